Background: an optimization exercise with open tools, aiming at small area, a short achievable clock period and few clock cycles per item. Do not read the settings as production practice.
At most, simulation tests tie the RTL to the original design; equivalence was not proved.
The runs stand in the order in which they began. Some may have run side by side, so a run need not build on the results above it, and the first need not be the original design.
Some runs may be left out. An edit can pass the tests and still lose a function that they never use.
No functional check of the RTL was part of runs 6, 12 to 14, 18 to 20, 24 to 26, 29 and 32.
Power and IR drop assume default switching activity.

## design.v

```verilog
module expu_accumulator #(
    parameter int EXP_BITS  = 8,
    parameter int MANT_BITS = 7,
    parameter int N_ROWS    = 8,
    parameter int ACC_WIDTH = 32,
    parameter int ACC_FRAC  = 16,
    localparam int WIDTH    = EXP_BITS + MANT_BITS + 1
) (
    input  logic                      clk_i,
    input  logic                      rst_ni,
    input  logic                      clear_i,
    input  logic                      enable_i,
    input  logic                      valid_i,
    output logic                      ready_o,
    input  logic [N_ROWS-1:0]         strb_i,
    input  logic [N_ROWS*WIDTH-1:0]   op_i,
    input  logic                      last_i,
    output logic [ACC_WIDTH-1:0]      sum_o,
    output logic                      overflow_o,
    output logic                      valid_o,
    input  logic                      ready_i
);
    localparam int BIAS      = 2**(EXP_BITS-1) - 1;
    localparam int INT_BITS  = ACC_WIDTH - ACC_FRAC;
    localparam int SUM_WIDTH = ACC_WIDTH + $clog2(N_ROWS);
    localparam logic [ACC_WIDTH-1:0] ACC_MAX = '1;
    function automatic logic [ACC_WIDTH:0] convert_lane(input logic [WIDTH-1:0] x);
        logic [EXP_BITS-1:0]  e;
        logic [ACC_WIDTH-1:0] sig;
        int                   unb;
        int                   k;
        e   = x[WIDTH-2 -: EXP_BITS];
        sig = ACC_WIDTH'({1'b1, x[MANT_BITS-1:0]});
        unb = int'(e) - BIAS;
        k   = unb - MANT_BITS + ACC_FRAC;
        if (x[WIDTH-1] || e == '0)
            convert_lane = '0;
        else if (e == '1 || unb >= INT_BITS)
            convert_lane = {1'b1, ACC_MAX};
        else if (k >= 0)
            convert_lane = {1'b0, sig << k};
        else
            convert_lane = {1'b0, sig >> (-k)};
    endfunction
    logic                 s1_valid_q, s1_valid_d;
    logic                 s1_last_q,  s1_last_d;
    logic                 s1_sat_q,   s1_sat_d;
    logic [ACC_WIDTH-1:0] s1_sum_q,   s1_sum_d;
    logic [ACC_WIDTH-1:0] acc_q,      acc_d;
    logic                 sticky_q,   sticky_d;
    logic [ACC_WIDTH-1:0] sum_q,      sum_d;
    logic                 ovf_q,      ovf_d;
    logic                 valid_q,    valid_d;
    logic [ACC_WIDTH:0]   lane_conv;
    logic [SUM_WIDTH-1:0] lane_sum;
    logic                 lane_sat;
    logic                 beat_sat;
    logic [ACC_WIDTH-1:0] beat_sum;
    logic [ACC_WIDTH:0]   acc_ext;
    logic [ACC_WIDTH-1:0] acc_total;
    logic                 sticky_total;
    logic                 stall;
    logic                 accept;
    always_comb begin
        lane_conv = '0;
        lane_sum  = '0;
        lane_sat  = 1'b0;
        for (int i = 0; i < N_ROWS; i++) begin
            lane_conv = convert_lane(op_i[i*WIDTH +: WIDTH]);
            if (strb_i[i]) begin
                lane_sum = lane_sum + SUM_WIDTH'(lane_conv[ACC_WIDTH-1:0]);
                lane_sat = lane_sat | lane_conv[ACC_WIDTH];
            end
        end
        beat_sat = lane_sat || (lane_sum > SUM_WIDTH'(ACC_MAX));
        beat_sum = (lane_sum > SUM_WIDTH'(ACC_MAX)) ? ACC_MAX : lane_sum[ACC_WIDTH-1:0];
    end
    assign stall   = s1_valid_q & s1_last_q & valid_q & ~ready_i;
    assign ready_o = enable_i & ~stall & ~clear_i;
    assign accept  = valid_i & ready_o;
    assign acc_ext      = {1'b0, acc_q} + {1'b0, s1_sum_q};
    assign acc_total    = acc_ext[ACC_WIDTH] ? ACC_MAX : acc_ext[ACC_WIDTH-1:0];
    assign sticky_total = sticky_q | s1_sat_q | acc_ext[ACC_WIDTH];
    always_comb begin
        s1_valid_d = s1_valid_q;
        s1_last_d  = s1_last_q;
        s1_sat_d   = s1_sat_q;
        s1_sum_d   = s1_sum_q;
        acc_d      = acc_q;
        sticky_d   = sticky_q;
        sum_d      = sum_q;
        ovf_d      = ovf_q;
        valid_d    = valid_q;
        if (clear_i) begin
            s1_valid_d = 1'b0;
            s1_last_d  = 1'b0;
            s1_sat_d   = 1'b0;
            s1_sum_d   = '0;
            acc_d      = '0;
            sticky_d   = 1'b0;
            sum_d      = '0;
            ovf_d      = 1'b0;
            valid_d    = 1'b0;
        end else if (enable_i) begin
            if (valid_q && ready_i)
                valid_d = 1'b0;
            if (!stall) begin
                s1_valid_d = accept;
                if (accept) begin
                    s1_last_d = last_i;
                    s1_sat_d  = beat_sat;
                    s1_sum_d  = beat_sum;
                end
                if (s1_valid_q) begin
                    if (s1_last_q) begin
                        sum_d    = acc_total;
                        ovf_d    = sticky_total;
                        valid_d  = 1'b1;
                        acc_d    = '0;
                        sticky_d = 1'b0;
                    end else begin
                        acc_d    = acc_total;
                        sticky_d = sticky_total;
                    end
                end
            end
        end
    end
    always_ff @(posedge clk_i or negedge rst_ni) begin
        if (!rst_ni) begin
            s1_valid_q <= 1'b0;
            s1_last_q  <= 1'b0;
            s1_sat_q   <= 1'b0;
            s1_sum_q   <= '0;
            acc_q      <= '0;
            sticky_q   <= 1'b0;
            sum_q      <= '0;
            ovf_q      <= 1'b0;
            valid_q    <= 1'b0;
        end else begin
            s1_valid_q <= s1_valid_d;
            s1_last_q  <= s1_last_d;
            s1_sat_q   <= s1_sat_d;
            s1_sum_q   <= s1_sum_d;
            acc_q      <= acc_d;
            sticky_q   <= sticky_d;
            sum_q      <= sum_d;
            ovf_q      <= ovf_d;
            valid_q    <= valid_d;
        end
    end
    assign sum_o      = sum_q;
    assign overflow_o = ovf_q;
    assign valid_o    = valid_q;
endmodule
```

## run.sh

```bash
#!/bin/bash
# synth_recipe.tcl (not shown) runs the flow's synth.tcl, then flattens the netlist and writes it again
# the make line also repeats each setting of config.mk as NAME=value (left out here)
make -C /OpenROAD-flow-scripts/flow DESIGN_CONFIG=/design/flow/config.mk WORK_HOME=/design/flow/orfs CLKGATE_MAP_FILE= SYNTH_SCRIPT=/design/flow/synth_recipe.tcl finish
```

## config.mk

```make
export PLATFORM = sky130hd
export DESIGN_NAME = expu_accumulator
export DESIGN_NICKNAME = expu_accumulator
export VERILOG_FILES = /design/flow/design.v
export SDC_FILE = /design/flow/constraint.sdc
export NUM_CORES = 4
export LEC_CHECK = 0
export CAP_MARGIN = 20
export CORE_MARGIN = 2
export CORE_UTILIZATION = 40
export SLEW_MARGIN = 20
```

## constraint.sdc

```tcl
create_clock -name core_clock -period 22.0 [get_ports {clk_i}]
set_input_delay 4.4000 -clock core_clock [delete_from_list [all_inputs] [get_ports {clk_i}]]
set_output_delay 4.4000 -clock core_clock [all_outputs]
set_load 0.01 [all_outputs]
```

==> impl_metrics.py, run 1 <==
metrics = {
    "global_routing": {
        "grt_pass1_vias": 33200,
        "track_usage_pct": 26.7,
        "grt_pass1_wl_um": 183000,
        "gr-total-overflow": 0,
        "antenna_found_initial": 0,
        "grt_max_degree": 72,
    },
    "synthesis": {
        "syn_area_um2": 32600,
        "synth_seq_cells": 102,
        "muxShareOfSynthArea_pct": 4.25,
        "synthXorXnorAreaFrac_pct": 8.50,
        "avgSynthCellArea_um2": 6.65,
        "synth_adder_area_share_pct": 13.4,
        "ys.flop_type": "dfrtp_1",
        "yosysSeqAreaShare_pct": 7.82,
        "ys_async_sr_fraction_pct": 100,
        "synth_comb_area_leader": "compound AO/OA/AOI/OAI gates",
        "ys_types": 118,
        "synth-compound-area-share_pct": 34.9,
        "synth_edf_count": 0,
        "yosysWarnings": 1,
        "synthSimpleGateAreaFrac_pct": 26.2,
        "syn_inst": 4912,
    },
    "setup_path": {
        "crit_top_cell": "ha_1",
        "crit_path_max_incr_delay_ns": 0.52,
        "reg2reg_depth": 17,
        "timing.rr.end": "acc_q[19]$_DFFE_PN0P_",
        "crit_path_end_kind": "register",
        "r2r-start": "s1_sum_q[0]$_DFFE_PN0P_",
        "cp_data_required_time_ns": 22.27,
        "crit_fanout": 8,
        "start_kind": "input port",
        "path_class": "input port to register",
        "cp.arrival_ns": 21.33,
        "slowest_stage": "clkdlybuf4s50_1",
        "r2r_setup_slack_ns": 17.22,
    },
    "layout": {
        "drive_gt1_share_pct": 7.35,
        "antenna_cells": 0,
        "fin_cells": 6014,
        "n_fill_cell": 8494,
        "syn_to_final_growth_pct": 11.3,
        "fin_area_um2": 36300,
        "final_nets": 5436,
    },
    "clocking": {
        "clk_pin_slew_ns": 0.08,
        "htree_levels": 3,
        "root_buffer": "clkbuf_16",
        "cts_max_path_buffers": 2,
        "clock_sinks": 102,
        "clock_latency_ns": 0.35,
        "cts_hold_buf": 0,
        "cts_buffers": 9,
        "cts_tree": "done",
    },
    "min_path": {
        "holdCritPathClass": "register to register",
        "hold_end": "sum_q[23]$_DFFE_PN0P_",
        "hold_path_depth": 2,
        "hold_start": "sum_q[23]$_DFFE_PN0P_",
    },
    "placement": {
        "preCtsSetupSlack_ns": 0.0538,
        "hpwlAfterDp_um": 94300,
        "gp_congestion": 0.997,
        "place_area_um2": 35500,
        "placed_cells": 5987,
        "port_buffers": 177,
    },
    "timing": {
        "setup_viol": 0,
        "tightest_slew_ns": 1.15,
        "hold_viol": 0,
        "skew_ns": 0.00905,
        "period_share_pct": 95.7,
        "slew_violations": 0,
        "whs_ns": 0.482,
        "layout_setup_ws_ns": 0.946,
        "fmax_ghz": 0.0475,
        "fin_crit_ns": 21.05,
        "tns_ns": 0,
        "max_slew_margin_pct": 22.7,
    },
    "outcome": {
        "status": "no timing/DRC/antenna violations",
    },
    "routing": {
        "wl_um": 118000,
        "drc": 0,
        "viasPerCell": 6.13,
        "via_count": 36900,
        "post_drt_wl_per_cell_um": 19.5,
        "postRouteAntennaNets": 0,
        "drt_first_iter_violations": 3875,
        "dr.pass1.iters": 6,
    },
    "pwr": {
        "peakVddDrop_mv": 0.0401,
        "powerDensity_nw_per_um2": 69.4,
        "power.leakage_nw": 15.2,
    },
    "floorplanning": {
        "pin_count": 178,
        "fp.dieArea_um2": 83900,
        "die_w_um": 290,
        "start_util_pct": 40.5,
        "core_um2": 80700,
        "die_h_um": 290,
        "std_cell_rows": 104,
    },
    "flow_run": {
        "cap_viol_max_count": 0,
    },
}
## sequential cells by signal, indices dropped and copies added, names as in the netlist
name and flops:
acc_q 32, s1_sum_q 32, sum_q 32, ovf_q 1, s1_last_q 1, s1_sat_q 1
s1_valid_q 1, sticky_q 1, valid_q 1
## kinds of logic (layout without fill, tap and decap cells)
group,Yosys count,after routing
simple gates,1836,1836
compound gates,1781,1781
buf+inv,419,461
fa+ha+maj,346,346
xor+xnor,312,312
mux,116,116
flops,102,102
## synthesized netlist by cell type (all sizes together), types with 58 or more instances
library cell	count	area share, %
a211oi	63	1.5
a21o	121	2.8
a21oi	545	8.4
a31oi	98	1.9
clkbuf	215	2.5
dfrtp	102	7.8
ha	336	13
inv	159	1.8
nand2	633	7.3
nand3	155	2.4
nand4	67	1.3
nor2	489	5.6
nor2b	58	1.1
nor3	109	1.7
o21a	88	2.1
o21ai	383	6.0
xnor2	205	5.6
xor2	106	2.9
## worst max-delay path: cells and delay by family
kind | cells | cell delay (ns)
XOR/XNOR | 5 | 0.59
multiplexers | 3 | 0.88
adder cells (fa/ha/maj) | 9 | 2.84
buffers and inverters | 6 | 1.33
AO/OA/AOI/OAI | 40 | 7.87
AND/OR/NAND/NOR | 19 | 3.39
## per-layer routing
metal | vias to the layer above | track usage (%) | wire length [um]
li1 | 18200 | - | -
met1 | 17200 | 40.4 | 56900
met2 | 1345 | 41.6 | 51000
met3 | 135 | 1.56 | 7200
met4 | 0 | 4.81 | 2410
met5 | - | 0 | 0
## final cells by class
| type | count | area [um2] | area share [%] |
|---|---|---|---|
| repair buffers | 284 | 2620 | 7.21 |
| flip-flops and latches | 102 | 2550 | 7.03 |
| well taps | 1060 | 1330 | 3.65 |
| clock inverters | 7 | 66.3 | 0.183 |
| multi-input cells | 4391 | 28900 | 79.6 |
| clock buffers | 9 | 225 | 0.620 |
| inverters | 161 | 608 | 1.67 |
## power by group
part | leakage [nW] | switching [mW] | total, mW | internal, mW
Clock | 0.144 | 0.0790 | 0.159 | 0.0795
Combinational | 13.7 | 1.30 | 2.11 | 0.810
Sequential | 1.40 | 0.0387 | 0.253 | 0.214
Total | 15.2 | 1.42 | 2.52 | 1.10
## stage by stage
stage	power, mW	util [%]
floorplan	1.69	-
global placement	2.26	44.0
detailed placement	2.26	44.0
CTS	2.43	44.3
global route	2.71	45.0
finish	2.52	45.0
## layout by cell type (no fill, tap or decap), types with 36 or more instances in the layout
master	Yosys	layout
xnor2_1	202	200
o21ai_0	324	316
nor2_1	487	486
a21oi_1	541	530
ha_1	336	326
o211ai_1	57	57
or3_1	41	41
mux2i_1	48	47
dfrtp_1	102	102
a211oi_1	60	55
xor2_1	105	105
o22ai_1	54	52
o21a_1	86	85
and2_1	43	43
a21o_1	120	120
nor3_1	108	106
nor2b_1	58	56
o21ai_1	52	52
clkdlybuf4s50_1	0	167
nand3_1	153	151
o21bai_1	39	36
nand4_1	67	67
nand2b_1	57	57
mux2_2	52	52
inv_1	158	155
nand2_1	633	633
buf_4	1	103
a31oi_1	95	91
and3_1	50	50
## repair_timing
item,in CTS,in global routing
setup endpoints to repair,0,33
resized for setup,0,98
setup buffers,0,8
## worst max-delay path by stage
stage	from	endpoint	cells past startpoint
after global routing	op_i[7]	s1_sum_q[27]$_DFFE_PN0P_	85
after global placement	op_i[7]	s1_sum_q[20]$_DFFE_PN0P_	79
after floorplan	op_i[23]	s1_sum_q[10]$_DFFE_PN0P_	83
after CTS	op_i[7]	s1_sum_q[20]$_DFFE_PN0P_	81
final	op_i[7]	s1_sum_q[23]$_DFFE_PN0P_	82
after detailed placement	op_i[7]	s1_sum_q[20]$_DFFE_PN0P_	81
Testbench counts, summed over its fixed seeds: cycles 4,816, items 4,800.
==> run 2: changes to the inputs <==
==> design.v (replaced) <==
module expu_accumulator #(
    parameter int EXP_BITS  = 8,
    parameter int MANT_BITS = 7,
    parameter int N_ROWS    = 8,
    parameter int ACC_WIDTH = 32,
    parameter int ACC_FRAC  = 16,
    localparam int WIDTH    = EXP_BITS + MANT_BITS + 1
) (
    input  logic                      clk_i,
    input  logic                      rst_ni,
    input  logic                      clear_i,
    input  logic                      enable_i,
    input  logic                      valid_i,
    output logic                      ready_o,
    input  logic [N_ROWS-1:0]         strb_i,
    input  logic [N_ROWS*WIDTH-1:0]   op_i,
    input  logic                      last_i,
    output logic [ACC_WIDTH-1:0]      sum_o,
    output logic                      overflow_o,
    output logic                      valid_o,
    input  logic                      ready_i
);
    localparam int SUM_WIDTH = ACC_WIDTH + 4;
    logic                 valid_q, part_q, ovf_q;
    logic [ACC_WIDTH-1:0] acc_q;
    logic handover, accept, keep;
    logic [N_ROWS-1:0] lane_sat;
    logic [ACC_WIDTH-1:0] lane_val [N_ROWS];
    logic [SUM_WIDTH-1:0] total;
    assign handover = valid_q & ready_i & enable_i & ~clear_i;
    assign ready_o  = enable_i & ~clear_i & (~valid_q | ready_i);
    assign accept   = valid_i & ready_o;
    assign keep     = part_q | (valid_q & ~handover);
    for (genvar i = 0; i < N_ROWS; i++) begin : g_lane
        logic [WIDTH-1:0] x;
        logic [7:0]       e;
        logic             on, inr;
        logic [4:0]       sh;
        logic [38:0]      wide;
        assign x   = op_i[i*WIDTH +: WIDTH];
        assign e   = x[14:7];
        assign on  = accept & strb_i[i] & ~x[15];
        assign inr = (e >= 8'd111) & (e <= 8'd142);
        assign lane_sat[i] = on & (e >= 8'd143);
        assign sh  = e[4:0] + 5'd17;
        assign wide = {31'd0, {on & inr}, x[6:0] & {7{on & inr}}} << sh;
        assign lane_val[i] = wide[38:7];
    end
    always_comb begin
        total = keep ? SUM_WIDTH'(acc_q) : '0;
        for (int i = 0; i < N_ROWS; i++) total = total + SUM_WIDTH'(lane_val[i]);
    end
    always_ff @(posedge clk_i or negedge rst_ni) begin
        if (!rst_ni) begin
            valid_q <= 1'b0;
            part_q  <= 1'b0;
            ovf_q   <= 1'b0;
        end else if (clear_i) begin
            valid_q <= 1'b0;
            part_q  <= 1'b0;
        end else begin
            if (accept) begin
                valid_q <= last_i;
                part_q  <= ~last_i;
            end else if (handover) begin
                valid_q <= 1'b0;
            end
            ovf_q <= (keep & ovf_q) | (|lane_sat) | (|total[SUM_WIDTH-1:ACC_WIDTH]);
        end
    end
    always_ff @(posedge clk_i) begin
        acc_q <= total[ACC_WIDTH-1:0];
    end
    assign sum_o      = acc_q | {ACC_WIDTH{ovf_q}};
    assign overflow_o = ovf_q;
    assign valid_o    = valid_q;
endmodule
==> run 2 against run 1 <==
Net effect: still clean on timing, DRC and antenna; first-iteration DRC count down 73%; fmax up 71%; area after synthesis down 56%; via count down 63%; critical endpoint is now ovf_q$_DFFE_PN0N_; largest cell class unchanged.
==> impl_metrics.py, run 2 <==
metrics = {
    "layout": {
        "layout_commonest_cell": "inv_1",
        "largest_reg_flops": 32,
        "top_register": "acc_q",
        "final_nets": 2428,
        "drive_gt1_share_pct": 5.37,
        "final_cell_mix": "inv_1, nand2_1, fa_1",
        "antenna_cells": 0,
        "syn_to_final_growth_pct": 15.7,
    },
    "setup_path": {
        "crit_top_cell": "fa_1",
        "crit_path_end_kind": "register",
        "r2r_setup_slack_ns": 13.94,
        "cp_data_required_time_ns": 22.16,
        "slowest_stage": "clkdlybuf4s50_1",
        "crit_fanout": 18,
        "start_kind": "input port",
        "crit_path_max_incr_delay_ns": 0.84,
        "path_class": "input port to register",
        "cp.arrival_ns": 12.44,
    },
    "routing": {
        "postRouteAntennaNets": 0,
        "viasPerCell": 5.59,
        "post_drt_wl_per_cell_um": 21.4,
        "drc": 0,
        "via_count": 13800,
        "wl_um": 52800,
        "drt_first_iter_violations": 1046,
        "dr.pass1.iters": 5,
    },
    "floorplanning": {
        "die_h_um": 194,
        "core_um2": 35500,
        "start_util_pct": 40.6,
        "std_cell_rows": 69,
        "fp.dieArea_um2": 37500,
        "pin_count": 178,
        "die_w_um": 194,
    },
    "timing": {
        "max_slew_margin_pct": 23.3,
        "tns_ns": 0,
        "period_share_pct": 55.8,
        "tightest_slew_ns": 1.15,
        "fin_crit_ns": 12.28,
        "rsz0062_at_grt": "false",
        "setup_viol": 0,
        "hold_viol": 0,
        "fmax_ghz": 0.0814,
        "skew_ns": 0.00798,
        "slew_violations": 0,
        "whs_ns": 0.567,
    },
    "synthesis": {
        "synth_seq_cells": 35,
        "syn_inst": 1904,
        "avgSynthCellArea_um2": 7.56,
        "yosysWarnings": 2,
        "yosysSeqAreaShare_pct": 4.97,
        "synth_common_cells": "inv_1, nand2_1, fa_1, nor2_1, a21oi_1",
        "netlist.area_leader.share_pct": 30.9,
        "ys_types": 82,
        "syn_area_um2": 14400,
        "synth.most_common_cell": "inv_1",
        "ys.flop_type": "dfxtp_1",
        "synth_edf_count": 0,
        "ys_async_sr_fraction_pct": 8.57,
        "synth_area_leaders": "fa_1, inv_1, nand2_1, nor2_1, ha_1",
        "yosysTopAreaCell": "fa_1",
    },
    "global_routing": {
        "grt_pass1_vias": 14000,
        "antenna_found_initial": 1,
        "gr-total-overflow": 0,
        "track_usage_pct": 28.5,
        "grt_pass1_wl_um": 82600,
        "grt_max_degree": 36,
    },
    "pwr": {
        "power.share.switching_pct": 44.0,
        "p_sw_uw": 199,
        "p_total_uw": 452,
        "powerDensity_nw_per_um2": 27.2,
        "clockPowerShare_pct": 18.0,
        "peakVddDrop_mv": 0.0377,
        "internal_power_uw": 253,
        "pwr-share-seq_pct": 17.7,
        "comb_power_share_pct": 64.3,
        "power.leakage_nw": 7.45,
    },
    "clocking": {
        "cts_hold_buf": 0,
        "cts_tree": "done",
        "clock_sinks": 35,
        "cts_buffers": 5,
        "clock_latency_ns": 0.28,
        "htree_levels": 2,
        "clk_pin_slew_ns": 0.06,
        "cts_resized": 0,
        "cts_setup_buffers": 0,
        "cts_max_path_buffers": 2,
        "root_buffer": "clkbuf_16",
    },
    "flow_run": {
        "cap_viol_max_count": 0,
    },
    "placement": {
        "hpwlAfterDp_um": 46600,
        "gp_congestion": 0.976,
        "port_buffers": 177,
    },
    "outcome": {
        "status": "no timing/DRC/antenna violations",
    },
    "min_path": {
        "holdCritPathClass": "register to register",
    },
}
## run 2: cell count changes after synthesis, sizes merged, moves of 214 or more
cell / before / now
a21oi: 545 / 105
nand2: 633 / 241
fa: 8 / 222
o21ai: 383 / 48
nor2: 489 / 199
ha: 336 / 53
## run 2: final timing paths
| check | startpoint | cells past startpoint | endpoint |
|---|---|---|---|
| worst min register to register | part_q$_DFFE_PN0P_ | 2 | part_q$_DFFE_PN0P_ |
| max in group asynchronous | rst_ni | 1 | ovf_q$_DFFE_PN0N_ |
| worst max register to register | valid_q$_DFFE_PN0P_ | 24 | ovf_q$_DFFE_PN0N_ |
| worst max-delay path | op_i[87] | 25 | ovf_q$_DFFE_PN0N_ |
| worst min-delay path | part_q$_DFFE_PN0P_ | 2 | part_q$_DFFE_PN0P_ |
| min in group asynchronous | rst_ni | 1 | valid_q$_DFFE_PN0P_ |
## run 2: power groups by stage
| stage | logic, mW | registers, mW | clock network, mW |
|---|---|---|---|
| after floorplan | 0.181 | 0.0789 | 0 |
| after global placement | 0.286 | 0.0810 | 0 |
| after detailed placement | 0.288 | 0.0815 | 0 |
| after CTS | 0.290 | 0.0802 | 0.0822 |
| after global routing | 0.320 | 0.0816 | 0.0861 |
| final | 0.291 | 0.0800 | 0.0812 |
## run 2: cells by family after synthesis
kind of cell | Yosys count | share of synthesized area (%)
simple gates | 760 | 24.8
buf+inv | 344 | 9.09
flops | 35 | 4.97
compound gates | 355 | 16.5
mux | 59 | 4.50
fa+ha+maj | 275 | 35.5
xor+xnor | 76 | 4.63
## run 2: critical path: cells and delay by family
kind / cells / cell delay (ns)
AOI/OAI and AO/OA: 8 / 2.52
buffers and inverters: 3 / 0.96
and+or+nand+nor: 7 / 1.42
adders and majority gates: 7 / 3.13
## run 2: through the flow
| stage | util, % | instances | area, um2 | setup WS, ns |
|---|---|---|---|---|
| floorplan | - | 1904 | 14400 | 10.97 |
| global placement | 46.4 | 2463 | 16500 | 9.61 |
| detailed placement | 46.4 | 2463 | 16500 | 9.56 |
| CTS | 46.9 | 2471 | 16600 | 9.83 |
| global route | 46.9 | 2472 | 16600 | 9.22 |
| finish | 46.9 | 2472 | 16600 | 9.72 |
## run 2: area by class of cell
| class | instances | area [um2] |
|---|---|---|
| fillers | 3677 | 18800 |
| flip-flops and latches | 35 | 716 |
| multi-input cells | 1525 | 12400 |
| clock buffers | 5 | 125 |
| well taps | 461 | 577 |
| repair buffers | 187 | 1850 |
| inverters | 256 | 961 |
| clock inverters | 3 | 43.8 |
## run 2: metal layers
layer  vias to the layer above  part of all wire [%]  track usage (%)
li1                       6544                     -                -
met1                      6741                    42             37.5
met2                       460                    48             49.2
met3                        65                   6.0             3.64
met4                         2                   3.4             8.06
met5                         -                 0.023                0
Testbench counts for the RTL of run 2, summed over its fixed seeds: cycles 4,808, items 4,800.
==> run 3: changes to the inputs <==
--- a/design.v
+++ b/design.v
@@ -1 +1,46 @@
+module expu_lane (
+    input  logic [15:0] x,
+    input  logic        en,
+    output logic [31:0] val,
+    output logic        sat
+);
+    logic [7:0]  e;
+    logic        on;
+    logic [14:0] f;
+    logic [4:0]  oh;
+    logic [63:0] w;
+    assign e   = x[14:7];
+    assign on  = en & ~x[15];
+    assign sat = on & (e >= 8'd143);
+    assign f   = {7'd0, 1'b1, x[6:0]} << e[2:0];
+    assign oh[0] = on & (e == 8'd111);
+    assign oh[1] = on & (e[7:3] == 5'd14);
+    assign oh[2] = on & (e[7:3] == 5'd15);
+    assign oh[3] = on & (e[7:3] == 5'd16);
+    assign oh[4] = on & (e[7:3] == 5'd17) & (e[2:0] != 3'd7);
+    always_comb begin
+        w = '0;
+        for (int k = 0; k < 5; k++) w = w | ({49'd0, f & {15{oh[k]}}} << (8*k));
+    end
+    assign val = w[45:14];
+endmodule
+module expu_fa (
+    input  logic a,
+    input  logic b,
+    input  logic c,
+    output logic s,
+    output logic co
+);
+    assign s  = a ^ b ^ c;
+    assign co = (a & b) | (a & c) | (b & c);
+endmodule
+module expu_ha (
+    input  logic a,
+    input  logic b,
+    output logic s,
+    output logic co
+);
+    assign s  = a ^ b;
+    assign co = a & b;
+endmodule
 module expu_accumulator #(
@@ -22,9 +67,9 @@
 );
-    localparam int SUM_WIDTH = ACC_WIDTH + 4;
     logic                 valid_q, part_q, ovf_q;
     logic [ACC_WIDTH-1:0] acc_q;
-    logic handover, accept, keep;
-    logic [N_ROWS-1:0] lane_sat;
+    logic                 handover, accept, keep;
+    logic [N_ROWS-1:0]    lane_sat;
     logic [ACC_WIDTH-1:0] lane_val [N_ROWS];
-    logic [SUM_WIDTH-1:0] total;
+    logic [ACC_WIDTH-1:0] acc_base, row_a, row_b, total;
+    logic                 tree_high, carry;
     assign handover = valid_q & ready_i & enable_i & ~clear_i;
@@ -33,21 +78,238 @@
     assign keep     = part_q | (valid_q & ~handover);
+    assign acc_base = acc_q & {ACC_WIDTH{keep}};
     for (genvar i = 0; i < N_ROWS; i++) begin : g_lane
-        logic [WIDTH-1:0] x;
-        logic [7:0]       e;
-        logic             on, inr;
-        logic [4:0]       sh;
-        logic [38:0]      wide;
-        assign x   = op_i[i*WIDTH +: WIDTH];
-        assign e   = x[14:7];
-        assign on  = accept & strb_i[i] & ~x[15];
-        assign inr = (e >= 8'd111) & (e <= 8'd142);
-        assign lane_sat[i] = on & (e >= 8'd143);
-        assign sh  = e[4:0] + 5'd17;
-        assign wide = {31'd0, {on & inr}, x[6:0] & {7{on & inr}}} << sh;
-        assign lane_val[i] = wide[38:7];
+        expu_lane u_lane (
+            .x   (op_i[i*WIDTH +: WIDTH]),
+            .en  (accept & strb_i[i]),
+            .val (lane_val[i]),
+            .sat (lane_sat[i])
+        );
     end
-    always_comb begin
-        total = keep ? SUM_WIDTH'(acc_q) : '0;
-        for (int i = 0; i < N_ROWS; i++) total = total + SUM_WIDTH'(lane_val[i]);
-    end
+    logic ts0, tc0, ts1, tc1, ts2, tc2, ts3, tc3, ts4, tc4, ts5, tc5, ts6, tc6, ts7, tc7, ts8, tc8, ts9, tc9, ts10, tc10, ts11, tc11, ts12, tc12, ts13, tc13, ts14, tc14, ts15, tc15, ts16, tc16, ts17, tc17, ts18, tc18, ts19, tc19, ts20, tc20, ts21, tc21, ts22, tc22, ts23, tc23, ts24, tc24, ts25, tc25, ts26, tc26, ts27, tc27, ts28, tc28, ts29, tc29, ts30, tc30, ts31, tc31, ts32, tc32, ts33, tc33, ts34, tc34, ts35, tc35, ts36, tc36, ts37, tc37, ts38, tc38, ts39, tc39, ts40, tc40, ts41, tc41, ts42, tc42, ts43, tc43, ts44, tc44, ts45, tc45, ts46, tc46, ts47, tc47, ts48, tc48, ts49, tc49, ts50, tc50, ts51, tc51, ts52, tc52, ts53, tc53, ts54, tc54, ts55, tc55, ts56, tc56, ts57, tc57, ts58, tc58, ts59, tc59, ts60, tc60, ts61, tc61, ts62, tc62, ts63, tc63, ts64, tc64, ts65, tc65, ts66, tc66, ts67, tc67, ts68, tc68, ts69, tc69, ts70, tc70, ts71, tc71, ts72, tc72, ts73, tc73, ts74, tc74, ts75, tc75, ts76, tc76, ts77, tc77, ts78, tc78, ts79, tc79, ts80, tc80, ts81, tc81, ts82, tc82, ts83, tc83, ts84, tc84, ts85, tc85, ts86, tc86, ts87, tc87, ts88, tc88, ts89, tc89, ts90, tc90, ts91, tc91, ts92, tc92, ts93, tc93, ts94, tc94, ts95, tc95, ts96, tc96, ts97, tc97, ts98, tc98, ts99, tc99, ts100, tc100, ts101, tc101, ts102, tc102, ts103, tc103, ts104, tc104, ts105, tc105, ts106, tc106, ts107, tc107, ts108, tc108, ts109, tc109, ts110, tc110, ts111, tc111, ts112, tc112, ts113, tc113, ts114, tc114, ts115, tc115, ts116, tc116, ts117, tc117, ts118, tc118, ts119, tc119, ts120, tc120, ts121, tc121, ts122, tc122, ts123, tc123, ts124, tc124, ts125, tc125, ts126, tc126, ts127, tc127, ts128, tc128, ts129, tc129, ts130, tc130, ts131, tc131, ts132, tc132, ts133, tc133, ts134, tc134, ts135, tc135, ts136, tc136, ts137, tc137, ts138, tc138, ts139, tc139, ts140, tc140, ts141, tc141, ts142, tc142, ts143, tc143, ts144, tc144, ts145, tc145, ts146, tc146, ts147, tc147, ts148, tc148, ts149, tc149, ts150, tc150, ts151, tc151, ts152, tc152, ts153, tc153, ts154, tc154, ts155, tc155, ts156, tc156, ts157, tc157, ts158, tc158, ts159, tc159, ts160, tc160, ts161, tc161, ts162, tc162, ts163, tc163, ts164, tc164, ts165, tc165, ts166, tc166, ts167, tc167, ts168, tc168, ts169, tc169, ts170, tc170, ts171, tc171, ts172, tc172, ts173, tc173, ts174, tc174, ts175, tc175, ts176, tc176, ts177, tc177, ts178, tc178, ts179, tc179, ts180, tc180, ts181, tc181, ts182, tc182, ts183, tc183, ts184, tc184, ts185, tc185, ts186, tc186, ts187, tc187, ts188, tc188, ts189, tc189, ts190, tc190, ts191, tc191, ts192, tc192, ts193, tc193, ts194, tc194, ts195, tc195, ts196, tc196, ts197, tc197, ts198, tc198, ts199, tc199, ts200, tc200, ts201, tc201, ts202, tc202, ts203, tc203, ts204, tc204, ts205, tc205, ts206, tc206, ts207, tc207, ts208, tc208, ts209, tc209, ts210, tc210, ts211, tc211, ts212, tc212, ts213, tc213, ts214, tc214, ts215, tc215, ts216, tc216, ts217, tc217, ts218, tc218, ts219, tc219, ts220, tc220, ts221, tc221;
+    expu_fa u_fa0 (.a(lane_val[0][0]), .b(lane_val[1][0]), .c(lane_val[2][0]), .s(ts0), .co(tc0));
+    expu_ha u_ha1 (.a(lane_val[3][0]), .b(lane_val[4][0]), .s(ts1), .co(tc1));
+    expu_fa u_fa2 (.a(lane_val[0][1]), .b(lane_val[1][1]), .c(lane_val[2][1]), .s(ts2), .co(tc2));
+    expu_fa u_fa3 (.a(lane_val[3][1]), .b(lane_val[4][1]), .c(lane_val[5][1]), .s(ts3), .co(tc3));
+    expu_ha u_ha4 (.a(lane_val[6][1]), .b(lane_val[7][1]), .s(ts4), .co(tc4));
+    expu_fa u_fa5 (.a(lane_val[0][2]), .b(lane_val[1][2]), .c(lane_val[2][2]), .s(ts5), .co(tc5));
+    expu_fa u_fa6 (.a(lane_val[3][2]), .b(lane_val[4][2]), .c(lane_val[5][2]), .s(ts6), .co(tc6));
+    expu_fa u_fa7 (.a(lane_val[6][2]), .b(lane_val[7][2]), .c(acc_base[2]), .s(ts7), .co(tc7));
+    expu_fa u_fa8 (.a(lane_val[0][3]), .b(lane_val[1][3]), .c(lane_val[2][3]), .s(ts8), .co(tc8));
+    expu_fa u_fa9 (.a(lane_val[3][3]), .b(lane_val[4][3]), .c(lane_val[5][3]), .s(ts9), .co(tc9));
+    expu_fa u_fa10 (.a(lane_val[6][3]), .b(lane_val[7][3]), .c(acc_base[3]), .s(ts10), .co(tc10));
+    expu_fa u_fa11 (.a(lane_val[0][4]), .b(lane_val[1][4]), .c(lane_val[2][4]), .s(ts11), .co(tc11));
+    expu_fa u_fa12 (.a(lane_val[3][4]), .b(lane_val[4][4]), .c(lane_val[5][4]), .s(ts12), .co(tc12));
+    expu_fa u_fa13 (.a(lane_val[6][4]), .b(lane_val[7][4]), .c(acc_base[4]), .s(ts13), .co(tc13));
+    expu_fa u_fa14 (.a(lane_val[0][5]), .b(lane_val[1][5]), .c(lane_val[2][5]), .s(ts14), .co(tc14));
+    expu_fa u_fa15 (.a(lane_val[3][5]), .b(lane_val[4][5]), .c(lane_val[5][5]), .s(ts15), .co(tc15));
+    expu_fa u_fa16 (.a(lane_val[6][5]), .b(lane_val[7][5]), .c(acc_base[5]), .s(ts16), .co(tc16));
+    expu_fa u_fa17 (.a(lane_val[0][6]), .b(lane_val[1][6]), .c(lane_val[2][6]), .s(ts17), .co(tc17));
+    expu_fa u_fa18 (.a(lane_val[3][6]), .b(lane_val[4][6]), .c(lane_val[5][6]), .s(ts18), .co(tc18));
+    expu_fa u_fa19 (.a(lane_val[6][6]), .b(lane_val[7][6]), .c(acc_base[6]), .s(ts19), .co(tc19));
+    expu_fa u_fa20 (.a(lane_val[0][7]), .b(lane_val[1][7]), .c(lane_val[2][7]), .s(ts20), .co(tc20));
+    expu_fa u_fa21 (.a(lane_val[3][7]), .b(lane_val[4][7]), .c(lane_val[5][7]), .s(ts21), .co(tc21));
+    expu_fa u_fa22 (.a(lane_val[6][7]), .b(lane_val[7][7]), .c(acc_base[7]), .s(ts22), .co(tc22));
+    expu_fa u_fa23 (.a(lane_val[0][8]), .b(lane_val[1][8]), .c(lane_val[2][8]), .s(ts23), .co(tc23));
+    expu_fa u_fa24 (.a(lane_val[3][8]), .b(lane_val[4][8]), .c(lane_val[5][8]), .s(ts24), .co(tc24));
+    expu_fa u_fa25 (.a(lane_val[6][8]), .b(lane_val[7][8]), .c(acc_base[8]), .s(ts25), .co(tc25));
+    expu_fa u_fa26 (.a(lane_val[0][9]), .b(lane_val[1][9]), .c(lane_val[2][9]), .s(ts26), .co(tc26));
+    expu_fa u_fa27 (.a(lane_val[3][9]), .b(lane_val[4][9]), .c(lane_val[5][9]), .s(ts27), .co(tc27));
+    expu_fa u_fa28 (.a(lane_val[6][9]), .b(lane_val[7][9]), .c(acc_base[9]), .s(ts28), .co(tc28));
+    expu_fa u_fa29 (.a(lane_val[0][10]), .b(lane_val[1][10]), .c(lane_val[2][10]), .s(ts29), .co(tc29));
+    expu_fa u_fa30 (.a(lane_val[3][10]), .b(lane_val[4][10]), .c(lane_val[5][10]), .s(ts30), .co(tc30));
+    expu_fa u_fa31 (.a(lane_val[6][10]), .b(lane_val[7][10]), .c(acc_base[10]), .s(ts31), .co(tc31));
+    expu_fa u_fa32 (.a(lane_val[0][11]), .b(lane_val[1][11]), .c(lane_val[2][11]), .s(ts32), .co(tc32));
+    expu_fa u_fa33 (.a(lane_val[3][11]), .b(lane_val[4][11]), .c(lane_val[5][11]), .s(ts33), .co(tc33));
+    expu_fa u_fa34 (.a(lane_val[6][11]), .b(lane_val[7][11]), .c(acc_base[11]), .s(ts34), .co(tc34));
+    expu_fa u_fa35 (.a(lane_val[0][12]), .b(lane_val[1][12]), .c(lane_val[2][12]), .s(ts35), .co(tc35));
+    expu_fa u_fa36 (.a(lane_val[3][12]), .b(lane_val[4][12]), .c(lane_val[5][12]), .s(ts36), .co(tc36));
+    expu_fa u_fa37 (.a(lane_val[6][12]), .b(lane_val[7][12]), .c(acc_base[12]), .s(ts37), .co(tc37));
+    expu_fa u_fa38 (.a(lane_val[0][13]), .b(lane_val[1][13]), .c(lane_val[2][13]), .s(ts38), .co(tc38));
+    expu_fa u_fa39 (.a(lane_val[3][13]), .b(lane_val[4][13]), .c(lane_val[5][13]), .s(ts39), .co(tc39));
+    expu_fa u_fa40 (.a(lane_val[6][13]), .b(lane_val[7][13]), .c(acc_base[13]), .s(ts40), .co(tc40));
+    expu_fa u_fa41 (.a(lane_val[0][14]), .b(lane_val[1][14]), .c(lane_val[2][14]), .s(ts41), .co(tc41));
+    expu_fa u_fa42 (.a(lane_val[3][14]), .b(lane_val[4][14]), .c(lane_val[5][14]), .s(ts42), .co(tc42));
+    expu_fa u_fa43 (.a(lane_val[6][14]), .b(lane_val[7][14]), .c(acc_base[14]), .s(ts43), .co(tc43));
+    expu_fa u_fa44 (.a(lane_val[0][15]), .b(lane_val[1][15]), .c(lane_val[2][15]), .s(ts44), .co(tc44));
+    expu_fa u_fa45 (.a(lane_val[3][15]), .b(lane_val[4][15]), .c(lane_val[5][15]), .s(ts45), .co(tc45));
+    expu_fa u_fa46 (.a(lane_val[6][15]), .b(lane_val[7][15]), .c(acc_base[15]), .s(ts46), .co(tc46));
+    expu_fa u_fa47 (.a(lane_val[0][16]), .b(lane_val[1][16]), .c(lane_val[2][16]), .s(ts47), .co(tc47));
+    expu_fa u_fa48 (.a(lane_val[3][16]), .b(lane_val[4][16]), .c(lane_val[5][16]), .s(ts48), .co(tc48));
+    expu_fa u_fa49 (.a(lane_val[6][16]), .b(lane_val[7][16]), .c(acc_base[16]), .s(ts49), .co(tc49));
+    expu_fa u_fa50 (.a(lane_val[0][17]), .b(lane_val[1][17]), .c(lane_val[2][17]), .s(ts50), .co(tc50));
+    expu_fa u_fa51 (.a(lane_val[3][17]), .b(lane_val[4][17]), .c(lane_val[5][17]), .s(ts51), .co(tc51));
+    expu_fa u_fa52 (.a(lane_val[6][17]), .b(lane_val[7][17]), .c(acc_base[17]), .s(ts52), .co(tc52));
+    expu_fa u_fa53 (.a(lane_val[0][18]), .b(lane_val[1][18]), .c(lane_val[2][18]), .s(ts53), .co(tc53));
+    expu_fa u_fa54 (.a(lane_val[3][18]), .b(lane_val[4][18]), .c(lane_val[5][18]), .s(ts54), .co(tc54));
+    expu_fa u_fa55 (.a(lane_val[6][18]), .b(lane_val[7][18]), .c(acc_base[18]), .s(ts55), .co(tc55));
+    expu_fa u_fa56 (.a(lane_val[0][19]), .b(lane_val[1][19]), .c(lane_val[2][19]), .s(ts56), .co(tc56));
+    expu_fa u_fa57 (.a(lane_val[3][19]), .b(lane_val[4][19]), .c(lane_val[5][19]), .s(ts57), .co(tc57));
+    expu_fa u_fa58 (.a(lane_val[6][19]), .b(lane_val[7][19]), .c(acc_base[19]), .s(ts58), .co(tc58));
+    expu_fa u_fa59 (.a(lane_val[0][20]), .b(lane_val[1][20]), .c(lane_val[2][20]), .s(ts59), .co(tc59));
+    expu_fa u_fa60 (.a(lane_val[3][20]), .b(lane_val[4][20]), .c(lane_val[5][20]), .s(ts60), .co(tc60));
+    expu_fa u_fa61 (.a(lane_val[6][20]), .b(lane_val[7][20]), .c(acc_base[20]), .s(ts61), .co(tc61));
+    expu_fa u_fa62 (.a(lane_val[0][21]), .b(lane_val[1][21]), .c(lane_val[2][21]), .s(ts62), .co(tc62));
+    expu_fa u_fa63 (.a(lane_val[3][21]), .b(lane_val[4][21]), .c(lane_val[5][21]), .s(ts63), .co(tc63));
+    expu_fa u_fa64 (.a(lane_val[6][21]), .b(lane_val[7][21]), .c(acc_base[21]), .s(ts64), .co(tc64));
+    expu_fa u_fa65 (.a(lane_val[0][22]), .b(lane_val[1][22]), .c(lane_val[2][22]), .s(ts65), .co(tc65));
+    expu_fa u_fa66 (.a(lane_val[3][22]), .b(lane_val[4][22]), .c(lane_val[5][22]), .s(ts66), .co(tc66));
+    expu_fa u_fa67 (.a(lane_val[6][22]), .b(lane_val[7][22]), .c(acc_base[22]), .s(ts67), .co(tc67));
+    expu_fa u_fa68 (.a(lane_val[0][23]), .b(lane_val[1][23]), .c(lane_val[2][23]), .s(ts68), .co(tc68));
+    expu_fa u_fa69 (.a(lane_val[3][23]), .b(lane_val[4][23]), .c(lane_val[5][23]), .s(ts69), .co(tc69));
+    expu_fa u_fa70 (.a(lane_val[6][23]), .b(lane_val[7][23]), .c(acc_base[23]), .s(ts70), .co(tc70));
+    expu_fa u_fa71 (.a(lane_val[0][24]), .b(lane_val[1][24]), .c(lane_val[2][24]), .s(ts71), .co(tc71));
+    expu_fa u_fa72 (.a(lane_val[3][24]), .b(lane_val[4][24]), .c(lane_val[5][24]), .s(ts72), .co(tc72));
+    expu_fa u_fa73 (.a(lane_val[6][24]), .b(lane_val[7][24]), .c(acc_base[24]), .s(ts73), .co(tc73));
+    expu_fa u_fa74 (.a(lane_val[0][25]), .b(lane_val[1][25]), .c(lane_val[2][25]), .s(ts74), .co(tc74));
+    expu_fa u_fa75 (.a(lane_val[3][25]), .b(lane_val[4][25]), .c(lane_val[5][25]), .s(ts75), .co(tc75));
+    expu_fa u_fa76 (.a(lane_val[6][25]), .b(lane_val[7][25]), .c(acc_base[25]), .s(ts76), .co(tc76));
+    expu_fa u_fa77 (.a(lane_val[0][26]), .b(lane_val[1][26]), .c(lane_val[2][26]), .s(ts77), .co(tc77));
+    expu_fa u_fa78 (.a(lane_val[3][26]), .b(lane_val[4][26]), .c(lane_val[5][26]), .s(ts78), .co(tc78));
+    expu_fa u_fa79 (.a(lane_val[6][26]), .b(lane_val[7][26]), .c(acc_base[26]), .s(ts79), .co(tc79));
+    expu_fa u_fa80 (.a(lane_val[0][27]), .b(lane_val[1][27]), .c(lane_val[2][27]), .s(ts80), .co(tc80));
+    expu_fa u_fa81 (.a(lane_val[3][27]), .b(lane_val[4][27]), .c(lane_val[5][27]), .s(ts81), .co(tc81));
+    expu_fa u_fa82 (.a(lane_val[6][27]), .b(lane_val[7][27]), .c(acc_base[27]), .s(ts82), .co(tc82));
+    expu_fa u_fa83 (.a(lane_val[0][28]), .b(lane_val[1][28]), .c(lane_val[2][28]), .s(ts83), .co(tc83));
+    expu_fa u_fa84 (.a(lane_val[3][28]), .b(lane_val[4][28]), .c(lane_val[5][28]), .s(ts84), .co(tc84));
+    expu_fa u_fa85 (.a(lane_val[6][28]), .b(lane_val[7][28]), .c(acc_base[28]), .s(ts85), .co(tc85));
+    expu_fa u_fa86 (.a(lane_val[0][29]), .b(lane_val[1][29]), .c(lane_val[2][29]), .s(ts86), .co(tc86));
+    expu_fa u_fa87 (.a(lane_val[3][29]), .b(lane_val[4][29]), .c(lane_val[5][29]), .s(ts87), .co(tc87));
+    expu_fa u_fa88 (.a(lane_val[6][29]), .b(lane_val[7][29]), .c(acc_base[29]), .s(ts88), .co(tc88));
+    expu_fa u_fa89 (.a(lane_val[0][30]), .b(lane_val[1][30]), .c(lane_val[2][30]), .s(ts89), .co(tc89));
+    expu_fa u_fa90 (.a(lane_val[3][30]), .b(lane_val[4][30]), .c(lane_val[5][30]), .s(ts90), .co(tc90));
+    expu_fa u_fa91 (.a(lane_val[6][30]), .b(lane_val[7][30]), .c(acc_base[30]), .s(ts91), .co(tc91));
+    expu_fa u_fa92 (.a(lane_val[0][31]), .b(lane_val[1][31]), .c(lane_val[2][31]), .s(ts92), .co(tc92));
+    expu_fa u_fa93 (.a(lane_val[3][31]), .b(lane_val[4][31]), .c(lane_val[5][31]), .s(ts93), .co(tc93));
+    expu_fa u_fa94 (.a(lane_val[6][31]), .b(lane_val[7][31]), .c(acc_base[31]), .s(ts94), .co(tc94));
+    expu_fa u_fa95 (.a(ts0), .b(ts1), .c(lane_val[5][0]), .s(ts95), .co(tc95));
+    expu_fa u_fa96 (.a(tc0), .b(tc1), .c(ts2), .s(ts96), .co(tc96));
+    expu_ha u_ha97 (.a(ts3), .b(ts4), .s(ts97), .co(tc97));
+    expu_fa u_fa98 (.a(tc2), .b(tc3), .c(tc4), .s(ts98), .co(tc98));
+    expu_fa u_fa99 (.a(ts5), .b(ts6), .c(ts7), .s(ts99), .co(tc99));
+    expu_fa u_fa100 (.a(tc5), .b(tc6), .c(tc7), .s(ts100), .co(tc100));
+    expu_fa u_fa101 (.a(ts8), .b(ts9), .c(ts10), .s(ts101), .co(tc101));
+    expu_fa u_fa102 (.a(tc8), .b(tc9), .c(tc10), .s(ts102), .co(tc102));
+    expu_fa u_fa103 (.a(ts11), .b(ts12), .c(ts13), .s(ts103), .co(tc103));
+    expu_fa u_fa104 (.a(tc11), .b(tc12), .c(tc13), .s(ts104), .co(tc104));
+    expu_fa u_fa105 (.a(ts14), .b(ts15), .c(ts16), .s(ts105), .co(tc105));
+    expu_fa u_fa106 (.a(tc14), .b(tc15), .c(tc16), .s(ts106), .co(tc106));
+    expu_fa u_fa107 (.a(ts17), .b(ts18), .c(ts19), .s(ts107), .co(tc107));
+    expu_fa u_fa108 (.a(tc17), .b(tc18), .c(tc19), .s(ts108), .co(tc108));
+    expu_fa u_fa109 (.a(ts20), .b(ts21), .c(ts22), .s(ts109), .co(tc109));
+    expu_fa u_fa110 (.a(tc20), .b(tc21), .c(tc22), .s(ts110), .co(tc110));
+    expu_fa u_fa111 (.a(ts23), .b(ts24), .c(ts25), .s(ts111), .co(tc111));
+    expu_fa u_fa112 (.a(tc23), .b(tc24), .c(tc25), .s(ts112), .co(tc112));
+    expu_fa u_fa113 (.a(ts26), .b(ts27), .c(ts28), .s(ts113), .co(tc113));
+    expu_fa u_fa114 (.a(tc26), .b(tc27), .c(tc28), .s(ts114), .co(tc114));
+    expu_fa u_fa115 (.a(ts29), .b(ts30), .c(ts31), .s(ts115), .co(tc115));
+    expu_fa u_fa116 (.a(tc29), .b(tc30), .c(tc31), .s(ts116), .co(tc116));
+    expu_fa u_fa117 (.a(ts32), .b(ts33), .c(ts34), .s(ts117), .co(tc117));
+    expu_fa u_fa118 (.a(tc32), .b(tc33), .c(tc34), .s(ts118), .co(tc118));
+    expu_fa u_fa119 (.a(ts35), .b(ts36), .c(ts37), .s(ts119), .co(tc119));
+    expu_fa u_fa120 (.a(tc35), .b(tc36), .c(tc37), .s(ts120), .co(tc120));
+    expu_fa u_fa121 (.a(ts38), .b(ts39), .c(ts40), .s(ts121), .co(tc121));
+    expu_fa u_fa122 (.a(tc38), .b(tc39), .c(tc40), .s(ts122), .co(tc122));
+    expu_fa u_fa123 (.a(ts41), .b(ts42), .c(ts43), .s(ts123), .co(tc123));
+    expu_fa u_fa124 (.a(tc41), .b(tc42), .c(tc43), .s(ts124), .co(tc124));
+    expu_fa u_fa125 (.a(ts44), .b(ts45), .c(ts46), .s(ts125), .co(tc125));
+    expu_fa u_fa126 (.a(tc44), .b(tc45), .c(tc46), .s(ts126), .co(tc126));
+    expu_fa u_fa127 (.a(ts47), .b(ts48), .c(ts49), .s(ts127), .co(tc127));
+    expu_fa u_fa128 (.a(tc47), .b(tc48), .c(tc49), .s(ts128), .co(tc128));
+    expu_fa u_fa129 (.a(ts50), .b(ts51), .c(ts52), .s(ts129), .co(tc129));
+    expu_fa u_fa130 (.a(tc50), .b(tc51), .c(tc52), .s(ts130), .co(tc130));
+    expu_fa u_fa131 (.a(ts53), .b(ts54), .c(ts55), .s(ts131), .co(tc131));
+    expu_fa u_fa132 (.a(tc53), .b(tc54), .c(tc55), .s(ts132), .co(tc132));
+    expu_fa u_fa133 (.a(ts56), .b(ts57), .c(ts58), .s(ts133), .co(tc133));
+    expu_fa u_fa134 (.a(tc56), .b(tc57), .c(tc58), .s(ts134), .co(tc134));
+    expu_fa u_fa135 (.a(ts59), .b(ts60), .c(ts61), .s(ts135), .co(tc135));
+    expu_fa u_fa136 (.a(tc59), .b(tc60), .c(tc61), .s(ts136), .co(tc136));
+    expu_fa u_fa137 (.a(ts62), .b(ts63), .c(ts64), .s(ts137), .co(tc137));
+    expu_fa u_fa138 (.a(tc62), .b(tc63), .c(tc64), .s(ts138), .co(tc138));
+    expu_fa u_fa139 (.a(ts65), .b(ts66), .c(ts67), .s(ts139), .co(tc139));
+    expu_fa u_fa140 (.a(tc65), .b(tc66), .c(tc67), .s(ts140), .co(tc140));
+    expu_fa u_fa141 (.a(ts68), .b(ts69), .c(ts70), .s(ts141), .co(tc141));
+    expu_fa u_fa142 (.a(tc68), .b(tc69), .c(tc70), .s(ts142), .co(tc142));
+    expu_fa u_fa143 (.a(ts71), .b(ts72), .c(ts73), .s(ts143), .co(tc143));
+    expu_fa u_fa144 (.a(tc71), .b(tc72), .c(tc73), .s(ts144), .co(tc144));
+    expu_fa u_fa145 (.a(ts74), .b(ts75), .c(ts76), .s(ts145), .co(tc145));
+    expu_fa u_fa146 (.a(tc74), .b(tc75), .c(tc76), .s(ts146), .co(tc146));
+    expu_fa u_fa147 (.a(ts77), .b(ts78), .c(ts79), .s(ts147), .co(tc147));
+    expu_fa u_fa148 (.a(tc77), .b(tc78), .c(tc79), .s(ts148), .co(tc148));
+    expu_fa u_fa149 (.a(ts80), .b(ts81), .c(ts82), .s(ts149), .co(tc149));
+    expu_fa u_fa150 (.a(tc80), .b(tc81), .c(tc82), .s(ts150), .co(tc150));
+    expu_fa u_fa151 (.a(ts83), .b(ts84), .c(ts85), .s(ts151), .co(tc151));
+    expu_fa u_fa152 (.a(tc83), .b(tc84), .c(tc85), .s(ts152), .co(tc152));
+    expu_fa u_fa153 (.a(ts86), .b(ts87), .c(ts88), .s(ts153), .co(tc153));
+    expu_fa u_fa154 (.a(tc86), .b(tc87), .c(tc88), .s(ts154), .co(tc154));
+    expu_fa u_fa155 (.a(ts89), .b(ts90), .c(ts91), .s(ts155), .co(tc155));
+    expu_fa u_fa156 (.a(tc89), .b(tc90), .c(tc91), .s(ts156), .co(tc156));
+    expu_fa u_fa157 (.a(ts92), .b(ts93), .c(ts94), .s(ts157), .co(tc157));
+    expu_ha u_ha158 (.a(ts95), .b(lane_val[6][0]), .s(ts158), .co(tc158));
+    expu_fa u_fa159 (.a(tc95), .b(ts96), .c(ts97), .s(ts159), .co(tc159));
+    expu_fa u_fa160 (.a(tc96), .b(tc97), .c(ts98), .s(ts160), .co(tc160));
+    expu_fa u_fa161 (.a(tc98), .b(tc99), .c(ts100), .s(ts161), .co(tc161));
+    expu_fa u_fa162 (.a(tc100), .b(tc101), .c(ts102), .s(ts162), .co(tc162));
+    expu_fa u_fa163 (.a(tc102), .b(tc103), .c(ts104), .s(ts163), .co(tc163));
+    expu_fa u_fa164 (.a(tc104), .b(tc105), .c(ts106), .s(ts164), .co(tc164));
+    expu_fa u_fa165 (.a(tc106), .b(tc107), .c(ts108), .s(ts165), .co(tc165));
+    expu_fa u_fa166 (.a(tc108), .b(tc109), .c(ts110), .s(ts166), .co(tc166));
+    expu_fa u_fa167 (.a(tc110), .b(tc111), .c(ts112), .s(ts167), .co(tc167));
+    expu_fa u_fa168 (.a(tc112), .b(tc113), .c(ts114), .s(ts168), .co(tc168));
+    expu_fa u_fa169 (.a(tc114), .b(tc115), .c(ts116), .s(ts169), .co(tc169));
+    expu_fa u_fa170 (.a(tc116), .b(tc117), .c(ts118), .s(ts170), .co(tc170));
+    expu_fa u_fa171 (.a(tc118), .b(tc119), .c(ts120), .s(ts171), .co(tc171));
+    expu_fa u_fa172 (.a(tc120), .b(tc121), .c(ts122), .s(ts172), .co(tc172));
+    expu_fa u_fa173 (.a(tc122), .b(tc123), .c(ts124), .s(ts173), .co(tc173));
+    expu_fa u_fa174 (.a(tc124), .b(tc125), .c(ts126), .s(ts174), .co(tc174));
+    expu_fa u_fa175 (.a(tc126), .b(tc127), .c(ts128), .s(ts175), .co(tc175));
+    expu_fa u_fa176 (.a(tc128), .b(tc129), .c(ts130), .s(ts176), .co(tc176));
+    expu_fa u_fa177 (.a(tc130), .b(tc131), .c(ts132), .s(ts177), .co(tc177));
+    expu_fa u_fa178 (.a(tc132), .b(tc133), .c(ts134), .s(ts178), .co(tc178));
+    expu_fa u_fa179 (.a(tc134), .b(tc135), .c(ts136), .s(ts179), .co(tc179));
+    expu_fa u_fa180 (.a(tc136), .b(tc137), .c(ts138), .s(ts180), .co(tc180));
+    expu_fa u_fa181 (.a(tc138), .b(tc139), .c(ts140), .s(ts181), .co(tc181));
+    expu_fa u_fa182 (.a(tc140), .b(tc141), .c(ts142), .s(ts182), .co(tc182));
+    expu_fa u_fa183 (.a(tc142), .b(tc143), .c(ts144), .s(ts183), .co(tc183));
+    expu_fa u_fa184 (.a(tc144), .b(tc145), .c(ts146), .s(ts184), .co(tc184));
+    expu_fa u_fa185 (.a(tc146), .b(tc147), .c(ts148), .s(ts185), .co(tc185));
+    expu_fa u_fa186 (.a(tc148), .b(tc149), .c(ts150), .s(ts186), .co(tc186));
+    expu_fa u_fa187 (.a(tc150), .b(tc151), .c(ts152), .s(ts187), .co(tc187));
+    expu_fa u_fa188 (.a(tc152), .b(tc153), .c(ts154), .s(ts188), .co(tc188));
+    expu_fa u_fa189 (.a(tc154), .b(tc155), .c(ts156), .s(ts189), .co(tc189));
+    expu_ha u_ha190 (.a(ts158), .b(lane_val[7][0]), .s(ts190), .co(tc190));
+    expu_fa u_fa191 (.a(tc158), .b(ts159), .c(acc_base[1]), .s(ts191), .co(tc191));
+    expu_fa u_fa192 (.a(tc159), .b(ts160), .c(ts99), .s(ts192), .co(tc192));
+    expu_fa u_fa193 (.a(tc160), .b(ts161), .c(ts101), .s(ts193), .co(tc193));
+    expu_fa u_fa194 (.a(tc161), .b(ts162), .c(ts103), .s(ts194), .co(tc194));
+    expu_fa u_fa195 (.a(tc162), .b(ts163), .c(ts105), .s(ts195), .co(tc195));
+    expu_fa u_fa196 (.a(tc163), .b(ts164), .c(ts107), .s(ts196), .co(tc196));
+    expu_fa u_fa197 (.a(tc164), .b(ts165), .c(ts109), .s(ts197), .co(tc197));
+    expu_fa u_fa198 (.a(tc165), .b(ts166), .c(ts111), .s(ts198), .co(tc198));
+    expu_fa u_fa199 (.a(tc166), .b(ts167), .c(ts113), .s(ts199), .co(tc199));
+    expu_fa u_fa200 (.a(tc167), .b(ts168), .c(ts115), .s(ts200), .co(tc200));
+    expu_fa u_fa201 (.a(tc168), .b(ts169), .c(ts117), .s(ts201), .co(tc201));
+    expu_fa u_fa202 (.a(tc169), .b(ts170), .c(ts119), .s(ts202), .co(tc202));
+    expu_fa u_fa203 (.a(tc170), .b(ts171), .c(ts121), .s(ts203), .co(tc203));
+    expu_fa u_fa204 (.a(tc171), .b(ts172), .c(ts123), .s(ts204), .co(tc204));
+    expu_fa u_fa205 (.a(tc172), .b(ts173), .c(ts125), .s(ts205), .co(tc205));
+    expu_fa u_fa206 (.a(tc173), .b(ts174), .c(ts127), .s(ts206), .co(tc206));
+    expu_fa u_fa207 (.a(tc174), .b(ts175), .c(ts129), .s(ts207), .co(tc207));
+    expu_fa u_fa208 (.a(tc175), .b(ts176), .c(ts131), .s(ts208), .co(tc208));
+    expu_fa u_fa209 (.a(tc176), .b(ts177), .c(ts133), .s(ts209), .co(tc209));
+    expu_fa u_fa210 (.a(tc177), .b(ts178), .c(ts135), .s(ts210), .co(tc210));
+    expu_fa u_fa211 (.a(tc178), .b(ts179), .c(ts137), .s(ts211), .co(tc211));
+    expu_fa u_fa212 (.a(tc179), .b(ts180), .c(ts139), .s(ts212), .co(tc212));
+    expu_fa u_fa213 (.a(tc180), .b(ts181), .c(ts141), .s(ts213), .co(tc213));
+    expu_fa u_fa214 (.a(tc181), .b(ts182), .c(ts143), .s(ts214), .co(tc214));
+    expu_fa u_fa215 (.a(tc182), .b(ts183), .c(ts145), .s(ts215), .co(tc215));
+    expu_fa u_fa216 (.a(tc183), .b(ts184), .c(ts147), .s(ts216), .co(tc216));
+    expu_fa u_fa217 (.a(tc184), .b(ts185), .c(ts149), .s(ts217), .co(tc217));
+    expu_fa u_fa218 (.a(tc185), .b(ts186), .c(ts151), .s(ts218), .co(tc218));
+    expu_fa u_fa219 (.a(tc186), .b(ts187), .c(ts153), .s(ts219), .co(tc219));
+    expu_fa u_fa220 (.a(tc187), .b(ts188), .c(ts155), .s(ts220), .co(tc220));
+    expu_fa u_fa221 (.a(tc188), .b(ts189), .c(ts157), .s(ts221), .co(tc221));
+    assign row_a = {tc220, tc219, tc218, tc217, tc216, tc215, tc214, tc213, tc212, tc211, tc210, tc209, tc208, tc207, tc206, tc205, tc204, tc203, tc202, tc201, tc200, tc199, tc198, tc197, tc196, tc195, tc194, tc193, tc192, tc191, tc190, ts190};
+    assign row_b = {ts221, ts220, ts219, ts218, ts217, ts216, ts215, ts214, ts213, ts212, ts211, ts210, ts209, ts208, ts207, ts206, ts205, ts204, ts203, ts202, ts201, ts200, ts199, ts198, ts197, ts196, ts195, ts194, ts193, ts192, ts191, acc_base[0]};
+    assign tree_high = tc92 | tc93 | tc94 | tc156 | tc157 | tc189 | tc221;
+    assign {carry, total} = {1'b0, row_a} + {1'b0, row_b};
     always_ff @(posedge clk_i or negedge rst_ni) begin
@@ -67,3 +329,3 @@
             end
-            ovf_q <= (keep & ovf_q) | (|lane_sat) | (|total[SUM_WIDTH-1:ACC_WIDTH]);
+            ovf_q <= (keep & ovf_q) | (|lane_sat) | tree_high | carry;
         end
@@ -71,3 +333,3 @@
     always_ff @(posedge clk_i) begin
-        acc_q <= total[ACC_WIDTH-1:0];
+        acc_q <= total;
     end
--- a/config.mk
+++ b/config.mk
@@ -11 +11,2 @@
 export SLEW_MARGIN = 20
+export SYNTH_HIERARCHICAL = 1
==> run 3 against run 2 <==
Net effect: sequential share of layout area grew 0.35 points; clock skew grew 0.00092 ns; fmax grew 5.0%; via count shrank 5.6%; cell count shrank 15%; count of clock-buffer cells in the layout grew 2; routed wire length shrank 1.8%; non-clock buffer count shrank 9; synthesized cell count shrank 18%; register-to-register slack gained 0.66 ns; sequential power shrank 16%; setup slack gained 0.58 ns; critical path type unchanged; critical endpoint is now acc_q[23]$_DFF_P_; largest power group unchanged.
==> impl_metrics.py, run 3 <==
metrics = {
    "outcome": {
        "status": "no timing/DRC/antenna violations",
    },
    "synthesis": {
        "ys_async_sr_fraction_pct": 8.57,
        "yosysWarnings": 9,
        "ys.flop_type": "dfxtp_1",
        "muxShareOfSynthArea_pct": 9.16,
        "synth.most_common_cell": "fa_1",
        "synth_seq_cells": 35,
        "synth-compound-area-share_pct": 22.4,
        "synth_common_cells": "fa_1, nor2_1, o22ai_1, nand2_1, a21oi_1",
        "avgSynthCellArea_um2": 8.66,
        "yosysTopAreaCell": "fa_1",
        "synth_adder_area_share_pct": 35.9,
        "synthSimpleGateAreaFrac_pct": 20.0,
        "syn_area_um2": 13500,
        "yosysSeqAreaShare_pct": 5.32,
        "ys_types": 66,
        "syn_inst": 1554,
        "synth_area_leaders": "fa_1, o22ai_1, dfxtp_1, nor2_1, a21oi_1",
        "synth_edf_count": 0,
        "synth_comb_area_leader": "adder cells",
        "synthXorXnorAreaFrac_pct": 1.69,
        "netlist.area_leader.share_pct": 32.4,
    },
    "setup_path": {
        "start_kind": "input port",
        "crit_fanout": 10,
        "reg2reg_depth": 19,
        "r2r-start": "valid_q$_DFFE_PN0P_",
        "timing.rr.end": "acc_q[23]$_DFF_P_",
        "path_class": "input port to register",
        "cp_data_required_time_ns": 22.19,
        "crit_path_end_kind": "register",
        "cp.arrival_ns": 11.88,
        "r2r_setup_slack_ns": 14.60,
    },
    "clocking": {
        "clock_sinks": 35,
        "clock_latency_ns": 0.30,
        "cts_setup_buffers": 0,
        "clk_pin_slew_ns": 0.06,
        "cts_resized": 0,
        "root_buffer": "clkbuf_16",
        "cts_tree": "done",
        "cts_hold_buf": 0,
        "htree_levels": 2,
        "cts_buffers": 5,
        "cts_max_path_buffers": 2,
    },
    "min_path": {
        "hold_path_depth": 2,
        "hold_start": "part_q$_DFFE_PN0P_",
        "hold_end": "part_q$_DFFE_PN0P_",
        "holdCritPathClass": "register to register",
    },
    "layout": {
        "layout_commonest_cell": "fa_1",
        "fin_cells": 2089,
        "drive_gt1_share_pct": 6.76,
        "final_cell_mix": "fa_1, clkdlybuf4s50_1, nor2_1",
        "largest_reg_flops": 32,
        "syn_to_final_growth_pct": 14.4,
        "n_fill_cell": 3329,
        "antenna_cells": 0,
        "final_nets": 2038,
        "top_register": "acc_q",
    },
    "timing": {
        "fmax_ghz": 0.0855,
        "tightest_slew_ns": 1.07,
        "tns_ns": 0,
        "setup_viol": 0,
        "max_slew_margin_pct": 28.6,
        "rsz0062_at_grt": "false",
        "skew_ns": 0.00891,
        "hold_viol": 0,
        "slew_violations": 0,
        "fin_crit_ns": 11.70,
        "period_share_pct": 53.2,
    },
    "routing": {
        "via_count": 13000,
        "wl_um": 51900,
        "drc": 0,
        "postRouteAntennaNets": 0,
        "drt_first_iter_violations": 1530,
        "viasPerCell": 6.24,
        "dr.pass1.iters": 6,
        "post_drt_wl_per_cell_um": 24.8,
    },
    "floorplanning": {
        "pin_count": 178,
        "fp.dieArea_um2": 35100,
        "std_cell_rows": 67,
        "die_h_um": 187,
        "start_util_pct": 40.3,
        "core_um2": 33400,
        "die_w_um": 187,
    },
    "pwr": {
        "peakVddDrop_mv": 0.0242,
        "clockPowerShare_pct": 24.7,
        "comb_power_share_pct": 54.5,
        "internal_power_uw": 192,
        "power.share.switching_pct": 40.7,
        "powerDensity_nw_per_um2": 21.0,
        "power.leakage_nw": 6.70,
        "pwr-share-seq_pct": 20.9,
        "p_sw_uw": 131,
    },
    "placement": {
        "hpwlAfterDp_um": 44300,
        "gp_congestion": 1.02,
        "placed_cells": 2081,
        "port_buffers": 177,
    },
    "global_routing": {
        "grt_pass1_wl_um": 79200,
        "antenna_found_initial": 0,
        "gr-total-overflow": 0,
        "grt_pass1_vias": 12700,
        "track_usage_pct": 29.8,
        "grt_max_degree": 36,
    },
    "flow_run": {
        "cap_viol_max_count": 0,
    },
}
## run 3: cell types whose count changed after synthesis, moves of 30 or more
cell / previous run / this run
inv_1: 255 / 49
and2_1: 45 / 5
nor2_1: 199 / 150
o22ai_1: 11 / 120
nor2b_1: 13 / 60
nand2_1: 241 / 106
o21ai_0: 38 / 68
## run 3: metal layers
layer | up-vias | share of wire (%) | GRT usage (%)
li1 | 5856 | - | -
met1 | 6431 | 44 | 43.1
met2 | 679 | 44 | 45.2
met3 | 67 | 9.4 | 6.32
met4 | 0 | 3.1 | 8.03
met5 | - | 0 | 0
## run 3: layout make-up
cell class	instances	area, um2	share of cell area (%)
multi-input cells	1371	12000	77.9
repair buffers	178	1780	11.6
flip-flops and latches	35	716	4.65
well taps	448	561	3.64
inverters	49	184	1.19
clock buffers	7	153	0.991
clock inverters	1	7.51	0.0488
## run 3: worst max-delay path by stage
stage,end,start
floorplan,ovf_q$_DFFE_PN0N_,ready_i
global placement,acc_q[23]$_DFF_P_,clear_i
detailed placement,acc_q[23]$_DFF_P_,clear_i
CTS,acc_q[23]$_DFF_P_,clear_i
global route,acc_q[23]$_DFF_P_,clear_i
finish,acc_q[23]$_DFF_P_,clear_i
## run 3: critical path, cell delays in order
cell and delay [ns]:
clkdlybuf4s50_1 0.54, inv_1 0.15, and3_1 0.75, and3_1 0.28
nand4b_1 0.12, or3b_1 0.48, or2_0 0.40, o22ai_1 0.36
fa_1 0.52, fa_1 0.49, fa_1 0.56, fa_1 0.43
ha_1 0.34, o21ai_0 0.13, a21boi_0 0.40, nand2_1 0.17
o211ai_1 0.65, o31ai_1 0.31, nor2b_1 0.22, xnor2_1 0.15
## run 3: power by group through the flow
| stage | sequential [mW] | clock [mW] | combinational, mW |
|---|---|---|---|
| 4_1_cts | 0.0673 | 0.0806 | 0.173 |
| 2_1_floorplan | 0.0665 | 0 | 0.0931 |
| 3_5_place_dp | 0.0687 | 0 | 0.172 |
| 5_1_grt | 0.0676 | 0.0830 | 0.188 |
| 3_3_place_gp | 0.0685 | 0 | 0.172 |
| 6_report | 0.0674 | 0.0797 | 0.176 |
## run 3: cells by family after synthesis
group,Yosys count
flops,35
compound gates,460
buf+inv,148
simple gates,532
mux,98
xor+xnor,26
fa+ha+maj,255
## run 3: per-module statistics from Yosys, one instance, submodules excluded
module | times used | cell area (um2)
expu_accumulator | 1 | 3070
expu_fa | 217 | 20.0
expu_lane | 8 | 747
expu_ha | 5 | 12.5
## run 3: per-stage QoR
step	hold WS (ns)	util, %	setup slack [ns]	area, um2	total power, mW
CTS	0.594	46.2	10.39	15400	0.321
finish	0.588	46.2	10.30	15400	0.323
floorplan	0.537	-	11.86	13500	0.160
global placement	0.575	45.7	10.18	15200	0.241
global route	0.652	46.2	9.97	15400	0.339
detailed placement	0.585	45.7	10.10	15200	0.240
Testbench counts for the RTL of run 3, summed over its fixed seeds: cycles 4,808, items 4,800.
==> run 4: changes to the inputs <==
==> flow/run.sh (new file) <==
#!/bin/bash
# The standard layout (standard.sh: the ORFS flow, standard synthesis included), with one
# change: the input and output port buffers are the smallest plain buffer, buf_1, instead of the
# cell buffer_ports picks by itself (a 10 um2 delay buffer).
set -euo pipefail
export BUFFER_PORTS_ARGS="-buffer_cell sky130_fd_sc_hd__buf_1"
bash standard.sh > standard_make.log 2>&1
==> standard.sh (new file) <==
#!/bin/bash
# synth_recipe.tcl (not shown) runs the flow's synth.tcl, then flattens the netlist and writes it again
# the make line also repeats each setting of config.mk as NAME=value (left out here)
make -C /OpenROAD-flow-scripts/flow DESIGN_CONFIG=/design/flow/config.mk WORK_HOME=/design/flow/orfs CLKGATE_MAP_FILE= SYNTH_SCRIPT=/design/flow/synth_recipe.tcl "${@:-finish}"
removed: run.sh
==> run 4 against run 3 <==
Net effect: hold slack improved by 0.012 ns; total power decreased by 12%; clock power decreased by about 10%; combinational power decreased by 17%; synthesized cell count unchanged; critical path type unchanged; die area unchanged; first-iteration DRC count decreased by 2.4%; still clean; fmax increased by 4.3%; core utilization decreased by 3.4 points; sequential power about the same; routed wire length decreased by 1.1%.
==> impl_metrics.py, run 4 <==
metrics = {
    "outcome": {
        "status": "no timing/DRC/antenna violations",
    },
    "placement": {
        "gp_congestion": 1.03,
        "port_buffers": 177,
        "hpwlAfterDp_um": 43800,
        "place_area_um2": 14100,
    },
    "pwr": {
        "powerDensity_nw_per_um2": 20.0,
        "peakVddDrop_mv": 0.0317,
        "p_total_uw": 285,
        "power.leakage_nw": 6.21,
    },
    "timing": {
        "max_slew_margin_pct": 29.4,
        "period_share_pct": 51.0,
        "tns_ns": 0,
        "tightest_slew_ns": 1.06,
        "fmax_ghz": 0.0891,
        "slew_violations": 0,
        "skew_ns": 0.00699,
        "hold_viol": 0,
        "setup_viol": 0,
        "whs_ns": 0.600,
        "rsz0062_at_grt": "false",
        "fin_crit_ns": 11.22,
    },
    "global_routing": {
        "grt_pass1_vias": 12500,
        "track_usage_pct": 29.2,
        "antenna_found_initial": 2,
        "grt_max_degree": 36,
        "grt_pass1_wl_um": 77400,
        "gr-total-overflow": 0,
    },
    "clocking": {
        "clock_sinks": 35,
        "cts_setup_buffers": 0,
        "htree_levels": 2,
        "cts_hold_buf": 0,
        "clock_latency_ns": 0.30,
        "cts_buffers": 5,
        "cts_tree": "done",
        "root_buffer": "clkbuf_16",
        "clk_pin_slew_ns": 0.06,
        "cts_max_path_buffers": 2,
        "cts_resized": 0,
    },
    "routing": {
        "viasPerCell": 6.26,
        "post_drt_wl_per_cell_um": 24.6,
        "postRouteAntennaNets": 0,
        "drt_first_iter_violations": 1494,
        "wl_um": 51300,
        "drc": 0,
        "dr.pass1.iters": 7,
        "via_count": 13100,
    },
    "synthesis": {
        "synth_edf_count": 0,
        "synth_seq_cells": 35,
        "ys_async_sr_fraction_pct": 8.57,
        "synth_area_leaders": "fa_1, o22ai_1, dfxtp_1, nor2_1, a21oi_1",
        "syn_area_um2": 13500,
        "yosysSeqAreaShare_pct": 5.32,
        "avgSynthCellArea_um2": 8.66,
        "ys_types": 66,
        "yosysTopAreaCell": "fa_1",
        "netlist.area_leader.share_pct": 32.4,
        "syn_inst": 1554,
        "ys.flop_type": "dfxtp_1",
        "yosysWarnings": 9,
        "synth.most_common_cell": "fa_1",
        "synth_common_cells": "fa_1, nor2_1, o22ai_1, nand2_1, a21oi_1",
    },
    "setup_path": {
        "path_class": "input port to register",
        "start_kind": "input port",
        "cp.arrival_ns": 11.41,
        "crit_path_end_kind": "register",
        "cp_data_required_time_ns": 22.19,
        "crit_top_cell": "fa_1",
        "crit_fanout": 10,
        "crit_path_max_incr_delay_ns": 0.72,
        "slowest_stage": "and3_1",
        "critical_path.cell_chain": "buf_1 > inv_1 > and3_1 > and3_1 > nand4b_1 > or3b_1 > or2_0 > o22ai_1 > fa_1 > fa_1 > fa_1 > fa_1 > ha_1 > o21ai_0 > a21boi_0 > nand2_1 > o211ai_1 > o32a_1 > a41oi_1 > xnor2_1",
    },
    "layout": {
        "largest_reg_flops": 32,
        "final_nets": 2038,
        "utilization_pct": 42.8,
        "drive_gt1_share_pct": 6.64,
        "final_cell_mix": "fa_1, buf_1, nor2_1",
        "layout_commonest_cell": "fa_1",
        "antenna_cells": 0,
        "syn_to_final_growth_pct": 6.03,
        "n_fill_cell": 3436,
        "fin_area_um2": 14300,
        "top_register": "acc_q",
    },
    "floorplanning": {
        "start_util_pct": 40.3,
        "core_um2": 33400,
        "pin_count": 178,
        "die_w_um": 187,
        "fp.dieArea_um2": 35100,
        "die_h_um": 187,
        "std_cell_rows": 67,
    },
    "min_path": {
        "holdCritPathClass": "register to register",
    },
    "flow_run": {
        "cap_viol_max_count": 0,
    },
}
## run 4: cell types whose count changed in the layout (fill, tap and decap cells not counted), sizes merged
cell	before	now
clkdlybuf4s50	177	0
clkinvlp	1	0
clkinv	0	1
buf	1	178
## run 4: per-module statistics from Yosys, one instance, submodules excluded
| module | cells inside | flip-flops and latches | area [um2] | copies in the design |
|---|---|---|---|---|
| expu_accumulator | 380 | 35 | 3070 | 1 |
| expu_ha | 1 | 0 | 12.5 | 5 |
| expu_lane | 119 | 0 | 747 | 8 |
| expu_fa | 1 | 0 | 20.0 | 217 |
## run 4: per-stage QoR
step | std cells | setup slack (ns)
5_1_grt | 2089 | 10.40
3_3_place_gp | 2081 | 10.68
3_5_place_dp | 2081 | 10.57
4_1_cts | 2089 | 10.87
2_1_floorplan | 1554 | 11.86
6_report | 2089 | 10.78
## run 4: where the power goes
part	internal, mW	switching (mW)
clock network	0.0419	0.0297
registers	0.0643	0.00302
logic	0.0506	0.0958
## run 4: critical path, delay by kind of cell
kind / cells / cell delay (ns)
compound gates: 6 / 2.02
fa+ha+maj: 5 / 2.34
simple gates: 6 / 2.18
xor+xnor: 1 / 0.16
buf+inv: 2 / 0.29
## run 4: metal layers
metal / share of wire [%] / wire, um / global-route usage (%)
met1: 43 / 22100 / 42.1
met2: 44 / 22300 / 43.4
met3: 9.5 / 4890 / 6.17
met4: 3.9 / 2010 / 10.1
met5: 0 / 0 / 0
## run 4: layout make-up
class	count	area (um2)	share of cell area, %
Multi-Input combinational cell	1371	12000	84.1
Clock buffer	7	133	0.929
Sequential cell	35	716	5.02
Tap cell	448	561	3.93
Inverter	49	184	1.29
Clock inverter	1	5.00	0.0351
Timing Repair Buffer	178	672	4.71
## run 4: path summary, 6_finish.rpt
path / end / cells after the start / slack (ns) / startpoint
max reg2reg: acc_q[25]$_DFF_P_ / 19 / 14.68 / valid_q$_DFFE_PN0P_
min reg2reg: part_q$_DFFE_PN0P_ / 2 / 0.60 / part_q$_DFFE_PN0P_
max: acc_q[25]$_DFF_P_ / 20 / 10.78 / clear_i
max in group asynchronous: part_q$_DFFE_PN0P_ / 1 / 17.96 / rst_ni
min: part_q$_DFFE_PN0P_ / 2 / 0.60 / part_q$_DFFE_PN0P_
min in group asynchronous: ovf_q$_DFFE_PN0N_ / 1 / 3.89 / rst_ni
## run 4: kinds of logic (layout without fill, tap and decap cells)
| kind of cell | after synthesis | after routing | synth area share, % |
|---|---|---|---|
| AND/OR/NAND/NOR | 532 | 532 | 20.0 |
| AO/OA/AOI/OAI | 460 | 460 | 22.4 |
| adder cells (fa/ha/maj) | 255 | 255 | 35.9 |
| buffers and inverters | 148 | 235 | 5.54 |
| multiplexers | 98 | 98 | 9.16 |
| flip-flops | 35 | 35 | 5.32 |
| XOR/XNOR | 26 | 26 | 1.69 |
==> run 5: changes to the inputs <==
--- a/design.v
+++ b/design.v
@@ -1,27 +1 @@
-module expu_lane (
-    input  logic [15:0] x,
-    input  logic        en,
-    output logic [31:0] val,
-    output logic        sat
-);
-    logic [7:0]  e;
-    logic        on;
-    logic [14:0] f;
-    logic [4:0]  oh;
-    logic [63:0] w;
-    assign e   = x[14:7];
-    assign on  = en & ~x[15];
-    assign sat = on & (e >= 8'd143);
-    assign f   = {7'd0, 1'b1, x[6:0]} << e[2:0];
-    assign oh[0] = on & (e == 8'd111);
-    assign oh[1] = on & (e[7:3] == 5'd14);
-    assign oh[2] = on & (e[7:3] == 5'd15);
-    assign oh[3] = on & (e[7:3] == 5'd16);
-    assign oh[4] = on & (e[7:3] == 5'd17) & (e[2:0] != 3'd7);
-    always_comb begin
-        w = '0;
-        for (int k = 0; k < 5; k++) w = w | ({49'd0, f & {15{oh[k]}}} << (8*k));
-    end
-    assign val = w[45:14];
-endmodule
 module expu_fa (
@@ -45,2 +19,34 @@
 endmodule
+module expu_add8 (
+    input  logic [7:0] a,
+    input  logic [7:0] b,
+    input  logic       ci,
+    input  logic       xi,
+    output logic [7:0] s,
+    output logic       co
+);
+    logic [7:0] p, g, c;
+    logic       g10, p10, g32, p32, g54, p54, g76, p76, g7654, p7654;
+    for (genvar i = 0; i < 8; i++) begin : g_pg
+        expu_ha u_pg (.a(a[i]), .b(b[i]), .s(p[i]), .co(g[i]));
+    end
+    assign c[0]  = p[0] ? ci : g[0];
+    assign c[1]  = g[1] | (p[1] & c[0]);
+    assign g32   = p[3] ? g[2] : g[3];
+    assign p32   = p[3] & p[2];
+    assign c[2]  = p[2] ? c[1] : g[2];
+    assign c[3]  = g32 | (p32 & c[1]);
+    assign g54   = p[5] ? g[4] : g[5];
+    assign p54   = p[5] & p[4];
+    assign g76   = p[7] ? g[6] : g[7];
+    assign p76   = p[7] & p[6];
+    assign g7654 = g76 | (p76 & g54);
+    assign p7654 = p76 & p54;
+    assign c[4]  = p[4] ? c[3] : g[4];
+    assign c[5]  = g54 | (p54 & c[3]);
+    assign c[6]  = g[6] | (p[6] & c[5]);
+    assign c[7]  = g7654 | (p7654 & c[3]);
+    assign s     = p ^ {c[6:0], ci};
+    assign co    = c[7] | xi;
+endmodule
 module expu_accumulator #(
@@ -67,4 +73,7 @@
 );
+    localparam int BLK   = 8;                   
+    localparam int N_BLK = ACC_WIDTH / BLK;
     logic                 valid_q, part_q, ovf_q;
-    logic [ACC_WIDTH-1:0] acc_q;
+    logic [ACC_WIDTH-1:0] acc_q;                
+    logic [N_BLK-1:1]     cy_q;                 
     logic                 handover, accept, keep;
@@ -73,3 +82,6 @@
     logic [ACC_WIDTH-1:0] acc_base, row_a, row_b, total;
-    logic                 tree_high, carry;
+    logic [N_BLK-1:1]     cy_base, cy_d;
+    logic                 tree_high, ovf_early, ovf_d;
+    logic [ACC_WIDTH-1:0] res;
+    logic                 res_carry, res_ovf;
     assign handover = valid_q & ready_i & enable_i & ~clear_i;
@@ -79,11 +91,83 @@
     assign acc_base = acc_q & {ACC_WIDTH{keep}};
+    assign cy_base  = cy_q & {(N_BLK-1){keep}};
     for (genvar i = 0; i < N_ROWS; i++) begin : g_lane
-        expu_lane u_lane (
-            .x   (op_i[i*WIDTH +: WIDTH]),
-            .en  (accept & strb_i[i]),
-            .val (lane_val[i]),
-            .sat (lane_sat[i])
-        );
+        logic [15:0] x;
+        logic [7:0]  e;
+        logic        on;
+        logic [8:0]  g;
+        logic [10:0] h;
+        logic [14:0] f;
+        logic [4:0]  oh;
+        assign x  = op_i[i*WIDTH +: WIDTH];
+        assign e  = x[14:7];
+        assign on = accept & strb_i[i] & ~x[15];
+        assign lane_sat[i] = on & (e >= 8'd143);
+        assign g[0] = x[0] & ~e[0];
+        for (genvar k = 1; k < 7; k++) begin : g_g
+            assign g[k] = e[0] ? x[k-1] : x[k];
+        end
+        assign g[7] = e[0] ? x[6] : 1'b1;
+        assign g[8] = e[0];
+        for (genvar k = 0; k < 11; k++) begin : g_h
+            if (k < 2)      assign h[k] = g[k] & ~e[1];
+            else if (k < 9) assign h[k] = e[1] ? g[k-2] : g[k];
+            else            assign h[k] = g[k-2] & e[1];
+        end
+        for (genvar k = 0; k < 15; k++) begin : g_f
+            if (k < 4)       assign f[k] = h[k] & ~e[2];
+            else if (k < 11) assign f[k] = e[2] ? h[k-4] : h[k];
+            else             assign f[k] = h[k-4] & e[2];
+        end
+        assign oh[0] = on & (e == 8'd111);
+        assign oh[1] = on & (e[7:3] == 5'd14);
+        assign oh[2] = on & (e[7:3] == 5'd15);
+        assign oh[3] = on & (e[7:3] == 5'd16);
+        assign oh[4] = on & (e[7:3] == 5'd17) & (e[2:0] != 3'd7);
+        for (genvar j = 0; j < ACC_WIDTH; j++) begin : g_val
+            logic t;
+            always_comb begin
+                t = 1'b0;
+                for (int k = 0; k < 5; k++)
+                    if (j + 14 - 8*k >= 0 && j + 14 - 8*k <= 14) t = t | (oh[k] & f[j + 14 - 8*k]);
+            end
+            assign lane_val[i][j] = t;
+        end
     end
-    logic ts0, tc0, ts1, tc1, ts2, tc2, ts3, tc3, ts4, tc4, ts5, tc5, ts6, tc6, ts7, tc7, ts8, tc8, ts9, tc9, ts10, tc10, ts11, tc11, ts12, tc12, ts13, tc13, ts14, tc14, ts15, tc15, ts16, tc16, ts17, tc17, ts18, tc18, ts19, tc19, ts20, tc20, ts21, tc21, ts22, tc22, ts23, tc23, ts24, tc24, ts25, tc25, ts26, tc26, ts27, tc27, ts28, tc28, ts29, tc29, ts30, tc30, ts31, tc31, ts32, tc32, ts33, tc33, ts34, tc34, ts35, tc35, ts36, tc36, ts37, tc37, ts38, tc38, ts39, tc39, ts40, tc40, ts41, tc41, ts42, tc42, ts43, tc43, ts44, tc44, ts45, tc45, ts46, tc46, ts47, tc47, ts48, tc48, ts49, tc49, ts50, tc50, ts51, tc51, ts52, tc52, ts53, tc53, ts54, tc54, ts55, tc55, ts56, tc56, ts57, tc57, ts58, tc58, ts59, tc59, ts60, tc60, ts61, tc61, ts62, tc62, ts63, tc63, ts64, tc64, ts65, tc65, ts66, tc66, ts67, tc67, ts68, tc68, ts69, tc69, ts70, tc70, ts71, tc71, ts72, tc72, ts73, tc73, ts74, tc74, ts75, tc75, ts76, tc76, ts77, tc77, ts78, tc78, ts79, tc79, ts80, tc80, ts81, tc81, ts82, tc82, ts83, tc83, ts84, tc84, ts85, tc85, ts86, tc86, ts87, tc87, ts88, tc88, ts89, tc89, ts90, tc90, ts91, tc91, ts92, tc92, ts93, tc93, ts94, tc94, ts95, tc95, ts96, tc96, ts97, tc97, ts98, tc98, ts99, tc99, ts100, tc100, ts101, tc101, ts102, tc102, ts103, tc103, ts104, tc104, ts105, tc105, ts106, tc106, ts107, tc107, ts108, tc108, ts109, tc109, ts110, tc110, ts111, tc111, ts112, tc112, ts113, tc113, ts114, tc114, ts115, tc115, ts116, tc116, ts117, tc117, ts118, tc118, ts119, tc119, ts120, tc120, ts121, tc121, ts122, tc122, ts123, tc123, ts124, tc124, ts125, tc125, ts126, tc126, ts127, tc127, ts128, tc128, ts129, tc129, ts130, tc130, ts131, tc131, ts132, tc132, ts133, tc133, ts134, tc134, ts135, tc135, ts136, tc136, ts137, tc137, ts138, tc138, ts139, tc139, ts140, tc140, ts141, tc141, ts142, tc142, ts143, tc143, ts144, tc144, ts145, tc145, ts146, tc146, ts147, tc147, ts148, tc148, ts149, tc149, ts150, tc150, ts151, tc151, ts152, tc152, ts153, tc153, ts154, tc154, ts155, tc155, ts156, tc156, ts157, tc157, ts158, tc158, ts159, tc159, ts160, tc160, ts161, tc161, ts162, tc162, ts163, tc163, ts164, tc164, ts165, tc165, ts166, tc166, ts167, tc167, ts168, tc168, ts169, tc169, ts170, tc170, ts171, tc171, ts172, tc172, ts173, tc173, ts174, tc174, ts175, tc175, ts176, tc176, ts177, tc177, ts178, tc178, ts179, tc179, ts180, tc180, ts181, tc181, ts182, tc182, ts183, tc183, ts184, tc184, ts185, tc185, ts186, tc186, ts187, tc187, ts188, tc188, ts189, tc189, ts190, tc190, ts191, tc191, ts192, tc192, ts193, tc193, ts194, tc194, ts195, tc195, ts196, tc196, ts197, tc197, ts198, tc198, ts199, tc199, ts200, tc200, ts201, tc201, ts202, tc202, ts203, tc203, ts204, tc204, ts205, tc205, ts206, tc206, ts207, tc207, ts208, tc208, ts209, tc209, ts210, tc210, ts211, tc211, ts212, tc212, ts213, tc213, ts214, tc214, ts215, tc215, ts216, tc216, ts217, tc217, ts218, tc218, ts219, tc219, ts220, tc220, ts221, tc221;
+    logic ts0, tc0, ts1, tc1, ts2, tc2, ts3, tc3, ts4, tc4, ts5, tc5;
+    logic ts6, tc6, ts7, tc7, ts8, tc8, ts9, tc9, ts10, tc10, ts11, tc11;
+    logic ts12, tc12, ts13, tc13, ts14, tc14, ts15, tc15, ts16, tc16, ts17, tc17;
+    logic ts18, tc18, ts19, tc19, ts20, tc20, ts21, tc21, ts22, tc22, ts23, tc23;
+    logic ts24, tc24, ts25, tc25, ts26, tc26, ts27, tc27, ts28, tc28, ts29, tc29;
+    logic ts30, tc30, ts31, tc31, ts32, tc32, ts33, tc33, ts34, tc34, ts35, tc35;
+    logic ts36, tc36, ts37, tc37, ts38, tc38, ts39, tc39, ts40, tc40, ts41, tc41;
+    logic ts42, tc42, ts43, tc43, ts44, tc44, ts45, tc45, ts46, tc46, ts47, tc47;
+    logic ts48, tc48, ts49, tc49, ts50, tc50, ts51, tc51, ts52, tc52, ts53, tc53;
+    logic ts54, tc54, ts55, tc55, ts56, tc56, ts57, tc57, ts58, tc58, ts59, tc59;
+    logic ts60, tc60, ts61, tc61, ts62, tc62, ts63, tc63, ts64, tc64, ts65, tc65;
+    logic ts66, tc66, ts67, tc67, ts68, tc68, ts69, tc69, ts70, tc70, ts71, tc71;
+    logic ts72, tc72, ts73, tc73, ts74, tc74, ts75, tc75, ts76, tc76, ts77, tc77;
+    logic ts78, tc78, ts79, tc79, ts80, tc80, ts81, tc81, ts82, tc82, ts83, tc83;
+    logic ts84, tc84, ts85, tc85, ts86, tc86, ts87, tc87, ts88, tc88, ts89, tc89;
+    logic ts90, tc90, ts91, tc91, ts92, tc92, ts93, tc93, ts94, tc94, ts95, tc95;
+    logic ts96, tc96, ts97, tc97, ts98, tc98, ts99, tc99, ts100, tc100, ts101, tc101;
+    logic ts102, tc102, ts103, tc103, ts104, tc104, ts105, tc105, ts106, tc106, ts107, tc107;
+    logic ts108, tc108, ts109, tc109, ts110, tc110, ts111, tc111, ts112, tc112, ts113, tc113;
+    logic ts114, tc114, ts115, tc115, ts116, tc116, ts117, tc117, ts118, tc118, ts119, tc119;
+    logic ts120, tc120, ts121, tc121, ts122, tc122, ts123, tc123, ts124, tc124, ts125, tc125;
+    logic ts126, tc126, ts127, tc127, ts128, tc128, ts129, tc129, ts130, tc130, ts131, tc131;
+    logic ts132, tc132, ts133, tc133, ts134, tc134, ts135, tc135, ts136, tc136, ts137, tc137;
+    logic ts138, tc138, ts139, tc139, ts140, tc140, ts141, tc141, ts142, tc142, ts143, tc143;
+    logic ts144, tc144, ts145, tc145, ts146, tc146, ts147, tc147, ts148, tc148, ts149, tc149;
+    logic ts150, tc150, ts151, tc151, ts152, tc152, ts153, tc153, ts154, tc154, ts155, tc155;
+    logic ts156, tc156, ts157, tc157, ts158, tc158, ts159, tc159, ts160, tc160, ts161, tc161;
+    logic ts162, tc162, ts163, tc163, ts164, tc164, ts165, tc165, ts166, tc166, ts167, tc167;
+    logic ts168, tc168, ts169, tc169, ts170, tc170, ts171, tc171, ts172, tc172, ts173, tc173;
+    logic ts174, tc174, ts175, tc175, ts176, tc176, ts177, tc177, ts178, tc178, ts179, tc179;
+    logic ts180, tc180, ts181, tc181, ts182, tc182, ts183, tc183, ts184, tc184, ts185, tc185;
+    logic ts186, tc186, ts187, tc187, ts188, tc188, ts189, tc189, ts190, tc190, ts191, tc191;
+    logic ts192, tc192, ts193, tc193, ts194, tc194, ts195, tc195, ts196, tc196, ts197, tc197;
+    logic ts198, tc198, ts199, tc199, ts200, tc200, ts201, tc201, ts202, tc202, ts203, tc203;
+    logic ts204, tc204, ts205, tc205, ts206, tc206, ts207, tc207, ts208, tc208, ts209, tc209;
+    logic ts210, tc210, ts211, tc211, ts212, tc212, ts213, tc213, ts214, tc214, ts215, tc215;
+    logic ts216, tc216, ts217, tc217, ts218, tc218, ts219, tc219, ts220, tc220, ts221, tc221;
     expu_fa u_fa0 (.a(lane_val[0][0]), .b(lane_val[1][0]), .c(lane_val[2][0]), .s(ts0), .co(tc0));
@@ -313,3 +397,26 @@
     assign tree_high = tc92 | tc93 | tc94 | tc156 | tc157 | tc189 | tc221;
-    assign {carry, total} = {1'b0, row_a} + {1'b0, row_b};
+    assign ovf_early = (keep & ovf_q) | (|lane_sat) | tree_high;
+    for (genvar k = 0; k < N_BLK; k++) begin : g_blk
+        logic ci, xi, co;
+        if (k == 0) begin : g_c0
+            assign ci = 1'b0;
+        end else begin : g_ck
+            assign ci = cy_base[k];
+        end
+        if (k == N_BLK - 1) begin : g_top
+            assign xi    = ovf_early;
+            assign ovf_d = co;
+        end else begin : g_mid
+            assign xi        = 1'b0;
+            assign cy_d[k+1] = co;
+        end
+        expu_add8 u_add (
+            .a  (row_a[BLK*k +: BLK]),
+            .b  (row_b[BLK*k +: BLK]),
+            .ci (ci),
+            .xi (xi),
+            .s  (total[BLK*k +: BLK]),
+            .co (co)
+        );
+    end
     always_ff @(posedge clk_i or negedge rst_ni) begin
@@ -322,2 +429,3 @@
             part_q  <= 1'b0;
+            ovf_q   <= ovf_d;
         end else begin
@@ -329,3 +437,3 @@
             end
-            ovf_q <= (keep & ovf_q) | (|lane_sat) | tree_high | carry;
+            ovf_q <= ovf_d;
         end
@@ -334,5 +442,13 @@
         acc_q <= total;
+        cy_q  <= cy_d;
+    end
+    always_comb begin
+        logic [ACC_WIDTH-1:0] cy_vec;
+        cy_vec = '0;
+        for (int k = 1; k < N_BLK; k++) cy_vec[BLK*k] = cy_q[k];
+        {res_carry, res} = {1'b0, acc_q} + {1'b0, cy_vec};
     end
-    assign sum_o      = acc_q | {ACC_WIDTH{ovf_q}};
-    assign overflow_o = ovf_q;
+    assign res_ovf = ovf_q | res_carry;
+    assign sum_o      = res | {ACC_WIDTH{res_ovf}};
+    assign overflow_o = res_ovf;
     assign valid_o    = valid_q;
==> run 5 against run 4 <==
Net effect: highest routed layer unchanged; first-iteration DRC count down 45%; synthesized cell count down 14%; clock power rose by 13%; area after synthesis is 9.4% lower; critical path type unchanged; non-clock buffer count unchanged; die area shrank 9.2%; still clean on timing, DRC and antenna; cell area decreased by 7.8%; routed wire length decreased by 14%.
==> impl_metrics.py, run 5 <==
metrics = {
    "layout": {
        "syn_to_final_growth_pct": 7.99,
        "fin_cells": 1849,
        "antenna_cells": 0,
        "n_fill_cell": 2992,
        "layout_commonest_cell": "fa_1",
        "top_register": "acc_q",
        "largest_reg_flops": 32,
        "register_area_um2": 776,
        "multi_input_area_um2": 11000,
        "final_nets": 1867,
        "drive_gt1_share_pct": 4.32,
        "final_cell_mix": "fa_1, buf_1, nor2_1",
        "fin_area_um2": 13200,
        "largestRegisters": "acc_q x32, cy_q x3",
    },
    "min_path": {
        "hold_start": "valid_q$_DFFE_PN0P_",
        "hold_path_depth": 2,
        "holdCritPathClass": "register to register",
        "hold_end": "valid_q$_DFFE_PN0P_",
    },
    "setup_path": {
        "critical_path.cell_chain": "buf_1 > nor2b_4 > and3_2 > and3_1 > nand3_1 > o22ai_1 > fa_1 > fa_1 > fa_1 > fa_1 > ha_1 > mux2_2 > ha_1 > o21ai_1 > a31o_2 > o21ai_1 > ha_1 > nor2_1 > xnor2_1",
        "r2r_setup_slack_ns": 15.79,
        "crit_top_cell": "fa_1",
        "crit_buf_inv": 1,
        "critPathTopFamily": "adder cells",
        "r2r-start": "valid_q$_DFFE_PN0P_",
        "start_kind": "input port",
        "crit_path_start": "enable_i",
        "crit_fanout": 22,
        "slowest_stage": "and3_2",
        "cp.arrival_ns": 10.27,
        "crit_path_end_kind": "register",
        "path_class": "input port to register",
        "timing.rr.end": "acc_q[23]$_DFF_P_",
        "crit_path_max_incr_delay_ns": 0.56,
        "cp_data_required_time_ns": 22.22,
        "reg2reg_depth": 18,
    },
    "pwr": {
        "internal_power_uw": 159,
        "pwr-share-seq_pct": 26.9,
        "powerDensity_nw_per_um2": 20.5,
        "power.leakage_nw": 6.02,
        "comb_power_share_pct": 43.0,
        "p_sw_uw": 110,
        "power.share.switching_pct": 40.8,
        "peakVddDrop_mv": 0.0226,
        "clockPowerShare_pct": 30.1,
    },
    "clocking": {
        "cts_hold_buf": 0,
        "cts_tree": "done",
        "root_buffer": "clkbuf_16",
        "clk_pin_slew_ns": 0.07,
        "cts_buffers": 5,
        "cts_setup_buffers": 0,
        "cts_max_path_buffers": 2,
        "cts_resized": 0,
        "htree_levels": 2,
        "clock_sinks": 38,
        "clock_latency_ns": 0.30,
    },
    "flow_run": {
        "cap_viol_max_count": 0,
    },
    "synthesis": {
        "syn_inst": 1342,
        "avgSynthCellArea_um2": 9.08,
        "synth_common_cells": "fa_1, nor2_1, o22ai_1, mux2i_1, nand2_1",
        "synth_area_leaders": "fa_1, o22ai_1, mux2i_1, dfxtp_1, nor2_1",
        "ys_async_sr_fraction_pct": 7.89,
        "synth_seq_cells": 38,
        "netlist.area_leader.share_pct": 35.6,
        "syn_area_um2": 12200,
        "synth.most_common_cell": "fa_1",
        "yosysSeqAreaShare_pct": 6.36,
        "yosysTopAreaCell": "fa_1",
        "ys.flop_type": "dfxtp_1",
        "synth_edf_count": 0,
        "yosysWarnings": 9,
        "ys_types": 60,
    },
    "timing": {
        "skew_ns": 0.0133,
        "max_slew_margin_pct": 48.6,
        "slew_violations": 0,
        "setup_viol": 0,
        "hold_viol": 0,
        "tns_ns": 0,
        "tightest_slew_ns": 0.771,
        "fin_crit_ns": 10.05,
        "fmax_ghz": 0.0995,
        "rsz0062_at_grt": "false",
        "period_share_pct": 45.7,
    },
    "floorplanning": {
        "std_cell_rows": 63,
        "die_w_um": 179,
        "start_util_pct": 40.9,
        "core_um2": 29800,
        "fp.dieArea_um2": 31900,
        "pin_count": 178,
        "die_h_um": 179,
    },
    "routing": {
        "drt_first_iter_violations": 821,
        "dr.pass1.iters": 5,
        "drc": 0,
        "wl_um": 44200,
        "via_count": 10800,
        "viasPerCell": 5.86,
        "postRouteAntennaNets": 0,
        "post_drt_wl_per_cell_um": 23.9,
    },
    "placement": {
        "placed_cells": 1841,
        "gp_congestion": 0.987,
        "hpwlAfterDp_um": 39200,
        "place_area_um2": 13000,
        "port_buffers": 177,
    },
    "global_routing": {
        "track_usage_pct": 27.7,
        "grt_max_degree": 37,
        "grt_pass1_wl_um": 64400,
        "antenna_found_initial": 0,
        "grt_pass1_vias": 10200,
        "gr-total-overflow": 0,
    },
    "outcome": {
        "status": "no timing/DRC/antenna violations",
    },
}
## run 5: cell types whose count changed after synthesis, sizes merged, moves of 27 or more
cell | previous run | this run
or2 | 41 | 0
mux2 | 41 | 14
nand2b | 12 | 41
nand2 | 106 | 72
a21o | 28 | 1
o22ai | 120 | 160
mux2i | 41 | 87
o21ai | 70 | 31
inv | 49 | 20
a21oi | 93 | 51
## run 5: Yosys stat by module, one instance, submodules excluded
module | copies in the design | area [um2] | cells
expu_accumulator | 1 | 6510 | 972
expu_add8 | 4 | 218 | 29
expu_fa | 217 | 20.0 | 1
expu_ha | 37 | 12.5 | 1
## run 5: metrics by stage
step                      utilization, %  hold slack, ns  total power, mW  setup slack, ns
after global routing                44.2           0.619            0.285            11.60
final                               44.2           0.604            0.269            11.95
after floorplan                        -           0.537            0.149            12.72
after global placement              43.6           0.586            0.187            11.76
after detailed placement            43.6           0.593            0.188            11.72
after CTS                           44.2           0.610            0.269            12.00
## run 5: worst register-to-register path: stages (launching register included)
cell	delay [ns]
dfrtp_1	0.42
nand2b_1	0.12
and3_2	0.56
and3_1	0.32
nand3_1	0.51
o22ai_1	0.40
fa_1	0.51
fa_1	0.44
fa_1	0.55
fa_1	0.43
ha_1	0.33
mux2_2	0.35
ha_1	0.22
o21ai_1	0.24
a31o_2	0.23
o21ai_1	0.08
ha_1	0.18
nor2_1	0.11
xnor2_1	0.12
## run 5: cell type report
type	instances	area share [%]
clock buffers	7	1.17
multi-input cells	1215	83.5
flip-flops and latches	38	5.89
well taps	390	3.71
inverters	20	0.570
clock inverters	1	0.0570
repair buffers	178	5.11
## run 5: worst max-delay path by stage
stage,end,slack (ns),cells past startpoint
after floorplan,acc_q[23]$_DFF_P_,12.72,20
after global placement,acc_q[23]$_DFF_P_,11.76,19
after detailed placement,acc_q[23]$_DFF_P_,11.72,19
after CTS,acc_q[23]$_DFF_P_,12.00,19
after global routing,acc_q[23]$_DFF_P_,11.60,19
final,acc_q[23]$_DFF_P_,11.95,19
## run 5: kinds of logic (layout without fill, tap and decap cells)
family	after synthesis	count (layout)	share of synthesized area, %
adder cells (fa/ha/maj)	266	266	40.7
other	1	5	0.0308
AND/OR/NAND/NOR	507	507	21.7
flip-flops	38	38	6.36
multiplexers	109	109	9.92
AO/OA/AOI/OAI	288	288	14.8
XOR/XNOR	40	40	2.87
buffers and inverters	93	206	3.62
## run 5: metal layers
metal	wire [um]	global-route usage [%]	part of all wire, %	up-vias
li1	-	-	-	5068
met1	21100	41.6	48	5267
met2	18700	41.4	42	430
met3	2480	1.94	5.6	62
met4	1840	10.8	4.2	0
met5	0	0	0	-
## run 5: power by group through the flow
stage	combinational (mW)	sequential [mW]	clock (mW)
finish	0.116	0.0724	0.0811
global route	0.127	0.0726	0.0851
CTS	0.114	0.0724	0.0822
detailed placement	0.114	0.0739	0
global placement	0.113	0.0739	0
floorplan	0.0756	0.0732	0
Testbench counts for the RTL of run 5, summed over its fixed seeds: cycles 4,808, items 4,800.
==> run 6: changes to the inputs <==
--- a/design.v
+++ b/design.v
@@ -19,34 +19,2 @@
 endmodule
-module expu_add8 (
-    input  logic [7:0] a,
-    input  logic [7:0] b,
-    input  logic       ci,
-    input  logic       xi,
-    output logic [7:0] s,
-    output logic       co
-);
-    logic [7:0] p, g, c;
-    logic       g10, p10, g32, p32, g54, p54, g76, p76, g7654, p7654;
-    for (genvar i = 0; i < 8; i++) begin : g_pg
-        expu_ha u_pg (.a(a[i]), .b(b[i]), .s(p[i]), .co(g[i]));
-    end
-    assign c[0]  = p[0] ? ci : g[0];
-    assign c[1]  = g[1] | (p[1] & c[0]);
-    assign g32   = p[3] ? g[2] : g[3];
-    assign p32   = p[3] & p[2];
-    assign c[2]  = p[2] ? c[1] : g[2];
-    assign c[3]  = g32 | (p32 & c[1]);
-    assign g54   = p[5] ? g[4] : g[5];
-    assign p54   = p[5] & p[4];
-    assign g76   = p[7] ? g[6] : g[7];
-    assign p76   = p[7] & p[6];
-    assign g7654 = g76 | (p76 & g54);
-    assign p7654 = p76 & p54;
-    assign c[4]  = p[4] ? c[3] : g[4];
-    assign c[5]  = g54 | (p54 & c[3]);
-    assign c[6]  = g[6] | (p[6] & c[5]);
-    assign c[7]  = g7654 | (p7654 & c[3]);
-    assign s     = p ^ {c[6:0], ci};
-    assign co    = c[7] | xi;
-endmodule
 module expu_accumulator #(
@@ -73,7 +41,4 @@
 );
-    localparam int BLK   = 8;                   
-    localparam int N_BLK = ACC_WIDTH / BLK;
     logic                 valid_q, part_q, ovf_q;
-    logic [ACC_WIDTH-1:0] acc_q;                
-    logic [N_BLK-1:1]     cy_q;                 
+    logic [ACC_WIDTH-1:0] acc_q;
     logic                 handover, accept, keep;
@@ -82,6 +47,3 @@
     logic [ACC_WIDTH-1:0] acc_base, row_a, row_b, total;
-    logic [N_BLK-1:1]     cy_base, cy_d;
-    logic                 tree_high, ovf_early, ovf_d;
-    logic [ACC_WIDTH-1:0] res;
-    logic                 res_carry, res_ovf;
+    logic                 tree_high, carry;
     assign handover = valid_q & ready_i & enable_i & ~clear_i;
@@ -91,3 +53,2 @@
     assign acc_base = acc_q & {ACC_WIDTH{keep}};
-    assign cy_base  = cy_q & {(N_BLK-1){keep}};
     for (genvar i = 0; i < N_ROWS; i++) begin : g_lane
@@ -397,26 +358,203 @@
     assign tree_high = tc92 | tc93 | tc94 | tc156 | tc157 | tc189 | tc221;
-    assign ovf_early = (keep & ovf_q) | (|lane_sat) | tree_high;
-    for (genvar k = 0; k < N_BLK; k++) begin : g_blk
-        logic ci, xi, co;
-        if (k == 0) begin : g_c0
-            assign ci = 1'b0;
-        end else begin : g_ck
-            assign ci = cy_base[k];
-        end
-        if (k == N_BLK - 1) begin : g_top
-            assign xi    = ovf_early;
-            assign ovf_d = co;
-        end else begin : g_mid
-            assign xi        = 1'b0;
-            assign cy_d[k+1] = co;
-        end
-        expu_add8 u_add (
-            .a  (row_a[BLK*k +: BLK]),
-            .b  (row_b[BLK*k +: BLK]),
-            .ci (ci),
-            .xi (xi),
-            .s  (total[BLK*k +: BLK]),
-            .co (co)
-        );
-    end
+    logic [ACC_WIDTH-1:0] cp_p, cp_g;
+    assign cp_p = row_a ^ row_b;
+    assign cp_g = row_a & row_b;
+    logic cp_g4_16, cp_p4_16, cp_g4_17, cp_p4_17, cp_g4_18, cp_p4_18, cp_g4_19, cp_p4_19, cp_g4_20, cp_p4_20, cp_g4_21, cp_p4_21, cp_g4_22, cp_p4_22, cp_g4_23, cp_p4_23, cp_g4_24, cp_p4_24, cp_g4_25, cp_p4_25, cp_g4_26, cp_p4_26, cp_g4_27, cp_p4_27, cp_g4_28, cp_p4_28, cp_g4_29, cp_p4_29, cp_g4_30, cp_p4_30, cp_g4_31, cp_p4_31;
+    logic cp_g3_8, cp_p3_8, cp_g3_9, cp_p3_9, cp_g3_10, cp_p3_10, cp_g3_11, cp_p3_11, cp_g3_12, cp_p3_12, cp_g3_13, cp_p3_13, cp_g3_14, cp_p3_14, cp_g3_15, cp_p3_15, cp_g3_24, cp_p3_24, cp_g3_25, cp_p3_25, cp_g3_26, cp_p3_26, cp_g3_27, cp_p3_27, cp_g3_28, cp_p3_28, cp_g3_29, cp_p3_29, cp_g3_30, cp_p3_30, cp_g3_31, cp_p3_31;
+    logic cp_g2_4, cp_p2_4, cp_g2_5, cp_p2_5, cp_g2_6, cp_p2_6, cp_g2_7, cp_p2_7, cp_g2_12, cp_p2_12, cp_g2_13, cp_p2_13, cp_g2_14, cp_p2_14, cp_g2_15, cp_p2_15, cp_g2_20, cp_p2_20, cp_g2_21, cp_p2_21, cp_g2_22, cp_p2_22, cp_g2_23, cp_p2_23, cp_g2_28, cp_p2_28, cp_g2_29, cp_p2_29, cp_g2_30, cp_p2_30, cp_g2_31, cp_p2_31;
+    logic cp_g1_2, cp_p1_2, cp_g1_3, cp_p1_3, cp_g1_6, cp_p1_6, cp_g1_7, cp_p1_7, cp_g1_10, cp_p1_10, cp_g1_11, cp_p1_11, cp_g1_14, cp_p1_14, cp_g1_15, cp_p1_15, cp_g1_18, cp_p1_18, cp_g1_19, cp_p1_19, cp_g1_22, cp_p1_22, cp_g1_23, cp_p1_23, cp_g1_26, cp_p1_26, cp_g1_27, cp_p1_27, cp_g1_30, cp_p1_30, cp_g1_31, cp_p1_31;
+    logic cp_g0_1, cp_p0_1, cp_g0_3, cp_p0_3, cp_g0_5, cp_p0_5, cp_g0_7, cp_p0_7, cp_g0_9, cp_p0_9, cp_g0_11, cp_p0_11, cp_g0_13, cp_p0_13, cp_g0_15, cp_p0_15, cp_g0_17, cp_p0_17, cp_g0_19, cp_p0_19, cp_g0_21, cp_p0_21, cp_g0_23, cp_p0_23, cp_g0_25, cp_p0_25, cp_g0_27, cp_p0_27, cp_g0_29, cp_p0_29, cp_g0_31, cp_p0_31;
+    assign cp_g0_1 = cp_g[1] | (cp_p[1] & cp_g[0]);
+    assign cp_p0_1 = cp_p[1] & cp_p[0];
+    assign cp_g0_3 = cp_g[3] | (cp_p[3] & cp_g[2]);
+    assign cp_p0_3 = cp_p[3] & cp_p[2];
+    assign cp_g0_5 = cp_g[5] | (cp_p[5] & cp_g[4]);
+    assign cp_p0_5 = cp_p[5] & cp_p[4];
+    assign cp_g0_7 = cp_g[7] | (cp_p[7] & cp_g[6]);
+    assign cp_p0_7 = cp_p[7] & cp_p[6];
+    assign cp_g0_9 = cp_g[9] | (cp_p[9] & cp_g[8]);
+    assign cp_p0_9 = cp_p[9] & cp_p[8];
+    assign cp_g0_11 = cp_g[11] | (cp_p[11] & cp_g[10]);
+    assign cp_p0_11 = cp_p[11] & cp_p[10];
+    assign cp_g0_13 = cp_g[13] | (cp_p[13] & cp_g[12]);
+    assign cp_p0_13 = cp_p[13] & cp_p[12];
+    assign cp_g0_15 = cp_g[15] | (cp_p[15] & cp_g[14]);
+    assign cp_p0_15 = cp_p[15] & cp_p[14];
+    assign cp_g0_17 = cp_g[17] | (cp_p[17] & cp_g[16]);
+    assign cp_p0_17 = cp_p[17] & cp_p[16];
+    assign cp_g0_19 = cp_g[19] | (cp_p[19] & cp_g[18]);
+    assign cp_p0_19 = cp_p[19] & cp_p[18];
+    assign cp_g0_21 = cp_g[21] | (cp_p[21] & cp_g[20]);
+    assign cp_p0_21 = cp_p[21] & cp_p[20];
+    assign cp_g0_23 = cp_g[23] | (cp_p[23] & cp_g[22]);
+    assign cp_p0_23 = cp_p[23] & cp_p[22];
+    assign cp_g0_25 = cp_g[25] | (cp_p[25] & cp_g[24]);
+    assign cp_p0_25 = cp_p[25] & cp_p[24];
+    assign cp_g0_27 = cp_g[27] | (cp_p[27] & cp_g[26]);
+    assign cp_p0_27 = cp_p[27] & cp_p[26];
+    assign cp_g0_29 = cp_g[29] | (cp_p[29] & cp_g[28]);
+    assign cp_p0_29 = cp_p[29] & cp_p[28];
+    assign cp_g0_31 = cp_g[31] | (cp_p[31] & cp_g[30]);
+    assign cp_p0_31 = cp_p[31] & cp_p[30];
+    assign cp_g1_2 = cp_g[2] | (cp_p[2] & cp_g0_1);
+    assign cp_p1_2 = cp_p[2] & cp_p0_1;
+    assign cp_g1_3 = cp_g0_3 | (cp_p0_3 & cp_g0_1);
+    assign cp_p1_3 = cp_p0_3 & cp_p0_1;
+    assign cp_g1_6 = cp_g[6] | (cp_p[6] & cp_g0_5);
+    assign cp_p1_6 = cp_p[6] & cp_p0_5;
+    assign cp_g1_7 = cp_g0_7 | (cp_p0_7 & cp_g0_5);
+    assign cp_p1_7 = cp_p0_7 & cp_p0_5;
+    assign cp_g1_10 = cp_g[10] | (cp_p[10] & cp_g0_9);
+    assign cp_p1_10 = cp_p[10] & cp_p0_9;
+    assign cp_g1_11 = cp_g0_11 | (cp_p0_11 & cp_g0_9);
+    assign cp_p1_11 = cp_p0_11 & cp_p0_9;
+    assign cp_g1_14 = cp_g[14] | (cp_p[14] & cp_g0_13);
+    assign cp_p1_14 = cp_p[14] & cp_p0_13;
+    assign cp_g1_15 = cp_g0_15 | (cp_p0_15 & cp_g0_13);
+    assign cp_p1_15 = cp_p0_15 & cp_p0_13;
+    assign cp_g1_18 = cp_g[18] | (cp_p[18] & cp_g0_17);
+    assign cp_p1_18 = cp_p[18] & cp_p0_17;
+    assign cp_g1_19 = cp_g0_19 | (cp_p0_19 & cp_g0_17);
+    assign cp_p1_19 = cp_p0_19 & cp_p0_17;
+    assign cp_g1_22 = cp_g[22] | (cp_p[22] & cp_g0_21);
+    assign cp_p1_22 = cp_p[22] & cp_p0_21;
+    assign cp_g1_23 = cp_g0_23 | (cp_p0_23 & cp_g0_21);
+    assign cp_p1_23 = cp_p0_23 & cp_p0_21;
+    assign cp_g1_26 = cp_g[26] | (cp_p[26] & cp_g0_25);
+    assign cp_p1_26 = cp_p[26] & cp_p0_25;
+    assign cp_g1_27 = cp_g0_27 | (cp_p0_27 & cp_g0_25);
+    assign cp_p1_27 = cp_p0_27 & cp_p0_25;
+    assign cp_g1_30 = cp_g[30] | (cp_p[30] & cp_g0_29);
+    assign cp_p1_30 = cp_p[30] & cp_p0_29;
+    assign cp_g1_31 = cp_g0_31 | (cp_p0_31 & cp_g0_29);
+    assign cp_p1_31 = cp_p0_31 & cp_p0_29;
+    assign cp_g2_4 = cp_g[4] | (cp_p[4] & cp_g1_3);
+    assign cp_p2_4 = cp_p[4] & cp_p1_3;
+    assign cp_g2_5 = cp_g0_5 | (cp_p0_5 & cp_g1_3);
+    assign cp_p2_5 = cp_p0_5 & cp_p1_3;
+    assign cp_g2_6 = cp_g1_6 | (cp_p1_6 & cp_g1_3);
+    assign cp_p2_6 = cp_p1_6 & cp_p1_3;
+    assign cp_g2_7 = cp_g1_7 | (cp_p1_7 & cp_g1_3);
+    assign cp_p2_7 = cp_p1_7 & cp_p1_3;
+    assign cp_g2_12 = cp_g[12] | (cp_p[12] & cp_g1_11);
+    assign cp_p2_12 = cp_p[12] & cp_p1_11;
+    assign cp_g2_13 = cp_g0_13 | (cp_p0_13 & cp_g1_11);
+    assign cp_p2_13 = cp_p0_13 & cp_p1_11;
+    assign cp_g2_14 = cp_g1_14 | (cp_p1_14 & cp_g1_11);
+    assign cp_p2_14 = cp_p1_14 & cp_p1_11;
+    assign cp_g2_15 = cp_g1_15 | (cp_p1_15 & cp_g1_11);
+    assign cp_p2_15 = cp_p1_15 & cp_p1_11;
+    assign cp_g2_20 = cp_g[20] | (cp_p[20] & cp_g1_19);
+    assign cp_p2_20 = cp_p[20] & cp_p1_19;
+    assign cp_g2_21 = cp_g0_21 | (cp_p0_21 & cp_g1_19);
+    assign cp_p2_21 = cp_p0_21 & cp_p1_19;
+    assign cp_g2_22 = cp_g1_22 | (cp_p1_22 & cp_g1_19);
+    assign cp_p2_22 = cp_p1_22 & cp_p1_19;
+    assign cp_g2_23 = cp_g1_23 | (cp_p1_23 & cp_g1_19);
+    assign cp_p2_23 = cp_p1_23 & cp_p1_19;
+    assign cp_g2_28 = cp_g[28] | (cp_p[28] & cp_g1_27);
+    assign cp_p2_28 = cp_p[28] & cp_p1_27;
+    assign cp_g2_29 = cp_g0_29 | (cp_p0_29 & cp_g1_27);
+    assign cp_p2_29 = cp_p0_29 & cp_p1_27;
+    assign cp_g2_30 = cp_g1_30 | (cp_p1_30 & cp_g1_27);
+    assign cp_p2_30 = cp_p1_30 & cp_p1_27;
+    assign cp_g2_31 = cp_g1_31 | (cp_p1_31 & cp_g1_27);
+    assign cp_p2_31 = cp_p1_31 & cp_p1_27;
+    assign cp_g3_8 = cp_g[8] | (cp_p[8] & cp_g2_7);
+    assign cp_p3_8 = cp_p[8] & cp_p2_7;
+    assign cp_g3_9 = cp_g0_9 | (cp_p0_9 & cp_g2_7);
+    assign cp_p3_9 = cp_p0_9 & cp_p2_7;
+    assign cp_g3_10 = cp_g1_10 | (cp_p1_10 & cp_g2_7);
+    assign cp_p3_10 = cp_p1_10 & cp_p2_7;
+    assign cp_g3_11 = cp_g1_11 | (cp_p1_11 & cp_g2_7);
+    assign cp_p3_11 = cp_p1_11 & cp_p2_7;
+    assign cp_g3_12 = cp_g2_12 | (cp_p2_12 & cp_g2_7);
+    assign cp_p3_12 = cp_p2_12 & cp_p2_7;
+    assign cp_g3_13 = cp_g2_13 | (cp_p2_13 & cp_g2_7);
+    assign cp_p3_13 = cp_p2_13 & cp_p2_7;
+    assign cp_g3_14 = cp_g2_14 | (cp_p2_14 & cp_g2_7);
+    assign cp_p3_14 = cp_p2_14 & cp_p2_7;
+    assign cp_g3_15 = cp_g2_15 | (cp_p2_15 & cp_g2_7);
+    assign cp_p3_15 = cp_p2_15 & cp_p2_7;
+    assign cp_g3_24 = cp_g[24] | (cp_p[24] & cp_g2_23);
+    assign cp_p3_24 = cp_p[24] & cp_p2_23;
+    assign cp_g3_25 = cp_g0_25 | (cp_p0_25 & cp_g2_23);
+    assign cp_p3_25 = cp_p0_25 & cp_p2_23;
+    assign cp_g3_26 = cp_g1_26 | (cp_p1_26 & cp_g2_23);
+    assign cp_p3_26 = cp_p1_26 & cp_p2_23;
+    assign cp_g3_27 = cp_g1_27 | (cp_p1_27 & cp_g2_23);
+    assign cp_p3_27 = cp_p1_27 & cp_p2_23;
+    assign cp_g3_28 = cp_g2_28 | (cp_p2_28 & cp_g2_23);
+    assign cp_p3_28 = cp_p2_28 & cp_p2_23;
+    assign cp_g3_29 = cp_g2_29 | (cp_p2_29 & cp_g2_23);
+    assign cp_p3_29 = cp_p2_29 & cp_p2_23;
+    assign cp_g3_30 = cp_g2_30 | (cp_p2_30 & cp_g2_23);
+    assign cp_p3_30 = cp_p2_30 & cp_p2_23;
+    assign cp_g3_31 = cp_g2_31 | (cp_p2_31 & cp_g2_23);
+    assign cp_p3_31 = cp_p2_31 & cp_p2_23;
+    assign cp_g4_16 = cp_g[16] | (cp_p[16] & cp_g3_15);
+    assign cp_p4_16 = cp_p[16] & cp_p3_15;
+    assign cp_g4_17 = cp_g0_17 | (cp_p0_17 & cp_g3_15);
+    assign cp_p4_17 = cp_p0_17 & cp_p3_15;
+    assign cp_g4_18 = cp_g1_18 | (cp_p1_18 & cp_g3_15);
+    assign cp_p4_18 = cp_p1_18 & cp_p3_15;
+    assign cp_g4_19 = cp_g1_19 | (cp_p1_19 & cp_g3_15);
+    assign cp_p4_19 = cp_p1_19 & cp_p3_15;
+    assign cp_g4_20 = cp_g2_20 | (cp_p2_20 & cp_g3_15);
+    assign cp_p4_20 = cp_p2_20 & cp_p3_15;
+    assign cp_g4_21 = cp_g2_21 | (cp_p2_21 & cp_g3_15);
+    assign cp_p4_21 = cp_p2_21 & cp_p3_15;
+    assign cp_g4_22 = cp_g2_22 | (cp_p2_22 & cp_g3_15);
+    assign cp_p4_22 = cp_p2_22 & cp_p3_15;
+    assign cp_g4_23 = cp_g2_23 | (cp_p2_23 & cp_g3_15);
+    assign cp_p4_23 = cp_p2_23 & cp_p3_15;
+    assign cp_g4_24 = cp_g3_24 | (cp_p3_24 & cp_g3_15);
+    assign cp_p4_24 = cp_p3_24 & cp_p3_15;
+    assign cp_g4_25 = cp_g3_25 | (cp_p3_25 & cp_g3_15);
+    assign cp_p4_25 = cp_p3_25 & cp_p3_15;
+    assign cp_g4_26 = cp_g3_26 | (cp_p3_26 & cp_g3_15);
+    assign cp_p4_26 = cp_p3_26 & cp_p3_15;
+    assign cp_g4_27 = cp_g3_27 | (cp_p3_27 & cp_g3_15);
+    assign cp_p4_27 = cp_p3_27 & cp_p3_15;
+    assign cp_g4_28 = cp_g3_28 | (cp_p3_28 & cp_g3_15);
+    assign cp_p4_28 = cp_p3_28 & cp_p3_15;
+    assign cp_g4_29 = cp_g3_29 | (cp_p3_29 & cp_g3_15);
+    assign cp_p4_29 = cp_p3_29 & cp_p3_15;
+    assign cp_g4_30 = cp_g3_30 | (cp_p3_30 & cp_g3_15);
+    assign cp_p4_30 = cp_p3_30 & cp_p3_15;
+    assign cp_g4_31 = cp_g3_31 | (cp_p3_31 & cp_g3_15);
+    assign cp_p4_31 = cp_p3_31 & cp_p3_15;
+    assign total[0] = cp_p[0];
+    assign total[1] = cp_p[1] ^ cp_g[0];
+    assign total[2] = cp_p[2] ^ cp_g0_1;
+    assign total[3] = cp_p[3] ^ cp_g1_2;
+    assign total[4] = cp_p[4] ^ cp_g1_3;
+    assign total[5] = cp_p[5] ^ cp_g2_4;
+    assign total[6] = cp_p[6] ^ cp_g2_5;
+    assign total[7] = cp_p[7] ^ cp_g2_6;
+    assign total[8] = cp_p[8] ^ cp_g2_7;
+    assign total[9] = cp_p[9] ^ cp_g3_8;
+    assign total[10] = cp_p[10] ^ cp_g3_9;
+    assign total[11] = cp_p[11] ^ cp_g3_10;
+    assign total[12] = cp_p[12] ^ cp_g3_11;
+    assign total[13] = cp_p[13] ^ cp_g3_12;
+    assign total[14] = cp_p[14] ^ cp_g3_13;
+    assign total[15] = cp_p[15] ^ cp_g3_14;
+    assign total[16] = cp_p[16] ^ cp_g3_15;
+    assign total[17] = cp_p[17] ^ cp_g4_16;
+    assign total[18] = cp_p[18] ^ cp_g4_17;
+    assign total[19] = cp_p[19] ^ cp_g4_18;
+    assign total[20] = cp_p[20] ^ cp_g4_19;
+    assign total[21] = cp_p[21] ^ cp_g4_20;
+    assign total[22] = cp_p[22] ^ cp_g4_21;
+    assign total[23] = cp_p[23] ^ cp_g4_22;
+    assign total[24] = cp_p[24] ^ cp_g4_23;
+    assign total[25] = cp_p[25] ^ cp_g4_24;
+    assign total[26] = cp_p[26] ^ cp_g4_25;
+    assign total[27] = cp_p[27] ^ cp_g4_26;
+    assign total[28] = cp_p[28] ^ cp_g4_27;
+    assign total[29] = cp_p[29] ^ cp_g4_28;
+    assign total[30] = cp_p[30] ^ cp_g4_29;
+    assign total[31] = cp_p[31] ^ cp_g4_30;
+    assign carry = cp_g4_31;
     always_ff @(posedge clk_i or negedge rst_ni) begin
@@ -429,3 +567,2 @@
             part_q  <= 1'b0;
-            ovf_q   <= ovf_d;
         end else begin
@@ -437,3 +574,3 @@
             end
-            ovf_q <= ovf_d;
+            ovf_q <= (keep & ovf_q) | (|lane_sat) | tree_high | carry;
         end
@@ -442,13 +579,5 @@
         acc_q <= total;
-        cy_q  <= cy_d;
-    end
-    always_comb begin
-        logic [ACC_WIDTH-1:0] cy_vec;
-        cy_vec = '0;
-        for (int k = 1; k < N_BLK; k++) cy_vec[BLK*k] = cy_q[k];
-        {res_carry, res} = {1'b0, acc_q} + {1'b0, cy_vec};
     end
-    assign res_ovf = ovf_q | res_carry;
-    assign sum_o      = res | {ACC_WIDTH{res_ovf}};
-    assign overflow_o = res_ovf;
+    assign sum_o      = acc_q | {ACC_WIDTH{ovf_q}};
+    assign overflow_o = ovf_q;
     assign valid_o    = valid_q;
==> run 6 against run 5 <==
Net effect: die area down 3.9%; hold slack worse by 0.064 ns; setup slack worse by 0.91 ns; sequential share of layout area down 0.27 points; critical endpoint is now acc_q[30]$_DFF_P_; non-clock buffer count up 4; routed wire length up 4.2%; highest routed layer unchanged; critical path depth up 1; largest power group unchanged; largest cell class unchanged; core utilization up 0.11 points; first-iteration DRC count up 44%.
==> impl_metrics.py, run 6 <==
metrics = {
    "clocking": {
        "htree_levels": 2,
        "clk_pin_slew_ns": 0.06,
        "cts_resized": 0,
        "cts_max_path_buffers": 2,
        "clock_latency_ns": 0.30,
        "cts_buffers": 5,
        "cts_hold_buf": 0,
        "cts_setup_buffers": 0,
        "clock_sinks": 35,
        "cts_tree": "done",
        "root_buffer": "clkbuf_16",
    },
    "layout": {
        "antenna_cells": 0,
        "utilization_pct": 44.3,
        "top_register": "acc_q",
        "n_fill_cell": 2940,
        "syn_to_final_growth_pct": 8.87,
        "fin_area_um2": 12700,
        "drive_gt1_share_pct": 6.22,
        "multi_input_area_um2": 10500,
        "final_cell_mix": "fa_1, nor2_1, buf_1",
        "final_nets": 1863,
        "layout_commonest_cell": "fa_1",
        "largest_reg_flops": 32,
        "fin_cells": 1847,
        "register_area_um2": 717,
    },
    "global_routing": {
        "grt_use_met2_pct": 45.5,
        "gr-total-overflow": 0,
        "antenna_found_initial": 0,
        "grt_pass1_wl_um": 68200,
        "grt_max_degree": 35,
        "grt_pass1_vias": 10600,
        "busiest_layer": "met2",
        "grt_use_met3_pct": 9.73,
        "track_usage_pct": 30.5,
        "met1_usage_pct": 42.4,
    },
    "synthesis": {
        "syn_inst": 1342,
        "syn_area_um2": 11700,
        "ys_async_sr_fraction_pct": 8.57,
        "synthXorXnorAreaFrac_pct": 1.80,
        "ys_types": 54,
        "synthSimpleGateAreaFrac_pct": 21.8,
        "synth_comb_area_leader": "adder cells",
        "synth_seq_cells": 35,
        "avgSynthCellArea_um2": 8.72,
        "yosysSeqAreaShare_pct": 6.11,
        "synth_area_leaders": "fa_1, o22ai_1, nor2_1, dfxtp_1, mux2i_1",
        "synth_edf_count": 0,
        "synth_common_cells": "fa_1, nor2_1, o22ai_1, nand2_1, a21oi_1",
        "ys.flop_type": "dfxtp_1",
        "synth.most_common_cell": "fa_1",
        "netlist.area_leader.share_pct": 38.0,
        "yosysTopAreaCell": "fa_1",
        "muxShareOfSynthArea_pct": 7.73,
        "synth-compound-area-share_pct": 16.9,
        "synth_adder_area_share_pct": 41.8,
        "yosysWarnings": 9,
    },
    "timing": {
        "period_share_pct": 49.9,
        "setup_viol": 0,
        "max_slew_margin_pct": 25.1,
        "fin_crit_ns": 10.97,
        "slew_violations": 0,
        "layout_setup_ws_ns": 11.03,
        "skew_ns": 0.0127,
        "rsz0062_at_grt": "false",
        "tns_ns": 0,
        "hold_viol": 0,
        "whs_ns": 0.541,
        "fmax_ghz": 0.0912,
        "tightest_slew_ns": 1.10,
    },
    "floorplanning": {
        "die_h_um": 175,
        "fp.dieArea_um2": 30600,
        "die_w_um": 175,
        "std_cell_rows": 62,
        "pin_count": 178,
        "start_util_pct": 40.7,
        "core_um2": 28800,
    },
    "setup_path": {
        "start_kind": "input port",
        "path_class": "input port to register",
        "crit_path_end_kind": "register",
        "crit_fanout": 17,
        "cp_data_required_time_ns": 22.22,
        "cp.arrival_ns": 11.19,
        "r2r_setup_slack_ns": 14.81,
    },
    "pwr": {
        "peakVddDrop_mv": 0.0244,
        "powerDensity_nw_per_um2": 21.3,
        "power.leakage_nw": 5.94,
        "p_total_uw": 272,
    },
    "routing": {
        "drc": 0,
        "viasPerCell": 5.92,
        "postRouteAntennaNets": 0,
        "wl_um": 46000,
        "post_drt_wl_per_cell_um": 24.9,
        "drt_first_iter_violations": 1182,
        "dr.pass1.iters": 5,
        "via_count": 10900,
    },
    "min_path": {
        "holdCritPathClass": "register to register",
    },
    "placement": {
        "placed_cells": 1839,
        "port_buffers": 177,
        "preCtsSetupSlack_ns": 10.91,
        "place_area_um2": 12600,
        "hpwlAfterDp_um": 40100,
        "gp_congestion": 1.04,
    },
    "outcome": {
        "status": "no timing/DRC/antenna violations",
    },
    "flow_run": {
        "cap_viol_max_count": 0,
    },
}
## run 6: cell types whose count changed after synthesis, moves of 14 or more
cell	change
o22ai_1	-24
or2_2	+33
mux2i_1	-27
clkbuf_1	+21
nand4_1	-18
a21oi_1	+25
o21ai_0	+14
inv_1	+14
a31oi_1	+14
buf_2	-21
nor2_1	+44
## run 6: per-module statistics from Yosys (local to each module, per instance)
module	copies in the design	flops+latches
expu_ha	5	0
expu_fa	217	0
expu_accumulator	1	35
## run 6: where the power goes
part	leakage (nW)	switching, mW	total (mW)	internal, mW
registers	0.297	0.00211	0.0663	0.0642
clock network	0.0771	0.0336	0.0873	0.0537
logic	5.56	0.0796	0.118	0.0386
## run 6: routing by layer
| metal | share of wire [%] | routed length [um] |
|---|---|---|
| met5 | 0 | 0 |
| met3 | 11 | 5150 |
| met1 | 42 | 19100 |
| met2 | 44 | 20200 |
| met4 | 3.5 | 1600 |
## run 6: worst paths after layout
| check | cells past startpoint | startpoint | end |
|---|---|---|---|
| min in group asynchronous | 1 | rst_ni | valid_q$_DFFE_PN0P_ |
| min reg2reg | 2 | part_q$_DFFE_PN0P_ | part_q$_DFFE_PN0P_ |
| max in group asynchronous | 1 | rst_ni | ovf_q$_DFFE_PN0N_ |
| max reg2reg | 19 | valid_q$_DFFE_PN0P_ | acc_q[30]$_DFF_P_ |
| min | 2 | part_q$_DFFE_PN0P_ | part_q$_DFFE_PN0P_ |
| max | 20 | clear_i | acc_q[30]$_DFF_P_ |
## run 6: worst max-delay path: stages
cell	delay (ns)
buf_1	0.13
nand2b_4	0.17
nor3b_4	0.15
buf_4	0.33
nand4b_1	0.42
or4_4	0.56
or2_1	0.40
o22ai_1	0.37
fa_1	0.52
fa_1	0.46
fa_1	0.54
fa_1	0.43
ha_1	0.37
nand2_1	0.06
o21ai_0	0.63
a21oi_1	0.23
o21ai_0	0.43
a211oi_1	0.19
o21bai_1	0.21
xor2_1	0.19
## run 6: cell families after synthesis
logic type | Yosys count
simple gates | 520
compound gates | 314
fa+ha+maj | 258
buf+inv | 104
mux | 87
flops | 35
xor+xnor | 24
## run 6: final cells by class
class	count	area share, %
multi-input combinational	1203	82.8
sequential	35	5.63
timing repair buffer	182	5.49
tap	384	3.77
inverter	35	1.03
clock buffer	6	1.01
clock inverter	2	0.295
==> run 7: changes to the inputs <==
==> design.v: back to that of run 5 <==
--- a/config.mk
+++ b/config.mk
@@ -10,3 +10,3 @@
 export CORE_UTILIZATION = 40
-export SLEW_MARGIN = 20
+export SLEW_MARGIN = 40
 export SYNTH_HIERARCHICAL = 1
==> run 7 against run 6 <==
Net effect: still clean; total power is 0.92% lower; hold slack better by 0.064 ns; global-route usage shrank 2.7 points; die area up 4.0%; synthesized cell count did not move; register-to-register slack better by 0.98 ns; cell area increased by 3.3%; fmax grew 9.1%; cell count increased by 0.11%; first-iteration DRC count is 31% lower.
==> impl_metrics.py, run 7 <==
metrics = {
    "synthesis": {
        "syn_area_um2": 12200,
        "netlist.area_leader.share_pct": 35.6,
        "synth_comb_area_leader": "adder cells",
        "synthXorXnorAreaFrac_pct": 2.87,
        "avgSynthCellArea_um2": 9.08,
        "ys.flop_type": "dfxtp_1",
        "synth_edf_count": 0,
        "yosysSeqAreaShare_pct": 6.36,
        "yosysTopAreaCell": "fa_1",
        "synth_area_leaders": "fa_1, o22ai_1, mux2i_1, dfxtp_1, nor2_1",
        "synthSimpleGateAreaFrac_pct": 21.7,
        "ys_types": 60,
        "synth_seq_cells": 38,
        "yosysWarnings": 9,
        "muxShareOfSynthArea_pct": 9.92,
        "synth_common_cells": "fa_1, nor2_1, o22ai_1, mux2i_1, nand2_1",
        "synth_adder_area_share_pct": 40.7,
        "ys_async_sr_fraction_pct": 7.89,
        "syn_inst": 1342,
        "synth.most_common_cell": "fa_1",
        "synth-compound-area-share_pct": 14.8,
    },
    "layout": {
        "final_nets": 1867,
        "top_register": "acc_q",
        "syn_to_final_growth_pct": 7.99,
        "drive_gt1_share_pct": 4.32,
        "multi_input_area_um2": 11000,
        "largestRegisters": "acc_q x32, cy_q x3",
        "register_area_um2": 776,
        "n_fill_cell": 2992,
        "final_cell_mix": "fa_1, buf_1, nor2_1",
        "antenna_cells": 0,
        "layout_commonest_cell": "fa_1",
        "fin_area_um2": 13200,
        "largest_reg_flops": 32,
    },
    "clocking": {
        "clk_pin_slew_ns": 0.07,
        "cts_setup_buffers": 0,
        "cts_tree": "done",
        "cts_hold_buf": 0,
        "cts_buffers": 5,
        "cts_resized": 0,
        "htree_levels": 2,
        "cts_max_path_buffers": 2,
        "root_buffer": "clkbuf_16",
        "clock_latency_ns": 0.30,
        "clock_sinks": 38,
    },
    "placement": {
        "place_area_um2": 13000,
        "gp_congestion": 0.987,
        "hpwlAfterDp_um": 39200,
        "port_buffers": 177,
        "preCtsSetupSlack_ns": 11.72,
    },
    "floorplanning": {
        "std_cell_rows": 63,
        "core_um2": 29800,
        "die_h_um": 179,
        "fp.dieArea_um2": 31900,
        "die_w_um": 179,
        "start_util_pct": 40.9,
        "pin_count": 178,
    },
    "setup_path": {
        "path_class": "input port to register",
        "cp_data_required_time_ns": 22.22,
        "r2r_setup_slack_ns": 15.79,
        "r2r-start": "valid_q$_DFFE_PN0P_",
        "reg2reg_depth": 18,
        "cp.arrival_ns": 10.27,
        "timing.rr.end": "acc_q[23]$_DFF_P_",
        "crit_path_end_kind": "register",
        "start_kind": "input port",
        "crit_fanout": 22,
    },
    "timing": {
        "fin_crit_ns": 10.05,
        "tightest_slew_ns": 0.771,
        "tns_ns": 0,
        "fmax_ghz": 0.0995,
        "skew_ns": 0.0133,
        "max_slew_margin_pct": 48.6,
        "period_share_pct": 45.7,
        "slew_violations": 0,
        "setup_viol": 0,
        "layout_setup_ws_ns": 11.95,
        "rsz0062_at_grt": "false",
        "whs_ns": 0.604,
        "hold_viol": 0,
    },
    "routing": {
        "postRouteAntennaNets": 0,
        "viasPerCell": 5.86,
        "drt_first_iter_violations": 821,
        "via_count": 10800,
        "wl_um": 44200,
        "dr.pass1.iters": 5,
        "post_drt_wl_per_cell_um": 23.9,
        "drc": 0,
    },
    "outcome": {
        "status": "no timing/DRC/antenna violations",
    },
    "global_routing": {
        "gr-total-overflow": 0,
        "grt_max_degree": 37,
        "antenna_found_initial": 0,
        "grt_pass1_vias": 10200,
        "track_usage_pct": 27.7,
        "grt_pass1_wl_um": 64400,
    },
    "min_path": {
        "hold_end": "valid_q$_DFFE_PN0P_",
        "hold_start": "valid_q$_DFFE_PN0P_",
        "holdCritPathClass": "register to register",
        "hold_path_depth": 2,
    },
    "pwr": {
        "power.leakage_nw": 6.02,
        "peakVddDrop_mv": 0.0226,
        "powerDensity_nw_per_um2": 20.5,
    },
    "flow_run": {
        "cap_viol_max_count": 0,
    },
}
-- run 7: cell count changes after synthesis, sizes merged, moves of 14 or more --
cell	before	now
nand4	3	21
a21oi	75	51
clkbuf	48	27
a31oi	15	1
nor2	211	167
or2	40	0
buf	21	46
mux2i	60	87
inv	34	20
nor3b	8	23
-- run 7: kinds of logic (layout without fill, tap and decap cells) --
family / count (synthesis) / in the layout
XOR/XNOR: 40 / 40
AND/OR/NAND/NOR: 507 / 507
other: 1 / 5
flip-flops: 38 / 38
AO/OA/AOI/OAI: 288 / 288
buffers and inverters: 93 / 206
multiplexers: 109 / 109
adder cells (fa/ha/maj): 266 / 266
-- run 7: critical path: stages --
cell     delay [ns]
buf_1          0.12
nor2b_4        0.18
and3_2         0.56
and3_1         0.31
nand3_1        0.51
o22ai_1        0.40
fa_1           0.51
fa_1           0.43
fa_1           0.55
fa_1           0.43
ha_1           0.33
mux2_2         0.35
ha_1           0.22
o21ai_1        0.24
a31o_2         0.23
o21ai_1        0.08
ha_1           0.18
nor2_1         0.11
xnor2_1        0.12
-- run 7: cell type report --
class | count | share of cell area, %
Clock inverter | 1 | 0.0570
Multi-Input combinational cell | 1215 | 83.5
Tap cell | 390 | 3.71
Timing Repair Buffer | 178 | 5.11
Sequential cell | 38 | 5.89
Inverter | 20 | 0.570
Clock buffer | 7 | 1.17
-- run 7: layer usage --
| layer | share of wire (%) | wire (um) | global-route usage, % | vias up |
|---|---|---|---|---|
| met5 | 0 | 0 | 0 | - |
| met4 | 4.2 | 1840 | 10.8 | 0 |
| met3 | 5.6 | 2480 | 1.94 | 62 |
| met2 | 42 | 18700 | 41.4 | 430 |
| met1 | 48 | 21100 | 41.6 | 5267 |
| li1 | - | - | - | 5068 |
-- run 7: where the power goes --
part | switching, mW | leakage, nW | total (mW) | internal [mW]
registers | 0.00166 | 0.325 | 0.0724 | 0.0708
logic | 0.0762 | 5.62 | 0.116 | 0.0395
clock network | 0.0321 | 0.0753 | 0.0811 | 0.0490
total | 0.110 | 6.02 | 0.269 | 0.159
-- run 7: worst max-delay path by stage --
stage / startpoint / slack [ns] / end / cells past startpoint
floorplan: ready_i / 12.72 / acc_q[23]$_DFF_P_ / 20
global placement: enable_i / 11.76 / acc_q[23]$_DFF_P_ / 19
detailed placement: enable_i / 11.72 / acc_q[23]$_DFF_P_ / 19
CTS: enable_i / 12.00 / acc_q[23]$_DFF_P_ / 19
global route: enable_i / 11.60 / acc_q[23]$_DFF_P_ / 19
finish: enable_i / 11.95 / acc_q[23]$_DFF_P_ / 19
-- run 7: modules after synthesis (local to each module, per instance) --
module	area (um2)	flip-flops and latches
expu_accumulator	6510	38
expu_fa	20.0	0
expu_ha	12.5	0
expu_add8	218	0
-- run 7: stage by stage --
stage	utilization, %	total power, mW	cells
floorplan	-	0.149	1346
CTS	44.2	0.269	1849
global placement	43.6	0.187	1841
global route	44.2	0.285	1849
detailed placement	43.6	0.188	1841
finish	44.2	0.269	1849
Testbench counts for the RTL of run 7, summed over its fixed seeds: cycles 4,808, items 4,800.
==> run 8: changes to the inputs <==
--- a/config.mk
+++ b/config.mk
@@ -10,3 +10,3 @@
 export CORE_UTILIZATION = 40
-export SLEW_MARGIN = 40
+export SLEW_MARGIN = 70
 export SYNTH_HIERARCHICAL = 1
==> run 8 against run 7 <==
Net effect: global-route usage rose by 0.21 points; combinational power rose by 6%; register-to-register slack improved by 0.35 ns; die area did not move; count of clock-buffer cells in the layout fell by 1.
==> impl_metrics.py, run 8 <==
metrics = {
    "outcome": {
        "status": "no timing/DRC/antenna violations",
    },
    "floorplanning": {
        "fp.dieArea_um2": 31900,
        "core_um2": 29800,
        "die_h_um": 179,
        "die_w_um": 179,
        "pin_count": 178,
        "start_util_pct": 40.9,
        "std_cell_rows": 63,
    },
    "global_routing": {
        "met1_usage_pct": 42.4,
        "grt_use_met3_pct": 1.32,
        "grt_use_met2_pct": 42.1,
        "grt_max_degree": 37,
        "busiest_layer": "met1",
        "gr-total-overflow": 0,
        "grt_pass1_wl_um": 64900,
        "track_usage_pct": 27.9,
        "antenna_found_initial": 0,
        "grt_pass1_vias": 10200,
    },
    "clocking": {
        "cts_setup_buffers": 0,
        "cts_tree": "done",
        "cts_hold_buf": 0,
        "clk_pin_slew_ns": 0.07,
        "root_buffer": "clkbuf_16",
        "clock_latency_ns": 0.30,
        "htree_levels": 2,
        "clock_sinks": 38,
        "cts_buffers": 5,
        "cts_resized": 0,
        "cts_max_path_buffers": 2,
    },
    "timing": {
        "fin_crit_ns": 9.70,
        "slew_violations": 0,
        "hold_viol": 0,
        "skew_ns": 0.0108,
        "rsz0062_at_grt": "false",
        "period_share_pct": 44.1,
        "setup_viol": 0,
        "fmax_ghz": 0.103,
        "layout_setup_ws_ns": 12.30,
        "tns_ns": 0,
    },
    "layout": {
        "fin_cells": 1850,
        "syn_to_final_growth_pct": 10.2,
        "drive_gt1_share_pct": 9.73,
        "antenna_cells": 0,
        "final_cell_mix": "fa_1, nor2_1, o22ai_1",
        "fin_area_um2": 13400,
        "final_nets": 1868,
        "top_register": "acc_q",
        "largest_reg_flops": 32,
        "largestRegisters": "acc_q x32, cy_q x3",
        "layout_commonest_cell": "fa_1",
    },
    "placement": {
        "placed_cells": 1841,
        "place_area_um2": 13200,
        "hpwlAfterDp_um": 39200,
        "preCtsSetupSlack_ns": 11.94,
        "gp_congestion": 0.987,
        "port_buffers": 177,
    },
    "synthesis": {
        "yosysWarnings": 9,
        "synth_seq_cells": 38,
        "syn_inst": 1342,
        "syn_area_um2": 12200,
        "synth_area_leaders": "fa_1, o22ai_1, mux2i_1, dfxtp_1, nor2_1",
        "avgSynthCellArea_um2": 9.08,
        "yosysTopAreaCell": "fa_1",
        "synth_edf_count": 0,
        "ys.flop_type": "dfxtp_1",
        "yosysSeqAreaShare_pct": 6.36,
        "netlist.area_leader.share_pct": 35.6,
        "synth.most_common_cell": "fa_1",
        "synth_common_cells": "fa_1, nor2_1, o22ai_1, mux2i_1, nand2_1",
        "ys_async_sr_fraction_pct": 7.89,
        "ys_types": 60,
    },
    "setup_path": {
        "crit_top_cell": "fa_1",
        "start_kind": "input port",
        "crit_path_end_kind": "register",
        "path_class": "input port to register",
        "cp_data_required_time_ns": 22.23,
        "crit_path_max_incr_delay_ns": 0.57,
        "cp.arrival_ns": 9.93,
        "slowest_stage": "or3b_1",
        "critical_path.cell_chain": "buf_1 > nor2b_4 > and3_4 > nand4_1 > or3b_1 > o22ai_1 > fa_1 > fa_1 > fa_1 > fa_1 > ha_1 > mux2_2 > ha_1 > o21ai_1 > a31o_2 > o21ai_1 > ha_1 > nor2_1 > xnor2_1",
        "crit_fanout": 22,
    },
    "pwr": {
        "powerDensity_nw_per_um2": 21.0,
        "peakVddDrop_mv": 0.0235,
        "power.leakage_nw": 6.08,
        "p_sw_uw": 114,
        "comb_power_share_pct": 43.6,
        "internal_power_uw": 167,
        "clockPowerShare_pct": 30.7,
        "pwr-share-seq_pct": 25.7,
        "power.share.switching_pct": 40.6,
    },
    "routing": {
        "drt_first_iter_violations": 963,
        "postRouteAntennaNets": 0,
        "drc": 0,
        "wl_um": 44400,
        "viasPerCell": 5.92,
        "post_drt_wl_per_cell_um": 24.0,
        "dr.pass1.iters": 5,
        "via_count": 10900,
    },
    "min_path": {
        "holdCritPathClass": "register to register",
    },
    "flow_run": {
        "cap_viol_max_count": 0,
    },
}
==> run 8: cells by family after synthesis <==
kind of cell	after synthesis	share of synthesized area, %
adders and majority gates	266	40.7
AOI/OAI and AO/OA	288	14.8
buffers and inverters	93	3.62
DFF	38	6.36
and+or+nand+nor	507	21.7
muxes	109	9.92
other	1	0.0308
xor gates and xnor gates	40	2.87
==> run 8: power by group through the flow <==
stage / logic [mW] / clock network [mW] / registers, mW
global route: 0.133 / 0.0906 / 0.0726
floorplan: 0.0756 / 0 / 0.0732
CTS: 0.119 / 0.0876 / 0.0724
finish: 0.123 / 0.0865 / 0.0724
global placement: 0.113 / 0 / 0.0739
detailed placement: 0.118 / 0 / 0.0739
==> run 8: per-stage QoR <==
stage | total power [mW] | hold WS (ns) | util [%]
after floorplan | 0.149 | 0.537 | -
after global placement | 0.187 | 0.586 | 43.6
after detailed placement | 0.192 | 0.582 | 44.3
after CTS | 0.279 | 0.592 | 44.8
after global routing | 0.297 | 0.608 | 45.1
final | 0.282 | 0.587 | 45.1
==> run 8: routing by layer <==
layer	vias up	part of all wire, %
met5	-	0
met4	0	3.8
met3	54	6.1
met2	452	43
met1	5371	47
li1	5072	-
==> run 8: per-module statistics from Yosys, one instance, submodules excluded <==
| module | area, um2 | flops+latches | cells |
|---|---|---|---|
| expu_accumulator | 6510 | 38 | 972 |
| expu_add8 | 218 | 0 | 29 |
| expu_fa | 20.0 | 0 | 1 |
| expu_ha | 12.5 | 0 | 1 |
==> run 8: final cells by class <==
class / count / area, um2
fillers: 2996 / 16400
clock inverters: 2 / 37.5
flip-flops and latches: 38 / 776
well taps: 390 / 488
inverters: 20 / 75.1
multi-input cells: 1215 / 11200
repair buffers: 179 / 711
clock buffers: 6 / 129
==> run 8: path summary, 6_finish.rpt <==
kind	cells after the start	slack, ns	to	start
worst max-delay path	19	12.30	acc_q[31]$_DFF_P_	enable_i
worst min-delay path	2	0.59	part_q$_DFFE_PN0P_	part_q$_DFFE_PN0P_
worst max register to register	18	16.14	acc_q[31]$_DFF_P_	valid_q$_DFFE_PN0P_
worst min register to register	2	0.59	part_q$_DFFE_PN0P_	part_q$_DFFE_PN0P_
max in group asynchronous	1	17.91	ovf_q$_DFF_PN0_	rst_ni
min in group asynchronous	1	3.90	valid_q$_DFFE_PN0P_	rst_ni
==> run 8: worst max-delay path: cells and delay by family <==
kind	cells	cell delay, ns
adders and majority gates	7	2.59
and+or+nand+nor	5	1.46
AOI/OAI and AO/OA	4	0.88
muxes	1	0.35
buffers and inverters	1	0.12
xor gates and xnor gates	1	0.12
==> run 9: changes to the inputs <==
--- a/config.mk
+++ b/config.mk
@@ -10,3 +10,3 @@
 export CORE_UTILIZATION = 40
-export SLEW_MARGIN = 70
+export SLEW_MARGIN = 90
 export SYNTH_HIERARCHICAL = 1
==> run 9 against run 8 <==
Net effect: the run now fails in 5_1_grt; area after synthesis did not move; synthesized cell count stayed put.
==> impl_metrics.py, run 9 <==
metrics = {
    "synthesis": {
        "yosysTopAreaCell": "fa_1",
        "netlist.area_leader.share_pct": 35.6,
        "synth_edf_count": 0,
        "avgSynthCellArea_um2": 9.08,
        "syn_area_um2": 12200,
        "synth.most_common_cell": "fa_1",
        "ys.flop_type": "dfxtp_1",
        "synth_common_cells": "fa_1, nor2_1, o22ai_1, mux2i_1, nand2_1",
        "yosysSeqAreaShare_pct": 6.36,
        "yosysWarnings": 9,
        "ys_async_sr_fraction_pct": 7.89,
        "ys_types": 60,
        "synth_seq_cells": 38,
        "syn_inst": 1342,
        "synth_area_leaders": "fa_1, o22ai_1, mux2i_1, dfxtp_1, nor2_1",
    },
    "clocking": {
        "cts_hold_buf": 0,
        "htree_levels": 2,
        "root_buffer": "clkbuf_16",
        "cts_max_path_buffers": 2,
        "clock_sinks": 38,
        "cts_resized": 0,
        "cts_buffers": 5,
        "cts_setup_buffers": 0,
    },
    "floorplanning": {
        "start_util_pct": 40.9,
        "die_w_um": 179,
        "std_cell_rows": 63,
        "die_h_um": 179,
        "pin_count": 178,
    },
    "placement": {
        "port_buffers": 177,
        "place_area_um2": 27300,
        "preCtsSetupSlack_ns": 4.06,
        "gp_congestion": 0.987,
        "hpwlAfterDp_um": 78000,
    },
    "global_routing": {
        "grt_pass1_vias": 23500,
        "gr-total-overflow": 89,
        "grt_pass1_wl_um": 156000,
        "track_usage_pct": 67.7,
        "grt_max_degree": 14,
    },
    "outcome": {
        "status": "stopped before the end",
        "lastStage": "5_1_grt",
        "stop_error": "[ERROR GRT-0116] Global routing finished with congestion. Check the congestion regions in the DRC Viewer.",
    },
}
run 9: cell counts after synthesis:
No cell type changed its count.
run 9: Yosys stat by module (local to each module, per instance):
module            cell area, um2  cells  times used
expu_accumulator            6510    972           1
expu_add8                    218     29           4
expu_fa                     20.0      1         217
expu_ha                     12.5      1          37
run 9: worst max path at each step:
stage	start	end	slack, ns	cells past startpoint
3_3_place_gp	enable_i	acc_q[23]$_DFF_P_	11.76	19
3_5_place_dp	op_i[59]	ovf_q$_DFF_PN0_	4.06	46
4_1_cts	op_i[59]	ovf_q$_DFF_PN0_	4.28	46
2_1_floorplan	ready_i	acc_q[23]$_DFF_P_	12.72	20
run 9: cell families after synthesis:
kind of cell               after synthesis  share of synthesized area (%)
adders and majority gates              266                           40.7
DFF                                     38                           6.36
buffers and inverters                   93                           3.62
xor gates and xnor gates                40                           2.87
and+or+nand+nor                        507                           21.7
muxes                                  109                           9.92
AOI/OAI and AO/OA                      288                           14.8
other                                    1                         0.0308
run 9: power by group through the flow:
| stage | sequential [mW] | combinational, mW | clock [mW] |
|---|---|---|---|
| after floorplan | 0.0732 | 0.0756 | 0 |
| after global placement | 0.0739 | 0.113 | 0 |
| after detailed placement | 0.0745 | 0.400 | 0 |
| after CTS | 0.0731 | 0.403 | 0.0739 |
run 9: per-stage QoR:
stage	power [mW]	hold slack [ns]	std cells
2_1_floorplan	0.149	0.537	1346
3_3_place_gp	0.187	0.586	1841
3_5_place_dp	0.474	0.635	2947
4_1_cts	0.550	0.636	2955
run 9: layer usage:
metal	GRT usage, %	overflow
met3	49.7	0
met1	64.5	0
met2	88.9	50
met5	19.9	0
met4	69.9	39
==> run 10: changes to the inputs <==
--- a/design.v
+++ b/design.v
@@ -19,33 +19,32 @@
 endmodule
-module expu_add8 (
+module expu_or8 (
     input  logic [7:0] a,
-    input  logic [7:0] b,
+    input  logic       e,
+    output logic       y
+);
+    assign y = (|a) | e;
+endmodule
+module expu_add4 (
+    input  logic [3:0] a,
+    input  logic [3:0] b,
     input  logic       ci,
     input  logic       xi,
-    output logic [7:0] s,
+    output logic [3:0] s,
     output logic       co
 );
-    logic [7:0] p, g, c;
-    logic       g10, p10, g32, p32, g54, p54, g76, p76, g7654, p7654;
-    for (genvar i = 0; i < 8; i++) begin : g_pg
+    logic [3:0] p, g, c;
+    logic       g32, p32, g10, p10;
+    for (genvar i = 0; i < 4; i++) begin : g_pg
         expu_ha u_pg (.a(a[i]), .b(b[i]), .s(p[i]), .co(g[i]));
     end
-    assign c[0]  = p[0] ? ci : g[0];
-    assign c[1]  = g[1] | (p[1] & c[0]);
-    assign g32   = p[3] ? g[2] : g[3];
-    assign p32   = p[3] & p[2];
-    assign c[2]  = p[2] ? c[1] : g[2];
-    assign c[3]  = g32 | (p32 & c[1]);
-    assign g54   = p[5] ? g[4] : g[5];
-    assign p54   = p[5] & p[4];
-    assign g76   = p[7] ? g[6] : g[7];
-    assign p76   = p[7] & p[6];
-    assign g7654 = g76 | (p76 & g54);
-    assign p7654 = p76 & p54;
-    assign c[4]  = p[4] ? c[3] : g[4];
-    assign c[5]  = g54 | (p54 & c[3]);
-    assign c[6]  = g[6] | (p[6] & c[5]);
-    assign c[7]  = g7654 | (p7654 & c[3]);
-    assign s     = p ^ {c[6:0], ci};
-    assign co    = c[7] | xi;
+    assign g10  = g[1] | (p[1] & g[0]);
+    assign p10  = p[1] & p[0];
+    assign g32  = g[3] | (p[3] & g[2]);
+    assign p32  = p[3] & p[2];
+    assign c[0] = g[0] | (p[0] & ci);
+    assign c[1] = g10 | (p10 & ci);
+    assign c[2] = g[2] | (p[2] & c[1]);
+    assign c[3] = g32 | (p32 & c[1]);
+    assign s    = p ^ {c[2:0], ci};
+    assign co   = c[3] | xi;
 endmodule
@@ -73,3 +72,3 @@
 );
-    localparam int BLK   = 8;                   
+    localparam int BLK   = 4;                   
     localparam int N_BLK = ACC_WIDTH / BLK;
@@ -396,4 +395,4 @@
     assign row_b = {ts221, ts220, ts219, ts218, ts217, ts216, ts215, ts214, ts213, ts212, ts211, ts210, ts209, ts208, ts207, ts206, ts205, ts204, ts203, ts202, ts201, ts200, ts199, ts198, ts197, ts196, ts195, ts194, ts193, ts192, ts191, acc_base[0]};
-    assign tree_high = tc92 | tc93 | tc94 | tc156 | tc157 | tc189 | tc221;
-    assign ovf_early = (keep & ovf_q) | (|lane_sat) | tree_high;
+    expu_or8 u_high (.a({1'b0, tc221, tc189, tc157, tc156, tc94, tc93, tc92}), .e(ovf_early), .y(tree_high));
+    assign ovf_early = (keep & ovf_q) | (|lane_sat);
     for (genvar k = 0; k < N_BLK; k++) begin : g_blk
@@ -406,3 +405,3 @@
         if (k == N_BLK - 1) begin : g_top
-            assign xi    = ovf_early;
+            assign xi    = tree_high;
             assign ovf_d = co;
@@ -412,3 +411,3 @@
         end
-        expu_add8 u_add (
+        expu_add4 u_add (
             .a  (row_a[BLK*k +: BLK]),
--- a/config.mk
+++ b/config.mk
@@ -10,3 +10,3 @@
 export CORE_UTILIZATION = 40
-export SLEW_MARGIN = 90
+export SLEW_MARGIN = 70
 export SYNTH_HIERARCHICAL = 1
==> run 10 against run 9 <==
Net effect: now clean on timing, DRC and antenna; synthesized cell count increased by 5.4%; area after synthesis increased by 1.5%.
==> impl_metrics.py, run 10 <==
metrics = {
    "routing": {
        "drc": 0,
        "via_count": 11500,
        "post_drt_wl_per_cell_um": 23.0,
        "drt_first_iter_violations": 892,
        "postRouteAntennaNets": 0,
        "dr.pass1.iters": 6,
        "wl_um": 44500,
        "viasPerCell": 5.94,
    },
    "timing": {
        "fmax_ghz": 0.104,
        "rsz0062_at_grt": "false",
        "skew_ns": 0.00816,
        "period_share_pct": 43.7,
        "layout_setup_ws_ns": 12.38,
        "tns_ns": 0,
        "hold_viol": 0,
        "setup_viol": 0,
        "fin_crit_ns": 9.62,
        "slew_violations": 0,
    },
    "layout": {
        "antenna_cells": 0,
        "utilization_pct": 44.9,
        "largest_reg_flops": 32,
        "final_cell_mix": "fa_1, nor2_1, o22ai_1",
        "top_register": "acc_q",
        "n_fill_cell": 3062,
        "drive_gt1_share_pct": 9.09,
        "largestRegisters": "acc_q x32, cy_q x7",
        "final_nets": 1961,
        "layout_commonest_cell": "fa_1",
        "syn_to_final_growth_pct": 10.8,
    },
    "synthesis": {
        "ys_async_sr_fraction_pct": 7.14,
        "netlist.area_leader.share_pct": 35.1,
        "synth.most_common_cell": "fa_1",
        "avgSynthCellArea_um2": 8.75,
        "yosysTopAreaCell": "fa_1",
        "yosysWarnings": 9,
        "ys.flop_type": "dfxtp_1",
        "syn_inst": 1414,
        "ys_types": 59,
        "syn_area_um2": 12400,
        "synth_common_cells": "fa_1, nor2_1, o22ai_1, nand2_1, mux2i_1",
        "synth_area_leaders": "fa_1, o22ai_1, nor2_1, dfxtp_1, ha_1",
        "synth_seq_cells": 42,
        "synth_edf_count": 0,
        "yosysSeqAreaShare_pct": 6.92,
    },
    "clocking": {
        "clock_latency_ns": 0.30,
        "cts_hold_buf": 0,
        "clk_pin_slew_ns": 0.07,
        "cts_resized": 0,
        "cts_max_path_buffers": 2,
        "cts_setup_buffers": 0,
        "htree_levels": 2,
        "cts_buffers": 5,
        "clock_sinks": 42,
        "root_buffer": "clkbuf_16",
        "cts_tree": "done",
    },
    "global_routing": {
        "gr-total-overflow": 0,
        "grt_pass1_vias": 11200,
        "track_usage_pct": 27.7,
        "grt_pass1_wl_um": 68200,
        "antenna_found_initial": 0,
        "grt_max_degree": 41,
    },
    "setup_path": {
        "reg2reg_depth": 16,
        "cp.arrival_ns": 9.86,
        "path_class": "input port to register",
        "crit_fanout": 18,
        "cp_data_required_time_ns": 22.23,
        "crit_path_end_kind": "register",
        "start_kind": "input port",
    },
    "outcome": {
        "status": "no timing/DRC/antenna violations",
    },
    "pwr": {
        "power.leakage_nw": 6.28,
        "powerDensity_nw_per_um2": 21.4,
        "peakVddDrop_mv": 0.0313,
    },
    "min_path": {
        "hold_path_depth": 2,
        "holdCritPathClass": "register to register",
    },
    "floorplanning": {
        "pin_count": 178,
        "start_util_pct": 40.6,
        "std_cell_rows": 64,
        "core_um2": 30500,
        "die_h_um": 180,
        "die_w_um": 180,
        "fp.dieArea_um2": 32400,
    },
    "placement": {
        "port_buffers": 177,
        "preCtsSetupSlack_ns": 12.01,
        "hpwlAfterDp_um": 39300,
        "gp_congestion": 0.976,
    },
    "flow_run": {
        "cap_viol_max_count": 0,
    },
}
run 10: stage by stage:
step / hold slack [ns] / instances / instance area, um2 / power (mW)
3_5_place_dp: 0.598 / 1929 / 13500 / 0.213
3_3_place_gp: 0.605 / 1925 / 13200 / 0.206
6_report: 0.604 / 1937 / 13700 / 0.293
4_1_cts: 0.608 / 1937 / 13600 / 0.293
2_1_floorplan: 0.537 / 1423 / 12400 / 0.162
5_1_grt: 0.673 / 1937 / 13700 / 0.312
run 10: cell families after synthesis:
family | Yosys count | share of synthesized area (%)
xor gates and xnor gates | 37 | 2.62
AOI/OAI and AO/OA | 316 | 16.1
and+or+nand+nor | 554 | 21.7
muxes | 90 | 7.63
adders and majority gates | 278 | 41.3
DFF | 42 | 6.92
buffers and inverters | 96 | 3.72
other | 1 | 0.0303
run 10: cell type report:
cell class / instances / area, um2 / share of cell area, %
clock inverter: 3 / 28.8 / 0.210
timing repair buffer: 185 / 743 / 5.42
sequential: 42 / 856 / 6.24
tap: 396 / 495 / 3.61
multi-input combinational: 1285 / 11400 / 83.0
clock buffer: 5 / 125 / 0.912
inverter: 21 / 78.8 / 0.575
run 10: path summary, 6_finish.rpt:
kind / startpoint / end / slack (ns)
max: enable_i / acc_q[27]$_DFF_P_ / 12.38
min: part_q$_DFFE_PN0P_ / part_q$_DFFE_PN0P_ / 0.60
max reg2reg: valid_q$_DFFE_PN0P_ / acc_q[27]$_DFF_P_ / 16.16
min reg2reg: part_q$_DFFE_PN0P_ / part_q$_DFFE_PN0P_ / 0.60
max in group asynchronous: rst_ni / ovf_q$_DFF_PN0_ / 17.79
min in group asynchronous: rst_ni / part_q$_DFFE_PN0P_ / 3.96
run 10: power by group:
part           total, mW  switching [mW]  internal [mW]
Sequential        0.0810         0.00212         0.0788
Combinational      0.133          0.0863         0.0463
Clock             0.0796          0.0360         0.0435
Total              0.293           0.124          0.169
run 10: worst max-delay path, cell delays in order:
cell      delay (ns)
buf_1           0.17
nand2b_4        0.09
a211oi_4        0.14
buf_4           0.31
nand4b_1        0.36
or4_1           0.57
or3b_4          0.52
o22ai_1         0.29
fa_1            0.54
fa_1            0.48
fa_1            0.49
fa_1            0.43
ha_1            0.36
a21oi_1         0.16
nand2_1         0.11
ha_1            0.19
nor2_1          0.11
xnor2_1         0.12
run 10: per-layer routing:
layer  global-route usage [%]  up-vias  wire length, um
met1                     38.6     5716            20000
met5                        0        -                0
met4                     9.50        0             1690
met3                     4.19       69             2920
li1                         -     5282                -
met2                     44.0      444            19900
run 10: per-module statistics from Yosys, one instance, submodules excluded:
module | cells | copies in the design | cell area (um2)
expu_accumulator | 1068 | 1 | 6900
expu_or8 | 4 | 1 | 20.0
expu_ha | 1 | 37 | 12.5
expu_fa | 1 | 217 | 20.0
expu_add4 | 11 | 8 | 81.3
Testbench counts for the RTL of run 10, summed over its fixed seeds: cycles 4,808, items 4,800.
==> run 11: changes to the inputs <==
--- a/config.mk
+++ b/config.mk
@@ -10,3 +10,3 @@
 export CORE_UTILIZATION = 40
-export SLEW_MARGIN = 70
+export SLEW_MARGIN = 20
 export SYNTH_HIERARCHICAL = 1
==> run 11 against run 10 <==
Net effect: still clean on timing, DRC and antenna; die area stayed put; critical endpoint unchanged; setup slack improved by 0.10 ns; count of clock-buffer cells in the layout stayed put; hold slack better by 0.00093 ns; fmax increased by 1.1%.
==> impl_metrics.py, run 11 <==
metrics = {
    "global_routing": {
        "antenna_found_initial": 0,
        "grt_pass1_wl_um": 67500,
        "gr-total-overflow": 0,
        "track_usage_pct": 27.4,
        "grt_pass1_vias": 11100,
        "grt_max_degree": 41,
    },
    "floorplanning": {
        "die_h_um": 180,
        "std_cell_rows": 64,
        "fp.dieArea_um2": 32400,
        "core_um2": 30500,
        "die_w_um": 180,
        "pin_count": 178,
        "start_util_pct": 40.6,
    },
    "timing": {
        "whs_ns": 0.605,
        "period_share_pct": 43.3,
        "tns_ns": 0,
        "hold_viol": 0,
        "max_slew_margin_pct": 43.5,
        "fin_crit_ns": 9.52,
        "setup_viol": 0,
        "layout_setup_ws_ns": 12.48,
        "skew_ns": 0.00690,
        "slew_violations": 0,
        "rsz0062_at_grt": "false",
        "tightest_slew_ns": 0.835,
        "fmax_ghz": 0.105,
    },
    "layout": {
        "largest_reg_flops": 32,
        "fin_cells": 1933,
        "layout_commonest_cell": "fa_1",
        "top_register": "acc_q",
        "largestRegisters": "acc_q x32, cy_q x7",
        "syn_to_final_growth_pct": 8.19,
        "utilization_pct": 43.9,
        "fin_area_um2": 13400,
        "drive_gt1_share_pct": 3.58,
        "n_fill_cell": 3113,
        "antenna_cells": 0,
        "final_cell_mix": "fa_1, nor2_1, buf_1",
        "final_nets": 1957,
    },
    "clocking": {
        "cts_setup_buffers": 0,
        "htree_levels": 2,
        "cts_buffers": 5,
        "cts_max_path_buffers": 2,
        "clk_pin_slew_ns": 0.07,
        "root_buffer": "clkbuf_16",
        "clock_latency_ns": 0.30,
        "clock_sinks": 42,
        "cts_resized": 0,
        "cts_hold_buf": 0,
        "cts_tree": "done",
    },
    "synthesis": {
        "synth_adder_area_share_pct": 41.3,
        "synth_common_cells": "fa_1, nor2_1, o22ai_1, nand2_1, mux2i_1",
        "syn_area_um2": 12400,
        "synth-compound-area-share_pct": 16.1,
        "synth_comb_area_leader": "adder cells",
        "ys.flop_type": "dfxtp_1",
        "synth.most_common_cell": "fa_1",
        "yosysSeqAreaShare_pct": 6.92,
        "yosysWarnings": 9,
        "yosysTopAreaCell": "fa_1",
        "muxShareOfSynthArea_pct": 7.63,
        "synth_edf_count": 0,
        "netlist.area_leader.share_pct": 35.1,
        "ys_types": 59,
        "syn_inst": 1414,
        "synth_seq_cells": 42,
        "synthSimpleGateAreaFrac_pct": 21.7,
        "synthXorXnorAreaFrac_pct": 2.62,
        "synth_area_leaders": "fa_1, o22ai_1, nor2_1, dfxtp_1, ha_1",
        "avgSynthCellArea_um2": 8.75,
        "ys_async_sr_fraction_pct": 7.14,
    },
    "routing": {
        "post_drt_wl_per_cell_um": 23.1,
        "viasPerCell": 5.85,
        "drt_first_iter_violations": 945,
        "drc": 0,
        "via_count": 11300,
        "dr.pass1.iters": 5,
        "wl_um": 44600,
        "postRouteAntennaNets": 0,
    },
    "placement": {
        "hpwlAfterDp_um": 39200,
        "preCtsSetupSlack_ns": 12.14,
        "placed_cells": 1925,
        "port_buffers": 177,
        "place_area_um2": 13200,
        "gp_congestion": 0.976,
    },
    "setup_path": {
        "cp.arrival_ns": 9.76,
        "crit_path_end_kind": "register",
        "cp_data_required_time_ns": 22.23,
        "start_kind": "input port",
        "path_class": "input port to register",
        "crit_fanout": 18,
    },
    "pwr": {
        "power.leakage_nw": 6.18,
        "p_total_uw": 286,
        "powerDensity_nw_per_um2": 21.4,
        "peakVddDrop_mv": 0.0266,
    },
    "min_path": {
        "holdCritPathClass": "register to register",
    },
    "outcome": {
        "status": "no timing/DRC/antenna violations",
    },
    "flow_run": {
        "cap_viol_max_count": 0,
    },
}
[run 11: cell counts after synthesis]
Identical to the previous run, type by type.
[run 11: cell type report]
cell class	instances	area [um2]	area share (%)
clock inverters	3	28.8	0.215
flip-flops and latches	42	856	6.39
multi-input cells	1285	11100	83.0
clock buffers	5	125	0.935
well taps	396	495	3.70
repair buffers	181	694	5.19
inverters	21	78.8	0.589
[run 11: where the power goes]
part           switching [mW]  total [mW]  leakage (nW)  internal, mW
combinational          0.0832       0.126          5.75        0.0428
sequential            0.00212      0.0810         0.357        0.0789
clock                  0.0358      0.0793        0.0763        0.0435
total                   0.121       0.286          6.18         0.165
[run 11: per-layer routing]
metal / global-route usage (%) / up-vias / part of all wire [%]
met5: 0 / - / 0
met4: 9.85 / 0 / 3.9
met3: 3.08 / 57 / 6.4
met2: 43.3 / 427 / 44
met1: 39.0 / 5556 / 46
li1: - / 5271 / -
[run 11: worst paths after layout]
check	start	end	slack, ns	cells past startpoint
setup / recovery	enable_i	acc_q[27]$_DFF_P_	12.48	18
hold / removal	part_q$_DFFE_PN0P_	part_q$_DFFE_PN0P_	0.60	2
setup reg to reg	valid_q$_DFFE_PN0P_	acc_q[27]$_DFF_P_	16.26	16
hold reg to reg	part_q$_DFFE_PN0P_	part_q$_DFFE_PN0P_	0.60	2
max in group asynchronous	rst_ni	ovf_q$_DFF_PN0_	17.76	1
min in group asynchronous	rst_ni	part_q$_DFFE_PN0P_	3.98	1
[run 11: cell families (layout without fill, tap and decap cells)]
group / Yosys count / after routing
fa+ha+maj: 278 / 278
buf+inv: 96 / 210
flops: 42 / 42
simple gates: 554 / 554
other cells: 1 / 10
xor+xnor: 37 / 37
mux: 90 / 90
compound gates: 316 / 316
[run 11: Yosys stat by module (local to each module, per instance)]
module	cell area, um2	times used	flip-flops and latches
expu_accumulator	6900	1	42
expu_add4	81.3	8	0
expu_fa	20.0	217	0
expu_or8	20.0	1	0
expu_ha	12.5	37	0
[run 11: worst max-delay path: stages]
cell	delay, ns
buf_1	0.17
nand2b_4	0.09
a211oi_4	0.14
buf_4	0.31
nand4b_1	0.32
or4_1	0.54
or2_1	0.44
o22ai_1	0.36
fa_1	0.53
fa_1	0.47
fa_1	0.49
fa_1	0.44
ha_1	0.35
a21oi_1	0.14
nand2_1	0.10
ha_1	0.19
nor2_1	0.11
xnor2_1	0.12
==> run 12: changes to the inputs <==
--- a/design.v
+++ b/design.v
@@ -21,6 +21,27 @@
     input  logic [7:0] a,
-    input  logic       e,
     output logic       y
 );
-    assign y = (|a) | e;
+    assign y = |a;
+endmodule
+module expu_add4_lo (
+    input  logic [3:0] a,
+    input  logic [3:0] b,
+    output logic [3:0] s,
+    output logic       co
+);
+    logic [3:0] p, g;
+    for (genvar i = 0; i < 4; i++) begin : g_pg
+        expu_ha u_pg (.a(a[i]), .b(b[i]), .s(p[i]), .co(g[i]));
+    end
+    logic g0_1, p0_1, g0_3, p0_3, g1_2, p1_2, g1_3, p1_3;
+    assign g0_1 = g[1] | (p[1] & g[0]);
+    assign p0_1 = p[1] & p[0];
+    assign g0_3 = g[3] | (p[3] & g[2]);
+    assign p0_3 = p[3] & p[2];
+    assign g1_2 = g[2] | (p[2] & g0_1);
+    assign p1_2 = p[2] & p0_1;
+    assign g1_3 = g0_3 | (p0_3 & g0_1);
+    assign p1_3 = p0_3 & p0_1;
+    assign s  = p ^ {g1_2, g0_1, g[0], 1'b0};
+    assign co = g1_3;
 endmodule
@@ -30,2 +51,26 @@
     input  logic       ci,
+    output logic [3:0] s,
+    output logic       co
+);
+    logic [3:0] p, g;
+    for (genvar i = 0; i < 4; i++) begin : g_pg
+        expu_ha u_pg (.a(a[i]), .b(b[i]), .s(p[i]), .co(g[i]));
+    end
+    logic g0c, g0_1, p0_1, g0_3, p0_3, g1_2, p1_2, g1_3, p1_3;
+    assign g0c = g[0] | (p[0] & ci);
+    assign g0_1 = g[1] | (p[1] & g0c);
+    assign p0_1 = p[1] & p[0];
+    assign g0_3 = g[3] | (p[3] & g[2]);
+    assign p0_3 = p[3] & p[2];
+    assign g1_2 = g[2] | (p[2] & g0_1);
+    assign p1_2 = p[2] & p0_1;
+    assign g1_3 = g0_3 | (p0_3 & g0_1);
+    assign p1_3 = p0_3 & p0_1;
+    assign s  = p ^ {g1_2, g0_1, g0c, ci};
+    assign co = g1_3;
+endmodule
+module expu_add4_hi (
+    input  logic [3:0] a,
+    input  logic [3:0] b,
+    input  logic       ci,
     input  logic       xi,
@@ -34,4 +79,3 @@
 );
-    logic [3:0] p, g, c;
-    logic       g32, p32, g10, p10;
+    logic [3:0] p, g;
     for (genvar i = 0; i < 4; i++) begin : g_pg
@@ -39,12 +83,14 @@
     end
-    assign g10  = g[1] | (p[1] & g[0]);
-    assign p10  = p[1] & p[0];
-    assign g32  = g[3] | (p[3] & g[2]);
-    assign p32  = p[3] & p[2];
-    assign c[0] = g[0] | (p[0] & ci);
-    assign c[1] = g10 | (p10 & ci);
-    assign c[2] = g[2] | (p[2] & c[1]);
-    assign c[3] = g32 | (p32 & c[1]);
-    assign s    = p ^ {c[2:0], ci};
-    assign co   = c[3] | xi;
+    logic g0c, g0_1, p0_1, g0_3, p0_3, g1_2, p1_2, g1_3, p1_3;
+    assign g0c = g[0] | (p[0] & ci);
+    assign g0_1 = g[1] | (p[1] & g0c);
+    assign p0_1 = p[1] & p[0];
+    assign g0_3 = g[3] | (p[3] & g[2]);
+    assign p0_3 = p[3] & p[2];
+    assign g1_2 = g[2] | (p[2] & g0_1);
+    assign p1_2 = p[2] & p0_1;
+    assign g1_3 = g0_3 | (p0_3 & g0_1);
+    assign p1_3 = p0_3 & p0_1;
+    assign s  = p ^ {g1_2, g0_1, g0c, ci};
+    assign co = g1_3 | xi;
 endmodule
@@ -395,27 +441,12 @@
     assign row_b = {ts221, ts220, ts219, ts218, ts217, ts216, ts215, ts214, ts213, ts212, ts211, ts210, ts209, ts208, ts207, ts206, ts205, ts204, ts203, ts202, ts201, ts200, ts199, ts198, ts197, ts196, ts195, ts194, ts193, ts192, ts191, acc_base[0]};
-    expu_or8 u_high (.a({1'b0, tc221, tc189, tc157, tc156, tc94, tc93, tc92}), .e(ovf_early), .y(tree_high));
+    expu_or8 u_high (.a({tc221, tc189, tc157, tc156, tc94, tc93, tc92, ovf_early}), .y(tree_high));
     assign ovf_early = (keep & ovf_q) | (|lane_sat);
-    for (genvar k = 0; k < N_BLK; k++) begin : g_blk
-        logic ci, xi, co;
-        if (k == 0) begin : g_c0
-            assign ci = 1'b0;
-        end else begin : g_ck
-            assign ci = cy_base[k];
-        end
-        if (k == N_BLK - 1) begin : g_top
-            assign xi    = tree_high;
-            assign ovf_d = co;
-        end else begin : g_mid
-            assign xi        = 1'b0;
-            assign cy_d[k+1] = co;
-        end
-        expu_add4 u_add (
-            .a  (row_a[BLK*k +: BLK]),
-            .b  (row_b[BLK*k +: BLK]),
-            .ci (ci),
-            .xi (xi),
-            .s  (total[BLK*k +: BLK]),
-            .co (co)
-        );
-    end
+    expu_add4_lo u_add0 (.a(row_a[3:0]), .b(row_b[3:0]), .s(total[3:0]), .co(cy_d[1]));
+    expu_add4 u_add1 (.a(row_a[7:4]), .b(row_b[7:4]), .ci(cy_base[1]), .s(total[7:4]), .co(cy_d[2]));
+    expu_add4 u_add2 (.a(row_a[11:8]), .b(row_b[11:8]), .ci(cy_base[2]), .s(total[11:8]), .co(cy_d[3]));
+    expu_add4 u_add3 (.a(row_a[15:12]), .b(row_b[15:12]), .ci(cy_base[3]), .s(total[15:12]), .co(cy_d[4]));
+    expu_add4 u_add4 (.a(row_a[19:16]), .b(row_b[19:16]), .ci(cy_base[4]), .s(total[19:16]), .co(cy_d[5]));
+    expu_add4 u_add5 (.a(row_a[23:20]), .b(row_b[23:20]), .ci(cy_base[5]), .s(total[23:20]), .co(cy_d[6]));
+    expu_add4 u_add6 (.a(row_a[27:24]), .b(row_b[27:24]), .ci(cy_base[6]), .s(total[27:24]), .co(cy_d[7]));
+    expu_add4_hi u_add7 (.a(row_a[31:28]), .b(row_b[31:28]), .ci(cy_base[7]), .xi(tree_high), .s(total[31:28]), .co(ovf_d));
     always_ff @(posedge clk_i or negedge rst_ni) begin
==> flow/run.sh (replaced) <==
#!/bin/bash
# The standard layout (standard.sh: the ORFS flow, standard synthesis included), with two
# changes: the input and output port buffers are the smallest plain buffer, buf_1, instead of the
# cell buffer_ports picks by itself (a 10 um2 delay buffer); and timing repair aims at a setup
# slack of 12.6 ns on the design's clock, so that it speeds up the critical paths.
set -euo pipefail
export BUFFER_PORTS_ARGS="-buffer_cell sky130_fd_sc_hd__buf_1"
export SETUP_SLACK_MARGIN=12.6
bash standard.sh > standard_make.log 2>&1
==> run 12 against run 11 <==
Net effect: still clean on timing, DRC and antenna; cell area is 13% higher; area after synthesis down 0.16%; sequential cell count unchanged; critical path depth is 4 higher; critical path type unchanged; largest cell class unchanged.
==> impl_metrics.py, run 12 <==
metrics = {
    "clocking": {
        "cts_buffers": 5,
        "cts_max_path_buffers": 2,
        "clk_pin_slew_ns": 0.07,
        "clock_sinks": 42,
        "root_buffer": "clkbuf_16",
        "htree_levels": 2,
        "cts_tree": "done",
        "clock_latency_ns": 0.29,
    },
    "timing": {
        "skew_ns": 0.00684,
        "tightest_slew_ns": 0.848,
        "tns_ns": 0,
        "setup_viol": 0,
        "fin_crit_ns": 9.61,
        "max_slew_margin_pct": 42.9,
        "hold_viol": 0,
        "rsz0062_at_grt": "true",
        "fmax_ghz": 0.104,
        "period_share_pct": 43.7,
        "layout_setup_ws_ns": 12.39,
        "slew_violations": 0,
    },
    "min_path": {
        "hold_start": "acc_q[0]$_DFF_P_",
        "holdCritPathClass": "register to register",
    },
    "outcome": {
        "status": "no timing/DRC/antenna violations",
    },
    "synthesis": {
        "synth.most_common_cell": "fa_1",
        "synth_area_leaders": "fa_1, o22ai_1, ha_1, dfxtp_1, nor2_1",
        "syn_area_um2": 12400,
        "ys_async_sr_fraction_pct": 7.14,
        "ys_types": 61,
        "yosysTopAreaCell": "fa_1",
        "synth_common_cells": "fa_1, nor2_1, o22ai_1, nand2_1, ha_1",
        "ys.flop_type": "dfxtp_1",
        "yosysWarnings": 9,
        "netlist.area_leader.share_pct": 35.2,
        "synth_seq_cells": 42,
        "avgSynthCellArea_um2": 8.81,
        "yosysSeqAreaShare_pct": 6.93,
        "synth_edf_count": 0,
        "syn_inst": 1402,
    },
    "routing": {
        "post_drt_wl_per_cell_um": 23.4,
        "wl_um": 46300,
        "drt_first_iter_violations": 1057,
        "viasPerCell": 5.92,
        "via_count": 11700,
        "dr.pass1.iters": 5,
        "drc": 0,
        "postRouteAntennaNets": 0,
    },
    "floorplanning": {
        "start_util_pct": 40.5,
        "std_cell_rows": 64,
        "die_w_um": 180,
        "fp.dieArea_um2": 32300,
        "pin_count": 178,
        "core_um2": 30500,
        "die_h_um": 180,
    },
    "global_routing": {
        "antenna_found_initial": 1,
        "grt_pass1_vias": 11200,
        "gr-total-overflow": 0,
        "grt_pass1_wl_um": 67300,
        "track_usage_pct": 27.1,
        "grt_max_degree": 41,
    },
    "layout": {
        "fin_area_um2": 15100,
        "final_nets": 2007,
        "syn_to_final_growth_pct": 22.2,
        "largest_reg_flops": 32,
        "top_register": "acc_q",
        "layout_commonest_cell": "fa_1",
        "final_cell_mix": "fa_1, nor2_1, buf_1",
        "utilization_pct": 49.5,
        "drive_gt1_share_pct": 20.6,
        "largestRegisters": "acc_q x32, cy_q x7",
    },
    "setup_path": {
        "crit_path_start": "clear_i",
        "start_kind": "input port",
        "cp_data_required_time_ns": 22.23,
        "crit_fanout": 6,
        "cp.arrival_ns": 9.84,
        "path_class": "input port to register",
        "crit_path_end_kind": "register",
        "r2r-start": "valid_q$_DFFE_PN0P_",
    },
    "flow_run": {
        "cap_viol_max_count": 0,
    },
    "pwr": {
        "powerDensity_nw_per_um2": 19.4,
        "power.leakage_nw": 6.76,
        "peakVddDrop_mv": 0.0273,
    },
    "placement": {
        "place_area_um2": 13400,
        "port_buffers": 177,
        "preCtsSetupSlack_ns": 11.48,
        "gp_congestion": 1.01,
        "hpwlAfterDp_um": 37900,
    },
}
run 12: cell types whose count changed after synthesis, moves of 8 or more:
cell	before	now
nor2_1	211	195
or2_1	8	22
nand3_1	38	29
xnor2_1	22	14
run 12: kinds of logic (layout without fill, tap and decap cells):
logic type,Yosys count,after routing,synth area share [%]
simple gates,551,554,22.0
compound gates,308,308,15.5
fa+ha+maj,285,285,42.0
buf+inv,97,272,3.79
mux,90,90,7.65
flops,42,42,6.93
xor+xnor,29,29,2.06
other cells,0,1,0
run 12: what timing repair did:
| action | CTS | global route |
|---|---|---|
| gates cloned | 1 | 4 |
| endpoints found under the hold margin | 0 | 0 |
| setup buffers | 27 | 32 |
| gates resized for setup | 83 | 127 |
| setup endpoints to repair | 26 | 20 |
| pin swaps | 12 | 55 |
| hold buffers | 0 | 0 |
run 12: per-module statistics from Yosys (local to each module, per instance):
module / flip-flops and latches / cells inside
expu_accumulator: 42 / 1067
expu_ha: 0 / 1
expu_add4_lo: 0 / 9
expu_fa: 0 / 1
expu_add4_hi: 0 / 9
expu_or8: 0 / 3
expu_add4: 0 / 10
run 12: cell type report:
| cell class | instances | area (um2) |
|---|---|---|
| antenna | 1 | 2.50 |
| tap | 396 | 495 |
| clock inverter | 3 | 68.8 |
| timing repair buffer | 243 | 1310 |
| inverter | 21 | 78.8 |
| sequential | 42 | 856 |
| multi-input combinational | 1266 | 12200 |
| fill | 2931 | 15400 |
| clock buffer | 5 | 125 |
run 12: report_power, final:
| part | switching (mW) | internal [mW] |
|---|---|---|
| combinational | 0.0777 | 0.0378 |
| clock | 0.0351 | 0.0654 |
| sequential | 0.000895 | 0.0768 |
| total | 0.114 | 0.180 |
run 12: worst max-delay path, cell delays in order:
cell and delay [ns]:
buf_6 0.09, nand2b_4 0.14, a211oi_4 0.19, buf_12 0.16, buf_12 0.14, nand4b_1 0.12, or4_4 0.44, or3b_4 0.49
buf_6 0.17, o22ai_4 0.18, fa_2 0.52, fa_2 0.36, fa_1 0.51, fa_1 0.43, ha_1 0.29, ha_2 0.16
or2_1 0.23, ha_2 0.18, or2_4 0.25, ha_4 0.15, nor2_2 0.08, xnor2_1 0.12
run 12: path summary, 6_finish.rpt:
check / to / slack, ns / cells past startpoint
max: acc_q[23]$_DFF_P_ / 12.39 / 22
min: acc_q[0]$_DFF_P_ / 0.60 / 2
max reg2reg: acc_q[23]$_DFF_P_ / 16.16 / 20
min reg2reg: acc_q[0]$_DFF_P_ / 0.60 / 2
max in group asynchronous: part_q$_DFFE_PN0P_ / 17.80 / 1
min in group asynchronous: ovf_q$_DFF_PN0_ / 3.96 / 1
run 12: routing by layer:
metal  vias to the layer above  wire length (um)  GRT usage [%]
met5                         -                 0              0
met4                         0              1700           7.64
met3                        86              3910           3.18
met2                       525             21100           44.2
met1                      5751             19600           38.2
li1                       5346                 -              -
run 12: stage by stage:
| step | power, mW | cells | hold slack, ns |
|---|---|---|---|
| 6_report | 0.294 | 1977 | 0.596 |
| 5_1_grt | 0.307 | 1976 | 0.634 |
| 4_1_cts | 0.284 | 1940 | 0.609 |
| 3_5_place_dp | 0.179 | 1904 | 0.580 |
| 3_3_place_gp | 0.178 | 1903 | 0.579 |
| 2_1_floorplan | 0.144 | 1402 | 0.537 |
==> run 13: changes to the inputs <==
--- a/design.v
+++ b/design.v
@@ -25,13 +25,13 @@
 endmodule
-module expu_add4_lo (
-    input  logic [3:0] a,
-    input  logic [3:0] b,
-    output logic [3:0] s,
+module expu_add8_lo (
+    input  logic [7:0] a,
+    input  logic [7:0] b,
+    output logic [7:0] s,
     output logic       co
 );
-    logic [3:0] p, g;
-    for (genvar i = 0; i < 4; i++) begin : g_pg
+    logic [7:0] p, g;
+    for (genvar i = 0; i < 8; i++) begin : g_pg
         expu_ha u_pg (.a(a[i]), .b(b[i]), .s(p[i]), .co(g[i]));
     end
-    logic g0_1, p0_1, g0_3, p0_3, g1_2, p1_2, g1_3, p1_3;
+    logic g0_1, p0_1, g0_3, p0_3, g0_5, p0_5, g0_7, p0_7, g1_2, p1_2, g1_3, p1_3, g1_6, p1_6, g1_7, p1_7, g2_4, p2_4, g2_5, p2_5, g2_6, p2_6, g2_7, p2_7;
     assign g0_1 = g[1] | (p[1] & g[0]);
@@ -40,2 +40,6 @@
     assign p0_3 = p[3] & p[2];
+    assign g0_5 = g[5] | (p[5] & g[4]);
+    assign p0_5 = p[5] & p[4];
+    assign g0_7 = g[7] | (p[7] & g[6]);
+    assign p0_7 = p[7] & p[6];
     assign g1_2 = g[2] | (p[2] & g0_1);
@@ -44,17 +48,29 @@
     assign p1_3 = p0_3 & p0_1;
-    assign s  = p ^ {g1_2, g0_1, g[0], 1'b0};
-    assign co = g1_3;
+    assign g1_6 = g[6] | (p[6] & g0_5);
+    assign p1_6 = p[6] & p0_5;
+    assign g1_7 = g0_7 | (p0_7 & g0_5);
+    assign p1_7 = p0_7 & p0_5;
+    assign g2_4 = g[4] | (p[4] & g1_3);
+    assign p2_4 = p[4] & p1_3;
+    assign g2_5 = g0_5 | (p0_5 & g1_3);
+    assign p2_5 = p0_5 & p1_3;
+    assign g2_6 = g1_6 | (p1_6 & g1_3);
+    assign p2_6 = p1_6 & p1_3;
+    assign g2_7 = g1_7 | (p1_7 & g1_3);
+    assign p2_7 = p1_7 & p1_3;
+    assign s  = p ^ {g2_6, g2_5, g2_4, g1_3, g1_2, g0_1, g[0], 1'b0};
+    assign co = g2_7;
 endmodule
-module expu_add4 (
-    input  logic [3:0] a,
-    input  logic [3:0] b,
+module expu_add8 (
+    input  logic [7:0] a,
+    input  logic [7:0] b,
     input  logic       ci,
-    output logic [3:0] s,
+    output logic [7:0] s,
     output logic       co
 );
-    logic [3:0] p, g;
-    for (genvar i = 0; i < 4; i++) begin : g_pg
+    logic [7:0] p, g;
+    for (genvar i = 0; i < 8; i++) begin : g_pg
         expu_ha u_pg (.a(a[i]), .b(b[i]), .s(p[i]), .co(g[i]));
     end
-    logic g0c, g0_1, p0_1, g0_3, p0_3, g1_2, p1_2, g1_3, p1_3;
+    logic g0c, g0_1, p0_1, g0_3, p0_3, g0_5, p0_5, g0_7, p0_7, g1_2, p1_2, g1_3, p1_3, g1_6, p1_6, g1_7, p1_7, g2_4, p2_4, g2_5, p2_5, g2_6, p2_6, g2_7, p2_7;
     assign g0c = g[0] | (p[0] & ci);
@@ -64,2 +80,6 @@
     assign p0_3 = p[3] & p[2];
+    assign g0_5 = g[5] | (p[5] & g[4]);
+    assign p0_5 = p[5] & p[4];
+    assign g0_7 = g[7] | (p[7] & g[6]);
+    assign p0_7 = p[7] & p[6];
     assign g1_2 = g[2] | (p[2] & g0_1);
@@ -68,18 +88,30 @@
     assign p1_3 = p0_3 & p0_1;
-    assign s  = p ^ {g1_2, g0_1, g0c, ci};
-    assign co = g1_3;
+    assign g1_6 = g[6] | (p[6] & g0_5);
+    assign p1_6 = p[6] & p0_5;
+    assign g1_7 = g0_7 | (p0_7 & g0_5);
+    assign p1_7 = p0_7 & p0_5;
+    assign g2_4 = g[4] | (p[4] & g1_3);
+    assign p2_4 = p[4] & p1_3;
+    assign g2_5 = g0_5 | (p0_5 & g1_3);
+    assign p2_5 = p0_5 & p1_3;
+    assign g2_6 = g1_6 | (p1_6 & g1_3);
+    assign p2_6 = p1_6 & p1_3;
+    assign g2_7 = g1_7 | (p1_7 & g1_3);
+    assign p2_7 = p1_7 & p1_3;
+    assign s  = p ^ {g2_6, g2_5, g2_4, g1_3, g1_2, g0_1, g0c, ci};
+    assign co = g2_7;
 endmodule
-module expu_add4_hi (
-    input  logic [3:0] a,
-    input  logic [3:0] b,
+module expu_add8_hi (
+    input  logic [7:0] a,
+    input  logic [7:0] b,
     input  logic       ci,
     input  logic       xi,
-    output logic [3:0] s,
+    output logic [7:0] s,
     output logic       co
 );
-    logic [3:0] p, g;
-    for (genvar i = 0; i < 4; i++) begin : g_pg
+    logic [7:0] p, g;
+    for (genvar i = 0; i < 8; i++) begin : g_pg
         expu_ha u_pg (.a(a[i]), .b(b[i]), .s(p[i]), .co(g[i]));
     end
-    logic g0c, g0_1, p0_1, g0_3, p0_3, g1_2, p1_2, g1_3, p1_3;
+    logic g0c, g0_1, p0_1, g0_3, p0_3, g0_5, p0_5, g0_7, p0_7, g1_2, p1_2, g1_3, p1_3, g1_6, p1_6, g1_7, p1_7, g2_4, p2_4, g2_5, p2_5, g2_6, p2_6, g2_7, p2_7;
     assign g0c = g[0] | (p[0] & ci);
@@ -89,2 +121,6 @@
     assign p0_3 = p[3] & p[2];
+    assign g0_5 = g[5] | (p[5] & g[4]);
+    assign p0_5 = p[5] & p[4];
+    assign g0_7 = g[7] | (p[7] & g[6]);
+    assign p0_7 = p[7] & p[6];
     assign g1_2 = g[2] | (p[2] & g0_1);
@@ -93,4 +129,16 @@
     assign p1_3 = p0_3 & p0_1;
-    assign s  = p ^ {g1_2, g0_1, g0c, ci};
-    assign co = g1_3 | xi;
+    assign g1_6 = g[6] | (p[6] & g0_5);
+    assign p1_6 = p[6] & p0_5;
+    assign g1_7 = g0_7 | (p0_7 & g0_5);
+    assign p1_7 = p0_7 & p0_5;
+    assign g2_4 = g[4] | (p[4] & g1_3);
+    assign p2_4 = p[4] & p1_3;
+    assign g2_5 = g0_5 | (p0_5 & g1_3);
+    assign p2_5 = p0_5 & p1_3;
+    assign g2_6 = g1_6 | (p1_6 & g1_3);
+    assign p2_6 = p1_6 & p1_3;
+    assign g2_7 = g1_7 | (p1_7 & g1_3);
+    assign p2_7 = p1_7 & p1_3;
+    assign s  = p ^ {g2_6, g2_5, g2_4, g1_3, g1_2, g0_1, g0c, ci};
+    assign co = g2_7 | xi;
 endmodule
@@ -118,3 +166,3 @@
 );
-    localparam int BLK   = 4;                   
+    localparam int BLK   = 8;                   
     localparam int N_BLK = ACC_WIDTH / BLK;
@@ -443,10 +491,6 @@
     assign ovf_early = (keep & ovf_q) | (|lane_sat);
-    expu_add4_lo u_add0 (.a(row_a[3:0]), .b(row_b[3:0]), .s(total[3:0]), .co(cy_d[1]));
-    expu_add4 u_add1 (.a(row_a[7:4]), .b(row_b[7:4]), .ci(cy_base[1]), .s(total[7:4]), .co(cy_d[2]));
-    expu_add4 u_add2 (.a(row_a[11:8]), .b(row_b[11:8]), .ci(cy_base[2]), .s(total[11:8]), .co(cy_d[3]));
-    expu_add4 u_add3 (.a(row_a[15:12]), .b(row_b[15:12]), .ci(cy_base[3]), .s(total[15:12]), .co(cy_d[4]));
-    expu_add4 u_add4 (.a(row_a[19:16]), .b(row_b[19:16]), .ci(cy_base[4]), .s(total[19:16]), .co(cy_d[5]));
-    expu_add4 u_add5 (.a(row_a[23:20]), .b(row_b[23:20]), .ci(cy_base[5]), .s(total[23:20]), .co(cy_d[6]));
-    expu_add4 u_add6 (.a(row_a[27:24]), .b(row_b[27:24]), .ci(cy_base[6]), .s(total[27:24]), .co(cy_d[7]));
-    expu_add4_hi u_add7 (.a(row_a[31:28]), .b(row_b[31:28]), .ci(cy_base[7]), .xi(tree_high), .s(total[31:28]), .co(ovf_d));
+    expu_add8_lo u_add0 (.a(row_a[7:0]), .b(row_b[7:0]), .s(total[7:0]), .co(cy_d[1]));
+    expu_add8 u_add1 (.a(row_a[15:8]), .b(row_b[15:8]), .ci(cy_base[1]), .s(total[15:8]), .co(cy_d[2]));
+    expu_add8 u_add2 (.a(row_a[23:16]), .b(row_b[23:16]), .ci(cy_base[2]), .s(total[23:16]), .co(cy_d[3]));
+    expu_add8_hi u_add3 (.a(row_a[31:24]), .b(row_b[31:24]), .ci(cy_base[3]), .xi(tree_high), .s(total[31:24]), .co(ovf_d));
     always_ff @(posedge clk_i or negedge rst_ni) begin
==> run 13 against run 12 <==
Net effect: total power increased by 2.5%; critical path depth decreased by 3; sequential cell count decreased by 4; fmax increased by 2.3%; sequential share of layout area decreased by 0.41 points; clock power about the same; routed wire length decreased by 0.83%; hold slack got worse by 0.0048 ns; first-iteration DRC count increased by 12%; register-to-register slack improved by 0.26 ns.
==> impl_metrics.py, run 13 <==
metrics = {
    "outcome": {
        "status": "no timing/DRC/antenna violations",
    },
    "layout": {
        "layout_commonest_cell": "fa_1",
        "largestRegisters": "acc_q x32, cy_q x3",
        "final_nets": 1904,
        "n_fill_cell": 2955,
        "final_cell_mix": "fa_1, nor2_1, buf_1",
        "largest_reg_flops": 32,
        "syn_to_final_growth_pct": 18.8,
        "antenna_cells": 0,
        "drive_gt1_share_pct": 19.9,
        "top_register": "acc_q",
    },
    "pwr": {
        "power.leakage_nw": 6.41,
        "p_total_uw": 301,
        "peakVddDrop_mv": 0.0234,
        "powerDensity_nw_per_um2": 20.4,
    },
    "floorplanning": {
        "std_cell_rows": 64,
        "pin_count": 178,
        "die_w_um": 180,
        "core_um2": 30600,
        "fp.dieArea_um2": 32500,
        "start_util_pct": 40.6,
        "die_h_um": 180,
    },
    "clocking": {
        "cts_buffers": 5,
        "cts_hold_buf": 0,
        "clk_pin_slew_ns": 0.06,
        "cts_max_path_buffers": 2,
        "htree_levels": 2,
        "clock_sinks": 38,
        "root_buffer": "clkbuf_16",
        "cts_tree": "done",
        "clock_latency_ns": 0.29,
    },
    "placement": {
        "hpwlAfterDp_um": 37300,
        "port_buffers": 177,
        "preCtsSetupSlack_ns": 11.83,
        "gp_congestion": 1.02,
    },
    "setup_path": {
        "crit_fanout": 14,
        "crit_path_max_incr_delay_ns": 0.54,
        "path_class": "input port to register",
        "start_kind": "input port",
        "crit_path_end_kind": "register",
        "crit_buf_inv": 2,
        "cp.arrival_ns": 9.54,
        "cp_data_required_time_ns": 22.15,
        "critical_path.cell_chain": "buf_6 > nor2b_4 > and3_4 > buf_12 > and4_4 > nand2_4 > o22ai_4 > fa_2 > fa_2 > fa_1 > fa_1 > ha_1 > ha_2 > or2_4 > ha_4 > o211ai_1 > a21boi_1 > o2111a_1 > or4_1",
        "slowest_stage": "or4_1",
        "critPathTopFamily": "adder cells",
    },
    "timing": {
        "slew_violations": 0,
        "rsz0062_at_grt": "true",
        "fmax_ghz": 0.106,
        "max_slew_margin_pct": 55.4,
        "period_share_pct": 42.7,
        "skew_ns": 0.0108,
        "tightest_slew_ns": 0.650,
        "setup_viol": 0,
        "hold_viol": 0,
        "fin_crit_ns": 9.39,
        "tns_ns": 0,
        "layout_setup_ws_ns": 12.61,
    },
    "synthesis": {
        "ys_types": 67,
        "netlist.area_leader.share_pct": 35.0,
        "ys_async_sr_fraction_pct": 7.89,
        "yosysSeqAreaShare_pct": 6.24,
        "yosysTopAreaCell": "fa_1",
        "ys.flop_type": "dfxtp_1",
        "synth_edf_count": 0,
        "syn_inst": 1326,
        "synth.most_common_cell": "fa_1",
        "synth_seq_cells": 38,
        "synth_common_cells": "fa_1, o22ai_1, nor2_1, mux2i_1, nand2_1",
        "yosysWarnings": 9,
        "synth_area_leaders": "fa_1, o22ai_1, mux2i_1, dfxtp_1, ha_1",
        "avgSynthCellArea_um2": 9.37,
        "syn_area_um2": 12400,
    },
    "routing": {
        "viasPerCell": 6.10,
        "dr.pass1.iters": 6,
        "drt_first_iter_violations": 1186,
        "postRouteAntennaNets": 0,
        "via_count": 11500,
        "post_drt_wl_per_cell_um": 24.4,
        "drc": 0,
        "wl_um": 45900,
    },
    "global_routing": {
        "grt_pass1_wl_um": 66700,
        "grt_pass1_vias": 11000,
        "gr-total-overflow": 0,
        "antenna_found_initial": 1,
        "track_usage_pct": 27.3,
        "grt_max_degree": 37,
    },
    "min_path": {
        "holdCritPathClass": "register to register",
    },
    "flow_run": {
        "cap_viol_max_count": 0,
    },
}
## run 13: cell families after synthesis
group	Yosys count	synth area share, %
AO/OA/AOI/OAI	304	15.4
XOR/XNOR	24	1.69
adder cells (fa/ha/maj)	273	40.6
buffers and inverters	86	4.51
flip-flops	38	6.24
multiplexers	96	8.66
AND/OR/NAND/NOR	505	22.9
## run 13: worst min-delay path, delay by kind of cell (launching register included)
family / cells / cell delay, ns
fa+ha+maj: 1 / 0.12
simple gates: 1 / 0.13
flops: 1 / 0.31
## run 13: final timing paths
check	end	startpoint	cells past startpoint	slack, ns
setup reg to reg	ovf_q$_DFF_PN0_	valid_q$_DFFE_PN0P_	18	16.42
hold / removal	acc_q[0]$_DFF_P_	acc_q[0]$_DFF_P_	2	0.59
min in group asynchronous	valid_q$_DFFE_PN0P_	rst_ni	1	3.94
setup / recovery	ovf_q$_DFF_PN0_	enable_i	19	12.61
max in group asynchronous	ovf_q$_DFF_PN0_	rst_ni	1	17.86
hold reg to reg	acc_q[0]$_DFF_P_	acc_q[0]$_DFF_P_	2	0.59
## run 13: power by group
part / switching [mW] / leakage (nW) / total, mW / internal [mW]
Clock: 0.0310 / 0.0971 / 0.0991 / 0.0682
Combinational: 0.0854 / 5.99 / 0.132 / 0.0461
Sequential: 0.000838 / 0.323 / 0.0704 / 0.0696
Total: 0.117 / 6.41 / 0.301 / 0.184
## run 13: per-stage QoR
| stage | cells | hold slack [ns] | cell area [um2] | util, % |
|---|---|---|---|---|
| 2_1_floorplan | 1326 | 0.550 | 12400 | - |
| 3_3_place_gp | 1825 | 0.586 | 13100 | 42.8 |
| 3_5_place_dp | 1825 | 0.575 | 13100 | 42.8 |
| 4_1_cts | 1848 | 0.593 | 14000 | 45.8 |
| 5_1_grt | 1885 | 0.653 | 14800 | 48.2 |
| 6_report | 1885 | 0.591 | 14800 | 48.2 |
## run 13: final cells by class
| class | count | area [um2] | area share (%) |
|---|---|---|---|
| multi-input combinational | 1208 | 12100 | 82.1 |
| timing repair buffer | 225 | 1140 | 7.73 |
| sequential | 38 | 776 | 5.26 |
| tap | 396 | 495 | 3.36 |
| clock buffer | 6 | 139 | 0.941 |
| clock inverter | 2 | 60.1 | 0.407 |
| inverter | 10 | 37.5 | 0.254 |
## run 13: per-module statistics from Yosys, one instance, submodules excluded
module / copies in the design / area (um2) / flops+latches
expu_accumulator: 1 / 6800 / 38
expu_add8: 2 / 206 / 0
expu_add8_lo: 1 / 195 / 0
expu_add8_hi: 1 / 190 / 0
expu_fa: 217 / 20.0 / 0
expu_or8: 1 / 16.3 / 0
expu_ha: 37 / 12.5 / 0
## run 13: layer usage
| layer | track usage [%] | up-vias | routed length, um |
|---|---|---|---|
| met3 | 6.69 | 132 | 4370 |
| li1 | - | 5169 | - |
| met2 | 40.2 | 579 | 19100 |
| met5 | 0 | - | 13 |
| met1 | 37.4 | 5613 | 19600 |
| met4 | 13.5 | 2 | 2860 |
## run 13: repair_timing
item	CTS	global route
resized for setup	128	87
hold endpoints to repair	0	0
pin swaps	19	28
setup buffers	13	33
setup endpoints to repair	22	11
gates cloned	2	4
==> run 14: changes to the inputs <==
--- a/design.v
+++ b/design.v
@@ -19,126 +19,41 @@
 endmodule
-module expu_or8 (
-    input  logic [7:0] a,
-    output logic       y
-);
-    assign y = |a;
-endmodule
-module expu_add8_lo (
-    input  logic [7:0] a,
-    input  logic [7:0] b,
-    output logic [7:0] s,
-    output logic       co
+module expu_ready (
+    input  logic enable,
+    input  logic clear,
+    input  logic busy,
+    input  logic ready_in,
+    output logic ready
 );
-    logic [7:0] p, g;
-    for (genvar i = 0; i < 8; i++) begin : g_pg
-        expu_ha u_pg (.a(a[i]), .b(b[i]), .s(p[i]), .co(g[i]));
-    end
-    logic g0_1, p0_1, g0_3, p0_3, g0_5, p0_5, g0_7, p0_7, g1_2, p1_2, g1_3, p1_3, g1_6, p1_6, g1_7, p1_7, g2_4, p2_4, g2_5, p2_5, g2_6, p2_6, g2_7, p2_7;
-    assign g0_1 = g[1] | (p[1] & g[0]);
-    assign p0_1 = p[1] & p[0];
-    assign g0_3 = g[3] | (p[3] & g[2]);
-    assign p0_3 = p[3] & p[2];
-    assign g0_5 = g[5] | (p[5] & g[4]);
-    assign p0_5 = p[5] & p[4];
-    assign g0_7 = g[7] | (p[7] & g[6]);
-    assign p0_7 = p[7] & p[6];
-    assign g1_2 = g[2] | (p[2] & g0_1);
-    assign p1_2 = p[2] & p0_1;
-    assign g1_3 = g0_3 | (p0_3 & g0_1);
-    assign p1_3 = p0_3 & p0_1;
-    assign g1_6 = g[6] | (p[6] & g0_5);
-    assign p1_6 = p[6] & p0_5;
-    assign g1_7 = g0_7 | (p0_7 & g0_5);
-    assign p1_7 = p0_7 & p0_5;
-    assign g2_4 = g[4] | (p[4] & g1_3);
-    assign p2_4 = p[4] & p1_3;
-    assign g2_5 = g0_5 | (p0_5 & g1_3);
-    assign p2_5 = p0_5 & p1_3;
-    assign g2_6 = g1_6 | (p1_6 & g1_3);
-    assign p2_6 = p1_6 & p1_3;
-    assign g2_7 = g1_7 | (p1_7 & g1_3);
-    assign p2_7 = p1_7 & p1_3;
-    assign s  = p ^ {g2_6, g2_5, g2_4, g1_3, g1_2, g0_1, g[0], 1'b0};
-    assign co = g2_7;
+    assign ready = enable & ~clear & (~busy | ready_in);
 endmodule
-module expu_add8 (
+module expu_or8 (
     input  logic [7:0] a,
-    input  logic [7:0] b,
-    input  logic       ci,
-    output logic [7:0] s,
-    output logic       co
+    input  logic       e,
+    output logic       y
 );
-    logic [7:0] p, g;
-    for (genvar i = 0; i < 8; i++) begin : g_pg
-        expu_ha u_pg (.a(a[i]), .b(b[i]), .s(p[i]), .co(g[i]));
-    end
-    logic g0c, g0_1, p0_1, g0_3, p0_3, g0_5, p0_5, g0_7, p0_7, g1_2, p1_2, g1_3, p1_3, g1_6, p1_6, g1_7, p1_7, g2_4, p2_4, g2_5, p2_5, g2_6, p2_6, g2_7, p2_7;
-    assign g0c = g[0] | (p[0] & ci);
-    assign g0_1 = g[1] | (p[1] & g0c);
-    assign p0_1 = p[1] & p[0];
-    assign g0_3 = g[3] | (p[3] & g[2]);
-    assign p0_3 = p[3] & p[2];
-    assign g0_5 = g[5] | (p[5] & g[4]);
-    assign p0_5 = p[5] & p[4];
-    assign g0_7 = g[7] | (p[7] & g[6]);
-    assign p0_7 = p[7] & p[6];
-    assign g1_2 = g[2] | (p[2] & g0_1);
-    assign p1_2 = p[2] & p0_1;
-    assign g1_3 = g0_3 | (p0_3 & g0_1);
-    assign p1_3 = p0_3 & p0_1;
-    assign g1_6 = g[6] | (p[6] & g0_5);
-    assign p1_6 = p[6] & p0_5;
-    assign g1_7 = g0_7 | (p0_7 & g0_5);
-    assign p1_7 = p0_7 & p0_5;
-    assign g2_4 = g[4] | (p[4] & g1_3);
-    assign p2_4 = p[4] & p1_3;
-    assign g2_5 = g0_5 | (p0_5 & g1_3);
-    assign p2_5 = p0_5 & p1_3;
-    assign g2_6 = g1_6 | (p1_6 & g1_3);
-    assign p2_6 = p1_6 & p1_3;
-    assign g2_7 = g1_7 | (p1_7 & g1_3);
-    assign p2_7 = p1_7 & p1_3;
-    assign s  = p ^ {g2_6, g2_5, g2_4, g1_3, g1_2, g0_1, g0c, ci};
-    assign co = g2_7;
+    assign y = (|a) | e;
 endmodule
-module expu_add8_hi (
-    input  logic [7:0] a,
-    input  logic [7:0] b,
+module expu_add4 (
+    input  logic [3:0] a,
+    input  logic [3:0] b,
     input  logic       ci,
     input  logic       xi,
-    output logic [7:0] s,
+    output logic [3:0] s,
     output logic       co
 );
-    logic [7:0] p, g;
-    for (genvar i = 0; i < 8; i++) begin : g_pg
+    logic [3:0] p, g, c;
+    logic       g32, p32, g10, p10;
+    for (genvar i = 0; i < 4; i++) begin : g_pg
         expu_ha u_pg (.a(a[i]), .b(b[i]), .s(p[i]), .co(g[i]));
     end
-    logic g0c, g0_1, p0_1, g0_3, p0_3, g0_5, p0_5, g0_7, p0_7, g1_2, p1_2, g1_3, p1_3, g1_6, p1_6, g1_7, p1_7, g2_4, p2_4, g2_5, p2_5, g2_6, p2_6, g2_7, p2_7;
-    assign g0c = g[0] | (p[0] & ci);
-    assign g0_1 = g[1] | (p[1] & g0c);
-    assign p0_1 = p[1] & p[0];
-    assign g0_3 = g[3] | (p[3] & g[2]);
-    assign p0_3 = p[3] & p[2];
-    assign g0_5 = g[5] | (p[5] & g[4]);
-    assign p0_5 = p[5] & p[4];
-    assign g0_7 = g[7] | (p[7] & g[6]);
-    assign p0_7 = p[7] & p[6];
-    assign g1_2 = g[2] | (p[2] & g0_1);
-    assign p1_2 = p[2] & p0_1;
-    assign g1_3 = g0_3 | (p0_3 & g0_1);
-    assign p1_3 = p0_3 & p0_1;
-    assign g1_6 = g[6] | (p[6] & g0_5);
-    assign p1_6 = p[6] & p0_5;
-    assign g1_7 = g0_7 | (p0_7 & g0_5);
-    assign p1_7 = p0_7 & p0_5;
-    assign g2_4 = g[4] | (p[4] & g1_3);
-    assign p2_4 = p[4] & p1_3;
-    assign g2_5 = g0_5 | (p0_5 & g1_3);
-    assign p2_5 = p0_5 & p1_3;
-    assign g2_6 = g1_6 | (p1_6 & g1_3);
-    assign p2_6 = p1_6 & p1_3;
-    assign g2_7 = g1_7 | (p1_7 & g1_3);
-    assign p2_7 = p1_7 & p1_3;
-    assign s  = p ^ {g2_6, g2_5, g2_4, g1_3, g1_2, g0_1, g0c, ci};
-    assign co = g2_7 | xi;
+    assign g10  = g[1] | (p[1] & g[0]);
+    assign p10  = p[1] & p[0];
+    assign g32  = g[3] | (p[3] & g[2]);
+    assign p32  = p[3] & p[2];
+    assign c[0] = g[0] | (p[0] & ci);
+    assign c[1] = g10 | (p10 & ci);
+    assign c[2] = g[2] | (p[2] & c[1]);
+    assign c[3] = g32 | (p32 & c[1]);
+    assign s    = p ^ {c[2:0], ci};
+    assign co   = c[3] | xi;
 endmodule
@@ -166,3 +81,3 @@
 );
-    localparam int BLK   = 8;                   
+    localparam int BLK   = 4;                   
     localparam int N_BLK = ACC_WIDTH / BLK;
@@ -180,4 +95,10 @@
     assign handover = valid_q & ready_i & enable_i & ~clear_i;
-    assign ready_o  = enable_i & ~clear_i & (~valid_q | ready_i);
-    assign accept   = valid_i & ready_o;
+    expu_ready u_ready (
+        .enable   (enable_i),
+        .clear    (clear_i),
+        .busy     (valid_q),
+        .ready_in (ready_i),
+        .ready    (ready_o)
+    );
+    assign accept   = valid_i & enable_i & ~clear_i & (~valid_q | ready_i);
     assign keep     = part_q | (valid_q & ~handover);
@@ -489,8 +410,27 @@
     assign row_b = {ts221, ts220, ts219, ts218, ts217, ts216, ts215, ts214, ts213, ts212, ts211, ts210, ts209, ts208, ts207, ts206, ts205, ts204, ts203, ts202, ts201, ts200, ts199, ts198, ts197, ts196, ts195, ts194, ts193, ts192, ts191, acc_base[0]};
-    expu_or8 u_high (.a({tc221, tc189, tc157, tc156, tc94, tc93, tc92, ovf_early}), .y(tree_high));
+    expu_or8 u_high (.a({1'b0, tc221, tc189, tc157, tc156, tc94, tc93, tc92}), .e(ovf_early), .y(tree_high));
     assign ovf_early = (keep & ovf_q) | (|lane_sat);
-    expu_add8_lo u_add0 (.a(row_a[7:0]), .b(row_b[7:0]), .s(total[7:0]), .co(cy_d[1]));
-    expu_add8 u_add1 (.a(row_a[15:8]), .b(row_b[15:8]), .ci(cy_base[1]), .s(total[15:8]), .co(cy_d[2]));
-    expu_add8 u_add2 (.a(row_a[23:16]), .b(row_b[23:16]), .ci(cy_base[2]), .s(total[23:16]), .co(cy_d[3]));
-    expu_add8_hi u_add3 (.a(row_a[31:24]), .b(row_b[31:24]), .ci(cy_base[3]), .xi(tree_high), .s(total[31:24]), .co(ovf_d));
+    for (genvar k = 0; k < N_BLK; k++) begin : g_blk
+        logic ci, xi, co;
+        if (k == 0) begin : g_c0
+            assign ci = 1'b0;
+        end else begin : g_ck
+            assign ci = cy_base[k];
+        end
+        if (k == N_BLK - 1) begin : g_top
+            assign xi    = tree_high;
+            assign ovf_d = co;
+        end else begin : g_mid
+            assign xi        = 1'b0;
+            assign cy_d[k+1] = co;
+        end
+        expu_add4 u_add (
+            .a  (row_a[BLK*k +: BLK]),
+            .b  (row_b[BLK*k +: BLK]),
+            .ci (ci),
+            .xi (xi),
+            .s  (total[BLK*k +: BLK]),
+            .co (co)
+        );
+    end
     always_ff @(posedge clk_i or negedge rst_ni) begin
--- a/flow/run.sh
+++ b/flow/run.sh
@@ -4,6 +4,7 @@
 # cell buffer_ports picks by itself (a 10 um2 delay buffer); and timing repair aims at a setup
-# slack of 12.6 ns on the design's clock, so that it speeds up the critical paths.
+# slack of 12.8 ns (on the worst fifth of the endpoints) on the design's clock, so that it speeds up the critical paths.
 set -euo pipefail
 export BUFFER_PORTS_ARGS="-buffer_cell sky130_fd_sc_hd__buf_1"
-export SETUP_SLACK_MARGIN=12.6
+export SETUP_SLACK_MARGIN=12.8
+export TNS_END_PERCENT=20
 bash standard.sh > standard_make.log 2>&1
==> run 14 against run 13 <==
Net effect: critical endpoint is now ready_o; still clean on timing, DRC and antenna; first-iteration DRC count shrank 11%; highest routed layer is now met4; fmax increased by 2.1%; sequential cell count rose by 4; area after synthesis decreased by 1.0%; register-to-register slack improved by 0.33 ns; combinational power is essentially flat; routed wire length shrank 1.9%; synthesized cell count is 5.3% higher.
==> impl_metrics.py, run 14 <==
metrics = {
    "outcome": {
        "status": "no timing/DRC/antenna violations",
    },
    "timing": {
        "max_slew_margin_pct": 31.4,
        "hold_viol": 0,
        "fin_crit_ns": 9.20,
        "slew_violations": 0,
        "layout_setup_ws_ns": 12.80,
        "whs_ns": 0.602,
        "rsz0062_at_grt": "true",
        "skew_ns": 0.00484,
        "setup_viol": 0,
        "tns_ns": 0,
        "fmax_ghz": 0.109,
        "tightest_slew_ns": 1.03,
        "period_share_pct": 41.8,
    },
    "clocking": {
        "clock_latency_ns": 0.29,
        "clock_sinks": 42,
        "cts_tree": "done",
        "htree_levels": 2,
        "root_buffer": "clkbuf_16",
        "clk_pin_slew_ns": 0.07,
        "cts_max_path_buffers": 2,
        "cts_hold_buf": 0,
        "cts_buffers": 5,
    },
    "setup_path": {
        "crit_path_end_kind": "output pin",
        "start_kind": "input port",
        "crit_buf_inv": 2,
        "critPathTopFamily": "buffers and inverters",
        "crit_path_max_incr_delay_ns": 0.15,
        "cp.arrival_ns": 4.80,
        "crit_fanout": 2,
        "slowest_stage": "nor3b_2",
        "critical_path.cell_chain": "buf_8 > nor2b_4 > nor3b_2 > buf_2",
        "path_class": "input port to output pin",
        "cp_data_required_time_ns": 17.60,
    },
    "routing": {
        "postRouteAntennaNets": 0,
        "post_drt_wl_per_cell_um": 23.4,
        "viasPerCell": 5.86,
        "drc": 0,
        "dr.pass1.iters": 5,
        "wl_um": 45100,
        "drt_first_iter_violations": 1058,
        "via_count": 11300,
    },
    "synthesis": {
        "yosysTopAreaCell": "fa_1",
        "synth_seq_cells": 42,
        "synth.most_common_cell": "fa_1",
        "avgSynthCellArea_um2": 8.81,
        "yosysSeqAreaShare_pct": 6.96,
        "yosysWarnings": 9,
        "synth_common_cells": "fa_1, nor2_1, o22ai_1, nand2_1, mux2i_1",
        "ys_types": 60,
        "synth_edf_count": 0,
        "syn_inst": 1396,
        "ys.flop_type": "dfxtp_1",
        "netlist.area_leader.share_pct": 35.3,
        "syn_area_um2": 12300,
        "synth_area_leaders": "fa_1, o22ai_1, dfxtp_1, ha_1, nor2_1",
        "ys_async_sr_fraction_pct": 7.14,
    },
    "min_path": {
        "holdCritPathClass": "register to register",
    },
    "layout": {
        "fin_area_um2": 13800,
        "top_register": "acc_q",
        "largest_reg_flops": 32,
        "final_cell_mix": "fa_1, nor2_1, buf_1",
        "largestRegisters": "acc_q x32, cy_q x7",
        "syn_to_final_growth_pct": 12.6,
        "antenna_cells": 0,
        "utilization_pct": 45.5,
        "final_nets": 1953,
        "drive_gt1_share_pct": 7.63,
        "fin_cells": 1929,
        "layout_commonest_cell": "fa_1",
    },
    "global_routing": {
        "antenna_found_initial": 0,
        "grt_max_degree": 41,
        "track_usage_pct": 28.1,
        "grt_pass1_vias": 10600,
        "gr-total-overflow": 0,
        "grt_pass1_wl_um": 66100,
    },
    "pwr": {
        "p_total_uw": 293,
        "pwr-share-seq_pct": 27.7,
        "peakVddDrop_mv": 0.0280,
        "p_sw_uw": 124,
        "comb_power_share_pct": 45.6,
        "clockPowerShare_pct": 26.7,
        "power.leakage_nw": 6.31,
        "power.share.switching_pct": 42.4,
        "internal_power_uw": 169,
        "powerDensity_nw_per_um2": 21.2,
    },
    "floorplanning": {
        "pin_count": 178,
        "die_w_um": 179,
        "start_util_pct": 40.4,
        "core_um2": 30400,
        "fp.dieArea_um2": 32200,
        "die_h_um": 179,
        "std_cell_rows": 64,
    },
    "placement": {
        "placed_cells": 1907,
        "gp_congestion": 1.04,
        "place_area_um2": 13200,
        "port_buffers": 177,
        "preCtsSetupSlack_ns": 11.72,
        "hpwlAfterDp_um": 39100,
    },
    "flow_run": {
        "cap_viol_max_count": 0,
    },
}
==> run 14: repair_timing <==
action,in CTS,in global routing
pin swaps,1,12
resized for setup,16,64
endpoints found under the setup margin,39,34
setup buffers,3,11
==> run 14: logic make-up (layout without fill, tap and decap cells) <==
| kind of cell | count (synthesis) | in the layout | synth area share (%) |
|---|---|---|---|
| buf+inv | 91 | 219 | 3.35 |
| simple gates | 549 | 549 | 22.5 |
| xor+xnor | 34 | 34 | 2.42 |
| fa+ha+maj | 278 | 278 | 41.5 |
| other cells | 1 | 10 | 0.0305 |
| compound gates | 313 | 313 | 15.9 |
| mux | 88 | 88 | 7.32 |
| flops | 42 | 42 | 6.96 |
==> run 14: final cells by class <==
cell class,count,area [um2]
clock buffer,6,139
clock inverter,2,12.5
fill,3114,16600
inverter,19,71.3
multi-input combinational,1272,11500
sequential,42,856
tap,396,495
timing repair buffer,192,816
==> run 14: final timing paths <==
kind                                          start             endpoint  slack (ns)  cells past startpoint
worst max-delay path                        ready_i              ready_o       12.80                      4
worst min-delay path             part_q$_DFFE_PN0P_   part_q$_DFFE_PN0P_        0.60                      2
worst max register to register  valid_q$_DFFE_PN0P_    acc_q[11]$_DFF_P_       16.75                     17
worst min register to register   part_q$_DFFE_PN0P_   part_q$_DFFE_PN0P_        0.60                      2
max in group asynchronous                    rst_ni      ovf_q$_DFF_PN0_       17.87                      1
min in group asynchronous                    rst_ni  valid_q$_DFFE_PN0P_        3.94                      1
==> run 14: power by group through the flow <==
| stage | sequential [mW] | clock (mW) | combinational (mW) |
|---|---|---|---|
| after floorplan | 0.0820 | 0 | 0.0835 |
| after global placement | 0.0829 | 0 | 0.125 |
| after detailed placement | 0.0828 | 0 | 0.126 |
| after CTS | 0.0812 | 0.0793 | 0.128 |
| after global routing | 0.0815 | 0.0813 | 0.147 |
| final | 0.0812 | 0.0781 | 0.134 |
==> run 14: layer usage <==
metal / vias to the layer above / routed length [um] / track usage [%]
li1: 5240 / - / -
met2: 473 / 19100 / 41.9
met3: 57 / 2880 / 2.83
met5: - / 0 / 0
met1: 5529 / 21000 / 41.8
met4: 0 / 2040 / 11.5
==> run 14: worst reg2reg max path: stages (launching register included) <==
cell and delay [ns]:
dfrtp_1 0.46, nor2b_4 0.17, nor3_4 0.14, buf_12 0.17, nand3b_1 0.09, nor3_1 0.40
nand3b_1 0.36, o22ai_1 0.49, fa_1 0.54, fa_1 0.41, fa_1 0.44, fa_1 0.49
ha_1 0.34, a21oi_1 0.15, nand2_1 0.09, ha_1 0.19, nor2_1 0.12, xnor2_1 0.14
==> run 14: per-module statistics from Yosys (local to each module, per instance) <==
module	area (um2)	cells inside	flops+latches
expu_ha	12.5	1	0
expu_add4	81.3	11	0
expu_or8	20.0	4	0
expu_fa	20.0	1	0
expu_accumulator	6800	1048	42
expu_ready	26.3	2	0
==> run 15: changes to the inputs <==
--- a/design.v
+++ b/design.v
@@ -19,11 +19,2 @@
 endmodule
-module expu_ready (
-    input  logic enable,
-    input  logic clear,
-    input  logic busy,
-    input  logic ready_in,
-    output logic ready
-);
-    assign ready = enable & ~clear & (~busy | ready_in);
-endmodule
 module expu_or8 (
@@ -95,10 +86,4 @@
     assign handover = valid_q & ready_i & enable_i & ~clear_i;
-    expu_ready u_ready (
-        .enable   (enable_i),
-        .clear    (clear_i),
-        .busy     (valid_q),
-        .ready_in (ready_i),
-        .ready    (ready_o)
-    );
-    assign accept   = valid_i & enable_i & ~clear_i & (~valid_q | ready_i);
+    assign ready_o  = enable_i & ~clear_i & (~valid_q | ready_i);
+    assign accept   = valid_i & ready_o;
     assign keep     = part_q | (valid_q & ~handover);
==> run 15 against run 14 <==
Net effect: sequential share of layout area hardly changed; core utilization hardly changed; sequential cell count stayed put; fmax is 0.86% lower; first-iteration DRC count is 1.9% higher; cell area is 0.24% higher; area after synthesis is 0.60% higher; clock skew is 0.0058 ns higher.
==> impl_metrics.py, run 15 <==
metrics = {
    "layout": {
        "antenna_cells": 0,
        "final_cell_mix": "fa_1, nor2_1, buf_1",
        "syn_to_final_growth_pct": 12.2,
        "drive_gt1_share_pct": 8.90,
        "largestRegisters": "acc_q x32, cy_q x7",
        "top_register": "acc_q",
        "utilization_pct": 45.5,
        "largest_reg_flops": 32,
        "layout_commonest_cell": "fa_1",
        "final_nets": 1970,
        "n_fill_cell": 3094,
    },
    "floorplanning": {
        "pin_count": 178,
        "std_cell_rows": 64,
        "core_um2": 30500,
        "fp.dieArea_um2": 32400,
        "start_util_pct": 40.6,
        "die_h_um": 180,
        "die_w_um": 180,
    },
    "synthesis": {
        "yosysSeqAreaShare_pct": 6.92,
        "synth_common_cells": "fa_1, nor2_1, o22ai_1, nand2_1, mux2i_1",
        "yosysTopAreaCell": "fa_1",
        "yosysWarnings": 9,
        "netlist.area_leader.share_pct": 35.1,
        "avgSynthCellArea_um2": 8.75,
        "synth_edf_count": 0,
        "syn_inst": 1414,
        "synth_seq_cells": 42,
        "ys_types": 59,
        "ys.flop_type": "dfxtp_1",
        "syn_area_um2": 12400,
        "synth_area_leaders": "fa_1, o22ai_1, nor2_1, dfxtp_1, ha_1",
        "ys_async_sr_fraction_pct": 7.14,
        "synth.most_common_cell": "fa_1",
    },
    "setup_path": {
        "r2r_setup_slack_ns": 16.63,
        "crit_path_max_incr_delay_ns": 0.15,
        "crit_path_end_kind": "output pin",
        "path_class": "input port to output pin",
        "cp.arrival_ns": 4.88,
        "start_kind": "input port",
        "timing.rr.end": "ovf_q$_DFF_PN0_",
        "reg2reg_depth": 13,
        "crit_path_start": "clear_i",
        "cp_data_required_time_ns": 17.60,
        "critical_path.cell_chain": "buf_6 > nand2b_4 > a21oi_2 > buf_2",
        "slowest_stage": "nand2b_4",
        "crit_fanout": 3,
        "r2r-start": "valid_q$_DFFE_PN0P_",
    },
    "placement": {
        "preCtsSetupSlack_ns": 12.14,
        "port_buffers": 177,
        "gp_congestion": 0.976,
        "hpwlAfterDp_um": 39200,
    },
    "timing": {
        "layout_setup_ws_ns": 12.72,
        "period_share_pct": 42.2,
        "setup_viol": 0,
        "skew_ns": 0.0106,
        "rsz0062_at_grt": "true",
        "slew_violations": 0,
        "fmax_ghz": 0.108,
        "fin_crit_ns": 9.28,
        "max_slew_margin_pct": 41.1,
        "tns_ns": 0,
        "hold_viol": 0,
        "tightest_slew_ns": 0.871,
    },
    "global_routing": {
        "grt_pass1_vias": 11100,
        "grt_max_degree": 41,
        "grt_pass1_wl_um": 67500,
        "antenna_found_initial": 0,
        "gr-total-overflow": 0,
        "track_usage_pct": 27.5,
    },
    "pwr": {
        "power.leakage_nw": 6.30,
        "peakVddDrop_mv": 0.0270,
        "powerDensity_nw_per_um2": 21.1,
    },
    "routing": {
        "postRouteAntennaNets": 0,
        "wl_um": 45800,
        "viasPerCell": 5.96,
        "drc": 0,
        "via_count": 11600,
        "dr.pass1.iters": 6,
        "drt_first_iter_violations": 1078,
        "post_drt_wl_per_cell_um": 23.5,
    },
    "outcome": {
        "status": "no timing/DRC/antenna violations",
    },
    "clocking": {
        "cts_hold_buf": 0,
        "clock_latency_ns": 0.30,
        "clk_pin_slew_ns": 0.07,
        "cts_buffers": 5,
        "cts_tree": "done",
        "root_buffer": "clkbuf_16",
        "htree_levels": 2,
        "clock_sinks": 42,
        "cts_max_path_buffers": 2,
    },
    "flow_run": {
        "cap_viol_max_count": 0,
    },
    "min_path": {
        "holdCritPathClass": "register to register",
        "hold_path_depth": 2,
        "hold_end": "part_q$_DFFE_PN0P_",
        "hold_start": "part_q$_DFFE_PN0P_",
    },
}
-- run 15: worst max path at each step --
stage	end	depth (start not counted)
floorplan	ready_o	2
global placement	acc_q[27]$_DFF_P_	18
detailed placement	acc_q[27]$_DFF_P_	18
CTS	ready_o	4
global route	ready_o	4
finish	ready_o	4
-- run 15: modules after synthesis, one instance, submodules excluded --
module / area [um2] / times used
expu_or8: 20.0 / 1
expu_add4: 81.3 / 8
expu_ha: 12.5 / 37
expu_accumulator: 6900 / 1
expu_fa: 20.0 / 217
-- run 15: logic make-up (layout without fill, tap and decap cells) --
| kind of cell | count (synthesis) | after routing | share of synthesized area (%) |
|---|---|---|---|
| other | 1 | 10 | 0.0303 |
| multiplexers | 90 | 90 | 7.63 |
| flip-flops | 42 | 42 | 6.92 |
| AO/OA/AOI/OAI | 316 | 316 | 16.1 |
| XOR/XNOR | 37 | 37 | 2.62 |
| buffers and inverters | 96 | 219 | 3.72 |
| AND/OR/NAND/NOR | 554 | 558 | 21.7 |
| adder cells (fa/ha/maj) | 278 | 278 | 41.3 |
-- run 15: power breakdown --
group	leakage [nW]	internal, mW	switching [mW]
clock	0.0763	0.0436	0.0369
sequential	0.357	0.0788	0.00214
combinational	5.87	0.0442	0.0869
-- run 15: final cells by class --
type	instances	area (um2)	area share (%)
Multi-Input combinational cell	1289	11500	82.9
Sequential cell	42	856	6.16
Timing Repair Buffer	190	786	5.66
Tap cell	396	495	3.57
Clock buffer	5	125	0.901
Inverter	21	78.8	0.568
Clock inverter	3	28.8	0.207
-- run 15: repair_timing --
item / in CTS / in global routing
setup endpoints to repair: 26 / 31
pin swaps: 2 / 12
resized for setup: 11 / 80
gates cloned: 0 / 4
setup buffers: 3 / 6
-- run 15: per-layer routing --
layer	vias to the layer above	track usage (%)	routed length (um)
li1	5316	-	-
met1	5718	39.0	20600
met2	496	43.4	20300
met3	68	3.08	3090
met4	0	9.82	1810
met5	-	0	0
-- run 15: stage by stage --
step           hold WS [ns]  instances  cell area, um2  power (mW)
6_report              0.601       1946           13900       0.293
5_1_grt               0.668       1946           13900       0.310
4_1_cts               0.607       1936           13500       0.288
3_5_place_dp          0.602       1925           13200       0.207
3_3_place_gp          0.605       1925           13200       0.206
2_1_floorplan         0.537       1423           12400       0.162
-- run 15: worst max-delay path: cells and delay by family --
family,cells,cell delay [ns]
simple gates,1,0.15
compound gates,1,0.10
buf+inv,2,0.23
Testbench counts for the RTL of run 15, summed over its fixed seeds: cycles 4,808, items 4,800.
==> run 16: changes to the inputs <==
==> flow/run.sh (replaced) <==
#!/bin/bash
# The standard layout (standard.sh: the ORFS flow, standard synthesis included), with two
# changes: the input and output port buffers are the smallest plain buffer, buf_1, instead of the
# cell buffer_ports picks by itself (a 10 um2 delay buffer); and timing repair aims at a setup
# slack of 12.6 ns on the design's clock, so that it speeds up the critical paths.
set -euo pipefail
export BUFFER_PORTS_ARGS="-buffer_cell sky130_fd_sc_hd__buf_1"
export SETUP_SLACK_MARGIN=12.6
bash standard.sh > standard_make.log 2>&1
==> run 16 against run 15 <==
Net effect: cell count shrank 0.57%; clock power shrank 1%; clock skew shrank 0.0037 ns; non-clock buffer count shrank 7; routed wire length shrank 2.6%; total power shrank 1.7%; sequential cell count is the same; count of clock-buffer cells in the layout is the same; sequential power is essentially flat; first-iteration DRC count shrank 15%; via count shrank 1.9%; core utilization shrank 1.2 points; critical endpoint unchanged.
==> impl_metrics.py, run 16 <==
metrics = {
    "timing": {
        "slew_violations": 0,
        "fin_crit_ns": 9.30,
        "fmax_ghz": 0.108,
        "period_share_pct": 42.3,
        "setup_viol": 0,
        "hold_viol": 0,
        "tightest_slew_ns": 0.856,
        "tns_ns": 0,
        "skew_ns": 0.00692,
        "max_slew_margin_pct": 42.3,
        "rsz0062_at_grt": "true",
    },
    "min_path": {
        "hold_end": "part_q$_DFFE_PN0P_",
        "holdCritPathClass": "register to register",
        "hold_path_depth": 2,
        "hold_start": "part_q$_DFFE_PN0P_",
    },
    "clocking": {
        "clk_pin_slew_ns": 0.07,
        "clock_latency_ns": 0.30,
        "root_buffer": "clkbuf_16",
        "clock_sinks": 42,
        "cts_tree": "done",
        "cts_max_path_buffers": 2,
        "cts_buffers": 5,
        "cts_hold_buf": 0,
        "htree_levels": 2,
    },
    "setup_path": {
        "crit_fanout": 3,
        "crit_path_max_incr_delay_ns": 0.16,
        "critPathTopFamily": "buffers and inverters",
        "crit_path_end_kind": "output pin",
        "critical_path.cell_chain": "buf_1 > nand2b_4 > a21oi_2 > clkbuf_2",
        "cp_data_required_time_ns": 17.60,
        "slowest_stage": "nand2b_4",
        "crit_buf_inv": 2,
        "r2r_setup_slack_ns": 16.58,
        "start_kind": "input port",
        "r2r-start": "valid_q$_DFFE_PN0P_",
        "path_class": "input port to output pin",
        "timing.rr.end": "acc_q[11]$_DFF_P_",
        "cp.arrival_ns": 4.90,
        "reg2reg_depth": 16,
    },
    "floorplanning": {
        "die_w_um": 180,
        "core_um2": 30500,
        "pin_count": 178,
        "die_h_um": 180,
        "std_cell_rows": 64,
        "fp.dieArea_um2": 32400,
        "start_util_pct": 40.6,
    },
    "synthesis": {
        "ys_async_sr_fraction_pct": 7.14,
        "synth_edf_count": 0,
        "synth_common_cells": "fa_1, nor2_1, o22ai_1, nand2_1, mux2i_1",
        "ys_types": 59,
        "synth.most_common_cell": "fa_1",
        "yosysSeqAreaShare_pct": 6.92,
        "synth_seq_cells": 42,
        "yosysWarnings": 9,
        "avgSynthCellArea_um2": 8.75,
        "netlist.area_leader.share_pct": 35.1,
        "yosysTopAreaCell": "fa_1",
        "syn_inst": 1414,
        "syn_area_um2": 12400,
        "synth_area_leaders": "fa_1, o22ai_1, nor2_1, dfxtp_1, ha_1",
        "ys.flop_type": "dfxtp_1",
    },
    "layout": {
        "final_nets": 1959,
        "drive_gt1_share_pct": 5.39,
        "syn_to_final_growth_pct": 9.32,
        "layout_commonest_cell": "fa_1",
        "top_register": "acc_q",
        "largest_reg_flops": 32,
        "largestRegisters": "acc_q x32, cy_q x7",
        "final_cell_mix": "fa_1, nor2_1, buf_1",
        "n_fill_cell": 3108,
        "antenna_cells": 0,
    },
    "routing": {
        "postRouteAntennaNets": 0,
        "drt_first_iter_violations": 918,
        "viasPerCell": 5.88,
        "wl_um": 44600,
        "dr.pass1.iters": 7,
        "via_count": 11400,
        "post_drt_wl_per_cell_um": 23.0,
        "drc": 0,
    },
    "placement": {
        "hpwlAfterDp_um": 39200,
        "port_buffers": 177,
        "gp_congestion": 0.976,
    },
    "outcome": {
        "status": "no timing/DRC/antenna violations",
    },
    "global_routing": {
        "antenna_found_initial": 0,
        "grt_max_degree": 41,
        "grt_pass1_vias": 11100,
        "track_usage_pct": 27.4,
        "gr-total-overflow": 0,
        "grt_pass1_wl_um": 67500,
    },
    "flow_run": {
        "cap_viol_max_count": 0,
    },
    "pwr": {
        "p_total_uw": 288,
        "peakVddDrop_mv": 0.0268,
        "powerDensity_nw_per_um2": 21.3,
        "power.leakage_nw": 6.21,
    },
}
[run 16: cell counts after synthesis]
Identical to the previous run, type by type.
[run 16: per-layer routing]
metal  vias up  share of wire, %  GRT usage, %
met5         -                 0             0
met4         0               4.0          9.79
met3        62               6.9          3.08
met2       499                44          43.4
met1      5541                45          39.0
li1       5276                 -             -
[run 16: logic make-up (layout without fill, tap and decap cells)]
| family | after synthesis | in the layout | share of synthesized area [%] |
|---|---|---|---|
| AND/OR/NAND/NOR | 554 | 554 | 21.7 |
| AO/OA/AOI/OAI | 316 | 316 | 16.1 |
| adder cells (fa/ha/maj) | 278 | 278 | 41.3 |
| buffers and inverters | 96 | 212 | 3.72 |
| multiplexers | 90 | 90 | 7.63 |
| flip-flops | 42 | 42 | 6.92 |
| XOR/XNOR | 37 | 37 | 2.62 |
| other | 1 | 10 | 0.0303 |
[run 16: worst max path at each step]
stage / startpoint / to / slack [ns] / cells past startpoint
after floorplan: clear_i / ready_o / 12.86 / 2
after global placement: enable_i / acc_q[27]$_DFF_P_ / 12.11 / 18
after detailed placement: enable_i / acc_q[27]$_DFF_P_ / 12.14 / 18
after CTS: enable_i / ready_o / 12.61 / 4
after global routing: ready_i / acc_q[11]$_DFF_P_ / 12.56 / 18
final: clear_i / ready_o / 12.70 / 4
[run 16: report_power, final]
group          internal (mW)  switching (mW)  total [mW]
Clock                 0.0435          0.0361      0.0796
Combinational         0.0432          0.0839       0.127
Sequential            0.0788         0.00214      0.0810
[run 16: what timing repair did]
action / in CTS / in global routing
endpoints found under the setup margin: 11 / 17
gates resized for setup: 2 / 29
pin swaps: 1 / 1
setup buffers: 1 / 1
[run 16: area by class of cell]
cell class / count / area, um2 / share of cell area (%)
inverter: 21 / 78.8 / 0.583
tap: 396 / 495 / 3.66
clock buffer: 5 / 125 / 0.925
timing repair buffer: 183 / 719 / 5.32
multi-input combinational: 1285 / 11200 / 83.0
sequential: 42 / 856 / 6.33
clock inverter: 3 / 28.8 / 0.213
[run 16: metrics by stage]
stage          std cells  util [%]  setup slack (ns)  cell area (um2)  hold WS (ns)
2_1_floorplan       1423         -             12.86            12400         0.537
3_3_place_gp        1925      43.4             12.11            13200         0.605
3_5_place_dp        1925      43.4             12.14            13200         0.602
4_1_cts             1934      43.9             12.61            13400         0.611
5_1_grt             1935      44.3             12.56            13500         0.674
6_report            1935      44.3             12.70            13500         0.605
[run 16: modules after synthesis, one instance, submodules excluded]
| module | times used | area [um2] | flip-flops and latches |
|---|---|---|---|
| expu_accumulator | 1 | 6900 | 42 |
| expu_add4 | 8 | 81.3 | 0 |
| expu_fa | 217 | 20.0 | 0 |
| expu_or8 | 1 | 20.0 | 0 |
| expu_ha | 37 | 12.5 | 0 |
[run 16: worst min-delay path: stages, from the launching register on]
cell	delay, ns
dfrtp_1	0.41
nor2_1	0.11
a211oi_1	0.05
==> run 17: changes to the inputs <==
--- a/config.mk
+++ b/config.mk
@@ -9,3 +9,3 @@
 export CORE_MARGIN = 2
-export CORE_UTILIZATION = 40
+export CORE_UTILIZATION = 60
 export SLEW_MARGIN = 20
==> run 17 against run 16 <==
Net effect: sequential share of layout area barely moved; core utilization rose by 23 points; register-to-register slack got worse by 0.04 ns; non-clock buffer count rose by 10; sequential power barely moved; total power rose by 1.1%; hold slack improved by 0.011 ns; area after synthesis did not move; fmax fell by 0.31%; sequential cell count did not move; combinational power barely moved; clock skew rose by 0.00064 ns; critical path type unchanged; critical endpoint unchanged.
==> impl_metrics.py, run 17 <==
metrics = {
    "clocking": {
        "root_buffer": "clkbuf_16",
        "htree_levels": 2,
        "cts_hold_buf": 0,
        "cts_max_path_buffers": 2,
        "clock_sinks": 42,
        "clock_latency_ns": 0.30,
        "cts_tree": "done",
        "clk_pin_slew_ns": 0.07,
        "cts_buffers": 5,
    },
    "setup_path": {
        "crit_path_end_kind": "output pin",
        "start_kind": "input port",
        "slowest_stage": "buf_1",
        "crit_path_max_incr_delay_ns": 0.16,
        "cp.arrival_ns": 4.93,
        "critical_path.cell_chain": "buf_1 > nand2b_4 > a21oi_1 > buf_1",
        "crit_top_cell": "buf_1",
        "crit_path_start": "clear_i",
        "cp_data_required_time_ns": 17.60,
        "timing.rr.end": "acc_q[23]$_DFF_P_",
        "endpoint": "ready_o",
        "crit_fanout": 3,
        "path_class": "input port to output pin",
        "r2r_setup_slack_ns": 16.54,
        "reg2reg_depth": 16,
        "r2r-start": "valid_q$_DFFE_PN0P_",
    },
    "timing": {
        "tns_ns": 0,
        "slew_violations": 0,
        "tightest_slew_ns": 1.20,
        "fmax_ghz": 0.107,
        "layout_setup_ws_ns": 12.67,
        "max_slew_margin_pct": 19.9,
        "setup_viol": 0,
        "period_share_pct": 42.4,
        "rsz0062_at_grt": "true",
        "whs_ns": 0.616,
        "skew_ns": 0.00757,
        "fin_crit_ns": 9.33,
        "hold_viol": 0,
    },
    "synthesis": {
        "synth_edf_count": 0,
        "synth_common_cells": "fa_1, nor2_1, o22ai_1, nand2_1, mux2i_1",
        "avgSynthCellArea_um2": 8.75,
        "ys_async_sr_fraction_pct": 7.14,
        "syn_area_um2": 12400,
        "ys.flop_type": "dfxtp_1",
        "synth_seq_cells": 42,
        "synth.most_common_cell": "fa_1",
        "yosysTopAreaCell": "fa_1",
        "netlist.area_leader.share_pct": 35.1,
        "yosysSeqAreaShare_pct": 6.92,
        "ys_types": 59,
        "synth_area_leaders": "fa_1, o22ai_1, nor2_1, dfxtp_1, ha_1",
        "syn_inst": 1414,
        "yosysWarnings": 9,
    },
    "layout": {
        "top_register": "acc_q",
        "final_nets": 1971,
        "antenna_cells": 0,
        "fin_area_um2": 13500,
        "drive_gt1_share_pct": 7.16,
        "syn_to_final_growth_pct": 9.47,
        "largest_reg_flops": 32,
        "final_cell_mix": "fa_1, nor2_1, buf_1",
        "largestRegisters": "acc_q x32, cy_q x7",
        "layout_commonest_cell": "fa_1",
    },
    "min_path": {
        "holdCritPathClass": "register to register",
    },
    "floorplanning": {
        "fp.dieArea_um2": 21800,
        "die_h_um": 148,
        "pin_count": 178,
        "start_util_pct": 61.2,
        "core_um2": 20200,
        "die_w_um": 148,
        "std_cell_rows": 52,
    },
    "routing": {
        "viasPerCell": 6.54,
        "via_count": 11900,
        "drc": 0,
        "dr.pass1.iters": 5,
        "wl_um": 43200,
        "drt_first_iter_violations": 1255,
        "postRouteAntennaNets": 0,
        "post_drt_wl_per_cell_um": 23.7,
    },
    "global_routing": {
        "grt_pass1_vias": 11100,
        "antenna_found_initial": 0,
        "gr-total-overflow": 0,
        "grt_max_degree": 41,
        "track_usage_pct": 39.3,
        "grt_pass1_wl_um": 64500,
    },
    "outcome": {
        "status": "no timing/DRC/antenna violations",
    },
    "placement": {
        "place_area_um2": 13100,
        "gp_congestion": 1.06,
        "hpwlAfterDp_um": 36800,
        "preCtsSetupSlack_ns": 11.86,
        "port_buffers": 177,
    },
    "pwr": {
        "peakVddDrop_mv": 0.0250,
        "power.leakage_nw": 6.27,
        "powerDensity_nw_per_um2": 21.5,
    },
    "flow_run": {
        "cap_viol_max_count": 0,
    },
}
-- run 17: cell counts after synthesis --
Identical to the previous run, type by type.
-- run 17: power by group --
| group | switching (mW) | total, mW | internal, mW |
|---|---|---|---|
| Combinational | 0.0858 | 0.129 | 0.0435 |
| Clock | 0.0368 | 0.0804 | 0.0436 |
| Sequential | 0.00236 | 0.0812 | 0.0788 |
| Total | 0.125 | 0.291 | 0.166 |
-- run 17: final cells by class --
cell class	instances	area, um2
Fill cell	1725	6690
Sequential cell	42	856
Clock inverter	3	28.8
Timing Repair Buffer	193	798
Clock buffer	5	125
Tap cell	270	338
Inverter	21	78.8
Multi-Input combinational cell	1287	11300
-- run 17: through the flow --
step           power (mW)  util (%)  std cells
4_1_cts             0.285      65.5       1809
3_3_place_gp        0.203      64.5       1797
2_1_floorplan       0.162         -       1423
6_report            0.291      66.9       1821
5_1_grt             0.306      66.9       1821
3_5_place_dp        0.206      64.5       1797
-- run 17: layer usage --
metal | GRT usage (%) | up-vias | wire length, um
met3 | 6.20 | 116 | 4810
met1 | 55.2 | 5706 | 17200
met2 | 61.8 | 778 | 19100
met5 | 0 | - | 0
met4 | 15.1 | 0 | 2050
li1 | - | 5308 | -
-- run 17: logic make-up (layout without fill, tap and decap cells) --
family | after synthesis | in the layout | share of synthesized area [%]
AO/OA/AOI/OAI | 316 | 316 | 16.1
AND/OR/NAND/NOR | 554 | 556 | 21.7
buffers and inverters | 96 | 222 | 3.72
adder cells (fa/ha/maj) | 278 | 278 | 41.3
XOR/XNOR | 37 | 37 | 2.62
other | 1 | 10 | 0.0303
flip-flops | 42 | 42 | 6.92
multiplexers | 90 | 90 | 7.63
-- run 17: worst max-delay path: cells and delay by family --
family                 cells  cell delay, ns
and+or+nand+nor            1            0.15
buffers and inverters      2            0.25
AOI/OAI and AO/OA          1            0.12
-- run 17: worst min-delay path by stage --
stage / from / cells after the start / end
6_report: part_q$_DFFE_PN0P_ / 2 / part_q$_DFFE_PN0P_
5_1_grt: part_q$_DFFE_PN0P_ / 2 / part_q$_DFFE_PN0P_
4_1_cts: part_q$_DFFE_PN0P_ / 2 / part_q$_DFFE_PN0P_
3_5_place_dp: part_q$_DFFE_PN0P_ / 2 / part_q$_DFFE_PN0P_
3_3_place_gp: part_q$_DFFE_PN0P_ / 2 / part_q$_DFFE_PN0P_
2_1_floorplan: part_q$_DFFE_PN0P_ / 2 / part_q$_DFFE_PN0P_
-- run 17: per-module statistics from Yosys, one instance, submodules excluded --
module,times used,area (um2)
expu_or8,1,20.0
expu_fa,217,20.0
expu_ha,37,12.5
expu_add4,8,81.3
expu_accumulator,1,6900
-- run 17: timing repair --
action | 4_1_cts | 5_1_grt
setup endpoints to repair | 32 | 28
pin swaps | 1 | 10
gates resized for setup | 0 | 49
gates cloned | 0 | 2
setup buffers | 4 | 10
==> run 18: changes to the inputs <==
--- a/design.v
+++ b/design.v
@@ -19,2 +19,11 @@
 endmodule
+module expu_ready (
+    input  logic enable,
+    input  logic clear,
+    input  logic busy,
+    input  logic ready_in,
+    output logic ready
+);
+    assign ready = enable & ~clear & (~busy | ready_in);
+endmodule
 module expu_or8 (
@@ -86,4 +95,10 @@
     assign handover = valid_q & ready_i & enable_i & ~clear_i;
-    assign ready_o  = enable_i & ~clear_i & (~valid_q | ready_i);
-    assign accept   = valid_i & ready_o;
+    expu_ready u_ready (
+        .enable   (enable_i),
+        .clear    (clear_i),
+        .busy     (valid_q),
+        .ready_in (ready_i),
+        .ready    (ready_o)
+    );
+    assign accept   = valid_i & enable_i & ~clear_i & (~valid_q | ready_i);
     assign keep     = part_q | (valid_q & ~handover);
--- a/flow/run.sh
+++ b/flow/run.sh
@@ -4,6 +4,6 @@
 # cell buffer_ports picks by itself (a 10 um2 delay buffer); and timing repair aims at a setup
-# slack of 12.6 ns on the design's clock, so that it speeds up the critical paths.
+# slack of 12.7 ns on the design's clock, so that it speeds up the critical paths.
 set -euo pipefail
 export BUFFER_PORTS_ARGS="-buffer_cell sky130_fd_sc_hd__buf_1"
-export SETUP_SLACK_MARGIN=12.6
+export SETUP_SLACK_MARGIN=12.7
 bash standard.sh > standard_make.log 2>&1
--- a/config.mk
+++ b/config.mk
@@ -9,3 +9,3 @@
 export CORE_MARGIN = 2
-export CORE_UTILIZATION = 60
+export CORE_UTILIZATION = 40
 export SLEW_MARGIN = 20
==> run 18 against run 17 <==
Net effect: via count shrank 5.5%; hold slack got worse by 0.030 ns; routed wire length is 3.9% higher; still clean; synthesized cell count down 1.3%; cell count increased by 5.8%; total power increased by 0.37%.
==> impl_metrics.py, run 18 <==
metrics = {
    "setup_path": {
        "crit_path_max_incr_delay_ns": 0.19,
        "r2r-start": "valid_q$_DFFE_PN0P_",
        "critPathTopFamily": "buffers and inverters",
        "crit_buf_inv": 2,
        "cp.arrival_ns": 4.89,
        "reg2reg_depth": 18,
        "worst-path-stages": 3,
        "crit_path_start": "clear_i",
        "start_kind": "input port",
        "endpoint": "ready_o",
        "critical_path.cell_chain": "buf_4 > nor3b_2 > buf_2",
        "slowest_stage": "nor3b_2",
        "crit_fanout": 6,
        "path_class": "input port to output pin",
        "cp_data_required_time_ns": 17.60,
        "crit_path_end_kind": "output pin",
        "r2r_setup_slack_ns": 16.76,
        "timing.rr.end": "acc_q[27]$_DFF_P_",
    },
    "routing": {
        "post_drt_wl_per_cell_um": 23.3,
        "via_count": 11300,
        "dr.pass1.iters": 5,
        "viasPerCell": 5.84,
        "wl_um": 44900,
        "drc": 0,
        "postRouteAntennaNets": 0,
        "drt_first_iter_violations": 930,
    },
    "placement": {
        "port_buffers": 177,
        "gp_congestion": 1.04,
        "preCtsSetupSlack_ns": 11.72,
        "hpwlAfterDp_um": 39100,
    },
    "timing": {
        "rsz0062_at_grt": "false",
        "tns_ns": 0,
        "period_share_pct": 42.2,
        "tightest_slew_ns": 1.08,
        "hold_viol": 0,
        "slew_violations": 0,
        "skew_ns": 0.00463,
        "setup_viol": 0,
        "fmax_ghz": 0.108,
        "fin_crit_ns": 9.29,
        "max_slew_margin_pct": 27.9,
        "layout_setup_ws_ns": 12.71,
    },
    "layout": {
        "syn_to_final_growth_pct": 12.0,
        "final_cell_mix": "fa_1, nor2_1, buf_1",
        "largestRegisters": "acc_q x32, cy_q x7",
        "largest_reg_flops": 32,
        "n_fill_cell": 3108,
        "final_nets": 1951,
        "multi_input_area_um2": 11400,
        "layout_commonest_cell": "fa_1",
        "register_area_um2": 856,
        "drive_gt1_share_pct": 6.99,
        "top_register": "acc_q",
        "antenna_cells": 0,
    },
    "synthesis": {
        "synth_area_leaders": "fa_1, o22ai_1, dfxtp_1, ha_1, nor2_1",
        "syn_inst": 1396,
        "yosysWarnings": 9,
        "synth_seq_cells": 42,
        "synth_edf_count": 0,
        "yosysTopAreaCell": "fa_1",
        "yosysSeqAreaShare_pct": 6.96,
        "ys_async_sr_fraction_pct": 7.14,
        "synth.most_common_cell": "fa_1",
        "avgSynthCellArea_um2": 8.81,
        "netlist.area_leader.share_pct": 35.3,
        "syn_area_um2": 12300,
        "ys_types": 60,
        "synth_common_cells": "fa_1, nor2_1, o22ai_1, nand2_1, mux2i_1",
        "ys.flop_type": "dfxtp_1",
    },
    "clocking": {
        "cts_hold_buf": 0,
        "cts_buffers": 5,
        "htree_levels": 2,
        "clock_latency_ns": 0.29,
        "cts_tree": "done",
        "root_buffer": "clkbuf_16",
        "cts_max_path_buffers": 2,
        "clk_pin_slew_ns": 0.07,
        "clock_sinks": 42,
    },
    "floorplanning": {
        "pin_count": 178,
        "die_h_um": 179,
        "die_w_um": 179,
        "start_util_pct": 40.4,
        "std_cell_rows": 64,
        "core_um2": 30400,
        "fp.dieArea_um2": 32200,
    },
    "global_routing": {
        "grt_pass1_vias": 10600,
        "grt_max_degree": 41,
        "antenna_found_initial": 0,
        "track_usage_pct": 28.2,
        "gr-total-overflow": 0,
        "grt_pass1_wl_um": 66000,
    },
    "pwr": {
        "peakVddDrop_mv": 0.0280,
        "powerDensity_nw_per_um2": 21.2,
        "power.leakage_nw": 6.29,
    },
    "min_path": {
        "holdCritPathClass": "register to register",
    },
    "outcome": {
        "status": "no timing/DRC/antenna violations",
    },
    "flow_run": {
        "cap_viol_max_count": 0,
    },
}
[run 18: changes by cell type after synthesis, moves of 9 or more]
cell	previous run	this run
buf_2	8	32
clkbuf_1	54	35
nand2_1	119	109
mux2_2	25	16
nand2b_1	37	46
nor2_1	211	202
[run 18: metrics by stage]
stage | utilization, % | power (mW) | area (um2) | hold slack, ns | instances
2_1_floorplan | - | 0.166 | 12300 | 0.478 | 1405
3_3_place_gp | 43.3 | 0.208 | 13200 | 0.557 | 1907
3_5_place_dp | 43.3 | 0.209 | 13200 | 0.573 | 1907
4_1_cts | 44.0 | 0.289 | 13400 | 0.581 | 1918
5_1_grt | 45.3 | 0.309 | 13800 | 0.655 | 1927
6_report | 45.3 | 0.292 | 13800 | 0.586 | 1927
[run 18: how the worst min path moves through the flow]
stage	start	end	slack (ns)	depth (start not counted)
after floorplan	part_q$_DFFE_PN0P_	part_q$_DFFE_PN0P_	0.48	2
after global placement	part_q$_DFFE_PN0P_	part_q$_DFFE_PN0P_	0.56	2
after detailed placement	part_q$_DFFE_PN0P_	part_q$_DFFE_PN0P_	0.57	2
after CTS	part_q$_DFFE_PN0P_	part_q$_DFFE_PN0P_	0.58	2
after global routing	part_q$_DFFE_PN0P_	part_q$_DFFE_PN0P_	0.66	2
final	part_q$_DFFE_PN0P_	part_q$_DFFE_PN0P_	0.59	2
[run 18: power breakdown]
group	leakage (nW)	switching [mW]	internal [mW]
clock	0.0729	0.0331	0.0450
sequential	0.357	0.00230	0.0789
combinational	5.86	0.0883	0.0444
total	6.29	0.124	0.168
[run 18: routing by layer]
metal / share of wire [%] / GRT usage [%] / wire length, um
met5: 0 / 0 / 0
met4: 4.6 / 11.2 / 2080
met3: 7.6 / 2.62 / 3420
met2: 42 / 42.1 / 19000
met1: 45 / 42.0 / 20400
[run 18: per-module statistics from Yosys, one instance, submodules excluded]
module | cells | area (um2) | flip-flops and latches | times used
expu_ready | 2 | 26.3 | 0 | 1
expu_add4 | 11 | 81.3 | 0 | 8
expu_accumulator | 1048 | 6800 | 42 | 1
expu_fa | 1 | 20.0 | 0 | 217
expu_ha | 1 | 12.5 | 0 | 37
expu_or8 | 4 | 20.0 | 0 | 1
[run 18: final cells by class]
cell class / count / area share [%]
clock inverters: 2 / 0.0908
clock buffers: 6 / 1.01
well taps: 396 / 3.60
multi-input cells: 1272 / 82.8
flip-flops and latches: 42 / 6.21
inverters: 19 / 0.518
repair buffers: 190 / 5.76
[run 18: repair_timing]
action,in CTS,in global routing
setup buffers,3,9
gates cloned,0,0
resized for setup,6,63
pin swaps,1,11
endpoints found under the setup margin,39,32
[run 18: kinds of logic after synthesis]
logic type	synth area share [%]
simple gates	22.5
compound gates	15.9
fa+ha+maj	41.5
buf+inv	3.35
mux	7.32
flops	6.96
xor+xnor	2.42
other cells	0.0305
[run 18: worst min-delay path, delay by kind of cell (launching register included)]
family / cells / cell delay [ns]
flip-flops: 1 / 0.39
AO/OA/AOI/OAI: 1 / 0.07
AND/OR/NAND/NOR: 1 / 0.08
==> run 19: changes to the inputs <==
==> design.v: back to that of run 6 <==
--- a/flow/run.sh
+++ b/flow/run.sh
@@ -4,6 +4,6 @@
 # cell buffer_ports picks by itself (a 10 um2 delay buffer); and timing repair aims at a setup
-# slack of 12.7 ns on the design's clock, so that it speeds up the critical paths.
+# slack of 12.4 ns on the design's clock, so that it speeds up the critical paths.
 set -euo pipefail
 export BUFFER_PORTS_ARGS="-buffer_cell sky130_fd_sc_hd__buf_1"
-export SETUP_SLACK_MARGIN=12.7
+export SETUP_SLACK_MARGIN=12.4
 bash standard.sh > standard_make.log 2>&1
==> run 19 against run 18 <==
Net effect: clock power down 2%; count of clock-buffer cells in the layout unchanged; total power down 3.6%; critical path type is now input port to register; critical endpoint is now acc_q[27]$_DFF_P_; largest cell class unchanged; highest routed layer is now met5.
==> impl_metrics.py, run 19 <==
metrics = {
    "layout": {
        "n_fill_cell": 2637,
        "drive_gt1_share_pct": 27.1,
        "top_register": "acc_q",
        "antenna_cells": 0,
        "syn_to_final_growth_pct": 28.6,
        "layout_commonest_cell": "nor2_1",
        "final_nets": 1930,
        "utilization_pct": 52.3,
        "final_cell_mix": "nor2_1, fa_1, buf_1",
        "fin_cells": 1914,
        "fin_area_um2": 15100,
        "largest_reg_flops": 32,
    },
    "placement": {
        "hpwlAfterDp_um": 39400,
        "placed_cells": 1842,
        "place_area_um2": 12600,
        "port_buffers": 177,
        "gp_congestion": 0.995,
        "preCtsSetupSlack_ns": 11.12,
    },
    "synthesis": {
        "synth.most_common_cell": "fa_1",
        "avgSynthCellArea_um2": 8.72,
        "yosysWarnings": 9,
        "netlist.area_leader.share_pct": 38.0,
        "synth_common_cells": "fa_1, nor2_1, o22ai_1, nand2_1, a21oi_1",
        "synth_area_leaders": "fa_1, o22ai_1, nor2_1, dfxtp_1, mux2i_1",
        "syn_area_um2": 11700,
        "synth_edf_count": 0,
        "ys_types": 54,
        "yosysSeqAreaShare_pct": 6.11,
        "synth_seq_cells": 35,
        "ys_async_sr_fraction_pct": 8.57,
        "ys.flop_type": "dfxtp_1",
        "yosysTopAreaCell": "fa_1",
        "syn_inst": 1342,
    },
    "setup_path": {
        "crit_path_max_incr_delay_ns": 0.61,
        "critical_path.cell_chain": "buf_8 > nand2b_4 > nor3b_4 > buf_12 > buf_12 > nand4b_1 > or4_4 > or2_4 > o22ai_4 > fa_1 > fa_1 > fa_1 > fa_1 > ha_4 > a21oi_2 > o21ai_2 > a221oi_2 > buf_4 > a31oi_4 > a311o_1",
        "path_class": "input port to register",
        "critPathTopFamily": "adder cells",
        "crit_fanout": 7,
        "crit_top_cell": "fa_1",
        "start_kind": "input port",
        "cp_data_required_time_ns": 22.18,
        "slowest_stage": "or4_4",
        "crit_path_end_kind": "register",
        "crit_buf_inv": 4,
        "cp.arrival_ns": 9.96,
    },
    "timing": {
        "setup_viol": 0,
        "slew_violations": 0,
        "period_share_pct": 44.5,
        "tightest_slew_ns": 1.14,
        "fmax_ghz": 0.102,
        "max_slew_margin_pct": 23.5,
        "rsz0062_at_grt": "true",
        "tns_ns": 0,
        "layout_setup_ws_ns": 12.22,
        "skew_ns": 0.0118,
        "hold_viol": 0,
        "fin_crit_ns": 9.78,
        "whs_ns": 0.539,
    },
    "floorplanning": {
        "die_h_um": 175,
        "fp.dieArea_um2": 30600,
        "core_um2": 28800,
        "die_w_um": 175,
        "pin_count": 178,
        "std_cell_rows": 62,
        "start_util_pct": 40.7,
    },
    "clocking": {
        "cts_max_path_buffers": 2,
        "htree_levels": 2,
        "clock_sinks": 35,
        "cts_buffers": 5,
        "clk_pin_slew_ns": 0.07,
        "root_buffer": "clkbuf_16",
        "clock_latency_ns": 0.30,
        "cts_tree": "done",
    },
    "pwr": {
        "powerDensity_nw_per_um2": 18.7,
        "power.leakage_nw": 6.38,
        "peakVddDrop_mv": 0.0238,
        "p_total_uw": 281,
    },
    "outcome": {
        "status": "no timing/DRC/antenna violations",
    },
    "flow_run": {
        "cap_viol_max_count": 0,
    },
    "routing": {
        "drt_first_iter_violations": 1252,
        "dr.pass1.iters": 5,
        "viasPerCell": 6.04,
        "post_drt_wl_per_cell_um": 25.2,
        "via_count": 11600,
        "wl_um": 48300,
        "drc": 0,
        "postRouteAntennaNets": 0,
    },
    "global_routing": {
        "gr-total-overflow": 0,
        "track_usage_pct": 30.1,
        "antenna_found_initial": 0,
        "grt_pass1_vias": 11000,
        "grt_pass1_wl_um": 67500,
        "grt_max_degree": 35,
    },
    "min_path": {
        "holdCritPathClass": "register to register",
    },
}
==> run 19: changes by cell type after synthesis, moves of 12 or more <==
cell / previous run / this run
a21oi_1: 57 / 75
buf_2: 32 / 8
clkbuf_1: 35 / 48
ha_1: 61 / 36
inv_1: 19 / 34
mux2i_1: 72 / 60
nand2_1: 109 / 82
nand2b_1: 46 / 30
o22ai_1: 163 / 136
o22ai_2: 0 / 13
or2_2: 2 / 33
==> run 19: final timing paths <==
path / start / to / slack, ns / depth (start not counted)
worst min-delay path: part_q$_DFFE_PN0P_ / part_q$_DFFE_PN0P_ / 0.54 / 2
min in group asynchronous: rst_ni / part_q$_DFFE_PN0P_ / 3.91 / 1
worst min register to register: part_q$_DFFE_PN0P_ / part_q$_DFFE_PN0P_ / 0.54 / 2
worst max-delay path: clear_i / acc_q[27]$_DFF_P_ / 12.22 / 20
max in group asynchronous: rst_ni / valid_q$_DFFE_PN0P_ / 17.93 / 1
worst max register to register: valid_q$_DFFE_PN0P_ / acc_q[27]$_DFF_P_ / 15.97 / 19
==> run 19: layout make-up <==
| cell class | instances | area, um2 | share of cell area (%) |
|---|---|---|---|
| Inverter | 35 | 135 | 0.898 |
| Timing Repair Buffer | 243 | 1280 | 8.49 |
| Sequential cell | 35 | 716 | 4.75 |
| Multi-Input combinational cell | 1209 | 12300 | 81.7 |
| Clock buffer | 6 | 129 | 0.856 |
| Tap cell | 384 | 480 | 3.19 |
| Clock inverter | 2 | 13.8 | 0.0914 |
==> run 19: per-module statistics from Yosys (local to each module, per instance) <==
module,cells,cell area [um2],copies in the design,flip-flops and latches
expu_accumulator,1120,7300,1,35
expu_fa,1,20.0,217,0
expu_ha,1,12.5,5,0
==> run 19: what timing repair did <==
| action | CTS | global route |
|---|---|---|
| pin swaps | 19 | 92 |
| hold endpoints to repair | 0 | 0 |
| hold buffers | 0 | 0 |
| resized for setup | 128 | 222 |
| setup endpoints to repair | 25 | 24 |
| cloned | 1 | 7 |
| setup buffers | 33 | 23 |
==> run 19: metal layers <==
layer  GRT usage, %  part of all wire, %  vias to the layer above
met1           41.6                   41                     5735
li1               -                    -                     5121
met2           45.2                   44                      612
met4           9.69                  4.3                        2
met3           8.81                   10                       82
met5           1.28                 0.11                        -
==> run 19: cells by family after synthesis <==
group,after synthesis,synth area share [%]
muxes,87,7.73
adders and majority gates,258,41.8
xor gates and xnor gates,24,1.80
buffers and inverters,104,3.87
AOI/OAI and AO/OA,314,16.9
and+or+nand+nor,520,21.8
DFF,35,6.11
==> run 19: report_power, final <==
group	leakage, nW	internal (mW)	switching (mW)
Combinational	6.01	0.0455	0.0928
Sequential	0.298	0.0642	0.00209
Clock	0.0708	0.0423	0.0346
Total	6.38	0.152	0.129
==> run 19: worst min-delay path: cells and delay by family (launching register included) <==
family	cells	cell delay [ns]
AOI/OAI and AO/OA	1	0.06
DFF	1	0.37
and+or+nand+nor	1	0.07
==> run 20: changes to the inputs <==
--- a/flow/run.sh
+++ b/flow/run.sh
@@ -4,6 +4,6 @@
 # cell buffer_ports picks by itself (a 10 um2 delay buffer); and timing repair aims at a setup
-# slack of 12.4 ns on the design's clock, so that it speeds up the critical paths.
+# slack of 12.6 ns on the design's clock, so that it speeds up the critical paths.
 set -euo pipefail
 export BUFFER_PORTS_ARGS="-buffer_cell sky130_fd_sc_hd__buf_1"
-export SETUP_SLACK_MARGIN=12.4
+export SETUP_SLACK_MARGIN=12.6
 bash standard.sh > standard_make.log 2>&1
==> run 20 against run 19 <==
Net effect: global-route usage increased by 0.97 points; non-clock buffer count shrank 7; sequential power about the same; cell count shrank 0.37%; area after synthesis did not move; sequential cell count did not move; combinational power hardly changed; count of clock-buffer cells in the layout stayed put; routed wire length is 0.97% higher; clock skew up 0.0082 ns; core utilization hardly changed; via count about the same; critical endpoint is now acc_q[30]$_DFF_P_; largest cell class unchanged; highest routed layer is now met4.
==> impl_metrics.py, run 20 <==
metrics = {
    "timing": {
        "tightest_slew_ns": 1.16,
        "period_share_pct": 44.1,
        "hold_viol": 0,
        "setup_viol": 0,
        "skew_ns": 0.0200,
        "max_slew_margin_pct": 21.9,
        "fin_crit_ns": 9.70,
        "tns_ns": 0,
        "slew_violations": 0,
        "rsz0062_at_grt": "true",
        "fmax_ghz": 0.103,
        "whs_ns": 0.536,
    },
    "synthesis": {
        "netlist.area_leader.share_pct": 38.0,
        "syn_area_um2": 11700,
        "ys_async_sr_fraction_pct": 8.57,
        "ys_types": 54,
        "synth_common_cells": "fa_1, nor2_1, o22ai_1, nand2_1, a21oi_1",
        "syn_inst": 1342,
        "synth_area_leaders": "fa_1, o22ai_1, nor2_1, dfxtp_1, mux2i_1",
        "synth_seq_cells": 35,
        "synth_edf_count": 0,
        "yosysTopAreaCell": "fa_1",
        "avgSynthCellArea_um2": 8.72,
        "synth.most_common_cell": "fa_1",
        "yosysWarnings": 9,
        "yosysSeqAreaShare_pct": 6.11,
        "ys.flop_type": "dfxtp_1",
    },
    "setup_path": {
        "slowest_stage": "a31oi_1",
        "crit_path_end_kind": "register",
        "crit_fanout": 11,
        "cp.arrival_ns": 9.89,
        "crit_top_cell": "fa_1",
        "start_kind": "input port",
        "cp_data_required_time_ns": 22.19,
        "critPathTopFamily": "adder cells",
        "crit_buf_inv": 2,
        "path_class": "input port to register",
        "critical_path.cell_chain": "buf_2 > mux2_2 > o21ai_0 > nor2_1 > a31oi_1 > o22ai_1 > fa_1 > fa_1 > fa_1 > fa_1 > ha_1 > o21a_1 > o21a_4 > a21oi_4 > buf_4 > o21ai_4 > a211oi_2 > o21bai_1 > xor2_1",
        "crit_path_max_incr_delay_ns": 0.65,
    },
    "clocking": {
        "cts_buffers": 5,
        "clock_sinks": 35,
        "htree_levels": 2,
        "cts_tree": "done",
        "cts_hold_buf": 0,
        "root_buffer": "clkbuf_16",
        "cts_max_path_buffers": 2,
        "clk_pin_slew_ns": 0.06,
        "clock_latency_ns": 0.32,
    },
    "layout": {
        "top_register": "acc_q",
        "layout_commonest_cell": "nor2_1",
        "largest_reg_flops": 32,
        "n_fill_cell": 2677,
        "register_area_um2": 716,
        "antenna_cells": 0,
        "fin_cells": 1907,
        "drive_gt1_share_pct": 27.6,
        "final_nets": 1923,
        "final_cell_mix": "nor2_1, fa_1, buf_1",
        "syn_to_final_growth_pct": 28.6,
        "multi_input_area_um2": 12300,
    },
    "floorplanning": {
        "fp.dieArea_um2": 30600,
        "pin_count": 178,
        "die_w_um": 175,
        "die_h_um": 175,
        "std_cell_rows": 62,
        "start_util_pct": 40.7,
        "core_um2": 28800,
    },
    "global_routing": {
        "grt_pass1_wl_um": 69200,
        "gr-total-overflow": 0,
        "antenna_found_initial": 1,
        "grt_pass1_vias": 11000,
        "track_usage_pct": 31.1,
        "grt_max_degree": 35,
    },
    "placement": {
        "gp_congestion": 1.04,
        "port_buffers": 177,
        "hpwlAfterDp_um": 39900,
        "placed_cells": 1837,
    },
    "pwr": {
        "peakVddDrop_mv": 0.0257,
        "power.leakage_nw": 6.30,
        "powerDensity_nw_per_um2": 18.9,
    },
    "flow_run": {
        "cap_viol_max_count": 0,
    },
    "outcome": {
        "status": "no timing/DRC/antenna violations",
    },
    "routing": {
        "post_drt_wl_per_cell_um": 25.6,
        "via_count": 11500,
        "drt_first_iter_violations": 1261,
        "drc": 0,
        "postRouteAntennaNets": 0,
        "viasPerCell": 6.05,
        "dr.pass1.iters": 5,
        "wl_um": 48800,
    },
    "min_path": {
        "holdCritPathClass": "register to register",
    },
}
## run 20: cell counts after synthesis
Identical to the previous run, type by type.
## run 20: layout make-up
class,count,share of cell area [%]
tap,384,3.19
clock buffer,6,0.922
clock inverter,2,0.108
inverter,35,0.873
multi-input combinational,1209,81.8
timing repair buffer,236,8.39
sequential,35,4.75
## run 20: routing by layer
| metal | part of all wire [%] | GRT usage, % | vias to the layer above |
|---|---|---|---|
| li1 | - | - | 5114 |
| met1 | 43 | 43.5 | 5744 |
| met5 | 0 | 0 | - |
| met4 | 4.5 | 12.0 | 0 |
| met3 | 9.0 | 7.07 | 90 |
| met2 | 44 | 46.7 | 593 |
## run 20: cells by family after synthesis
family                   Yosys count  share of synthesized area [%]
multiplexers                      87                           7.73
AND/OR/NAND/NOR                  520                           21.8
flip-flops                        35                           6.11
AO/OA/AOI/OAI                    314                           16.9
XOR/XNOR                          24                           1.80
buffers and inverters            104                           3.87
adder cells (fa/ha/maj)          258                           41.8
## run 20: report_power, final
part | total [mW] | switching, mW | internal (mW)
Clock | 0.0819 | 0.0364 | 0.0455
Combinational | 0.136 | 0.0919 | 0.0445
Sequential | 0.0662 | 0.00206 | 0.0642
## run 20: path summary, 6_finish.rpt
kind	cells past startpoint	endpoint	slack [ns]	startpoint
max	19	acc_q[30]$_DFF_P_	12.30	op_i[7]
min	2	part_q$_DFFE_PN0P_	0.54	part_q$_DFFE_PN0P_
max reg2reg	21	acc_q[27]$_DFF_P_	16.02	valid_q$_DFFE_PN0P_
min reg2reg	2	part_q$_DFFE_PN0P_	0.54	part_q$_DFFE_PN0P_
max in group asynchronous	1	ovf_q$_DFFE_PN0N_	17.92	rst_ni
min in group asynchronous	1	part_q$_DFFE_PN0P_	3.91	rst_ni
## run 20: tightest hold or removal path, cell delays in order (launching register included)
cell	delay (ns)
dfrtp_1	0.36
nand3b_1	0.07
o21ai_0	0.07
## run 20: metrics by stage
step / utilization [%] / power [mW] / setup WS, ns / instance area (um2)
final: 52.3 / 0.284 / 12.30 / 15100
after global routing: 52.3 / 0.297 / 12.19 / 15100
after CTS: 49.6 / 0.275 / 12.35 / 14300
after detailed placement: 45.0 / 0.183 / 11.01 / 13000
after floorplan: - / 0.140 / 12.56 / 12100
after global placement: 45.0 / 0.182 / 11.00 / 12900
## run 20: repair_timing
action | CTS | global route
gates cloned | 4 | 3
setup buffers | 35 | 20
pin swaps | 28 | 54
resized for setup | 170 | 130
endpoints found under the setup margin | 27 | 25
## run 20: per-module statistics from Yosys (local to each module, per instance)
module | cell area [um2] | flops+latches | times used | cells inside
expu_accumulator | 7300 | 35 | 1 | 1120
expu_fa | 20.0 | 0 | 217 | 1
expu_ha | 12.5 | 0 | 5 | 1
==> run 21: changes to the inputs <==
==> design.v: back to that of run 10 <==
--- a/config.mk
+++ b/config.mk
@@ -10,2 +10,3 @@
 export CORE_UTILIZATION = 40
+export CTS_BUF_LIST = sky130_fd_sc_hd__clkbuf_8
 export SLEW_MARGIN = 20
==> run 21 against run 20 <==
Net effect: register-to-register slack better by 0.49 ns; core utilization shrank 8.3 points; fmax increased by 3.9%; die area increased by 5.6%; non-clock buffer count down 54; sequential share of layout area rose by 1.6 points; cell count is 1.4% higher; via count down 2.4%; global-route usage down 3.6 points; first-iteration DRC count fell by 20%; critical path depth is 15 lower; critical path type is now input port to output pin; clock power down 29%.
==> impl_metrics.py, run 21 <==
metrics = {
    "timing": {
        "setup_viol": 0,
        "skew_ns": 0.0132,
        "fin_crit_ns": 9.34,
        "slew_violations": 0,
        "hold_viol": 0,
        "layout_setup_ws_ns": 12.66,
        "rsz0062_at_grt": "true",
        "tns_ns": 0,
        "period_share_pct": 42.5,
        "tightest_slew_ns": 0.876,
        "max_slew_margin_pct": 41.6,
        "fmax_ghz": 0.107,
    },
    "layout": {
        "final_cell_mix": "fa_1, nor2_1, buf_1",
        "layout_commonest_cell": "fa_1",
        "fin_area_um2": 13400,
        "largestRegisters": "acc_q x32, cy_q x7",
        "syn_to_final_growth_pct": 8.52,
        "antenna_cells": 0,
        "final_nets": 1958,
        "drive_gt1_share_pct": 4.88,
        "largest_reg_flops": 32,
        "utilization_pct": 44.0,
        "n_fill_cell": 3119,
        "top_register": "acc_q",
        "register_area_um2": 856,
        "multi_input_area_um2": 11200,
    },
    "synthesis": {
        "avgSynthCellArea_um2": 8.75,
        "synth-compound-area-share_pct": 16.1,
        "yosysWarnings": 9,
        "yosysTopAreaCell": "fa_1",
        "yosysSeqAreaShare_pct": 6.92,
        "synthSimpleGateAreaFrac_pct": 21.7,
        "synth_edf_count": 0,
        "syn_area_um2": 12400,
        "synth_area_leaders": "fa_1, o22ai_1, nor2_1, dfxtp_1, ha_1",
        "synth_comb_area_leader": "adder cells",
        "muxShareOfSynthArea_pct": 7.63,
        "synthXorXnorAreaFrac_pct": 2.62,
        "synth_common_cells": "fa_1, nor2_1, o22ai_1, nand2_1, mux2i_1",
        "ys_async_sr_fraction_pct": 7.14,
        "ys_types": 59,
        "netlist.area_leader.share_pct": 35.1,
        "synth.most_common_cell": "fa_1",
        "syn_inst": 1414,
        "synth_adder_area_share_pct": 41.3,
        "synth_seq_cells": 42,
        "ys.flop_type": "dfxtp_1",
    },
    "setup_path": {
        "crit_buf_inv": 2,
        "cp.arrival_ns": 4.94,
        "critPathTopFamily": "buffers and inverters",
        "slowest_stage": "nand2b_4",
        "cp_data_required_time_ns": 17.60,
        "crit_fanout": 3,
        "start_kind": "input port",
        "path_class": "input port to output pin",
        "critical_path.cell_chain": "buf_1 > nand2b_4 > a21oi_1 > clkbuf_2",
        "crit_path_end_kind": "output pin",
        "crit_path_max_incr_delay_ns": 0.16,
    },
    "global_routing": {
        "gr-total-overflow": 0,
        "track_usage_pct": 27.5,
        "grt_pass1_wl_um": 67300,
        "antenna_found_initial": 0,
        "grt_max_degree": 41,
        "grt_pass1_vias": 11100,
    },
    "clocking": {
        "htree_levels": 2,
        "cts_tree": "done",
        "cts_buffers": 5,
        "cts_max_path_buffers": 2,
        "clock_sinks": 42,
        "clk_pin_slew_ns": 0.10,
        "clock_latency_ns": 0.32,
        "root_buffer": "clkbuf_8",
    },
    "floorplanning": {
        "std_cell_rows": 64,
        "pin_count": 178,
        "fp.dieArea_um2": 32400,
        "die_h_um": 180,
        "start_util_pct": 40.6,
        "core_um2": 30500,
        "die_w_um": 180,
    },
    "placement": {
        "gp_congestion": 0.976,
        "hpwlAfterDp_um": 39200,
        "preCtsSetupSlack_ns": 12.14,
        "port_buffers": 177,
        "place_area_um2": 13200,
    },
    "routing": {
        "postRouteAntennaNets": 0,
        "post_drt_wl_per_cell_um": 23.1,
        "drt_first_iter_violations": 1012,
        "viasPerCell": 5.83,
        "drc": 0,
        "dr.pass1.iters": 7,
        "via_count": 11300,
        "wl_um": 44700,
    },
    "flow_run": {
        "cap_viol_max_count": 0,
    },
    "pwr": {
        "powerDensity_nw_per_um2": 19.8,
        "peakVddDrop_mv": 0.0199,
        "power.leakage_nw": 6.18,
        "p_total_uw": 266,
    },
    "outcome": {
        "status": "no timing/DRC/antenna violations",
    },
    "min_path": {
        "holdCritPathClass": "register to register",
    },
}
-- run 21: changes by cell type after synthesis, sizes merged, moves of 13 or more --
cell	delta
a21oi	-13
ha	+25
inv	-13
nand2	+37
o22ai	+16
or2	-28
-- run 21: kinds of logic after synthesis --
group	count (synthesis)
XOR/XNOR	37
adder cells (fa/ha/maj)	278
buffers and inverters	96
multiplexers	90
flip-flops	42
AO/OA/AOI/OAI	316
other	1
AND/OR/NAND/NOR	554
-- run 21: cell type report --
class                           instances  share of cell area [%]
Tap cell                              396                    3.69
Clock inverter                          3                   0.214
Inverter                               21                   0.587
Timing Repair Buffer                  182                    5.30
Multi-Input combinational cell       1285                    83.3
Sequential cell                        42                    6.37
Clock buffer                            5                   0.512
-- run 21: timing repair --
action,in CTS,in global routing
setup buffers,1,0
resized for setup,1,22
pin swaps,1,0
hold buffers,0,0
setup endpoints to repair,7,25
-- run 21: layer usage --
layer,vias up,global-route usage (%),part of all wire [%]
met5,-,0,0
met4,0,10.1,4.1
met3,66,5.33,7.1
met2,425,43.2,44
met1,5501,37.6,45
li1,5277,-,-
-- run 21: worst min-delay path, delay by kind of cell (launching register included) --
| family | cells | cell delay, ns |
|---|---|---|
| and+or+nand+nor | 1 | 0.11 |
| DFF | 1 | 0.42 |
| AOI/OAI and AO/OA | 1 | 0.05 |
-- run 21: path summary, 6_finish.rpt --
check / cells past startpoint / startpoint / slack [ns] / end
min in group asynchronous: 1 / rst_ni / 3.93 / ovf_q$_DFF_PN0_
hold / removal: 2 / part_q$_DFFE_PN0P_ / 0.61 / part_q$_DFFE_PN0P_
setup / recovery: 4 / clear_i / 12.66 / ready_o
max in group asynchronous: 1 / rst_ni / 17.83 / part_q$_DFFE_PN0P_
hold reg to reg: 2 / part_q$_DFFE_PN0P_ / 0.61 / part_q$_DFFE_PN0P_
setup reg to reg: 16 / valid_q$_DFFE_PN0P_ / 16.51 / acc_q[19]$_DFF_P_
-- run 21: power by group --
part / switching, mW / internal (mW) / total [mW] / leakage, nW
clock network: 0.0341 / 0.0238 / 0.0579 / 0.0506
registers: 0.00212 / 0.0788 / 0.0810 / 0.357
logic: 0.0840 / 0.0431 / 0.127 / 5.78
total: 0.120 / 0.146 / 0.266 / 6.18
-- run 21: metrics by stage --
step                std cells  hold WS [ns]
finish                   1934         0.609
global route             1934         0.678
CTS                      1934         0.615
detailed placement       1925         0.602
global placement         1925         0.605
floorplan                1423         0.537
-- run 21: modules after synthesis (local to each module, per instance) --
module | flops+latches | area, um2 | copies in the design | cells inside
expu_or8 | 0 | 20.0 | 1 | 4
expu_accumulator | 42 | 6900 | 1 | 1068
expu_fa | 0 | 20.0 | 217 | 1
expu_ha | 0 | 12.5 | 37 | 1
expu_add4 | 0 | 81.3 | 8 | 11
Testbench counts for the RTL of run 21, summed over its fixed seeds: cycles 4,808, items 4,800.
==> run 22: changes to the inputs <==
--- a/design.v
+++ b/design.v
@@ -21,6 +21,26 @@
     input  logic [7:0] a,
-    input  logic       e,
     output logic       y
 );
-    assign y = (|a) | e;
+    assign y = |a;
+endmodule
+module expu_add4_lo (
+    input  logic [3:0] a,
+    input  logic [3:0] b,
+    output logic [3:0] s,
+    output logic       co
+);
+    logic [3:0] p, g, c;
+    logic       g32, p32, g10;
+    for (genvar i = 0; i < 4; i++) begin : g_pg
+        expu_ha u_pg (.a(a[i]), .b(b[i]), .s(p[i]), .co(g[i]));
+    end
+    assign g10  = g[1] | (p[1] & g[0]);
+    assign g32  = g[3] | (p[3] & g[2]);
+    assign p32  = p[3] & p[2];
+    assign c[0] = g[0];
+    assign c[1] = g10;
+    assign c[2] = g[2] | (p[2] & c[1]);
+    assign c[3] = g32 | (p32 & c[1]);
+    assign s    = p ^ {c[2:0], 1'b0};
+    assign co   = c[3];
 endmodule
@@ -30,2 +50,25 @@
     input  logic       ci,
+    output logic [3:0] s,
+    output logic       co
+);
+    logic [3:0] p, g, c;
+    logic       g32, p32, g10, p10;
+    for (genvar i = 0; i < 4; i++) begin : g_pg
+        expu_ha u_pg (.a(a[i]), .b(b[i]), .s(p[i]), .co(g[i]));
+    end
+    assign g10  = g[1] | (p[1] & g[0]);
+    assign p10  = p[1] & p[0];
+    assign g32  = g[3] | (p[3] & g[2]);
+    assign p32  = p[3] & p[2];
+    assign c[0] = g[0] | (p[0] & ci);
+    assign c[1] = g10 | (p10 & ci);
+    assign c[2] = g[2] | (p[2] & c[1]);
+    assign c[3] = g32 | (p32 & c[1]);
+    assign s    = p ^ {c[2:0], ci};
+    assign co   = c[3];
+endmodule
+module expu_add4_hi (
+    input  logic [3:0] a,
+    input  logic [3:0] b,
+    input  logic       ci,
     input  logic       xi,
@@ -395,26 +438,30 @@
     assign row_b = {ts221, ts220, ts219, ts218, ts217, ts216, ts215, ts214, ts213, ts212, ts211, ts210, ts209, ts208, ts207, ts206, ts205, ts204, ts203, ts202, ts201, ts200, ts199, ts198, ts197, ts196, ts195, ts194, ts193, ts192, ts191, acc_base[0]};
-    expu_or8 u_high (.a({1'b0, tc221, tc189, tc157, tc156, tc94, tc93, tc92}), .e(ovf_early), .y(tree_high));
+    expu_or8 u_high (.a({tc221, tc189, tc157, tc156, tc94, tc93, tc92, ovf_early}), .y(tree_high));
     assign ovf_early = (keep & ovf_q) | (|lane_sat);
     for (genvar k = 0; k < N_BLK; k++) begin : g_blk
-        logic ci, xi, co;
-        if (k == 0) begin : g_c0
-            assign ci = 1'b0;
-        end else begin : g_ck
-            assign ci = cy_base[k];
-        end
-        if (k == N_BLK - 1) begin : g_top
-            assign xi    = tree_high;
-            assign ovf_d = co;
-        end else begin : g_mid
-            assign xi        = 1'b0;
-            assign cy_d[k+1] = co;
+        if (k == 0) begin : g_lo
+            expu_add4_lo u_add (
+                .a  (row_a[BLK*k +: BLK]),
+                .b  (row_b[BLK*k +: BLK]),
+                .s  (total[BLK*k +: BLK]),
+                .co (cy_d[k+1])
+            );
+        end else if (k < N_BLK - 1) begin : g_mid
+            expu_add4 u_add (
+                .a  (row_a[BLK*k +: BLK]),
+                .b  (row_b[BLK*k +: BLK]),
+                .ci (cy_base[k]),
+                .s  (total[BLK*k +: BLK]),
+                .co (cy_d[k+1])
+            );
+        end else begin : g_hi
+            expu_add4_hi u_add (
+                .a  (row_a[BLK*k +: BLK]),
+                .b  (row_b[BLK*k +: BLK]),
+                .ci (cy_base[k]),
+                .xi (tree_high),
+                .s  (total[BLK*k +: BLK]),
+                .co (ovf_d)
+            );
         end
-        expu_add4 u_add (
-            .a  (row_a[BLK*k +: BLK]),
-            .b  (row_b[BLK*k +: BLK]),
-            .ci (ci),
-            .xi (xi),
-            .s  (total[BLK*k +: BLK]),
-            .co (co)
-        );
     end
--- a/config.mk
+++ b/config.mk
@@ -10,3 +10,2 @@
 export CORE_UTILIZATION = 40
-export CTS_BUF_LIST = sky130_fd_sc_hd__clkbuf_8
 export SLEW_MARGIN = 20
==> run 22 against run 21 <==
Net effect: hold slack lost 0.010 ns; area after synthesis about the same; via count rose by 1.7%; count of clock-buffer cells in the layout unchanged; core utilization rose by 0.22 points; clock power increased by 48%; setup slack improved by 0.014 ns; largest power group unchanged.
==> impl_metrics.py, run 22 <==
metrics = {
    "outcome": {
        "status": "no timing/DRC/antenna violations",
    },
    "timing": {
        "tns_ns": 0,
        "fin_crit_ns": 9.33,
        "setup_viol": 0,
        "rsz0062_at_grt": "false",
        "hold_viol": 0,
        "slew_violations": 0,
        "skew_ns": 0.00349,
        "period_share_pct": 42.4,
        "max_slew_margin_pct": 31.1,
        "fmax_ghz": 0.107,
        "tightest_slew_ns": 1.01,
        "whs_ns": 0.599,
    },
    "clocking": {
        "cts_hold_buf": 0,
        "cts_max_path_buffers": 2,
        "cts_tree": "done",
        "cts_buffers": 5,
        "clock_latency_ns": 0.29,
        "root_buffer": "clkbuf_16",
        "htree_levels": 2,
        "clk_pin_slew_ns": 0.06,
        "clock_sinks": 42,
    },
    "pwr": {
        "p_total_uw": 268,
        "peakVddDrop_mv": 0.0325,
        "power.leakage_nw": 6.32,
        "powerDensity_nw_per_um2": 19.9,
    },
    "setup_path": {
        "crit_fanout": 3,
        "cp.arrival_ns": 4.93,
        "crit_path_end_kind": "output pin",
        "cp_data_required_time_ns": 17.60,
        "reg2reg_depth": 16,
        "crit_path_start": "clear_i",
        "path_class": "input port to output pin",
        "endpoint": "ready_o",
        "r2r-start": "valid_q$_DFFE_PN0P_",
        "timing.rr.end": "acc_q[31]$_DFF_P_",
        "start_kind": "input port",
        "r2r_setup_slack_ns": 16.59,
    },
    "floorplanning": {
        "start_util_pct": 40.6,
        "core_um2": 30500,
        "fp.dieArea_um2": 32400,
        "std_cell_rows": 64,
        "die_h_um": 180,
        "die_w_um": 180,
        "pin_count": 178,
    },
    "routing": {
        "top_layer": "met4",
        "dr.pass1.iters": 6,
        "drt_first_iter_violations": 1184,
        "wl_met1_um": 19900,
        "postRouteAntennaNets": 0,
        "met2_length_um": 19700,
        "viasPerCell": 5.97,
        "post_drt_wl_per_cell_um": 23.2,
        "wl_met3_um": 3100,
        "drc": 0,
        "via_count": 11500,
        "wl_um": 44600,
    },
    "synthesis": {
        "ys_async_sr_fraction_pct": 7.14,
        "synth.most_common_cell": "fa_1",
        "netlist.area_leader.share_pct": 35.1,
        "yosysTopAreaCell": "fa_1",
        "syn_area_um2": 12400,
        "synth_common_cells": "fa_1, nor2_1, o22ai_1, nand2_1, mux2i_1",
        "syn_inst": 1410,
        "synth_area_leaders": "fa_1, o22ai_1, dfxtp_1, nor2_1, ha_1",
        "yosysWarnings": 9,
        "avgSynthCellArea_um2": 8.78,
        "ys_types": 63,
        "yosysSeqAreaShare_pct": 6.91,
        "ys.flop_type": "dfxtp_1",
        "synth_seq_cells": 42,
        "synth_edf_count": 0,
    },
    "layout": {
        "drive_gt1_share_pct": 6.04,
        "utilization_pct": 44.2,
        "fin_cells": 1920,
        "final_nets": 1944,
        "final_cell_mix": "fa_1, nor2_1, buf_1",
        "top_register": "acc_q",
        "layout_commonest_cell": "fa_1",
        "syn_to_final_growth_pct": 8.97,
        "largest_reg_flops": 32,
        "antenna_cells": 0,
        "largestRegisters": "acc_q x32, cy_q x7",
    },
    "placement": {
        "hpwlAfterDp_um": 38800,
        "placed_cells": 1910,
        "port_buffers": 177,
        "gp_congestion": 1.01,
    },
    "global_routing": {
        "grt_pass1_wl_um": 68200,
        "track_usage_pct": 27.5,
        "grt_max_degree": 41,
        "grt_pass1_vias": 11500,
        "gr-total-overflow": 0,
        "antenna_found_initial": 0,
    },
    "flow_run": {
        "cap_viol_max_count": 0,
    },
    "min_path": {
        "holdCritPathClass": "register to register",
    },
}
## run 22: kinds of logic after synthesis
kind of cell,Yosys count,share of synthesized area [%]
fa+ha+maj,278,41.2
simple gates,552,21.8
flops,42,6.91
buf+inv,97,3.78
compound gates,315,16.1
xor+xnor,36,2.55
mux,90,7.63
## run 22: metal layers
layer | vias up | GRT usage, %
met5 | - | 0
met3 | 91 | 2.76
li1 | 5240 | -
met4 | 0 | 9.69
met1 | 5604 | 39.1
met2 | 520 | 43.9
## run 22: what timing repair did
item / 4_1_cts / 5_1_grt
resized for setup: 3 / 26
cloned: 0 / 1
pin swaps: 0 / 2
setup endpoints to repair: 4 / 20
setup buffers: 0 / 1
## run 22: cell type report
class	count	area, um2
Fill cell	3081	17000
Multi-Input combinational cell	1272	11200
Sequential cell	42	856
Timing Repair Buffer	181	709
Tap cell	396	495
Clock buffer	5	125
Inverter	21	78.8
Clock inverter	3	43.8
## run 22: power breakdown
part | internal (mW) | switching [mW] | total, mW
combinational | 0.0337 | 0.0708 | 0.105
sequential | 0.0768 | 0.000893 | 0.0777
clock | 0.0538 | 0.0321 | 0.0858
## run 22: worst max-delay path, stage by stage
cell and delay (ns):
buf_1 0.09, nand2b_4 0.16, a21oi_1 0.12, clkbuf_2 0.15
## run 22: worst min-delay path by stage
stage,slack [ns],cells after the start,end,start
after floorplan,0.54,2,part_q$_DFFE_PN0P_,part_q$_DFFE_PN0P_
after global placement,0.58,2,acc_q[0]$_DFF_P_,acc_q[0]$_DFF_P_
after detailed placement,0.60,2,acc_q[0]$_DFF_P_,acc_q[0]$_DFF_P_
after CTS,0.61,2,acc_q[0]$_DFF_P_,acc_q[0]$_DFF_P_
after global routing,0.65,2,acc_q[0]$_DFF_P_,acc_q[0]$_DFF_P_
final,0.60,2,acc_q[0]$_DFF_P_,acc_q[0]$_DFF_P_
## run 22: Yosys stat by module, one instance, submodules excluded, a selection
module / flip-flops and latches / cells inside / copies in the design / cell area, um2
expu_add4_lo: 0 / 9 / 1 / 70.1
expu_fa: 0 / 1 / 217 / 20.0
expu_add4_hi: 0 / 11 / 1 / 81.3
expu_ha: 0 / 1 / 37 / 12.5
expu_or8: 0 / 3 / 1 / 16.3
expu_accumulator: 42 / 1067 / 1 / 6890
## run 22: per-stage QoR
step	area (um2)	worst slack [ns]
after floorplan	12400	12.86
after global placement	13200	12.25
after detailed placement	13200	12.22
after CTS	13400	12.64
after global routing	13500	12.60
final	13500	12.67
Testbench counts for the RTL of run 22, summed over its fixed seeds: cycles 4,808, items 4,800.
==> run 23: changes to the inputs <==
--- a/config.mk
+++ b/config.mk
@@ -10,2 +10,3 @@
 export CORE_UTILIZATION = 40
+export CTS_BUF_LIST = sky130_fd_sc_hd__clkbuf_4 sky130_fd_sc_hd__clkbuf_8
 export SLEW_MARGIN = 20
==> run 23 against run 22 <==
Net effect: non-clock buffer count down 1; first-iteration DRC count up 1.4%; area after synthesis unchanged; routed wire length down 0.27%; largest power group unchanged; synthesized cell count unchanged; critical path depth unchanged; via count down 0.67%; clock skew up 0.0068 ns; hold slack better by 0.0072 ns; die area unchanged; largest cell class unchanged; register-to-register slack worse by 0.10 ns; still clean.
==> impl_metrics.py, run 23 <==
metrics = {
    "layout": {
        "largest_reg_flops": 32,
        "layout_commonest_cell": "fa_1",
        "largestRegisters": "acc_q x32, cy_q x7",
        "final_nets": 1943,
        "n_fill_cell": 3087,
        "drive_gt1_share_pct": 5.84,
        "final_cell_mix": "fa_1, nor2_1, buf_1",
        "multi_input_area_um2": 11200,
        "antenna_cells": 0,
        "register_area_um2": 856,
        "syn_to_final_growth_pct": 8.31,
        "top_register": "acc_q",
    },
    "setup_path": {
        "cp.arrival_ns": 4.93,
        "crit_buf_inv": 2,
        "slowest_stage": "nand2b_4",
        "crit_path_end_kind": "output pin",
        "critical_path.cell_chain": "buf_1 > nand2b_4 > a21oi_1 > clkbuf_2",
        "critPathTopFamily": "buffers and inverters",
        "start_kind": "input port",
        "crit_fanout": 3,
        "crit_path_max_incr_delay_ns": 0.16,
        "cp_data_required_time_ns": 17.60,
        "path_class": "input port to output pin",
    },
    "synthesis": {
        "syn_inst": 1410,
        "ys_async_sr_fraction_pct": 7.14,
        "synth_edf_count": 0,
        "synth_common_cells": "fa_1, nor2_1, o22ai_1, nand2_1, mux2i_1",
        "syn_area_um2": 12400,
        "yosysWarnings": 9,
        "yosysSeqAreaShare_pct": 6.91,
        "avgSynthCellArea_um2": 8.78,
        "yosysTopAreaCell": "fa_1",
        "ys_types": 63,
        "ys.flop_type": "dfxtp_1",
        "synth_seq_cells": 42,
        "netlist.area_leader.share_pct": 35.1,
        "synth.most_common_cell": "fa_1",
        "synth_area_leaders": "fa_1, o22ai_1, dfxtp_1, nor2_1, ha_1",
    },
    "pwr": {
        "power.leakage_nw": 6.28,
        "power.share.switching_pct": 41.2,
        "powerDensity_nw_per_um2": 18.3,
        "pwr-share-seq_pct": 31.6,
        "clockPowerShare_pct": 26.0,
        "internal_power_uw": 144,
        "comb_power_share_pct": 42.4,
        "p_sw_uw": 101,
        "peakVddDrop_mv": 0.0148,
    },
    "routing": {
        "wl_um": 44500,
        "viasPerCell": 5.93,
        "drt_first_iter_violations": 1200,
        "post_drt_wl_per_cell_um": 23.2,
        "drc": 0,
        "wl_met1_um": 19700,
        "met2_length_um": 19800,
        "postRouteAntennaNets": 0,
        "dr.pass1.iters": 6,
        "via_count": 11400,
        "wl_met3_um": 3210,
        "top_layer": "met4",
    },
    "floorplanning": {
        "die_w_um": 180,
        "pin_count": 178,
        "start_util_pct": 40.6,
        "std_cell_rows": 64,
        "core_um2": 30500,
        "fp.dieArea_um2": 32400,
        "die_h_um": 180,
    },
    "clocking": {
        "clock_sinks": 42,
        "cts_hold_buf": 0,
        "root_buffer": "clkbuf_8",
        "cts_max_path_buffers": 2,
        "clock_latency_ns": 0.31,
        "htree_levels": 2,
        "cts_setup_buffers": 0,
        "clk_pin_slew_ns": 0.09,
        "cts_buffers": 5,
        "cts_tree": "done",
    },
    "timing": {
        "tns_ns": 0,
        "setup_viol": 0,
        "hold_viol": 0,
        "slew_violations": 0,
        "rsz0062_at_grt": "true",
        "fin_crit_ns": 9.33,
        "max_slew_margin_pct": 37.8,
        "tightest_slew_ns": 0.909,
        "period_share_pct": 42.4,
        "whs_ns": 0.606,
        "fmax_ghz": 0.107,
        "skew_ns": 0.0103,
    },
    "global_routing": {
        "grt_max_degree": 41,
        "grt_pass1_vias": 11500,
        "antenna_found_initial": 0,
        "track_usage_pct": 27.5,
        "grt_pass1_wl_um": 68200,
        "gr-total-overflow": 0,
    },
    "outcome": {
        "status": "no timing/DRC/antenna violations",
    },
    "flow_run": {
        "cap_viol_max_count": 0,
    },
    "placement": {
        "hpwlAfterDp_um": 38800,
        "port_buffers": 177,
        "gp_congestion": 1.01,
    },
    "min_path": {
        "holdCritPathClass": "register to register",
    },
}
-- run 23: worst paths after layout --
| kind | from | end | slack (ns) | depth (start not counted) |
|---|---|---|---|---|
| worst max-delay path | clear_i | ready_o | 12.67 | 4 |
| worst min-delay path | acc_q[0]$_DFF_P_ | acc_q[0]$_DFF_P_ | 0.61 | 2 |
| worst max register to register | valid_q$_DFFE_PN0P_ | ovf_q$_DFF_PN0_ | 16.49 | 13 |
| worst min register to register | acc_q[0]$_DFF_P_ | acc_q[0]$_DFF_P_ | 0.61 | 2 |
| max in group asynchronous | rst_ni | ovf_q$_DFF_PN0_ | 17.91 | 1 |
| min in group asynchronous | rst_ni | valid_q$_DFFE_PN0P_ | 3.91 | 1 |
-- run 23: tightest hold or removal path: cells and delay by family, from the launching register on --
kind                       cells  cell delay (ns)
adders and majority gates      1             0.12
DFF                            1             0.33
and+or+nand+nor                1             0.13
-- run 23: per-module statistics from Yosys, one instance, submodules excluded --
module / copies in the design / cell area [um2] / flip-flops and latches
expu_ha: 37 / 12.5 / 0
expu_or8: 1 / 16.3 / 0
expu_add4_lo: 1 / 70.1 / 0
expu_add4_hi: 1 / 81.3 / 0
expu_accumulator: 1 / 6890 / 42
expu_add4: 6 / 86.3 / 0
expu_fa: 217 / 20.0 / 0
-- run 23: metal layers --
| metal | track usage (%) | up-vias |
|---|---|---|
| li1 | - | 5233 |
| met1 | 38.9 | 5562 |
| met2 | 44.0 | 501 |
| met3 | 2.71 | 82 |
| met4 | 9.69 | 0 |
| met5 | 0 | - |
-- run 23: logic make-up after synthesis --
family	count (synthesis)	synth area share, %
buffers and inverters	97	3.78
xor gates and xnor gates	36	2.55
and+or+nand+nor	552	21.8
DFF	42	6.91
AOI/OAI and AO/OA	315	16.1
muxes	90	7.63
adders and majority gates	278	41.2
-- run 23: what timing repair did --
| item | 4_1_cts | 5_1_grt |
|---|---|---|
| gates cloned | 0 | 1 |
| pin swaps | 0 | 1 |
| endpoints found under the setup margin | 3 | 16 |
| resized for setup | 3 | 22 |
-- run 23: layout make-up --
cell class                 count  area share, %
clock buffer                   5          0.513
multi-input combinational   1272           83.3
tap                          396           3.69
timing repair buffer         180           5.23
inverter                      21          0.588
clock inverter                 3          0.326
sequential                    42           6.38
-- run 23: through the flow --
stage	cells	setup WS [ns]	instance area, um2	power [mW]	utilization (%)
floorplan	1410	12.86	12400	0.142	-
global placement	1910	12.25	13200	0.179	43.2
detailed placement	1910	12.22	13200	0.180	43.2
CTS	1918	12.65	13300	0.244	43.7
global route	1919	12.59	13400	0.259	44.0
finish	1919	12.67	13400	0.246	44.0
-- run 23: power by group through the flow --
stage / clock [mW] / sequential (mW) / combinational [mW]
2_1_floorplan: 0 / 0.0791 / 0.0634
3_3_place_gp: 0 / 0.0794 / 0.100
3_5_place_dp: 0 / 0.0794 / 0.101
4_1_cts: 0.0652 / 0.0776 / 0.102
5_1_grt: 0.0673 / 0.0778 / 0.114
6_report: 0.0640 / 0.0777 / 0.104
==> run 24: changes to the inputs <==
--- a/design.v
+++ b/design.v
@@ -19,2 +19,11 @@
 endmodule
+module expu_ready (
+    input  logic enable,
+    input  logic clear,
+    input  logic busy,
+    input  logic ready_in,
+    output logic ready
+);
+    assign ready = enable & ~clear & (~busy | ready_in);
+endmodule
 module expu_or8 (
@@ -129,4 +138,10 @@
     assign handover = valid_q & ready_i & enable_i & ~clear_i;
-    assign ready_o  = enable_i & ~clear_i & (~valid_q | ready_i);
-    assign accept   = valid_i & ready_o;
+    expu_ready u_ready (
+        .enable   (enable_i),
+        .clear    (clear_i),
+        .busy     (valid_q),
+        .ready_in (ready_i),
+        .ready    (ready_o)
+    );
+    assign accept   = valid_i & enable_i & ~clear_i & (~valid_q | ready_i);
     assign keep     = part_q | (valid_q & ~handover);
--- a/flow/run.sh
+++ b/flow/run.sh
@@ -4,6 +4,6 @@
 # cell buffer_ports picks by itself (a 10 um2 delay buffer); and timing repair aims at a setup
-# slack of 12.6 ns on the design's clock, so that it speeds up the critical paths.
+# slack of 12.7 ns on the design's clock, so that it speeds up the critical paths.
 set -euo pipefail
 export BUFFER_PORTS_ARGS="-buffer_cell sky130_fd_sc_hd__buf_1"
-export SETUP_SLACK_MARGIN=12.6
+export SETUP_SLACK_MARGIN=12.7
 bash standard.sh > standard_make.log 2>&1
==> run 24 against run 23 <==
Net effect: sequential share of layout area barely moved; area after synthesis fell by 0.60%; count of clock-buffer cells in the layout is 1 higher; total power up 1.3%; clock power is 2% higher; hold slack got worse by 0.019 ns; cell count shrank 0.68%; core utilization up 0.42 points; non-clock buffer count increased by 3; routed wire length fell by 0.15%; critical path type unchanged; highest routed layer unchanged.
==> impl_metrics.py, run 24 <==
metrics = {
    "synthesis": {
        "ys_types": 65,
        "syn_area_um2": 12300,
        "synth.most_common_cell": "fa_1",
        "ys_async_sr_fraction_pct": 7.14,
        "yosysSeqAreaShare_pct": 6.95,
        "netlist.area_leader.share_pct": 35.3,
        "synth_seq_cells": 42,
        "ys.flop_type": "dfxtp_1",
        "avgSynthCellArea_um2": 8.84,
        "synth_area_leaders": "fa_1, o22ai_1, dfxtp_1, ha_1, nor2_1",
        "synth_edf_count": 0,
        "synth_common_cells": "fa_1, nor2_1, o22ai_1, nand2_1, mux2i_1",
        "yosysTopAreaCell": "fa_1",
        "yosysWarnings": 9,
        "syn_inst": 1392,
    },
    "pwr": {
        "p_total_uw": 249,
        "internal_power_uw": 146,
        "power.leakage_nw": 6.31,
        "powerDensity_nw_per_um2": 18.4,
        "p_sw_uw": 103,
        "clockPowerShare_pct": 26.1,
        "peakVddDrop_mv": 0.0167,
        "pwr-share-seq_pct": 31.2,
        "comb_power_share_pct": 42.6,
        "power.share.switching_pct": 41.2,
    },
    "setup_path": {
        "timing.rr.end": "acc_q[11]$_DFF_P_",
        "r2r-start": "valid_q$_DFFE_PN0P_",
        "cp.arrival_ns": 4.87,
        "cp_data_required_time_ns": 17.60,
        "start_kind": "input port",
        "reg2reg_depth": 17,
        "crit_path_end_kind": "output pin",
        "r2r_setup_slack_ns": 16.63,
        "crit_fanout": 3,
        "path_class": "input port to output pin",
    },
    "routing": {
        "post_drt_wl_per_cell_um": 23.3,
        "via_count": 11200,
        "drt_first_iter_violations": 957,
        "drc": 0,
        "dr.pass1.iters": 6,
        "viasPerCell": 5.88,
        "postRouteAntennaNets": 0,
        "wl_um": 44400,
    },
    "layout": {
        "antenna_cells": 0,
        "drive_gt1_share_pct": 6.03,
        "largestRegisters": "acc_q x32, cy_q x7",
        "fin_cells": 1906,
        "largest_reg_flops": 32,
        "final_nets": 1930,
        "final_cell_mix": "fa_1, nor2_1, buf_1",
        "utilization_pct": 44.4,
        "top_register": "acc_q",
        "layout_commonest_cell": "fa_1",
        "syn_to_final_growth_pct": 9.72,
    },
    "timing": {
        "whs_ns": 0.588,
        "hold_viol": 0,
        "skew_ns": 0.0108,
        "tightest_slew_ns": 0.995,
        "setup_viol": 0,
        "rsz0062_at_grt": "true",
        "slew_violations": 0,
        "period_share_pct": 42.1,
        "fin_crit_ns": 9.27,
        "tns_ns": 0,
        "max_slew_margin_pct": 33.6,
        "fmax_ghz": 0.108,
    },
    "floorplanning": {
        "core_um2": 30400,
        "die_h_um": 179,
        "std_cell_rows": 64,
        "die_w_um": 179,
        "fp.dieArea_um2": 32200,
        "pin_count": 178,
        "start_util_pct": 40.5,
    },
    "placement": {
        "placed_cells": 1892,
        "port_buffers": 177,
        "hpwlAfterDp_um": 38900,
        "gp_congestion": 1.00,
    },
    "clocking": {
        "cts_tree": "done",
        "cts_buffers": 5,
        "cts_hold_buf": 0,
        "htree_levels": 2,
        "cts_max_path_buffers": 2,
        "clk_pin_slew_ns": 0.08,
        "clock_latency_ns": 0.32,
        "clock_sinks": 42,
        "root_buffer": "clkbuf_8",
    },
    "global_routing": {
        "grt_pass1_wl_um": 66100,
        "grt_pass1_vias": 10800,
        "antenna_found_initial": 0,
        "grt_max_degree": 41,
        "gr-total-overflow": 0,
        "track_usage_pct": 27.1,
    },
    "flow_run": {
        "cap_viol_max_count": 0,
    },
    "min_path": {
        "holdCritPathClass": "register to register",
        "hold_start": "part_q$_DFFE_PN0P_",
        "hold_path_depth": 2,
        "hold_end": "part_q$_DFFE_PN0P_",
    },
    "outcome": {
        "status": "no timing/DRC/antenna violations",
    },
}
## run 24: cell count changes in the layout (fill, tap and decap cells not counted), sizes merged, moves of 9 or more
cell,previous run,this run
mux2,25,16
nand2,120,110
nand3,36,46
nor2,209,200
or2,13,3
## run 24: logic make-up after synthesis
logic type / Yosys count / synth area share (%)
compound gates: 312 / 16.0
simple gates: 547 / 22.5
buf+inv: 92 / 3.40
xor+xnor: 33 / 2.35
flops: 42 / 6.95
mux: 88 / 7.32
fa+ha+maj: 278 / 41.5
## run 24: power groups by stage
stage / logic (mW) / clock network (mW) / registers (mW)
4_1_cts: 0.101 / 0.0670 / 0.0778
2_1_floorplan: 0.0648 / 0 / 0.0791
6_report: 0.106 / 0.0651 / 0.0778
3_5_place_dp: 0.100 / 0 / 0.0796
3_3_place_gp: 0.0996 / 0 / 0.0796
5_1_grt: 0.115 / 0.0695 / 0.0780
## run 24: routing by layer
metal	vias to the layer above	GRT usage, %	share of wire [%]
met5	-	0	0
met2	482	40.8	42
li1	5199	-	-
met3	65	3.77	7.0
met1	5467	39.5	46
met4	0	9.98	4.2
## run 24: how the worst max path moves through the flow
stage,from,end,cells after the start
floorplan,ready_i,ready_o,2
global placement,ready_i,acc_q[23]$_DFF_P_,17
detailed placement,ready_i,acc_q[23]$_DFF_P_,17
CTS,clear_i,ready_o,3
global route,enable_i,acc_q[11]$_DFF_P_,18
finish,ready_i,ready_o,4
## run 24: cell type report
type,count,area (um2)
Fill cell,3123,16900
Multi-Input combinational cell,1258,11200
Sequential cell,42,856
Timing Repair Buffer,183,759
Tap cell,396,495
Clock buffer,6,76.3
Inverter,19,71.3
Clock inverter,2,37.5
## run 24: stage by stage
step	setup slack (ns)	instance area, um2
after detailed placement	11.80	13100
after global routing	12.67	13500
final	12.73	13500
after floorplan	12.96	12300
after global placement	11.91	13100
after CTS	12.71	13300
## run 24: Yosys stat by module (local to each module, per instance), a selection
module	times used	flops+latches	cells
expu_accumulator	1	42	1047
expu_add4	6	0	11
expu_add4_hi	1	0	11
expu_add4_lo	1	0	9
expu_fa	217	0	1
expu_ha	37	0	1
expu_ready	1	0	2
## run 24: critical path: stages
cell and delay [ns]:
buf_2 0.14, nor2b_4 0.05, nor3b_2 0.13, buf_2 0.14
## run 24: what timing repair did
item	4_1_cts	5_1_grt
endpoints found under the setup margin	39	23
gates cloned	0	0
setup buffers	3	2
gates resized for setup	2	30
pin swaps	1	2
==> run 25: changes to the inputs <==
--- a/design.v
+++ b/design.v
@@ -28,2 +28,9 @@
 endmodule
+module expu_gate5 (
+    input  logic [4:0] pre,
+    input  logic       en,
+    output logic [4:0] oh
+);
+    assign oh = pre & {5{en}};
+endmodule
 module expu_or8 (
@@ -156,7 +163,7 @@
         logic [14:0] f;
-        logic [4:0]  oh;
+        logic [4:0]  pre, oh;
         assign x  = op_i[i*WIDTH +: WIDTH];
         assign e  = x[14:7];
-        assign on = accept & strb_i[i] & ~x[15];
-        assign lane_sat[i] = on & (e >= 8'd143);
+        assign on = strb_i[i] & ~x[15];
+        assign lane_sat[i] = accept & on & (e >= 8'd143);
         assign g[0] = x[0] & ~e[0];
@@ -177,7 +184,8 @@
         end
-        assign oh[0] = on & (e == 8'd111);
-        assign oh[1] = on & (e[7:3] == 5'd14);
-        assign oh[2] = on & (e[7:3] == 5'd15);
-        assign oh[3] = on & (e[7:3] == 5'd16);
-        assign oh[4] = on & (e[7:3] == 5'd17) & (e[2:0] != 3'd7);
+        assign pre[0] = on & (e == 8'd111);
+        assign pre[1] = on & (e[7:3] == 5'd14);
+        assign pre[2] = on & (e[7:3] == 5'd15);
+        assign pre[3] = on & (e[7:3] == 5'd16);
+        assign pre[4] = on & (e[7:3] == 5'd17) & (e[2:0] != 3'd7);
+        expu_gate5 u_gate (.pre(pre), .en(accept), .oh(oh));
         for (genvar j = 0; j < ACC_WIDTH; j++) begin : g_val
==> run 25 against run 24 <==
Net effect: non-clock buffer count is 3 lower; setup slack better by 0.015 ns; core utilization is 0.45 points lower; still clean on timing, DRC and antenna; critical path type unchanged; largest cell class unchanged; first-iteration DRC count is 10% higher; hold slack worse by 0.019 ns; routed wire length is 1.4% higher; critical endpoint unchanged; via count is 1.3% higher; combinational power is 6% lower; highest routed layer unchanged; sequential cell count stayed put.
==> impl_metrics.py, run 25 <==
metrics = {
    "timing": {
        "setup_viol": 0,
        "tightest_slew_ns": 0.968,
        "period_share_pct": 42.1,
        "slew_violations": 0,
        "rsz0062_at_grt": "false",
        "max_slew_margin_pct": 35.3,
        "hold_viol": 0,
        "skew_ns": 0.0155,
        "fin_crit_ns": 9.25,
        "fmax_ghz": 0.108,
        "tns_ns": 0,
    },
    "min_path": {
        "holdCritPathClass": "register to register",
        "hold_start": "part_q$_DFFE_PN0P_",
    },
    "synthesis": {
        "avgSynthCellArea_um2": 9.16,
        "yosysSeqAreaShare_pct": 6.61,
        "ys_async_sr_fraction_pct": 7.14,
        "synth_area_leaders": "fa_1, a22o_1, dfxtp_1, ha_1, and2_1",
        "synth_common_cells": "fa_1, a22o_1, nand2_1, and2_1, nor2b_1",
        "syn_inst": 1414,
        "yosysWarnings": 9,
        "synth_comb_area_leader": "adder cells",
        "synthSimpleGateAreaFrac_pct": 22.5,
        "synth_seq_cells": 42,
        "synth-compound-area-share_pct": 20.2,
        "muxShareOfSynthArea_pct": 5.78,
        "syn_area_um2": 12900,
        "synth_edf_count": 0,
        "ys.flop_type": "dfxtp_1",
        "synthXorXnorAreaFrac_pct": 2.23,
        "ys_types": 65,
        "yosysTopAreaCell": "fa_1",
        "netlist.area_leader.share_pct": 33.5,
        "synth_adder_area_share_pct": 39.4,
        "synth.most_common_cell": "fa_1",
    },
    "floorplanning": {
        "fp.dieArea_um2": 33800,
        "die_w_um": 184,
        "die_h_um": 184,
        "std_cell_rows": 65,
        "core_um2": 31700,
        "pin_count": 178,
        "start_util_pct": 40.8,
    },
    "setup_path": {
        "crit_buf_inv": 2,
        "start_kind": "input port",
        "critPathTopFamily": "buffers and inverters",
        "crit_path_end_kind": "output pin",
        "crit_path_start": "clear_i",
        "r2r-start": "valid_q$_DFFE_PN0P_",
        "crit_fanout": 5,
        "crit_path_max_incr_delay_ns": 0.18,
        "cp.arrival_ns": 4.85,
        "critical_path.cell_chain": "clkbuf_2 > nor3b_2 > buf_2",
        "slowest_stage": "nor3b_2",
        "cp_data_required_time_ns": 17.60,
        "path_class": "input port to output pin",
    },
    "global_routing": {
        "antenna_found_initial": 0,
        "gr-total-overflow": 0,
        "grt_pass1_wl_um": 67000,
        "grt_max_degree": 43,
        "grt_pass1_vias": 11000,
        "track_usage_pct": 26.6,
    },
    "clocking": {
        "root_buffer": "clkbuf_8",
        "htree_levels": 2,
        "clock_latency_ns": 0.31,
        "clock_sinks": 42,
        "cts_tree": "done",
        "clk_pin_slew_ns": 0.09,
        "cts_setup_buffers": 0,
        "cts_max_path_buffers": 2,
        "cts_buffers": 5,
    },
    "routing": {
        "postRouteAntennaNets": 0,
        "drc": 0,
        "wl_um": 45100,
        "drt_first_iter_violations": 1054,
        "post_drt_wl_per_cell_um": 23.3,
        "via_count": 11400,
        "viasPerCell": 5.88,
        "dr.pass1.iters": 5,
    },
    "layout": {
        "layout_commonest_cell": "fa_1",
        "utilization_pct": 43.9,
        "largestRegisters": "acc_q x32, cy_q x7",
        "top_register": "acc_q",
        "final_cell_mix": "fa_1, a22o_1, buf_1",
        "antenna_cells": 0,
        "syn_to_final_growth_pct": 7.64,
        "final_nets": 1949,
        "largest_reg_flops": 32,
        "drive_gt1_share_pct": 4.32,
        "fin_cells": 1931,
    },
    "placement": {
        "gp_congestion": 1.01,
        "placed_cells": 1923,
        "port_buffers": 177,
        "hpwlAfterDp_um": 39000,
    },
    "pwr": {
        "powerDensity_nw_per_um2": 16.5,
        "power.leakage_nw": 6.83,
        "peakVddDrop_mv": 0.0224,
    },
    "flow_run": {
        "cap_viol_max_count": 0,
    },
    "outcome": {
        "status": "no timing/DRC/antenna violations",
    },
}
[run 25: cell count changes after synthesis, moves of 14 or more]
cell,previous run,this run
nand2b_1,46,20
and3_1,1,29
nor2b_1,46,80
buf_2,32,8
nand3b_1,17,2
o22ai_1,163,17
mux2i_1,72,50
a22o_1,0,177
o21ai_0,34,70
nor2_1,199,73
clkbuf_1,35,53
and2_1,10,102
nor3_1,10,33
a21oi_1,51,37
[run 25: area by class of cell]
cell class / count / area [um2]
clock inverters: 3 / 21.3
multi-input cells: 1269 / 11700
repair buffers: 180 / 692
fillers: 3173 / 17800
inverters: 30 / 113
flip-flops and latches: 42 / 856
clock buffers: 5 / 68.8
well taps: 402 / 503
[run 25: layer usage]
metal	vias up	global-route usage [%]	share of wire, %
met5	-	0	0
met4	0	8.80	3.5
met3	53	1.60	5.4
met2	485	41.0	43
met1	5551	39.7	48
li1	5269	-	-
[run 25: tightest hold or removal path, delay by kind of cell (launching register included)]
kind	cells	cell delay, ns
simple gates	1	0.08
flops	1	0.39
mux	1	0.06
[run 25: through the flow]
stage	hold WS, ns	worst slack (ns)	power [mW]	cell area [um2]
floorplan	0.513	12.96	0.140	13000
CTS	0.572	12.71	0.230	13900
detailed placement	0.557	12.66	0.177	13800
global placement	0.554	12.66	0.176	13800
global route	0.607	12.71	0.244	13900
finish	0.568	12.75	0.230	13900
[run 25: power by group]
group | switching (mW) | internal, mW
clock network | 0.0298 | 0.0223
registers | 0.000900 | 0.0767
logic | 0.0690 | 0.0312
[run 25: repair_timing]
action	4_1_cts	5_1_grt
gates resized for setup	2	2
hold buffers	0	0
setup endpoints to repair	1	1
[run 25: Yosys stat by module (local to each module, per instance)]
module,times used,cells inside
expu_add4_lo,1,9
expu_add4,6,11
expu_ha,37,1
expu_or8,1,3
expu_add4_hi,1,11
expu_ready,1,2
expu_fa,217,1
expu_accumulator,1,1029
expu_gate5,8,5
[run 25: worst paths after layout]
check | endpoint | slack [ns] | depth (start not counted)
max in group asynchronous | ovf_q$_DFF_PN0_ | 17.98 | 1
setup reg to reg | acc_q[7]$_DFF_P_ | 16.88 | 15
setup / recovery | ready_o | 12.75 | 3
hold / removal | part_q$_DFFE_PN0P_ | 0.57 | 2
min in group asynchronous | valid_q$_DFFE_PN0P_ | 3.88 | 1
hold reg to reg | part_q$_DFFE_PN0P_ | 0.57 | 2
[run 25: cell families (layout without fill, tap and decap cells)]
kind of cell             after synthesis  count (layout)
adder cells (fa/ha/maj)              278             278
flip-flops                            42              42
AND/OR/NAND/NOR                      536             536
multiplexers                          72              72
XOR/XNOR                              33              33
buffers and inverters                103             218
AO/OA/AOI/OAI                        350             350
==> run 26: changes to the inputs <==
--- a/design.v
+++ b/design.v
@@ -19,18 +19,2 @@
 endmodule
-module expu_ready (
-    input  logic enable,
-    input  logic clear,
-    input  logic busy,
-    input  logic ready_in,
-    output logic ready
-);
-    assign ready = enable & ~clear & (~busy | ready_in);
-endmodule
-module expu_gate5 (
-    input  logic [4:0] pre,
-    input  logic       en,
-    output logic [4:0] oh
-);
-    assign oh = pre & {5{en}};
-endmodule
 module expu_or8 (
@@ -145,10 +129,4 @@
     assign handover = valid_q & ready_i & enable_i & ~clear_i;
-    expu_ready u_ready (
-        .enable   (enable_i),
-        .clear    (clear_i),
-        .busy     (valid_q),
-        .ready_in (ready_i),
-        .ready    (ready_o)
-    );
-    assign accept   = valid_i & enable_i & ~clear_i & (~valid_q | ready_i);
+    assign ready_o  = enable_i & ~clear_i & (~valid_q | ready_i);
+    assign accept   = valid_i & ready_o;
     assign keep     = part_q | (valid_q & ~handover);
@@ -163,7 +141,7 @@
         logic [14:0] f;
-        logic [4:0]  pre, oh;
+        logic [4:0]  oh;
         assign x  = op_i[i*WIDTH +: WIDTH];
         assign e  = x[14:7];
-        assign on = strb_i[i] & ~x[15];
-        assign lane_sat[i] = accept & on & (e >= 8'd143);
+        assign on = accept & strb_i[i] & ~x[15];
+        assign lane_sat[i] = on & (e >= 8'd143);
         assign g[0] = x[0] & ~e[0];
@@ -184,8 +162,5 @@
         end
-        assign pre[0] = on & (e == 8'd111);
-        assign pre[1] = on & (e[7:3] == 5'd14);
-        assign pre[2] = on & (e[7:3] == 5'd15);
-        assign pre[3] = on & (e[7:3] == 5'd16);
-        assign pre[4] = on & (e[7:3] == 5'd17) & (e[2:0] != 3'd7);
-        expu_gate5 u_gate (.pre(pre), .en(accept), .oh(oh));
+        for (genvar k = 0; k < 5; k++) begin : g_oh
+            assign oh[k] = on & (e[7:3] == 5'(13 + k));
+        end
         for (genvar j = 0; j < ACC_WIDTH; j++) begin : g_val
--- a/flow/run.sh
+++ b/flow/run.sh
@@ -4,6 +4,6 @@
 # cell buffer_ports picks by itself (a 10 um2 delay buffer); and timing repair aims at a setup
-# slack of 12.7 ns on the design's clock, so that it speeds up the critical paths.
+# slack of 12.6 ns on the design's clock, so that it speeds up the critical paths.
 set -euo pipefail
 export BUFFER_PORTS_ARGS="-buffer_cell sky130_fd_sc_hd__buf_1"
-export SETUP_SLACK_MARGIN=12.7
+export SETUP_SLACK_MARGIN=12.6
 bash standard.sh > standard_make.log 2>&1
==> run 26 against run 25 <==
Net effect: still clean; hold slack better by 0.053 ns; setup slack worse by 0.12 ns; global-route usage up 2.0 points; register-to-register slack lost 0.35 ns; critical path depth is 2 higher; die area is 0.15% higher; sequential power is essentially flat; total power up 25%; core utilization grew 0.43 points; fmax decreased by 1.3%; largest power group unchanged.
==> impl_metrics.py, run 26 <==
metrics = {
    "clocking": {
        "clock_latency_ns": 0.35,
        "cts_tree": "done",
        "clk_pin_slew_ns": 0.12,
        "htree_levels": 2,
        "cts_buffers": 5,
        "cts_max_path_buffers": 2,
        "clock_sinks": 42,
        "root_buffer": "clkbuf_8",
        "cts_hold_buf": 0,
    },
    "timing": {
        "tightest_slew_ns": 1.02,
        "rsz0062_at_grt": "false",
        "max_slew_margin_pct": 31.5,
        "skew_ns": 0.0382,
        "fmax_ghz": 0.107,
        "hold_viol": 0,
        "fin_crit_ns": 9.38,
        "tns_ns": 0,
        "period_share_pct": 42.6,
        "layout_setup_ws_ns": 12.62,
        "setup_viol": 0,
        "slew_violations": 0,
    },
    "synthesis": {
        "yosysWarnings": 9,
        "yosysSeqAreaShare_pct": 6.60,
        "netlist.area_leader.share_pct": 33.5,
        "ys.flop_type": "dfxtp_1",
        "ys_types": 74,
        "ys_async_sr_fraction_pct": 7.14,
        "synth_edf_count": 0,
        "yosysTopAreaCell": "fa_1",
        "synth_area_leaders": "fa_1, dfxtp_1, nor2_1, ha_1, mux2i_1",
        "synth_seq_cells": 42,
        "syn_area_um2": 13000,
        "synth_common_cells": "fa_1, nor2_1, nand2_1, nand3_1",
        "synth.most_common_cell": "fa_1",
        "syn_inst": 1448,
        "avgSynthCellArea_um2": 8.96,
    },
    "setup_path": {
        "critical_path.cell_chain": "buf_6 > or2b_1 > nand3_2 > inv_1 > buf_2",
        "crit_path_max_incr_delay_ns": 0.24,
        "path_class": "input port to output pin",
        "cp.arrival_ns": 4.98,
        "crit_buf_inv": 3,
        "critPathTopFamily": "simple AND/OR/NAND/NOR gates",
        "slowest_stage": "or2b_1",
        "start_kind": "input port",
        "reg2reg_depth": 17,
        "worst-path-stages": 5,
        "crit_path_end_kind": "output pin",
        "cp_data_required_time_ns": 17.60,
        "crit_fanout": 3,
    },
    "layout": {
        "largest_reg_flops": 32,
        "largestRegisters": "acc_q x32, cy_q x7",
        "utilization_pct": 44.4,
        "drive_gt1_share_pct": 8.21,
        "final_cell_mix": "fa_1, nor2_1, buf_1",
        "top_register": "acc_q",
        "final_nets": 1991,
        "syn_to_final_growth_pct": 8.52,
        "layout_commonest_cell": "fa_1",
    },
    "routing": {
        "via_count": 11900,
        "post_drt_wl_per_cell_um": 24.2,
        "viasPerCell": 6.03,
        "wl_um": 47800,
        "postRouteAntennaNets": 0,
        "dr.pass1.iters": 5,
        "drt_first_iter_violations": 1175,
        "drc": 0,
    },
    "global_routing": {
        "track_usage_pct": 28.6,
        "gr-total-overflow": 0,
        "grt_pass1_vias": 11500,
        "grt_max_degree": 41,
        "grt_pass1_wl_um": 71300,
        "antenna_found_initial": 1,
    },
    "placement": {
        "hpwlAfterDp_um": 41900,
        "gp_congestion": 1.03,
        "preCtsSetupSlack_ns": 12.25,
        "port_buffers": 177,
    },
    "floorplanning": {
        "die_w_um": 184,
        "std_cell_rows": 65,
        "core_um2": 31700,
        "start_util_pct": 40.9,
        "die_h_um": 184,
        "fp.dieArea_um2": 33900,
        "pin_count": 178,
    },
    "pwr": {
        "p_sw_uw": 117,
        "internal_power_uw": 170,
        "power.share.switching_pct": 40.9,
        "comb_power_share_pct": 44.1,
        "peakVddDrop_mv": 0.0246,
        "powerDensity_nw_per_um2": 20.4,
        "pwr-share-seq_pct": 27.0,
        "clockPowerShare_pct": 28.8,
        "power.leakage_nw": 6.46,
        "p_total_uw": 287,
    },
    "min_path": {
        "holdCritPathClass": "register to register",
        "hold_path_depth": 2,
    },
    "outcome": {
        "status": "no timing/DRC/antenna violations",
    },
    "flow_run": {
        "cap_viol_max_count": 0,
    },
}
==> run 26: cell count changes after synthesis, sizes merged, moves of 41 or more <==
| cell | before | now |
|---|---|---|
| nand3 | 36 | 77 |
| and2 | 102 | 21 |
| o22ai | 17 | 62 |
| nor2 | 74 | 207 |
| o21ai | 72 | 20 |
| a22o | 177 | 0 |
==> run 26: kinds of logic (layout without fill, tap and decap cells) <==
logic type | Yosys count | count (layout) | share of synthesized area, %
other cells | 0 | 1 | 0
buf+inv | 113 | 236 | 3.77
simple gates | 610 | 610 | 24.4
compound gates | 259 | 259 | 13.6
fa+ha+maj | 278 | 278 | 39.4
mux | 118 | 118 | 10.4
flops | 42 | 42 | 6.60
xor+xnor | 28 | 28 | 1.89
==> run 26: worst reg2reg max path: stages, from the launching register on <==
cell and delay [ns]:
dfrtp_1 0.47, or2b_1 0.21, buf_4 0.11, buf_4 0.09, nand4_1 0.17, nor3_1 0.55, nand2_1 0.32, o32ai_1 0.40
fa_1 0.59, fa_1 0.49, fa_1 0.55, fa_1 0.43, ha_1 0.34, a21oi_2 0.15, nand2_2 0.07, ha_1 0.18
nor2_1 0.13, xnor2_1 0.13
==> run 26: final timing paths <==
path                                     start                  to  slack (ns)
max                                    ready_i             ready_o       12.62
max reg2reg                valid_q$_DFFE_PN0P_   acc_q[15]$_DFF_P_       16.53
min in group asynchronous               rst_ni  part_q$_DFFE_PN0P_        3.92
max in group asynchronous               rst_ni     ovf_q$_DFF_PN0_       17.78
min reg2reg                 part_q$_DFFE_PN0P_  part_q$_DFFE_PN0P_        0.62
min                         part_q$_DFFE_PN0P_  part_q$_DFFE_PN0P_        0.62
==> run 26: area by class of cell <==
cell class                      instances  area, um2
Clock buffer                            6       82.6
Timing Repair Buffer                  187        766
Fill cell                            3175      17600
Clock inverter                          2       60.1
Sequential cell                        42        856
Inverter                               41        154
Antenna cell                            1       2.50
Multi-Input combinational cell       1293      11600
Tap cell                              402        503
==> run 26: power by group through the flow <==
stage | clock network (mW) | registers [mW] | logic [mW]
3_5_place_dp | 0 | 0.0795 | 0.122
4_1_cts | 0.0836 | 0.0777 | 0.124
6_report | 0.0829 | 0.0777 | 0.127
2_1_floorplan | 0 | 0.0790 | 0.0802
5_1_grt | 0.0864 | 0.0779 | 0.137
3_3_place_gp | 0 | 0.0794 | 0.122
==> run 26: stage by stage <==
step / hold slack [ns] / cell area [um2] / cells
floorplan: 0.542 / 13000 / 1448
global placement: 0.592 / 13800 / 1957
detailed placement: 0.602 / 13800 / 1957
CTS: 0.620 / 14000 / 1969
global route: 0.641 / 14100 / 1973
finish: 0.622 / 14100 / 1974
==> run 26: routing by layer <==
| layer | vias up | share of wire, % | track usage, % |
|---|---|---|---|
| met5 | - | 0 | 0 |
| met4 | 0 | 4.9 | 11.9 |
| met3 | 88 | 7.9 | 3.03 |
| met2 | 586 | 42 | 42.9 |
| met1 | 5842 | 46 | 41.9 |
| li1 | 5395 | - | - |
==> run 26: timing repair <==
action / 4_1_cts / 5_1_grt
pin swaps: 2 / 1
hold endpoints to repair: 0 / 0
setup buffers: 4 / 4
cloned: 0 / 0
resized for setup: 4 / 8
endpoints found under the setup margin: 2 / 10
==> run 26: Yosys stat by module, one instance, submodules excluded <==
module            cells inside  cell area [um2]  flops+latches  copies in the design
expu_or8                     3             16.3              0                     1
expu_ha                      1             12.5              0                    37
expu_fa                      1             20.0              0                   217
expu_add4                   11             86.3              0                     6
expu_add4_lo                 9             70.1              0                     1
expu_add4_hi                11             81.3              0                     1
expu_accumulator          1105             7480             42                     1
==> run 27: changes to the inputs <==
--- a/design.v
+++ b/design.v
@@ -162,5 +162,7 @@
         end
-        for (genvar k = 0; k < 5; k++) begin : g_oh
-            assign oh[k] = on & (e[7:3] == 5'(13 + k));
-        end
+        assign oh[0] = on & (e == 8'd111);
+        assign oh[1] = on & (e[7:3] == 5'd14);
+        assign oh[2] = on & (e[7:3] == 5'd15);
+        assign oh[3] = on & (e[7:3] == 5'd16);
+        assign oh[4] = on & (e[7:3] == 5'd17) & (e[2:0] != 3'd7);
         for (genvar j = 0; j < ACC_WIDTH; j++) begin : g_val
--- a/flow/run.sh
+++ b/flow/run.sh
@@ -4,6 +4,6 @@
 # cell buffer_ports picks by itself (a 10 um2 delay buffer); and timing repair aims at a setup
-# slack of 12.6 ns on the design's clock, so that it speeds up the critical paths.
+# slack of 12.5 ns on the design's clock, so that it speeds up the critical paths.
 set -euo pipefail
 export BUFFER_PORTS_ARGS="-buffer_cell sky130_fd_sc_hd__buf_1"
-export SETUP_SLACK_MARGIN=12.6
+export SETUP_SLACK_MARGIN=12.5
 bash standard.sh > standard_make.log 2>&1
==> run 27 against run 26 <==
Net effect: still clean; non-clock buffer count decreased by 7; cell area decreased by 5.0%; register-to-register slack got worse by 0.07 ns; hold slack got worse by 0.017 ns; setup slack improved by 0.027 ns; critical endpoint unchanged.
==> impl_metrics.py, run 27 <==
metrics = {
    "outcome": {
        "status": "no timing/DRC/antenna violations",
    },
    "placement": {
        "port_buffers": 177,
        "gp_congestion": 1.01,
        "hpwlAfterDp_um": 38800,
    },
    "timing": {
        "period_share_pct": 42.5,
        "tns_ns": 0,
        "skew_ns": 0.00907,
        "max_slew_margin_pct": 35.2,
        "fmax_ghz": 0.107,
        "rsz0062_at_grt": "true",
        "fin_crit_ns": 9.35,
        "whs_ns": 0.605,
        "slew_violations": 0,
        "tightest_slew_ns": 0.947,
        "hold_viol": 0,
        "setup_viol": 0,
    },
    "floorplanning": {
        "core_um2": 30500,
        "die_w_um": 180,
        "pin_count": 178,
        "die_h_um": 180,
        "fp.dieArea_um2": 32400,
        "std_cell_rows": 64,
        "start_util_pct": 40.6,
    },
    "global_routing": {
        "antenna_found_initial": 0,
        "grt_max_degree": 41,
        "grt_pass1_wl_um": 68100,
        "grt_pass1_vias": 11500,
        "track_usage_pct": 27.5,
        "gr-total-overflow": 0,
    },
    "layout": {
        "final_cell_mix": "fa_1, nor2_1, buf_1",
        "final_nets": 1942,
        "largest_reg_flops": 32,
        "syn_to_final_growth_pct": 7.92,
        "top_register": "acc_q",
        "drive_gt1_share_pct": 5.19,
        "utilization_pct": 43.8,
        "layout_commonest_cell": "fa_1",
        "antenna_cells": 0,
        "largestRegisters": "acc_q x32, cy_q x7",
    },
    "setup_path": {
        "timing.rr.end": "acc_q[31]$_DFF_P_",
        "r2r_setup_slack_ns": 16.46,
        "cp.arrival_ns": 4.95,
        "crit_fanout": 3,
        "crit_top_cell": "buf_1",
        "crit_path_max_incr_delay_ns": 0.17,
        "crit_path_start": "clear_i",
        "reg2reg_depth": 16,
        "path_class": "input port to output pin",
        "r2r-start": "valid_q$_DFFE_PN0P_",
        "cp_data_required_time_ns": 17.60,
        "endpoint": "ready_o",
        "critical_path.cell_chain": "buf_1 > nand2b_4 > a21oi_1 > buf_1",
        "start_kind": "input port",
        "slowest_stage": "buf_1",
        "crit_path_end_kind": "output pin",
    },
    "pwr": {
        "power.leakage_nw": 6.27,
        "powerDensity_nw_per_um2": 18.3,
        "peakVddDrop_mv": 0.0148,
    },
    "clocking": {
        "cts_setup_buffers": 0,
        "clock_sinks": 42,
        "root_buffer": "clkbuf_8",
        "htree_levels": 2,
        "cts_hold_buf": 0,
        "clock_latency_ns": 0.31,
        "cts_buffers": 5,
        "cts_max_path_buffers": 2,
        "cts_tree": "done",
        "clk_pin_slew_ns": 0.09,
    },
    "synthesis": {
        "ys_async_sr_fraction_pct": 7.14,
        "yosysTopAreaCell": "fa_1",
        "synth_area_leaders": "fa_1, o22ai_1, dfxtp_1, nor2_1, ha_1",
        "synth.most_common_cell": "fa_1",
        "synth_edf_count": 0,
        "synth_common_cells": "fa_1, nor2_1, o22ai_1, nand2_1, mux2i_1",
        "yosysSeqAreaShare_pct": 6.91,
        "avgSynthCellArea_um2": 8.78,
        "ys_types": 63,
        "yosysWarnings": 9,
        "syn_area_um2": 12400,
        "synth_seq_cells": 42,
        "ys.flop_type": "dfxtp_1",
        "syn_inst": 1410,
        "netlist.area_leader.share_pct": 35.1,
    },
    "min_path": {
        "hold_start": "acc_q[0]$_DFF_P_",
        "holdCritPathClass": "register to register",
    },
    "routing": {
        "drc": 0,
        "via_count": 11400,
        "dr.pass1.iters": 6,
        "post_drt_wl_per_cell_um": 23.1,
        "wl_um": 44300,
        "viasPerCell": 5.95,
        "drt_first_iter_violations": 1188,
        "postRouteAntennaNets": 0,
    },
    "flow_run": {
        "cap_viol_max_count": 0,
    },
}
==> run 27: changes by cell type after synthesis, moves of 12 or more <==
cell,before,now
o22ai_1,60,165
inv_1,36,21
nor3b_1,1,15
nand4_1,36,8
and2_1,21,4
or3_1,24,1
mux2_2,49,25
nand3_1,77,36
nor3_1,25,13
nand3b_1,2,17
nand2_1,80,114
==> run 27: how the worst min path moves through the flow <==
| stage | endpoint | depth (start not counted) |
|---|---|---|
| 2_1_floorplan | part_q$_DFFE_PN0P_ | 2 |
| 3_3_place_gp | acc_q[0]$_DFF_P_ | 2 |
| 3_5_place_dp | acc_q[0]$_DFF_P_ | 2 |
| 4_1_cts | part_q$_DFFE_PN0P_ | 2 |
| 5_1_grt | acc_q[0]$_DFF_P_ | 2 |
| 6_report | acc_q[0]$_DFF_P_ | 2 |
==> run 27: Yosys stat by module (local to each module, per instance) <==
| module | copies in the design | area [um2] | cells | flip-flops and latches |
|---|---|---|---|---|
| expu_accumulator | 1 | 6890 | 1067 | 42 |
| expu_add4 | 6 | 86.3 | 11 | 0 |
| expu_add4_hi | 1 | 81.3 | 11 | 0 |
| expu_add4_lo | 1 | 70.1 | 9 | 0 |
| expu_fa | 217 | 20.0 | 1 | 0 |
| expu_ha | 37 | 12.5 | 1 | 0 |
| expu_or8 | 1 | 16.3 | 3 | 0 |
==> run 27: cell type report <==
class,instances,area (um2)
Clock buffer,5,68.8
Multi-Input combinational cell,1271,11100
Sequential cell,42,856
Clock inverter,3,43.8
Tap cell,396,495
Timing Repair Buffer,180,691
Inverter,21,78.8
Fill cell,3089,17100
==> run 27: where the power goes <==
group	total [mW]	switching, mW	internal, mW
combinational	0.104	0.0702	0.0334
sequential	0.0777	0.000887	0.0768
clock	0.0637	0.0297	0.0340
==> run 27: kinds of logic (layout without fill, tap and decap cells) <==
logic type,Yosys count,count (layout),share of synthesized area (%)
DFF,42,42,6.91
AOI/OAI and AO/OA,315,315,16.1
muxes,90,90,7.63
adders and majority gates,278,278,41.2
xor gates and xnor gates,36,36,2.55
buffers and inverters,97,209,3.78
and+or+nand+nor,552,552,21.8
==> run 27: what timing repair did <==
action                                 in CTS  in global routing
gates resized for setup                     0                 14
endpoints found under the hold margin       0                  0
setup endpoints to repair                   0                 13
==> run 27: critical path: cells and delay by family <==
family / cells / cell delay (ns)
buf+inv: 2 / 0.26
simple gates: 1 / 0.16
compound gates: 1 / 0.13
==> run 27: through the flow <==
step,worst slack (ns),power [mW],cells,instance area [um2]
floorplan,12.86,0.142,1410,12400
global placement,12.25,0.179,1910,13200
detailed placement,12.22,0.180,1910,13200
CTS,12.52,0.244,1918,13300
global route,12.44,0.258,1918,13400
finish,12.65,0.245,1918,13400
==> run 27: metal layers <==
metal | vias to the layer above | wire length [um] | global-route usage [%]
met5 | - | 0 | 0
li1 | 5232 | - | -
met4 | 0 | 1870 | 9.63
met1 | 5561 | 19400 | 38.9
met3 | 88 | 3510 | 2.71
met2 | 523 | 19600 | 44.0
Testbench counts for the RTL of run 27, summed over its fixed seeds: cycles 4,808, items 4,800.
==> run 28: changes to the inputs <==
--- a/flow/run.sh
+++ b/flow/run.sh
@@ -4,6 +4,6 @@
 # cell buffer_ports picks by itself (a 10 um2 delay buffer); and timing repair aims at a setup
-# slack of 12.5 ns on the design's clock, so that it speeds up the critical paths.
+# slack of 12.7 ns on the design's clock, so that it speeds up the critical paths.
 set -euo pipefail
 export BUFFER_PORTS_ARGS="-buffer_cell sky130_fd_sc_hd__buf_1"
-export SETUP_SLACK_MARGIN=12.5
+export SETUP_SLACK_MARGIN=12.7
 bash standard.sh > standard_make.log 2>&1
==> run 28 against run 27 <==
Net effect: largest cell class unchanged; critical path depth is the same; still clean; sequential share of layout area shrank 0.085 points; register-to-register slack gained 0.17 ns; critical endpoint unchanged; die area is the same; first-iteration DRC count shrank 3.3%; synthesized cell count is the same; sequential power is essentially flat; sequential cell count is the same; hold slack gained 0.0019 ns.
==> impl_metrics.py, run 28 <==
metrics = {
    "outcome": {
        "status": "no timing/DRC/antenna violations",
    },
    "pwr": {
        "comb_power_share_pct": 42.8,
        "power.leakage_nw": 6.33,
        "power.share.switching_pct": 41.3,
        "peakVddDrop_mv": 0.0148,
        "powerDensity_nw_per_um2": 18.2,
        "p_sw_uw": 102,
        "pwr-share-seq_pct": 31.5,
        "internal_power_uw": 145,
        "clockPowerShare_pct": 25.8,
    },
    "floorplanning": {
        "start_util_pct": 40.6,
        "die_h_um": 180,
        "die_w_um": 180,
        "fp.dieArea_um2": 32400,
        "core_um2": 30500,
        "std_cell_rows": 64,
        "pin_count": 178,
    },
    "timing": {
        "slew_violations": 0,
        "tightest_slew_ns": 0.963,
        "setup_viol": 0,
        "fin_crit_ns": 9.28,
        "hold_viol": 0,
        "skew_ns": 0.00740,
        "layout_setup_ws_ns": 12.72,
        "max_slew_margin_pct": 34.1,
        "rsz0062_at_grt": "true",
        "tns_ns": 0,
        "period_share_pct": 42.2,
        "fmax_ghz": 0.108,
    },
    "setup_path": {
        "crit_path_start": "clear_i",
        "start_kind": "input port",
        "cp_data_required_time_ns": 17.60,
        "crit_fanout": 3,
        "worst-path-stages": 4,
        "reg2reg_depth": 16,
        "path_class": "input port to output pin",
        "cp.arrival_ns": 4.88,
        "slowest_stage": "nand2b_4",
        "critical_path.cell_chain": "buf_6 > nand2b_4 > a21oi_2 > buf_2",
        "crit_buf_inv": 2,
        "critPathTopFamily": "buffers and inverters",
        "crit_path_max_incr_delay_ns": 0.15,
        "r2r-start": "valid_q$_DFFE_PN0P_",
        "crit_path_end_kind": "output pin",
    },
    "synthesis": {
        "yosysSeqAreaShare_pct": 6.91,
        "avgSynthCellArea_um2": 8.78,
        "synth_common_cells": "fa_1, nor2_1, o22ai_1, nand2_1, mux2i_1",
        "netlist.area_leader.share_pct": 35.1,
        "ys_async_sr_fraction_pct": 7.14,
        "synth_edf_count": 0,
        "synth_seq_cells": 42,
        "syn_area_um2": 12400,
        "yosysWarnings": 9,
        "synth_area_leaders": "fa_1, o22ai_1, dfxtp_1, nor2_1, ha_1",
        "ys_types": 63,
        "synth.most_common_cell": "fa_1",
        "yosysTopAreaCell": "fa_1",
        "ys.flop_type": "dfxtp_1",
        "syn_inst": 1410,
    },
    "layout": {
        "drive_gt1_share_pct": 7.53,
        "antenna_cells": 0,
        "syn_to_final_growth_pct": 9.36,
        "top_register": "acc_q",
        "largest_reg_flops": 32,
        "fin_cells": 1924,
        "layout_commonest_cell": "fa_1",
        "n_fill_cell": 3076,
        "final_cell_mix": "fa_1, nor2_1, buf_1",
        "final_nets": 1948,
        "largestRegisters": "acc_q x32, cy_q x7",
    },
    "placement": {
        "port_buffers": 177,
        "placed_cells": 1910,
        "preCtsSetupSlack_ns": 12.22,
        "hpwlAfterDp_um": 38800,
        "gp_congestion": 1.01,
    },
    "min_path": {
        "holdCritPathClass": "register to register",
        "hold_start": "part_q$_DFFE_PN0P_",
        "hold_path_depth": 2,
    },
    "global_routing": {
        "track_usage_pct": 27.5,
        "grt_pass1_vias": 11500,
        "grt_pass1_wl_um": 68200,
        "gr-total-overflow": 0,
        "grt_max_degree": 41,
        "antenna_found_initial": 0,
    },
    "routing": {
        "post_drt_wl_per_cell_um": 23.3,
        "viasPerCell": 5.95,
        "dr.pass1.iters": 5,
        "drc": 0,
        "postRouteAntennaNets": 0,
        "drt_first_iter_violations": 1149,
        "wl_um": 44800,
        "via_count": 11500,
    },
    "clocking": {
        "cts_tree": "done",
        "clk_pin_slew_ns": 0.08,
        "root_buffer": "clkbuf_8",
        "htree_levels": 2,
        "cts_max_path_buffers": 2,
        "clock_sinks": 42,
        "cts_buffers": 5,
        "clock_latency_ns": 0.31,
    },
    "flow_run": {
        "cap_viol_max_count": 0,
    },
}
## run 28: cell counts after synthesis
Identical to the previous run, type by type.
## run 28: worst min-delay path: stages (launching register included)
cell and delay (ns):
dfrtp_1 0.41, nor2_1 0.11, a211oi_1 0.06
## run 28: per-layer routing
metal	wire length (um)	up-vias	GRT usage, %	share of wire (%)
met2	19900	539	44.0	45
met3	3160	81	2.71	7.0
met5	0	-	0	0
met1	19800	5585	38.9	44
li1	-	5247	-	-
met4	1830	0	9.69	4.1
## run 28: layout make-up
type,instances,area (um2),area share [%]
clock buffers,5,68.8,0.508
clock inverters,3,43.8,0.323
inverters,21,78.8,0.582
multi-input cells,1273,11300,83.1
flip-flops and latches,42,856,6.32
well taps,396,495,3.66
repair buffers,184,742,5.48
## run 28: cell families after synthesis
kind of cell	count (synthesis)	synth area share [%]
AOI/OAI and AO/OA	315	16.1
xor gates and xnor gates	36	2.55
adders and majority gates	278	41.2
buffers and inverters	97	3.78
DFF	42	6.91
muxes	90	7.63
and+or+nand+nor	552	21.8
## run 28: final timing paths
path,to,slack (ns)
max in group asynchronous,ovf_q$_DFF_PN0_,17.90
setup / recovery,ready_o,12.72
setup reg to reg,acc_q[27]$_DFF_P_,16.63
hold reg to reg,part_q$_DFFE_PN0P_,0.61
min in group asynchronous,valid_q$_DFFE_PN0P_,3.91
hold / removal,part_q$_DFFE_PN0P_,0.61
## run 28: power by group through the flow
stage / Clock, mW / Combinational (mW) / Sequential (mW)
6_report: 0.0636 / 0.106 / 0.0777
5_1_grt: 0.0673 / 0.115 / 0.0778
4_1_cts: 0.0652 / 0.102 / 0.0777
3_5_place_dp: 0 / 0.101 / 0.0794
3_3_place_gp: 0 / 0.100 / 0.0794
2_1_floorplan: 0 / 0.0634 / 0.0791
## run 28: per-module statistics from Yosys, one instance, submodules excluded
| module | copies in the design | cells inside | flip-flops and latches | area (um2) |
|---|---|---|---|---|
| expu_accumulator | 1 | 1067 | 42 | 6890 |
| expu_add4 | 6 | 11 | 0 | 86.3 |
| expu_ha | 37 | 1 | 0 | 12.5 |
| expu_fa | 217 | 1 | 0 | 20.0 |
| expu_add4_hi | 1 | 11 | 0 | 81.3 |
| expu_add4_lo | 1 | 9 | 0 | 70.1 |
| expu_or8 | 1 | 3 | 0 | 16.3 |
## run 28: repair_timing
action                                  4_1_cts  5_1_grt
gates resized for setup                       9       40
setup buffers                                 0        4
pin swaps                                     0        5
endpoints found under the setup margin        9       23
gates cloned                                  0        2
hold buffers                                  0        0
## run 28: stage by stage
step | util (%) | hold WS, ns | total power, mW | area (um2)
floorplan | - | 0.537 | 0.142 | 12400
global placement | 43.2 | 0.582 | 0.179 | 13200
detailed placement | 43.2 | 0.596 | 0.180 | 13200
CTS | 43.7 | 0.620 | 0.245 | 13300
global route | 44.4 | 0.655 | 0.260 | 13500
finish | 44.4 | 0.607 | 0.247 | 13500
==> run 29: changes to the inputs <==
--- a/design.v
+++ b/design.v
@@ -19,2 +19,19 @@
 endmodule
+module expu_result (
+    input  logic [31:0] acc,
+    input  logic [7:1]  cy,
+    input  logic        ovf,
+    output logic [31:0] sum,
+    output logic        sat
+);
+    logic [31:0] cy_vec, res;
+    logic        carry;
+    always_comb begin
+        cy_vec = '0;
+        for (int k = 1; k < 8; k++) cy_vec[4*k] = cy[k];
+    end
+    assign {carry, res} = {1'b0, acc} + {1'b0, cy_vec};
+    assign sat = ovf | carry;
+    assign sum = res | {32{sat}};
+endmodule
 module expu_or8 (
@@ -126,4 +143,2 @@
     logic                 tree_high, ovf_early, ovf_d;
-    logic [ACC_WIDTH-1:0] res;
-    logic                 res_carry, res_ovf;
     assign handover = valid_q & ready_i & enable_i & ~clear_i;
@@ -490,11 +505,9 @@
     end
-    always_comb begin
-        logic [ACC_WIDTH-1:0] cy_vec;
-        cy_vec = '0;
-        for (int k = 1; k < N_BLK; k++) cy_vec[BLK*k] = cy_q[k];
-        {res_carry, res} = {1'b0, acc_q} + {1'b0, cy_vec};
-    end
-    assign res_ovf = ovf_q | res_carry;
-    assign sum_o      = res | {ACC_WIDTH{res_ovf}};
-    assign overflow_o = res_ovf;
+    expu_result u_result (
+        .acc (acc_q),
+        .cy  (cy_q),
+        .ovf (ovf_q),
+        .sum (sum_o),
+        .sat (overflow_o)
+    );
     assign valid_o    = valid_q;
--- a/flow/run.sh
+++ b/flow/run.sh
@@ -4,6 +4,6 @@
 # cell buffer_ports picks by itself (a 10 um2 delay buffer); and timing repair aims at a setup
-# slack of 12.7 ns on the design's clock, so that it speeds up the critical paths.
+# slack of 12.6 ns on the design's clock, so that it speeds up the critical paths.
 set -euo pipefail
 export BUFFER_PORTS_ARGS="-buffer_cell sky130_fd_sc_hd__buf_1"
-export SETUP_SLACK_MARGIN=12.7
+export SETUP_SLACK_MARGIN=12.6
 bash standard.sh > standard_make.log 2>&1
==> run 29 against run 28 <==
Net effect: still clean; setup slack worse by 0.055 ns; combinational power is 13% higher; die area increased by 2.9%; highest routed layer is now met5.
==> impl_metrics.py, run 29 <==
metrics = {
    "outcome": {
        "status": "no timing/DRC/antenna violations",
    },
    "synthesis": {
        "ys.flop_type": "dfxtp_1",
        "ys_types": 68,
        "synth_area_leaders": "fa_1, o22ai_1, mux2i_1, dfxtp_1, ha_1",
        "synth_common_cells": "fa_1, nor2_1, o22ai_1, nand2_1, mux2i_1",
        "yosysWarnings": 10,
        "synth_seq_cells": 42,
        "ys_async_sr_fraction_pct": 7.14,
        "netlist.area_leader.share_pct": 34.0,
        "syn_inst": 1410,
        "synth_edf_count": 0,
        "synth.most_common_cell": "fa_1",
        "syn_area_um2": 12800,
        "avgSynthCellArea_um2": 9.05,
        "yosysSeqAreaShare_pct": 6.71,
        "yosysTopAreaCell": "fa_1",
    },
    "setup_path": {
        "r2r_setup_slack_ns": 16.75,
        "cp_data_required_time_ns": 17.60,
        "start_kind": "input port",
        "r2r-start": "valid_q$_DFFE_PN0P_",
        "crit_path_end_kind": "output pin",
        "crit_path_max_incr_delay_ns": 0.17,
        "cp.arrival_ns": 4.94,
        "critical_path.cell_chain": "buf_1 > nor2b_4 > and2_1 > buf_2",
        "timing.rr.end": "acc_q[19]$_DFF_P_",
        "path_class": "input port to output pin",
        "crit_fanout": 3,
        "slowest_stage": "nor2b_4",
        "reg2reg_depth": 15,
    },
    "clocking": {
        "clk_pin_slew_ns": 0.12,
        "clock_latency_ns": 0.34,
        "cts_tree": "done",
        "htree_levels": 2,
        "root_buffer": "clkbuf_8",
        "cts_max_path_buffers": 2,
        "cts_hold_buf": 0,
        "cts_buffers": 5,
        "clock_sinks": 42,
    },
    "layout": {
        "utilization_pct": 43.5,
        "syn_to_final_growth_pct": 7.32,
        "largestRegisters": "acc_q x32, cy_q x7",
        "n_fill_cell": 3187,
        "final_nets": 1941,
        "fin_cells": 1923,
        "drive_gt1_share_pct": 5.72,
        "layout_commonest_cell": "fa_1",
        "top_register": "acc_q",
        "final_cell_mix": "fa_1, nor2_1, buf_1",
        "largest_reg_flops": 32,
        "antenna_cells": 0,
        "fin_area_um2": 13700,
    },
    "min_path": {
        "hold_path_depth": 2,
        "hold_end": "part_q$_DFFE_PN0P_",
        "holdCritPathClass": "register to register",
        "hold_start": "part_q$_DFFE_PN0P_",
    },
    "global_routing": {
        "grt_pass1_vias": 11200,
        "grt_max_degree": 41,
        "track_usage_pct": 27.3,
        "grt_pass1_wl_um": 68000,
        "gr-total-overflow": 0,
        "antenna_found_initial": 1,
    },
    "floorplanning": {
        "std_cell_rows": 65,
        "die_w_um": 183,
        "die_h_um": 183,
        "pin_count": 178,
        "fp.dieArea_um2": 33300,
        "core_um2": 31500,
        "start_util_pct": 40.5,
    },
    "placement": {
        "placed_cells": 1912,
        "hpwlAfterDp_um": 39100,
        "place_area_um2": 13500,
        "gp_congestion": 1.05,
        "port_buffers": 177,
    },
    "timing": {
        "tightest_slew_ns": 0.910,
        "fmax_ghz": 0.107,
        "fin_crit_ns": 9.34,
        "period_share_pct": 42.4,
        "max_slew_margin_pct": 39.3,
        "skew_ns": 0.0397,
        "setup_viol": 0,
        "whs_ns": 0.596,
        "hold_viol": 0,
        "tns_ns": 0,
        "rsz0062_at_grt": "false",
        "slew_violations": 0,
    },
    "routing": {
        "drc": 0,
        "via_count": 11500,
        "post_drt_wl_per_cell_um": 23.4,
        "dr.pass1.iters": 5,
        "postRouteAntennaNets": 0,
        "wl_um": 45000,
        "drt_first_iter_violations": 1096,
        "viasPerCell": 6.00,
    },
    "pwr": {
        "pwr-share-seq_pct": 29.1,
        "peakVddDrop_mv": 0.0241,
        "power.leakage_nw": 6.40,
        "powerDensity_nw_per_um2": 19.5,
        "power.share.switching_pct": 42.3,
        "internal_power_uw": 154,
        "clockPowerShare_pct": 25.8,
        "p_sw_uw": 113,
        "comb_power_share_pct": 45.0,
    },
    "flow_run": {
        "cap_viol_max_count": 0,
    },
}
## run 29: cell type report
cell class	count	area (um2)	share of cell area (%)
sequential	42	856	6.25
clock inverter	2	37.5	0.274
multi-input combinational	1272	11500	83.6
inverter	17	63.8	0.466
tap	402	503	3.67
clock buffer	6	76.3	0.557
timing repair buffer	182	704	5.14
## run 29: metal layers
| layer | wire length, um | GRT usage [%] |
|---|---|---|
| met2 | 19200 | 42.1 |
| met5 | 12 | 0 |
| met3 | 3720 | 4.01 |
| met1 | 20200 | 39.0 |
| met4 | 1880 | 10.2 |
## run 29: power by group through the flow
stage	clock (mW)	sequential [mW]	combinational [mW]
floorplan	0	0.0791	0.0801
global placement	0	0.0795	0.117
detailed placement	0	0.0795	0.117
CTS	0.0704	0.0777	0.118
global route	0.0738	0.0779	0.131
finish	0.0690	0.0778	0.120
## run 29: kinds of logic after synthesis
| family | Yosys count | synth area share [%] |
|---|---|---|
| AO/OA/AOI/OAI | 303 | 15.4 |
| XOR/XNOR | 34 | 2.33 |
| adder cells (fa/ha/maj) | 278 | 40.0 |
| buffers and inverters | 96 | 3.75 |
| flip-flops | 42 | 6.71 |
| multiplexers | 121 | 10.9 |
| AND/OR/NAND/NOR | 536 | 20.9 |
## run 29: critical path, delay by kind of cell
family | cells | cell delay, ns
buffers and inverters | 2 | 0.24
AND/OR/NAND/NOR | 2 | 0.30
## run 29: timing repair
action / 4_1_cts / 5_1_grt
gates resized for setup: 1 / 5
setup buffers: 0 / 3
endpoints found under the setup margin: 1 / 6
pin swaps: 0 / 1
## run 29: through the flow
step | power (mW) | setup slack, ns
2_1_floorplan | 0.159 | 12.85
3_3_place_gp | 0.196 | 12.61
3_5_place_dp | 0.197 | 12.49
4_1_cts | 0.266 | 12.63
5_1_grt | 0.282 | 12.60
6_report | 0.267 | 12.66
## run 29: how the worst max path moves through the flow
stage	from	end	slack, ns	depth (start not counted)
CTS	ready_i	ready_o	12.63	4
global route	enable_i	ready_o	12.60	4
detailed placement	op_i[56]	acc_q[27]$_DFF_P_	12.49	14
global placement	op_i[56]	acc_q[27]$_DFF_P_	12.61	14
finish	enable_i	ready_o	12.66	4
floorplan	ready_i	ready_o	12.85	2
## run 29: Yosys stat by module (local to each module, per instance)
module,cell area [um2],cells inside,times used,flip-flops and latches
expu_accumulator,6330,927,1,42
expu_result,931,140,1,0
expu_add4,86.3,11,6,0
expu_add4_hi,81.3,11,1,0
expu_add4_lo,70.1,9,1,0
expu_fa,20.0,1,217,0
expu_or8,16.3,3,1,0
expu_ha,12.5,1,37,0
==> run 30: changes to the inputs <==
--- a/design.v
+++ b/design.v
@@ -19,19 +19,2 @@
 endmodule
-module expu_result (
-    input  logic [31:0] acc,
-    input  logic [7:1]  cy,
-    input  logic        ovf,
-    output logic [31:0] sum,
-    output logic        sat
-);
-    logic [31:0] cy_vec, res;
-    logic        carry;
-    always_comb begin
-        cy_vec = '0;
-        for (int k = 1; k < 8; k++) cy_vec[4*k] = cy[k];
-    end
-    assign {carry, res} = {1'b0, acc} + {1'b0, cy_vec};
-    assign sat = ovf | carry;
-    assign sum = res | {32{sat}};
-endmodule
 module expu_or8 (
@@ -143,2 +126,4 @@
     logic                 tree_high, ovf_early, ovf_d;
+    logic [ACC_WIDTH-1:0] res;
+    logic                 res_carry, res_ovf;
     assign handover = valid_q & ready_i & enable_i & ~clear_i;
@@ -505,9 +490,11 @@
     end
-    expu_result u_result (
-        .acc (acc_q),
-        .cy  (cy_q),
-        .ovf (ovf_q),
-        .sum (sum_o),
-        .sat (overflow_o)
-    );
+    always_comb begin
+        logic [ACC_WIDTH-1:0] cy_vec;
+        cy_vec = '0;
+        for (int k = 1; k < N_BLK; k++) cy_vec[BLK*k] = cy_q[k];
+        {res_carry, res} = {1'b0, acc_q} + {1'b0, cy_vec};
+    end
+    assign res_ovf = ovf_q | res_carry;
+    assign sum_o      = res | {ACC_WIDTH{res_ovf}};
+    assign overflow_o = res_ovf;
     assign valid_o    = valid_q;
--- a/flow/run.sh
+++ b/flow/run.sh
@@ -8,2 +8,3 @@
 export SETUP_SLACK_MARGIN=12.6
+export TNS_END_PERCENT=0
 bash standard.sh > standard_make.log 2>&1
==> run 30 against run 29 <==
Net effect: highest routed layer is now met4; clock skew down 0.032 ns; sequential share of layout area up 0.13 points; area after synthesis down 2.9%; critical path depth unchanged; cell count down 0.21%; clock power down 8.1%; cell area down 2.0%; setup slack better by 0.0096 ns; critical path type unchanged; global-route usage up 0.18 points; sequential cell count unchanged; critical endpoint unchanged.
==> impl_metrics.py, run 30 <==
metrics = {
    "clocking": {
        "clock_sinks": 42,
        "htree_levels": 2,
        "cts_max_path_buffers": 2,
        "clock_latency_ns": 0.30,
        "root_buffer": "clkbuf_8",
        "cts_setup_buffers": 0,
        "cts_tree": "done",
        "clk_pin_slew_ns": 0.09,
        "cts_hold_buf": 0,
        "cts_buffers": 5,
    },
    "synthesis": {
        "syn_area_um2": 12400,
        "synth.most_common_cell": "fa_1",
        "avgSynthCellArea_um2": 8.78,
        "synth_seq_cells": 42,
        "yosysSeqAreaShare_pct": 6.91,
        "ys_types": 63,
        "synth_common_cells": "fa_1, nor2_1, o22ai_1, nand2_1, mux2i_1",
        "yosysWarnings": 9,
        "ys_async_sr_fraction_pct": 7.14,
        "ys.flop_type": "dfxtp_1",
        "yosysTopAreaCell": "fa_1",
        "syn_inst": 1410,
        "synth_edf_count": 0,
        "synth_area_leaders": "fa_1, o22ai_1, dfxtp_1, nor2_1, ha_1",
        "netlist.area_leader.share_pct": 35.1,
    },
    "layout": {
        "syn_to_final_growth_pct": 8.31,
        "final_cell_mix": "fa_1, nor2_1, buf_1",
        "layout_commonest_cell": "fa_1",
        "largest_reg_flops": 32,
        "utilization_pct": 44.0,
        "final_nets": 1943,
        "top_register": "acc_q",
        "drive_gt1_share_pct": 5.84,
        "fin_cells": 1919,
        "register_area_um2": 856,
        "antenna_cells": 0,
        "n_fill_cell": 3087,
        "multi_input_area_um2": 11200,
        "largestRegisters": "acc_q x32, cy_q x7",
    },
    "routing": {
        "post_drt_wl_per_cell_um": 23.2,
        "drt_first_iter_violations": 1244,
        "viasPerCell": 5.96,
        "postRouteAntennaNets": 0,
        "drc": 0,
        "via_count": 11400,
        "wl_um": 44500,
        "dr.pass1.iters": 6,
    },
    "timing": {
        "fin_crit_ns": 9.33,
        "max_slew_margin_pct": 35.6,
        "hold_viol": 0,
        "tns_ns": 0,
        "tightest_slew_ns": 0.941,
        "rsz0062_at_grt": "true",
        "setup_viol": 0,
        "fmax_ghz": 0.107,
        "slew_violations": 0,
        "skew_ns": 0.00745,
        "period_share_pct": 42.4,
    },
    "min_path": {
        "holdCritPathClass": "register to register",
    },
    "setup_path": {
        "cp.arrival_ns": 4.93,
        "crit_path_end_kind": "output pin",
        "path_class": "input port to output pin",
        "cp_data_required_time_ns": 17.60,
        "crit_fanout": 3,
        "start_kind": "input port",
    },
    "floorplanning": {
        "pin_count": 178,
        "start_util_pct": 40.6,
        "fp.dieArea_um2": 32400,
        "die_h_um": 180,
        "die_w_um": 180,
        "std_cell_rows": 64,
        "core_um2": 30500,
    },
    "outcome": {
        "status": "no timing/DRC/antenna violations",
    },
    "placement": {
        "placed_cells": 1910,
        "gp_congestion": 1.01,
        "port_buffers": 177,
        "hpwlAfterDp_um": 38800,
    },
    "global_routing": {
        "track_usage_pct": 27.5,
        "antenna_found_initial": 0,
        "grt_pass1_wl_um": 68200,
        "grt_pass1_vias": 11500,
        "grt_max_degree": 41,
        "gr-total-overflow": 0,
    },
    "pwr": {
        "powerDensity_nw_per_um2": 18.3,
        "peakVddDrop_mv": 0.0148,
        "power.leakage_nw": 6.28,
    },
    "flow_run": {
        "cap_viol_max_count": 0,
    },
}
## run 30: changes by cell type in the layout (fill, tap and decap cells not counted), moves of 9 or more
| cell | delta |
|---|---|
| a211o_1 | -9 |
| a211oi_1 | -15 |
| and2b_1 | -9 |
| mux2i_1 | -16 |
| mux4_2 | -10 |
| nand2_1 | +23 |
| nand3_1 | -19 |
| nand3b_1 | +12 |
| nor2_1 | +30 |
| nor2b_1 | -12 |
| nor3_1 | -10 |
| o22ai_1 | +28 |
| or3_1 | -11 |
## run 30: worst max-delay path: stages
cell and delay (ns):
buf_1 0.09, nand2b_4 0.16, a21oi_1 0.12, clkbuf_2 0.15
## run 30: power by group
group | total (mW) | internal, mW | switching [mW]
registers | 0.0777 | 0.0768 | 0.000900
clock network | 0.0634 | 0.0340 | 0.0294
logic | 0.104 | 0.0337 | 0.0706
total | 0.245 | 0.144 | 0.101
## run 30: cell type report
| type | instances | area share, % |
|---|---|---|
| Tap cell | 396 | 3.69 |
| Timing Repair Buffer | 180 | 5.23 |
| Multi-Input combinational cell | 1272 | 83.3 |
| Inverter | 21 | 0.588 |
| Clock inverter | 3 | 0.326 |
| Clock buffer | 5 | 0.513 |
| Sequential cell | 42 | 6.38 |
## run 30: Yosys stat by module (local to each module, per instance)
| module | cells inside | copies in the design | area (um2) | flops+latches |
|---|---|---|---|---|
| expu_accumulator | 1067 | 1 | 6890 | 42 |
| expu_add4 | 11 | 6 | 86.3 | 0 |
| expu_add4_hi | 11 | 1 | 81.3 | 0 |
| expu_add4_lo | 9 | 1 | 70.1 | 0 |
| expu_fa | 1 | 217 | 20.0 | 0 |
| expu_ha | 1 | 37 | 12.5 | 0 |
| expu_or8 | 3 | 1 | 16.3 | 0 |
## run 30: stage by stage
step / area, um2 / setup WS (ns) / power, mW / hold WS (ns)
detailed placement: 13200 / 12.22 / 0.180 / 0.596
CTS: 13300 / 12.58 / 0.244 / 0.620
global route: 13400 / 12.59 / 0.259 / 0.657
global placement: 13200 / 12.25 / 0.179 / 0.582
finish: 13400 / 12.67 / 0.245 / 0.605
floorplan: 12400 / 12.86 / 0.142 / 0.537
## run 30: kinds of logic after synthesis
logic type | Yosys count | synth area share (%)
DFF | 42 | 6.91
and+or+nand+nor | 552 | 21.8
buffers and inverters | 97 | 3.78
muxes | 90 | 7.63
adders and majority gates | 278 | 41.2
xor gates and xnor gates | 36 | 2.55
AOI/OAI and AO/OA | 315 | 16.1
## run 30: what timing repair did
action / CTS / global route
endpoints found under the hold margin: 0 / 0
cloned: 0 / 1
pin swaps: 0 / 1
setup endpoints to repair: 3 / 28
gates resized for setup: 2 / 23
## run 30: layer usage
layer  GRT usage (%)  share of wire, %
met4            9.69               4.4
met2            44.0                44
met3            2.71               7.2
met1            38.9                44
met5               0                 0
## run 30: final timing paths
| path | startpoint | endpoint | slack [ns] | cells after the start |
|---|---|---|---|---|
| setup / recovery | clear_i | ready_o | 12.67 | 4 |
| hold / removal | acc_q[0]$_DFF_P_ | acc_q[0]$_DFF_P_ | 0.60 | 2 |
| setup reg to reg | valid_q$_DFFE_PN0P_ | ovf_q$_DFF_PN0_ | 16.50 | 13 |
| max in group asynchronous | rst_ni | part_q$_DFFE_PN0P_ | 17.91 | 1 |
| min in group asynchronous | rst_ni | valid_q$_DFFE_PN0P_ | 3.91 | 1 |
| hold reg to reg | acc_q[0]$_DFF_P_ | acc_q[0]$_DFF_P_ | 0.60 | 2 |
Testbench counts for the RTL of run 30, summed over its fixed seeds: cycles 4,808, items 4,800.
==> run 31: changes to the inputs <==
--- a/flow/run.sh
+++ b/flow/run.sh
@@ -8,3 +8,3 @@
 export SETUP_SLACK_MARGIN=12.6
-export TNS_END_PERCENT=0
+export TNS_END_PERCENT=30
 bash standard.sh > standard_make.log 2>&1
==> run 31 against run 30 <==
Net effect: area after synthesis stayed put; die area unchanged; register-to-register slack about the same; critical path type unchanged; global-route usage unchanged.
==> impl_metrics.py, run 31 <==
metrics = {
    "layout": {
        "largestRegisters": "acc_q x32, cy_q x7",
        "n_fill_cell": 3087,
        "layout_commonest_cell": "fa_1",
        "top_register": "acc_q",
        "multi_input_area_um2": 11200,
        "final_cell_mix": "fa_1, nor2_1, buf_1",
        "syn_to_final_growth_pct": 8.31,
        "final_nets": 1943,
        "largest_reg_flops": 32,
        "register_area_um2": 856,
        "antenna_cells": 0,
        "fin_area_um2": 13400,
        "drive_gt1_share_pct": 5.84,
    },
    "synthesis": {
        "avgSynthCellArea_um2": 8.78,
        "synth_seq_cells": 42,
        "synth_area_leaders": "fa_1, o22ai_1, dfxtp_1, nor2_1, ha_1",
        "ys_async_sr_fraction_pct": 7.14,
        "syn_inst": 1410,
        "synth_common_cells": "fa_1, nor2_1, o22ai_1, nand2_1, mux2i_1",
        "synth.most_common_cell": "fa_1",
        "yosysSeqAreaShare_pct": 6.91,
        "synth_edf_count": 0,
        "netlist.area_leader.share_pct": 35.1,
        "ys.flop_type": "dfxtp_1",
        "yosysTopAreaCell": "fa_1",
        "ys_types": 63,
        "syn_area_um2": 12400,
        "yosysWarnings": 9,
    },
    "clocking": {
        "cts_setup_buffers": 0,
        "cts_buffers": 5,
        "clk_pin_slew_ns": 0.09,
        "clock_latency_ns": 0.30,
        "cts_max_path_buffers": 2,
        "cts_tree": "done",
        "clock_sinks": 42,
        "root_buffer": "clkbuf_8",
        "htree_levels": 2,
    },
    "setup_path": {
        "worst-path-stages": 4,
        "crit_path_start": "clear_i",
        "crit_buf_inv": 2,
        "cp_data_required_time_ns": 17.60,
        "cp.arrival_ns": 4.93,
        "start_kind": "input port",
        "crit_fanout": 3,
        "r2r-start": "valid_q$_DFFE_PN0P_",
        "crit_path_max_incr_delay_ns": 0.16,
        "critical_path.cell_chain": "buf_1 > nand2b_4 > a21oi_1 > clkbuf_2",
        "critPathTopFamily": "buffers and inverters",
        "crit_path_end_kind": "output pin",
        "slowest_stage": "nand2b_4",
        "path_class": "input port to output pin",
        "reg2reg_depth": 13,
    },
    "placement": {
        "gp_congestion": 1.01,
        "preCtsSetupSlack_ns": 12.22,
        "place_area_um2": 13200,
        "hpwlAfterDp_um": 38800,
        "port_buffers": 177,
    },
    "timing": {
        "slew_violations": 0,
        "fmax_ghz": 0.107,
        "period_share_pct": 42.4,
        "layout_setup_ws_ns": 12.67,
        "fin_crit_ns": 9.33,
        "tightest_slew_ns": 0.941,
        "tns_ns": 0,
        "setup_viol": 0,
        "hold_viol": 0,
        "whs_ns": 0.605,
        "max_slew_margin_pct": 35.6,
        "rsz0062_at_grt": "true",
        "skew_ns": 0.00745,
    },
    "min_path": {
        "holdCritPathClass": "register to register",
        "hold_start": "acc_q[0]$_DFF_P_",
        "hold_path_depth": 2,
    },
    "floorplanning": {
        "die_w_um": 180,
        "std_cell_rows": 64,
        "die_h_um": 180,
        "core_um2": 30500,
        "fp.dieArea_um2": 32400,
        "start_util_pct": 40.6,
        "pin_count": 178,
    },
    "pwr": {
        "power.leakage_nw": 6.28,
        "peakVddDrop_mv": 0.0148,
        "powerDensity_nw_per_um2": 18.3,
        "p_total_uw": 245,
    },
    "outcome": {
        "status": "no timing/DRC/antenna violations",
    },
    "flow_run": {
        "cap_viol_max_count": 0,
    },
    "global_routing": {
        "grt_pass1_wl_um": 68200,
        "grt_pass1_vias": 11500,
        "grt_max_degree": 41,
        "antenna_found_initial": 0,
        "gr-total-overflow": 0,
        "track_usage_pct": 27.5,
    },
    "routing": {
        "drc": 0,
        "via_count": 11400,
        "dr.pass1.iters": 6,
        "post_drt_wl_per_cell_um": 23.2,
        "drt_first_iter_violations": 1244,
        "viasPerCell": 5.96,
        "wl_um": 44500,
        "postRouteAntennaNets": 0,
    },
}
run 31: cell counts after synthesis:
No cell type changed its count.
run 31: worst paths after layout:
kind	end	slack [ns]
min in group asynchronous	valid_q$_DFFE_PN0P_	3.91
worst min-delay path	acc_q[0]$_DFF_P_	0.60
max in group asynchronous	part_q$_DFFE_PN0P_	17.91
worst min register to register	acc_q[0]$_DFF_P_	0.60
worst max register to register	ovf_q$_DFF_PN0_	16.50
worst max-delay path	ready_o	12.67
run 31: per-stage QoR:
step                utilization [%]  instances
floorplan                         -       1410
global route                   44.0       1919
finish                         44.0       1919
detailed placement             43.2       1910
CTS                            43.6       1918
global placement               43.2       1910
run 31: cell type report:
class | instances | share of cell area (%)
Multi-Input combinational cell | 1272 | 83.3
Sequential cell | 42 | 6.38
Timing Repair Buffer | 180 | 5.23
Tap cell | 396 | 3.69
Inverter | 21 | 0.588
Clock buffer | 5 | 0.513
Clock inverter | 3 | 0.326
run 31: kinds of logic (layout without fill, tap and decap cells):
logic type | count (synthesis) | after routing | share of synthesized area [%]
xor gates and xnor gates | 36 | 36 | 2.55
adders and majority gates | 278 | 278 | 41.2
buffers and inverters | 97 | 209 | 3.78
DFF | 42 | 42 | 6.91
AOI/OAI and AO/OA | 315 | 315 | 16.1
and+or+nand+nor | 552 | 553 | 21.8
muxes | 90 | 90 | 7.63
run 31: worst register-to-register path: stages (launching register included):
cell	delay [ns]
dfrtp_1	0.47
a211oi_4	0.30
buf_12	0.21
nand4b_1	0.25
or4_4	0.53
or3b_2	0.59
nor2_1	0.25
fa_1	0.54
fa_1	0.49
fa_1	0.43
fa_1	0.49
ha_1	0.33
a211o_1	0.30
a31o_1	0.21
run 31: what timing repair did:
item	CTS	global route
gates resized for setup	2	23
cloned	0	1
endpoints found under the setup margin	3	28
pin swaps	0	1
hold buffers	0	0
run 31: modules after synthesis (local to each module, per instance):
module	cell area (um2)	cells
expu_add4	86.3	11
expu_add4_lo	70.1	9
expu_or8	16.3	3
expu_add4_hi	81.3	11
expu_accumulator	6890	1067
expu_fa	20.0	1
expu_ha	12.5	1
run 31: layer usage:
layer  GRT usage, %  share of wire [%]  up-vias
li1               -                  -     5233
met1           38.9                 44     5609
met2           44.0                 44      498
met3           2.71                7.2       90
met4           9.69                4.4        0
met5              0                  0        -
run 31: report_power, final:
part | leakage, nW | switching [mW] | total (mW) | internal, mW
combinational | 5.87 | 0.0706 | 0.104 | 0.0337
clock | 0.0585 | 0.0294 | 0.0634 | 0.0340
sequential | 0.355 | 0.000900 | 0.0777 | 0.0768
total | 6.28 | 0.101 | 0.245 | 0.144
==> run 32: changes to the inputs <==
--- a/design.v
+++ b/design.v
@@ -25,69 +25,94 @@
 endmodule
-module expu_add4_lo (
-    input  logic [3:0] a,
-    input  logic [3:0] b,
-    output logic [3:0] s,
+module expu_add8_lo (
+    input  logic [7:0] a,
+    input  logic [7:0] b,
+    output logic [7:0] s,
     output logic       co
 );
-    logic [3:0] p, g, c;
-    logic       g32, p32, g10;
-    for (genvar i = 0; i < 4; i++) begin : g_pg
+    logic [7:0] p, g, c;
+    logic       g32, p32, g54, p54, g76, p76, g7654, p7654;
+    for (genvar i = 0; i < 8; i++) begin : g_pg
         expu_ha u_pg (.a(a[i]), .b(b[i]), .s(p[i]), .co(g[i]));
     end
-    assign g10  = g[1] | (p[1] & g[0]);
-    assign g32  = g[3] | (p[3] & g[2]);
-    assign p32  = p[3] & p[2];
-    assign c[0] = g[0];
-    assign c[1] = g10;
-    assign c[2] = g[2] | (p[2] & c[1]);
-    assign c[3] = g32 | (p32 & c[1]);
-    assign s    = p ^ {c[2:0], 1'b0};
-    assign co   = c[3];
+    assign c[0]  = g[0];
+    assign c[1]  = g[1] | (p[1] & c[0]);
+    assign g32   = p[3] ? g[2] : g[3];
+    assign p32   = p[3] & p[2];
+    assign c[2]  = p[2] ? c[1] : g[2];
+    assign c[3]  = g32 | (p32 & c[1]);
+    assign g54   = p[5] ? g[4] : g[5];
+    assign p54   = p[5] & p[4];
+    assign g76   = p[7] ? g[6] : g[7];
+    assign p76   = p[7] & p[6];
+    assign g7654 = g76 | (p76 & g54);
+    assign p7654 = p76 & p54;
+    assign c[4]  = p[4] ? c[3] : g[4];
+    assign c[5]  = g54 | (p54 & c[3]);
+    assign c[6]  = g[6] | (p[6] & c[5]);
+    assign c[7]  = g7654 | (p7654 & c[3]);
+    assign s     = p ^ {c[6:0], 1'b0};
+    assign co    = c[7];
 endmodule
-module expu_add4 (
-    input  logic [3:0] a,
-    input  logic [3:0] b,
+module expu_add8 (
+    input  logic [7:0] a,
+    input  logic [7:0] b,
     input  logic       ci,
-    output logic [3:0] s,
+    output logic [7:0] s,
     output logic       co
 );
-    logic [3:0] p, g, c;
-    logic       g32, p32, g10, p10;
-    for (genvar i = 0; i < 4; i++) begin : g_pg
+    logic [7:0] p, g, c;
+    logic       g32, p32, g54, p54, g76, p76, g7654, p7654;
+    for (genvar i = 0; i < 8; i++) begin : g_pg
         expu_ha u_pg (.a(a[i]), .b(b[i]), .s(p[i]), .co(g[i]));
     end
-    assign g10  = g[1] | (p[1] & g[0]);
-    assign p10  = p[1] & p[0];
-    assign g32  = g[3] | (p[3] & g[2]);
-    assign p32  = p[3] & p[2];
-    assign c[0] = g[0] | (p[0] & ci);
-    assign c[1] = g10 | (p10 & ci);
-    assign c[2] = g[2] | (p[2] & c[1]);
-    assign c[3] = g32 | (p32 & c[1]);
-    assign s    = p ^ {c[2:0], ci};
-    assign co   = c[3];
+    assign c[0]  = p[0] ? ci : g[0];
+    assign c[1]  = g[1] | (p[1] & c[0]);
+    assign g32   = p[3] ? g[2] : g[3];
+    assign p32   = p[3] & p[2];
+    assign c[2]  = p[2] ? c[1] : g[2];
+    assign c[3]  = g32 | (p32 & c[1]);
+    assign g54   = p[5] ? g[4] : g[5];
+    assign p54   = p[5] & p[4];
+    assign g76   = p[7] ? g[6] : g[7];
+    assign p76   = p[7] & p[6];
+    assign g7654 = g76 | (p76 & g54);
+    assign p7654 = p76 & p54;
+    assign c[4]  = p[4] ? c[3] : g[4];
+    assign c[5]  = g54 | (p54 & c[3]);
+    assign c[6]  = g[6] | (p[6] & c[5]);
+    assign c[7]  = g7654 | (p7654 & c[3]);
+    assign s     = p ^ {c[6:0], ci};
+    assign co    = c[7];
 endmodule
-module expu_add4_hi (
-    input  logic [3:0] a,
-    input  logic [3:0] b,
+module expu_add8_hi (
+    input  logic [7:0] a,
+    input  logic [7:0] b,
     input  logic       ci,
     input  logic       xi,
-    output logic [3:0] s,
+    output logic [7:0] s,
     output logic       co
 );
-    logic [3:0] p, g, c;
-    logic       g32, p32, g10, p10;
-    for (genvar i = 0; i < 4; i++) begin : g_pg
+    logic [7:0] p, g, c;
+    logic       g32, p32, g54, p54, g76, p76, g7654, p7654;
+    for (genvar i = 0; i < 8; i++) begin : g_pg
         expu_ha u_pg (.a(a[i]), .b(b[i]), .s(p[i]), .co(g[i]));
     end
-    assign g10  = g[1] | (p[1] & g[0]);
-    assign p10  = p[1] & p[0];
-    assign g32  = g[3] | (p[3] & g[2]);
-    assign p32  = p[3] & p[2];
-    assign c[0] = g[0] | (p[0] & ci);
-    assign c[1] = g10 | (p10 & ci);
-    assign c[2] = g[2] | (p[2] & c[1]);
-    assign c[3] = g32 | (p32 & c[1]);
-    assign s    = p ^ {c[2:0], ci};
-    assign co   = c[3] | xi;
+    assign c[0]  = p[0] ? ci : g[0];
+    assign c[1]  = g[1] | (p[1] & c[0]);
+    assign g32   = p[3] ? g[2] : g[3];
+    assign p32   = p[3] & p[2];
+    assign c[2]  = p[2] ? c[1] : g[2];
+    assign c[3]  = g32 | (p32 & c[1]);
+    assign g54   = p[5] ? g[4] : g[5];
+    assign p54   = p[5] & p[4];
+    assign g76   = p[7] ? g[6] : g[7];
+    assign p76   = p[7] & p[6];
+    assign g7654 = g76 | (p76 & g54);
+    assign p7654 = p76 & p54;
+    assign c[4]  = p[4] ? c[3] : g[4];
+    assign c[5]  = g54 | (p54 & c[3]);
+    assign c[6]  = g[6] | (p[6] & c[5]);
+    assign c[7]  = g7654 | (p7654 & c[3]);
+    assign s     = p ^ {c[6:0], ci};
+    assign co    = c[7] | xi;
 endmodule
@@ -115,3 +140,3 @@
 );
-    localparam int BLK   = 4;                   
+    localparam int BLK   = 8;                   
     localparam int N_BLK = ACC_WIDTH / BLK;
@@ -442,3 +467,3 @@
         if (k == 0) begin : g_lo
-            expu_add4_lo u_add (
+            expu_add8_lo u_add (
                 .a  (row_a[BLK*k +: BLK]),
@@ -449,3 +474,3 @@
         end else if (k < N_BLK - 1) begin : g_mid
-            expu_add4 u_add (
+            expu_add8 u_add (
                 .a  (row_a[BLK*k +: BLK]),
@@ -457,3 +482,3 @@
         end else begin : g_hi
-            expu_add4_hi u_add (
+            expu_add8_hi u_add (
                 .a  (row_a[BLK*k +: BLK]),
--- a/flow/run.sh
+++ b/flow/run.sh
@@ -8,3 +8,2 @@
 export SETUP_SLACK_MARGIN=12.6
-export TNS_END_PERCENT=30
 bash standard.sh > standard_make.log 2>&1
==> run 32 against run 31 <==
Net effect: core utilization is 2.5 points higher; fmax is 0.24% lower; clock skew is 0.0095 ns higher; critical endpoint unchanged; largest cell class unchanged.
==> impl_metrics.py, run 32 <==
metrics = {
    "outcome": {
        "status": "no timing/DRC/antenna violations",
    },
    "placement": {
        "place_area_um2": 13100,
        "hpwlAfterDp_um": 38300,
        "preCtsSetupSlack_ns": 11.84,
        "gp_congestion": 1.05,
        "placed_cells": 1827,
        "port_buffers": 177,
    },
    "clocking": {
        "cts_hold_buf": 0,
        "clock_sinks": 38,
        "cts_max_path_buffers": 2,
        "clock_latency_ns": 0.32,
        "root_buffer": "clkbuf_8",
        "cts_buffers": 5,
        "htree_levels": 2,
        "clk_pin_slew_ns": 0.09,
        "cts_tree": "done",
    },
    "synthesis": {
        "syn_area_um2": 12500,
        "yosysWarnings": 9,
        "synth.most_common_cell": "fa_1",
        "synth_seq_cells": 38,
        "ys.flop_type": "dfxtp_1",
        "yosysTopAreaCell": "fa_1",
        "netlist.area_leader.share_pct": 34.8,
        "yosysSeqAreaShare_pct": 6.22,
        "synth_edf_count": 0,
        "ys_types": 63,
        "ys_async_sr_fraction_pct": 7.89,
        "synth_common_cells": "fa_1, o22ai_1, nor2_1, mux2i_1, nand2_1",
        "synth_area_leaders": "fa_1, o22ai_1, mux2i_1, dfxtp_1, ha_1",
        "avgSynthCellArea_um2": 9.39,
        "syn_inst": 1328,
    },
    "routing": {
        "viasPerCell": 6.06,
        "drc": 0,
        "postRouteAntennaNets": 0,
        "wl_um": 45900,
        "post_drt_wl_per_cell_um": 24.7,
        "dr.pass1.iters": 7,
        "drt_first_iter_violations": 906,
        "via_count": 11300,
    },
    "floorplanning": {
        "std_cell_rows": 64,
        "die_h_um": 181,
        "die_w_um": 181,
        "pin_count": 178,
        "fp.dieArea_um2": 32600,
        "start_util_pct": 40.6,
        "core_um2": 30700,
    },
    "setup_path": {
        "cp_data_required_time_ns": 17.60,
        "start_kind": "input port",
        "path_class": "input port to output pin",
        "crit_path_end_kind": "output pin",
        "critPathTopFamily": "simple AND/OR/NAND/NOR gates",
        "crit_fanout": 4,
        "crit_path_max_incr_delay_ns": 0.21,
        "slowest_stage": "nor2b_4",
        "critical_path.cell_chain": "buf_2 > nor2b_4 > nand2_2 > inv_2 > buf_6",
        "cp.arrival_ns": 4.95,
        "crit_buf_inv": 3,
    },
    "pwr": {
        "power.leakage_nw": 6.26,
        "p_sw_uw": 113,
        "internal_power_uw": 137,
        "pwr-share-seq_pct": 28.3,
        "peakVddDrop_mv": 0.0212,
        "powerDensity_nw_per_um2": 17.5,
        "p_total_uw": 250,
        "comb_power_share_pct": 49.9,
        "power.share.switching_pct": 45.2,
        "clockPowerShare_pct": 21.8,
    },
    "timing": {
        "fin_crit_ns": 9.35,
        "skew_ns": 0.0170,
        "rsz0062_at_grt": "true",
        "setup_viol": 0,
        "hold_viol": 0,
        "whs_ns": 0.588,
        "period_share_pct": 42.5,
        "slew_violations": 0,
        "layout_setup_ws_ns": 12.65,
        "tightest_slew_ns": 0.606,
        "max_slew_margin_pct": 58.4,
        "tns_ns": 0,
        "fmax_ghz": 0.107,
    },
    "global_routing": {
        "antenna_found_initial": 2,
        "busiest_layer": "met2",
        "grt_pass1_vias": 10700,
        "track_usage_pct": 27.4,
        "grt_max_degree": 37,
        "grt_use_met2_pct": 42.1,
        "gr-total-overflow": 0,
        "met1_usage_pct": 39.6,
        "grt_pass1_wl_um": 67100,
        "grt_use_met3_pct": 3.92,
    },
    "layout": {
        "multi_input_area_um2": 11900,
        "fin_area_um2": 14200,
        "final_cell_mix": "fa_1, nor2_1, buf_1",
        "layout_commonest_cell": "fa_1",
        "largest_reg_flops": 32,
        "final_nets": 1876,
        "syn_to_final_growth_pct": 14.3,
        "largestRegisters": "acc_q x32, cy_q x3",
        "top_register": "acc_q",
        "register_area_um2": 776,
        "drive_gt1_share_pct": 16.6,
        "n_fill_cell": 3024,
        "utilization_pct": 46.4,
        "antenna_cells": 0,
        "fin_cells": 1864,
    },
    "min_path": {
        "holdCritPathClass": "register to register",
    },
    "flow_run": {
        "cap_viol_max_count": 0,
    },
}
## run 32: cell count changes after synthesis, sizes merged, moves of 11 or more
cell | previous run | this run
clkbuf | 54 | 25
mux2i | 64 | 84
nor2b | 45 | 60
nor3 | 13 | 28
nor2 | 209 | 154
ha | 61 | 49
and4 | 0 | 12
nand4 | 8 | 19
nand2 | 120 | 72
o21ai | 28 | 40
or2 | 13 | 2
buf | 22 | 51
## run 32: tightest hold or removal path, delay by kind of cell, from the launching register on
family	cells	cell delay [ns]
flops	1	0.40
simple gates	1	0.11
compound gates	1	0.05
## run 32: layout make-up
class / instances / area share, %
Multi-Input combinational cell: 1203 / 83.3
Timing Repair Buffer: 204 / 6.75
Sequential cell: 38 / 5.45
Tap cell: 396 / 3.48
Clock buffer: 6 / 0.580
Inverter: 15 / 0.395
Clock inverter: 2 / 0.0878
## run 32: Yosys stat by module (local to each module, per instance), excerpt
| module | copies in the design | flip-flops and latches | cells |
|---|---|---|---|
| expu_ha | 37 | 0 | 1 |
| expu_add8_hi | 1 | 0 | 29 |
| expu_fa | 217 | 0 | 1 |
| expu_add8_lo | 1 | 0 | 27 |
| expu_add8 | 2 | 0 | 28 |
| expu_accumulator | 1 | 38 | 959 |
## run 32: cell families (layout without fill, tap and decap cells)
group	after synthesis	after routing	share of synthesized area, %
buf+inv	91	227	4.65
mux	107	107	9.54
flops	38	38	6.22
xor+xnor	36	36	2.53
fa+ha+maj	266	266	39.8
simple gates	497	501	22.7
compound gates	293	293	14.6
## run 32: final timing paths
path / end / depth (start not counted) / start / slack, ns
setup reg to reg: acc_q[15]$_DFF_P_ / 19 / valid_q$_DFFE_PN0P_ / 16.49
hold / removal: part_q$_DFFE_PN0P_ / 2 / part_q$_DFFE_PN0P_ / 0.59
hold reg to reg: part_q$_DFFE_PN0P_ / 2 / part_q$_DFFE_PN0P_ / 0.59
min in group asynchronous: part_q$_DFFE_PN0P_ / 1 / rst_ni / 3.91
max in group asynchronous: ovf_q$_DFF_PN0_ / 1 / rst_ni / 17.90
setup / recovery: ready_o / 5 / enable_i / 12.65
## run 32: per-layer routing
metal  part of all wire [%]  routed length [um]  vias up
met1                     45               20600     5563
li1                       -                   -     5103
met3                    7.9                3650       75
met2                     44               20100      551
met5                  0.028                  13        -
met4                    3.6                1660        2
## run 32: repair_timing
action	CTS	global route
setup buffers	7	18
gates cloned	1	3
pin swaps	3	19
setup endpoints to repair	14	9
resized for setup	58	95
## run 32: power groups by stage
stage	Combinational (mW)	Sequential, mW	Clock, mW
global route	0.135	0.0708	0.0575
detailed placement	0.108	0.0721	0
finish	0.125	0.0706	0.0545
floorplan	0.0710	0.0719	0
global placement	0.107	0.0721	0
CTS	0.115	0.0706	0.0549
==> run 33: changes to the inputs <==
==> design.v: back to that of run 22 <==
==> run.sh (new file) <==
#!/bin/bash
# synth_recipe.tcl (not shown) runs the flow's synth.tcl, then flattens the netlist and writes it again
# the make line also repeats each setting of config.mk as NAME=value (left out here)
make -C /OpenROAD-flow-scripts/flow DESIGN_CONFIG=/design/flow/config.mk WORK_HOME=/design/flow/orfs CLKGATE_MAP_FILE= SYNTH_SCRIPT=/design/flow/synth_recipe.tcl finish
removed: flow/run.sh
removed: standard.sh
==> run 33 against run 32 <==
Net effect: still clean; core utilization rose by 0.76 points; non-clock buffer count fell by 24; sequential power rose by about 10%; clock skew fell by 0.0054 ns; routed wire length rose by 0.20%; synthesized cell count rose by 6.2%; total power rose by 6.5%; count of clock-buffer cells in the layout did not move; register-to-register slack got worse by 0.16 ns; critical path type unchanged; highest routed layer is now met4.
==> impl_metrics.py, run 33 <==
metrics = {
    "global_routing": {
        "grt_use_met2_pct": 45.3,
        "grt_use_met3_pct": 3.79,
        "busiest_layer": "met2",
        "grt_pass1_wl_um": 69400,
        "antenna_found_initial": 0,
        "gr-total-overflow": 0,
        "track_usage_pct": 28.5,
        "grt_max_degree": 41,
        "grt_pass1_vias": 11500,
        "met1_usage_pct": 39.4,
    },
    "floorplanning": {
        "start_util_pct": 40.6,
        "die_w_um": 180,
        "pin_count": 178,
        "fp.dieArea_um2": 32400,
        "die_h_um": 180,
        "std_cell_rows": 64,
        "core_um2": 30500,
    },
    "synthesis": {
        "avgSynthCellArea_um2": 8.78,
        "synth_common_cells": "fa_1, nor2_1, o22ai_1, nand2_1, mux2i_1",
        "ys.flop_type": "dfxtp_1",
        "synth.most_common_cell": "fa_1",
        "ys_types": 63,
        "netlist.area_leader.share_pct": 35.1,
        "synth_edf_count": 0,
        "syn_inst": 1410,
        "syn_area_um2": 12400,
        "yosysSeqAreaShare_pct": 6.91,
        "synth_seq_cells": 42,
        "synth_area_leaders": "fa_1, o22ai_1, dfxtp_1, nor2_1, ha_1",
        "ys_async_sr_fraction_pct": 7.14,
        "yosysTopAreaCell": "fa_1",
        "yosysWarnings": 9,
    },
    "clocking": {
        "clock_latency_ns": 0.33,
        "cts_tree": "done",
        "cts_setup_buffers": 0,
        "htree_levels": 2,
        "root_buffer": "clkbuf_8",
        "cts_hold_buf": 0,
        "cts_max_path_buffers": 2,
        "cts_buffers": 5,
        "cts_resized": 0,
        "clock_sinks": 42,
        "clk_pin_slew_ns": 0.09,
    },
    "layout": {
        "largest_reg_flops": 32,
        "final_nets": 1942,
        "n_fill_cell": 2984,
        "drive_gt1_share_pct": 4.34,
        "antenna_cells": 0,
        "final_cell_mix": "fa_1, nor2_1, clkdlybuf4s50_1",
        "largestRegisters": "acc_q x32, cy_q x7",
        "layout_commonest_cell": "fa_1",
        "syn_to_final_growth_pct": 16.3,
        "top_register": "acc_q",
    },
    "setup_path": {
        "r2r-start": "valid_q$_DFFE_PN0P_",
        "critPathTopFamily": "buffers and inverters",
        "crit_path_max_incr_delay_ns": 0.56,
        "slowest_stage": "clkdlybuf4s50_1",
        "crit_top_cell": "clkdlybuf4s50_1",
        "crit_fanout": 3,
        "start_kind": "input port",
        "critical_path.cell_chain": "clkdlybuf4s50_1 > nand2b_4 > a21oi_1 > clkdlybuf4s50_1",
        "path_class": "input port to output pin",
        "cp_data_required_time_ns": 17.60,
        "crit_path_start": "enable_i",
        "cp.arrival_ns": 5.73,
        "crit_buf_inv": 2,
        "crit_path_end_kind": "output pin",
    },
    "routing": {
        "drt_first_iter_violations": 1161,
        "dr.pass1.iters": 5,
        "viasPerCell": 5.88,
        "drc": 0,
        "via_count": 11300,
        "postRouteAntennaNets": 0,
        "post_drt_wl_per_cell_um": 24.0,
        "wl_um": 46000,
    },
    "flow_run": {
        "cap_viol_max_count": 0,
    },
    "timing": {
        "whs_ns": 0.584,
        "tightest_slew_ns": 0.925,
        "max_slew_margin_pct": 36.7,
        "rsz0062_at_grt": "false",
        "hold_viol": 0,
        "period_share_pct": 46.0,
        "fmax_ghz": 0.0988,
        "slew_violations": 0,
        "fin_crit_ns": 10.13,
        "tns_ns": 0,
        "skew_ns": 0.0116,
        "setup_viol": 0,
    },
    "pwr": {
        "powerDensity_nw_per_um2": 18.5,
        "p_total_uw": 266,
        "power.leakage_nw": 6.72,
        "peakVddDrop_mv": 0.0190,
    },
    "min_path": {
        "holdCritPathClass": "register to register",
        "hold_start": "part_q$_DFFE_PN0P_",
    },
    "placement": {
        "gp_congestion": 0.991,
        "port_buffers": 177,
        "hpwlAfterDp_um": 40300,
    },
    "outcome": {
        "status": "no timing/DRC/antenna violations",
    },
}
-- run 33: changes by cell type in the layout (fill, tap and decap cells not counted), moves of 19 or more --
cell,delta
o22ai_2,-37
buf_1,-149
buf_4,-19
nor2_1,+55
nand3_4,-20
o22ai_1,+52
nand2_1,+50
clkdlybuf4s50_1,+177
-- run 33: modules after synthesis, one instance, submodules excluded --
module | area (um2) | times used | flops+latches | cells inside
expu_accumulator | 6890 | 1 | 42 | 1067
expu_add4 | 86.3 | 6 | 0 | 11
expu_add4_hi | 81.3 | 1 | 0 | 11
expu_add4_lo | 70.1 | 1 | 0 | 9
expu_fa | 20.0 | 217 | 0 | 1
expu_ha | 12.5 | 37 | 0 | 1
expu_or8 | 16.3 | 1 | 0 | 3
-- run 33: worst paths after layout --
path,endpoint,slack (ns),cells past startpoint
setup / recovery,ready_o,11.87,4
hold / removal,part_q$_DFFE_PN0P_,0.58,2
setup reg to reg,acc_q[19]$_DFF_P_,16.33,16
hold reg to reg,part_q$_DFFE_PN0P_,0.58,2
max in group asynchronous,ovf_q$_DFF_PN0_,17.52,1
min in group asynchronous,valid_q$_DFFE_PN0P_,4.28,1
-- run 33: per-stage QoR --
step	cells	utilization, %	setup slack, ns	area [um2]
2_1_floorplan	1410	-	12.86	12400
6_report	1918	47.2	11.87	14400
3_5_place_dp	1910	46.8	11.86	14300
3_3_place_gp	1910	46.8	11.90	14300
4_1_cts	1918	47.2	11.87	14400
5_1_grt	1918	47.2	11.82	14400
-- run 33: metal layers --
metal  wire length [um]  share of wire, %
met5                  0                 0
met4               2030               4.4
met3               3070               6.7
met2              20600                45
met1              20300                44
-- run 33: power by group --
group | internal, mW | switching, mW
Combinational | 0.0521 | 0.0698
Clock | 0.0351 | 0.0312
Sequential | 0.0768 | 0.000890
-- run 33: area by class of cell --
type / count / area, um2 / area share [%]
Clock buffer: 6 / 76.3 / 0.530
Clock inverter: 2 / 37.5 / 0.261
Inverter: 21 / 78.8 / 0.547
Multi-Input combinational cell: 1271 / 11100 / 76.8
Sequential cell: 42 / 856 / 5.94
Tap cell: 396 / 495 / 3.44
Timing Repair Buffer: 180 / 1790 / 12.5
-- run 33: cell families (layout without fill, tap and decap cells) --
| kind of cell | after synthesis | count (layout) | synth area share, % |
|---|---|---|---|
| compound gates | 315 | 315 | 16.1 |
| xor+xnor | 36 | 36 | 2.55 |
| fa+ha+maj | 278 | 278 | 41.2 |
| buf+inv | 97 | 209 | 3.78 |
| flops | 42 | 42 | 6.91 |
| mux | 90 | 90 | 7.63 |
| simple gates | 552 | 552 | 21.8 |
-- run 33: worst min-delay path, delay by kind of cell (launching register included) --
kind | cells | cell delay (ns)
AO/OA/AOI/OAI | 1 | 0.05
AND/OR/NAND/NOR | 1 | 0.10
flip-flops | 1 | 0.40
Testbench counts for the RTL of run 33, summed over its fixed seeds: cycles 4,808, items 4,800.
==> run 34: changes to the inputs <==
==> flow/run.sh (new file) <==
#!/bin/bash
# The standard layout (standard.sh: the ORFS flow, standard synthesis included), with two
# changes: the input and output port buffers are the smallest plain buffer, buf_1, instead of the
# cell buffer_ports picks by itself (a 10 um2 delay buffer); and timing repair aims at a setup
# slack of 12.6 ns on the design's clock, so that it speeds up the critical paths.
set -euo pipefail
export BUFFER_PORTS_ARGS="-buffer_cell sky130_fd_sc_hd__buf_1"
export SETUP_SLACK_MARGIN=12.6
bash standard.sh > standard_make.log 2>&1
==> standard.sh (new file) <==
#!/bin/bash
# synth_recipe.tcl (not shown) runs the flow's synth.tcl, then flattens the netlist and writes it again
# the make line also repeats each setting of config.mk as NAME=value (left out here)
make -C /OpenROAD-flow-scripts/flow DESIGN_CONFIG=/design/flow/config.mk WORK_HOME=/design/flow/orfs CLKGATE_MAP_FILE= SYNTH_SCRIPT=/design/flow/synth_recipe.tcl "${@:-finish}"
--- a/config.mk
+++ b/config.mk
@@ -11,2 +11,3 @@
 export CTS_BUF_LIST = sky130_fd_sc_hd__clkbuf_4 sky130_fd_sc_hd__clkbuf_8
+export GPL_TIMING_DRIVEN = 0
 export SLEW_MARGIN = 20
removed: run.sh
==> run 34 against run 33 <==
Net effect: register-to-register slack better by 0.22 ns; sequential share of layout area grew 0.18 points; area after synthesis stayed put; hold slack lost 0.0087 ns; sequential power about the same; combinational power shrank 13%; core utilization fell by 1.4 points; via count rose by 3.0%; cell area fell by 3.0%; setup slack improved by 0.79 ns; clock power down 11%; clock skew shrank 0.0055 ns; critical path type unchanged; critical endpoint unchanged.
==> impl_metrics.py, run 34 <==
metrics = {
    "outcome": {
        "status": "no timing/DRC/antenna violations",
    },
    "floorplanning": {
        "start_util_pct": 40.6,
        "std_cell_rows": 64,
        "die_h_um": 180,
        "core_um2": 30500,
        "fp.dieArea_um2": 32400,
        "die_w_um": 180,
        "pin_count": 178,
    },
    "layout": {
        "layout_commonest_cell": "fa_1",
        "top_register": "acc_q",
        "antenna_cells": 0,
        "largest_reg_flops": 32,
        "largestRegisters": "acc_q x32, cy_q x7",
        "drive_gt1_share_pct": 9.52,
        "syn_to_final_growth_pct": 12.9,
        "final_cell_mix": "fa_1, nor2_1, buf_1",
        "fin_cells": 1993,
        "final_nets": 2017,
    },
    "min_path": {
        "holdCritPathClass": "register to register",
    },
    "synthesis": {
        "ys.flop_type": "dfxtp_1",
        "synth_adder_area_share_pct": 41.2,
        "avgSynthCellArea_um2": 8.78,
        "synth_comb_area_leader": "adder cells",
        "yosysTopAreaCell": "fa_1",
        "synth_area_leaders": "fa_1, o22ai_1, dfxtp_1, nor2_1, ha_1",
        "synthXorXnorAreaFrac_pct": 2.55,
        "yosysWarnings": 9,
        "synth_edf_count": 0,
        "synth_seq_cells": 42,
        "ys_types": 63,
        "synth_common_cells": "fa_1, nor2_1, o22ai_1, nand2_1, mux2i_1",
        "synthSimpleGateAreaFrac_pct": 21.8,
        "ys_async_sr_fraction_pct": 7.14,
        "synth.most_common_cell": "fa_1",
        "netlist.area_leader.share_pct": 35.1,
        "syn_inst": 1410,
        "synth-compound-area-share_pct": 16.1,
        "syn_area_um2": 12400,
        "muxShareOfSynthArea_pct": 7.63,
        "yosysSeqAreaShare_pct": 6.91,
    },
    "pwr": {
        "powerDensity_nw_per_um2": 17.4,
        "power.share.switching_pct": 44.2,
        "peakVddDrop_mv": 0.0230,
        "comb_power_share_pct": 43.7,
        "internal_power_uw": 136,
        "p_total_uw": 243,
        "pwr-share-seq_pct": 31.9,
        "clockPowerShare_pct": 24.4,
        "power.leakage_nw": 6.49,
        "p_sw_uw": 107,
    },
    "routing": {
        "post_drt_wl_per_cell_um": 23.0,
        "postRouteAntennaNets": 0,
        "via_count": 11600,
        "drt_first_iter_violations": 993,
        "wl_um": 45800,
        "viasPerCell": 5.83,
        "drc": 0,
        "dr.pass1.iters": 7,
    },
    "clocking": {
        "clock_sinks": 42,
        "cts_tree": "done",
        "clk_pin_slew_ns": 0.10,
        "clock_latency_ns": 0.32,
        "cts_buffers": 5,
        "htree_levels": 2,
        "root_buffer": "clkbuf_8",
        "cts_max_path_buffers": 2,
    },
    "global_routing": {
        "track_usage_pct": 28.2,
        "grt_pass1_wl_um": 69000,
        "grt_max_degree": 17,
        "grt_pass1_vias": 11200,
        "antenna_found_initial": 0,
        "gr-total-overflow": 0,
    },
    "timing": {
        "max_slew_margin_pct": 34.4,
        "fin_crit_ns": 9.33,
        "layout_setup_ws_ns": 12.67,
        "slew_violations": 0,
        "skew_ns": 0.00608,
        "period_share_pct": 42.4,
        "fmax_ghz": 0.107,
        "tightest_slew_ns": 0.959,
        "setup_viol": 0,
        "tns_ns": 0,
        "hold_viol": 0,
        "rsz0062_at_grt": "true",
    },
    "setup_path": {
        "crit_path_end_kind": "output pin",
        "r2r_setup_slack_ns": 16.55,
        "cp.arrival_ns": 4.93,
        "start_kind": "input port",
        "path_class": "input port to output pin",
        "crit_fanout": 3,
        "cp_data_required_time_ns": 17.60,
    },
    "placement": {
        "preCtsSetupSlack_ns": 11.63,
        "placed_cells": 1976,
        "gp_congestion": 1.00,
        "hpwlAfterDp_um": 40100,
        "port_buffers": 169,
    },
    "flow_run": {
        "cap_viol_max_count": 0,
    },
}
[run 34: what timing repair did]
action / in CTS / in global routing
hold buffers: 0 / 0
setup endpoints to repair: 33 / 24
pin swaps: 3 / 5
resized for setup: 14 / 59
setup buffers: 3 / 6
[run 34: worst max-delay path, cell delays in order]
cell	delay, ns
buf_1	0.09
nand2b_4	0.15
a21oi_1	0.11
buf_1	0.17
[run 34: metrics by stage]
| step | hold WS [ns] | cell area (um2) | util, % |
|---|---|---|---|
| finish | 0.576 | 14000 | 45.8 |
| global route | 0.631 | 14000 | 45.8 |
| CTS | 0.583 | 13700 | 45.0 |
| detailed placement | 0.569 | 13500 | 44.3 |
| global placement | 0.560 | 13500 | 44.3 |
| floorplan | 0.537 | 12400 | - |
[run 34: kinds of logic (layout without fill, tap and decap cells)]
kind of cell             Yosys count  after routing
multiplexers                      90             90
adder cells (fa/ha/maj)          278            278
AND/OR/NAND/NOR                  552            552
XOR/XNOR                          36             36
flip-flops                        42             42
AO/OA/AOI/OAI                    315            315
buffers and inverters             97            284
[run 34: power groups by stage]
stage | Clock, mW | Combinational [mW] | Sequential [mW]
after floorplan | 0 | 0.0634 | 0.0791
after global placement | 0 | 0.0999 | 0.0793
after detailed placement | 0 | 0.102 | 0.0793
after CTS | 0.0610 | 0.103 | 0.0776
after global routing | 0.0641 | 0.116 | 0.0777
final | 0.0593 | 0.106 | 0.0776
[run 34: cell type report]
| class | count | area (um2) |
|---|---|---|
| fillers | 3081 | 16500 |
| multi-input cells | 1271 | 11300 |
| flip-flops and latches | 42 | 856 |
| repair buffers | 179 | 722 |
| well taps | 396 | 495 |
| plain buffers | 76 | 404 |
| inverters | 21 | 78.8 |
| clock buffers | 5 | 68.8 |
| clock inverters | 3 | 28.8 |
[run 34: path summary, 6_finish.rpt]
kind                                startpoint            endpoint  depth (start not counted)
setup / recovery                       clear_i             ready_o                          4
hold / removal              part_q$_DFFE_PN0P_  part_q$_DFFE_PN0P_                          2
setup reg to reg           valid_q$_DFFE_PN0P_   acc_q[19]$_DFF_P_                         18
hold reg to reg             part_q$_DFFE_PN0P_  part_q$_DFFE_PN0P_                          2
max in group asynchronous               rst_ni  part_q$_DFFE_PN0P_                          1
min in group asynchronous               rst_ni     ovf_q$_DFF_PN0_                          1
[run 34: layer usage]
layer / share of wire, % / track usage (%) / vias to the layer above
li1: - / - / 5376
met1: 45 / 40.6 / 5708
met2: 44 / 44.5 / 478
met3: 6.5 / 2.65 / 61
met4: 3.8 / 9.56 / 0
met5: 0 / 0 / -
[run 34: per-module statistics from Yosys (local to each module, per instance)]
module,cells inside,area (um2),flip-flops and latches
expu_accumulator,1067,6890,42
expu_add4,11,86.3,0
expu_ha,1,12.5,0
expu_fa,1,20.0,0
expu_add4_lo,9,70.1,0
expu_add4_hi,11,81.3,0
expu_or8,3,16.3,0
==> run 35: changes to the inputs <==
--- a/config.mk
+++ b/config.mk
@@ -11,3 +11,3 @@
 export CTS_BUF_LIST = sky130_fd_sc_hd__clkbuf_4 sky130_fd_sc_hd__clkbuf_8
-export GPL_TIMING_DRIVEN = 0
+export GPL_ROUTABILITY_DRIVEN = 0
 export SLEW_MARGIN = 20
==> run 35 against run 34 <==
Net effect: still clean; total power up 6.9%; synthesized cell count did not move; cell area down 2.6%; cell count down 3.5%; hold slack improved by 0.026 ns; clock skew up 0.015 ns; sequential power barely moved; non-clock buffer count down 72; sequential share of layout area up 0.16 points.
==> impl_metrics.py, run 35 <==
metrics = {
    "global_routing": {
        "met1_usage_pct": 35.9,
        "grt_use_met2_pct": 40.7,
        "busiest_layer": "met2",
        "grt_use_met3_pct": 5.02,
        "grt_max_degree": 41,
        "gr-total-overflow": 0,
        "track_usage_pct": 26.0,
        "grt_pass1_vias": 11100,
        "grt_pass1_wl_um": 64800,
        "antenna_found_initial": 0,
    },
    "clocking": {
        "cts_tree": "done",
        "clock_sinks": 42,
        "clk_pin_slew_ns": 0.09,
        "cts_buffers": 5,
        "htree_levels": 2,
        "cts_max_path_buffers": 2,
        "clock_latency_ns": 0.32,
        "root_buffer": "clkbuf_8",
        "cts_hold_buf": 0,
    },
    "timing": {
        "rsz0062_at_grt": "true",
        "fmax_ghz": 0.107,
        "skew_ns": 0.0214,
        "tightest_slew_ns": 0.788,
        "period_share_pct": 42.4,
        "slew_violations": 0,
        "setup_viol": 0,
        "tns_ns": 0,
        "fin_crit_ns": 9.34,
        "max_slew_margin_pct": 46.1,
        "hold_viol": 0,
    },
    "layout": {
        "final_cell_mix": "fa_1, nor2_1, buf_1",
        "top_register": "acc_q",
        "largestRegisters": "acc_q x32, cy_q x7",
        "antenna_cells": 0,
        "layout_commonest_cell": "fa_1",
        "drive_gt1_share_pct": 7.66,
        "syn_to_final_growth_pct": 9.96,
        "final_nets": 1948,
        "largest_reg_flops": 32,
        "utilization_pct": 44.6,
    },
    "synthesis": {
        "avgSynthCellArea_um2": 8.78,
        "synth_common_cells": "fa_1, nor2_1, o22ai_1, nand2_1, mux2i_1",
        "synth_area_leaders": "fa_1, o22ai_1, dfxtp_1, nor2_1, ha_1",
        "syn_inst": 1410,
        "ys_async_sr_fraction_pct": 7.14,
        "ys_types": 63,
        "synth_seq_cells": 42,
        "synth.most_common_cell": "fa_1",
        "ys.flop_type": "dfxtp_1",
        "yosysWarnings": 9,
        "netlist.area_leader.share_pct": 35.1,
        "yosysTopAreaCell": "fa_1",
        "syn_area_um2": 12400,
        "yosysSeqAreaShare_pct": 6.91,
        "synth_edf_count": 0,
    },
    "routing": {
        "wl_um": 43000,
        "viasPerCell": 5.97,
        "drc": 0,
        "drt_first_iter_violations": 1151,
        "dr.pass1.iters": 8,
        "postRouteAntennaNets": 0,
        "via_count": 11500,
        "post_drt_wl_per_cell_um": 22.4,
    },
    "floorplanning": {
        "std_cell_rows": 64,
        "fp.dieArea_um2": 32400,
        "die_w_um": 180,
        "die_h_um": 180,
        "start_util_pct": 40.6,
        "core_um2": 30500,
        "pin_count": 178,
    },
    "placement": {
        "hpwlAfterDp_um": 36800,
        "port_buffers": 177,
    },
    "setup_path": {
        "crit_path_end_kind": "output pin",
        "timing.rr.end": "acc_q[23]$_DFF_P_",
        "crit_buf_inv": 2,
        "critPathTopFamily": "buffers and inverters",
        "reg2reg_depth": 17,
        "path_class": "input port to output pin",
        "slowest_stage": "buf_1",
        "cp.arrival_ns": 4.94,
        "crit_fanout": 3,
        "r2r-start": "valid_q$_DFFE_PN0P_",
        "cp_data_required_time_ns": 17.60,
        "crit_path_max_incr_delay_ns": 0.17,
        "r2r_setup_slack_ns": 16.56,
        "start_kind": "input port",
        "crit_top_cell": "buf_1",
        "critical_path.cell_chain": "buf_1 > nand2b_4 > a21oi_1 > buf_1",
    },
    "min_path": {
        "holdCritPathClass": "register to register",
        "hold_end": "acc_q[0]$_DFF_P_",
        "hold_start": "acc_q[0]$_DFF_P_",
        "hold_path_depth": 2,
    },
    "pwr": {
        "peakVddDrop_mv": 0.0238,
        "powerDensity_nw_per_um2": 19.1,
        "p_total_uw": 260,
        "power.leakage_nw": 6.33,
    },
    "outcome": {
        "status": "no timing/DRC/antenna violations",
    },
    "flow_run": {
        "cap_viol_max_count": 0,
    },
}
[run 35: cell counts after synthesis]
Identical to the previous run, type by type.
[run 35: power breakdown]
part / total [mW] / leakage (nW) / switching, mW / internal [mW]
Sequential: 0.0777 / 0.355 / 0.000908 / 0.0768
Combinational: 0.104 / 5.91 / 0.0702 / 0.0340
Clock: 0.0778 / 0.0683 / 0.0323 / 0.0456
[run 35: final cells by class]
class	count	area (um2)
clock buffers	5	68.8
clock inverters	3	68.8
fillers	3042	16900
inverters	21	78.8
multi-input cells	1274	11300
flip-flops and latches	42	856
well taps	396	495
repair buffers	183	723
[run 35: through the flow]
step	area, um2	cells	setup WS [ns]	hold WS (ns)
after detailed placement	13200	1909	11.68	0.579
after floorplan	12400	1410	12.86	0.537
final	13600	1924	12.66	0.602
after global placement	13200	1909	11.77	0.582
after CTS	13400	1920	12.65	0.606
after global routing	13600	1924	12.59	0.629
[run 35: worst max path at each step]
stage              from                 to  slack [ns]  cells after the start
5_1_grt         clear_i  acc_q[11]$_DFF_P_       12.59                     19
3_5_place_dp   enable_i  acc_q[23]$_DFF_P_       11.68                     17
2_1_floorplan   clear_i            ready_o       12.86                      2
4_1_cts        enable_i            ready_o       12.65                      4
3_3_place_gp    clear_i  acc_q[23]$_DFF_P_       11.77                     17
6_report        clear_i            ready_o       12.66                      4
[run 35: modules after synthesis (local to each module, per instance)]
module / cell area [um2] / times used / cells / flip-flops and latches
expu_accumulator: 6890 / 1 / 1067 / 42
expu_add4: 86.3 / 6 / 11 / 0
expu_add4_hi: 81.3 / 1 / 11 / 0
expu_add4_lo: 70.1 / 1 / 9 / 0
expu_fa: 20.0 / 217 / 1 / 0
expu_ha: 12.5 / 37 / 1 / 0
expu_or8: 16.3 / 1 / 3 / 0
[run 35: cells by family after synthesis]
group	count (synthesis)	synth area share (%)
xor gates and xnor gates	36	2.55
muxes	90	7.63
and+or+nand+nor	552	21.8
buffers and inverters	97	3.78
AOI/OAI and AO/OA	315	16.1
DFF	42	6.91
adders and majority gates	278	41.2
[run 35: what timing repair did]
| action | CTS | global route |
|---|---|---|
| gates cloned | 0 | 3 |
| resized for setup | 0 | 56 |
| endpoints found under the hold margin | 0 | 0 |
| setup endpoints to repair | 34 | 24 |
| pin swaps | 1 | 5 |
| setup buffers | 3 | 1 |
[run 35: worst reg2reg max path: stages (launching register included)]
cell and delay (ns):
dfrtp_1 0.49, a211oi_4 0.32, buf_12 0.17, buf_4 0.19
nand4b_1 0.14, or4_1 0.47, or3b_4 0.50, o22ai_1 0.22
fa_1 0.51, fa_1 0.45, fa_1 0.43, fa_1 0.48
ha_1 0.35, a21oi_2 0.15, nand2_2 0.07, ha_1 0.18
nor2_1 0.11, xnor2_1 0.13
[run 35: per-layer routing]
layer / routed length (um) / share of wire [%]
met1: 18400 / 43
met2: 18500 / 43
met3: 4240 / 9.8
met4: 1830 / 4.3
met5: 96 / 0.22

[static timing again, ports no longer ideal]
Ports are ideal in the flow. The routed layouts listed here were re-timed in OpenROAD.
Step 1 assumes that a clkbuf_16 drives the clock port and a buf_2 every other input.
Step 2 moves the port delays by t, midway between the first and last clock arrival at a register: inputs arrive t later, outputs are due t later. That takes back most of the time a late clock gives input paths.
Three values: no drivers, after step 1, after step 2; two values: the first two.
run	t (ns)	setup WS [ns]	pins driven straight from the clock port
run 1	0.388	0.946 / 0.962 / 0.575	1
run 2	0.316	9.722 / 9.735 / 9.419	1
run 3	0.347	10.303 / 10.316 / 9.969	1
run 4	0.346	10.781 / 10.786 / 10.440	1
run 5	0.331	11.946 / 11.961 / 11.630	1
run 6	0.342	11.033 / 11.057 / 10.716	1
run 7	0.331	11.946 / 11.961 / 11.630	1
run 8	0.337	12.298 / 12.316 / 11.979	1
run 10	0.342	12.376 / 12.390 / 12.048	1
run 11	0.339	12.479 / 12.490 / 12.151	1
run 12	0.336	12.390 / 12.403 / 12.067	1
run 13	0.331	12.609 / 12.576 / 12.261	1
run 14	0.332	12.800 / 12.734 / 12.678	1
run 15	0.340	12.719 / 12.686 / 12.555	1
run 16	0.341	12.698 / 12.669 / 12.486	1
run 17	0.330	12.669 / 12.647 / 12.451	1
run 18	0.329	12.708 / 12.654 / 12.654	1
run 19	0.340	12.216 / 12.226 / 11.887	1
run 20	0.349	12.295 / 12.317 / 11.968	1
run 21	0.359	12.657 / 12.629 / 12.428	1
run 22	0.330	12.671 / 12.651 / 12.489	1
run 23	0.342	12.671 / 12.651 / 12.401	1
run 24	0.353	12.731 / 12.708 / 12.494	1
run 25	0.338	12.747 / 12.724 / 12.687	1
run 26	0.372	12.622 / 12.591 / 12.475	1
run 27	0.342	12.649 / 12.629 / 12.370	1
run 28	0.340	12.717 / 12.686 / 12.546	1
run 29	0.367	12.662 / 12.641 / 12.520	1
run 30	0.340	12.671 / 12.651 / 12.408	1
run 31	0.340	12.671 / 12.651 / 12.408	1
run 32	0.347	12.649 / 12.627 / 12.398	1
run 33	0.366	11.874 / 11.846 / 11.846	1
run 34	0.354	12.665 / 12.641 / 12.435	1
run 35	0.349	12.662 / 12.641 / 12.441	1
After both steps every run listed still meets setup and hold. For run 1, which loses most, drivers alone change the setup slack by +0.016 ns; drivers and shift together by -0.371 ns.
